This is an optimization exercise on Yosys and OpenROAD, whose aim is small area and a short achievable clock period, not a production implementation.
RTL that was checked went through simulation tests only; none was proved equivalent to the original.
Order is by start time. A run may have started before the one above it ended, and the first run may already hold edits.
The series may have gaps, and a smaller design here may also do less where the tests do not look.
Only the layout flow was run in runs 3 and 4; the RTL was not checked for function there.

==> flow/design.v <==
package mips_pkg;
    typedef logic [32-1:0] word_t;     
    typedef logic [5-1:0]   reg_addr_t;  
    typedef enum logic [3:0] {
        ALU_ADD   = 4'd0,    
        ALU_SUB   = 4'd1,    
        ALU_AND   = 4'd2,
        ALU_OR    = 4'd3,
        ALU_SLT   = 4'd4,    
        ALU_MULTU = 4'd5,    
        ALU_DIVU  = 4'd6,    
        ALU_MFHI  = 4'd7,
        ALU_MFLO  = 4'd8
    } alu_op_t;
    typedef enum logic [5:0] {
        OP_RTYPE = 6'h00,
        OP_ADDI  = 6'h08
    } opcode_t;
    typedef enum logic [5:0] {
        F_MFHI  = 6'h10,
        F_MFLO  = 6'h12,
        F_MULTU = 6'h19,
        F_DIVU  = 6'h1B,
        F_ADD   = 6'h20,
        F_SUB   = 6'h22,
        F_AND   = 6'h24,
        F_OR    = 6'h25,
        F_SLT   = 6'h2A
    } funct_t;
endpackage
`timescale 1ns/1ps
module regfile
(
    input  logic      clock,
    input  logic      reset,
    input  logic      we,      
    input  mips_pkg::reg_addr_t wa,
    input  mips_pkg::word_t     wd,
    input  mips_pkg::reg_addr_t ra0,     
    input  mips_pkg::reg_addr_t ra1,     
    input  mips_pkg::reg_addr_t ra2,     
    output mips_pkg::word_t     rd0,
    output mips_pkg::word_t     rd1,
    output mips_pkg::word_t     rd2
);
    mips_pkg::word_t rf [32];   
    always_ff @(posedge clock or posedge reset) begin
        if (reset) begin
            for (int i = 0; i < 32; i++) begin
                rf[i] <= '0;
            end
            rf[29] <= 32'h200;    
        end else if (we && (wa != '0)) begin     
            rf[wa] <= wd;
        end
    end
    assign rd0 = (ra0 == '0) ? '0 : rf[ra0];
    assign rd1 = (ra1 == '0) ? '0 : rf[ra1];
    assign rd2 = (ra2 == '0) ? '0 : rf[ra2];   
endmodule
`timescale 1ns/1ps
module mips_alu
(
    input  logic    clock,
    input  logic    reset,
    input  logic    valid,     
    input  mips_pkg::alu_op_t op,
    input  mips_pkg::word_t   a,         
    input  mips_pkg::word_t   b,         
    output mips_pkg::word_t   y,
    output logic    zero
);
    logic                       hilo_en;    
    mips_pkg::word_t                      hi_d;       
    mips_pkg::word_t                      lo_d;       
    mips_pkg::word_t                      hi_q;       
    mips_pkg::word_t                      lo_q;       
    logic [2*32-1:0]  product;    
    mips_pkg::word_t                      quot;
    mips_pkg::word_t                      rem;
    assign product = {{32{1'b0}}, a} * {{32{1'b0}}, b};
    assign quot = (b == '0) ? '0 : a / b;
    assign rem  = (b == '0) ? '0 : a % b;
    assign hilo_en = valid && ((op == mips_pkg::ALU_MULTU) || (op == mips_pkg::ALU_DIVU));
    always_comb begin
        if (op == mips_pkg::ALU_DIVU) begin
            hi_d = rem;
            lo_d = quot;
        end else begin
            {hi_d, lo_d} = product;     
        end
    end
    always_ff @(posedge clock or posedge reset) begin
        if (reset) begin
            hi_q <= '0;
            lo_q <= '0;
        end else if (hilo_en) begin
            hi_q <= hi_d;
            lo_q <= lo_d;
        end
    end
    always_comb begin
        y = '0;                         
        case (op)
            mips_pkg::ALU_ADD:  y = a + b;         
            mips_pkg::ALU_SUB:  y = a - b;
            mips_pkg::ALU_AND:  y = a & b;
            mips_pkg::ALU_OR:   y = a | b;
            mips_pkg::ALU_SLT:  y = ($signed(a) < $signed(b)) ? mips_pkg::word_t'(1) : '0;
            mips_pkg::ALU_MFHI: y = hi_q;
            mips_pkg::ALU_MFLO: y = lo_q;
            default:  y = '0;
        endcase
    end
    assign zero = (y == '0);            
endmodule
`timescale 1ns/1ps
module instr_decode
(
    input  logic    valid,       
    input  mips_pkg::opcode_t opcode,
    input  mips_pkg::funct_t  funct,
    output mips_pkg::alu_op_t alu_op,
    output logic    reg_write,   
    output logic    dst_rt,      
    output logic    use_imm,     
    output logic    illegal
);
    logic bad;                   
    always_comb begin
        alu_op    = mips_pkg::ALU_ADD;
        reg_write = 1'b0;
        dst_rt    = 1'b0;
        use_imm   = 1'b0;
        bad       = 1'b0;
        case (opcode)
            mips_pkg::OP_RTYPE: begin
                reg_write = 1'b1;       
                case (funct)
                    mips_pkg::F_ADD:   alu_op = mips_pkg::ALU_ADD;
                    mips_pkg::F_SUB:   alu_op = mips_pkg::ALU_SUB;
                    mips_pkg::F_AND:   alu_op = mips_pkg::ALU_AND;
                    mips_pkg::F_OR:    alu_op = mips_pkg::ALU_OR;
                    mips_pkg::F_SLT:   alu_op = mips_pkg::ALU_SLT;
                    mips_pkg::F_MFHI:  alu_op = mips_pkg::ALU_MFHI;
                    mips_pkg::F_MFLO:  alu_op = mips_pkg::ALU_MFLO;
                    mips_pkg::F_MULTU: begin
                        alu_op    = mips_pkg::ALU_MULTU;
                        reg_write = 1'b0;     
                    end
                    mips_pkg::F_DIVU: begin
                        alu_op    = mips_pkg::ALU_DIVU;
                        reg_write = 1'b0;     
                    end
                    default: begin
                        bad       = 1'b1;     
                        reg_write = 1'b0;
                    end
                endcase
            end
            mips_pkg::OP_ADDI: begin
                alu_op    = mips_pkg::ALU_ADD;
                reg_write = 1'b1;
                dst_rt    = 1'b1;             
                use_imm   = 1'b1;
            end
            default: begin
                bad = 1'b1;                   
            end
        endcase
    end
    assign illegal = valid && bad;
endmodule
`timescale 1ns/1ps
module mips_exec_core
(
    input  logic      clock,
    input  logic      reset,
    input  logic      instr_valid,   
    input  mips_pkg::word_t     instr,
    input  mips_pkg::reg_addr_t dbg_addr,      
    output mips_pkg::word_t     result,
    output logic      zero,
    output logic      illegal,
    output mips_pkg::word_t     dbg_data
);
    mips_pkg::opcode_t   opcode;
    mips_pkg::funct_t    funct;
    mips_pkg::reg_addr_t rs, rt, rd;
    logic [15:0] imm;
    mips_pkg::word_t     imm_ext;              
    mips_pkg::alu_op_t   alu_op;
    logic      reg_write, dst_rt, use_imm;
    mips_pkg::word_t     rs_val, rt_val;
    mips_pkg::word_t     alu_b;
    mips_pkg::reg_addr_t wa;
    assign opcode = mips_pkg::opcode_t'(instr[31:26]);
    assign rs     = instr[25:21];
    assign rt     = instr[20:16];
    assign rd     = instr[15:11];
    assign funct  = mips_pkg::funct_t'(instr[5:0]);
    assign imm    = instr[15:0];
    assign imm_ext = {{(32-16){imm[15]}}, imm};
    assign alu_b   = use_imm ? imm_ext : rt_val;   
    assign wa      = dst_rt ? rt : rd;             
    instr_decode u_decode (
        .valid     (instr_valid),
        .opcode    (opcode),
        .funct     (funct),
        .alu_op    (alu_op),
        .reg_write (reg_write),
        .dst_rt    (dst_rt),
        .use_imm   (use_imm),
        .illegal   (illegal)
    );
    regfile u_regfile (
        .clock (clock),
        .reset (reset),
        .we    (instr_valid && reg_write),    
        .wa    (wa),
        .wd    (result),
        .ra0   (rs),
        .ra1   (rt),
        .ra2   (dbg_addr),
        .rd0   (rs_val),
        .rd1   (rt_val),
        .rd2   (dbg_data)
    );
    mips_alu u_alu (
        .clock (clock),
        .reset (reset),
        .valid (instr_valid),
        .op    (alu_op),
        .a     (rs_val),
        .b     (alu_b),
        .y     (result),
        .zero  (zero)
    );
endmodule
==> flow/run.sh <==
#!/bin/bash
# synth_recipe.tcl (not shown) runs the flow's synth.tcl, then flattens the netlist and writes it again
# the make line also repeats each setting of config.mk as NAME=value (left out here)
make -C /OpenROAD-flow-scripts/flow DESIGN_CONFIG=/design/flow/config.mk WORK_HOME=/design/flow/orfs CLKGATE_MAP_FILE= SYNTH_SCRIPT=/design/flow/synth_recipe.tcl finish
==> flow/config.mk <==
export PLATFORM = sky130hd
export DESIGN_NAME = mips_exec_core
export DESIGN_NICKNAME = mips_exec_core
export VERILOG_FILES = /design/flow/design.v
export SDC_FILE = /design/flow/constraint.sdc
export NUM_CORES = 8
export LEC_CHECK = 0
export ABC_CLOCK_PERIOD_IN_PS = 40000
export CAP_MARGIN = 20
export CELL_PAD_IN_SITES_GLOBAL_PLACEMENT = 2
export CORE_MARGIN = 2
export CORE_UTILIZATION = 25
export PLACE_DENSITY = 0.3
export SETUP_SLACK_MARGIN = 4
export SLEW_MARGIN = 20
==> flow/constraint.sdc <==
create_clock -name core_clock -period 125.0 [get_ports {clock}]
set_input_delay 25.0000 -clock core_clock [delete_from_list [all_inputs] [get_ports {clock}]]
set_output_delay 25.0000 -clock core_clock [all_outputs]
set_load 0.01 [all_outputs]
==> flow_summary.yaml, run 1 <==
timing:
  whs_ps: 501
  fin_skew_ps: 112
  min_period_ps: 116260
  max_slew.worst_pin.slew_ps: 1290
  setup_viol: 0
  rsz0062_at_grt: "false"
  hold_viol: 0
  clock.fmax_ghz: 0.00860
  max_slew_margin_pct: 13.4
  fin_crit_sh_pct: 93.0
  final-max-slew-violation-count: 0
logic_synthesis:
  yosysWarnings: 4
  synth_area_um2: 122000
  synthArstFlopShare_pct: 100
  synth_edf_count: 0
  synthFlopType: "dfrtp_1"
  yosysSeqAreaShare_pct: 21.6
  synth_cells: 15300
  syn_area_per_cell_um2: 7.98
  synth-seq-cells: 1056
  synth.distinct_cells: 117
clocking:
  cts_buffer_depth: 4
  cts.clk_slew.worst_paths_ps: 60
  cts_root_buf: "clkbuf_16"
  clkLatencyLatePin_ps: 930
  cts_buffers: 149
  cts_tree: "done"
  h-tree-depth: 4
  hold_buffers: 0
  clock_sinks: 1056
detailed_routing:
  drcViolationCount: 0
  first_pass_iters: 10
  drtIter0Drc: 18200
  viasPerCell: 6.15
  wl_per_cell_um: 44.7
  vias: 135000
  wirelength_um: 979000
  detail-route-antenna-nets: 0
global_route:
  grt_pass1_vias: 130000
  grt_antenna_before_repair: 120
  grt-ovfl-total: 0
  track_usage_pct: 38.4
  grt_max_degree: 140
  grt_pass1_wl_um: 1280000
place:
  dp_hpwl_um: 697000
  place.gp.congestion: 0.976
  numPortBuffers: 105
die:
  die-area_um2: 495000
  initial_core_util_pct: 25.0
  die_h_um: 704
  core_um2: 489000
  die_x_um: 704
  io_pins: 106
  rows: 257
setup_path:
  worstPathMaxFanout: 42
  required_ps: 125730
  cp-end-kind: "register"
  crit_buf_inv: 43
  max_stage_delay_ps: 950
  worstSetupPathType: "in2reg"
  arrival_ps: 116990
  crit_path_frequent_cell: "a21oi_1"
  cp_top_family: "compound AO/OA/AOI/OAI gates"
  cp_slowest_cell: "a211oi_1"
  start_kind: "primary input"
hold_path:
  hp-class: "reg2reg"
cells_and_area:
  drive_above_1_share_pct: 10.1
  final_cell_mix: "1893 x nand2_1, 1423 x nor2_1, 1264 x inv_1"
  nFillCells: 52700
  layout_commonest_cell: "nand2_1"
  layout.nets: 17100
  area_growth_pct: 14.6
outcome:
  status: "no timing/DRC/antenna violations"
flow_run:
  cap_viol_max_count: 0
final timing paths:
path	start	cells after the start	slack (ps)	to
min in group asynchronous	reset	2	24570	u_regfile.rf[5][19]
worst max-delay path	instr[20]	393	8740	u_alu.hi_q[27]
worst min register to register	u_alu.lo_q[31]	2	500	u_alu.lo_q[31]
worst min-delay path	u_alu.lo_q[31]	2	500	u_alu.lo_q[31]
max in group asynchronous	reset	7	95810	u_regfile.rf[24][3]
worst max register to register	u_regfile.rf[20][15]	391	33650	u_alu.hi_q[27]
cell type report:
cell class	instances	area [um2]	area share, %
timing repair buffer	802	6580	4.69
inverter	1298	4880	3.48
multi-input combinational	11900	89100	63.6
sequential	1056	26400	18.8
tap	6475	8100	5.78
clock inverter	55	703	0.501
clock buffer	202	4180	2.98
antenna	89	223	0.159
state kept, by name (all words and copies together) (netlist names):
register / cells
u_regfile.rf: 992
u_alu.lo_q: 32
u_alu.hi_q: 32
cell usage after synthesis, types with 24 or more instances:
library cell | n | area share [%]
o21bai_1 | 43 | 0.26
a21oi_1 | 1188 | 4.9
o21ai_0 | 829 | 3.4
nand3_1 | 448 | 1.8
o211ai_1 | 59 | 0.36
a22o_1 | 245 | 1.8
clkbuf_1 | 876 | 2.7
inv_1 | 1280 | 3.9
a222oi_1 | 68 | 0.56
xor2_1 | 165 | 1.2
nand2b_1 | 79 | 0.40
nor2_1 | 1560 | 4.8
nand4_1 | 273 | 1.4
buf_1 | 85 | 0.26
and2_1 | 40 | 0.20
mux2_2 | 89 | 0.82
nor4_1 | 61 | 0.31
a221oi_1 | 285 | 2.0
and3_1 | 209 | 1.1
a221o_1 | 35 | 0.29
buf_4 | 33 | 0.20
dfrtp_1 | 1055 | 22
a211oi_1 | 48 | 0.29
or2_2 | 63 | 0.32
a2111oi_0 | 48 | 0.34
nor2b_1 | 88 | 0.45
mux2i_1 | 37 | 0.30
or3_1 | 63 | 0.32
a31oi_1 | 98 | 0.50
nor3_1 | 252 | 1.0
o31ai_1 | 49 | 0.30
buf_2 | 57 | 0.23
nand3b_1 | 25 | 0.15
fa_1 | 899 | 15
a211o_1 | 24 | 0.17
xnor2_1 | 255 | 1.8
or4_1 | 37 | 0.23
ha_1 | 890 | 9.1
nand2_1 | 1902 | 5.8
a21o_1 | 213 | 1.3
a22oi_1 | 633 | 3.9
o21a_1 | 172 | 1.1
metal layers:
layer	GRT usage (%)	part of all wire, %
met5	0.0777	0.026
met3	9.15	8.2
met4	25.2	7.9
met1	47.6	40
met2	59.5	44
cells by family (layout without fill, tap and decap cells):
kind of cell | count (synthesis) | count (layout) | synth area share, %
multiplexers | 127 | 127 | 1.13
AO/OA/AOI/OAI | 4358 | 4360 | 23.8
XOR/XNOR | 420 | 420 | 3.00
other | 0 | 89 | 0
adder cells (fa/ha/maj) | 1789 | 1789 | 23.8
buffers and inverters | 2361 | 2357 | 7.47
flip-flops | 1056 | 1056 | 21.6
AND/OR/NAND/NOR | 5222 | 5223 | 19.2
worst min-delay path: stages (launching register included):
cell     delay, ps
dfrtp_1        350
nand2_1         50
o21ai_0         70
metrics by stage:
step / util (%) / setup slack [ps] / area (um2) / instances / TNS, ps
6_report: 28.7 / 8740 / 140000 / 21900 / 0
5_1_grt: 28.6 / 3980 / 140000 / 21800 / 0
4_1_cts: 28.5 / 4010 / 139000 / 21800 / 0
3_5_place_dp: 27.5 / -173 / 134000 / 21500 / -476
3_3_place_gp: 27.5 / -1240 / 134000 / 21500 / -30200
2_1_floorplan: - / 18100 / 122000 / 15300 / 0
timing repair:
action / 4_1_cts / 5_1_grt
setup buffers: 6 / 15
endpoints found under the setup margin: 33 / 34
cloned: 1 / 2
resized for setup: 34 / 90
pin swaps: 2 / 8
Power of run 1 is left out: the tool's default activity adds up to more than one toggle a clock period on the data nets, which glitch-free logic cannot reach.
==> run 2: changes to the inputs <==
==> flow/design.v (replaced) <==
package mips_pkg;
    typedef logic [32-1:0] word_t;     
    typedef logic [5-1:0]   reg_addr_t;  
    typedef enum logic [3:0] {
        ALU_ADD   = 4'd0,    
        ALU_SUB   = 4'd1,    
        ALU_AND   = 4'd2,
        ALU_OR    = 4'd3,
        ALU_SLT   = 4'd4,    
        ALU_MULTU = 4'd5,    
        ALU_DIVU  = 4'd6,    
        ALU_MFHI  = 4'd7,
        ALU_MFLO  = 4'd8
    } alu_op_t;
    typedef enum logic [5:0] {
        OP_RTYPE = 6'h00,
        OP_ADDI  = 6'h08
    } opcode_t;
    typedef enum logic [5:0] {
        F_MFHI  = 6'h10,
        F_MFLO  = 6'h12,
        F_MULTU = 6'h19,
        F_DIVU  = 6'h1B,
        F_ADD   = 6'h20,
        F_SUB   = 6'h22,
        F_AND   = 6'h24,
        F_OR    = 6'h25,
        F_SLT   = 6'h2A
    } funct_t;
endpackage
`timescale 1ns/1ps
module regfile
(
    input  logic        clock,
    input  logic        reset,
    input  logic        we,      
    input  logic [4:0]  wa,
    input  logic [31:0] wd,
    input  logic [4:0]  ra0,     
    input  logic [4:0]  ra1,     
    input  logic [4:0]  ra2,     
    output logic [31:0] rd0,
    output logic [31:0] rd1,
    output logic [31:0] rd2
);
    logic [31:0] rf [1:31];      
    logic [31:1] vld;            
    always_ff @(posedge clock or posedge reset) begin
        if (reset) begin
            vld <= '0;
        end else begin
            for (int i = 1; i < 32; i++) begin
                if (we && (wa == i[4:0])) vld[i] <= 1'b1;
            end
        end
    end
    always_ff @(posedge clock) begin
        for (int i = 1; i < 32; i++) begin
            if (we && (wa == i[4:0])) rf[i] <= wd;
        end
    end
    always_comb begin
        rd0 = '0;
        rd1 = '0;
        rd2 = '0;
        for (int i = 1; i < 32; i++) begin
            if (i == 29) begin
                rd0 = rd0 | ({32{ra0 == i[4:0]}} & (vld[i] ? rf[i] : 32'h200));
                rd1 = rd1 | ({32{ra1 == i[4:0]}} & (vld[i] ? rf[i] : 32'h200));
                rd2 = rd2 | ({32{ra2 == i[4:0]}} & (vld[i] ? rf[i] : 32'h200));
            end else begin
                rd0 = rd0 | ({32{(ra0 == i[4:0]) && vld[i]}} & rf[i]);
                rd1 = rd1 | ({32{(ra1 == i[4:0]) && vld[i]}} & rf[i]);
                rd2 = rd2 | ({32{(ra2 == i[4:0]) && vld[i]}} & rf[i]);
            end
        end
    end
endmodule
`timescale 1ns/1ps
module div_steps
#(
    parameter int K0 = 0,
    parameter int K1 = 32
)
(
    input  logic [31:0]      ra_in,
    input  logic [31:0]      b,
    output logic [31:0]      ra_out,
    output logic [K1-K0-1:0] q
);
    logic [31:0] ra [K0:K1];
    logic [32:0] hz;             
    assign hz[32] = 1'b1;
    for (genvar w = 31; w >= 0; w--) begin : g_hz
        assign hz[w] = hz[w+1] & ~b[w];
    end
    assign ra[K0] = ra_in;
    for (genvar k = K0 + 1; k <= K1; k++) begin : g_step
        logic [k-1:0] t;
        logic [k:0]   d;
        logic         ge;
        assign t  = ra[k-1][31:32-k];
        assign d  = {1'b0, t} - {1'b0, b[k-1:0]};
        assign ge = hz[k] & ~d[k];
        assign q[32-k-(32-K1)] = ge;
        if (k < 32) begin : g_lo
            assign ra[k] = {(ge ? d[k-1:0] : t), ra[k-1][31-k:0]};
        end else begin : g_full
            assign ra[k] = ge ? d[k-1:0] : t;
        end
    end
    assign ra_out = ra[K1];
endmodule
module mips_alu
#(
    parameter int KDIV = 16      
)
(
    input  logic        clock,
    input  logic        reset,
    input  logic        hilo_write,   
    input  logic [31:0] instr,
    input  logic [31:0] a,            
    input  logic [31:0] rt,           
    output logic [31:0] y,
    output logic        zero
);
    logic [31:0]     hl_a, hl_b;
    logic [KDIV-1:0] hl_q;
    logic            hl_div;
    logic [63:0]     product;
    logic [31:0]     dv_ra;
    logic [KDIV-1:0] dv_q;
    logic            rt_zero, is_div;
    assign product = {32'd0, a} * {32'd0, rt};
    assign rt_zero = (rt == 32'd0);
    assign is_div  = instr[1];        
    div_steps #(.K0(0), .K1(KDIV)) u_div_front (
        .ra_in  (a),
        .b      (rt),
        .ra_out (dv_ra),
        .q      (dv_q)
    );
    always_ff @(posedge clock or posedge reset) begin
        if (reset) begin
            hl_a   <= '0;
            hl_b   <= '0;
            hl_div <= 1'b0;
        end else if (hilo_write) begin
            hl_div <= is_div && !rt_zero;
            if (is_div && !rt_zero) begin
                hl_a <= dv_ra;
                hl_b <= rt;
            end else begin
                hl_a <= product[31:0];    
                hl_b <= product[63:32];
            end
        end
    end
    always_ff @(posedge clock) begin
        if (hilo_write) hl_q <= dv_q;
    end
    logic [31:0]        rem_f;
    logic [31-KDIV:0]   q_lo;
    logic [31:0]        hi, lo;
    div_steps #(.K0(KDIV), .K1(32)) u_div_back (
        .ra_in  (hl_a),
        .b      (hl_b),
        .ra_out (rem_f),
        .q      (q_lo)
    );
    assign hi = hl_div ? rem_f : hl_b;
    assign lo = hl_div ? {hl_q, q_lo} : hl_a;
    logic        op_i, sub;
    logic [31:0] bsel, sum;
    logic        slt;
    assign op_i = instr[29];                  
    assign sub  = !op_i && instr[1];          
    assign bsel = op_i ? {{16{instr[15]}}, instr[15:0]} : (sub ? ~rt : rt);
    assign sum  = a + bsel + {31'd0, sub};
    assign slt  = (a[31] ^ rt[31]) ? a[31] : sum[31];
    always_comb begin
        if (op_i)
            y = sum;                                   
        else if (instr[5]) begin
            if (instr[2])
                y = instr[0] ? (a | rt) : (a & rt);    
            else if (instr[3])
                y = {31'd0, slt};                      
            else
                y = sum;                               
        end else begin
            if (instr[3])
                y = '0;                                
            else
                y = instr[1] ? lo : hi;                
        end
    end
    assign zero = (y == '0);
endmodule
`timescale 1ns/1ps
module instr_decode
(
    input  logic       valid,       
    input  logic [5:0] opcode,
    input  logic [5:0] funct,
    output logic       reg_write,   
    output logic       hilo_write,  
    output logic       dst_rt,      
    output logic       illegal
);
    logic rtype, addi;
    logic f_alu, f_mf, f_md;
    assign rtype = (opcode == 6'h00);
    assign addi  = (opcode == 6'h08);
    assign f_alu = (funct == 6'h20) || (funct == 6'h22) || (funct == 6'h24) ||
                   (funct == 6'h25) || (funct == 6'h2A);
    assign f_mf  = (funct == 6'h10) || (funct == 6'h12);
    assign f_md  = (funct == 6'h19) || (funct == 6'h1B);
    assign reg_write  = valid && (addi || (rtype && (f_alu || f_mf)));
    assign hilo_write = valid && rtype && f_md;
    assign dst_rt     = opcode[3];
    assign illegal    = valid && !(addi || (rtype && (f_alu || f_mf || f_md)));
endmodule
`timescale 1ns/1ps
module mips_exec_core
(
    input  logic      clock,
    input  logic      reset,
    input  logic      instr_valid,   
    input  mips_pkg::word_t     instr,
    input  mips_pkg::reg_addr_t dbg_addr,      
    output mips_pkg::word_t     result,
    output logic      zero,
    output logic      illegal,
    output mips_pkg::word_t     dbg_data
);
    logic        reg_write, hilo_write, dst_rt;
    logic [31:0] rs_val, rt_val;
    logic [4:0]  wa;
    assign wa = dst_rt ? instr[20:16] : instr[15:11];    
    instr_decode u_decode (
        .valid      (instr_valid),
        .opcode     (instr[31:26]),
        .funct      (instr[5:0]),
        .reg_write  (reg_write),
        .hilo_write (hilo_write),
        .dst_rt     (dst_rt),
        .illegal    (illegal)
    );
    regfile u_regfile (
        .clock (clock),
        .reset (reset),
        .we    (reg_write),
        .wa    (wa),
        .wd    (result),
        .ra0   (instr[25:21]),
        .ra1   (instr[20:16]),
        .ra2   (dbg_addr),
        .rd0   (rs_val),
        .rd1   (rt_val),
        .rd2   (dbg_data)
    );
    mips_alu u_alu (
        .clock      (clock),
        .reset      (reset),
        .hilo_write (hilo_write),
        .instr      (instr),
        .a          (rs_val),
        .rt         (rt_val),
        .y          (result),
        .zero       (zero)
    );
endmodule
==> run 2 against run 1 <==
  * Via count down 5.7%
  * Hold slack better by 14 ps
  * Flip-flop and latch count up 48
  * Core utilization down 0.074 points
  * Non-clock buffer count down 64
  * Final cell count down 7.5%
  * Cell area down 0.97%
  * Clock-buffer cell count down 25
  * Wire length down 4.6%
  * Synthesized cell count down 12%
  * Maximum frequency up 39%
  * Highest routed layer unchanged
==> flow_summary.yaml, run 2 <==
logic_synthesis:
  syn_area_per_cell_um2: 9.03
  synth_edf_count: 1008
  synthArstFlopShare_pct: 8.70
  yosysWarnings: 7
  yosysMostFrequentCell: "nand2_1"
  synth.distinct_cells: 101
  synthFlopType: "edfxtp_1"
  ys_top_cells_by_area: "edfxtp_1 25%, fa_1 15%, ha_1 8.6%"
  yosys.area.top_type: "edfxtp_1"
  synthTopCellsByCount: "1518 x nand2_1, 1327 x inv_1, 1008 x edfxtp_1"
  synth-seq-cells: 1104
  synth_cells: 13500
  yosysTopAreaCellShare_pct: 24.9
  yosysSeqAreaShare_pct: 26.9
  synth_area_um2: 122000
cells_and_area:
  largestRegisters: "u_regfile.rf: 992 flops, u_alu.hl_a: 32 flops, u_alu.hl_b: 32 flops"
  area_growth_pct: 14.2
  layout_commonest_cell: "nand2_1"
  final_cell_mix: "1499 x nand2_1, 1309 x inv_1, 1008 x edfxtp_1"
  regArea_um2: 32700
  nFillCells: 51500
  top_register: "u_regfile.rf"
  finalInstanceArea_um2: 139000
  drive_above_1_share_pct: 9.99
  multiInputGateArea_um2: 82300
  largest_reg_flops: 992
  layout.nets: 15400
global_route:
  top_usage_layer: "met2"
  grtUsageMet3_pct: 9.62
  met2_usage_pct: 54.5
  grt-ovfl-total: 0
  grt_max_degree: 70
  grt_pass1_vias: 122000
  met1_usage_pct: 49.0
  grt_antenna_before_repair: 149
  grt_pass1_wl_um: 1210000
  track_usage_pct: 36.8
detailed_routing:
  vias: 127000
  drtIter0Drc: 20900
  first_pass_iters: 13
  wirelength_um: 934000
  detail-route-antenna-nets: 0
  drcViolationCount: 0
  wl_per_cell_um: 46.1
  viasPerCell: 6.28
setup_path:
  arrival_ps: 58750
  worstSetupPathType: "reg2out"
  max_stage_delay_ps: 990
  crit_path_frequent_cell: "ha_1"
  worstPathMaxFanout: 38
  required_ps: 100000
  cp_slowest_cell: "o41ai_1"
  start_kind: "register"
  cp-end-kind: "primary output"
place:
  placed_area_um2: 134000
  numPortBuffers: 105
  dp_hpwl_um: 665000
  place.gp.congestion: 0.962
timing:
  min_period_ps: 83750
  clock.fmax_ghz: 0.0119
  final-max-slew-violation-count: 0
  max_slew_margin_pct: 14.6
  max_slew.worst_pin.slew_ps: 1280
  hold_viol: 0
  setup_viol: 0
  fin_crit_sh_pct: 67.0
  fin_skew_ps: 79.6
  rsz0062_at_grt: "false"
  setup_tns_ps: 0
clocking:
  cts_tree: "done"
  clkLatencyLatePin_ps: 910
  cts_root_buf: "clkbuf_16"
  h-tree-depth: 4
  clock_sinks: 1104
  cts_buffer_depth: 4
  cts_buffers: 149
  cts.clk_slew.worst_paths_ps: 60
  post_cts_buffers: 0
  post_cts_resized: 0
  hold_buffers: 0
die:
  io_pins: 106
  initial_core_util_pct: 25.1
  die_h_um: 702
  core_um2: 485000
  rows: 256
  die-area_um2: 492000
  die_x_um: 702
hold_path:
  hp-class: "reg2reg"
outcome:
  status: "no timing/DRC/antenna violations"
flow_run:
  cap_viol_max_count: 0
-- run 2: final cells by class --
| cell class | count | share of cell area, % |
|---|---|---|
| clock buffer | 177 | 2.81 |
| inverter | 1335 | 3.62 |
| tap | 6450 | 5.81 |
| sequential | 1104 | 23.5 |
| clock inverter | 89 | 0.578 |
| antenna | 102 | 0.184 |
| timing repair buffer | 738 | 4.22 |
| multi-input combinational | 10300 | 59.2 |
-- run 2: metal layers --
| metal | routed length, um | part of all wire [%] | vias up |
|---|---|---|---|
| met5 | 209 | 0.022 | - |
| met2 | 392000 | 42 | 9261 |
| li1 | - | - | 49400 |
| met1 | 393000 | 42 | 65800 |
| met4 | 59500 | 6.4 | 26 |
| met3 | 89500 | 9.6 | 2577 |
-- run 2: cells by family (layout without fill, tap and decap cells) --
| logic type | Yosys count | count (layout) | synth area share [%] |
|---|---|---|---|
| AOI/OAI and AO/OA | 3783 | 3783 | 22.1 |
| xor gates and xnor gates | 437 | 437 | 3.15 |
| adders and majority gates | 1785 | 1785 | 24.1 |
| buffers and inverters | 2117 | 2339 | 6.63 |
| DFF | 1104 | 1104 | 26.9 |
| muxes | 97 | 97 | 0.839 |
| other | 0 | 102 | 0 |
| and+or+nand+nor | 4154 | 4154 | 16.4 |
-- run 2: final timing paths --
kind | end | from | cells past startpoint | slack, ps
max | zero | u_alu.hl_b[1] | 172 | 41250
min | u_regfile.vld[26] | u_regfile.vld[26] | 1 | 510
max reg2reg | u_regfile.rf[10][31] | u_alu.hl_b[1] | 175 | 68290
min reg2reg | u_regfile.vld[26] | u_regfile.vld[26] | 1 | 510
max in group asynchronous | u_alu.hl_b[13] | reset | 3 | 98810
min in group asynchronous | u_regfile.vld[9] | reset | 2 | 24660
-- run 2: through the flow --
stage	instances	hold WS, ps	setup slack [ps]	util [%]
final	20300	515	41250	28.6
after global routing	20200	523	38260	28.6
after CTS	20100	513	41950	28.6
after detailed placement	19900	497	43030	27.6
after global placement	19900	494	41180	27.5
after floorplan	13500	460	53120	-
-- run 2: worst max-delay path: cells and delay by family, from the launching register on --
| kind | cells | cell delay, ps |
|---|---|---|
| flops | 1 | 380 |
| simple gates | 48 | 15460 |
| compound gates | 83 | 28980 |
| fa+ha+maj | 16 | 5640 |
| buf+inv | 23 | 6320 |
| mux | 2 | 700 |
Power of run 2 is left out for the same reason.
==> run 3: too many edits to list; what changed since run 2 <==
flow/design.v: 274 -> 4510 lines; modules unchanged: 2
  c_fa: new, 4 lines
  c_ha: new, 4 lines
  c_inv: new, 3 lines
  c_or2: new, 3 lines
  c_nand2: new, 3 lines
  c_nand3: new, 3 lines
  c_nand4: new, 3 lines
  c_or3: new, 3 lines
  c_xor2: new, 3 lines
  c_xnor2: new, 3 lines
  c_o22ai: new, 3 lines
  c_a222oi: new, 3 lines
  c_mux2i: new, 3 lines
  c_fa1: new, 4 lines
  c_nor2: new, 3 lines
  rf_read: new, 30 lines
  regfile: edited, 47 -> 46 lines
  mul_benc: new, 5 lines
  mul_bpp: new, 5 lines
  mul_bpp1: new, 5 lines
  mips_alu: edited, 87 -> 85 lines
  mul32: new, 1331 lines, shown in part
  div_stage_1: new, 19 lines
  div_stage_2: new, 22 lines
  div_stage_3: new, 24 lines
  div_stage_4: new, 28 lines
  div_stage_5: new, 30 lines
  div_stage_6: new, 34 lines
  div_stage_7: new, 38 lines
  div_stage_8: new, 44 lines
  and 26 more new or edited modules, 0 of them shown
  removed: div_steps
  code outside the modules changed too, not shown
==> module c_fa as of run 3 <==
module c_fa (input logic a, b, ci, output logic s, co);      
    assign s  = a ^ b ^ ci;
    assign co = (a & b) | (a & ci) | (b & ci);
endmodule
==> module c_ha as of run 3 <==
module c_ha (input logic a, b, output logic s, co);          
    assign s  = a ^ b;
    assign co = a & b;
endmodule
==> module c_inv as of run 3 <==
module c_inv (input logic a, output logic y);
    assign y = ~a;
endmodule
==> module c_or2 as of run 3 <==
module c_or2 (input logic a, b, output logic y);
    assign y = a | b;
endmodule
==> module c_nand2 as of run 3 <==
module c_nand2 (input logic a, b, output logic y);
    assign y = ~(a & b);
endmodule
==> module c_nand3 as of run 3 <==
module c_nand3 (input logic a, b, c, output logic y);
    assign y = ~(a & b & c);
endmodule
==> module c_nand4 as of run 3 <==
module c_nand4 (input logic a, b, c, d, output logic y);
    assign y = ~(a & b & c & d);
endmodule
==> module c_or3 as of run 3 <==
module c_or3 (input logic a, b, c, output logic y);
    assign y = a | b | c;
endmodule
==> module c_xor2 as of run 3 <==
module c_xor2 (input logic a, b, output logic y);
    assign y = a ^ b;
endmodule
==> module c_xnor2 as of run 3 <==
module c_xnor2 (input logic a, b, output logic y);
    assign y = ~(a ^ b);
endmodule
==> module c_o22ai as of run 3 <==
module c_o22ai (input logic a1, a2, b1, b2, output logic y);
    assign y = ~((a1 | a2) & (b1 | b2));
endmodule
==> module c_a222oi as of run 3 <==
module c_a222oi (input logic a1, a2, b1, b2, c1, c2, output logic y);
    assign y = ~((a1 & a2) | (b1 & b2) | (c1 & c2));
endmodule
==> module c_mux2i as of run 3 <==
module c_mux2i (input logic a0, a1, s, output logic y);      
    assign y = ~(s ? a1 : a0);
endmodule
==> module c_fa1 as of run 3 <==
module c_fa1 (input logic a, b, output logic s, co);
    c_xnor2 u_s (.a(a), .b(b), .y(s));
    c_or2   u_c (.a(a), .b(b), .y(co));
endmodule
==> module c_nor2 as of run 3 <==
module c_nor2 (input logic a, b, output logic y);
    assign y = ~(a | b);
endmodule
==> module rf_read as of run 3 <==
module rf_read
(
    input  logic [31:1]  sel,
    input  logic         sel_sp0,
    input  logic [991:0] words,      
    output logic [31:0]  rd
);
    for (genvar j = 0; j < 32; j++) begin : g_bit
        logic [11:0] t;              
        logic [2:0]  n;
        for (genvar g = 0; g < 10; g++) begin : g_grp
            c_a222oi u_t (
                .a1(sel[3*g+1]), .a2(words[32*(3*g)   + j]),
                .b1(sel[3*g+2]), .b2(words[32*(3*g+1) + j]),
                .c1(sel[3*g+3]), .c2(words[32*(3*g+2) + j]),
                .y (t[g]));
        end
        c_nand2 u_t31 (.a(sel[31]), .b(words[32*30 + j]), .y(t[10]));
        c_nand4 u_n0 (.a(t[0]), .b(t[1]), .c(t[2]), .d(t[3]), .y(n[0]));
        c_nand4 u_n1 (.a(t[4]), .b(t[5]), .c(t[6]), .d(t[7]), .y(n[1]));
        if (((32'h200 >> j) & 1) != 0) begin : g_init
            c_inv   u_t0 (.a(sel_sp0), .y(t[11]));
            c_nand4 u_n2 (.a(t[8]), .b(t[9]), .c(t[10]), .d(t[11]), .y(n[2]));
        end else begin : g_noinit
            assign t[11] = 1'b1;
            c_nand3 u_n2 (.a(t[8]), .b(t[9]), .c(t[10]), .y(n[2]));
        end
        c_or3 u_o (.a(n[0]), .b(n[1]), .c(n[2]), .y(rd[j]));
    end
endmodule
==> module regfile as of run 3 <==
module regfile
(
    input  logic        clock,
    input  logic        reset,
    input  logic        we,      
    input  logic [4:0]  wa,
    input  logic [31:0] wd,
    input  logic [4:0]  ra0,     
    input  logic [4:0]  ra1,     
    input  logic [4:0]  ra2,     
    output logic [31:0] rd0,
    output logic [31:0] rd1,
    output logic [31:0] rd2
);
    logic [991:0] rf;            
    logic [31:1]  vld;           
    always_ff @(posedge clock or posedge reset) begin
        if (reset) begin
            vld <= '0;
        end else begin
            for (int i = 1; i < 32; i++) begin
                if (we && (wa == i[4:0])) vld[i] <= 1'b1;
            end
        end
    end
    always_ff @(posedge clock) begin
        for (int i = 1; i < 32; i++) begin
            if (we && (wa == i[4:0])) rf[32*(i-1) +: 32] <= wd;
        end
    end
    logic [31:1] sel0, sel1, sel2;
    logic        sp0_0, sp0_1, sp0_2;
    always_comb begin
        for (int i = 1; i < 32; i++) begin
            sel0[i] = (ra0 == i[4:0]) && vld[i];
            sel1[i] = (ra1 == i[4:0]) && vld[i];
            sel2[i] = (ra2 == i[4:0]) && vld[i];
        end
    end
    assign sp0_0 = (ra0 == 5'(29)) && !vld[29];
    assign sp0_1 = (ra1 == 5'(29)) && !vld[29];
    assign sp0_2 = (ra2 == 5'(29)) && !vld[29];
    rf_read u_rd0 (.sel(sel0), .sel_sp0(sp0_0), .words(rf), .rd(rd0));
    rf_read u_rd1 (.sel(sel1), .sel_sp0(sp0_1), .words(rf), .rd(rd1));
    rf_read u_rd2 (.sel(sel2), .sel_sp0(sp0_2), .words(rf), .rd(rd2));
endmodule
==> module mul_benc as of run 3 <==
module mul_benc (input logic b2, b1, b0, output logic onen, twon, neg);
    assign onen = ~(b1 ^ b0);
    assign twon = ~((b2 & ~b1 & ~b0) | (~b2 & b1 & b0));
    assign neg  = b2;
endmodule
==> module mul_bpp as of run 3 <==
module mul_bpp (input logic a0n, a1n, onen, twon, neg, output logic y);
    logic s;
    c_o22ai u_s (.a1(onen), .a2(a0n), .b1(twon), .b2(a1n), .y(s));
    c_xor2  u_x (.a(s), .b(neg), .y(y));
endmodule
==> module mul_bpp1 as of run 3 <==
module mul_bpp1 (input logic an, seln, neg, output logic y);
    logic s;
    c_nor2 u_s (.a(seln), .b(an), .y(s));
    c_xor2 u_x (.a(s), .b(neg), .y(y));
endmodule
==> module mips_alu, changes in run 3 <==
@@ -1,7 +1,4 @@
 module mips_alu
-#(
-    parameter int KDIV = 16      
-)
 (
     input  logic        clock,
     input  logic        reset,
@@ -12,6 +9,7 @@
     output logic [31:0] y,
     output logic        zero
 );
+    localparam int KDIV = 18;      
     logic [31:0]     hl_a, hl_b;
     logic [KDIV-1:0] hl_q;
     logic            hl_div;
@@ -19,10 +17,10 @@
     logic [31:0]     dv_ra;
     logic [KDIV-1:0] dv_q;
     logic            rt_zero, is_div;
-    assign product = {32'd0, a} * {32'd0, rt};
+    mul32 u_mul (.a(a), .b(rt), .p(product));
     assign rt_zero = (rt == 32'd0);
     assign is_div  = instr[1];        
-    div_steps #(.K0(0), .K1(KDIV)) u_div_front (
+    div_front u_div_front (
         .ra_in  (a),
         .b      (rt),
         .ra_out (dv_ra),
@@ -50,7 +48,7 @@
     logic [31:0]        rem_f;
     logic [31-KDIV:0]   q_lo;
     logic [31:0]        hi, lo;
-    div_steps #(.K0(KDIV), .K1(32)) u_div_back (
+    div_back u_div_back (
         .ra_in  (hl_a),
         .b      (hl_b),
         .ra_out (rem_f),
==> module mul32 as of run 3, first 50 of 1331 lines <==
module mul32
(
    input  logic [31:0] a,
    input  logic [31:0] b,
    output logic [63:0] p
);
    logic [15:0] onen, twon, neg;
    logic [31:0] an, pa;
    logic [32:0] pp_0;
    logic ns_0;
    logic [32:0] pp_1;
    logic ns_1;
    logic [32:0] pp_2;
    logic ns_2;
    logic [32:0] pp_3;
    logic ns_3;
    logic [32:0] pp_4;
    logic ns_4;
    logic [32:0] pp_5;
    logic ns_5;
    logic [32:0] pp_6;
    logic ns_6;
    logic [32:0] pp_7;
    logic ns_7;
    logic [32:0] pp_8;
    logic ns_8;
    logic [32:0] pp_9;
    logic ns_9;
    logic [32:0] pp_10;
    logic ns_10;
    logic [32:0] pp_11;
    logic ns_11;
    logic [32:0] pp_12;
    logic ns_12;
    logic [32:0] pp_13;
    logic ns_13;
    logic [32:0] pp_14;
    logic ns_14;
    logic [32:0] pp_15;
    logic ns_15;
    logic s1, c2, s3, c4, s5, c6, s7, c8, s9, c10, s11, c12, s13, c14, s15, c16;
    logic s17, c18, s19, c20, s21, c22, s23, c24, s25, c26, s27, c28, s29, c30, s31, c32;
    logic s33, c34, s35, c36, s37, c38, s39, c40, s41, c42, s43, c44, s45, c46, s47, c48;
    logic s49, c50, s51, c52, s53, c54, s55, c56, s57, c58, s59, c60, s61, c62, s63, c64;
    logic s65, c66, s67, c68, s69, c70, s71, c72, s73, c74, s75, c76, s77, c78, s79, c80;
    logic s81, c82, s83, c84, s85, c86, s87, c88, s89, c90, s91, c92, s93, c94, s95, c96;
    logic s97, c98, s99, c100, s101, c102, s103, c104, s105, c106, s107, s108, c109, s110, c111, s112;
    logic c113, s114, c115, s116, c117, s118, c119, s120, c121, s122, c123, s124, c125, s126, c127, s128;
    logic c129, s130, c131, s132, c133, s134, c135, s136, c137, s138, c139, s140, c141, s142, c143, s144;
    logic c145, s146, c147, s148, c149, s150, c151, s152, c153, s154, c155, s156, c157, s158, c159, s160;
==> module div_stage_1 as of run 3 <==
module div_stage_1
(
    input  logic        ai,      
    input  logic [0:0] b,
    input  logic        hz,      
    output logic [0:0] y,       
    output logic        ge
);
    logic [0:0] x, t, g, h, c, d, d1;
    assign x = ai;
    assign t = x;
    assign g = t[0] | ~b[0];
    assign h = t ^ ~b;
    assign c = {1'b1};
    assign d = h ^ c;
    assign d1 = d;
    assign ge = hz & g[0];
    c_mux2i u_m0 (.a0(x[0]), .a1(d1[0]), .s(ge), .y(y[0]));
endmodule
==> module div_stage_2 as of run 3 <==
module div_stage_2
(
    input  logic [0:0] r,       
    input  logic        ai,      
    input  logic [1:0] b,
    input  logic        hz,      
    output logic [1:0] y,       
    output logic        ge
);
    logic [1:0] x, t, g, h, c, d, d1;
    assign x = {r, ~ai};
    assign t = ~x;
    assign g = {t[1:1] & ~b[1:1], t[0] | ~b[0]};
    assign h = t ^ ~b;
    wire G0_1 = g[1] | (h[1] & g[0]);
    assign c = {g[0], 1'b1};
    assign d = h ^ c;
    assign d1 = ~d;
    assign ge = hz & G0_1;
    c_mux2i u_m0 (.a0(x[0]), .a1(d1[0]), .s(ge), .y(y[0]));
    c_mux2i u_m1 (.a0(x[1]), .a1(d1[1]), .s(ge), .y(y[1]));
endmodule
==> module div_stage_3 as of run 3 <==
module div_stage_3
(
    input  logic [1:0] r,       
    input  logic        ai,      
    input  logic [2:0] b,
    input  logic        hz,      
    output logic [2:0] y,       
    output logic        ge
);
    logic [2:0] x, t, g, h, c, d, d1;
    assign x = {r, ai};
    assign t = x;
    assign g = {t[2:1] & ~b[2:1], t[0] | ~b[0]};
    assign h = t ^ ~b;
    wire G0_1 = g[1] | (h[1] & g[0]);
    wire G1_2 = g[2] | (h[2] & G0_1);
    assign c = {G0_1, g[0], 1'b1};
    assign d = h ^ c;
    assign d1 = d;
    assign ge = hz & G1_2;
    c_mux2i u_m0 (.a0(x[0]), .a1(d1[0]), .s(ge), .y(y[0]));
    c_mux2i u_m1 (.a0(x[1]), .a1(d1[1]), .s(ge), .y(y[1]));
    c_mux2i u_m2 (.a0(x[2]), .a1(d1[2]), .s(ge), .y(y[2]));
endmodule
==> module div_stage_4 as of run 3 <==
module div_stage_4
(
    input  logic [2:0] r,       
    input  logic        ai,      
    input  logic [3:0] b,
    input  logic        hz,      
    output logic [3:0] y,       
    output logic        ge
);
    logic [3:0] x, t, g, h, c, d, d1;
    assign x = {r, ~ai};
    assign t = ~x;
    assign g = {t[3:1] & ~b[3:1], t[0] | ~b[0]};
    assign h = t ^ ~b;
    wire G0_1 = g[1] | (h[1] & g[0]);
    wire G0_3 = g[3] | (h[3] & g[2]);
    wire P0_3 = h[3] & h[2];
    wire G1_2 = g[2] | (h[2] & G0_1);
    wire G1_3 = G0_3 | (P0_3 & G0_1);
    assign c = {G1_2, G0_1, g[0], 1'b1};
    assign d = h ^ c;
    assign d1 = ~d;
    assign ge = hz & G1_3;
    c_mux2i u_m0 (.a0(x[0]), .a1(d1[0]), .s(ge), .y(y[0]));
    c_mux2i u_m1 (.a0(x[1]), .a1(d1[1]), .s(ge), .y(y[1]));
    c_mux2i u_m2 (.a0(x[2]), .a1(d1[2]), .s(ge), .y(y[2]));
    c_mux2i u_m3 (.a0(x[3]), .a1(d1[3]), .s(ge), .y(y[3]));
endmodule
==> module div_stage_5 as of run 3 <==
module div_stage_5
(
    input  logic [3:0] r,       
    input  logic        ai,      
    input  logic [4:0] b,
    input  logic        hz,      
    output logic [4:0] y,       
    output logic        ge
);
    logic [4:0] x, t, g, h, c, d, d1;
    assign x = {r, ai};
    assign t = x;
    assign g = {t[4:1] & ~b[4:1], t[0] | ~b[0]};
    assign h = t ^ ~b;
    wire G0_1 = g[1] | (h[1] & g[0]);
    wire G0_3 = g[3] | (h[3] & g[2]);
    wire P0_3 = h[3] & h[2];
    wire G1_2 = g[2] | (h[2] & G0_1);
    wire G1_3 = G0_3 | (P0_3 & G0_1);
    wire G2_4 = g[4] | (h[4] & G1_3);
    assign c = {G1_3, G1_2, G0_1, g[0], 1'b1};
    assign d = h ^ c;
    assign d1 = d;
    assign ge = hz & G2_4;
    c_mux2i u_m0 (.a0(x[0]), .a1(d1[0]), .s(ge), .y(y[0]));
    c_mux2i u_m1 (.a0(x[1]), .a1(d1[1]), .s(ge), .y(y[1]));
    c_mux2i u_m2 (.a0(x[2]), .a1(d1[2]), .s(ge), .y(y[2]));
    c_mux2i u_m3 (.a0(x[3]), .a1(d1[3]), .s(ge), .y(y[3]));
    c_mux2i u_m4 (.a0(x[4]), .a1(d1[4]), .s(ge), .y(y[4]));
endmodule
==> module div_stage_6 as of run 3 <==
module div_stage_6
(
    input  logic [4:0] r,       
    input  logic        ai,      
    input  logic [5:0] b,
    input  logic        hz,      
    output logic [5:0] y,       
    output logic        ge
);
    logic [5:0] x, t, g, h, c, d, d1;
    assign x = {r, ~ai};
    assign t = ~x;
    assign g = {t[5:1] & ~b[5:1], t[0] | ~b[0]};
    assign h = t ^ ~b;
    wire G0_1 = g[1] | (h[1] & g[0]);
    wire G0_3 = g[3] | (h[3] & g[2]);
    wire P0_3 = h[3] & h[2];
    wire G0_5 = g[5] | (h[5] & g[4]);
    wire P0_5 = h[5] & h[4];
    wire G1_2 = g[2] | (h[2] & G0_1);
    wire G1_3 = G0_3 | (P0_3 & G0_1);
    wire G2_4 = g[4] | (h[4] & G1_3);
    wire G2_5 = G0_5 | (P0_5 & G1_3);
    assign c = {G2_4, G1_3, G1_2, G0_1, g[0], 1'b1};
    assign d = h ^ c;
    assign d1 = ~d;
    assign ge = hz & G2_5;
    c_mux2i u_m0 (.a0(x[0]), .a1(d1[0]), .s(ge), .y(y[0]));
    c_mux2i u_m1 (.a0(x[1]), .a1(d1[1]), .s(ge), .y(y[1]));
    c_mux2i u_m2 (.a0(x[2]), .a1(d1[2]), .s(ge), .y(y[2]));
    c_mux2i u_m3 (.a0(x[3]), .a1(d1[3]), .s(ge), .y(y[3]));
    c_mux2i u_m4 (.a0(x[4]), .a1(d1[4]), .s(ge), .y(y[4]));
    c_mux2i u_m5 (.a0(x[5]), .a1(d1[5]), .s(ge), .y(y[5]));
endmodule
==> module div_stage_7 as of run 3 <==
module div_stage_7
(
    input  logic [5:0] r,       
    input  logic        ai,      
    input  logic [6:0] b,
    input  logic        hz,      
    output logic [6:0] y,       
    output logic        ge
);
    logic [6:0] x, t, g, h, c, d, d1;
    assign x = {r, ai};
    assign t = x;
    assign g = {t[6:1] & ~b[6:1], t[0] | ~b[0]};
    assign h = t ^ ~b;
    wire G0_1 = g[1] | (h[1] & g[0]);
    wire G0_3 = g[3] | (h[3] & g[2]);
    wire P0_3 = h[3] & h[2];
    wire G0_5 = g[5] | (h[5] & g[4]);
    wire P0_5 = h[5] & h[4];
    wire G1_2 = g[2] | (h[2] & G0_1);
    wire G1_3 = G0_3 | (P0_3 & G0_1);
    wire G1_6 = g[6] | (h[6] & G0_5);
    wire P1_6 = h[6] & P0_5;
    wire G2_4 = g[4] | (h[4] & G1_3);
    wire G2_5 = G0_5 | (P0_5 & G1_3);
    wire G2_6 = G1_6 | (P1_6 & G1_3);
    assign c = {G2_5, G2_4, G1_3, G1_2, G0_1, g[0], 1'b1};
    assign d = h ^ c;
    assign d1 = d;
    assign ge = hz & G2_6;
    c_mux2i u_m0 (.a0(x[0]), .a1(d1[0]), .s(ge), .y(y[0]));
    c_mux2i u_m1 (.a0(x[1]), .a1(d1[1]), .s(ge), .y(y[1]));
    c_mux2i u_m2 (.a0(x[2]), .a1(d1[2]), .s(ge), .y(y[2]));
    c_mux2i u_m3 (.a0(x[3]), .a1(d1[3]), .s(ge), .y(y[3]));
    c_mux2i u_m4 (.a0(x[4]), .a1(d1[4]), .s(ge), .y(y[4]));
    c_mux2i u_m5 (.a0(x[5]), .a1(d1[5]), .s(ge), .y(y[5]));
    c_mux2i u_m6 (.a0(x[6]), .a1(d1[6]), .s(ge), .y(y[6]));
endmodule
==> module div_stage_8 as of run 3 <==
module div_stage_8
(
    input  logic [6:0] r,       
    input  logic        ai,      
    input  logic [7:0] b,
    input  logic        hz,      
    output logic [7:0] y,       
    output logic        ge
);
    logic [7:0] x, t, g, h, c, d, d1;
    assign x = {r, ~ai};
    assign t = ~x;
    assign g = {t[7:1] & ~b[7:1], t[0] | ~b[0]};
    assign h = t ^ ~b;
    wire G0_1 = g[1] | (h[1] & g[0]);
    wire G0_3 = g[3] | (h[3] & g[2]);
    wire P0_3 = h[3] & h[2];
    wire G0_5 = g[5] | (h[5] & g[4]);
    wire P0_5 = h[5] & h[4];
    wire G0_7 = g[7] | (h[7] & g[6]);
    wire P0_7 = h[7] & h[6];
    wire G1_2 = g[2] | (h[2] & G0_1);
    wire G1_3 = G0_3 | (P0_3 & G0_1);
    wire G1_6 = g[6] | (h[6] & G0_5);
    wire P1_6 = h[6] & P0_5;
    wire G1_7 = G0_7 | (P0_7 & G0_5);
    wire P1_7 = P0_7 & P0_5;
    wire G2_4 = g[4] | (h[4] & G1_3);
    wire G2_5 = G0_5 | (P0_5 & G1_3);
    wire G2_6 = G1_6 | (P1_6 & G1_3);
    wire G2_7 = G1_7 | (P1_7 & G1_3);
    assign c = {G2_6, G2_5, G2_4, G1_3, G1_2, G0_1, g[0], 1'b1};
    assign d = h ^ c;
    assign d1 = ~d;
    assign ge = hz & G2_7;
    c_mux2i u_m0 (.a0(x[0]), .a1(d1[0]), .s(ge), .y(y[0]));
    c_mux2i u_m1 (.a0(x[1]), .a1(d1[1]), .s(ge), .y(y[1]));
    c_mux2i u_m2 (.a0(x[2]), .a1(d1[2]), .s(ge), .y(y[2]));
    c_mux2i u_m3 (.a0(x[3]), .a1(d1[3]), .s(ge), .y(y[3]));
    c_mux2i u_m4 (.a0(x[4]), .a1(d1[4]), .s(ge), .y(y[4]));
    c_mux2i u_m5 (.a0(x[5]), .a1(d1[5]), .s(ge), .y(y[5]));
    c_mux2i u_m6 (.a0(x[6]), .a1(d1[6]), .s(ge), .y(y[6]));
    c_mux2i u_m7 (.a0(x[7]), .a1(d1[7]), .s(ge), .y(y[7]));
endmodule
--- a/flow/config.mk
+++ b/flow/config.mk
@@ -13,3 +13,4 @@
 export PLACE_DENSITY = 0.3
 export SETUP_SLACK_MARGIN = 4
 export SLEW_MARGIN = 20
+export SYNTH_HIERARCHICAL = 1
==> run 3 against run 2 <==
  * Flip-flop and latch count rose by 2
  * Maximum frequency increased by 20%
  * Hold slack worse by 9.9 ps
  * Cell area fell by 14%
  * Worst setup slack better by 14000 ps
  * Still clean
  * Critical path type unchanged
  * Synthesized area is 15% lower
  * First-iteration DRC count down 35%
  * Critical endpoint unchanged
  * Via count decreased by 27%
  * Die area is 15% lower
==> flow_summary.yaml, run 3 <==
detailed_routing:
  vias: 92300
  drtIter0Drc: 13600
  wl_per_cell_um: 40.9
  wirelength_um: 634000
  detail-route-antenna-nets: 0
  viasPerCell: 5.95
  first_pass_iters: 14
  drcViolationCount: 0
logic_synthesis:
  synth-seq-cells: 1106
  synth_edf_count: 1010
  yosysSeqAreaShare_pct: 31.8
  synth_xor_area_share_pct: 7.72
  synthTopCellsByCount: "1010 x edfxtp_1, 1004 x inv_1, 960 x a222oi_1"
  synthFlopType: "edfxtp_1"
  synth_compound_area_share_pct: 19.9
  yosysMostFrequentCell: "edfxtp_1"
  synth-simple-area-share_pct: 9.26
  ys_top_cells_by_area: "edfxtp_1 29%, fa_1 13%, a222oi_1 9.3%"
  synth_area_um2: 103000
  synth_comb_area_leader: "adder cells"
  yosysTopAreaCellShare_pct: 29.4
  muxShareOfSynthArea_pct: 6.47
  yosys.area_share.adder_pct: 20.0
  syn_area_per_cell_um2: 11.0
  synthArstFlopShare_pct: 8.68
  synth_cells: 9399
  yosysWarnings: 8
  synth.distinct_cells: 157
  yosys.area.top_type: "edfxtp_1"
timing:
  setup_viol: 0
  min_period_ps: 69940
  hold_viol: 0
  rsz0062_at_grt: "false"
  fin_crit_sh_pct: 56.0
  final-max-slew-violation-count: 0
  fin_skew_ps: 96.0
  max_slew_margin_pct: 20.0
  max_slew.worst_pin.slew_ps: 1170
  clock.fmax_ghz: 0.0143
  setup_tns_ps: 0
place:
  numPortBuffers: 105
  dp_hpwl_um: 448000
  place.gp.congestion: 0.867
clocking:
  post_cts_buffers: 0
  post_cts_resized: 0
  clkLatencyLatePin_ps: 850
  clock_sinks: 1106
  cts.clk_slew.worst_paths_ps: 70
  hold_buffers: 0
  cts_root_buf: "clkbuf_16"
  cts_buffers: 150
  h-tree-depth: 4
  cts_buffer_depth: 4
  cts_tree: "done"
cells_and_area:
  largest_reg_flops: 992
  layout.nets: 11200
  nFillCells: 42400
  drive_above_1_share_pct: 11.8
  area_growth_pct: 15.6
  final_cell_mix: "1010 x edfxtp_1, 1003 x inv_1, 960 x a222oi_1"
  layout_commonest_cell: "edfxtp_1"
  largestRegisters: "u_regfile.rf: 992 flops, u_alu.hl_a: 32 flops, u_alu.hl_b: 32 flops"
  top_register: "u_regfile.rf"
global_route:
  grt_pass1_vias: 92400
  grt_pass1_wl_um: 842000
  grt-ovfl-total: 0
  grt_max_degree: 86
  track_usage_pct: 29.4
  grt_antenna_before_repair: 50
die:
  io_pins: 106
  initial_core_util_pct: 25.1
  core_um2: 410000
  die_h_um: 646
  die-area_um2: 417000
  die_x_um: 646
  rows: 235
setup_path:
  max_stage_delay_ps: 1130
  required_ps: 100000
  arrival_ps: 44940
  start_kind: "register"
  worstSetupPathType: "reg2out"
  cp-end-kind: "primary output"
  worstPathMaxFanout: 33
  cp_slowest_cell: "or4_2"
  crit_path_frequent_cell: "mux2i_1"
outcome:
  status: "no timing/DRC/antenna violations"
flow_run:
  cap_viol_max_count: 0
hold_path:
  hp-class: "reg2reg"
-- run 3: worst paths after layout --
path                              startpoint                end  slack [ps]  cells after the start
max                           u_alu.hl_a[13]               zero       55060                    149
min                        u_regfile.vld[15]  u_regfile.vld[15]         510                      1
max reg2reg                   u_alu.hl_a[13]  u_regfile.rf[487]       83110                    143
min reg2reg                u_regfile.vld[15]  u_regfile.vld[15]         510                      1
max in group asynchronous              reset     u_alu.hl_b[20]       98940                      3
min in group asynchronous              reset      u_alu.hl_b[8]       24910                      2
-- run 3: logic make-up (layout without fill, tap and decap cells) --
logic type,Yosys count,in the layout
and+or+nand+nor,1731,1731
xor gates and xnor gates,909,909
adders and majority gates,1258,1258
muxes,623,623
AOI/OAI and AO/OA,2576,2576
DFF,1106,1106
other,2,20
buffers and inverters,1194,1834
-- run 3: routing by layer --
layer	wire [um]	vias to the layer above	track usage (%)	part of all wire [%]
li1	-	38300	-	-
met1	254000	47900	36.4	40
met2	305000	4773	50.4	48
met3	41200	1246	4.47	6.5
met4	34100	18	13.4	5.4
met5	153	-	0.0925	0.024
-- run 3: cell type report --
type	instances	area, um2	area share [%]
well taps	5451	6820	5.72
clock buffers	185	4020	3.37
flip-flops and latches	1106	32700	27.5
repair buffers	577	4650	3.90
diodes	15	37.5	0.0315
clock inverters	67	531	0.445
multi-input cells	7102	66600	55.9
inverters	1005	3770	3.17
-- run 3: per-stage QoR --
step	cells	util (%)	setup slack, ps	hold slack, ps	area, um2
floorplan	9402	-	48180	463	103000
detailed placement	15200	27.9	55510	492	115000
CTS	15500	29.1	54440	506	119000
finish	15500	29.1	55060	505	119000
global route	15500	29.1	52110	542	119000
global placement	15200	27.9	55660	487	115000
-- run 3: worst max-delay path: cells and delay by family (launching register included) --
| kind | cells | cell delay (ps) |
|---|---|---|
| AOI/OAI and AO/OA | 73 | 19550 |
| buffers and inverters | 23 | 6350 |
| and+or+nand+nor | 23 | 6150 |
| muxes | 15 | 5840 |
| adders and majority gates | 15 | 5460 |
| DFF | 1 | 400 |
-- run 3: modules after synthesis, one instance, submodules excluded, a selection --
| module | cells inside | cell area (um2) | flip-flops and latches |
|---|---|---|---|
| div_stage_8 | 41 | 315 | 0 |
| div_stage_26 | 166 | 1160 | 0 |
| c_mux2i | 1 | 10.0 | 0 |
| div_stage_20 | 133 | 966 | 0 |
| mul32 | 148 | 920 | 0 |
| regfile | 1253 | 32000 | 1023 |
| div_stage_18 | 128 | 933 | 0 |
| c_inv | 1 | 3.75 | 0 |
| div_stage_11 | 67 | 505 | 0 |
Power of run 3 is left out for the same reason.
--- run 4: outline of the changes from run 3 ---
flow/design.v: 4510 -> 5033 lines; modules unchanged: 23
  mips_alu: edited, 85 -> 93 lines
  div_sub_1: new, 14 lines
  div_sub_2: new, 15 lines
  div_sub_3: new, 16 lines
  div_sub_4: new, 19 lines
  div_sub_5: new, 20 lines
  div_sub_6: new, 23 lines
  div_sub_7: new, 26 lines
  div_sub_8: new, 31 lines
  div_sub_9: new, 32 lines
  div_sub_10: new, 35 lines
  div_sub_11: new, 38 lines
  div_sub_12: new, 43 lines
  div_sub_13: new, 46 lines
  div_sub_14: new, 51 lines, not shown
  div_sub_15: new, 56 lines, not shown
  div_sub_16: new, 63 lines, not shown
  div_sub_17: new, 64 lines, not shown
  div_sub_18: new, 67 lines, not shown
  div_sub_19: new, 70 lines, not shown
  div_sub_20: new, 75 lines, not shown
  div_sub_21: new, 78 lines, not shown
  div_sub_22: new, 83 lines, not shown
  div_sub_23: new, 88 lines, not shown
  div_sub_24: new, 95 lines, not shown
  div_sub_25: new, 98 lines, not shown
  div_sub_26: new, 103 lines, not shown
  div_sub_27: new, 108 lines, not shown
  div_sub_28: new, 115 lines, not shown
  div_sub_29: new, 120 lines, not shown
  div4_stage_16: new, 118 lines, shown in part
  and 21 more new or edited modules, 2 of them shown
  removed: div_stage_1, div_stage_2, div_stage_3, div_stage_4, div_stage_5, div_stage_6, div_stage_7, div_stage_8, div_stage_9, div_stage_10, div_stage_11, div_stage_12, div_stage_13, div_stage_14, div_stage_15, div_stage_16, div_stage_17, div_stage_18, div_stage_19, div_stage_20, div_stage_21, div_stage_22, div_stage_23, div_stage_24, div_stage_25, div_stage_26, div_stage_27, div_stage_28, div_stage_29, div_stage_30 and 2 more
==> module mips_alu, changes in run 4 <==
@@ -11,18 +11,22 @@
 );
     localparam int KDIV = 18;      
     logic [31:0]     hl_a, hl_b;
+    logic [33:0]     hl_b3;           
     logic [KDIV-1:0] hl_q;
     logic            hl_div;
     logic [63:0]     product;
     logic [31:0]     dv_ra;
+    logic [33:0]     dv_b3;
     logic [KDIV-1:0] dv_q;
     logic            rt_zero, is_div;
     mul32 u_mul (.a(a), .b(rt), .p(product));
     assign rt_zero = (rt == 32'd0);
     assign is_div  = instr[1];        
+    div_b3 u_div_b3 (.b(rt), .b3(dv_b3));
     div_front u_div_front (
         .ra_in  (a),
         .b      (rt),
+        .b3     (dv_b3),
         .ra_out (dv_ra),
         .q      (dv_q)
     );
@@ -43,7 +47,10 @@
         end
     end
     always_ff @(posedge clock) begin
-        if (hilo_write) hl_q <= dv_q;
+        if (hilo_write) begin
+            hl_q  <= dv_q;
+            hl_b3 <= dv_b3;
+        end
     end
     logic [31:0]        rem_f;
     logic [31-KDIV:0]   q_lo;
@@ -51,6 +58,7 @@
     div_back u_div_back (
         .ra_in  (hl_a),
         .b      (hl_b),
+        .b3     (hl_b3),
         .ra_out (rem_f),
         .q      (q_lo)
     );
==> module div_sub_1 as of run 4 <==
module div_sub_1
(
    input  logic [0:0] x,
    input  logic [0:0] y,
    output logic [0:0] d,
    output logic        ge
);
    logic [0:0] g, h, c;
    assign g = x[0] | ~y[0];
    assign h = x ^ ~y;
    assign c = {1'b1};
    assign d = h ^ c;
    assign ge = g[0];
endmodule
==> module div_sub_2 as of run 4 <==
module div_sub_2
(
    input  logic [1:0] x,
    input  logic [1:0] y,
    output logic [1:0] d,
    output logic        ge
);
    logic [1:0] g, h, c;
    assign g = {x[1:1] & ~y[1:1], x[0] | ~y[0]};
    assign h = x ^ ~y;
    wire G0_1 = g[1] | (h[1] & g[0]);
    assign c = {g[0], 1'b1};
    assign d = h ^ c;
    assign ge = G0_1;
endmodule
==> module div_sub_3 as of run 4 <==
module div_sub_3
(
    input  logic [2:0] x,
    input  logic [2:0] y,
    output logic [2:0] d,
    output logic        ge
);
    logic [2:0] g, h, c;
    assign g = {x[2:1] & ~y[2:1], x[0] | ~y[0]};
    assign h = x ^ ~y;
    wire G0_1 = g[1] | (h[1] & g[0]);
    wire G1_2 = g[2] | (h[2] & G0_1);
    assign c = {G0_1, g[0], 1'b1};
    assign d = h ^ c;
    assign ge = G1_2;
endmodule
==> module div_sub_4 as of run 4 <==
module div_sub_4
(
    input  logic [3:0] x,
    input  logic [3:0] y,
    output logic [3:0] d,
    output logic        ge
);
    logic [3:0] g, h, c;
    assign g = {x[3:1] & ~y[3:1], x[0] | ~y[0]};
    assign h = x ^ ~y;
    wire G0_1 = g[1] | (h[1] & g[0]);
    wire G0_3 = g[3] | (h[3] & g[2]);
    wire P0_3 = h[3] & h[2];
    wire G1_2 = g[2] | (h[2] & G0_1);
    wire G1_3 = G0_3 | (P0_3 & G0_1);
    assign c = {G1_2, G0_1, g[0], 1'b1};
    assign d = h ^ c;
    assign ge = G1_3;
endmodule
==> module div_sub_5 as of run 4 <==
module div_sub_5
(
    input  logic [4:0] x,
    input  logic [4:0] y,
    output logic [4:0] d,
    output logic        ge
);
    logic [4:0] g, h, c;
    assign g = {x[4:1] & ~y[4:1], x[0] | ~y[0]};
    assign h = x ^ ~y;
    wire G0_1 = g[1] | (h[1] & g[0]);
    wire G0_3 = g[3] | (h[3] & g[2]);
    wire P0_3 = h[3] & h[2];
    wire G1_2 = g[2] | (h[2] & G0_1);
    wire G1_3 = G0_3 | (P0_3 & G0_1);
    wire G2_4 = g[4] | (h[4] & G1_3);
    assign c = {G1_3, G1_2, G0_1, g[0], 1'b1};
    assign d = h ^ c;
    assign ge = G2_4;
endmodule
==> module div_sub_6 as of run 4 <==
module div_sub_6
(
    input  logic [5:0] x,
    input  logic [5:0] y,
    output logic [5:0] d,
    output logic        ge
);
    logic [5:0] g, h, c;
    assign g = {x[5:1] & ~y[5:1], x[0] | ~y[0]};
    assign h = x ^ ~y;
    wire G0_1 = g[1] | (h[1] & g[0]);
    wire G0_3 = g[3] | (h[3] & g[2]);
    wire P0_3 = h[3] & h[2];
    wire G0_5 = g[5] | (h[5] & g[4]);
    wire P0_5 = h[5] & h[4];
    wire G1_2 = g[2] | (h[2] & G0_1);
    wire G1_3 = G0_3 | (P0_3 & G0_1);
    wire G2_4 = g[4] | (h[4] & G1_3);
    wire G2_5 = G0_5 | (P0_5 & G1_3);
    assign c = {G2_4, G1_3, G1_2, G0_1, g[0], 1'b1};
    assign d = h ^ c;
    assign ge = G2_5;
endmodule
==> module div_sub_7 as of run 4 <==
module div_sub_7
(
    input  logic [6:0] x,
    input  logic [6:0] y,
    output logic [6:0] d,
    output logic        ge
);
    logic [6:0] g, h, c;
    assign g = {x[6:1] & ~y[6:1], x[0] | ~y[0]};
    assign h = x ^ ~y;
    wire G0_1 = g[1] | (h[1] & g[0]);
    wire G0_3 = g[3] | (h[3] & g[2]);
    wire P0_3 = h[3] & h[2];
    wire G0_5 = g[5] | (h[5] & g[4]);
    wire P0_5 = h[5] & h[4];
    wire G1_2 = g[2] | (h[2] & G0_1);
    wire G1_3 = G0_3 | (P0_3 & G0_1);
    wire G1_6 = g[6] | (h[6] & G0_5);
    wire P1_6 = h[6] & P0_5;
    wire G2_4 = g[4] | (h[4] & G1_3);
    wire G2_5 = G0_5 | (P0_5 & G1_3);
    wire G2_6 = G1_6 | (P1_6 & G1_3);
    assign c = {G2_5, G2_4, G1_3, G1_2, G0_1, g[0], 1'b1};
    assign d = h ^ c;
    assign ge = G2_6;
endmodule
==> module div_sub_8 as of run 4 <==
module div_sub_8
(
    input  logic [7:0] x,
    input  logic [7:0] y,
    output logic [7:0] d,
    output logic        ge
);
    logic [7:0] g, h, c;
    assign g = {x[7:1] & ~y[7:1], x[0] | ~y[0]};
    assign h = x ^ ~y;
    wire G0_1 = g[1] | (h[1] & g[0]);
    wire G0_3 = g[3] | (h[3] & g[2]);
    wire P0_3 = h[3] & h[2];
    wire G0_5 = g[5] | (h[5] & g[4]);
    wire P0_5 = h[5] & h[4];
    wire G0_7 = g[7] | (h[7] & g[6]);
    wire P0_7 = h[7] & h[6];
    wire G1_2 = g[2] | (h[2] & G0_1);
    wire G1_3 = G0_3 | (P0_3 & G0_1);
    wire G1_6 = g[6] | (h[6] & G0_5);
    wire P1_6 = h[6] & P0_5;
    wire G1_7 = G0_7 | (P0_7 & G0_5);
    wire P1_7 = P0_7 & P0_5;
    wire G2_4 = g[4] | (h[4] & G1_3);
    wire G2_5 = G0_5 | (P0_5 & G1_3);
    wire G2_6 = G1_6 | (P1_6 & G1_3);
    wire G2_7 = G1_7 | (P1_7 & G1_3);
    assign c = {G2_6, G2_5, G2_4, G1_3, G1_2, G0_1, g[0], 1'b1};
    assign d = h ^ c;
    assign ge = G2_7;
endmodule
==> module div_sub_9 as of run 4 <==
module div_sub_9
(
    input  logic [8:0] x,
    input  logic [8:0] y,
    output logic [8:0] d,
    output logic        ge
);
    logic [8:0] g, h, c;
    assign g = {x[8:1] & ~y[8:1], x[0] | ~y[0]};
    assign h = x ^ ~y;
    wire G0_1 = g[1] | (h[1] & g[0]);
    wire G0_3 = g[3] | (h[3] & g[2]);
    wire P0_3 = h[3] & h[2];
    wire G0_5 = g[5] | (h[5] & g[4]);
    wire P0_5 = h[5] & h[4];
    wire G0_7 = g[7] | (h[7] & g[6]);
    wire P0_7 = h[7] & h[6];
    wire G1_2 = g[2] | (h[2] & G0_1);
    wire G1_3 = G0_3 | (P0_3 & G0_1);
    wire G1_6 = g[6] | (h[6] & G0_5);
    wire P1_6 = h[6] & P0_5;
    wire G1_7 = G0_7 | (P0_7 & G0_5);
    wire P1_7 = P0_7 & P0_5;
    wire G2_4 = g[4] | (h[4] & G1_3);
    wire G2_5 = G0_5 | (P0_5 & G1_3);
    wire G2_6 = G1_6 | (P1_6 & G1_3);
    wire G2_7 = G1_7 | (P1_7 & G1_3);
    wire G3_8 = g[8] | (h[8] & G2_7);
    assign c = {G2_7, G2_6, G2_5, G2_4, G1_3, G1_2, G0_1, g[0], 1'b1};
    assign d = h ^ c;
    assign ge = G3_8;
endmodule
==> module div_sub_10 as of run 4 <==
module div_sub_10
(
    input  logic [9:0] x,
    input  logic [9:0] y,
    output logic [9:0] d,
    output logic        ge
);
    logic [9:0] g, h, c;
    assign g = {x[9:1] & ~y[9:1], x[0] | ~y[0]};
    assign h = x ^ ~y;
    wire G0_1 = g[1] | (h[1] & g[0]);
    wire G0_3 = g[3] | (h[3] & g[2]);
    wire P0_3 = h[3] & h[2];
    wire G0_5 = g[5] | (h[5] & g[4]);
    wire P0_5 = h[5] & h[4];
    wire G0_7 = g[7] | (h[7] & g[6]);
    wire P0_7 = h[7] & h[6];
    wire G0_9 = g[9] | (h[9] & g[8]);
    wire P0_9 = h[9] & h[8];
    wire G1_2 = g[2] | (h[2] & G0_1);
    wire G1_3 = G0_3 | (P0_3 & G0_1);
    wire G1_6 = g[6] | (h[6] & G0_5);
    wire P1_6 = h[6] & P0_5;
    wire G1_7 = G0_7 | (P0_7 & G0_5);
    wire P1_7 = P0_7 & P0_5;
    wire G2_4 = g[4] | (h[4] & G1_3);
    wire G2_5 = G0_5 | (P0_5 & G1_3);
    wire G2_6 = G1_6 | (P1_6 & G1_3);
    wire G2_7 = G1_7 | (P1_7 & G1_3);
    wire G3_8 = g[8] | (h[8] & G2_7);
    wire G3_9 = G0_9 | (P0_9 & G2_7);
    assign c = {G3_8, G2_7, G2_6, G2_5, G2_4, G1_3, G1_2, G0_1, g[0], 1'b1};
    assign d = h ^ c;
    assign ge = G3_9;
endmodule
==> module div_sub_11 as of run 4 <==
module div_sub_11
(
    input  logic [10:0] x,
    input  logic [10:0] y,
    output logic [10:0] d,
    output logic        ge
);
    logic [10:0] g, h, c;
    assign g = {x[10:1] & ~y[10:1], x[0] | ~y[0]};
    assign h = x ^ ~y;
    wire G0_1 = g[1] | (h[1] & g[0]);
    wire G0_3 = g[3] | (h[3] & g[2]);
    wire P0_3 = h[3] & h[2];
    wire G0_5 = g[5] | (h[5] & g[4]);
    wire P0_5 = h[5] & h[4];
    wire G0_7 = g[7] | (h[7] & g[6]);
    wire P0_7 = h[7] & h[6];
    wire G0_9 = g[9] | (h[9] & g[8]);
    wire P0_9 = h[9] & h[8];
    wire G1_2 = g[2] | (h[2] & G0_1);
    wire G1_3 = G0_3 | (P0_3 & G0_1);
    wire G1_6 = g[6] | (h[6] & G0_5);
    wire P1_6 = h[6] & P0_5;
    wire G1_7 = G0_7 | (P0_7 & G0_5);
    wire P1_7 = P0_7 & P0_5;
    wire G1_10 = g[10] | (h[10] & G0_9);
    wire P1_10 = h[10] & P0_9;
    wire G2_4 = g[4] | (h[4] & G1_3);
    wire G2_5 = G0_5 | (P0_5 & G1_3);
    wire G2_6 = G1_6 | (P1_6 & G1_3);
    wire G2_7 = G1_7 | (P1_7 & G1_3);
    wire G3_8 = g[8] | (h[8] & G2_7);
    wire G3_9 = G0_9 | (P0_9 & G2_7);
    wire G3_10 = G1_10 | (P1_10 & G2_7);
    assign c = {G3_9, G3_8, G2_7, G2_6, G2_5, G2_4, G1_3, G1_2, G0_1, g[0], 1'b1};
    assign d = h ^ c;
    assign ge = G3_10;
endmodule
==> module div_sub_12 as of run 4 <==
module div_sub_12
(
    input  logic [11:0] x,
    input  logic [11:0] y,
    output logic [11:0] d,
    output logic        ge
);
    logic [11:0] g, h, c;
    assign g = {x[11:1] & ~y[11:1], x[0] | ~y[0]};
    assign h = x ^ ~y;
    wire G0_1 = g[1] | (h[1] & g[0]);
    wire G0_3 = g[3] | (h[3] & g[2]);
    wire P0_3 = h[3] & h[2];
    wire G0_5 = g[5] | (h[5] & g[4]);
    wire P0_5 = h[5] & h[4];
    wire G0_7 = g[7] | (h[7] & g[6]);
    wire P0_7 = h[7] & h[6];
    wire G0_9 = g[9] | (h[9] & g[8]);
    wire P0_9 = h[9] & h[8];
    wire G0_11 = g[11] | (h[11] & g[10]);
    wire P0_11 = h[11] & h[10];
    wire G1_2 = g[2] | (h[2] & G0_1);
    wire G1_3 = G0_3 | (P0_3 & G0_1);
    wire G1_6 = g[6] | (h[6] & G0_5);
    wire P1_6 = h[6] & P0_5;
    wire G1_7 = G0_7 | (P0_7 & G0_5);
    wire P1_7 = P0_7 & P0_5;
    wire G1_10 = g[10] | (h[10] & G0_9);
    wire P1_10 = h[10] & P0_9;
    wire G1_11 = G0_11 | (P0_11 & G0_9);
    wire P1_11 = P0_11 & P0_9;
    wire G2_4 = g[4] | (h[4] & G1_3);
    wire G2_5 = G0_5 | (P0_5 & G1_3);
    wire G2_6 = G1_6 | (P1_6 & G1_3);
    wire G2_7 = G1_7 | (P1_7 & G1_3);
    wire G3_8 = g[8] | (h[8] & G2_7);
    wire G3_9 = G0_9 | (P0_9 & G2_7);
    wire G3_10 = G1_10 | (P1_10 & G2_7);
    wire G3_11 = G1_11 | (P1_11 & G2_7);
    assign c = {G3_10, G3_9, G3_8, G2_7, G2_6, G2_5, G2_4, G1_3, G1_2, G0_1, g[0], 1'b1};
    assign d = h ^ c;
    assign ge = G3_11;
endmodule
==> module div_sub_13 as of run 4 <==
module div_sub_13
(
    input  logic [12:0] x,
    input  logic [12:0] y,
    output logic [12:0] d,
    output logic        ge
);
    logic [12:0] g, h, c;
    assign g = {x[12:1] & ~y[12:1], x[0] | ~y[0]};
    assign h = x ^ ~y;
    wire G0_1 = g[1] | (h[1] & g[0]);
    wire G0_3 = g[3] | (h[3] & g[2]);
    wire P0_3 = h[3] & h[2];
    wire G0_5 = g[5] | (h[5] & g[4]);
    wire P0_5 = h[5] & h[4];
    wire G0_7 = g[7] | (h[7] & g[6]);
    wire P0_7 = h[7] & h[6];
    wire G0_9 = g[9] | (h[9] & g[8]);
    wire P0_9 = h[9] & h[8];
    wire G0_11 = g[11] | (h[11] & g[10]);
    wire P0_11 = h[11] & h[10];
    wire G1_2 = g[2] | (h[2] & G0_1);
    wire G1_3 = G0_3 | (P0_3 & G0_1);
    wire G1_6 = g[6] | (h[6] & G0_5);
    wire P1_6 = h[6] & P0_5;
    wire G1_7 = G0_7 | (P0_7 & G0_5);
    wire P1_7 = P0_7 & P0_5;
    wire G1_10 = g[10] | (h[10] & G0_9);
    wire P1_10 = h[10] & P0_9;
    wire G1_11 = G0_11 | (P0_11 & G0_9);
    wire P1_11 = P0_11 & P0_9;
    wire G2_4 = g[4] | (h[4] & G1_3);
    wire G2_5 = G0_5 | (P0_5 & G1_3);
    wire G2_6 = G1_6 | (P1_6 & G1_3);
    wire G2_7 = G1_7 | (P1_7 & G1_3);
    wire G2_12 = g[12] | (h[12] & G1_11);
    wire P2_12 = h[12] & P1_11;
    wire G3_8 = g[8] | (h[8] & G2_7);
    wire G3_9 = G0_9 | (P0_9 & G2_7);
    wire G3_10 = G1_10 | (P1_10 & G2_7);
    wire G3_11 = G1_11 | (P1_11 & G2_7);
    wire G3_12 = G2_12 | (P2_12 & G2_7);
    assign c = {G3_11, G3_10, G3_9, G3_8, G2_7, G2_6, G2_5, G2_4, G1_3, G1_2, G0_1, g[0], 1'b1};
    assign d = h ^ c;
    assign ge = G3_12;
endmodule
==> module div4_stage_1 as of run 4 <==
module div4_stage_1
(
    input  logic [1:0] t,       
    input  logic [1:0] b,
    input  logic [1:0] b3,      
    input  logic        hz1,     
    input  logic        hz2,     
    input  logic        hz3,     
    output logic [1:0] y,       
    output logic [1:0]  q
);
    logic [1:0] d1, d3, m0, m1;
    logic [0:0] d2h;
    logic        g1, g2, g3, c1, c2, c3;
    div_sub_2 u_s1 (.x(t), .y(b), .d(d1), .ge(g1));
    div_sub_1 u_s2 (.x(t[1:1]), .y(b[0:0]), .d(d2h), .ge(g2));
    div_sub_2 u_s3 (.x(t), .y(b3), .d(d3), .ge(g3));
    assign c1 = hz1 & g1;
    assign c2 = hz2 & g2;
    assign c3 = hz3 & g3;
    assign q  = {c2, c2 ? c3 : c1};
    c_mux2i u_a0 (.a0(t[0]), .a1(d1[0]), .s(c1), .y(m0[0]));
    c_mux2i u_b0 (.a0(t[0]), .a1(d3[0]), .s(c3), .y(m1[0]));
    c_mux2i u_c0 (.a0(m0[0]), .a1(m1[0]), .s(c2), .y(y[0]));
    c_mux2i u_a1 (.a0(t[1]), .a1(d1[1]), .s(c1), .y(m0[1]));
    c_mux2i u_b1 (.a0(d2h[0]), .a1(d3[1]), .s(c3), .y(m1[1]));
    c_mux2i u_c1 (.a0(m0[1]), .a1(m1[1]), .s(c2), .y(y[1]));
endmodule
==> module div4_stage_2 as of run 4 <==
module div4_stage_2
(
    input  logic [3:0] t,       
    input  logic [3:0] b,
    input  logic [3:0] b3,      
    input  logic        hz1,     
    input  logic        hz2,     
    input  logic        hz3,     
    output logic [3:0] y,       
    output logic [1:0]  q
);
    logic [3:0] d1, d3, m0, m1;
    logic [2:0] d2h;
    logic        g1, g2, g3, c1, c2, c3;
    div_sub_4 u_s1 (.x(t), .y(b), .d(d1), .ge(g1));
    div_sub_3 u_s2 (.x(t[3:1]), .y(b[2:0]), .d(d2h), .ge(g2));
    div_sub_4 u_s3 (.x(t), .y(b3), .d(d3), .ge(g3));
    assign c1 = hz1 & g1;
    assign c2 = hz2 & g2;
    assign c3 = hz3 & g3;
    assign q  = {c2, c2 ? c3 : c1};
    c_mux2i u_a0 (.a0(t[0]), .a1(d1[0]), .s(c1), .y(m0[0]));
    c_mux2i u_b0 (.a0(t[0]), .a1(d3[0]), .s(c3), .y(m1[0]));
    c_mux2i u_c0 (.a0(m0[0]), .a1(m1[0]), .s(c2), .y(y[0]));
    c_mux2i u_a1 (.a0(t[1]), .a1(d1[1]), .s(c1), .y(m0[1]));
    c_mux2i u_b1 (.a0(d2h[0]), .a1(d3[1]), .s(c3), .y(m1[1]));
    c_mux2i u_c1 (.a0(m0[1]), .a1(m1[1]), .s(c2), .y(y[1]));
    c_mux2i u_a2 (.a0(t[2]), .a1(d1[2]), .s(c1), .y(m0[2]));
    c_mux2i u_b2 (.a0(d2h[1]), .a1(d3[2]), .s(c3), .y(m1[2]));
    c_mux2i u_c2 (.a0(m0[2]), .a1(m1[2]), .s(c2), .y(y[2]));
    c_mux2i u_a3 (.a0(t[3]), .a1(d1[3]), .s(c1), .y(m0[3]));
    c_mux2i u_b3 (.a0(d2h[2]), .a1(d3[3]), .s(c3), .y(m1[3]));
    c_mux2i u_c3 (.a0(m0[3]), .a1(m1[3]), .s(c2), .y(y[3]));
endmodule
==> module div4_stage_16 as of run 4, first 39 of 118 lines <==
module div4_stage_16
(
    input  logic [31:0] t,       
    input  logic [31:0] b,
    input  logic [31:0] b3,      
    input  logic        hz1,     
    input  logic        hz2,     
    input  logic        hz3,     
    output logic [31:0] y,       
    output logic [1:0]  q
);
    logic [31:0] d1, d3, m0, m1;
    logic [30:0] d2h;
    logic        g1, g2, g3, c1, c2, c3;
    div_sub_32 u_s1 (.x(t), .y(b), .d(d1), .ge(g1));
    div_sub_31 u_s2 (.x(t[31:1]), .y(b[30:0]), .d(d2h), .ge(g2));
    div_sub_32 u_s3 (.x(t), .y(b3), .d(d3), .ge(g3));
    assign c1 = hz1 & g1;
    assign c2 = hz2 & g2;
    assign c3 = hz3 & g3;
    assign q  = {c2, c2 ? c3 : c1};
    c_mux2i u_a0 (.a0(t[0]), .a1(d1[0]), .s(c1), .y(m0[0]));
    c_mux2i u_b0 (.a0(t[0]), .a1(d3[0]), .s(c3), .y(m1[0]));
    c_mux2i u_c0 (.a0(m0[0]), .a1(m1[0]), .s(c2), .y(y[0]));
    c_mux2i u_a1 (.a0(t[1]), .a1(d1[1]), .s(c1), .y(m0[1]));
    c_mux2i u_b1 (.a0(d2h[0]), .a1(d3[1]), .s(c3), .y(m1[1]));
    c_mux2i u_c1 (.a0(m0[1]), .a1(m1[1]), .s(c2), .y(y[1]));
    c_mux2i u_a2 (.a0(t[2]), .a1(d1[2]), .s(c1), .y(m0[2]));
    c_mux2i u_b2 (.a0(d2h[1]), .a1(d3[2]), .s(c3), .y(m1[2]));
    c_mux2i u_c2 (.a0(m0[2]), .a1(m1[2]), .s(c2), .y(y[2]));
    c_mux2i u_a3 (.a0(t[3]), .a1(d1[3]), .s(c1), .y(m0[3]));
    c_mux2i u_b3 (.a0(d2h[2]), .a1(d3[3]), .s(c3), .y(m1[3]));
    c_mux2i u_c3 (.a0(m0[3]), .a1(m1[3]), .s(c2), .y(y[3]));
    c_mux2i u_a4 (.a0(t[4]), .a1(d1[4]), .s(c1), .y(m0[4]));
    c_mux2i u_b4 (.a0(d2h[3]), .a1(d3[4]), .s(c3), .y(m1[4]));
    c_mux2i u_c4 (.a0(m0[4]), .a1(m1[4]), .s(c2), .y(y[4]));
    c_mux2i u_a5 (.a0(t[5]), .a1(d1[5]), .s(c1), .y(m0[5]));
    c_mux2i u_b5 (.a0(d2h[4]), .a1(d3[5]), .s(c3), .y(m1[5]));
    c_mux2i u_c5 (.a0(m0[5]), .a1(m1[5]), .s(c2), .y(y[5]));
==> run 4 against run 3 <==
  * Still clean on timing, DRC and antenna
  * Core utilization shrank 0.34 points
  * Clock skew is 5.3 ps higher
  * Synthesized cell count grew 22%
  * Hold slack improved by 97 ps
==> flow_summary.yaml, run 4 <==
setup_path:
  start_kind: "primary input"
  max_stage_delay_ps: 850
  worstPathMaxFanout: 44
  crit_path_frequent_cell: "buf_4"
  cp_slowest_cell: "nor4_1"
  required_ps: 100000
  cp-end-kind: "primary output"
  arrival_ps: 35620
  worstSetupPathType: "in2out"
clocking:
  h-tree-depth: 4
  hold_buffers: 0
  clkLatencyLatePin_ps: 900
  cts_root_buf: "clkbuf_16"
  post_cts_resized: 0
  clock_sinks: 1140
  post_cts_buffers: 0
  cts.clk_slew.worst_paths_ps: 70
  cts_tree: "done"
  cts_buffer_depth: 4
  cts_buffers: 144
die:
  die-area_um2: 487000
  core_um2: 479000
  die_h_um: 698
  die_x_um: 698
  rows: 254
  initial_core_util_pct: 25.1
  io_pins: 106
timing:
  setup_slack_ps: 64380
  rsz0062_at_grt: "false"
  setup_tns_ps: 0
  hold_viol: 0
  max_slew.worst_pin.slew_ps: 1210
  setup_viol: 0
  fin_skew_ps: 101
  clock.fmax_ghz: 0.0165
  fin_crit_sh_pct: 48.5
  min_period_ps: 60620
  max_slew_margin_pct: 19.4
  final-max-slew-violation-count: 0
logic_synthesis:
  synth.distinct_cells: 144
  yosysMostFrequentCell: "inv_1"
  synth_cells: 11400
  synthTopCellsByCount: "1293 x inv_1, 1044 x edfxtp_1, 960 x a222oi_1"
  synth_edf_count: 1044
  syn_area_per_cell_um2: 10.5
  synth_area_um2: 120000
  yosysTopAreaCellShare_pct: 26.1
  synthArstFlopShare_pct: 8.42
  synthFlopType: "edfxtp_1"
  synth-seq-cells: 1140
  yosysWarnings: 8
  ys_top_cells_by_area: "edfxtp_1 26%, fa_1 13%, ha_1 8.6%"
  yosysSeqAreaShare_pct: 28.1
  yosys.area.top_type: "edfxtp_1"
global_route:
  grt_max_degree: 85
  track_usage_pct: 28.8
  grt-ovfl-total: 0
  grt_antenna_before_repair: 82
  grt_pass1_vias: 109000
  grt_pass1_wl_um: 973000
hold_path:
  hp-class: "reg2reg"
cells_and_area:
  layout.nets: 13600
  top_register: "u_regfile.rf"
  area_growth_pct: 14.3
  layout_commonest_cell: "inv_1"
  largest_reg_flops: 992
  largestRegisters: "u_regfile.rf: 992 flops, u_alu.hl_b3: 34 flops"
  drive_above_1_share_pct: 10.8
  final_cell_mix: "1292 x inv_1, 1044 x edfxtp_1, 960 x a222oi_1"
flow_run:
  cap_viol_max_count: 0
detailed_routing:
  viasPerCell: 5.88
  wirelength_um: 730000
  drcViolationCount: 0
  first_pass_iters: 17
  drtIter0Drc: 18600
  wl_per_cell_um: 39.4
  vias: 109000
  detail-route-antenna-nets: 0
place:
  numPortBuffers: 105
  post-place-ws_ps: 64590
  dp_hpwl_um: 510000
  place.gp.congestion: 0.892
outcome:
  status: "no timing/DRC/antenna violations"
-- run 4: changes by cell type in the layout (fill, tap and decap cells not counted), sizes merged, moves of 90 or more --
| cell | delta |
|---|---|
| fa | +95 |
| xnor2 | +103 |
| inv | +295 |
| a21oi | +90 |
| nor2 | +147 |
| mux2i | +305 |
| ha | +258 |
-- run 4: final timing paths --
check | depth (start not counted) | startpoint | slack, ps | endpoint
setup reg to reg | 75 | u_regfile.vld[24] | 93640 | u_alu.hl_b[31]
max in group asynchronous | 3 | reset | 99140 | u_alu.hl_b[4]
min in group asynchronous | 2 | reset | 24710 | u_alu.hl_b[31]
hold / removal | 2 | u_alu.hl_b[13] | 600 | u_alu.hl_b[13]
setup / recovery | 26 | instr[16] | 64380 | zero
hold reg to reg | 2 | u_alu.hl_b[13] | 600 | u_alu.hl_b[13]
-- run 4: Yosys stat by module (local to each module, per instance), excerpt --
| module | copies in the design | cell area (um2) |
|---|---|---|
| div4_stage_16 | 1 | 43.8 |
| div4_stage_2 | 1 | 43.8 |
| mips_alu | 1 | 9030 |
| div4_stage_8 | 1 | 43.8 |
| div_sub_11 | 1 | 474 |
| div4_stage_4 | 1 | 43.8 |
| div_back | 1 | 215 |
| c_xnor2 | 11 | 8.76 |
| div_sub_29 | 1 | 1230 |
| div_sub_4 | 2 | 123 |
| div_sub_25 | 1 | 1090 |
| div4_stage_1 | 1 | 43.8 |
| div_sub_10 | 2 | 438 |
| regfile | 1 | 32000 |
-- run 4: kinds of logic after synthesis --
group | share of synthesized area (%)
AOI/OAI and AO/OA | 19.7
and+or+nand+nor | 9.99
adders and majority gates | 21.4
buffers and inverters | 5.21
DFF | 28.1
xor gates and xnor gates | 7.33
muxes | 8.30
other | 0.00624
-- run 4: layout make-up --
type	count	area [um2]
clock buffers	172	3820
clock inverters	85	852
diodes	75	188
flip-flops and latches	1140	33800
repair buffers	587	4690
well taps	6400	8010
fillers	49800	341000
inverters	1294	4860
multi-input cells	8784	81400
-- run 4: metal layers --
| metal | up-vias | global-route usage [%] | share of wire [%] |
|---|---|---|---|
| li1 | 45700 | - | - |
| met1 | 55800 | 38.0 | 42 |
| met2 | 6135 | 45.2 | 44 |
| met3 | 1355 | 6.63 | 8.7 |
| met4 | 16 | 12.1 | 4.9 |
| met5 | - | 0.324 | 0.043 |
-- run 4: critical path: cells and delay by family --
| kind | cells | cell delay [ps] |
|---|---|---|
| AO/OA/AOI/OAI | 7 | 2670 |
| adder cells (fa/ha/maj) | 1 | 310 |
| buffers and inverters | 6 | 2900 |
| AND/OR/NAND/NOR | 12 | 4630 |
-- run 4: through the flow --
| stage | std cells | instance area [um2] | utilization, % | hold slack (ps) |
|---|---|---|---|---|
| after global placement | 18200 | 133000 | 27.7 | 605 |
| after CTS | 18500 | 137000 | 28.7 | 620 |
| after global routing | 18500 | 138000 | 28.7 | 646 |
| after detailed placement | 18200 | 133000 | 27.7 | 601 |
| after floorplan | 11400 | 120000 | - | 463 |
| final | 18500 | 138000 | 28.7 | 602 |
Power of run 4 is left out for the same reason.
--- run 5: outline of the changes from run 4 ---
flow/design.v: 5033 -> 5234 lines; modules unchanged: 20
  c_mux4: new, 3 lines
  c_a22oi: new, 3 lines
  c_and3: new, 3 lines
  c_a21oi: new, 3 lines
  c_o21ai: new, 3 lines
  rf_read_core: new, 28 lines, not shown
  rf_read: edited, 30 -> 13 lines
  rf_read2: new, 15 lines
  regfile: edited, 46 -> 48 lines, not shown
  alu_add_zero: new, 6 lines
  mips_alu: edited, 93 -> 123 lines, not shown
  alu_add: new, 332 lines, shown in part
  mul32: edited, 1331 -> 1331 lines, not shown
  div_sub_1: edited, 14 -> 14 lines
  div_sub_2: edited, 15 -> 15 lines
  div_sub_3: edited, 16 -> 16 lines
  div_sub_4: edited, 19 -> 19 lines, not shown
  div_sub_5: edited, 20 -> 20 lines, not shown
  div_sub_6: edited, 23 -> 23 lines, not shown
  div_sub_7: edited, 26 -> 26 lines
  div_sub_8: edited, 31 -> 31 lines
  div_sub_9: edited, 32 -> 32 lines
  div_sub_10: edited, 35 -> 35 lines
  div_sub_11: edited, 38 -> 38 lines
  div_sub_12: edited, 43 -> 43 lines
  div_sub_13: edited, 46 -> 46 lines
  div_sub_14: edited, 51 -> 51 lines
  div_sub_15: edited, 56 -> 56 lines
  div_sub_16: edited, 63 -> 63 lines
  div_sub_17: edited, 64 -> 64 lines
  and 36 more new or edited modules, 15 of them shown
==> module c_mux4 as of run 5 <==
module c_mux4 (input logic a0, a1, a2, a3, s0, s1, output logic y);
    assign y = s1 ? (s0 ? a3 : a2) : (s0 ? a1 : a0);
endmodule
==> module c_a22oi as of run 5 <==
module c_a22oi (input logic a1, a2, b1, b2, output logic y);
    assign y = ~((a1 & a2) | (b1 & b2));
endmodule
==> module c_and3 as of run 5 <==
module c_and3 (input logic a, b, c, output logic y);
    assign y = a & b & c;
endmodule
==> module c_a21oi as of run 5 <==
module c_a21oi (input logic a1, a2, b1, output logic y);
    assign y = ~((a1 & a2) | b1);
endmodule
==> module c_o21ai as of run 5 <==
module c_o21ai (input logic a1, a2, b1, output logic y);
    assign y = ~((a1 | a2) & b1);
endmodule
==> module rf_read as of run 5 <==
module rf_read
(
    input  logic [31:1]  sel,
    input  logic         sel_sp0,
    input  logic [991:0] words,
    output logic [31:0]  rd
);
    logic [95:0] n;
    rf_read_core u_c (.sel(sel), .sel_sp0(sel_sp0), .words(words), .n(n));
    for (genvar j = 0; j < 32; j++) begin : g_bit
        c_or3 u_o (.a(n[3*j]), .b(n[3*j+1]), .c(n[3*j+2]), .y(rd[j]));
    end
endmodule
==> module rf_read2 as of run 5 <==
module rf_read2
(
    input  logic [31:1]  sel,
    input  logic         sel_sp0,
    input  logic [991:0] words,
    output logic [31:0]  rd,
    output logic [31:0]  rd_x
);
    logic [95:0] n;
    rf_read_core u_c (.sel(sel), .sel_sp0(sel_sp0), .words(words), .n(n));
    for (genvar j = 0; j < 32; j++) begin : g_bit
        c_or3 u_o (.a(n[3*j]), .b(n[3*j+1]), .c(n[3*j+2]), .y(rd[j]));
        c_or3 u_x (.a(n[3*j]), .b(n[3*j+1]), .c(n[3*j+2]), .y(rd_x[j]));
    end
endmodule
==> module alu_add_zero as of run 5 <==
module alu_add_zero (input logic [31:0] a, b, input logic ci, output logic z);
    logic [31:0] p, k;
    assign p = a ^ b;
    assign k = a | b;
    assign z = &(p ^ ~{k[30:0], ci});
endmodule
==> module alu_add as of run 5, first 18 of 332 lines <==
module alu_add (input logic [31:0] a, b, input logic ci, output logic [31:0] s);
    logic p1, g2, p3, g4, p5, g6, p7, g8, p9, g10, p11, g12, p13, g14, p15, g16;
    logic p17, g18, p19, g20, p21, g22, p23, g24, p25, g26, p27, g28, p29, g30, p31, g32;
    logic p33, g34, p35, g36, p37, g38, p39, g40, p41, g42, p43, g44, p45, g46, p47, g48;
    logic p49, g50, p51, g52, p53, g54, p55, g56, p57, g58, p59, g60, p61, g62, p63, g64;
    logic G65, G66, P67, G68, P69, G70, P71, G72, P73, G74, P75, G76, P77, G78, P79, G80;
    logic P81, G82, P83, G84, P85, G86, P87, G88, P89, G90, P91, G92, P93, G94, P95, G96;
    logic P97, G98, P99, G100, P101, G102, P103, G104, P105, G106, P107, G108, P109, G110, P111, G112;
    logic P113, G114, P115, G116, P117, G118, P119, G120, P121, G122, P123, G124, P125, G126, P127, i128;
    logic G129, G130, G131, P132, G133, P134, G135, P136, G137, P138, G139, P140, G141, P142, G143, P144;
    logic G145, P146, G147, P148, G149, P150, G151, P152, G153, P154, G155, P156, G157, P158, G159, P160;
    logic G161, P162, G163, P164, G165, P166, G167, P168, G169, P170, G171, P172, G173, P174, G175, P176;
    logic G177, P178, G179, P180, G181, P182, G183, P184, G185, P186, G187, P188, G189, i190, G191, G192;
    logic G193, G194, P195, G196, P197, G198, P199, G200, P201, G202, P203, G204, P205, G206, P207, G208;
    logic P209, G210, P211, G212, P213, G214, P215, G216, P217, G218, P219, G220, P221, G222, P223, G224;
    logic P225, G226, P227, G228, P229, G230, P231, G232, P233, G234, P235, G236, P237, G238, P239, G240;
    logic P241, G242, P243, G244, G245, i246, G247, i248, G249, G250, G251, G252, G253, G254, P255, G256;
    logic P257, G258, P259, G260, P261, G262, P263, G264, P265, G266, P267, G268, P269, G270, P271, G272;
==> module div_sub_1 as of run 5 <==
module div_sub_1
(
    input  logic [0:0] x,
    input  logic [0:0] yn,      
    output logic [0:0] d,
    output logic        ge
);
    logic [0:0] g, h, c;
    assign g = x[0] | yn[0];
    assign h = x ^ yn;
    assign c = {1'b1};
    assign d = h ^ c;
    assign ge = g[0];
endmodule
==> module div_sub_2 as of run 5 <==
module div_sub_2
(
    input  logic [1:0] x,
    input  logic [1:0] yn,      
    output logic [1:0] d,
    output logic        ge
);
    logic [1:0] g, h, c;
    assign g = {x[1:1] & yn[1:1], x[0] | yn[0]};
    assign h = x ^ yn;
    wire G0_1 = g[1] | (h[1] & g[0]);
    assign c = {g[0], 1'b1};
    assign d = h ^ c;
    assign ge = G0_1;
endmodule
==> module div_sub_3 as of run 5 <==
module div_sub_3
(
    input  logic [2:0] x,
    input  logic [2:0] yn,      
    output logic [2:0] d,
    output logic        ge
);
    logic [2:0] g, h, c;
    assign g = {x[2:1] & yn[2:1], x[0] | yn[0]};
    assign h = x ^ yn;
    wire G0_1 = g[1] | (h[1] & g[0]);
    wire G1_2 = g[2] | (h[2] & G0_1);
    assign c = {G0_1, g[0], 1'b1};
    assign d = h ^ c;
    assign ge = G1_2;
endmodule
==> module div_sub_7, changes in run 5 <==
@@ -1,13 +1,13 @@
 module div_sub_7
 (
     input  logic [6:0] x,
-    input  logic [6:0] y,
+    input  logic [6:0] yn,      
     output logic [6:0] d,
     output logic        ge
 );
     logic [6:0] g, h, c;
-    assign g = {x[6:1] & ~y[6:1], x[0] | ~y[0]};
-    assign h = x ^ ~y;
+    assign g = {x[6:1] & yn[6:1], x[0] | yn[0]};
+    assign h = x ^ yn;
     wire G0_1 = g[1] | (h[1] & g[0]);
     wire G0_3 = g[3] | (h[3] & g[2]);
     wire P0_3 = h[3] & h[2];
==> module div_sub_8, changes in run 5 <==
@@ -1,13 +1,13 @@
 module div_sub_8
 (
     input  logic [7:0] x,
-    input  logic [7:0] y,
+    input  logic [7:0] yn,      
     output logic [7:0] d,
     output logic        ge
 );
     logic [7:0] g, h, c;
-    assign g = {x[7:1] & ~y[7:1], x[0] | ~y[0]};
-    assign h = x ^ ~y;
+    assign g = {x[7:1] & yn[7:1], x[0] | yn[0]};
+    assign h = x ^ yn;
     wire G0_1 = g[1] | (h[1] & g[0]);
     wire G0_3 = g[3] | (h[3] & g[2]);
     wire P0_3 = h[3] & h[2];
==> module div_sub_9, changes in run 5 <==
@@ -1,13 +1,13 @@
 module div_sub_9
 (
     input  logic [8:0] x,
-    input  logic [8:0] y,
+    input  logic [8:0] yn,      
     output logic [8:0] d,
     output logic        ge
 );
     logic [8:0] g, h, c;
-    assign g = {x[8:1] & ~y[8:1], x[0] | ~y[0]};
-    assign h = x ^ ~y;
+    assign g = {x[8:1] & yn[8:1], x[0] | yn[0]};
+    assign h = x ^ yn;
     wire G0_1 = g[1] | (h[1] & g[0]);
     wire G0_3 = g[3] | (h[3] & g[2]);
     wire P0_3 = h[3] & h[2];
==> module div_sub_10, changes in run 5 <==
@@ -1,13 +1,13 @@
 module div_sub_10
 (
     input  logic [9:0] x,
-    input  logic [9:0] y,
+    input  logic [9:0] yn,      
     output logic [9:0] d,
     output logic        ge
 );
     logic [9:0] g, h, c;
-    assign g = {x[9:1] & ~y[9:1], x[0] | ~y[0]};
-    assign h = x ^ ~y;
+    assign g = {x[9:1] & yn[9:1], x[0] | yn[0]};
+    assign h = x ^ yn;
     wire G0_1 = g[1] | (h[1] & g[0]);
     wire G0_3 = g[3] | (h[3] & g[2]);
     wire P0_3 = h[3] & h[2];
==> module div_sub_11, changes in run 5 <==
@@ -1,13 +1,13 @@
 module div_sub_11
 (
     input  logic [10:0] x,
-    input  logic [10:0] y,
+    input  logic [10:0] yn,      
     output logic [10:0] d,
     output logic        ge
 );
     logic [10:0] g, h, c;
-    assign g = {x[10:1] & ~y[10:1], x[0] | ~y[0]};
-    assign h = x ^ ~y;
+    assign g = {x[10:1] & yn[10:1], x[0] | yn[0]};
+    assign h = x ^ yn;
     wire G0_1 = g[1] | (h[1] & g[0]);
     wire G0_3 = g[3] | (h[3] & g[2]);
     wire P0_3 = h[3] & h[2];
==> module div_sub_12, changes in run 5 <==
@@ -1,13 +1,13 @@
 module div_sub_12
 (
     input  logic [11:0] x,
-    input  logic [11:0] y,
+    input  logic [11:0] yn,      
     output logic [11:0] d,
     output logic        ge
 );
     logic [11:0] g, h, c;
-    assign g = {x[11:1] & ~y[11:1], x[0] | ~y[0]};
-    assign h = x ^ ~y;
+    assign g = {x[11:1] & yn[11:1], x[0] | yn[0]};
+    assign h = x ^ yn;
     wire G0_1 = g[1] | (h[1] & g[0]);
     wire G0_3 = g[3] | (h[3] & g[2]);
     wire P0_3 = h[3] & h[2];
==> module div_sub_13, changes in run 5 <==
@@ -1,13 +1,13 @@
 module div_sub_13
 (
     input  logic [12:0] x,
-    input  logic [12:0] y,
+    input  logic [12:0] yn,      
     output logic [12:0] d,
     output logic        ge
 );
     logic [12:0] g, h, c;
-    assign g = {x[12:1] & ~y[12:1], x[0] | ~y[0]};
-    assign h = x ^ ~y;
+    assign g = {x[12:1] & yn[12:1], x[0] | yn[0]};
+    assign h = x ^ yn;
     wire G0_1 = g[1] | (h[1] & g[0]);
     wire G0_3 = g[3] | (h[3] & g[2]);
     wire P0_3 = h[3] & h[2];
==> module div_sub_14, changes in run 5 <==
@@ -1,13 +1,13 @@
 module div_sub_14
 (
     input  logic [13:0] x,
-    input  logic [13:0] y,
+    input  logic [13:0] yn,      
     output logic [13:0] d,
     output logic        ge
 );
     logic [13:0] g, h, c;
-    assign g = {x[13:1] & ~y[13:1], x[0] | ~y[0]};
-    assign h = x ^ ~y;
+    assign g = {x[13:1] & yn[13:1], x[0] | yn[0]};
+    assign h = x ^ yn;
     wire G0_1 = g[1] | (h[1] & g[0]);
     wire G0_3 = g[3] | (h[3] & g[2]);
     wire P0_3 = h[3] & h[2];
==> module div_sub_15, changes in run 5 <==
@@ -1,13 +1,13 @@
 module div_sub_15
 (
     input  logic [14:0] x,
-    input  logic [14:0] y,
+    input  logic [14:0] yn,      
     output logic [14:0] d,
     output logic        ge
 );
     logic [14:0] g, h, c;
-    assign g = {x[14:1] & ~y[14:1], x[0] | ~y[0]};
-    assign h = x ^ ~y;
+    assign g = {x[14:1] & yn[14:1], x[0] | yn[0]};
+    assign h = x ^ yn;
     wire G0_1 = g[1] | (h[1] & g[0]);
     wire G0_3 = g[3] | (h[3] & g[2]);
     wire P0_3 = h[3] & h[2];
==> module div_sub_16, changes in run 5 <==
@@ -1,13 +1,13 @@
 module div_sub_16
 (
     input  logic [15:0] x,
-    input  logic [15:0] y,
+    input  logic [15:0] yn,      
     output logic [15:0] d,
     output logic        ge
 );
     logic [15:0] g, h, c;
-    assign g = {x[15:1] & ~y[15:1], x[0] | ~y[0]};
-    assign h = x ^ ~y;
+    assign g = {x[15:1] & yn[15:1], x[0] | yn[0]};
+    assign h = x ^ yn;
     wire G0_1 = g[1] | (h[1] & g[0]);
     wire G0_3 = g[3] | (h[3] & g[2]);
     wire P0_3 = h[3] & h[2];
==> module div_sub_17, changes in run 5 <==
@@ -1,13 +1,13 @@
 module div_sub_17
 (
     input  logic [16:0] x,
-    input  logic [16:0] y,
+    input  logic [16:0] yn,      
     output logic [16:0] d,
     output logic        ge
 );
     logic [16:0] g, h, c;
-    assign g = {x[16:1] & ~y[16:1], x[0] | ~y[0]};
-    assign h = x ^ ~y;
+    assign g = {x[16:1] & yn[16:1], x[0] | yn[0]};
+    assign h = x ^ yn;
     wire G0_1 = g[1] | (h[1] & g[0]);
     wire G0_3 = g[3] | (h[3] & g[2]);
     wire P0_3 = h[3] & h[2];
==> module div_sub_18, changes in run 5 <==
@@ -1,13 +1,13 @@
 module div_sub_18
 (
     input  logic [17:0] x,
-    input  logic [17:0] y,
+    input  logic [17:0] yn,      
     output logic [17:0] d,
     output logic        ge
 );
     logic [17:0] g, h, c;
-    assign g = {x[17:1] & ~y[17:1], x[0] | ~y[0]};
-    assign h = x ^ ~y;
+    assign g = {x[17:1] & yn[17:1], x[0] | yn[0]};
+    assign h = x ^ yn;
     wire G0_1 = g[1] | (h[1] & g[0]);
     wire G0_3 = g[3] | (h[3] & g[2]);
     wire P0_3 = h[3] & h[2];
==> module div_sub_19, changes in run 5 <==
@@ -1,13 +1,13 @@
 module div_sub_19
 (
     input  logic [18:0] x,
-    input  logic [18:0] y,
+    input  logic [18:0] yn,      
     output logic [18:0] d,
     output logic        ge
 );
     logic [18:0] g, h, c;
-    assign g = {x[18:1] & ~y[18:1], x[0] | ~y[0]};
-    assign h = x ^ ~y;
+    assign g = {x[18:1] & yn[18:1], x[0] | yn[0]};
+    assign h = x ^ yn;
     wire G0_1 = g[1] | (h[1] & g[0]);
     wire G0_3 = g[3] | (h[3] & g[2]);
     wire P0_3 = h[3] & h[2];
==> module div_sub_20, changes in run 5 <==
@@ -1,13 +1,13 @@
 module div_sub_20
 (
     input  logic [19:0] x,
-    input  logic [19:0] y,
+    input  logic [19:0] yn,      
     output logic [19:0] d,
     output logic        ge
 );
     logic [19:0] g, h, c;
-    assign g = {x[19:1] & ~y[19:1], x[0] | ~y[0]};
-    assign h = x ^ ~y;
+    assign g = {x[19:1] & yn[19:1], x[0] | yn[0]};
+    assign h = x ^ yn;
     wire G0_1 = g[1] | (h[1] & g[0]);
     wire G0_3 = g[3] | (h[3] & g[2]);
     wire P0_3 = h[3] & h[2];
==> module div_sub_21, changes in run 5 <==
@@ -1,13 +1,13 @@
 module div_sub_21
 (
     input  logic [20:0] x,
-    input  logic [20:0] y,
+    input  logic [20:0] yn,      
     output logic [20:0] d,
     output logic        ge
 );
     logic [20:0] g, h, c;
-    assign g = {x[20:1] & ~y[20:1], x[0] | ~y[0]};
-    assign h = x ^ ~y;
+    assign g = {x[20:1] & yn[20:1], x[0] | yn[0]};
+    assign h = x ^ yn;
     wire G0_1 = g[1] | (h[1] & g[0]);
     wire G0_3 = g[3] | (h[3] & g[2]);
     wire P0_3 = h[3] & h[2];
==> module div_sub_22, changes in run 5 <==
@@ -1,13 +1,13 @@
 module div_sub_22
 (
     input  logic [21:0] x,
-    input  logic [21:0] y,
+    input  logic [21:0] yn,      
     output logic [21:0] d,
     output logic        ge
 );
     logic [21:0] g, h, c;
-    assign g = {x[21:1] & ~y[21:1], x[0] | ~y[0]};
-    assign h = x ^ ~y;
+    assign g = {x[21:1] & yn[21:1], x[0] | yn[0]};
+    assign h = x ^ yn;
     wire G0_1 = g[1] | (h[1] & g[0]);
     wire G0_3 = g[3] | (h[3] & g[2]);
     wire P0_3 = h[3] & h[2];
==> module div_sub_23, changes in run 5 <==
@@ -1,13 +1,13 @@
 module div_sub_23
 (
     input  logic [22:0] x,
-    input  logic [22:0] y,
+    input  logic [22:0] yn,      
     output logic [22:0] d,
     output logic        ge
 );
     logic [22:0] g, h, c;
-    assign g = {x[22:1] & ~y[22:1], x[0] | ~y[0]};
-    assign h = x ^ ~y;
+    assign g = {x[22:1] & yn[22:1], x[0] | yn[0]};
+    assign h = x ^ yn;
     wire G0_1 = g[1] | (h[1] & g[0]);
     wire G0_3 = g[3] | (h[3] & g[2]);
     wire P0_3 = h[3] & h[2];
==> module div_sub_24, changes in run 5 <==
@@ -1,13 +1,13 @@
 module div_sub_24
 (
     input  logic [23:0] x,
-    input  logic [23:0] y,
+    input  logic [23:0] yn,      
     output logic [23:0] d,
     output logic        ge
 );
     logic [23:0] g, h, c;
-    assign g = {x[23:1] & ~y[23:1], x[0] | ~y[0]};
-    assign h = x ^ ~y;
+    assign g = {x[23:1] & yn[23:1], x[0] | yn[0]};
+    assign h = x ^ yn;
     wire G0_1 = g[1] | (h[1] & g[0]);
     wire G0_3 = g[3] | (h[3] & g[2]);
     wire P0_3 = h[3] & h[2];
==> module div_sub_25, changes in run 5 <==
@@ -1,13 +1,13 @@
 module div_sub_25
 (
     input  logic [24:0] x,
-    input  logic [24:0] y,
+    input  logic [24:0] yn,      
     output logic [24:0] d,
     output logic        ge
 );
     logic [24:0] g, h, c;
-    assign g = {x[24:1] & ~y[24:1], x[0] | ~y[0]};
-    assign h = x ^ ~y;
+    assign g = {x[24:1] & yn[24:1], x[0] | yn[0]};
+    assign h = x ^ yn;
     wire G0_1 = g[1] | (h[1] & g[0]);
     wire G0_3 = g[3] | (h[3] & g[2]);
     wire P0_3 = h[3] & h[2];
==> module div_sub_26, changes in run 5 <==
@@ -1,13 +1,13 @@
 module div_sub_26
 (
     input  logic [25:0] x,
-    input  logic [25:0] y,
+    input  logic [25:0] yn,      
     output logic [25:0] d,
     output logic        ge
 );
     logic [25:0] g, h, c;
-    assign g = {x[25:1] & ~y[25:1], x[0] | ~y[0]};
-    assign h = x ^ ~y;
+    assign g = {x[25:1] & yn[25:1], x[0] | yn[0]};
+    assign h = x ^ yn;
     wire G0_1 = g[1] | (h[1] & g[0]);
     wire G0_3 = g[3] | (h[3] & g[2]);
     wire P0_3 = h[3] & h[2];
==> module div_sub_27, changes in run 5 <==
@@ -1,13 +1,13 @@
 module div_sub_27
 (
     input  logic [26:0] x,
-    input  logic [26:0] y,
+    input  logic [26:0] yn,      
     output logic [26:0] d,
     output logic        ge
 );
     logic [26:0] g, h, c;
-    assign g = {x[26:1] & ~y[26:1], x[0] | ~y[0]};
-    assign h = x ^ ~y;
+    assign g = {x[26:1] & yn[26:1], x[0] | yn[0]};
+    assign h = x ^ yn;
     wire G0_1 = g[1] | (h[1] & g[0]);
     wire G0_3 = g[3] | (h[3] & g[2]);
     wire P0_3 = h[3] & h[2];
==> module div_sub_28, changes in run 5 <==
@@ -1,13 +1,13 @@
 module div_sub_28
 (
     input  logic [27:0] x,
-    input  logic [27:0] y,
+    input  logic [27:0] yn,      
     output logic [27:0] d,
     output logic        ge
 );
     logic [27:0] g, h, c;
-    assign g = {x[27:1] & ~y[27:1], x[0] | ~y[0]};
-    assign h = x ^ ~y;
+    assign g = {x[27:1] & yn[27:1], x[0] | yn[0]};
+    assign h = x ^ yn;
     wire G0_1 = g[1] | (h[1] & g[0]);
     wire G0_3 = g[3] | (h[3] & g[2]);
     wire P0_3 = h[3] & h[2];
==> module div_sub_29, changes in run 5 <==
@@ -1,13 +1,13 @@
 module div_sub_29
 (
     input  logic [28:0] x,
-    input  logic [28:0] y,
+    input  logic [28:0] yn,      
     output logic [28:0] d,
     output logic        ge
 );
     logic [28:0] g, h, c;
-    assign g = {x[28:1] & ~y[28:1], x[0] | ~y[0]};
-    assign h = x ^ ~y;
+    assign g = {x[28:1] & yn[28:1], x[0] | yn[0]};
+    assign h = x ^ yn;
     wire G0_1 = g[1] | (h[1] & g[0]);
     wire G0_3 = g[3] | (h[3] & g[2]);
     wire P0_3 = h[3] & h[2];
==> module div_sub_30, changes in run 5 <==
@@ -1,13 +1,13 @@
 module div_sub_30
 (
     input  logic [29:0] x,
-    input  logic [29:0] y,
+    input  logic [29:0] yn,      
     output logic [29:0] d,
     output logic        ge
 );
     logic [29:0] g, h, c;
-    assign g = {x[29:1] & ~y[29:1], x[0] | ~y[0]};
-    assign h = x ^ ~y;
+    assign g = {x[29:1] & yn[29:1], x[0] | yn[0]};
+    assign h = x ^ yn;
     wire G0_1 = g[1] | (h[1] & g[0]);
     wire G0_3 = g[3] | (h[3] & g[2]);
     wire P0_3 = h[3] & h[2];
==> module div_sub_31, changes in run 5 <==
@@ -1,13 +1,13 @@
 module div_sub_31
 (
     input  logic [30:0] x,
-    input  logic [30:0] y,
+    input  logic [30:0] yn,      
     output logic [30:0] d,
     output logic        ge
 );
     logic [30:0] g, h, c;
-    assign g = {x[30:1] & ~y[30:1], x[0] | ~y[0]};
-    assign h = x ^ ~y;
+    assign g = {x[30:1] & yn[30:1], x[0] | yn[0]};
+    assign h = x ^ yn;
     wire G0_1 = g[1] | (h[1] & g[0]);
     wire G0_3 = g[3] | (h[3] & g[2]);
     wire P0_3 = h[3] & h[2];
==> module div_sub_32, changes in run 5 <==
@@ -1,13 +1,13 @@
 module div_sub_32
 (
     input  logic [31:0] x,
-    input  logic [31:0] y,
+    input  logic [31:0] yn,      
     output logic [31:0] d,
     output logic        ge
 );
     logic [31:0] g, h, c;
-    assign g = {x[31:1] & ~y[31:1], x[0] | ~y[0]};
-    assign h = x ^ ~y;
+    assign g = {x[31:1] & yn[31:1], x[0] | yn[0]};
+    assign h = x ^ yn;
     wire G0_1 = g[1] | (h[1] & g[0]);
     wire G0_3 = g[3] | (h[3] & g[2]);
     wire P0_3 = h[3] & h[2];
--- a/flow/config.mk
+++ b/flow/config.mk
@@ -9,8 +9,8 @@
 export CAP_MARGIN = 20
 export CELL_PAD_IN_SITES_GLOBAL_PLACEMENT = 2
 export CORE_MARGIN = 2
-export CORE_UTILIZATION = 25
-export PLACE_DENSITY = 0.3
+export CORE_UTILIZATION = 55
+export PLACE_DENSITY = 0.65
 export SETUP_SLACK_MARGIN = 4
 export SLEW_MARGIN = 20
 export SYNTH_HIERARCHICAL = 1
==> run 5 against run 4 <==
  * Sequential share of layout area is 1.9 points higher
  * Synthesized area down 1.7%
  * Die area fell by 55%
  * Maximum frequency up 5.8%
  * Register-to-register slack better by 830 ps
  * Global-route usage is 20 points higher
  * Critical path type unchanged
  * Highest routed layer unchanged
==> flow_summary.yaml, run 5 <==
clocking:
  cts_buffers: 116
  cts.clk_slew.worst_paths_ps: 60
  h-tree-depth: 3
  post_cts_resized: 0
  cts_tree: "done"
  post_cts_buffers: 0
  cts_root_buf: "clkbuf_16"
  cts_buffer_depth: 3
  clock_sinks: 1141
  clkLatencyLatePin_ps: 860
  hold_buffers: 0
logic_synthesis:
  syn_area_per_cell_um2: 11.2
  synth.distinct_cells: 151
  synthArstFlopShare_pct: 2.89
  synth_cells: 10500
  yosysMostFrequentCell: "edfxtp_1"
  yosysWarnings: 8
  synth-seq-cells: 1141
  synth_area_um2: 118000
  yosysTopAreaCellShare_pct: 28.1
  synthFlopType: "edfxtp_1"
  yosysSeqAreaShare_pct: 28.8
  synth_edf_count: 1108
  synthTopCellsByCount: "1108 x edfxtp_1, 975 x a222oi_1, 862 x ha_1"
  ys_top_cells_by_area: "edfxtp_1 28%, fa_1 13%, ha_1 9.1%"
  yosys.area.top_type: "edfxtp_1"
cells_and_area:
  drive_above_1_share_pct: 12.9
  multiInputGateArea_um2: 80300
  top_register: "u_regfile.rf"
  largestRegisters: "u_regfile.rf: 992 flops, u_alu.hl_b3: 34 flops"
  largest_reg_flops: 992
  layout_commonest_cell: "edfxtp_1"
  finalInstanceArea_um2: 129000
  nFillCells: 17500
  final_cell_mix: "1108 x edfxtp_1, 975 x a222oi_1, 862 x ha_1"
  layout.nets: 12600
  final_cells: 14000
  area_growth_pct: 8.94
  regArea_um2: 34100
timing:
  rsz0062_at_grt: "false"
  setup_tns_ps: 0
  fin_skew_ps: 140
  setup_viol: 0
  final-max-slew-violation-count: 0
  fin_crit_sh_pct: 45.9
  max_slew_margin_pct: 11.4
  min_period_ps: 57320
  hold_viol: 0
  max_slew.worst_pin.slew_ps: 1330
  clock.fmax_ghz: 0.0174
hold_path:
  hp-class: "reg2reg"
  hold_path_depth: 1
  holdCritStartpoint: "u_alu.hl_v"
  min_to: "u_alu.hl_v"
detailed_routing:
  detail-route-antenna-nets: 0
  first_pass_iters: 22
  viasPerCell: 8.02
  drcViolationCount: 0
  vias: 112000
  wl_per_cell_um: 39.9
  wirelength_um: 557000
  drtIter0Drc: 27400
place:
  dp.cells: 13600
  dp_hpwl_um: 383000
  numPortBuffers: 105
  placed_area_um2: 125000
  place.gp.congestion: 1.12
outcome:
  status: "no timing/DRC/antenna violations"
setup_path:
  rr_worst_depth: 74
  r2r_setup_slack_ps: 94470
  cp-end-kind: "primary output"
  worstSetupPathType: "in2out"
  rr_startpoint: "u_regfile.vld[13]"
  crit_chain: "clkdlybuf4s50_1 -> nor3b_1 -> and3_1 -> buf_4 -> a222oi_1 -> nand4_1 -> or3_1 -> xnor2_1 -> o21ai_0 -> ha_1 -> nand2_1 -> nor2_1 -> nand2_1 -> o21ai_1 -> xor2_1 -> a222oi_1 -> nand2_1 -> clkdlybuf4s50_1"
  worstPathMaxFanout: 32
  cp_slowest_cell: "a222oi_1"
  crit_path_frequent_cell: "nand2_1"
  crit_buf_inv: 3
  arrival_ps: 32320
  required_ps: 100000
  start_kind: "primary input"
  worstReg2RegEnd: "u_alu.hl_b[31]"
  max_stage_delay_ps: 1060
  cp_top_family: "simple AND/OR/NAND/NOR gates"
global_route:
  grt_pass1_wl_um: 769000
  grt-ovfl-total: 0
  grt_antenna_before_repair: 94
  track_usage_pct: 49.1
  grt_pass1_vias: 106000
  grt_max_degree: 77
die:
  initial_core_util_pct: 55.2
  die_h_um: 468
  io_pins: 106
  die_x_um: 468
  core_um2: 214000
  rows: 170
  die-area_um2: 219000
flow_run:
  cap_viol_max_count: 0
[run 5: cells by family after synthesis]
kind of cell / after synthesis / share of synthesized area [%]
adders and majority gates: 1615 / 21.9
and+or+nand+nor: 2276 / 10.5
other: 2 / 0.00635
AOI/OAI and AO/OA: 2993 / 20.5
buffers and inverters: 1009 / 3.73
muxes: 389 / 6.26
DFF: 1141 / 28.8
xor gates and xnor gates: 1118 / 8.28
[run 5: cell type report]
type / instances / share of cell area (%)
multi-input combinational: 8396 / 62.3
clock inverter: 79 / 0.707
timing repair buffer: 449 / 2.84
antenna: 113 / 0.219
inverter: 808 / 2.35
clock buffer: 140 / 2.34
tap: 2838 / 2.76
sequential: 1141 / 26.5
[run 5: worst max-delay path by stage]
stage	startpoint	endpoint	slack (ps)	cells after the start
final	instr[16]	result[10]	67680	18
after global routing	instr[16]	result[10]	67740	18
after CTS	instr[16]	result[10]	68370	18
after detailed placement	instr[17]	result[31]	68410	19
after global placement	instr[20]	result[31]	68390	19
after floorplan	u_alu.hl_b[4]	result[0]	69460	77
[run 5: per-layer routing]
metal / GRT usage (%) / wire length (um) / up-vias
met1: 60.7 / 193000 / 54500
met5: 2.99 / 807 / -
met4: 28.7 / 42500 / 64
met3: 24.7 / 98200 / 2763
met2: 68.2 / 223000 / 11000
li1: - / - / 43600
[run 5: modules after synthesis, one instance, submodules excluded, excerpt]
module         copies in the design  cell area (um2)
mips_alu                          1             6620
div4_stage_8                      1             42.5
div_sub_4                         2              134
div4_stage_14                     1             42.5
div4_stage_16                     1              149
div_sube_32                       2             1430
[run 5: worst register-to-register path, delay by kind of cell (launching register included)]
kind	cells	cell delay (ps)
flops	1	410
mux	1	290
xor+xnor	1	150
simple gates	4	1470
fa+ha+maj	64	25950
compound gates	1	530
buf+inv	3	1480
[run 5: per-stage QoR]
stage | setup slack, ps | hold slack, ps | utilization, %
6_report | 67680 | 464 | 60.2
3_5_place_dp | 68410 | 453 | 58.2
5_1_grt | 67740 | 486 | 60.1
2_1_floorplan | 69460 | 438 | -
3_3_place_gp | 68390 | 455 | 58.2
4_1_cts | 68370 | 466 | 60.0
Power of run 5 is left out for the same reason.
==> run 6: changes to the inputs <==
--- a/flow/design.v
+++ b/flow/design.v
@@ -264,11 +264,12 @@
     );
     logic        op_i, sub;
     logic [31:0] bsel, sum;
+    logic        sum31x;                  
     logic        slt_e, slt_g, z_add;
     assign op_i = instr[29];                  
     assign sub  = !op_i && instr[1];          
     assign bsel = op_i ? {{16{instr[15]}}, instr[15:0]} : (sub ? ~rt_x : rt_x);
-    alu_add      u_add  (.a(a_x), .b(bsel), .ci(sub), .s(sum));
+    alu_add      u_add  (.a(a_x), .b(bsel), .ci(sub), .s(sum), .s31x(sum31x));
     alu_add_zero u_zadd (.a(a_x), .b(bsel), .ci(sub), .z(z_add));
     logic s_sum, s_and, s_or, s_slt, s_hd, s_hm, s_ld, s_lm;
     assign s_sum = op_i || (instr[5] && !instr[2] && !instr[3]);       
@@ -296,7 +297,7 @@
         end
         if (j == 0) begin : g_slt
             logic slt_n;
-            c_a21oi u_s (.a1(slt_g), .a2(sum[31]), .b1(slt_e), .y(slt_n));
+            c_a21oi u_s (.a1(slt_g), .a2(sum31x), .b1(slt_e), .y(slt_n));
             c_nand3 u_y (.a(late_n[j]), .b(early_n[j]), .c(slt_n), .y(y[j]));
             c_nand3 u_w (.a(late_n[j]), .b(early_n[j]), .c(slt_n), .y(y_wd[j]));
         end else begin : g_o
@@ -311,11 +312,11 @@
                  || (s_hm  && (hl_b != '0))
                  || (s_lm  && (hl_a != '0))
                  || (s_ld  && (hl_q != '0)));
-    c_a222oi u_zl (.a1(s_sum), .a2(!z_add), .b1(slt_g), .b2(sum[31]), .c1(s_hd), .c2(!dv_zr), .y(zl_n));
+    c_a222oi u_zl (.a1(s_sum), .a2(!z_add), .b1(slt_g), .b2(sum31x), .c1(s_hd), .c2(!dv_zr), .y(zl_n));
     c_nand2  u_zq (.a(s_ld), .b(!dv_zq), .y(zq_n));
     c_and3   u_z  (.a(zl_n), .b(zq_n), .c(ze_n), .y(zero));
 endmodule
-module alu_add (input logic [31:0] a, b, input logic ci, output logic [31:0] s);
+module alu_add (input logic [31:0] a, b, input logic ci, output logic [31:0] s, output logic s31x);
     logic p1, g2, p3, g4, p5, g6, p7, g8, p9, g10, p11, g12, p13, g14, p15, g16;
     logic p17, g18, p19, g20, p21, g22, p23, g24, p25, g26, p27, g28, p29, g30, p31, g32;
     logic p33, g34, p35, g36, p37, g38, p39, g40, p41, g42, p43, g44, p45, g46, p47, g48;
@@ -646,6 +647,7 @@
     c_xnor2 u_s29 (.a(p59), .b(G305), .y(s[29]));
     c_xnor2 u_s30 (.a(p61), .b(G306), .y(s[30]));
     c_xnor2 u_s31 (.a(p63), .b(G307), .y(s[31]));
+    c_xnor2 u_s31x (.a(p63), .b(G307), .y(s31x));
 endmodule
 module mul32
 (
==> flow/flow/run.sh (new file) <==
#!/bin/bash
# The standard layout (standard.sh, all steps), except that the
# buffers ORFS puts on the input and output ports are buf_4 cells instead
# of its default delay buffer.  make's output goes to make.log here; each
# ORFS step keeps its own log under orfs/logs/.
set -euo pipefail
export BUFFER_PORTS_ARGS="-buffer_cell sky130_fd_sc_hd__buf_4"
bash standard.sh > make.log 2>&1
==> flow/standard.sh (new file) <==
#!/bin/bash
# synth_recipe.tcl (not shown) runs the flow's synth.tcl, then flattens the netlist and writes it again
# the make line also repeats each setting of config.mk as NAME=value (left out here)
make -C /OpenROAD-flow-scripts/flow DESIGN_CONFIG=/design/flow/config.mk WORK_HOME=/design/flow/orfs CLKGATE_MAP_FILE= SYNTH_SCRIPT=/design/flow/synth_recipe.tcl "${@:-finish}"
--- a/flow/config.mk
+++ b/flow/config.mk
@@ -10,6 +10,7 @@
 export CELL_PAD_IN_SITES_GLOBAL_PLACEMENT = 2
 export CORE_MARGIN = 2
 export CORE_UTILIZATION = 55
+export CTS_BUF_LIST = sky130_fd_sc_hd__clkbuf_8
 export PLACE_DENSITY = 0.65
 export SETUP_SLACK_MARGIN = 4
 export SLEW_MARGIN = 20
removed: flow/run.sh
==> run 6 against run 5 <==
  * Clock-buffer cell count rose by 49
  * Sequential share of layout area rose by 0.098 points
  * First-iteration DRC count fell by 12%
  * Flip-flop and latch count did not move
  * Synthesized area barely moved
  * Hold slack improved by 18 ps
  * Critical path type is now reg2out
==> flow_summary.yaml, run 6 <==
outcome:
  status: "no timing/DRC/antenna violations"
global_route:
  grt_max_degree: 66
  grt_pass1_vias: 106000
  grt-ovfl-total: 0
  track_usage_pct: 48.5
  grt_antenna_before_repair: 71
  grt_pass1_wl_um: 761000
detailed_routing:
  wl_per_cell_um: 39.0
  wirelength_um: 547000
  drcViolationCount: 0
  detail-route-antenna-nets: 0
  drtIter0Drc: 24000
  first_pass_iters: 22
  vias: 111000
  viasPerCell: 7.88
place:
  dp_hpwl_um: 383000
  place.gp.congestion: 1.07
  numPortBuffers: 105
logic_synthesis:
  synthArstFlopShare_pct: 2.89
  yosysTopAreaCellShare_pct: 28.1
  yosysWarnings: 8
  synth_cells: 10500
  synth.distinct_cells: 151
  yosysMostFrequentCell: "edfxtp_1"
  synth_edf_count: 1108
  synth_area_um2: 118000
  yosys.area.top_type: "edfxtp_1"
  ys_top_cells_by_area: "edfxtp_1 28%, fa_1 13%, ha_1 9.1%"
  synthFlopType: "edfxtp_1"
  syn_area_per_cell_um2: 11.2
  synthTopCellsByCount: "1108 x edfxtp_1, 975 x a222oi_1, 862 x ha_1"
  yosysSeqAreaShare_pct: 28.8
  synth-seq-cells: 1141
die:
  io_pins: 106
  die_x_um: 468
  die-area_um2: 219000
  die_h_um: 468
  rows: 170
  core_um2: 214000
  initial_core_util_pct: 55.2
cells_and_area:
  largest_reg_flops: 992
  layout.nets: 12600
  final_cell_mix: "1108 x edfxtp_1, 975 x a222oi_1, 862 x ha_1"
  area_growth_pct: 8.53
  largestRegisters: "u_regfile.rf: 992 flops, u_alu.hl_b3: 34 flops"
  layout_commonest_cell: "edfxtp_1"
  top_register: "u_regfile.rf"
  multiInputGateArea_um2: 80400
  regArea_um2: 34100
  drive_above_1_share_pct: 14.4
  nFillCells: 17700
timing:
  max_slew.worst_pin.slew_ps: 1260
  min_period_ps: 57070
  max_slew_margin_pct: 16.1
  final-max-slew-violation-count: 0
  fin_skew_ps: 76.6
  hold_viol: 0
  setup_viol: 0
  clock.fmax_ghz: 0.0175
  fin_crit_sh_pct: 45.7
  rsz0062_at_grt: "false"
  setup_tns_ps: 0
flow_run:
  cap_viol_max_count: 0
setup_path:
  cp-startpoint: "u_alu.hl_b[0]"
  worstSetupPathType: "reg2out"
  rr_startpoint: "u_alu.hl_b[0]"
  cp_slowest_cell: "o21ai_0"
  arrival_ps: 32070
  required_ps: 100000
  max_stage_delay_ps: 880
  worstPathMaxFanout: 33
  start_kind: "register"
  crit_path_frequent_cell: "buf_4"
  cp-end-kind: "primary output"
clocking:
  cts_buffers: 188
  post_cts_resized: 0
  cts_root_buf: "clkbuf_8"
  cts.clk_slew.worst_paths_ps: 60
  h-tree-depth: 4
  cts_buffer_depth: 3
  cts_tree: "done"
  hold_buffers: 0
  clkLatencyLatePin_ps: 1000
  post_cts_buffers: 0
  clock_sinks: 1141
hold_path:
  holdCritStartpoint: "u_alu.hl_v"
  hp-class: "reg2reg"
run 6: cell count changes after synthesis, sizes merged:
cell   delta
xnor2     +1
run 6: final timing paths:
| path | to | slack (ps) | cells past startpoint |
|---|---|---|---|
| max reg2reg | u_regfile.rf[840] | 93640 | 86 |
| max | result[8] | 67930 | 86 |
| min | u_alu.hl_v | 480 | 1 |
| min reg2reg | u_alu.hl_v | 480 | 1 |
| max in group asynchronous | u_regfile.vld[16] | 100390 | 3 |
| min in group asynchronous | u_alu.hl_div | 23980 | 2 |
run 6: Yosys stat by module (local to each module, per instance), a selection:
module / flip-flops and latches / cell area (um2) / times used / cells
regfile: 1023 / 32000 / 1 / 1253
div_sub_28: 0 / 1230 / 2 / 158
div_sub_24: 0 / 1040 / 2 / 131
alu_add_zero: 0 / 988 / 1 / 137
div_sub_18: 0 / 832 / 2 / 98
div_sub_15: 0 / 636 / 1 / 74
div_sub_12: 0 / 497 / 2 / 60
div_sub_3: 0 / 86.3 / 1 / 12
div4_stage_12: 0 / 42.5 / 1 / 6
div4_stage_15: 0 / 42.5 / 1 / 6
mul_benc: 0 / 37.5 / 16 / 5
c_a21oi: 0 / 8.76 / 76 / 1
c_xnor2: 0 / 8.76 / 33 / 1
c_or3: 0 / 6.26 / 160 / 1
c_and3: 0 / 6.26 / 1 / 1
c_or2: 0 / 6.26 / 11 / 1
run 6: critical path, delay by kind of cell, from the launching register on:
family	cells	cell delay [ps]
simple gates	16	3940
buf+inv	11	4300
compound gates	44	14050
mux	7	4810
flops	1	450
fa+ha+maj	8	3200
run 6: metal layers:
layer  part of all wire [%]  track usage, %  routed length, um  vias up
met2                     40            68.1             221000    10000
met1                     35            59.4             190000    54100
met5                   0.19            1.93               1010        -
met4                    8.5            33.0              46300       64
met3                     16            21.7              89000     2601
li1                       -               -                  -    43700
run 6: area by class of cell:
cell class / instances / share of cell area (%)
clock inverter: 152 / 0.940
antenna: 56 / 0.109
timing repair buffer: 453 / 2.65
sequential: 1141 / 26.6
clock buffer: 189 / 2.03
inverter: 808 / 2.36
multi-input combinational: 8397 / 62.6
tap: 2838 / 2.77
run 6: through the flow:
step | hold WS (ps) | instances | setup slack, ps | util (%) | area, um2
after floorplan | 438 | 10500 | 69460 | - | 118000
after global placement | 451 | 13600 | 69010 | 58.1 | 124000
after detailed placement | 459 | 13600 | 69040 | 58.1 | 124000
after CTS | 477 | 14000 | 68590 | 59.9 | 128000
after global routing | 500 | 14000 | 67060 | 59.9 | 128000
final | 482 | 14000 | 67930 | 59.9 | 128000
run 6: cell families (layout without fill, tap and decap cells):
group / after synthesis / count (layout) / synth area share, %
xor+xnor: 1119 / 1119 / 8.28
simple gates: 2276 / 2276 / 10.5
fa+ha+maj: 1615 / 1615 / 21.9
compound gates: 2993 / 2993 / 20.5
flops: 1141 / 1141 / 28.8
mux: 389 / 389 / 6.25
buf+inv: 1009 / 1602 / 3.73
other cells: 2 / 61 / 0.00635
Power of run 6 is left out for the same reason.
==> run 7: changes to the inputs <==
--- a/flow/design.v
+++ b/flow/design.v
@@ -65,6 +65,15 @@
 module c_o21ai (input logic a1, a2, b1, output logic y);
     assign y = ~((a1 | a2) & b1);
 endmodule
+module c_and4 (input logic a, b, c, d, output logic y);
+    assign y = a & b & c & d;
+endmodule
+module c_nor3 (input logic a, b, c, output logic y);
+    assign y = ~(a | b | c);
+endmodule
+module c_a221oi (input logic a1, a2, b1, b2, c1, output logic y);
+    assign y = ~((a1 & a2) | (b1 & b2) | c1);
+endmodule
 `timescale 1ns/1ps
 module rf_read_core
 (
@@ -111,17 +120,61 @@
 (
     input  logic [31:1]  sel,
     input  logic         sel_sp0,
-    input  logic [991:0] words,
+    input  logic [991:0] words,      
     output logic [31:0]  rd,
     output logic [31:0]  rd_x
 );
-    logic [95:0] n;
-    rf_read_core u_c (.sel(sel), .sel_sp0(sel_sp0), .words(words), .n(n));
     for (genvar j = 0; j < 32; j++) begin : g_bit
-        c_or3 u_o (.a(n[3*j]), .b(n[3*j+1]), .c(n[3*j+2]), .y(rd[j]));
-        c_or3 u_x (.a(n[3*j]), .b(n[3*j+1]), .c(n[3*j+2]), .y(rd_x[j]));
+        logic [11:0] t;              
+        logic [2:0]  m;              
+        for (genvar g = 0; g < 10; g++) begin : g_grp
+            c_a222oi u_t (
+                .a1(sel[3*g+1]), .a2(words[32*(3*g)   + j]),
+                .b1(sel[3*g+2]), .b2(words[32*(3*g+1) + j]),
+                .c1(sel[3*g+3]), .c2(words[32*(3*g+2) + j]),
+                .y (t[g]));
+        end
+        c_nand2 u_t31 (.a(sel[31]), .b(words[32*30 + j]), .y(t[10]));
+        c_and4 u_m0 (.a(t[0]), .b(t[1]), .c(t[2]), .d(t[3]), .y(m[0]));
+        c_and4 u_m1 (.a(t[4]), .b(t[5]), .c(t[6]), .d(t[7]), .y(m[1]));
+        if (((32'h200 >> j) & 1) != 0) begin : g_init
+            c_inv  u_t0 (.a(sel_sp0), .y(t[11]));
+            c_and4 u_m2 (.a(t[8]), .b(t[9]), .c(t[10]), .d(t[11]), .y(m[2]));
+        end else begin : g_noinit
+            assign t[11] = 1'b1;
+            c_and3 u_m2 (.a(t[8]), .b(t[9]), .c(t[10]), .y(m[2]));
+        end
+        c_nand3 u_o (.a(m[0]), .b(m[1]), .c(m[2]), .y(rd[j]));
+        c_nand3 u_x (.a(m[0]), .b(m[1]), .c(m[2]), .y(rd_x[j]));
     end
 endmodule
+module rf_dec
+(
+    input  logic [4:0]  ra,
+    input  logic [31:1] vld,
+    output logic [31:1] sel,         
+    output logic        sel_sp0      
+);
+    logic [4:0] ran;
+    logic [3:0] h;                   
+    logic [7:0] l;                   
+    for (genvar b = 0; b < 5; b++) begin : g_inv
+        c_inv u_i (.a(ra[b]), .y(ran[b]));
+    end
+    for (genvar k = 0; k < 4; k++) begin : g_h
+        c_nor2 u_h (.a(k[1] ? ran[4] : ra[4]), .b(k[0] ? ran[3] : ra[3]), .y(h[k]));
+    end
+    for (genvar k = 0; k < 8; k++) begin : g_l
+        c_nor3 u_l (.a(k[2] ? ran[2] : ra[2]), .b(k[1] ? ran[1] : ra[1]),
+                    .c(k[0] ? ran[0] : ra[0]), .y(l[k]));
+    end
+    for (genvar i = 1; i < 32; i++) begin : g_sel
+        c_and3 u_s (.a(h[i >> 3]), .b(l[i & 7]), .c(vld[i]), .y(sel[i]));
+    end
+    logic vld_sp_n;
+    c_inv  u_v (.a(vld[29]), .y(vld_sp_n));
+    c_and3 u_sp (.a(h[29 >> 3]), .b(l[29 & 7]), .c(vld_sp_n), .y(sel_sp0));
+endmodule
 module regfile
 (
     input  logic        clock,
@@ -156,16 +209,9 @@
     end
     logic [31:1] sel0, sel1, sel2;
     logic        sp0_0, sp0_1, sp0_2;
-    always_comb begin
-        for (int i = 1; i < 32; i++) begin
-            sel0[i] = (ra0 == i[4:0]) && vld[i];
-            sel1[i] = (ra1 == i[4:0]) && vld[i];
-            sel2[i] = (ra2 == i[4:0]) && vld[i];
-        end
-    end
-    assign sp0_0 = (ra0 == 5'(29)) && !vld[29];
-    assign sp0_1 = (ra1 == 5'(29)) && !vld[29];
-    assign sp0_2 = (ra2 == 5'(29)) && !vld[29];
+    rf_dec u_dec0 (.ra(ra0), .vld(vld), .sel(sel0), .sel_sp0(sp0_0));
+    rf_dec u_dec1 (.ra(ra1), .vld(vld), .sel(sel1), .sel_sp0(sp0_1));
+    rf_dec u_dec2 (.ra(ra2), .vld(vld), .sel(sel2), .sel_sp0(sp0_2));
     rf_read2 u_rd0 (.sel(sel0), .sel_sp0(sp0_0), .words(rf), .rd(rd0), .rd_x(rd0_x));
     rf_read2 u_rd1 (.sel(sel1), .sel_sp0(sp0_1), .words(rf), .rd(rd1), .rd_x(rd1_x));
     rf_read  u_rd2 (.sel(sel2), .sel_sp0(sp0_2), .words(rf), .rd(rd2));
@@ -282,39 +328,40 @@
     assign s_lm  = !op_i && !instr[5] && !instr[3] && instr[1] && !hl_div && hl_v;
     assign slt_e = s_slt && (a_x[31] ^ rt_x[31]) && a_x[31];
     assign slt_g = s_slt && !(a_x[31] ^ rt_x[31]);
-    logic [31:0] early_n, late_n;
-    assign early_n = ~(({32{s_and}} & (a_x & rt_x))
-                     | ({32{s_or}}  & (a_x | rt_x))
-                     | ({32{s_hm}}  & hl_b)
-                     | ({32{s_lm}}  & hl_a)
-                     | ({32{s_ld}}  & {hl_q, {(32-KDIV){1'b0}}}));
+    logic [31:0] early, sum_n, rest_n;
+    assign early = ({32{s_and}} & (a_x & rt_x))
+                 | ({32{s_or}}  & (a_x | rt_x))
+                 | ({32{s_hm}}  & hl_b)
+                 | ({32{s_lm}}  & hl_a)
+                 | ({32{s_ld}}  & {hl_q, {(32-KDIV){1'b0}}});
     for (genvar j = 0; j < 32; j++) begin : g_y
+        c_nand2 u_n (.a(s_sum), .b(sum[j]), .y(sum_n[j]));
         if (j < 32 - KDIV) begin : g_q
-            c_a222oi u_l (.a1(s_sum), .a2(sum[j]), .b1(s_hd), .b2(rem_f[j]),
-                          .c1(s_ld), .c2(q_lo[j]), .y(late_n[j]));
+            c_a221oi u_r (.a1(s_hd), .a2(rem_f[j]), .b1(s_ld), .b2(q_lo[j]), .c1(early[j]), .y(rest_n[j]));
         end else begin : g_nq
-            c_a22oi u_l (.a1(s_sum), .a2(sum[j]), .b1(s_hd), .b2(rem_f[j]), .y(late_n[j]));
+            c_a21oi u_r (.a1(s_hd), .a2(rem_f[j]), .b1(early[j]), .y(rest_n[j]));
         end
         if (j == 0) begin : g_slt
             logic slt_n;
             c_a21oi u_s (.a1(slt_g), .a2(sum31x), .b1(slt_e), .y(slt_n));
-            c_nand3 u_y (.a(late_n[j]), .b(early_n[j]), .c(slt_n), .y(y[j]));
-            c_nand3 u_w (.a(late_n[j]), .b(early_n[j]), .c(slt_n), .y(y_wd[j]));
+            c_nand3 u_y (.a(sum_n[j]), .b(rest_n[j]), .c(slt_n), .y(y[j]));
+            c_nand3 u_w (.a(sum_n[j]), .b(rest_n[j]), .c(slt_n), .y(y_wd[j]));
         end else begin : g_o
-            c_nand2 u_y (.a(late_n[j]), .b(early_n[j]), .y(y[j]));
-            c_nand2 u_w (.a(late_n[j]), .b(early_n[j]), .y(y_wd[j]));
+            c_nand2 u_y (.a(sum_n[j]), .b(rest_n[j]), .y(y[j]));
+            c_nand2 u_w (.a(sum_n[j]), .b(rest_n[j]), .y(y_wd[j]));
         end
     end
-    logic zl_n, zq_n, ze_n;
+    logic zs_n, zl_n, zq_n, ze_n;
     assign ze_n = !(slt_e
                  || (s_and && ((a_x & rt_x) != '0))
                  || (s_or  && ((a_x | rt_x) != '0))
                  || (s_hm  && (hl_b != '0))
                  || (s_lm  && (hl_a != '0))
                  || (s_ld  && (hl_q != '0)));
-    c_a222oi u_zl (.a1(s_sum), .a2(!z_add), .b1(slt_g), .b2(sum31x), .c1(s_hd), .c2(!dv_zr), .y(zl_n));
+    c_nand2  u_zs (.a(slt_g), .b(sum31x), .y(zs_n));
+    c_a22oi  u_zl (.a1(s_sum), .a2(!z_add), .b1(s_hd), .b2(!dv_zr), .y(zl_n));
     c_nand2  u_zq (.a(s_ld), .b(!dv_zq), .y(zq_n));
-    c_and3   u_z  (.a(zl_n), .b(zq_n), .c(ze_n), .y(zero));
+    c_and4   u_z  (.a(zs_n), .b(zl_n), .c(zq_n), .d(ze_n), .y(zero));
 endmodule
 module alu_add (input logic [31:0] a, b, input logic ci, output logic [31:0] s, output logic s31x);
     logic p1, g2, p3, g4, p5, g6, p7, g8, p9, g10, p11, g12, p13, g14, p15, g16;
--- a/flow/config.mk
+++ b/flow/config.mk
@@ -9,9 +9,9 @@
 export CAP_MARGIN = 20
 export CELL_PAD_IN_SITES_GLOBAL_PLACEMENT = 2
 export CORE_MARGIN = 2
-export CORE_UTILIZATION = 55
+export CORE_UTILIZATION = 50
 export CTS_BUF_LIST = sky130_fd_sc_hd__clkbuf_8
-export PLACE_DENSITY = 0.65
+export PLACE_DENSITY = 0.6
 export SETUP_SLACK_MARGIN = 4
 export SLEW_MARGIN = 20
 export SYNTH_HIERARCHICAL = 1
==> run 7 against run 6 <==
  * Flip-flop and latch count unchanged
  * Hold slack improved by 15 ps
  * Clock skew increased by 140 ps
  * Cell area increased by 1.3%
  * Synthesized cell count increased by 1.5%
  * Critical path type is now in2out
  * Synthesized area increased by 0.93%
  * First-iteration DRC count increased by 3.5%
  * Largest cell class unchanged
==> flow_summary.yaml, run 7 <==
logic_synthesis:
  yosysMostFrequentCell: "edfxtp_1"
  synth_area_um2: 119000
  syn_area_per_cell_um2: 11.2
  synthArstFlopShare_pct: 2.89
  synth.distinct_cells: 150
  synth_edf_count: 1108
  yosysTopAreaCellShare_pct: 27.9
  synth-seq-cells: 1141
  yosys.area.top_type: "edfxtp_1"
  ys_top_cells_by_area: "edfxtp_1 28%, fa_1 13%, ha_1 9.0%"
  yosysWarnings: 8
  synthFlopType: "edfxtp_1"
  synthTopCellsByCount: "1108 x edfxtp_1, 960 x a222oi_1, 862 x ha_1"
  yosysSeqAreaShare_pct: 28.6
  synth_cells: 10700
cells_and_area:
  largest_reg_flops: 992
  top_register: "u_regfile.rf"
  layout_commonest_cell: "edfxtp_1"
  layout.nets: 12800
  area_growth_pct: 8.92
  largestRegisters: "u_regfile.rf: 992 flops, u_alu.hl_b3: 34 flops"
  final_cell_mix: "1108 x edfxtp_1, 960 x a222oi_1, 898 x inv_1"
  drive_above_1_share_pct: 14.5
global_route:
  grt_max_degree: 72
  grt-ovfl-total: 0
  grt_pass1_wl_um: 811000
  grt_pass1_vias: 107000
  grt_antenna_before_repair: 59
  track_usage_pct: 47.1
die:
  die_h_um: 493
  core_um2: 238000
  initial_core_util_pct: 50.2
  die-area_um2: 243000
  rows: 179
  io_pins: 106
  die_x_um: 493
flow_run:
  cap_viol_max_count: 0
clocking:
  post_cts_resized: 0
  hold_buffers: 0
  clkLatencyLatePin_ps: 1080
  cts_buffers: 194
  post_cts_buffers: 0
  clock_sinks: 1141
  h-tree-depth: 4
  cts.clk_slew.worst_paths_ps: 70
  cts_tree: "done"
  cts_buffer_depth: 3
  cts_root_buf: "clkbuf_8"
setup_path:
  cp_slowest_cell: "buf_4"
  start_kind: "primary input"
  worstReg2RegEnd: "u_alu.hl_a[14]"
  rr_worst_depth: 84
  worstPathMaxFanout: 32
  arrival_ps: 30790
  cp-startpoint: "instr[19]"
  cp-end-kind: "primary output"
  crit_chain: "buf_4 -> inv_1 -> nor2_1 -> and3_1 -> buf_4 -> a222oi_1 -> and4_1 -> nand3_1 -> xnor2_1 -> o21ai_0 -> ha_1 -> a21oi_2 -> o21ai_1 -> a21oi_2 -> o21ai_1 -> a21oi_2 -> xnor2_1 -> a21oi_2 -> nand3_1 -> buf_4"
  crit_buf_inv: 4
  rr_startpoint: "u_regfile.vld[2]"
  crit_path_frequent_cell: "a21oi_2"
  r2r_setup_slack_ps: 93870
  worstSetupPathType: "in2out"
  required_ps: 100000
  cp_top_family: "compound AO/OA/AOI/OAI gates"
  max_stage_delay_ps: 620
detailed_routing:
  drcViolationCount: 0
  wirelength_um: 593000
  first_pass_iters: 23
  viasPerCell: 7.75
  wl_per_cell_um: 40.7
  vias: 113000
  drtIter0Drc: 24900
  detail-route-antenna-nets: 0
timing:
  setup_tns_ps: 0
  hold_viol: 0
  min_period_ps: 55790
  fin_crit_sh_pct: 44.6
  final-max-slew-violation-count: 0
  rsz0062_at_grt: "false"
  clock.fmax_ghz: 0.0179
  fin_skew_ps: 212
  setup_viol: 0
  max_slew.worst_pin.slew_ps: 1300
  max_slew_margin_pct: 13.1
place:
  numPortBuffers: 105
  dp_hpwl_um: 407000
  place.gp.congestion: 1.10
hold_path:
  hold_path_depth: 1
  hp-class: "reg2reg"
  min_to: "u_alu.hl_v"
  holdCritStartpoint: "u_alu.hl_v"
outcome:
  status: "no timing/DRC/antenna violations"
## run 7: changes by cell type after synthesis, sizes merged, moves of 22 or more
cell and change:
nor3 +22, nand4 -123, or3 -129, inv +33, nand2 +59, nand3 +74, and4 +122, and3 +78
## run 7: cells by family (layout without fill, tap and decap cells)
kind of cell / Yosys count / after routing / synth area share, %
simple gates: 2368 / 2368 / 11.0
compound gates: 3040 / 3040 / 20.7
xor+xnor: 1104 / 1104 / 8.10
fa+ha+maj: 1615 / 1615 / 21.7
flops: 1141 / 1141 / 28.6
mux: 392 / 392 / 6.22
buf+inv: 1042 / 1622 / 3.82
other cells: 2 / 100 / 0.00629
## run 7: cell type report
class,count,area [um2]
fillers,20700,108000
multi-input cells,8524,81500
repair buffers,422,3170
clock inverters,162,1230
well taps,3167,3960
flip-flops and latches,1141,34100
inverters,841,3160
diodes,95,238
clock buffers,197,2710
## run 7: routing by layer
| metal | track usage, % | vias up | share of wire [%] | routed length (um) |
|---|---|---|---|---|
| li1 | - | 44200 | - | - |
| met1 | 58.4 | 55900 | 36 | 212000 |
| met2 | 64.3 | 10000 | 39 | 233000 |
| met3 | 24.1 | 2448 | 17 | 99400 |
| met4 | 28.5 | 57 | 7.7 | 45600 |
| met5 | 4.03 | - | 0.36 | 2120 |
## run 7: worst max-delay path by stage
| stage | cells past startpoint | end | slack [ps] |
|---|---|---|---|
| after floorplan | 77 | result[0] | 69460 |
| after global placement | 20 | zero | 69590 |
| after detailed placement | 87 | u_alu.hl_a[16] | 69330 |
| after global routing | 89 | result[0] | 67940 |
| after CTS | 20 | result[0] | 69610 |
| final | 20 | result[0] | 69210 |
## run 7: worst register-to-register path: cells and delay by family (launching register included)
kind	cells	cell delay [ps]
flops	1	460
mux	10	6760
simple gates	21	7050
compound gates	34	11070
fa+ha+maj	12	4420
buf+inv	7	1010
## run 7: through the flow
stage / hold WS [ps] / instances / setup slack, ps / util (%) / instance area (um2)
2_1_floorplan: 438 / 10700 / 69460 / - / 119000
3_3_place_gp: 462 / 14100 / 69590 / 53.0 / 126000
3_5_place_dp: 462 / 14100 / 69330 / 53.0 / 126000
4_1_cts: 485 / 14500 / 69610 / 54.6 / 130000
5_1_grt: 505 / 14500 / 67940 / 54.6 / 130000
6_report: 497 / 14500 / 69210 / 54.7 / 130000
## run 7: Yosys stat by module (local to each module, per instance), a selection
module	flops+latches	times used	cell area [um2]	cells inside
div_sube_32	0	2	1430	180
div_sub_28	0	2	1230	158
div_sub_27	0	1	1030	131
div_sub_12	0	2	497	60
div4_stage_16	0	1	149	24
div_sub_3	0	1	86.3	12
div4_stage_13	0	1	42.5	6
div4_stage_6	0	1	42.5	6
div4_stage_8	0	1	42.5	6
c_a222oi	0	960	10.0	1
c_a21oi	0	94	8.76	1
c_inv	0	34	3.75	1
Power of run 7 is left out for the same reason.
==> run 8: changes to the inputs <==
--- a/flow/design.v
+++ b/flow/design.v
@@ -252,62 +252,41 @@
     output logic [31:0] y_wd,         
     output logic        zero
 );
-    localparam int KDIV = 18;      
-    logic [31:0]     hl_a, hl_b;
-    logic [33:0]     hl_b3;           
-    logic [KDIV-1:0] hl_q;
-    logic            hl_div;
+    logic [31:0]     hl_lo, hl_hi;
     logic            hl_v;            
     logic [63:0]     product;
-    logic [31:0]     dv_ra;
+    logic [31:0]     quot, rem;
     logic [33:0]     dv_b3;
-    logic [KDIV-1:0] dv_q;
     logic            rt_zero, is_div;
     mul32 u_mul (.a(a), .b(rt), .p(product));
     assign rt_zero = (rt == 32'd0);
     assign is_div  = instr[1];        
     div_b3 u_div_b3 (.b(rt), .b3(dv_b3));
-    div_front u_div_front (
+    div_front u_div (
         .ra_in  (a),
         .b      (rt),
         .b3     (dv_b3),
-        .ra_out (dv_ra),
-        .q      (dv_q)
+        .ra_out (rem),
+        .q      (quot)
     );
     always_ff @(posedge clock or posedge reset) begin
         if (reset) begin
-            hl_div <= 1'b0;
-            hl_v   <= 1'b0;
+            hl_v <= 1'b0;
         end else if (hilo_write) begin
-            hl_div <= is_div && !rt_zero;
-            hl_v   <= 1'b1;
+            hl_v <= 1'b1;
         end
     end
     always_ff @(posedge clock) begin
         if (hilo_write) begin
             if (is_div && !rt_zero) begin
-                hl_a <= dv_ra;
-                hl_b <= rt;
+                hl_lo <= quot;
+                hl_hi <= rem;
             end else begin
-                hl_a <= product[31:0];    
-                hl_b <= product[63:32];
+                hl_lo <= product[31:0];    
+                hl_hi <= product[63:32];
             end
-            hl_q  <= dv_q;
-            hl_b3 <= dv_b3;
         end
     end
-    logic [31:0]        rem_f;
-    logic [31-KDIV:0]   q_lo;
-    logic               dv_zr, dv_zq;
-    div_back u_div_back (
-        .ra_in  (hl_a),
-        .b      (hl_b),
-        .b3     (hl_b3),
-        .ra_out (rem_f),
-        .zr     (dv_zr),
-        .zq     (dv_zq),
-        .q      (q_lo)
-    );
     logic        op_i, sub;
     logic [31:0] bsel, sum;
     logic        sum31x;                  
@@ -317,30 +296,23 @@
     assign bsel = op_i ? {{16{instr[15]}}, instr[15:0]} : (sub ? ~rt_x : rt_x);
     alu_add      u_add  (.a(a_x), .b(bsel), .ci(sub), .s(sum), .s31x(sum31x));
     alu_add_zero u_zadd (.a(a_x), .b(bsel), .ci(sub), .z(z_add));
-    logic s_sum, s_and, s_or, s_slt, s_hd, s_hm, s_ld, s_lm;
+    logic s_sum, s_and, s_or, s_slt, s_hi, s_lo;
     assign s_sum = op_i || (instr[5] && !instr[2] && !instr[3]);       
     assign s_and = !op_i && instr[5] && instr[2] && !instr[0];
     assign s_or  = !op_i && instr[5] && instr[2] && instr[0];
     assign s_slt = !op_i && instr[5] && !instr[2] && instr[3];
-    assign s_hd  = !op_i && !instr[5] && !instr[3] && !instr[1] && hl_div;             
-    assign s_hm  = !op_i && !instr[5] && !instr[3] && !instr[1] && !hl_div && hl_v;
-    assign s_ld  = !op_i && !instr[5] && !instr[3] && instr[1] && hl_div;              
-    assign s_lm  = !op_i && !instr[5] && !instr[3] && instr[1] && !hl_div && hl_v;
+    assign s_hi  = !op_i && !instr[5] && !instr[3] && !instr[1] && hl_v;    
+    assign s_lo  = !op_i && !instr[5] && !instr[3] && instr[1] && hl_v;     
     assign slt_e = s_slt && (a_x[31] ^ rt_x[31]) && a_x[31];
     assign slt_g = s_slt && !(a_x[31] ^ rt_x[31]);
     logic [31:0] early, sum_n, rest_n;
     assign early = ({32{s_and}} & (a_x & rt_x))
                  | ({32{s_or}}  & (a_x | rt_x))
-                 | ({32{s_hm}}  & hl_b)
-                 | ({32{s_lm}}  & hl_a)
-                 | ({32{s_ld}}  & {hl_q, {(32-KDIV){1'b0}}});
+                 | ({32{s_hi}}  & hl_hi)
+                 | ({32{s_lo}}  & hl_lo);
+    assign rest_n = ~early;
     for (genvar j = 0; j < 32; j++) begin : g_y
         c_nand2 u_n (.a(s_sum), .b(sum[j]), .y(sum_n[j]));
-        if (j < 32 - KDIV) begin : g_q
-            c_a221oi u_r (.a1(s_hd), .a2(rem_f[j]), .b1(s_ld), .b2(q_lo[j]), .c1(early[j]), .y(rest_n[j]));
-        end else begin : g_nq
-            c_a21oi u_r (.a1(s_hd), .a2(rem_f[j]), .b1(early[j]), .y(rest_n[j]));
-        end
         if (j == 0) begin : g_slt
             logic slt_n;
             c_a21oi u_s (.a1(slt_g), .a2(sum31x), .b1(slt_e), .y(slt_n));
@@ -351,17 +323,15 @@
             c_nand2 u_w (.a(sum_n[j]), .b(rest_n[j]), .y(y_wd[j]));
         end
     end
-    logic zs_n, zl_n, zq_n, ze_n;
+    logic zs_n, zl_n, ze_n;
     assign ze_n = !(slt_e
                  || (s_and && ((a_x & rt_x) != '0))
                  || (s_or  && ((a_x | rt_x) != '0))
-                 || (s_hm  && (hl_b != '0))
-                 || (s_lm  && (hl_a != '0))
-                 || (s_ld  && (hl_q != '0)));
+                 || (s_hi  && (hl_hi != '0))
+                 || (s_lo  && (hl_lo != '0)));
     c_nand2  u_zs (.a(slt_g), .b(sum31x), .y(zs_n));
-    c_a22oi  u_zl (.a1(s_sum), .a2(!z_add), .b1(s_hd), .b2(!dv_zr), .y(zl_n));
-    c_nand2  u_zq (.a(s_ld), .b(!dv_zq), .y(zq_n));
-    c_and4   u_z  (.a(zs_n), .b(zl_n), .c(zq_n), .d(ze_n), .y(zero));
+    c_nand2  u_zl (.a(s_sum), .b(!z_add), .y(zl_n));
+    c_and3   u_z  (.a(zs_n), .b(zl_n), .c(ze_n), .y(zero));
 endmodule
 module alu_add (input logic [31:0] a, b, input logic ci, output logic [31:0] s, output logic s31x);
     logic p1, g2, p3, g4, p5, g6, p7, g8, p9, g10, p11, g12, p13, g14, p15, g16;
@@ -5070,7 +5040,7 @@
     input  logic [31:0] b,
     input  logic [33:0] b3,       
     output logic [31:0] ra_out,   
-    output logic [17:0] q
+    output logic [31:0] q
 );
     logic [31:0] bn;
     logic [33:0] b3n;
@@ -5091,6 +5061,13 @@
     assign hz3[14] = (b <= 32'd5461);
     assign hz3[16] = (b <= 32'd21845);
     assign hz3[18] = (b <= 32'd87381);
+    assign hz3[20] = (b <= 32'd349525);
+    assign hz3[22] = (b <= 32'd1398101);
+    assign hz3[24] = (b <= 32'd5592405);
+    assign hz3[26] = (b <= 32'd22369621);
+    assign hz3[28] = (b <= 32'd89478485);
+    assign hz3[30] = (b <= 32'd357913941);
+    assign hz3[32] = (b <= 32'd1431655765);
     logic [1:0] r1;
     logic [3:0] r2;
     logic [5:0] r3;
@@ -5100,49 +5077,6 @@
     logic [13:0] r7;
     logic [15:0] r8;
     logic [17:0] r9;
-    div4_stage_1 u_s1 (.t(ra_in[31:30]), .bn(bn[1:0]), .b3n(b3n[1:0]), .hz1(hz[2]), .hz2(hz[1]), .hz3(hz3[2]), .y(r1), .q(q[17:16]));
-    div4_stage_2 u_s2 (.t({r1, ra_in[29:28]}), .bn(bn[3:0]), .b3n(b3n[3:0]), .hz1(hz[4]), .hz2(hz[3]), .hz3(hz3[4]), .y(r2), .q(q[15:14]));
-    div4_stage_3 u_s3 (.t({r2, ra_in[27:26]}), .bn(bn[5:0]), .b3n(b3n[5:0]), .hz1(hz[6]), .hz2(hz[5]), .hz3(hz3[6]), .y(r3), .q(q[13:12]));
-    div4_stage_4 u_s4 (.t({r3, ra_in[25:24]}), .bn(bn[7:0]), .b3n(b3n[7:0]), .hz1(hz[8]), .hz2(hz[7]), .hz3(hz3[8]), .y(r4), .q(q[11:10]));
-    div4_stage_5 u_s5 (.t({r4, ra_in[23:22]}), .bn(bn[9:0]), .b3n(b3n[9:0]), .hz1(hz[10]), .hz2(hz[9]), .hz3(hz3[10]), .y(r5), .q(q[9:8]));
-    div4_stage_6 u_s6 (.t({r5, ra_in[21:20]}), .bn(bn[11:0]), .b3n(b3n[11:0]), .hz1(hz[12]), .hz2(hz[11]), .hz3(hz3[12]), .y(r6), .q(q[7:6]));
-    div4_stage_7 u_s7 (.t({r6, ra_in[19:18]}), .bn(bn[13:0]), .b3n(b3n[13:0]), .hz1(hz[14]), .hz2(hz[13]), .hz3(hz3[14]), .y(r7), .q(q[5:4]));
-    div4_stage_8 u_s8 (.t({r7, ra_in[17:16]}), .bn(bn[15:0]), .b3n(b3n[15:0]), .hz1(hz[16]), .hz2(hz[15]), .hz3(hz3[16]), .y(r8), .q(q[3:2]));
-    div4_stage_9 u_s9 (.t({r8, ra_in[15:14]}), .bn(bn[17:0]), .b3n(b3n[17:0]), .hz1(hz[18]), .hz2(hz[17]), .hz3(hz3[18]), .y(r9), .q(q[1:0]));
-    assign ra_out = {r9, ra_in[13:0]};
-endmodule
-module div_back
-(
-    input  logic [31:0] ra_in,    
-    input  logic [31:0] b,
-    input  logic [33:0] b3,       
-    output logic [31:0] ra_out,   
-    output logic        zr,       
-    output logic        zq,       
-    output logic [13:0] q
-);
-    logic [31:0] bn;
-    logic [33:0] b3n;
-    assign bn  = ~b;
-    assign b3n = ~b3;
-    logic [32:0] hz;              
-    assign hz[32] = 1'b1;
-    for (genvar w = 31; w >= 0; w--) begin : g_hz
-        assign hz[w] = hz[w+1] & ~b[w];
-    end
-    logic [32:0] hz3;             
-    logic [34:0] nz3;
-    assign nz3[34] = 1'b0;
-    for (genvar w = 33; w >= 0; w--) begin : g_hz3
-        assign nz3[w] = nz3[w+1] | b3[w];
-    end
-    assign hz3[20] = ~nz3[20];
-    assign hz3[22] = ~nz3[22];
-    assign hz3[24] = ~nz3[24];
-    assign hz3[26] = ~nz3[26];
-    assign hz3[28] = ~nz3[28];
-    assign hz3[30] = ~nz3[30];
-    assign hz3[32] = ~nz3[32];
     logic [19:0] r10;
     logic [21:0] r11;
     logic [23:0] r12;
@@ -5150,14 +5084,22 @@
     logic [27:0] r14;
     logic [29:0] r15;
     logic [31:0] r16;
-    div4_stage_10 u_s10 (.t(ra_in[31:12]), .bn(bn[19:0]), .b3n(b3n[19:0]), .hz1(hz[20]), .hz2(hz[19]), .hz3(hz3[20]), .y(r10), .q(q[13:12]));
+    div4_stage_1 u_s1 (.t(ra_in[31:30]), .bn(bn[1:0]), .b3n(b3n[1:0]), .hz1(hz[2]), .hz2(hz[1]), .hz3(hz3[2]), .y(r1), .q(q[31:30]));
+    div4_stage_2 u_s2 (.t({r1, ra_in[29:28]}), .bn(bn[3:0]), .b3n(b3n[3:0]), .hz1(hz[4]), .hz2(hz[3]), .hz3(hz3[4]), .y(r2), .q(q[29:28]));
+    div4_stage_3 u_s3 (.t({r2, ra_in[27:26]}), .bn(bn[5:0]), .b3n(b3n[5:0]), .hz1(hz[6]), .hz2(hz[5]), .hz3(hz3[6]), .y(r3), .q(q[27:26]));
+    div4_stage_4 u_s4 (.t({r3, ra_in[25:24]}), .bn(bn[7:0]), .b3n(b3n[7:0]), .hz1(hz[8]), .hz2(hz[7]), .hz3(hz3[8]), .y(r4), .q(q[25:24]));
+    div4_stage_5 u_s5 (.t({r4, ra_in[23:22]}), .bn(bn[9:0]), .b3n(b3n[9:0]), .hz1(hz[10]), .hz2(hz[9]), .hz3(hz3[10]), .y(r5), .q(q[23:22]));
+    div4_stage_6 u_s6 (.t({r5, ra_in[21:20]}), .bn(bn[11:0]), .b3n(b3n[11:0]), .hz1(hz[12]), .hz2(hz[11]), .hz3(hz3[12]), .y(r6), .q(q[21:20]));
+    div4_stage_7 u_s7 (.t({r6, ra_in[19:18]}), .bn(bn[13:0]), .b3n(b3n[13:0]), .hz1(hz[14]), .hz2(hz[13]), .hz3(hz3[14]), .y(r7), .q(q[19:18]));
+    div4_stage_8 u_s8 (.t({r7, ra_in[17:16]}), .bn(bn[15:0]), .b3n(b3n[15:0]), .hz1(hz[16]), .hz2(hz[15]), .hz3(hz3[16]), .y(r8), .q(q[17:16]));
+    div4_stage_9 u_s9 (.t({r8, ra_in[15:14]}), .bn(bn[17:0]), .b3n(b3n[17:0]), .hz1(hz[18]), .hz2(hz[17]), .hz3(hz3[18]), .y(r9), .q(q[15:14]));
+    div4_stage_10 u_s10 (.t({r9, ra_in[13:12]}), .bn(bn[19:0]), .b3n(b3n[19:0]), .hz1(hz[20]), .hz2(hz[19]), .hz3(hz3[20]), .y(r10), .q(q[13:12]));
     div4_stage_11 u_s11 (.t({r10, ra_in[11:10]}), .bn(bn[21:0]), .b3n(b3n[21:0]), .hz1(hz[22]), .hz2(hz[21]), .hz3(hz3[22]), .y(r11), .q(q[11:10]));
     div4_stage_12 u_s12 (.t({r11, ra_in[9:8]}), .bn(bn[23:0]), .b3n(b3n[23:0]), .hz1(hz[24]), .hz2(hz[23]), .hz3(hz3[24]), .y(r12), .q(q[9:8]));
     div4_stage_13 u_s13 (.t({r12, ra_in[7:6]}), .bn(bn[25:0]), .b3n(b3n[25:0]), .hz1(hz[26]), .hz2(hz[25]), .hz3(hz3[26]), .y(r13), .q(q[7:6]));
     div4_stage_14 u_s14 (.t({r13, ra_in[5:4]}), .bn(bn[27:0]), .b3n(b3n[27:0]), .hz1(hz[28]), .hz2(hz[27]), .hz3(hz3[28]), .y(r14), .q(q[5:4]));
     div4_stage_15 u_s15 (.t({r14, ra_in[3:2]}), .bn(bn[29:0]), .b3n(b3n[29:0]), .hz1(hz[30]), .hz2(hz[29]), .hz3(hz3[30]), .y(r15), .q(q[3:2]));
     div4_stage_16 u_s16 (.t({r15, ra_in[1:0]}), .bn(bn[31:0]), .b3n(b3n[31:0]), .hz1(hz[32]), .hz2(hz[31]), .hz3(hz3[32]), .y(r16), .zr(zr), .q(q[1:0]));
-    assign zq = (q == '0);
     assign ra_out = r16;
 endmodule
 module div_b3
==> flow/run.sh (new file) <==
#!/bin/bash
# synth_recipe.tcl (not shown) runs the flow's synth.tcl, then flattens the netlist and writes it again
# the make line also repeats each setting of config.mk as NAME=value (left out here)
make -C /OpenROAD-flow-scripts/flow DESIGN_CONFIG=/design/flow/config.mk WORK_HOME=/design/flow/orfs CLKGATE_MAP_FILE= SYNTH_SCRIPT=/design/flow/synth_recipe.tcl finish
--- a/flow/config.mk
+++ b/flow/config.mk
@@ -9,9 +9,8 @@
 export CAP_MARGIN = 20
 export CELL_PAD_IN_SITES_GLOBAL_PLACEMENT = 2
 export CORE_MARGIN = 2
-export CORE_UTILIZATION = 50
-export CTS_BUF_LIST = sky130_fd_sc_hd__clkbuf_8
-export PLACE_DENSITY = 0.6
+export CORE_UTILIZATION = 45
+export PLACE_DENSITY = 0.55
 export SETUP_SLACK_MARGIN = 4
 export SLEW_MARGIN = 20
 export SYNTH_HIERARCHICAL = 1
removed: flow/flow/run.sh
removed: flow/standard.sh
==> run 8 against run 7 <==
  * Via count shrank 5.5%
  * Synthesized cell count shrank 2.3%
  * Clock skew decreased by 120 ps
  * Wire length decreased by 3.9%
  * Sequential share of layout area decreased by 0.91 points
  * Clock-buffer cell count is 57 lower
  * Flip-flop and latch count is 53 lower
  * Highest routed layer unchanged
==> flow_summary.yaml, run 8 <==
setup_path:
  cp_slowest_cell: "o21ai_4"
  worstPathMaxFanout: 32
  r2r_setup_slack_ps: 71110
  rr_worst_depth: 165
  cp-end-kind: "register"
  worstSetupPathType: "in2reg"
  start_kind: "primary input"
  required_ps: 125470
  max_stage_delay_ps: 850
  rr_startpoint: "u_regfile.vld[1]"
  crit_path_frequent_cell: "mux4_2"
  worstReg2RegEnd: "u_alu.hl_hi[10]"
  arrival_ps: 79030
clocking:
  cts.clk_slew.worst_paths_ps: 70
  cts_buffers: 118
  post_cts_resized: 0
  clock_sinks: 1088
  cts_root_buf: "clkbuf_16"
  cts_tree: "done"
  cts_buffer_depth: 3
  hold_buffers: 0
  post_cts_buffers: 0
  clkLatencyLatePin_ps: 820
  h-tree-depth: 3
cells_and_area:
  largest_reg_flops: 992
  largestRegisters: "u_regfile.rf: 992 flops, u_alu.hl_hi: 32 flops, u_alu.hl_lo: 32 flops"
  area_growth_pct: 9.88
  final_cell_mix: "1056 x edfxtp_1, 960 x a222oi_1, 858 x ha_1"
  layout.nets: 12500
  top_register: "u_regfile.rf"
  drive_above_1_share_pct: 13.9
  layout_commonest_cell: "edfxtp_1"
detailed_routing:
  drtIter0Drc: 20300
  wirelength_um: 570000
  detail-route-antenna-nets: 0
  drcViolationCount: 0
  vias: 106000
  viasPerCell: 7.39
  first_pass_iters: 15
  wl_per_cell_um: 39.5
die:
  die_x_um: 514
  initial_core_util_pct: 45.1
  io_pins: 106
  die-area_um2: 264000
  core_um2: 259000
  rows: 187
  die_h_um: 514
global_route:
  grt_antenna_before_repair: 44
  grt_max_degree: 60
  grt_pass1_wl_um: 786000
  grt_pass1_vias: 104000
  grt-ovfl-total: 0
  track_usage_pct: 41.8
timing:
  setup_slack_ps: 46440
  min_period_ps: 78560
  fin_skew_ps: 96.5
  final-max-slew-violation-count: 0
  setup_viol: 0
  max_slew.worst_pin.slew_ps: 1290
  hold_viol: 0
  clock.fmax_ghz: 0.0127
  max_slew_margin_pct: 11.2
  fin_crit_sh_pct: 62.8
  rsz0062_at_grt: "false"
  setup_tns_ps: 0
outcome:
  status: "no timing/DRC/antenna violations"
hold_path:
  hp-class: "reg2reg"
  min_to: "u_alu.hl_v"
  holdCritStartpoint: "u_alu.hl_v"
  hold_path_depth: 1
logic_synthesis:
  yosysWarnings: 9
  syn_area_per_cell_um2: 11.2
  synth_cells: 10500
  synth_area_um2: 117000
place:
  dp_hpwl_um: 407000
  post-place-ws_ps: 45370
  numPortBuffers: 105
  place.gp.congestion: 1.03
flow_run:
  cap_viol_max_count: 0
[run 8: cell type report]
type / instances / area, um2
Antenna cell: 26 / 65.1
Clock buffer: 140 / 3040
Clock inverter: 75 / 803
Fill cell: 23100 / 131000
Inverter: 803 / 3020
Multi-Input combinational cell: 8385 / 80900
Sequential cell: 1088 / 32500
Tap cell: 3402 / 4260
Timing Repair Buffer: 483 / 3900
[run 8: worst max-delay path by stage]
stage	start	to	slack (ps)	depth (start not counted)
final	instr[20]	u_alu.hl_hi[10]	46440	167
after global routing	instr[20]	u_alu.hl_hi[10]	42960	167
after CTS	instr[20]	u_alu.hl_hi[10]	46020	166
after detailed placement	instr[20]	u_alu.hl_hi[8]	45370	166
after global placement	instr[20]	u_alu.hl_hi[6]	46130	166
after floorplan	instr[17]	u_alu.hl_hi[10]	45260	156
[run 8: per-layer routing]
| metal | global-route usage [%] | up-vias | routed length [um] |
|---|---|---|---|
| met1 | 51.3 | 53200 | 205000 |
| met5 | 0 | - | 275 |
| met2 | 62.9 | 8134 | 245000 |
| met4 | 25.5 | 28 | 42000 |
| li1 | - | 43200 | - |
| met3 | 14.6 | 1907 | 77400 |
[run 8: worst max-delay path: cells and delay by family]
family | cells | cell delay, ps
AOI/OAI and AO/OA | 77 | 21790
buffers and inverters | 15 | 4230
adders and majority gates | 19 | 7440
and+or+nand+nor | 39 | 9080
muxes | 17 | 11160
[run 8: metrics by stage]
step	utilization (%)	instances	instance area, um2	hold WS (ps)
after CTS	49.5	14400	128000	475
after detailed placement	48.0	14200	124000	460
final	49.6	14400	128000	473
after floorplan	-	10500	117000	430
after global routing	49.6	14400	128000	491
after global placement	48.0	14200	124000	448
Power of run 8 is left out for the same reason.
==> run 9: changes to the inputs <==
--- a/flow/design.v
+++ b/flow/design.v
@@ -252,41 +252,62 @@
     output logic [31:0] y_wd,         
     output logic        zero
 );
-    logic [31:0]     hl_lo, hl_hi;
+    localparam int KDIV = 20;      
+    logic [31:0]     hl_a, hl_b;
+    logic [33:0]     hl_b3;           
+    logic [KDIV-1:0] hl_q;
+    logic            hl_div;
     logic            hl_v;            
     logic [63:0]     product;
-    logic [31:0]     quot, rem;
+    logic [31:0]     dv_ra;
     logic [33:0]     dv_b3;
+    logic [KDIV-1:0] dv_q;
     logic            rt_zero, is_div;
     mul32 u_mul (.a(a), .b(rt), .p(product));
     assign rt_zero = (rt == 32'd0);
     assign is_div  = instr[1];        
     div_b3 u_div_b3 (.b(rt), .b3(dv_b3));
-    div_front u_div (
+    div_front u_div_front (
         .ra_in  (a),
         .b      (rt),
         .b3     (dv_b3),
-        .ra_out (rem),
-        .q      (quot)
+        .ra_out (dv_ra),
+        .q      (dv_q)
     );
     always_ff @(posedge clock or posedge reset) begin
         if (reset) begin
-            hl_v <= 1'b0;
+            hl_div <= 1'b0;
+            hl_v   <= 1'b0;
         end else if (hilo_write) begin
-            hl_v <= 1'b1;
+            hl_div <= is_div && !rt_zero;
+            hl_v   <= 1'b1;
         end
     end
     always_ff @(posedge clock) begin
         if (hilo_write) begin
             if (is_div && !rt_zero) begin
-                hl_lo <= quot;
-                hl_hi <= rem;
+                hl_a <= dv_ra;
+                hl_b <= rt;
             end else begin
-                hl_lo <= product[31:0];    
-                hl_hi <= product[63:32];
+                hl_a <= product[31:0];    
+                hl_b <= product[63:32];
             end
+            hl_q  <= dv_q;
+            hl_b3 <= dv_b3;
         end
     end
+    logic [31:0]        rem_f;
+    logic [31-KDIV:0]   q_lo;
+    logic               dv_zr, dv_zq;
+    div_back u_div_back (
+        .ra_in  (hl_a),
+        .b      (hl_b),
+        .b3     (hl_b3),
+        .ra_out (rem_f),
+        .zr     (dv_zr),
+        .zq     (dv_zq),
+        .q      (q_lo)
+    );
     logic        op_i, sub;
     logic [31:0] bsel, sum;
     logic        sum31x;                  
@@ -296,23 +317,30 @@
     assign bsel = op_i ? {{16{instr[15]}}, instr[15:0]} : (sub ? ~rt_x : rt_x);
     alu_add      u_add  (.a(a_x), .b(bsel), .ci(sub), .s(sum), .s31x(sum31x));
     alu_add_zero u_zadd (.a(a_x), .b(bsel), .ci(sub), .z(z_add));
-    logic s_sum, s_and, s_or, s_slt, s_hi, s_lo;
+    logic s_sum, s_and, s_or, s_slt, s_hd, s_hm, s_ld, s_lm;
     assign s_sum = op_i || (instr[5] && !instr[2] && !instr[3]);       
     assign s_and = !op_i && instr[5] && instr[2] && !instr[0];
     assign s_or  = !op_i && instr[5] && instr[2] && instr[0];
     assign s_slt = !op_i && instr[5] && !instr[2] && instr[3];
-    assign s_hi  = !op_i && !instr[5] && !instr[3] && !instr[1] && hl_v;    
-    assign s_lo  = !op_i && !instr[5] && !instr[3] && instr[1] && hl_v;     
+    assign s_hd  = !op_i && !instr[5] && !instr[3] && !instr[1] && hl_div;             
+    assign s_hm  = !op_i && !instr[5] && !instr[3] && !instr[1] && !hl_div && hl_v;
+    assign s_ld  = !op_i && !instr[5] && !instr[3] && instr[1] && hl_div;              
+    assign s_lm  = !op_i && !instr[5] && !instr[3] && instr[1] && !hl_div && hl_v;
     assign slt_e = s_slt && (a_x[31] ^ rt_x[31]) && a_x[31];
     assign slt_g = s_slt && !(a_x[31] ^ rt_x[31]);
     logic [31:0] early, sum_n, rest_n;
     assign early = ({32{s_and}} & (a_x & rt_x))
                  | ({32{s_or}}  & (a_x | rt_x))
-                 | ({32{s_hi}}  & hl_hi)
-                 | ({32{s_lo}}  & hl_lo);
-    assign rest_n = ~early;
+                 | ({32{s_hm}}  & hl_b)
+                 | ({32{s_lm}}  & hl_a)
+                 | ({32{s_ld}}  & {hl_q, {(32-KDIV){1'b0}}});
     for (genvar j = 0; j < 32; j++) begin : g_y
         c_nand2 u_n (.a(s_sum), .b(sum[j]), .y(sum_n[j]));
+        if (j < 32 - KDIV) begin : g_q
+            c_a221oi u_r (.a1(s_hd), .a2(rem_f[j]), .b1(s_ld), .b2(q_lo[j]), .c1(early[j]), .y(rest_n[j]));
+        end else begin : g_nq
+            c_a21oi u_r (.a1(s_hd), .a2(rem_f[j]), .b1(early[j]), .y(rest_n[j]));
+        end
         if (j == 0) begin : g_slt
             logic slt_n;
             c_a21oi u_s (.a1(slt_g), .a2(sum31x), .b1(slt_e), .y(slt_n));
@@ -323,15 +351,17 @@
             c_nand2 u_w (.a(sum_n[j]), .b(rest_n[j]), .y(y_wd[j]));
         end
     end
-    logic zs_n, zl_n, ze_n;
+    logic zs_n, zl_n, zq_n, ze_n;
     assign ze_n = !(slt_e
                  || (s_and && ((a_x & rt_x) != '0))
                  || (s_or  && ((a_x | rt_x) != '0))
-                 || (s_hi  && (hl_hi != '0))
-                 || (s_lo  && (hl_lo != '0)));
+                 || (s_hm  && (hl_b != '0))
+                 || (s_lm  && (hl_a != '0))
+                 || (s_ld  && (hl_q != '0)));
     c_nand2  u_zs (.a(slt_g), .b(sum31x), .y(zs_n));
-    c_nand2  u_zl (.a(s_sum), .b(!z_add), .y(zl_n));
-    c_and3   u_z  (.a(zs_n), .b(zl_n), .c(ze_n), .y(zero));
+    c_a22oi  u_zl (.a1(s_sum), .a2(!z_add), .b1(s_hd), .b2(!dv_zr), .y(zl_n));
+    c_nand2  u_zq (.a(s_ld), .b(!dv_zq), .y(zq_n));
+    c_and4   u_z  (.a(zs_n), .b(zl_n), .c(zq_n), .d(ze_n), .y(zero));
 endmodule
 module alu_add (input logic [31:0] a, b, input logic ci, output logic [31:0] s, output logic s31x);
     logic p1, g2, p3, g4, p5, g6, p7, g8, p9, g10, p11, g12, p13, g14, p15, g16;
@@ -4395,10 +4425,12 @@
     assign c2 = hz2 & g2;
     assign c3 = hz3 & g3;
     assign q  = {c2, c2 ? c3 : c1};
-    logic s0;
-    assign s0 = c2 ? c3 : c1;
-    c_mux4 u_m0 (.a0(t[0]), .a1(d1[0]), .a2(t[0]), .a3(d3[0]), .s0(s0), .s1(c2), .y(y[0]));
-    c_mux4 u_m1 (.a0(t[1]), .a1(d1[1]), .a2(d2h[0]), .a3(d3[1]), .s0(s0), .s1(c2), .y(y[1]));
+    c_mux2i u_a0 (.a0(t[0]), .a1(d1[0]), .s(c1), .y(m0[0]));
+    c_mux2i u_b0 (.a0(t[0]), .a1(d3[0]), .s(c3), .y(m1[0]));
+    c_mux2i u_c0 (.a0(m0[0]), .a1(m1[0]), .s(c2), .y(y[0]));
+    c_mux2i u_a1 (.a0(t[1]), .a1(d1[1]), .s(c1), .y(m0[1]));
+    c_mux2i u_b1 (.a0(d2h[0]), .a1(d3[1]), .s(c3), .y(m1[1]));
+    c_mux2i u_c1 (.a0(m0[1]), .a1(m1[1]), .s(c2), .y(y[1]));
 endmodule
 module div4_stage_2
 (
@@ -4421,12 +4453,18 @@
     assign c2 = hz2 & g2;
     assign c3 = hz3 & g3;
     assign q  = {c2, c2 ? c3 : c1};
-    logic s0;
-    assign s0 = c2 ? c3 : c1;
-    c_mux4 u_m0 (.a0(t[0]), .a1(d1[0]), .a2(t[0]), .a3(d3[0]), .s0(s0), .s1(c2), .y(y[0]));
-    c_mux4 u_m1 (.a0(t[1]), .a1(d1[1]), .a2(d2h[0]), .a3(d3[1]), .s0(s0), .s1(c2), .y(y[1]));
-    c_mux4 u_m2 (.a0(t[2]), .a1(d1[2]), .a2(d2h[1]), .a3(d3[2]), .s0(s0), .s1(c2), .y(y[2]));
-    c_mux4 u_m3 (.a0(t[3]), .a1(d1[3]), .a2(d2h[2]), .a3(d3[3]), .s0(s0), .s1(c2), .y(y[3]));
+    c_mux2i u_a0 (.a0(t[0]), .a1(d1[0]), .s(c1), .y(m0[0]));
+    c_mux2i u_b0 (.a0(t[0]), .a1(d3[0]), .s(c3), .y(m1[0]));
+    c_mux2i u_c0 (.a0(m0[0]), .a1(m1[0]), .s(c2), .y(y[0]));
+    c_mux2i u_a1 (.a0(t[1]), .a1(d1[1]), .s(c1), .y(m0[1]));
+    c_mux2i u_b1 (.a0(d2h[0]), .a1(d3[1]), .s(c3), .y(m1[1]));
+    c_mux2i u_c1 (.a0(m0[1]), .a1(m1[1]), .s(c2), .y(y[1]));
+    c_mux2i u_a2 (.a0(t[2]), .a1(d1[2]), .s(c1), .y(m0[2]));
+    c_mux2i u_b2 (.a0(d2h[1]), .a1(d3[2]), .s(c3), .y(m1[2]));
+    c_mux2i u_c2 (.a0(m0[2]), .a1(m1[2]), .s(c2), .y(y[2]));
+    c_mux2i u_a3 (.a0(t[3]), .a1(d1[3]), .s(c1), .y(m0[3]));
+    c_mux2i u_b3 (.a0(d2h[2]), .a1(d3[3]), .s(c3), .y(m1[3]));
+    c_mux2i u_c3 (.a0(m0[3]), .a1(m1[3]), .s(c2), .y(y[3]));
 endmodule
 module div4_stage_3
 (
@@ -4449,14 +4487,24 @@
     assign c2 = hz2 & g2;
     assign c3 = hz3 & g3;
     assign q  = {c2, c2 ? c3 : c1};
-    logic s0;
-    assign s0 = c2 ? c3 : c1;
-    c_mux4 u_m0 (.a0(t[0]), .a1(d1[0]), .a2(t[0]), .a3(d3[0]), .s0(s0), .s1(c2), .y(y[0]));
-    c_mux4 u_m1 (.a0(t[1]), .a1(d1[1]), .a2(d2h[0]), .a3(d3[1]), .s0(s0), .s1(c2), .y(y[1]));
-    c_mux4 u_m2 (.a0(t[2]), .a1(d1[2]), .a2(d2h[1]), .a3(d3[2]), .s0(s0), .s1(c2), .y(y[2]));
-    c_mux4 u_m3 (.a0(t[3]), .a1(d1[3]), .a2(d2h[2]), .a3(d3[3]), .s0(s0), .s1(c2), .y(y[3]));
-    c_mux4 u_m4 (.a0(t[4]), .a1(d1[4]), .a2(d2h[3]), .a3(d3[4]), .s0(s0), .s1(c2), .y(y[4]));
-    c_mux4 u_m5 (.a0(t[5]), .a1(d1[5]), .a2(d2h[4]), .a3(d3[5]), .s0(s0), .s1(c2), .y(y[5]));
+    c_mux2i u_a0 (.a0(t[0]), .a1(d1[0]), .s(c1), .y(m0[0]));
+    c_mux2i u_b0 (.a0(t[0]), .a1(d3[0]), .s(c3), .y(m1[0]));
+    c_mux2i u_c0 (.a0(m0[0]), .a1(m1[0]), .s(c2), .y(y[0]));
+    c_mux2i u_a1 (.a0(t[1]), .a1(d1[1]), .s(c1), .y(m0[1]));
+    c_mux2i u_b1 (.a0(d2h[0]), .a1(d3[1]), .s(c3), .y(m1[1]));
+    c_mux2i u_c1 (.a0(m0[1]), .a1(m1[1]), .s(c2), .y(y[1]));
+    c_mux2i u_a2 (.a0(t[2]), .a1(d1[2]), .s(c1), .y(m0[2]));
+    c_mux2i u_b2 (.a0(d2h[1]), .a1(d3[2]), .s(c3), .y(m1[2]));
+    c_mux2i u_c2 (.a0(m0[2]), .a1(m1[2]), .s(c2), .y(y[2]));
+    c_mux2i u_a3 (.a0(t[3]), .a1(d1[3]), .s(c1), .y(m0[3]));
+    c_mux2i u_b3 (.a0(d2h[2]), .a1(d3[3]), .s(c3), .y(m1[3]));
+    c_mux2i u_c3 (.a0(m0[3]), .a1(m1[3]), .s(c2), .y(y[3]));
+    c_mux2i u_a4 (.a0(t[4]), .a1(d1[4]), .s(c1), .y(m0[4]));
+    c_mux2i u_b4 (.a0(d2h[3]), .a1(d3[4]), .s(c3), .y(m1[4]));
+    c_mux2i u_c4 (.a0(m0[4]), .a1(m1[4]), .s(c2), .y(y[4]));
+    c_mux2i u_a5 (.a0(t[5]), .a1(d1[5]), .s(c1), .y(m0[5]));
+    c_mux2i u_b5 (.a0(d2h[4]), .a1(d3[5]), .s(c3), .y(m1[5]));
+    c_mux2i u_c5 (.a0(m0[5]), .a1(m1[5]), .s(c2), .y(y[5]));
 endmodule
 module div4_stage_4
 (
@@ -4479,16 +4527,30 @@
     assign c2 = hz2 & g2;
     assign c3 = hz3 & g3;
     assign q  = {c2, c2 ? c3 : c1};
-    logic s0;
-    assign s0 = c2 ? c3 : c1;
-    c_mux4 u_m0 (.a0(t[0]), .a1(d1[0]), .a2(t[0]), .a3(d3[0]), .s0(s0), .s1(c2), .y(y[0]));
-    c_mux4 u_m1 (.a0(t[1]), .a1(d1[1]), .a2(d2h[0]), .a3(d3[1]), .s0(s0), .s1(c2), .y(y[1]));
-    c_mux4 u_m2 (.a0(t[2]), .a1(d1[2]), .a2(d2h[1]), .a3(d3[2]), .s0(s0), .s1(c2), .y(y[2]));
-    c_mux4 u_m3 (.a0(t[3]), .a1(d1[3]), .a2(d2h[2]), .a3(d3[3]), .s0(s0), .s1(c2), .y(y[3]));
-    c_mux4 u_m4 (.a0(t[4]), .a1(d1[4]), .a2(d2h[3]), .a3(d3[4]), .s0(s0), .s1(c2), .y(y[4]));
-    c_mux4 u_m5 (.a0(t[5]), .a1(d1[5]), .a2(d2h[4]), .a3(d3[5]), .s0(s0), .s1(c2), .y(y[5]));
-    c_mux4 u_m6 (.a0(t[6]), .a1(d1[6]), .a2(d2h[5]), .a3(d3[6]), .s0(s0), .s1(c2), .y(y[6]));
-    c_mux4 u_m7 (.a0(t[7]), .a1(d1[7]), .a2(d2h[6]), .a3(d3[7]), .s0(s0), .s1(c2), .y(y[7]));
+    c_mux2i u_a0 (.a0(t[0]), .a1(d1[0]), .s(c1), .y(m0[0]));
+    c_mux2i u_b0 (.a0(t[0]), .a1(d3[0]), .s(c3), .y(m1[0]));
+    c_mux2i u_c0 (.a0(m0[0]), .a1(m1[0]), .s(c2), .y(y[0]));
+    c_mux2i u_a1 (.a0(t[1]), .a1(d1[1]), .s(c1), .y(m0[1]));
+    c_mux2i u_b1 (.a0(d2h[0]), .a1(d3[1]), .s(c3), .y(m1[1]));
+    c_mux2i u_c1 (.a0(m0[1]), .a1(m1[1]), .s(c2), .y(y[1]));
+    c_mux2i u_a2 (.a0(t[2]), .a1(d1[2]), .s(c1), .y(m0[2]));
+    c_mux2i u_b2 (.a0(d2h[1]), .a1(d3[2]), .s(c3), .y(m1[2]));
+    c_mux2i u_c2 (.a0(m0[2]), .a1(m1[2]), .s(c2), .y(y[2]));
+    c_mux2i u_a3 (.a0(t[3]), .a1(d1[3]), .s(c1), .y(m0[3]));
+    c_mux2i u_b3 (.a0(d2h[2]), .a1(d3[3]), .s(c3), .y(m1[3]));
+    c_mux2i u_c3 (.a0(m0[3]), .a1(m1[3]), .s(c2), .y(y[3]));
+    c_mux2i u_a4 (.a0(t[4]), .a1(d1[4]), .s(c1), .y(m0[4]));
+    c_mux2i u_b4 (.a0(d2h[3]), .a1(d3[4]), .s(c3), .y(m1[4]));
+    c_mux2i u_c4 (.a0(m0[4]), .a1(m1[4]), .s(c2), .y(y[4]));
+    c_mux2i u_a5 (.a0(t[5]), .a1(d1[5]), .s(c1), .y(m0[5]));
+    c_mux2i u_b5 (.a0(d2h[4]), .a1(d3[5]), .s(c3), .y(m1[5]));
+    c_mux2i u_c5 (.a0(m0[5]), .a1(m1[5]), .s(c2), .y(y[5]));
+    c_mux2i u_a6 (.a0(t[6]), .a1(d1[6]), .s(c1), .y(m0[6]));
+    c_mux2i u_b6 (.a0(d2h[5]), .a1(d3[6]), .s(c3), .y(m1[6]));
+    c_mux2i u_c6 (.a0(m0[6]), .a1(m1[6]), .s(c2), .y(y[6]));
+    c_mux2i u_a7 (.a0(t[7]), .a1(d1[7]), .s(c1), .y(m0[7]));
+    c_mux2i u_b7 (.a0(d2h[6]), .a1(d3[7]), .s(c3), .y(m1[7]));
+    c_mux2i u_c7 (.a0(m0[7]), .a1(m1[7]), .s(c2), .y(y[7]));
 endmodule
 module div4_stage_5
 (
@@ -4511,18 +4573,36 @@
     assign c2 = hz2 & g2;
     assign c3 = hz3 & g3;
     assign q  = {c2, c2 ? c3 : c1};
-    logic s0;
-    assign s0 = c2 ? c3 : c1;
-    c_mux4 u_m0 (.a0(t[0]), .a1(d1[0]), .a2(t[0]), .a3(d3[0]), .s0(s0), .s1(c2), .y(y[0]));
-    c_mux4 u_m1 (.a0(t[1]), .a1(d1[1]), .a2(d2h[0]), .a3(d3[1]), .s0(s0), .s1(c2), .y(y[1]));
-    c_mux4 u_m2 (.a0(t[2]), .a1(d1[2]), .a2(d2h[1]), .a3(d3[2]), .s0(s0), .s1(c2), .y(y[2]));
-    c_mux4 u_m3 (.a0(t[3]), .a1(d1[3]), .a2(d2h[2]), .a3(d3[3]), .s0(s0), .s1(c2), .y(y[3]));
-    c_mux4 u_m4 (.a0(t[4]), .a1(d1[4]), .a2(d2h[3]), .a3(d3[4]), .s0(s0), .s1(c2), .y(y[4]));
-    c_mux4 u_m5 (.a0(t[5]), .a1(d1[5]), .a2(d2h[4]), .a3(d3[5]), .s0(s0), .s1(c2), .y(y[5]));
-    c_mux4 u_m6 (.a0(t[6]), .a1(d1[6]), .a2(d2h[5]), .a3(d3[6]), .s0(s0), .s1(c2), .y(y[6]));
-    c_mux4 u_m7 (.a0(t[7]), .a1(d1[7]), .a2(d2h[6]), .a3(d3[7]), .s0(s0), .s1(c2), .y(y[7]));
-    c_mux4 u_m8 (.a0(t[8]), .a1(d1[8]), .a2(d2h[7]), .a3(d3[8]), .s0(s0), .s1(c2), .y(y[8]));
-    c_mux4 u_m9 (.a0(t[9]), .a1(d1[9]), .a2(d2h[8]), .a3(d3[9]), .s0(s0), .s1(c2), .y(y[9]));
+    c_mux2i u_a0 (.a0(t[0]), .a1(d1[0]), .s(c1), .y(m0[0]));
+    c_mux2i u_b0 (.a0(t[0]), .a1(d3[0]), .s(c3), .y(m1[0]));
+    c_mux2i u_c0 (.a0(m0[0]), .a1(m1[0]), .s(c2), .y(y[0]));
+    c_mux2i u_a1 (.a0(t[1]), .a1(d1[1]), .s(c1), .y(m0[1]));
+    c_mux2i u_b1 (.a0(d2h[0]), .a1(d3[1]), .s(c3), .y(m1[1]));
+    c_mux2i u_c1 (.a0(m0[1]), .a1(m1[1]), .s(c2), .y(y[1]));
+    c_mux2i u_a2 (.a0(t[2]), .a1(d1[2]), .s(c1), .y(m0[2]));
+    c_mux2i u_b2 (.a0(d2h[1]), .a1(d3[2]), .s(c3), .y(m1[2]));
+    c_mux2i u_c2 (.a0(m0[2]), .a1(m1[2]), .s(c2), .y(y[2]));
+    c_mux2i u_a3 (.a0(t[3]), .a1(d1[3]), .s(c1), .y(m0[3]));
+    c_mux2i u_b3 (.a0(d2h[2]), .a1(d3[3]), .s(c3), .y(m1[3]));
+    c_mux2i u_c3 (.a0(m0[3]), .a1(m1[3]), .s(c2), .y(y[3]));
+    c_mux2i u_a4 (.a0(t[4]), .a1(d1[4]), .s(c1), .y(m0[4]));
+    c_mux2i u_b4 (.a0(d2h[3]), .a1(d3[4]), .s(c3), .y(m1[4]));
+    c_mux2i u_c4 (.a0(m0[4]), .a1(m1[4]), .s(c2), .y(y[4]));
+    c_mux2i u_a5 (.a0(t[5]), .a1(d1[5]), .s(c1), .y(m0[5]));
+    c_mux2i u_b5 (.a0(d2h[4]), .a1(d3[5]), .s(c3), .y(m1[5]));
+    c_mux2i u_c5 (.a0(m0[5]), .a1(m1[5]), .s(c2), .y(y[5]));
+    c_mux2i u_a6 (.a0(t[6]), .a1(d1[6]), .s(c1), .y(m0[6]));
+    c_mux2i u_b6 (.a0(d2h[5]), .a1(d3[6]), .s(c3), .y(m1[6]));
+    c_mux2i u_c6 (.a0(m0[6]), .a1(m1[6]), .s(c2), .y(y[6]));
+    c_mux2i u_a7 (.a0(t[7]), .a1(d1[7]), .s(c1), .y(m0[7]));
+    c_mux2i u_b7 (.a0(d2h[6]), .a1(d3[7]), .s(c3), .y(m1[7]));
+    c_mux2i u_c7 (.a0(m0[7]), .a1(m1[7]), .s(c2), .y(y[7]));
+    c_mux2i u_a8 (.a0(t[8]), .a1(d1[8]), .s(c1), .y(m0[8]));
+    c_mux2i u_b8 (.a0(d2h[7]), .a1(d3[8]), .s(c3), .y(m1[8]));
+    c_mux2i u_c8 (.a0(m0[8]), .a1(m1[8]), .s(c2), .y(y[8]));
+    c_mux2i u_a9 (.a0(t[9]), .a1(d1[9]), .s(c1), .y(m0[9]));
+    c_mux2i u_b9 (.a0(d2h[8]), .a1(d3[9]), .s(c3), .y(m1[9]));
+    c_mux2i u_c9 (.a0(m0[9]), .a1(m1[9]), .s(c2), .y(y[9]));
 endmodule
 module div4_stage_6
 (
@@ -4545,20 +4625,42 @@
     assign c2 = hz2 & g2;
     assign c3 = hz3 & g3;
     assign q  = {c2, c2 ? c3 : c1};
-    logic s0;
-    assign s0 = c2 ? c3 : c1;
-    c_mux4 u_m0 (.a0(t[0]), .a1(d1[0]), .a2(t[0]), .a3(d3[0]), .s0(s0), .s1(c2), .y(y[0]));
-    c_mux4 u_m1 (.a0(t[1]), .a1(d1[1]), .a2(d2h[0]), .a3(d3[1]), .s0(s0), .s1(c2), .y(y[1]));
-    c_mux4 u_m2 (.a0(t[2]), .a1(d1[2]), .a2(d2h[1]), .a3(d3[2]), .s0(s0), .s1(c2), .y(y[2]));
-    c_mux4 u_m3 (.a0(t[3]), .a1(d1[3]), .a2(d2h[2]), .a3(d3[3]), .s0(s0), .s1(c2), .y(y[3]));
-    c_mux4 u_m4 (.a0(t[4]), .a1(d1[4]), .a2(d2h[3]), .a3(d3[4]), .s0(s0), .s1(c2), .y(y[4]));
-    c_mux4 u_m5 (.a0(t[5]), .a1(d1[5]), .a2(d2h[4]), .a3(d3[5]), .s0(s0), .s1(c2), .y(y[5]));
-    c_mux4 u_m6 (.a0(t[6]), .a1(d1[6]), .a2(d2h[5]), .a3(d3[6]), .s0(s0), .s1(c2), .y(y[6]));
-    c_mux4 u_m7 (.a0(t[7]), .a1(d1[7]), .a2(d2h[6]), .a3(d3[7]), .s0(s0), .s1(c2), .y(y[7]));
-    c_mux4 u_m8 (.a0(t[8]), .a1(d1[8]), .a2(d2h[7]), .a3(d3[8]), .s0(s0), .s1(c2), .y(y[8]));
-    c_mux4 u_m9 (.a0(t[9]), .a1(d1[9]), .a2(d2h[8]), .a3(d3[9]), .s0(s0), .s1(c2), .y(y[9]));
-    c_mux4 u_m10 (.a0(t[10]), .a1(d1[10]), .a2(d2h[9]), .a3(d3[10]), .s0(s0), .s1(c2), .y(y[10]));
-    c_mux4 u_m11 (.a0(t[11]), .a1(d1[11]), .a2(d2h[10]), .a3(d3[11]), .s0(s0), .s1(c2), .y(y[11]));
+    c_mux2i u_a0 (.a0(t[0]), .a1(d1[0]), .s(c1), .y(m0[0]));
+    c_mux2i u_b0 (.a0(t[0]), .a1(d3[0]), .s(c3), .y(m1[0]));
+    c_mux2i u_c0 (.a0(m0[0]), .a1(m1[0]), .s(c2), .y(y[0]));
+    c_mux2i u_a1 (.a0(t[1]), .a1(d1[1]), .s(c1), .y(m0[1]));
+    c_mux2i u_b1 (.a0(d2h[0]), .a1(d3[1]), .s(c3), .y(m1[1]));
+    c_mux2i u_c1 (.a0(m0[1]), .a1(m1[1]), .s(c2), .y(y[1]));
+    c_mux2i u_a2 (.a0(t[2]), .a1(d1[2]), .s(c1), .y(m0[2]));
+    c_mux2i u_b2 (.a0(d2h[1]), .a1(d3[2]), .s(c3), .y(m1[2]));
+    c_mux2i u_c2 (.a0(m0[2]), .a1(m1[2]), .s(c2), .y(y[2]));
+    c_mux2i u_a3 (.a0(t[3]), .a1(d1[3]), .s(c1), .y(m0[3]));
+    c_mux2i u_b3 (.a0(d2h[2]), .a1(d3[3]), .s(c3), .y(m1[3]));
+    c_mux2i u_c3 (.a0(m0[3]), .a1(m1[3]), .s(c2), .y(y[3]));
+    c_mux2i u_a4 (.a0(t[4]), .a1(d1[4]), .s(c1), .y(m0[4]));
+    c_mux2i u_b4 (.a0(d2h[3]), .a1(d3[4]), .s(c3), .y(m1[4]));
+    c_mux2i u_c4 (.a0(m0[4]), .a1(m1[4]), .s(c2), .y(y[4]));
+    c_mux2i u_a5 (.a0(t[5]), .a1(d1[5]), .s(c1), .y(m0[5]));
+    c_mux2i u_b5 (.a0(d2h[4]), .a1(d3[5]), .s(c3), .y(m1[5]));
+    c_mux2i u_c5 (.a0(m0[5]), .a1(m1[5]), .s(c2), .y(y[5]));
+    c_mux2i u_a6 (.a0(t[6]), .a1(d1[6]), .s(c1), .y(m0[6]));
+    c_mux2i u_b6 (.a0(d2h[5]), .a1(d3[6]), .s(c3), .y(m1[6]));
+    c_mux2i u_c6 (.a0(m0[6]), .a1(m1[6]), .s(c2), .y(y[6]));
+    c_mux2i u_a7 (.a0(t[7]), .a1(d1[7]), .s(c1), .y(m0[7]));
+    c_mux2i u_b7 (.a0(d2h[6]), .a1(d3[7]), .s(c3), .y(m1[7]));
+    c_mux2i u_c7 (.a0(m0[7]), .a1(m1[7]), .s(c2), .y(y[7]));
+    c_mux2i u_a8 (.a0(t[8]), .a1(d1[8]), .s(c1), .y(m0[8]));
+    c_mux2i u_b8 (.a0(d2h[7]), .a1(d3[8]), .s(c3), .y(m1[8]));
+    c_mux2i u_c8 (.a0(m0[8]), .a1(m1[8]), .s(c2), .y(y[8]));
+    c_mux2i u_a9 (.a0(t[9]), .a1(d1[9]), .s(c1), .y(m0[9]));
+    c_mux2i u_b9 (.a0(d2h[8]), .a1(d3[9]), .s(c3), .y(m1[9]));
+    c_mux2i u_c9 (.a0(m0[9]), .a1(m1[9]), .s(c2), .y(y[9]));
+    c_mux2i u_a10 (.a0(t[10]), .a1(d1[10]), .s(c1), .y(m0[10]));
+    c_mux2i u_b10 (.a0(d2h[9]), .a1(d3[10]), .s(c3), .y(m1[10]));
+    c_mux2i u_c10 (.a0(m0[10]), .a1(m1[10]), .s(c2), .y(y[10]));
+    c_mux2i u_a11 (.a0(t[11]), .a1(d1[11]), .s(c1), .y(m0[11]));
+    c_mux2i u_b11 (.a0(d2h[10]), .a1(d3[11]), .s(c3), .y(m1[11]));
+    c_mux2i u_c11 (.a0(m0[11]), .a1(m1[11]), .s(c2), .y(y[11]));
 endmodule
 module div4_stage_7
 (
@@ -4581,22 +4683,48 @@
     assign c2 = hz2 & g2;
     assign c3 = hz3 & g3;
     assign q  = {c2, c2 ? c3 : c1};
-    logic s0;
-    assign s0 = c2 ? c3 : c1;
-    c_mux4 u_m0 (.a0(t[0]), .a1(d1[0]), .a2(t[0]), .a3(d3[0]), .s0(s0), .s1(c2), .y(y[0]));
-    c_mux4 u_m1 (.a0(t[1]), .a1(d1[1]), .a2(d2h[0]), .a3(d3[1]), .s0(s0), .s1(c2), .y(y[1]));
-    c_mux4 u_m2 (.a0(t[2]), .a1(d1[2]), .a2(d2h[1]), .a3(d3[2]), .s0(s0), .s1(c2), .y(y[2]));
-    c_mux4 u_m3 (.a0(t[3]), .a1(d1[3]), .a2(d2h[2]), .a3(d3[3]), .s0(s0), .s1(c2), .y(y[3]));
-    c_mux4 u_m4 (.a0(t[4]), .a1(d1[4]), .a2(d2h[3]), .a3(d3[4]), .s0(s0), .s1(c2), .y(y[4]));
-    c_mux4 u_m5 (.a0(t[5]), .a1(d1[5]), .a2(d2h[4]), .a3(d3[5]), .s0(s0), .s1(c2), .y(y[5]));
-    c_mux4 u_m6 (.a0(t[6]), .a1(d1[6]), .a2(d2h[5]), .a3(d3[6]), .s0(s0), .s1(c2), .y(y[6]));
-    c_mux4 u_m7 (.a0(t[7]), .a1(d1[7]), .a2(d2h[6]), .a3(d3[7]), .s0(s0), .s1(c2), .y(y[7]));
-    c_mux4 u_m8 (.a0(t[8]), .a1(d1[8]), .a2(d2h[7]), .a3(d3[8]), .s0(s0), .s1(c2), .y(y[8]));
-    c_mux4 u_m9 (.a0(t[9]), .a1(d1[9]), .a2(d2h[8]), .a3(d3[9]), .s0(s0), .s1(c2), .y(y[9]));
-    c_mux4 u_m10 (.a0(t[10]), .a1(d1[10]), .a2(d2h[9]), .a3(d3[10]), .s0(s0), .s1(c2), .y(y[10]));
-    c_mux4 u_m11 (.a0(t[11]), .a1(d1[11]), .a2(d2h[10]), .a3(d3[11]), .s0(s0), .s1(c2), .y(y[11]));
-    c_mux4 u_m12 (.a0(t[12]), .a1(d1[12]), .a2(d2h[11]), .a3(d3[12]), .s0(s0), .s1(c2), .y(y[12]));
-    c_mux4 u_m13 (.a0(t[13]), .a1(d1[13]), .a2(d2h[12]), .a3(d3[13]), .s0(s0), .s1(c2), .y(y[13]));
+    c_mux2i u_a0 (.a0(t[0]), .a1(d1[0]), .s(c1), .y(m0[0]));
+    c_mux2i u_b0 (.a0(t[0]), .a1(d3[0]), .s(c3), .y(m1[0]));
+    c_mux2i u_c0 (.a0(m0[0]), .a1(m1[0]), .s(c2), .y(y[0]));
+    c_mux2i u_a1 (.a0(t[1]), .a1(d1[1]), .s(c1), .y(m0[1]));
+    c_mux2i u_b1 (.a0(d2h[0]), .a1(d3[1]), .s(c3), .y(m1[1]));
+    c_mux2i u_c1 (.a0(m0[1]), .a1(m1[1]), .s(c2), .y(y[1]));
+    c_mux2i u_a2 (.a0(t[2]), .a1(d1[2]), .s(c1), .y(m0[2]));
+    c_mux2i u_b2 (.a0(d2h[1]), .a1(d3[2]), .s(c3), .y(m1[2]));
+    c_mux2i u_c2 (.a0(m0[2]), .a1(m1[2]), .s(c2), .y(y[2]));
+    c_mux2i u_a3 (.a0(t[3]), .a1(d1[3]), .s(c1), .y(m0[3]));
+    c_mux2i u_b3 (.a0(d2h[2]), .a1(d3[3]), .s(c3), .y(m1[3]));
+    c_mux2i u_c3 (.a0(m0[3]), .a1(m1[3]), .s(c2), .y(y[3]));
+    c_mux2i u_a4 (.a0(t[4]), .a1(d1[4]), .s(c1), .y(m0[4]));
+    c_mux2i u_b4 (.a0(d2h[3]), .a1(d3[4]), .s(c3), .y(m1[4]));
+    c_mux2i u_c4 (.a0(m0[4]), .a1(m1[4]), .s(c2), .y(y[4]));
+    c_mux2i u_a5 (.a0(t[5]), .a1(d1[5]), .s(c1), .y(m0[5]));
+    c_mux2i u_b5 (.a0(d2h[4]), .a1(d3[5]), .s(c3), .y(m1[5]));
+    c_mux2i u_c5 (.a0(m0[5]), .a1(m1[5]), .s(c2), .y(y[5]));
+    c_mux2i u_a6 (.a0(t[6]), .a1(d1[6]), .s(c1), .y(m0[6]));
+    c_mux2i u_b6 (.a0(d2h[5]), .a1(d3[6]), .s(c3), .y(m1[6]));
+    c_mux2i u_c6 (.a0(m0[6]), .a1(m1[6]), .s(c2), .y(y[6]));
+    c_mux2i u_a7 (.a0(t[7]), .a1(d1[7]), .s(c1), .y(m0[7]));
+    c_mux2i u_b7 (.a0(d2h[6]), .a1(d3[7]), .s(c3), .y(m1[7]));
+    c_mux2i u_c7 (.a0(m0[7]), .a1(m1[7]), .s(c2), .y(y[7]));
+    c_mux2i u_a8 (.a0(t[8]), .a1(d1[8]), .s(c1), .y(m0[8]));
+    c_mux2i u_b8 (.a0(d2h[7]), .a1(d3[8]), .s(c3), .y(m1[8]));
+    c_mux2i u_c8 (.a0(m0[8]), .a1(m1[8]), .s(c2), .y(y[8]));
+    c_mux2i u_a9 (.a0(t[9]), .a1(d1[9]), .s(c1), .y(m0[9]));
+    c_mux2i u_b9 (.a0(d2h[8]), .a1(d3[9]), .s(c3), .y(m1[9]));
+    c_mux2i u_c9 (.a0(m0[9]), .a1(m1[9]), .s(c2), .y(y[9]));
+    c_mux2i u_a10 (.a0(t[10]), .a1(d1[10]), .s(c1), .y(m0[10]));
+    c_mux2i u_b10 (.a0(d2h[9]), .a1(d3[10]), .s(c3), .y(m1[10]));
+    c_mux2i u_c10 (.a0(m0[10]), .a1(m1[10]), .s(c2), .y(y[10]));
+    c_mux2i u_a11 (.a0(t[11]), .a1(d1[11]), .s(c1), .y(m0[11]));
+    c_mux2i u_b11 (.a0(d2h[10]), .a1(d3[11]), .s(c3), .y(m1[11]));
+    c_mux2i u_c11 (.a0(m0[11]), .a1(m1[11]), .s(c2), .y(y[11]));
+    c_mux2i u_a12 (.a0(t[12]), .a1(d1[12]), .s(c1), .y(m0[12]));
+    c_mux2i u_b12 (.a0(d2h[11]), .a1(d3[12]), .s(c3), .y(m1[12]));
+    c_mux2i u_c12 (.a0(m0[12]), .a1(m1[12]), .s(c2), .y(y[12]));
+    c_mux2i u_a13 (.a0(t[13]), .a1(d1[13]), .s(c1), .y(m0[13]));
+    c_mux2i u_b13 (.a0(d2h[12]), .a1(d3[13]), .s(c3), .y(m1[13]));
+    c_mux2i u_c13 (.a0(m0[13]), .a1(m1[13]), .s(c2), .y(y[13]));
 endmodule
 module div4_stage_8
 (
@@ -4619,24 +4747,54 @@
     assign c2 = hz2 & g2;
     assign c3 = hz3 & g3;
     assign q  = {c2, c2 ? c3 : c1};
-    logic s0;
-    assign s0 = c2 ? c3 : c1;
-    c_mux4 u_m0 (.a0(t[0]), .a1(d1[0]), .a2(t[0]), .a3(d3[0]), .s0(s0), .s1(c2), .y(y[0]));
-    c_mux4 u_m1 (.a0(t[1]), .a1(d1[1]), .a2(d2h[0]), .a3(d3[1]), .s0(s0), .s1(c2), .y(y[1]));
-    c_mux4 u_m2 (.a0(t[2]), .a1(d1[2]), .a2(d2h[1]), .a3(d3[2]), .s0(s0), .s1(c2), .y(y[2]));
-    c_mux4 u_m3 (.a0(t[3]), .a1(d1[3]), .a2(d2h[2]), .a3(d3[3]), .s0(s0), .s1(c2), .y(y[3]));
-    c_mux4 u_m4 (.a0(t[4]), .a1(d1[4]), .a2(d2h[3]), .a3(d3[4]), .s0(s0), .s1(c2), .y(y[4]));
-    c_mux4 u_m5 (.a0(t[5]), .a1(d1[5]), .a2(d2h[4]), .a3(d3[5]), .s0(s0), .s1(c2), .y(y[5]));
-    c_mux4 u_m6 (.a0(t[6]), .a1(d1[6]), .a2(d2h[5]), .a3(d3[6]), .s0(s0), .s1(c2), .y(y[6]));
-    c_mux4 u_m7 (.a0(t[7]), .a1(d1[7]), .a2(d2h[6]), .a3(d3[7]), .s0(s0), .s1(c2), .y(y[7]));
-    c_mux4 u_m8 (.a0(t[8]), .a1(d1[8]), .a2(d2h[7]), .a3(d3[8]), .s0(s0), .s1(c2), .y(y[8]));
-    c_mux4 u_m9 (.a0(t[9]), .a1(d1[9]), .a2(d2h[8]), .a3(d3[9]), .s0(s0), .s1(c2), .y(y[9]));
-    c_mux4 u_m10 (.a0(t[10]), .a1(d1[10]), .a2(d2h[9]), .a3(d3[10]), .s0(s0), .s1(c2), .y(y[10]));
-    c_mux4 u_m11 (.a0(t[11]), .a1(d1[11]), .a2(d2h[10]), .a3(d3[11]), .s0(s0), .s1(c2), .y(y[11]));
-    c_mux4 u_m12 (.a0(t[12]), .a1(d1[12]), .a2(d2h[11]), .a3(d3[12]), .s0(s0), .s1(c2), .y(y[12]));
-    c_mux4 u_m13 (.a0(t[13]), .a1(d1[13]), .a2(d2h[12]), .a3(d3[13]), .s0(s0), .s1(c2), .y(y[13]));
-    c_mux4 u_m14 (.a0(t[14]), .a1(d1[14]), .a2(d2h[13]), .a3(d3[14]), .s0(s0), .s1(c2), .y(y[14]));
-    c_mux4 u_m15 (.a0(t[15]), .a1(d1[15]), .a2(d2h[14]), .a3(d3[15]), .s0(s0), .s1(c2), .y(y[15]));
+    c_mux2i u_a0 (.a0(t[0]), .a1(d1[0]), .s(c1), .y(m0[0]));
+    c_mux2i u_b0 (.a0(t[0]), .a1(d3[0]), .s(c3), .y(m1[0]));
+    c_mux2i u_c0 (.a0(m0[0]), .a1(m1[0]), .s(c2), .y(y[0]));
+    c_mux2i u_a1 (.a0(t[1]), .a1(d1[1]), .s(c1), .y(m0[1]));
+    c_mux2i u_b1 (.a0(d2h[0]), .a1(d3[1]), .s(c3), .y(m1[1]));
+    c_mux2i u_c1 (.a0(m0[1]), .a1(m1[1]), .s(c2), .y(y[1]));
+    c_mux2i u_a2 (.a0(t[2]), .a1(d1[2]), .s(c1), .y(m0[2]));
+    c_mux2i u_b2 (.a0(d2h[1]), .a1(d3[2]), .s(c3), .y(m1[2]));
+    c_mux2i u_c2 (.a0(m0[2]), .a1(m1[2]), .s(c2), .y(y[2]));
+    c_mux2i u_a3 (.a0(t[3]), .a1(d1[3]), .s(c1), .y(m0[3]));
+    c_mux2i u_b3 (.a0(d2h[2]), .a1(d3[3]), .s(c3), .y(m1[3]));
+    c_mux2i u_c3 (.a0(m0[3]), .a1(m1[3]), .s(c2), .y(y[3]));
+    c_mux2i u_a4 (.a0(t[4]), .a1(d1[4]), .s(c1), .y(m0[4]));
+    c_mux2i u_b4 (.a0(d2h[3]), .a1(d3[4]), .s(c3), .y(m1[4]));
+    c_mux2i u_c4 (.a0(m0[4]), .a1(m1[4]), .s(c2), .y(y[4]));
+    c_mux2i u_a5 (.a0(t[5]), .a1(d1[5]), .s(c1), .y(m0[5]));
+    c_mux2i u_b5 (.a0(d2h[4]), .a1(d3[5]), .s(c3), .y(m1[5]));
+    c_mux2i u_c5 (.a0(m0[5]), .a1(m1[5]), .s(c2), .y(y[5]));
+    c_mux2i u_a6 (.a0(t[6]), .a1(d1[6]), .s(c1), .y(m0[6]));
+    c_mux2i u_b6 (.a0(d2h[5]), .a1(d3[6]), .s(c3), .y(m1[6]));
+    c_mux2i u_c6 (.a0(m0[6]), .a1(m1[6]), .s(c2), .y(y[6]));
+    c_mux2i u_a7 (.a0(t[7]), .a1(d1[7]), .s(c1), .y(m0[7]));
+    c_mux2i u_b7 (.a0(d2h[6]), .a1(d3[7]), .s(c3), .y(m1[7]));
+    c_mux2i u_c7 (.a0(m0[7]), .a1(m1[7]), .s(c2), .y(y[7]));
+    c_mux2i u_a8 (.a0(t[8]), .a1(d1[8]), .s(c1), .y(m0[8]));
+    c_mux2i u_b8 (.a0(d2h[7]), .a1(d3[8]), .s(c3), .y(m1[8]));
+    c_mux2i u_c8 (.a0(m0[8]), .a1(m1[8]), .s(c2), .y(y[8]));
+    c_mux2i u_a9 (.a0(t[9]), .a1(d1[9]), .s(c1), .y(m0[9]));
+    c_mux2i u_b9 (.a0(d2h[8]), .a1(d3[9]), .s(c3), .y(m1[9]));
+    c_mux2i u_c9 (.a0(m0[9]), .a1(m1[9]), .s(c2), .y(y[9]));
+    c_mux2i u_a10 (.a0(t[10]), .a1(d1[10]), .s(c1), .y(m0[10]));
+    c_mux2i u_b10 (.a0(d2h[9]), .a1(d3[10]), .s(c3), .y(m1[10]));
+    c_mux2i u_c10 (.a0(m0[10]), .a1(m1[10]), .s(c2), .y(y[10]));
+    c_mux2i u_a11 (.a0(t[11]), .a1(d1[11]), .s(c1), .y(m0[11]));
+    c_mux2i u_b11 (.a0(d2h[10]), .a1(d3[11]), .s(c3), .y(m1[11]));
+    c_mux2i u_c11 (.a0(m0[11]), .a1(m1[11]), .s(c2), .y(y[11]));
+    c_mux2i u_a12 (.a0(t[12]), .a1(d1[12]), .s(c1), .y(m0[12]));
+    c_mux2i u_b12 (.a0(d2h[11]), .a1(d3[12]), .s(c3), .y(m1[12]));
+    c_mux2i u_c12 (.a0(m0[12]), .a1(m1[12]), .s(c2), .y(y[12]));
+    c_mux2i u_a13 (.a0(t[13]), .a1(d1[13]), .s(c1), .y(m0[13]));
+    c_mux2i u_b13 (.a0(d2h[12]), .a1(d3[13]), .s(c3), .y(m1[13]));
+    c_mux2i u_c13 (.a0(m0[13]), .a1(m1[13]), .s(c2), .y(y[13]));
+    c_mux2i u_a14 (.a0(t[14]), .a1(d1[14]), .s(c1), .y(m0[14]));
+    c_mux2i u_b14 (.a0(d2h[13]), .a1(d3[14]), .s(c3), .y(m1[14]));
+    c_mux2i u_c14 (.a0(m0[14]), .a1(m1[14]), .s(c2), .y(y[14]));
+    c_mux2i u_a15 (.a0(t[15]), .a1(d1[15]), .s(c1), .y(m0[15]));
+    c_mux2i u_b15 (.a0(d2h[14]), .a1(d3[15]), .s(c3), .y(m1[15]));
+    c_mux2i u_c15 (.a0(m0[15]), .a1(m1[15]), .s(c2), .y(y[15]));
 endmodule
 module div4_stage_9
 (
@@ -4659,26 +4817,60 @@
     assign c2 = hz2 & g2;
     assign c3 = hz3 & g3;
     assign q  = {c2, c2 ? c3 : c1};
-    logic s0;
-    assign s0 = c2 ? c3 : c1;
-    c_mux4 u_m0 (.a0(t[0]), .a1(d1[0]), .a2(t[0]), .a3(d3[0]), .s0(s0), .s1(c2), .y(y[0]));
-    c_mux4 u_m1 (.a0(t[1]), .a1(d1[1]), .a2(d2h[0]), .a3(d3[1]), .s0(s0), .s1(c2), .y(y[1]));
-    c_mux4 u_m2 (.a0(t[2]), .a1(d1[2]), .a2(d2h[1]), .a3(d3[2]), .s0(s0), .s1(c2), .y(y[2]));
-    c_mux4 u_m3 (.a0(t[3]), .a1(d1[3]), .a2(d2h[2]), .a3(d3[3]), .s0(s0), .s1(c2), .y(y[3]));
-    c_mux4 u_m4 (.a0(t[4]), .a1(d1[4]), .a2(d2h[3]), .a3(d3[4]), .s0(s0), .s1(c2), .y(y[4]));
-    c_mux4 u_m5 (.a0(t[5]), .a1(d1[5]), .a2(d2h[4]), .a3(d3[5]), .s0(s0), .s1(c2), .y(y[5]));
-    c_mux4 u_m6 (.a0(t[6]), .a1(d1[6]), .a2(d2h[5]), .a3(d3[6]), .s0(s0), .s1(c2), .y(y[6]));
-    c_mux4 u_m7 (.a0(t[7]), .a1(d1[7]), .a2(d2h[6]), .a3(d3[7]), .s0(s0), .s1(c2), .y(y[7]));
-    c_mux4 u_m8 (.a0(t[8]), .a1(d1[8]), .a2(d2h[7]), .a3(d3[8]), .s0(s0), .s1(c2), .y(y[8]));
-    c_mux4 u_m9 (.a0(t[9]), .a1(d1[9]), .a2(d2h[8]), .a3(d3[9]), .s0(s0), .s1(c2), .y(y[9]));
-    c_mux4 u_m10 (.a0(t[10]), .a1(d1[10]), .a2(d2h[9]), .a3(d3[10]), .s0(s0), .s1(c2), .y(y[10]));
-    c_mux4 u_m11 (.a0(t[11]), .a1(d1[11]), .a2(d2h[10]), .a3(d3[11]), .s0(s0), .s1(c2), .y(y[11]));
-    c_mux4 u_m12 (.a0(t[12]), .a1(d1[12]), .a2(d2h[11]), .a3(d3[12]), .s0(s0), .s1(c2), .y(y[12]));
-    c_mux4 u_m13 (.a0(t[13]), .a1(d1[13]), .a2(d2h[12]), .a3(d3[13]), .s0(s0), .s1(c2), .y(y[13]));
-    c_mux4 u_m14 (.a0(t[14]), .a1(d1[14]), .a2(d2h[13]), .a3(d3[14]), .s0(s0), .s1(c2), .y(y[14]));
-    c_mux4 u_m15 (.a0(t[15]), .a1(d1[15]), .a2(d2h[14]), .a3(d3[15]), .s0(s0), .s1(c2), .y(y[15]));
-    c_mux4 u_m16 (.a0(t[16]), .a1(d1[16]), .a2(d2h[15]), .a3(d3[16]), .s0(s0), .s1(c2), .y(y[16]));
-    c_mux4 u_m17 (.a0(t[17]), .a1(d1[17]), .a2(d2h[16]), .a3(d3[17]), .s0(s0), .s1(c2), .y(y[17]));
+    c_mux2i u_a0 (.a0(t[0]), .a1(d1[0]), .s(c1), .y(m0[0]));
+    c_mux2i u_b0 (.a0(t[0]), .a1(d3[0]), .s(c3), .y(m1[0]));
+    c_mux2i u_c0 (.a0(m0[0]), .a1(m1[0]), .s(c2), .y(y[0]));
+    c_mux2i u_a1 (.a0(t[1]), .a1(d1[1]), .s(c1), .y(m0[1]));
+    c_mux2i u_b1 (.a0(d2h[0]), .a1(d3[1]), .s(c3), .y(m1[1]));
+    c_mux2i u_c1 (.a0(m0[1]), .a1(m1[1]), .s(c2), .y(y[1]));
+    c_mux2i u_a2 (.a0(t[2]), .a1(d1[2]), .s(c1), .y(m0[2]));
+    c_mux2i u_b2 (.a0(d2h[1]), .a1(d3[2]), .s(c3), .y(m1[2]));
+    c_mux2i u_c2 (.a0(m0[2]), .a1(m1[2]), .s(c2), .y(y[2]));
+    c_mux2i u_a3 (.a0(t[3]), .a1(d1[3]), .s(c1), .y(m0[3]));
+    c_mux2i u_b3 (.a0(d2h[2]), .a1(d3[3]), .s(c3), .y(m1[3]));
+    c_mux2i u_c3 (.a0(m0[3]), .a1(m1[3]), .s(c2), .y(y[3]));
+    c_mux2i u_a4 (.a0(t[4]), .a1(d1[4]), .s(c1), .y(m0[4]));
+    c_mux2i u_b4 (.a0(d2h[3]), .a1(d3[4]), .s(c3), .y(m1[4]));
+    c_mux2i u_c4 (.a0(m0[4]), .a1(m1[4]), .s(c2), .y(y[4]));
+    c_mux2i u_a5 (.a0(t[5]), .a1(d1[5]), .s(c1), .y(m0[5]));
+    c_mux2i u_b5 (.a0(d2h[4]), .a1(d3[5]), .s(c3), .y(m1[5]));
+    c_mux2i u_c5 (.a0(m0[5]), .a1(m1[5]), .s(c2), .y(y[5]));
+    c_mux2i u_a6 (.a0(t[6]), .a1(d1[6]), .s(c1), .y(m0[6]));
+    c_mux2i u_b6 (.a0(d2h[5]), .a1(d3[6]), .s(c3), .y(m1[6]));
+    c_mux2i u_c6 (.a0(m0[6]), .a1(m1[6]), .s(c2), .y(y[6]));
+    c_mux2i u_a7 (.a0(t[7]), .a1(d1[7]), .s(c1), .y(m0[7]));
+    c_mux2i u_b7 (.a0(d2h[6]), .a1(d3[7]), .s(c3), .y(m1[7]));
+    c_mux2i u_c7 (.a0(m0[7]), .a1(m1[7]), .s(c2), .y(y[7]));
+    c_mux2i u_a8 (.a0(t[8]), .a1(d1[8]), .s(c1), .y(m0[8]));
+    c_mux2i u_b8 (.a0(d2h[7]), .a1(d3[8]), .s(c3), .y(m1[8]));
+    c_mux2i u_c8 (.a0(m0[8]), .a1(m1[8]), .s(c2), .y(y[8]));
+    c_mux2i u_a9 (.a0(t[9]), .a1(d1[9]), .s(c1), .y(m0[9]));
+    c_mux2i u_b9 (.a0(d2h[8]), .a1(d3[9]), .s(c3), .y(m1[9]));
+    c_mux2i u_c9 (.a0(m0[9]), .a1(m1[9]), .s(c2), .y(y[9]));
+    c_mux2i u_a10 (.a0(t[10]), .a1(d1[10]), .s(c1), .y(m0[10]));
+    c_mux2i u_b10 (.a0(d2h[9]), .a1(d3[10]), .s(c3), .y(m1[10]));
+    c_mux2i u_c10 (.a0(m0[10]), .a1(m1[10]), .s(c2), .y(y[10]));
+    c_mux2i u_a11 (.a0(t[11]), .a1(d1[11]), .s(c1), .y(m0[11]));
+    c_mux2i u_b11 (.a0(d2h[10]), .a1(d3[11]), .s(c3), .y(m1[11]));
+    c_mux2i u_c11 (.a0(m0[11]), .a1(m1[11]), .s(c2), .y(y[11]));
+    c_mux2i u_a12 (.a0(t[12]), .a1(d1[12]), .s(c1), .y(m0[12]));
+    c_mux2i u_b12 (.a0(d2h[11]), .a1(d3[12]), .s(c3), .y(m1[12]));
+    c_mux2i u_c12 (.a0(m0[12]), .a1(m1[12]), .s(c2), .y(y[12]));
+    c_mux2i u_a13 (.a0(t[13]), .a1(d1[13]), .s(c1), .y(m0[13]));
+    c_mux2i u_b13 (.a0(d2h[12]), .a1(d3[13]), .s(c3), .y(m1[13]));
+    c_mux2i u_c13 (.a0(m0[13]), .a1(m1[13]), .s(c2), .y(y[13]));
+    c_mux2i u_a14 (.a0(t[14]), .a1(d1[14]), .s(c1), .y(m0[14]));
+    c_mux2i u_b14 (.a0(d2h[13]), .a1(d3[14]), .s(c3), .y(m1[14]));
+    c_mux2i u_c14 (.a0(m0[14]), .a1(m1[14]), .s(c2), .y(y[14]));
+    c_mux2i u_a15 (.a0(t[15]), .a1(d1[15]), .s(c1), .y(m0[15]));
+    c_mux2i u_b15 (.a0(d2h[14]), .a1(d3[15]), .s(c3), .y(m1[15]));
+    c_mux2i u_c15 (.a0(m0[15]), .a1(m1[15]), .s(c2), .y(y[15]));
+    c_mux2i u_a16 (.a0(t[16]), .a1(d1[16]), .s(c1), .y(m0[16]));
+    c_mux2i u_b16 (.a0(d2h[15]), .a1(d3[16]), .s(c3), .y(m1[16]));
+    c_mux2i u_c16 (.a0(m0[16]), .a1(m1[16]), .s(c2), .y(y[16]));
+    c_mux2i u_a17 (.a0(t[17]), .a1(d1[17]), .s(c1), .y(m0[17]));
+    c_mux2i u_b17 (.a0(d2h[16]), .a1(d3[17]), .s(c3), .y(m1[17]));
+    c_mux2i u_c17 (.a0(m0[17]), .a1(m1[17]), .s(c2), .y(y[17]));
 endmodule
 module div4_stage_10
 (
@@ -4701,28 +4893,66 @@
     assign c2 = hz2 & g2;
     assign c3 = hz3 & g3;
     assign q  = {c2, c2 ? c3 : c1};
-    logic s0;
-    assign s0 = c2 ? c3 : c1;
-    c_mux4 u_m0 (.a0(t[0]), .a1(d1[0]), .a2(t[0]), .a3(d3[0]), .s0(s0), .s1(c2), .y(y[0]));
-    c_mux4 u_m1 (.a0(t[1]), .a1(d1[1]), .a2(d2h[0]), .a3(d3[1]), .s0(s0), .s1(c2), .y(y[1]));
-    c_mux4 u_m2 (.a0(t[2]), .a1(d1[2]), .a2(d2h[1]), .a3(d3[2]), .s0(s0), .s1(c2), .y(y[2]));
-    c_mux4 u_m3 (.a0(t[3]), .a1(d1[3]), .a2(d2h[2]), .a3(d3[3]), .s0(s0), .s1(c2), .y(y[3]));
-    c_mux4 u_m4 (.a0(t[4]), .a1(d1[4]), .a2(d2h[3]), .a3(d3[4]), .s0(s0), .s1(c2), .y(y[4]));
-    c_mux4 u_m5 (.a0(t[5]), .a1(d1[5]), .a2(d2h[4]), .a3(d3[5]), .s0(s0), .s1(c2), .y(y[5]));
-    c_mux4 u_m6 (.a0(t[6]), .a1(d1[6]), .a2(d2h[5]), .a3(d3[6]), .s0(s0), .s1(c2), .y(y[6]));
-    c_mux4 u_m7 (.a0(t[7]), .a1(d1[7]), .a2(d2h[6]), .a3(d3[7]), .s0(s0), .s1(c2), .y(y[7]));
-    c_mux4 u_m8 (.a0(t[8]), .a1(d1[8]), .a2(d2h[7]), .a3(d3[8]), .s0(s0), .s1(c2), .y(y[8]));
-    c_mux4 u_m9 (.a0(t[9]), .a1(d1[9]), .a2(d2h[8]), .a3(d3[9]), .s0(s0), .s1(c2), .y(y[9]));
-    c_mux4 u_m10 (.a0(t[10]), .a1(d1[10]), .a2(d2h[9]), .a3(d3[10]), .s0(s0), .s1(c2), .y(y[10]));
-    c_mux4 u_m11 (.a0(t[11]), .a1(d1[11]), .a2(d2h[10]), .a3(d3[11]), .s0(s0), .s1(c2), .y(y[11]));
-    c_mux4 u_m12 (.a0(t[12]), .a1(d1[12]), .a2(d2h[11]), .a3(d3[12]), .s0(s0), .s1(c2), .y(y[12]));
-    c_mux4 u_m13 (.a0(t[13]), .a1(d1[13]), .a2(d2h[12]), .a3(d3[13]), .s0(s0), .s1(c2), .y(y[13]));
-    c_mux4 u_m14 (.a0(t[14]), .a1(d1[14]), .a2(d2h[13]), .a3(d3[14]), .s0(s0), .s1(c2), .y(y[14]));
-    c_mux4 u_m15 (.a0(t[15]), .a1(d1[15]), .a2(d2h[14]), .a3(d3[15]), .s0(s0), .s1(c2), .y(y[15]));
-    c_mux4 u_m16 (.a0(t[16]), .a1(d1[16]), .a2(d2h[15]), .a3(d3[16]), .s0(s0), .s1(c2), .y(y[16]));
-    c_mux4 u_m17 (.a0(t[17]), .a1(d1[17]), .a2(d2h[16]), .a3(d3[17]), .s0(s0), .s1(c2), .y(y[17]));
-    c_mux4 u_m18 (.a0(t[18]), .a1(d1[18]), .a2(d2h[17]), .a3(d3[18]), .s0(s0), .s1(c2), .y(y[18]));
-    c_mux4 u_m19 (.a0(t[19]), .a1(d1[19]), .a2(d2h[18]), .a3(d3[19]), .s0(s0), .s1(c2), .y(y[19]));
+    c_mux2i u_a0 (.a0(t[0]), .a1(d1[0]), .s(c1), .y(m0[0]));
+    c_mux2i u_b0 (.a0(t[0]), .a1(d3[0]), .s(c3), .y(m1[0]));
+    c_mux2i u_c0 (.a0(m0[0]), .a1(m1[0]), .s(c2), .y(y[0]));
+    c_mux2i u_a1 (.a0(t[1]), .a1(d1[1]), .s(c1), .y(m0[1]));
+    c_mux2i u_b1 (.a0(d2h[0]), .a1(d3[1]), .s(c3), .y(m1[1]));
+    c_mux2i u_c1 (.a0(m0[1]), .a1(m1[1]), .s(c2), .y(y[1]));
+    c_mux2i u_a2 (.a0(t[2]), .a1(d1[2]), .s(c1), .y(m0[2]));
+    c_mux2i u_b2 (.a0(d2h[1]), .a1(d3[2]), .s(c3), .y(m1[2]));
+    c_mux2i u_c2 (.a0(m0[2]), .a1(m1[2]), .s(c2), .y(y[2]));
+    c_mux2i u_a3 (.a0(t[3]), .a1(d1[3]), .s(c1), .y(m0[3]));
+    c_mux2i u_b3 (.a0(d2h[2]), .a1(d3[3]), .s(c3), .y(m1[3]));
+    c_mux2i u_c3 (.a0(m0[3]), .a1(m1[3]), .s(c2), .y(y[3]));
+    c_mux2i u_a4 (.a0(t[4]), .a1(d1[4]), .s(c1), .y(m0[4]));
+    c_mux2i u_b4 (.a0(d2h[3]), .a1(d3[4]), .s(c3), .y(m1[4]));
+    c_mux2i u_c4 (.a0(m0[4]), .a1(m1[4]), .s(c2), .y(y[4]));
+    c_mux2i u_a5 (.a0(t[5]), .a1(d1[5]), .s(c1), .y(m0[5]));
+    c_mux2i u_b5 (.a0(d2h[4]), .a1(d3[5]), .s(c3), .y(m1[5]));
+    c_mux2i u_c5 (.a0(m0[5]), .a1(m1[5]), .s(c2), .y(y[5]));
+    c_mux2i u_a6 (.a0(t[6]), .a1(d1[6]), .s(c1), .y(m0[6]));
+    c_mux2i u_b6 (.a0(d2h[5]), .a1(d3[6]), .s(c3), .y(m1[6]));
+    c_mux2i u_c6 (.a0(m0[6]), .a1(m1[6]), .s(c2), .y(y[6]));
+    c_mux2i u_a7 (.a0(t[7]), .a1(d1[7]), .s(c1), .y(m0[7]));
+    c_mux2i u_b7 (.a0(d2h[6]), .a1(d3[7]), .s(c3), .y(m1[7]));
+    c_mux2i u_c7 (.a0(m0[7]), .a1(m1[7]), .s(c2), .y(y[7]));
+    c_mux2i u_a8 (.a0(t[8]), .a1(d1[8]), .s(c1), .y(m0[8]));
+    c_mux2i u_b8 (.a0(d2h[7]), .a1(d3[8]), .s(c3), .y(m1[8]));
+    c_mux2i u_c8 (.a0(m0[8]), .a1(m1[8]), .s(c2), .y(y[8]));
+    c_mux2i u_a9 (.a0(t[9]), .a1(d1[9]), .s(c1), .y(m0[9]));
+    c_mux2i u_b9 (.a0(d2h[8]), .a1(d3[9]), .s(c3), .y(m1[9]));
+    c_mux2i u_c9 (.a0(m0[9]), .a1(m1[9]), .s(c2), .y(y[9]));
+    c_mux2i u_a10 (.a0(t[10]), .a1(d1[10]), .s(c1), .y(m0[10]));
+    c_mux2i u_b10 (.a0(d2h[9]), .a1(d3[10]), .s(c3), .y(m1[10]));
+    c_mux2i u_c10 (.a0(m0[10]), .a1(m1[10]), .s(c2), .y(y[10]));
+    c_mux2i u_a11 (.a0(t[11]), .a1(d1[11]), .s(c1), .y(m0[11]));
+    c_mux2i u_b11 (.a0(d2h[10]), .a1(d3[11]), .s(c3), .y(m1[11]));
+    c_mux2i u_c11 (.a0(m0[11]), .a1(m1[11]), .s(c2), .y(y[11]));
+    c_mux2i u_a12 (.a0(t[12]), .a1(d1[12]), .s(c1), .y(m0[12]));
+    c_mux2i u_b12 (.a0(d2h[11]), .a1(d3[12]), .s(c3), .y(m1[12]));
+    c_mux2i u_c12 (.a0(m0[12]), .a1(m1[12]), .s(c2), .y(y[12]));
+    c_mux2i u_a13 (.a0(t[13]), .a1(d1[13]), .s(c1), .y(m0[13]));
+    c_mux2i u_b13 (.a0(d2h[12]), .a1(d3[13]), .s(c3), .y(m1[13]));
+    c_mux2i u_c13 (.a0(m0[13]), .a1(m1[13]), .s(c2), .y(y[13]));
+    c_mux2i u_a14 (.a0(t[14]), .a1(d1[14]), .s(c1), .y(m0[14]));
+    c_mux2i u_b14 (.a0(d2h[13]), .a1(d3[14]), .s(c3), .y(m1[14]));
+    c_mux2i u_c14 (.a0(m0[14]), .a1(m1[14]), .s(c2), .y(y[14]));
+    c_mux2i u_a15 (.a0(t[15]), .a1(d1[15]), .s(c1), .y(m0[15]));
+    c_mux2i u_b15 (.a0(d2h[14]), .a1(d3[15]), .s(c3), .y(m1[15]));
+    c_mux2i u_c15 (.a0(m0[15]), .a1(m1[15]), .s(c2), .y(y[15]));
+    c_mux2i u_a16 (.a0(t[16]), .a1(d1[16]), .s(c1), .y(m0[16]));
+    c_mux2i u_b16 (.a0(d2h[15]), .a1(d3[16]), .s(c3), .y(m1[16]));
+    c_mux2i u_c16 (.a0(m0[16]), .a1(m1[16]), .s(c2), .y(y[16]));
+    c_mux2i u_a17 (.a0(t[17]), .a1(d1[17]), .s(c1), .y(m0[17]));
+    c_mux2i u_b17 (.a0(d2h[16]), .a1(d3[17]), .s(c3), .y(m1[17]));
+    c_mux2i u_c17 (.a0(m0[17]), .a1(m1[17]), .s(c2), .y(y[17]));
+    c_mux2i u_a18 (.a0(t[18]), .a1(d1[18]), .s(c1), .y(m0[18]));
+    c_mux2i u_b18 (.a0(d2h[17]), .a1(d3[18]), .s(c3), .y(m1[18]));
+    c_mux2i u_c18 (.a0(m0[18]), .a1(m1[18]), .s(c2), .y(y[18]));
+    c_mux2i u_a19 (.a0(t[19]), .a1(d1[19]), .s(c1), .y(m0[19]));
+    c_mux2i u_b19 (.a0(d2h[18]), .a1(d3[19]), .s(c3), .y(m1[19]));
+    c_mux2i u_c19 (.a0(m0[19]), .a1(m1[19]), .s(c2), .y(y[19]));
 endmodule
 module div4_stage_11
 (
@@ -5040,7 +5270,7 @@
     input  logic [31:0] b,
     input  logic [33:0] b3,       
     output logic [31:0] ra_out,   
-    output logic [31:0] q
+    output logic [19:0] q
 );
     logic [31:0] bn;
     logic [33:0] b3n;
@@ -5062,12 +5292,6 @@
     assign hz3[16] = (b <= 32'd21845);
     assign hz3[18] = (b <= 32'd87381);
     assign hz3[20] = (b <= 32'd349525);
-    assign hz3[22] = (b <= 32'd1398101);
-    assign hz3[24] = (b <= 32'd5592405);
-    assign hz3[26] = (b <= 32'd22369621);
-    assign hz3[28] = (b <= 32'd89478485);
-    assign hz3[30] = (b <= 32'd357913941);
-    assign hz3[32] = (b <= 32'd1431655765);
     logic [1:0] r1;
     logic [3:0] r2;
     logic [5:0] r3;
@@ -5078,28 +5302,62 @@
     logic [15:0] r8;
     logic [17:0] r9;
     logic [19:0] r10;
+    div4_stage_1 u_s1 (.t(ra_in[31:30]), .bn(bn[1:0]), .b3n(b3n[1:0]), .hz1(hz[2]), .hz2(hz[1]), .hz3(hz3[2]), .y(r1), .q(q[19:18]));
+    div4_stage_2 u_s2 (.t({r1, ra_in[29:28]}), .bn(bn[3:0]), .b3n(b3n[3:0]), .hz1(hz[4]), .hz2(hz[3]), .hz3(hz3[4]), .y(r2), .q(q[17:16]));
+    div4_stage_3 u_s3 (.t({r2, ra_in[27:26]}), .bn(bn[5:0]), .b3n(b3n[5:0]), .hz1(hz[6]), .hz2(hz[5]), .hz3(hz3[6]), .y(r3), .q(q[15:14]));
+    div4_stage_4 u_s4 (.t({r3, ra_in[25:24]}), .bn(bn[7:0]), .b3n(b3n[7:0]), .hz1(hz[8]), .hz2(hz[7]), .hz3(hz3[8]), .y(r4), .q(q[13:12]));
+    div4_stage_5 u_s5 (.t({r4, ra_in[23:22]}), .bn(bn[9:0]), .b3n(b3n[9:0]), .hz1(hz[10]), .hz2(hz[9]), .hz3(hz3[10]), .y(r5), .q(q[11:10]));
+    div4_stage_6 u_s6 (.t({r5, ra_in[21:20]}), .bn(bn[11:0]), .b3n(b3n[11:0]), .hz1(hz[12]), .hz2(hz[11]), .hz3(hz3[12]), .y(r6), .q(q[9:8]));
+    div4_stage_7 u_s7 (.t({r6, ra_in[19:18]}), .bn(bn[13:0]), .b3n(b3n[13:0]), .hz1(hz[14]), .hz2(hz[13]), .hz3(hz3[14]), .y(r7), .q(q[7:6]));
+    div4_stage_8 u_s8 (.t({r7, ra_in[17:16]}), .bn(bn[15:0]), .b3n(b3n[15:0]), .hz1(hz[16]), .hz2(hz[15]), .hz3(hz3[16]), .y(r8), .q(q[5:4]));
+    div4_stage_9 u_s9 (.t({r8, ra_in[15:14]}), .bn(bn[17:0]), .b3n(b3n[17:0]), .hz1(hz[18]), .hz2(hz[17]), .hz3(hz3[18]), .y(r9), .q(q[3:2]));
+    div4_stage_10 u_s10 (.t({r9, ra_in[13:12]}), .bn(bn[19:0]), .b3n(b3n[19:0]), .hz1(hz[20]), .hz2(hz[19]), .hz3(hz3[20]), .y(r10), .q(q[1:0]));
+    assign ra_out = {r10, ra_in[11:0]};
+endmodule
+module div_back
+(
+    input  logic [31:0] ra_in,    
+    input  logic [31:0] b,
+    input  logic [33:0] b3,       
+    output logic [31:0] ra_out,   
+    output logic        zr,       
+    output logic        zq,       
+    output logic [11:0] q
+);
+    logic [31:0] bn;
+    logic [33:0] b3n;
+    assign bn  = ~b;
+    assign b3n = ~b3;
+    logic [32:0] hz;              
+    assign hz[32] = 1'b1;
+    for (genvar w = 31; w >= 0; w--) begin : g_hz
+        assign hz[w] = hz[w+1] & ~b[w];
+    end
+    logic [32:0] hz3;             
+    logic [34:0] nz3;
+    assign nz3[34] = 1'b0;
+    for (genvar w = 33; w >= 0; w--) begin : g_hz3
+        assign nz3[w] = nz3[w+1] | b3[w];
+    end
+    assign hz3[22] = ~nz3[22];
+    assign hz3[24] = ~nz3[24];
+    assign hz3[26] = ~nz3[26];
+    assign hz3[28] = ~nz3[28];
+    assign hz3[30] = ~nz3[30];
+    assign hz3[32] = ~nz3[32];
     logic [21:0] r11;
     logic [23:0] r12;
     logic [25:0] r13;
     logic [27:0] r14;
     logic [29:0] r15;
     logic [31:0] r16;
-    div4_stage_1 u_s1 (.t(ra_in[31:30]), .bn(bn[1:0]), .b3n(b3n[1:0]), .hz1(hz[2]), .hz2(hz[1]), .hz3(hz3[2]), .y(r1), .q(q[31:30]));
-    div4_stage_2 u_s2 (.t({r1, ra_in[29:28]}), .bn(bn[3:0]), .b3n(b3n[3:0]), .hz1(hz[4]), .hz2(hz[3]), .hz3(hz3[4]), .y(r2), .q(q[29:28]));
-    div4_stage_3 u_s3 (.t({r2, ra_in[27:26]}), .bn(bn[5:0]), .b3n(b3n[5:0]), .hz1(hz[6]), .hz2(hz[5]), .hz3(hz3[6]), .y(r3), .q(q[27:26]));
-    div4_stage_4 u_s4 (.t({r3, ra_in[25:24]}), .bn(bn[7:0]), .b3n(b3n[7:0]), .hz1(hz[8]), .hz2(hz[7]), .hz3(hz3[8]), .y(r4), .q(q[25:24]));
-    div4_stage_5 u_s5 (.t({r4, ra_in[23:22]}), .bn(bn[9:0]), .b3n(b3n[9:0]), .hz1(hz[10]), .hz2(hz[9]), .hz3(hz3[10]), .y(r5), .q(q[23:22]));
-    div4_stage_6 u_s6 (.t({r5, ra_in[21:20]}), .bn(bn[11:0]), .b3n(b3n[11:0]), .hz1(hz[12]), .hz2(hz[11]), .hz3(hz3[12]), .y(r6), .q(q[21:20]));
-    div4_stage_7 u_s7 (.t({r6, ra_in[19:18]}), .bn(bn[13:0]), .b3n(b3n[13:0]), .hz1(hz[14]), .hz2(hz[13]), .hz3(hz3[14]), .y(r7), .q(q[19:18]));
-    div4_stage_8 u_s8 (.t({r7, ra_in[17:16]}), .bn(bn[15:0]), .b3n(b3n[15:0]), .hz1(hz[16]), .hz2(hz[15]), .hz3(hz3[16]), .y(r8), .q(q[17:16]));
-    div4_stage_9 u_s9 (.t({r8, ra_in[15:14]}), .bn(bn[17:0]), .b3n(b3n[17:0]), .hz1(hz[18]), .hz2(hz[17]), .hz3(hz3[18]), .y(r9), .q(q[15:14]));
-    div4_stage_10 u_s10 (.t({r9, ra_in[13:12]}), .bn(bn[19:0]), .b3n(b3n[19:0]), .hz1(hz[20]), .hz2(hz[19]), .hz3(hz3[20]), .y(r10), .q(q[13:12]));
-    div4_stage_11 u_s11 (.t({r10, ra_in[11:10]}), .bn(bn[21:0]), .b3n(b3n[21:0]), .hz1(hz[22]), .hz2(hz[21]), .hz3(hz3[22]), .y(r11), .q(q[11:10]));
+    div4_stage_11 u_s11 (.t(ra_in[31:10]), .bn(bn[21:0]), .b3n(b3n[21:0]), .hz1(hz[22]), .hz2(hz[21]), .hz3(hz3[22]), .y(r11), .q(q[11:10]));
     div4_stage_12 u_s12 (.t({r11, ra_in[9:8]}), .bn(bn[23:0]), .b3n(b3n[23:0]), .hz1(hz[24]), .hz2(hz[23]), .hz3(hz3[24]), .y(r12), .q(q[9:8]));
     div4_stage_13 u_s13 (.t({r12, ra_in[7:6]}), .bn(bn[25:0]), .b3n(b3n[25:0]), .hz1(hz[26]), .hz2(hz[25]), .hz3(hz3[26]), .y(r13), .q(q[7:6]));
     div4_stage_14 u_s14 (.t({r13, ra_in[5:4]}), .bn(bn[27:0]), .b3n(b3n[27:0]), .hz1(hz[28]), .hz2(hz[27]), .hz3(hz3[28]), .y(r14), .q(q[5:4]));
     div4_stage_15 u_s15 (.t({r14, ra_in[3:2]}), .bn(bn[29:0]), .b3n(b3n[29:0]), .hz1(hz[30]), .hz2(hz[29]), .hz3(hz3[30]), .y(r15), .q(q[3:2]));
     div4_stage_16 u_s16 (.t({r15, ra_in[1:0]}), .bn(bn[31:0]), .b3n(b3n[31:0]), .hz1(hz[32]), .hz2(hz[31]), .hz3(hz3[32]), .y(r16), .zr(zr), .q(q[1:0]));
+    assign zq = (q == '0);
     assign ra_out = r16;
 endmodule
 module div_b3
==> flow/flow/run.sh (new file) <==
#!/bin/bash
# The standard layout (standard.sh, all steps), except that the
# buffers ORFS puts on the input and output ports are buf_4 cells instead
# of its default delay buffer.  make's output goes to make.log here; each
# ORFS step keeps its own log under orfs/logs/.
set -euo pipefail
export BUFFER_PORTS_ARGS="-buffer_cell sky130_fd_sc_hd__buf_4"
bash standard.sh > make.log 2>&1
==> flow/standard.sh (new file) <==
#!/bin/bash
# synth_recipe.tcl (not shown) runs the flow's synth.tcl, then flattens the netlist and writes it again
# the make line also repeats each setting of config.mk as NAME=value (left out here)
make -C /OpenROAD-flow-scripts/flow DESIGN_CONFIG=/design/flow/config.mk WORK_HOME=/design/flow/orfs CLKGATE_MAP_FILE= SYNTH_SCRIPT=/design/flow/synth_recipe.tcl "${@:-finish}"
--- a/flow/config.mk
+++ b/flow/config.mk
@@ -9,8 +9,9 @@
 export CAP_MARGIN = 20
 export CELL_PAD_IN_SITES_GLOBAL_PLACEMENT = 2
 export CORE_MARGIN = 2
-export CORE_UTILIZATION = 45
-export PLACE_DENSITY = 0.55
+export CORE_UTILIZATION = 55
+export CTS_BUF_LIST = sky130_fd_sc_hd__clkbuf_8
+export PLACE_DENSITY = 0.65
 export SETUP_SLACK_MARGIN = 4
 export SLEW_MARGIN = 20
 export SYNTH_HIERARCHICAL = 1
removed: flow/run.sh
==> run 9 against run 8 <==
  * Non-clock buffer count down 53
  * Clock-buffer cell count up 50
  * Final cell count about the same
  * Highest routed layer unchanged
  * Flip-flop and latch count up 55
  * Clock skew up 67 ps
  * Still clean
  * Critical path type is now in2out
  * Via count up 5.8%
  * Critical path depth down 147
==> flow_summary.yaml, run 9 <==
outcome:
  status: "no timing/DRC/antenna violations"
timing:
  setup_tns_ps: 0
  fin_crit_sh_pct: 44.7
  final-max-slew-violation-count: 0
  max_slew_margin_pct: 10.3
  clock.fmax_ghz: 0.0179
  hold_viol: 0
  rsz0062_at_grt: "false"
  whs_ps: 466
  fin_skew_ps: 164
  min_period_ps: 55930
  max_slew.worst_pin.slew_ps: 1340
  setup_viol: 0
setup_path:
  r2r_setup_slack_ps: 94860
  worstSetupPathType: "in2out"
  cp-end-kind: "primary output"
  rr_worst_depth: 90
  rr_startpoint: "u_regfile.vld[10]"
  required_ps: 100000
  arrival_ps: 30930
  start_kind: "primary input"
  worstReg2RegEnd: "u_alu.hl_a[16]"
  worstPathMaxFanout: 32
logic_synthesis:
  synth.distinct_cells: 156
  synth_edf_count: 1110
  synthTopCellsByCount: "1110 x edfxtp_1, 960 x a222oi_1, 862 x ha_1"
  synth_area_um2: 120000
  synth-seq-cells: 1143
  synth_cells: 10900
  yosys.area.top_type: "edfxtp_1"
  yosysTopAreaCellShare_pct: 27.7
  synthFlopType: "edfxtp_1"
  yosysMostFrequentCell: "edfxtp_1"
  yosysSeqAreaShare_pct: 28.4
  ys_top_cells_by_area: "edfxtp_1 28%, fa_1 13%, ha_1 9.0%"
  synthArstFlopShare_pct: 2.89
  syn_area_per_cell_um2: 11.0
  yosysWarnings: 8
cells_and_area:
  top_register: "u_regfile.rf"
  final_cell_mix: "1110 x edfxtp_1, 960 x a222oi_1, 902 x inv_1"
  layout_commonest_cell: "edfxtp_1"
  area_growth_pct: 8.42
  drive_above_1_share_pct: 12.7
  finalInstanceArea_um2: 130000
  largestRegisters: "u_regfile.rf: 992 flops, u_alu.hl_b3: 34 flops"
  largest_reg_flops: 992
  nFillCells: 17800
  layout.nets: 13000
clocking:
  post_cts_resized: 0
  clock_sinks: 1143
  cts_buffers: 188
  cts_root_buf: "clkbuf_8"
  h-tree-depth: 4
  cts.clk_slew.worst_paths_ps: 60
  clkLatencyLatePin_ps: 1040
  post_cts_buffers: 0
  cts_tree: "done"
  hold_buffers: 0
  cts_buffer_depth: 3
die:
  io_pins: 106
  initial_core_util_pct: 55.4
  die-area_um2: 222000
  core_um2: 217000
  rows: 171
  die_x_um: 472
  die_h_um: 472
detailed_routing:
  top_layer: "met5"
  route.met3.wl_um: 95700
  first_pass_iters: 30
  drt-met1-wl_um: 189000
  wl_met2_um: 219000
  vias: 113000
  viasPerCell: 7.82
  detail-route-antenna-nets: 0
  wirelength_um: 552000
  wl_per_cell_um: 38.3
  drcViolationCount: 0
  drtIter0Drc: 26300
place:
  placed_area_um2: 126000
  place.gp.congestion: 1.09
  dp_hpwl_um: 379000
  numPortBuffers: 105
hold_path:
  hp-class: "reg2reg"
  holdCritStartpoint: "u_alu.hl_v"
  hold_path_depth: 1
  min_to: "u_alu.hl_v"
global_route:
  grt_max_degree: 65
  grt-ovfl-total: 0
  grt_pass1_vias: 109000
  grt_pass1_wl_um: 768000
  track_usage_pct: 47.8
  grt_antenna_before_repair: 62
flow_run:
  cap_viol_max_count: 0
-- run 9: through the flow --
stage,utilization [%],cells,setup WS (ps)
6_report,60.1,14400,69070
2_1_floorplan,-,10900,71510
3_5_place_dp,58.2,14000,69710
5_1_grt,60.0,14300,69250
3_3_place_gp,58.2,14000,69780
4_1_cts,60.0,14300,69700
-- run 9: worst max path at each step --
stage          startpoint        end  slack, ps  depth (start not counted)
2_1_floorplan   instr[17]       zero      71510                         17
3_3_place_gp    instr[17]  result[0]      69780                         20
3_5_place_dp    instr[17]  result[0]      69710                         20
4_1_cts         instr[17]  result[0]      69700                         20
5_1_grt         instr[17]  result[0]      69250                         20
6_report        instr[17]  result[0]      69070                         20
-- run 9: routing by layer --
layer	GRT usage, %	vias to the layer above
met5	2.62	-
met4	31.4	72
met3	25.3	2903
met2	66.6	10200
met1	56.8	54700
li1	-	44800
-- run 9: logic make-up (layout without fill, tap and decap cells) --
| family | Yosys count | in the layout | synth area share [%] |
|---|---|---|---|
| xor+xnor | 1106 | 1106 | 8.05 |
| flops | 1143 | 1143 | 28.4 |
| buf+inv | 1031 | 1624 | 3.72 |
| fa+ha+maj | 1634 | 1634 | 21.7 |
| other cells | 2 | 65 | 0.00624 |
| compound gates | 2995 | 2995 | 20.3 |
| simple gates | 2359 | 2359 | 10.9 |
| mux | 620 | 620 | 6.97 |
-- run 9: layout make-up --
class	count	area [um2]	area share, %
Clock buffer	190	2620	2.01
Multi-Input combinational cell	8719	82300	63.1
Antenna cell	60	150	0.115
Inverter	848	3180	2.44
Timing Repair Buffer	430	3230	2.48
Tap cell	2854	3570	2.74
Clock inverter	156	1190	0.912
Sequential cell	1143	34200	26.2
-- run 9: worst max-delay path: stages --
cell and delay, ps:
buf_4 140, inv_1 120, nor3_2 560, and3_1 270
buf_4 530, a222oi_1 240, and4_1 430, nand3_1 430
xnor2_1 110, o21ai_0 410, ha_1 370, a21oi_2 270
o21ai_1 240, a21oi_2 280, o21ai_1 160, a21oi_2 410
xnor2_1 200, a21oi_2 180, nand3_1 270, buf_4 270
-- run 9: modules after synthesis (local to each module, per instance), a selection --
| module | flip-flops and latches | area [um2] | times used |
|---|---|---|---|
| c_nand3 | 0 | 5.00 | 161 |
| c_nor2 | 0 | 3.75 | 88 |
| div_sub_20 | 0 | 810 | 2 |
| div4_stage_8 | 0 | 43.8 | 1 |
| div_sub_5 | 0 | 171 | 1 |
| div_sub_3 | 0 | 86.3 | 1 |
Power of run 9 is left out for the same reason.
==> run 10: changes to the inputs <==
--- a/flow/design.v
+++ b/flow/design.v
@@ -122,7 +122,8 @@
     input  logic         sel_sp0,
     input  logic [991:0] words,      
     output logic [31:0]  rd,
-    output logic [31:0]  rd_x
+    output logic [31:0]  rd_x,
+    output logic [31:0]  rd_a        
 );
     for (genvar j = 0; j < 32; j++) begin : g_bit
         logic [11:0] t;              
@@ -146,6 +147,7 @@
         end
         c_nand3 u_o (.a(m[0]), .b(m[1]), .c(m[2]), .y(rd[j]));
         c_nand3 u_x (.a(m[0]), .b(m[1]), .c(m[2]), .y(rd_x[j]));
+        c_nand3 u_a (.a(m[0]), .b(m[1]), .c(m[2]), .y(rd_a[j]));
     end
 endmodule
 module rf_dec
@@ -161,15 +163,17 @@
     for (genvar b = 0; b < 5; b++) begin : g_inv
         c_inv u_i (.a(ra[b]), .y(ran[b]));
     end
+    logic [3:0] h2;                  
     for (genvar k = 0; k < 4; k++) begin : g_h
         c_nor2 u_h (.a(k[1] ? ran[4] : ra[4]), .b(k[0] ? ran[3] : ra[3]), .y(h[k]));
+        c_nor2 u_h2 (.a(k[1] ? ran[4] : ra[4]), .b(k[0] ? ran[3] : ra[3]), .y(h2[k]));
     end
     for (genvar k = 0; k < 8; k++) begin : g_l
         c_nor3 u_l (.a(k[2] ? ran[2] : ra[2]), .b(k[1] ? ran[1] : ra[1]),
                     .c(k[0] ? ran[0] : ra[0]), .y(l[k]));
     end
     for (genvar i = 1; i < 32; i++) begin : g_sel
-        c_and3 u_s (.a(h[i >> 3]), .b(l[i & 7]), .c(vld[i]), .y(sel[i]));
+        c_and3 u_s (.a((i & 4) != 0 ? h2[i >> 3] : h[i >> 3]), .b(l[i & 7]), .c(vld[i]), .y(sel[i]));
     end
     logic vld_sp_n;
     c_inv  u_v (.a(vld[29]), .y(vld_sp_n));
@@ -189,7 +193,9 @@
     output logic [31:0] rd1,
     output logic [31:0] rd2,
     output logic [31:0] rd0_x,   
-    output logic [31:0] rd1_x
+    output logic [31:0] rd1_x,
+    output logic [31:0] rd0_a,   
+    output logic [31:0] rd1_a
 );
     logic [991:0] rf;            
     logic [31:1]  vld;           
@@ -212,8 +218,8 @@
     rf_dec u_dec0 (.ra(ra0), .vld(vld), .sel(sel0), .sel_sp0(sp0_0));
     rf_dec u_dec1 (.ra(ra1), .vld(vld), .sel(sel1), .sel_sp0(sp0_1));
     rf_dec u_dec2 (.ra(ra2), .vld(vld), .sel(sel2), .sel_sp0(sp0_2));
-    rf_read2 u_rd0 (.sel(sel0), .sel_sp0(sp0_0), .words(rf), .rd(rd0), .rd_x(rd0_x));
-    rf_read2 u_rd1 (.sel(sel1), .sel_sp0(sp0_1), .words(rf), .rd(rd1), .rd_x(rd1_x));
+    rf_read2 u_rd0 (.sel(sel0), .sel_sp0(sp0_0), .words(rf), .rd(rd0), .rd_x(rd0_x), .rd_a(rd0_a));
+    rf_read2 u_rd1 (.sel(sel1), .sel_sp0(sp0_1), .words(rf), .rd(rd1), .rd_x(rd1_x), .rd_a(rd1_a));
     rf_read  u_rd2 (.sel(sel2), .sel_sp0(sp0_2), .words(rf), .rd(rd2));
 endmodule
 `timescale 1ns/1ps
@@ -248,6 +254,8 @@
     input  logic [31:0] rt,           
     input  logic [31:0] a_x,          
     input  logic [31:0] rt_x,         
+    input  logic [31:0] a_a,          
+    input  logic [31:0] rt_a,
     output logic [31:0] y,
     output logic [31:0] y_wd,         
     output logic        zero
@@ -314,9 +322,9 @@
     logic        slt_e, slt_g, z_add;
     assign op_i = instr[29];                  
     assign sub  = !op_i && instr[1];          
-    assign bsel = op_i ? {{16{instr[15]}}, instr[15:0]} : (sub ? ~rt_x : rt_x);
-    alu_add      u_add  (.a(a_x), .b(bsel), .ci(sub), .s(sum), .s31x(sum31x));
-    alu_add_zero u_zadd (.a(a_x), .b(bsel), .ci(sub), .z(z_add));
+    assign bsel = op_i ? {{16{instr[15]}}, instr[15:0]} : (sub ? ~rt_a : rt_a);
+    alu_add      u_add  (.a(a_a), .b(bsel), .ci(sub), .s(sum), .s31x(sum31x));
+    alu_add_zero u_zadd (.a(a_a), .b(bsel), .ci(sub), .z(z_add));
     logic s_sum, s_and, s_or, s_slt, s_hd, s_hm, s_ld, s_lm;
     assign s_sum = op_i || (instr[5] && !instr[2] && !instr[3]);       
     assign s_and = !op_i && instr[5] && instr[2] && !instr[0];
@@ -5216,53 +5224,143 @@
     output logic        zr,      
     output logic [1:0]  q
 );
-    logic [31:0] d1, d3, m0, m1;
-    logic [30:0] d2h;
-    logic        g1, g2, g3, c1, c2, c3;
-    logic        e0, e1, e2, e3;
-    div_sube_32 u_s1 (.x(t), .yn(bn), .d(d1), .eq(e1), .ge(g1));
-    div_sube_31 u_s2 (.x(t[31:1]), .yn(bn[30:0]), .d(d2h), .eq(e2), .ge(g2));
-    div_sube_32 u_s3 (.x(t), .yn(b3n), .d(d3), .eq(e3), .ge(g3));
-    assign e0 = (t == '0);
-    assign c1 = hz1 & g1;
-    assign c2 = hz2 & g2;
-    assign c3 = hz3 & g3;
-    assign q  = {c2, c2 ? c3 : c1};
-    assign zr = c2 ? (c3 ? e3 : e2 & t[0] == 1'b0) : (c1 ? e1 : e0);
-    logic s0;
-    assign s0 = c2 ? c3 : c1;
-    c_mux4 u_m0 (.a0(t[0]), .a1(d1[0]), .a2(t[0]), .a3(d3[0]), .s0(s0), .s1(c2), .y(y[0]));
-    c_mux4 u_m1 (.a0(t[1]), .a1(d1[1]), .a2(d2h[0]), .a3(d3[1]), .s0(s0), .s1(c2), .y(y[1]));
-    c_mux4 u_m2 (.a0(t[2]), .a1(d1[2]), .a2(d2h[1]), .a3(d3[2]), .s0(s0), .s1(c2), .y(y[2]));
-    c_mux4 u_m3 (.a0(t[3]), .a1(d1[3]), .a2(d2h[2]), .a3(d3[3]), .s0(s0), .s1(c2), .y(y[3]));
-    c_mux4 u_m4 (.a0(t[4]), .a1(d1[4]), .a2(d2h[3]), .a3(d3[4]), .s0(s0), .s1(c2), .y(y[4]));
-    c_mux4 u_m5 (.a0(t[5]), .a1(d1[5]), .a2(d2h[4]), .a3(d3[5]), .s0(s0), .s1(c2), .y(y[5]));
-    c_mux4 u_m6 (.a0(t[6]), .a1(d1[6]), .a2(d2h[5]), .a3(d3[6]), .s0(s0), .s1(c2), .y(y[6]));
-    c_mux4 u_m7 (.a0(t[7]), .a1(d1[7]), .a2(d2h[6]), .a3(d3[7]), .s0(s0), .s1(c2), .y(y[7]));
-    c_mux4 u_m8 (.a0(t[8]), .a1(d1[8]), .a2(d2h[7]), .a3(d3[8]), .s0(s0), .s1(c2), .y(y[8]));
-    c_mux4 u_m9 (.a0(t[9]), .a1(d1[9]), .a2(d2h[8]), .a3(d3[9]), .s0(s0), .s1(c2), .y(y[9]));
-    c_mux4 u_m10 (.a0(t[10]), .a1(d1[10]), .a2(d2h[9]), .a3(d3[10]), .s0(s0), .s1(c2), .y(y[10]));
-    c_mux4 u_m11 (.a0(t[11]), .a1(d1[11]), .a2(d2h[10]), .a3(d3[11]), .s0(s0), .s1(c2), .y(y[11]));
-    c_mux4 u_m12 (.a0(t[12]), .a1(d1[12]), .a2(d2h[11]), .a3(d3[12]), .s0(s0), .s1(c2), .y(y[12]));
-    c_mux4 u_m13 (.a0(t[13]), .a1(d1[13]), .a2(d2h[12]), .a3(d3[13]), .s0(s0), .s1(c2), .y(y[13]));
-    c_mux4 u_m14 (.a0(t[14]), .a1(d1[14]), .a2(d2h[13]), .a3(d3[14]), .s0(s0), .s1(c2), .y(y[14]));
-    c_mux4 u_m15 (.a0(t[15]), .a1(d1[15]), .a2(d2h[14]), .a3(d3[15]), .s0(s0), .s1(c2), .y(y[15]));
-    c_mux4 u_m16 (.a0(t[16]), .a1(d1[16]), .a2(d2h[15]), .a3(d3[16]), .s0(s0), .s1(c2), .y(y[16]));
-    c_mux4 u_m17 (.a0(t[17]), .a1(d1[17]), .a2(d2h[16]), .a3(d3[17]), .s0(s0), .s1(c2), .y(y[17]));
-    c_mux4 u_m18 (.a0(t[18]), .a1(d1[18]), .a2(d2h[17]), .a3(d3[18]), .s0(s0), .s1(c2), .y(y[18]));
-    c_mux4 u_m19 (.a0(t[19]), .a1(d1[19]), .a2(d2h[18]), .a3(d3[19]), .s0(s0), .s1(c2), .y(y[19]));
-    c_mux4 u_m20 (.a0(t[20]), .a1(d1[20]), .a2(d2h[19]), .a3(d3[20]), .s0(s0), .s1(c2), .y(y[20]));
-    c_mux4 u_m21 (.a0(t[21]), .a1(d1[21]), .a2(d2h[20]), .a3(d3[21]), .s0(s0), .s1(c2), .y(y[21]));
-    c_mux4 u_m22 (.a0(t[22]), .a1(d1[22]), .a2(d2h[21]), .a3(d3[22]), .s0(s0), .s1(c2), .y(y[22]));
-    c_mux4 u_m23 (.a0(t[23]), .a1(d1[23]), .a2(d2h[22]), .a3(d3[23]), .s0(s0), .s1(c2), .y(y[23]));
-    c_mux4 u_m24 (.a0(t[24]), .a1(d1[24]), .a2(d2h[23]), .a3(d3[24]), .s0(s0), .s1(c2), .y(y[24]));
-    c_mux4 u_m25 (.a0(t[25]), .a1(d1[25]), .a2(d2h[24]), .a3(d3[25]), .s0(s0), .s1(c2), .y(y[25]));
-    c_mux4 u_m26 (.a0(t[26]), .a1(d1[26]), .a2(d2h[25]), .a3(d3[26]), .s0(s0), .s1(c2), .y(y[26]));
-    c_mux4 u_m27 (.a0(t[27]), .a1(d1[27]), .a2(d2h[26]), .a3(d3[27]), .s0(s0), .s1(c2), .y(y[27]));
-    c_mux4 u_m28 (.a0(t[28]), .a1(d1[28]), .a2(d2h[27]), .a3(d3[28]), .s0(s0), .s1(c2), .y(y[28]));
-    c_mux4 u_m29 (.a0(t[29]), .a1(d1[29]), .a2(d2h[28]), .a3(d3[29]), .s0(s0), .s1(c2), .y(y[29]));
-    c_mux4 u_m30 (.a0(t[30]), .a1(d1[30]), .a2(d2h[29]), .a3(d3[30]), .s0(s0), .s1(c2), .y(y[30]));
-    c_mux4 u_m31 (.a0(t[31]), .a1(d1[31]), .a2(d2h[30]), .a3(d3[31]), .s0(s0), .s1(c2), .y(y[31]));
+    logic [30:0] da, ra, ran;
+    logic [31:0] tb, db, yn;
+    logic        ga, gb, ca, cb;
+    div_sub_31 u_a (.x(t[31:1]), .yn(bn[30:0]), .d(da), .ge(ga));
+    assign ca = hz2 & ga;
+    c_mux2i u_ma0 (.a0(t[1]), .a1(da[0]), .s(ca), .y(ran[0]));
+    c_inv   u_ia0 (.a(ran[0]), .y(ra[0]));
+    c_mux2i u_ma1 (.a0(t[2]), .a1(da[1]), .s(ca), .y(ran[1]));
+    c_inv   u_ia1 (.a(ran[1]), .y(ra[1]));
+    c_mux2i u_ma2 (.a0(t[3]), .a1(da[2]), .s(ca), .y(ran[2]));
+    c_inv   u_ia2 (.a(ran[2]), .y(ra[2]));
+    c_mux2i u_ma3 (.a0(t[4]), .a1(da[3]), .s(ca), .y(ran[3]));
+    c_inv   u_ia3 (.a(ran[3]), .y(ra[3]));
+    c_mux2i u_ma4 (.a0(t[5]), .a1(da[4]), .s(ca), .y(ran[4]));
+    c_inv   u_ia4 (.a(ran[4]), .y(ra[4]));
+    c_mux2i u_ma5 (.a0(t[6]), .a1(da[5]), .s(ca), .y(ran[5]));
+    c_inv   u_ia5 (.a(ran[5]), .y(ra[5]));
+    c_mux2i u_ma6 (.a0(t[7]), .a1(da[6]), .s(ca), .y(ran[6]));
+    c_inv   u_ia6 (.a(ran[6]), .y(ra[6]));
+    c_mux2i u_ma7 (.a0(t[8]), .a1(da[7]), .s(ca), .y(ran[7]));
+    c_inv   u_ia7 (.a(ran[7]), .y(ra[7]));
+    c_mux2i u_ma8 (.a0(t[9]), .a1(da[8]), .s(ca), .y(ran[8]));
+    c_inv   u_ia8 (.a(ran[8]), .y(ra[8]));
+    c_mux2i u_ma9 (.a0(t[10]), .a1(da[9]), .s(ca), .y(ran[9]));
+    c_inv   u_ia9 (.a(ran[9]), .y(ra[9]));
+    c_mux2i u_ma10 (.a0(t[11]), .a1(da[10]), .s(ca), .y(ran[10]));
+    c_inv   u_ia10 (.a(ran[10]), .y(ra[10]));
+    c_mux2i u_ma11 (.a0(t[12]), .a1(da[11]), .s(ca), .y(ran[11]));
+    c_inv   u_ia11 (.a(ran[11]), .y(ra[11]));
+    c_mux2i u_ma12 (.a0(t[13]), .a1(da[12]), .s(ca), .y(ran[12]));
+    c_inv   u_ia12 (.a(ran[12]), .y(ra[12]));
+    c_mux2i u_ma13 (.a0(t[14]), .a1(da[13]), .s(ca), .y(ran[13]));
+    c_inv   u_ia13 (.a(ran[13]), .y(ra[13]));
+    c_mux2i u_ma14 (.a0(t[15]), .a1(da[14]), .s(ca), .y(ran[14]));
+    c_inv   u_ia14 (.a(ran[14]), .y(ra[14]));
+    c_mux2i u_ma15 (.a0(t[16]), .a1(da[15]), .s(ca), .y(ran[15]));
+    c_inv   u_ia15 (.a(ran[15]), .y(ra[15]));
+    c_mux2i u_ma16 (.a0(t[17]), .a1(da[16]), .s(ca), .y(ran[16]));
+    c_inv   u_ia16 (.a(ran[16]), .y(ra[16]));
+    c_mux2i u_ma17 (.a0(t[18]), .a1(da[17]), .s(ca), .y(ran[17]));
+    c_inv   u_ia17 (.a(ran[17]), .y(ra[17]));
+    c_mux2i u_ma18 (.a0(t[19]), .a1(da[18]), .s(ca), .y(ran[18]));
+    c_inv   u_ia18 (.a(ran[18]), .y(ra[18]));
+    c_mux2i u_ma19 (.a0(t[20]), .a1(da[19]), .s(ca), .y(ran[19]));
+    c_inv   u_ia19 (.a(ran[19]), .y(ra[19]));
+    c_mux2i u_ma20 (.a0(t[21]), .a1(da[20]), .s(ca), .y(ran[20]));
+    c_inv   u_ia20 (.a(ran[20]), .y(ra[20]));
+    c_mux2i u_ma21 (.a0(t[22]), .a1(da[21]), .s(ca), .y(ran[21]));
+    c_inv   u_ia21 (.a(ran[21]), .y(ra[21]));
+    c_mux2i u_ma22 (.a0(t[23]), .a1(da[22]), .s(ca), .y(ran[22]));
+    c_inv   u_ia22 (.a(ran[22]), .y(ra[22]));
+    c_mux2i u_ma23 (.a0(t[24]), .a1(da[23]), .s(ca), .y(ran[23]));
+    c_inv   u_ia23 (.a(ran[23]), .y(ra[23]));
+    c_mux2i u_ma24 (.a0(t[25]), .a1(da[24]), .s(ca), .y(ran[24]));
+    c_inv   u_ia24 (.a(ran[24]), .y(ra[24]));
+    c_mux2i u_ma25 (.a0(t[26]), .a1(da[25]), .s(ca), .y(ran[25]));
+    c_inv   u_ia25 (.a(ran[25]), .y(ra[25]));
+    c_mux2i u_ma26 (.a0(t[27]), .a1(da[26]), .s(ca), .y(ran[26]));
+    c_inv   u_ia26 (.a(ran[26]), .y(ra[26]));
+    c_mux2i u_ma27 (.a0(t[28]), .a1(da[27]), .s(ca), .y(ran[27]));
+    c_inv   u_ia27 (.a(ran[27]), .y(ra[27]));
+    c_mux2i u_ma28 (.a0(t[29]), .a1(da[28]), .s(ca), .y(ran[28]));
+    c_inv   u_ia28 (.a(ran[28]), .y(ra[28]));
+    c_mux2i u_ma29 (.a0(t[30]), .a1(da[29]), .s(ca), .y(ran[29]));
+    c_inv   u_ia29 (.a(ran[29]), .y(ra[29]));
+    c_mux2i u_ma30 (.a0(t[31]), .a1(da[30]), .s(ca), .y(ran[30]));
+    c_inv   u_ia30 (.a(ran[30]), .y(ra[30]));
+    assign tb = {ra, t[0]};
+    logic eb;
+    div_sube_32 u_b (.x(tb), .yn(bn), .d(db), .eq(eb), .ge(gb));
+    assign cb = hz1 & gb;
+    c_mux2i u_mb0 (.a0(tb[0]), .a1(db[0]), .s(cb), .y(yn[0]));
+    c_inv   u_ib0 (.a(yn[0]), .y(y[0]));
+    c_mux2i u_mb1 (.a0(tb[1]), .a1(db[1]), .s(cb), .y(yn[1]));
+    c_inv   u_ib1 (.a(yn[1]), .y(y[1]));
+    c_mux2i u_mb2 (.a0(tb[2]), .a1(db[2]), .s(cb), .y(yn[2]));
+    c_inv   u_ib2 (.a(yn[2]), .y(y[2]));
+    c_mux2i u_mb3 (.a0(tb[3]), .a1(db[3]), .s(cb), .y(yn[3]));
+    c_inv   u_ib3 (.a(yn[3]), .y(y[3]));
+    c_mux2i u_mb4 (.a0(tb[4]), .a1(db[4]), .s(cb), .y(yn[4]));
+    c_inv   u_ib4 (.a(yn[4]), .y(y[4]));
+    c_mux2i u_mb5 (.a0(tb[5]), .a1(db[5]), .s(cb), .y(yn[5]));
+    c_inv   u_ib5 (.a(yn[5]), .y(y[5]));
+    c_mux2i u_mb6 (.a0(tb[6]), .a1(db[6]), .s(cb), .y(yn[6]));
+    c_inv   u_ib6 (.a(yn[6]), .y(y[6]));
+    c_mux2i u_mb7 (.a0(tb[7]), .a1(db[7]), .s(cb), .y(yn[7]));
+    c_inv   u_ib7 (.a(yn[7]), .y(y[7]));
+    c_mux2i u_mb8 (.a0(tb[8]), .a1(db[8]), .s(cb), .y(yn[8]));
+    c_inv   u_ib8 (.a(yn[8]), .y(y[8]));
+    c_mux2i u_mb9 (.a0(tb[9]), .a1(db[9]), .s(cb), .y(yn[9]));
+    c_inv   u_ib9 (.a(yn[9]), .y(y[9]));
+    c_mux2i u_mb10 (.a0(tb[10]), .a1(db[10]), .s(cb), .y(yn[10]));
+    c_inv   u_ib10 (.a(yn[10]), .y(y[10]));
+    c_mux2i u_mb11 (.a0(tb[11]), .a1(db[11]), .s(cb), .y(yn[11]));
+    c_inv   u_ib11 (.a(yn[11]), .y(y[11]));
+    c_mux2i u_mb12 (.a0(tb[12]), .a1(db[12]), .s(cb), .y(yn[12]));
+    c_inv   u_ib12 (.a(yn[12]), .y(y[12]));
+    c_mux2i u_mb13 (.a0(tb[13]), .a1(db[13]), .s(cb), .y(yn[13]));
+    c_inv   u_ib13 (.a(yn[13]), .y(y[13]));
+    c_mux2i u_mb14 (.a0(tb[14]), .a1(db[14]), .s(cb), .y(yn[14]));
+    c_inv   u_ib14 (.a(yn[14]), .y(y[14]));
+    c_mux2i u_mb15 (.a0(tb[15]), .a1(db[15]), .s(cb), .y(yn[15]));
+    c_inv   u_ib15 (.a(yn[15]), .y(y[15]));
+    c_mux2i u_mb16 (.a0(tb[16]), .a1(db[16]), .s(cb), .y(yn[16]));
+    c_inv   u_ib16 (.a(yn[16]), .y(y[16]));
+    c_mux2i u_mb17 (.a0(tb[17]), .a1(db[17]), .s(cb), .y(yn[17]));
+    c_inv   u_ib17 (.a(yn[17]), .y(y[17]));
+    c_mux2i u_mb18 (.a0(tb[18]), .a1(db[18]), .s(cb), .y(yn[18]));
+    c_inv   u_ib18 (.a(yn[18]), .y(y[18]));
+    c_mux2i u_mb19 (.a0(tb[19]), .a1(db[19]), .s(cb), .y(yn[19]));
+    c_inv   u_ib19 (.a(yn[19]), .y(y[19]));
+    c_mux2i u_mb20 (.a0(tb[20]), .a1(db[20]), .s(cb), .y(yn[20]));
+    c_inv   u_ib20 (.a(yn[20]), .y(y[20]));
+    c_mux2i u_mb21 (.a0(tb[21]), .a1(db[21]), .s(cb), .y(yn[21]));
+    c_inv   u_ib21 (.a(yn[21]), .y(y[21]));
+    c_mux2i u_mb22 (.a0(tb[22]), .a1(db[22]), .s(cb), .y(yn[22]));
+    c_inv   u_ib22 (.a(yn[22]), .y(y[22]));
+    c_mux2i u_mb23 (.a0(tb[23]), .a1(db[23]), .s(cb), .y(yn[23]));
+    c_inv   u_ib23 (.a(yn[23]), .y(y[23]));
+    c_mux2i u_mb24 (.a0(tb[24]), .a1(db[24]), .s(cb), .y(yn[24]));
+    c_inv   u_ib24 (.a(yn[24]), .y(y[24]));
+    c_mux2i u_mb25 (.a0(tb[25]), .a1(db[25]), .s(cb), .y(yn[25]));
+    c_inv   u_ib25 (.a(yn[25]), .y(y[25]));
+    c_mux2i u_mb26 (.a0(tb[26]), .a1(db[26]), .s(cb), .y(yn[26]));
+    c_inv   u_ib26 (.a(yn[26]), .y(y[26]));
+    c_mux2i u_mb27 (.a0(tb[27]), .a1(db[27]), .s(cb), .y(yn[27]));
+    c_inv   u_ib27 (.a(yn[27]), .y(y[27]));
+    c_mux2i u_mb28 (.a0(tb[28]), .a1(db[28]), .s(cb), .y(yn[28]));
+    c_inv   u_ib28 (.a(yn[28]), .y(y[28]));
+    c_mux2i u_mb29 (.a0(tb[29]), .a1(db[29]), .s(cb), .y(yn[29]));
+    c_inv   u_ib29 (.a(yn[29]), .y(y[29]));
+    c_mux2i u_mb30 (.a0(tb[30]), .a1(db[30]), .s(cb), .y(yn[30]));
+    c_inv   u_ib30 (.a(yn[30]), .y(y[30]));
+    c_mux2i u_mb31 (.a0(tb[31]), .a1(db[31]), .s(cb), .y(yn[31]));
+    c_inv   u_ib31 (.a(yn[31]), .y(y[31]));
+    assign q = {ca, cb};
+    assign zr = cb ? eb : (tb == '0);
 endmodule
 module div_front
 (
@@ -5439,7 +5537,7 @@
     output mips_pkg::word_t     dbg_data
 );
     logic        reg_write, hilo_write, dst_rt;
-    logic [31:0] rs_val, rt_val, rs_x, rt_x;
+    logic [31:0] rs_val, rt_val, rs_x, rt_x, rs_a, rt_a;
     logic [4:0]  wa;
     logic [31:0] wd;                                     
     assign wa = dst_rt ? instr[20:16] : instr[15:11];    
@@ -5465,7 +5563,9 @@
         .rd1   (rt_val),
         .rd2   (dbg_data),
         .rd0_x (rs_x),
-        .rd1_x (rt_x)
+        .rd1_x (rt_x),
+        .rd0_a (rs_a),
+        .rd1_a (rt_a)
     );
     mips_alu u_alu (
         .clock      (clock),
@@ -5476,6 +5576,8 @@
         .rt         (rt_val),
         .a_x        (rs_x),
         .rt_x       (rt_x),
+        .a_a        (rs_a),
+        .rt_a       (rt_a),
         .y          (result),
         .y_wd       (wd),
         .zero       (zero)
--- a/flow/config.mk
+++ b/flow/config.mk
@@ -9,9 +9,9 @@
 export CAP_MARGIN = 20
 export CELL_PAD_IN_SITES_GLOBAL_PLACEMENT = 2
 export CORE_MARGIN = 2
-export CORE_UTILIZATION = 55
+export CORE_UTILIZATION = 50
 export CTS_BUF_LIST = sky130_fd_sc_hd__clkbuf_8
-export PLACE_DENSITY = 0.65
+export PLACE_DENSITY = 0.6
 export SETUP_SLACK_MARGIN = 4
 export SLEW_MARGIN = 20
 export SYNTH_HIERARCHICAL = 1
==> run 10 against run 9 <==
  * Still clean
  * Wire length increased by 5.0%
  * Global-route usage is 1.9 points lower
  * Clock skew is 38 ps higher
  * Critical path depth is the same
  * Worst setup slack worse by 540 ps
  * Flip-flop and latch count is the same
  * Maximum frequency shrank 0.96%
  * Sequential share of layout area rose by 0.089 points
==> flow_summary.yaml, run 10 <==
logic_synthesis:
  synth_cells: 10800
  synth_area_um2: 119000
  yosysWarnings: 8
  syn_area_per_cell_um2: 11.0
detailed_routing:
  drcViolationCount: 0
  wirelength_um: 579000
  first_pass_iters: 19
  drtIter0Drc: 24300
  viasPerCell: 7.61
  detail-route-antenna-nets: 0
  wl_per_cell_um: 39.4
  vias: 112000
timing:
  fin_skew_ps: 202
  clock.fmax_ghz: 0.0177
  fin_crit_sh_pct: 45.2
  min_period_ps: 56470
  rsz0062_at_grt: "false"
  setup_viol: 0
  max_slew_margin_pct: 18.2
  final-max-slew-violation-count: 0
  hold_viol: 0
  max_slew.worst_pin.slew_ps: 1230
  setup_tns_ps: 0
clocking:
  cts_root_buf: "clkbuf_8"
  h-tree-depth: 4
  cts_buffer_depth: 3
  post_cts_resized: 0
  clkLatencyLatePin_ps: 1080
  post_cts_buffers: 0
  cts.clk_slew.worst_paths_ps: 50
  hold_buffers: 0
  clock_sinks: 1143
  cts_tree: "done"
  cts_buffers: 193
global_route:
  met2_usage_pct: 64.0
  track_usage_pct: 45.9
  grt_pass1_vias: 107000
  met1_usage_pct: 56.3
  grt_pass1_wl_um: 793000
  grtUsageMet3_pct: 24.7
  grt_antenna_before_repair: 53
  top_usage_layer: "met2"
  grt-ovfl-total: 0
  grt_max_degree: 81
die:
  die-area_um2: 242000
  die_h_um: 492
  io_pins: 106
  initial_core_util_pct: 50.2
  rows: 179
  core_um2: 237000
  die_x_um: 492
cells_and_area:
  top_register: "u_regfile.rf"
  layout_commonest_cell: "edfxtp_1"
  final_cell_mix: "1110 x edfxtp_1, 960 x a222oi_1, 942 x inv_1"
  largestRegisters: "u_regfile.rf: 992 flops, u_alu.hl_b3: 34 flops"
  area_growth_pct: 9.14
  largest_reg_flops: 992
  drive_above_1_share_pct: 12.6
  layout.nets: 12900
hold_path:
  hold_path_depth: 1
  hp-class: "reg2reg"
place:
  numPortBuffers: 105
  place.gp.congestion: 1.11
  dp_hpwl_um: 397000
setup_path:
  cp-end-kind: "primary output"
  required_ps: 100000
  start_kind: "primary input"
  rr_worst_depth: 92
  arrival_ps: 31470
  worstPathMaxFanout: 23
  worstSetupPathType: "in2out"
flow_run:
  cap_viol_max_count: 0
outcome:
  status: "no timing/DRC/antenna violations"
-- run 10: worst max-delay path, cell delays in order --
cell and delay, ps:
buf_4 140, inv_1 120, nor3_2 420, and3_1 920, buf_4 620, a222oi_1 190, and4_1 440, nand3_1 200
xnor2_1 160, o21ai_0 890, ha_1 460, a21oi_2 180, o21ai_1 130, a21oi_2 180, o21ai_1 140, a21oi_2 440
xnor2_1 200, a21oi_2 170, nand3_1 160, buf_4 230
-- run 10: stage by stage --
step	utilization [%]	hold slack (ps)	setup slack (ps)	instance area [um2]	std cells
global route	54.7	499	67960	130000	14600
floorplan	-	438	71590	119000	10800
finish	54.7	476	68530	130000	14700
CTS	54.6	474	69150	130000	14600
global placement	52.9	450	69190	126000	14300
detailed placement	52.9	458	69170	126000	14300
-- run 10: area by class of cell --
class                   instances  area (um2)
inverters                     897        3370
clock buffers                 193        2660
flip-flops and latches       1143       34200
diodes                         87         218
fillers                     20600      107000
well taps                    3167        3960
repair buffers                433        3260
clock inverters               147        1400
multi-input cells            8622       81000
-- run 10: layer usage --
layer | wire length, um | share of wire [%]
met5 | 1230 | 0.21
met4 | 39400 | 6.8
met3 | 99500 | 17
met2 | 233000 | 40
met1 | 206000 | 36
-- run 10: path summary, 6_finish.rpt --
| kind | startpoint | to | slack [ps] |
|---|---|---|---|
| min in group asynchronous | reset | u_regfile.vld[27] | 24080 |
| worst max register to register | u_regfile.vld[18] | u_alu.hl_a[14] | 93420 |
| worst min-delay path | u_alu.hl_v | u_alu.hl_v | 480 |
| worst max-delay path | instr[18] | result[0] | 68530 |
| worst min register to register | u_alu.hl_v | u_alu.hl_v | 480 |
| max in group asynchronous | reset | u_alu.hl_div | 100510 |
Power of run 10 is left out for the same reason.
==> run 11: too many edits to list; what changed since run 10 <==
flow/design.v: 5585 -> 5765 lines; modules unchanged: 77
  rf_read2: edited, 34 -> 32 lines
  rf_dec: edited, 29 -> 27 lines
  regfile: edited, 43 -> 41 lines
  mips_alu: edited, 127 -> 95 lines
  div4_stage_11: edited, 46 -> 88 lines, not shown
  div4_stage_12: edited, 48 -> 94 lines, not shown
  div4_stage_13: edited, 50 -> 100 lines, not shown
  div4_stage_14: edited, 52 -> 106 lines, not shown
  div4_stage_15: edited, 54 -> 112 lines, not shown
  div4_stage_16: edited, 150 -> 122 lines, shown in part
  div_front: edited, 50 -> 68 lines
  div_back: edited, 46 -> 28 lines
  mips_exec_core: edited, 59 -> 55 lines
==> module rf_read2, changes in run 11 <==
@@ -4,8 +4,7 @@
     input  logic         sel_sp0,
     input  logic [991:0] words,      
     output logic [31:0]  rd,
-    output logic [31:0]  rd_x,
-    output logic [31:0]  rd_a        
+    output logic [31:0]  rd_x
 );
     for (genvar j = 0; j < 32; j++) begin : g_bit
         logic [11:0] t;              
@@ -29,6 +28,5 @@
         end
         c_nand3 u_o (.a(m[0]), .b(m[1]), .c(m[2]), .y(rd[j]));
         c_nand3 u_x (.a(m[0]), .b(m[1]), .c(m[2]), .y(rd_x[j]));
-        c_nand3 u_a (.a(m[0]), .b(m[1]), .c(m[2]), .y(rd_a[j]));
     end
 endmodule
==> module rf_dec as of run 11 <==
module rf_dec
(
    input  logic [4:0]  ra,
    input  logic [31:1] vld,
    output logic [31:1] sel,         
    output logic        sel_sp0      
);
    logic [4:0] ran;
    logic [3:0] h;                   
    logic [7:0] l;                   
    for (genvar b = 0; b < 5; b++) begin : g_inv
        c_inv u_i (.a(ra[b]), .y(ran[b]));
    end
    for (genvar k = 0; k < 4; k++) begin : g_h
        c_nor2 u_h (.a(k[1] ? ran[4] : ra[4]), .b(k[0] ? ran[3] : ra[3]), .y(h[k]));
    end
    for (genvar k = 0; k < 8; k++) begin : g_l
        c_nor3 u_l (.a(k[2] ? ran[2] : ra[2]), .b(k[1] ? ran[1] : ra[1]),
                    .c(k[0] ? ran[0] : ra[0]), .y(l[k]));
    end
    for (genvar i = 1; i < 32; i++) begin : g_sel
        c_and3 u_s (.a(h[i >> 3]), .b(l[i & 7]), .c(vld[i]), .y(sel[i]));
    end
    logic vld_sp_n;
    c_inv  u_v (.a(vld[29]), .y(vld_sp_n));
    c_and3 u_sp (.a(h[29 >> 3]), .b(l[29 & 7]), .c(vld_sp_n), .y(sel_sp0));
endmodule
==> module regfile, changes in run 11 <==
@@ -12,9 +12,7 @@
     output logic [31:0] rd1,
     output logic [31:0] rd2,
     output logic [31:0] rd0_x,   
-    output logic [31:0] rd1_x,
-    output logic [31:0] rd0_a,   
-    output logic [31:0] rd1_a
+    output logic [31:0] rd1_x
 );
     logic [991:0] rf;            
     logic [31:1]  vld;           
@@ -37,7 +35,7 @@
     rf_dec u_dec0 (.ra(ra0), .vld(vld), .sel(sel0), .sel_sp0(sp0_0));
     rf_dec u_dec1 (.ra(ra1), .vld(vld), .sel(sel1), .sel_sp0(sp0_1));
     rf_dec u_dec2 (.ra(ra2), .vld(vld), .sel(sel2), .sel_sp0(sp0_2));
-    rf_read2 u_rd0 (.sel(sel0), .sel_sp0(sp0_0), .words(rf), .rd(rd0), .rd_x(rd0_x), .rd_a(rd0_a));
-    rf_read2 u_rd1 (.sel(sel1), .sel_sp0(sp0_1), .words(rf), .rd(rd1), .rd_x(rd1_x), .rd_a(rd1_a));
+    rf_read2 u_rd0 (.sel(sel0), .sel_sp0(sp0_0), .words(rf), .rd(rd0), .rd_x(rd0_x));
+    rf_read2 u_rd1 (.sel(sel1), .sel_sp0(sp0_1), .words(rf), .rd(rd1), .rd_x(rd1_x));
     rf_read  u_rd2 (.sel(sel2), .sel_sp0(sp0_2), .words(rf), .rd(rd2));
 endmodule
==> module mips_alu as of run 11 <==
module mips_alu
(
    input  logic        clock,
    input  logic        reset,
    input  logic        hilo_write,   
    input  logic [31:0] instr,
    input  logic [31:0] a,            
    input  logic [31:0] rt,           
    input  logic [31:0] a_x,          
    input  logic [31:0] rt_x,         
    output logic [31:0] y,
    output logic [31:0] y_wd,         
    output logic        zero
);
    logic [31:0]     hl_lo, hl_hi;
    logic            hl_v;            
    logic [63:0]     product;
    logic [31:0]     quot, rem;
    logic [33:0]     dv_b3;
    logic            rt_zero, is_div;
    mul32 u_mul (.a(a), .b(rt), .p(product));
    assign rt_zero = (rt == 32'd0);
    assign is_div  = instr[1];        
    div_b3 u_div_b3 (.b(rt), .b3(dv_b3));
    div_front u_div (
        .ra_in  (a),
        .b      (rt),
        .b3     (dv_b3),
        .ra_out (rem),
        .q      (quot)
    );
    always_ff @(posedge clock or posedge reset) begin
        if (reset) begin
            hl_v <= 1'b0;
        end else if (hilo_write) begin
            hl_v <= 1'b1;
        end
    end
    always_ff @(posedge clock) begin
        if (hilo_write) begin
            if (is_div && !rt_zero) begin
                hl_lo <= quot;
                hl_hi <= rem;
            end else begin
                hl_lo <= product[31:0];    
                hl_hi <= product[63:32];
            end
        end
    end
    logic        op_i, sub;
    logic [31:0] bsel, sum;
    logic        sum31x;                  
    logic        slt_e, slt_g, z_add;
    assign op_i = instr[29];                  
    assign sub  = !op_i && instr[1];          
    assign bsel = op_i ? {{16{instr[15]}}, instr[15:0]} : (sub ? ~rt_x : rt_x);
    alu_add      u_add  (.a(a_x), .b(bsel), .ci(sub), .s(sum), .s31x(sum31x));
    alu_add_zero u_zadd (.a(a_x), .b(bsel), .ci(sub), .z(z_add));
    logic s_sum, s_and, s_or, s_slt, s_hi, s_lo;
    assign s_sum = op_i || (instr[5] && !instr[2] && !instr[3]);       
    assign s_and = !op_i && instr[5] && instr[2] && !instr[0];
    assign s_or  = !op_i && instr[5] && instr[2] && instr[0];
    assign s_slt = !op_i && instr[5] && !instr[2] && instr[3];
    assign s_hi  = !op_i && !instr[5] && !instr[3] && !instr[1] && hl_v;    
    assign s_lo  = !op_i && !instr[5] && !instr[3] && instr[1] && hl_v;     
    assign slt_e = s_slt && (a_x[31] ^ rt_x[31]) && a_x[31];
    assign slt_g = s_slt && !(a_x[31] ^ rt_x[31]);
    logic [31:0] early, sum_n, rest_n;
    assign early = ({32{s_and}} & (a_x & rt_x))
                 | ({32{s_or}}  & (a_x | rt_x))
                 | ({32{s_hi}}  & hl_hi)
                 | ({32{s_lo}}  & hl_lo);
    assign rest_n = ~early;
    for (genvar j = 0; j < 32; j++) begin : g_y
        c_nand2 u_n (.a(s_sum), .b(sum[j]), .y(sum_n[j]));
        if (j == 0) begin : g_slt
            logic slt_n;
            c_a21oi u_s (.a1(slt_g), .a2(sum31x), .b1(slt_e), .y(slt_n));
            c_nand3 u_y (.a(sum_n[j]), .b(rest_n[j]), .c(slt_n), .y(y[j]));
            c_nand3 u_w (.a(sum_n[j]), .b(rest_n[j]), .c(slt_n), .y(y_wd[j]));
        end else begin : g_o
            c_nand2 u_y (.a(sum_n[j]), .b(rest_n[j]), .y(y[j]));
            c_nand2 u_w (.a(sum_n[j]), .b(rest_n[j]), .y(y_wd[j]));
        end
    end
    logic zs_n, zl_n, ze_n;
    assign ze_n = !(slt_e
                 || (s_and && ((a_x & rt_x) != '0))
                 || (s_or  && ((a_x | rt_x) != '0))
                 || (s_hi  && (hl_hi != '0))
                 || (s_lo  && (hl_lo != '0)));
    c_nand2  u_zs (.a(slt_g), .b(sum31x), .y(zs_n));
    c_nand2  u_zl (.a(s_sum), .b(!z_add), .y(zl_n));
    c_and3   u_z  (.a(zs_n), .b(zl_n), .c(ze_n), .y(zero));
endmodule
==> module div4_stage_16 as of run 11, first 40 of 122 lines <==
module div4_stage_16
(
    input  logic [31:0] t,       
    input  logic [31:0] bn,      
    input  logic [31:0] b3n,     
    input  logic        hz1,     
    input  logic        hz2,     
    input  logic        hz3,     
    output logic [31:0] y,       
    output logic        zr,      
    output logic [1:0]  q
);
    logic [31:0] d1, d3, m0, m1;
    logic [30:0] d2h;
    logic        g1, g2, g3, c1, c2, c3;
    logic        e0, e1, e2, e3;
    div_sube_32 u_s1 (.x(t), .yn(bn), .d(d1), .eq(e1), .ge(g1));
    div_sube_31 u_s2 (.x(t[31:1]), .yn(bn[30:0]), .d(d2h), .eq(e2), .ge(g2));
    div_sube_32 u_s3 (.x(t), .yn(b3n), .d(d3), .eq(e3), .ge(g3));
    assign e0 = (t == '0);
    assign c1 = hz1 & g1;
    assign c2 = hz2 & g2;
    assign c3 = hz3 & g3;
    assign q  = {c2, c2 ? c3 : c1};
    assign zr = c2 ? (c3 ? e3 : e2 & t[0] == 1'b0) : (c1 ? e1 : e0);
    c_mux2i u_a0 (.a0(t[0]), .a1(d1[0]), .s(c1), .y(m0[0]));
    c_mux2i u_b0 (.a0(t[0]), .a1(d3[0]), .s(c3), .y(m1[0]));
    c_mux2i u_c0 (.a0(m0[0]), .a1(m1[0]), .s(c2), .y(y[0]));
    c_mux2i u_a1 (.a0(t[1]), .a1(d1[1]), .s(c1), .y(m0[1]));
    c_mux2i u_b1 (.a0(d2h[0]), .a1(d3[1]), .s(c3), .y(m1[1]));
    c_mux2i u_c1 (.a0(m0[1]), .a1(m1[1]), .s(c2), .y(y[1]));
    c_mux2i u_a2 (.a0(t[2]), .a1(d1[2]), .s(c1), .y(m0[2]));
    c_mux2i u_b2 (.a0(d2h[1]), .a1(d3[2]), .s(c3), .y(m1[2]));
    c_mux2i u_c2 (.a0(m0[2]), .a1(m1[2]), .s(c2), .y(y[2]));
    c_mux2i u_a3 (.a0(t[3]), .a1(d1[3]), .s(c1), .y(m0[3]));
    c_mux2i u_b3 (.a0(d2h[2]), .a1(d3[3]), .s(c3), .y(m1[3]));
    c_mux2i u_c3 (.a0(m0[3]), .a1(m1[3]), .s(c2), .y(y[3]));
    c_mux2i u_a4 (.a0(t[4]), .a1(d1[4]), .s(c1), .y(m0[4]));
    c_mux2i u_b4 (.a0(d2h[3]), .a1(d3[4]), .s(c3), .y(m1[4]));
    c_mux2i u_c4 (.a0(m0[4]), .a1(m1[4]), .s(c2), .y(y[4]));
==> module div_front as of run 11 <==
module div_front
(
    input  logic [31:0] ra_in,    
    input  logic [31:0] b,
    input  logic [33:0] b3,       
    output logic [31:0] ra_out,   
    output logic [31:0] q
);
    logic [31:0] bn;
    logic [33:0] b3n;
    assign bn  = ~b;
    assign b3n = ~b3;
    logic [32:0] hz;              
    assign hz[32] = 1'b1;
    for (genvar w = 31; w >= 0; w--) begin : g_hz
        assign hz[w] = hz[w+1] & ~b[w];
    end
    logic [32:0] hz3;             
    assign hz3[2] = (b <= 32'd1);
    assign hz3[4] = (b <= 32'd5);
    assign hz3[6] = (b <= 32'd21);
    assign hz3[8] = (b <= 32'd85);
    assign hz3[10] = (b <= 32'd341);
    assign hz3[12] = (b <= 32'd1365);
    assign hz3[14] = (b <= 32'd5461);
    assign hz3[16] = (b <= 32'd21845);
    assign hz3[18] = (b <= 32'd87381);
    assign hz3[20] = (b <= 32'd349525);
    assign hz3[22] = (b <= 32'd1398101);
    assign hz3[24] = (b <= 32'd5592405);
    assign hz3[26] = (b <= 32'd22369621);
    assign hz3[28] = (b <= 32'd89478485);
    assign hz3[30] = (b <= 32'd357913941);
    assign hz3[32] = (b <= 32'd1431655765);
    logic [1:0] r1;
    logic [3:0] r2;
    logic [5:0] r3;
    logic [7:0] r4;
    logic [9:0] r5;
    logic [11:0] r6;
    logic [13:0] r7;
    logic [15:0] r8;
    logic [17:0] r9;
    logic [19:0] r10;
    logic [21:0] r11;
    logic [23:0] r12;
    logic [25:0] r13;
    logic [27:0] r14;
    logic [29:0] r15;
    logic [31:0] r16;
    div4_stage_1 u_s1 (.t(ra_in[31:30]), .bn(bn[1:0]), .b3n(b3n[1:0]), .hz1(hz[2]), .hz2(hz[1]), .hz3(hz3[2]), .y(r1), .q(q[31:30]));
    div4_stage_2 u_s2 (.t({r1, ra_in[29:28]}), .bn(bn[3:0]), .b3n(b3n[3:0]), .hz1(hz[4]), .hz2(hz[3]), .hz3(hz3[4]), .y(r2), .q(q[29:28]));
    div4_stage_3 u_s3 (.t({r2, ra_in[27:26]}), .bn(bn[5:0]), .b3n(b3n[5:0]), .hz1(hz[6]), .hz2(hz[5]), .hz3(hz3[6]), .y(r3), .q(q[27:26]));
    div4_stage_4 u_s4 (.t({r3, ra_in[25:24]}), .bn(bn[7:0]), .b3n(b3n[7:0]), .hz1(hz[8]), .hz2(hz[7]), .hz3(hz3[8]), .y(r4), .q(q[25:24]));
    div4_stage_5 u_s5 (.t({r4, ra_in[23:22]}), .bn(bn[9:0]), .b3n(b3n[9:0]), .hz1(hz[10]), .hz2(hz[9]), .hz3(hz3[10]), .y(r5), .q(q[23:22]));
    div4_stage_6 u_s6 (.t({r5, ra_in[21:20]}), .bn(bn[11:0]), .b3n(b3n[11:0]), .hz1(hz[12]), .hz2(hz[11]), .hz3(hz3[12]), .y(r6), .q(q[21:20]));
    div4_stage_7 u_s7 (.t({r6, ra_in[19:18]}), .bn(bn[13:0]), .b3n(b3n[13:0]), .hz1(hz[14]), .hz2(hz[13]), .hz3(hz3[14]), .y(r7), .q(q[19:18]));
    div4_stage_8 u_s8 (.t({r7, ra_in[17:16]}), .bn(bn[15:0]), .b3n(b3n[15:0]), .hz1(hz[16]), .hz2(hz[15]), .hz3(hz3[16]), .y(r8), .q(q[17:16]));
    div4_stage_9 u_s9 (.t({r8, ra_in[15:14]}), .bn(bn[17:0]), .b3n(b3n[17:0]), .hz1(hz[18]), .hz2(hz[17]), .hz3(hz3[18]), .y(r9), .q(q[15:14]));
    div4_stage_10 u_s10 (.t({r9, ra_in[13:12]}), .bn(bn[19:0]), .b3n(b3n[19:0]), .hz1(hz[20]), .hz2(hz[19]), .hz3(hz3[20]), .y(r10), .q(q[13:12]));
    div4_stage_11 u_s11 (.t({r10, ra_in[11:10]}), .bn(bn[21:0]), .b3n(b3n[21:0]), .hz1(hz[22]), .hz2(hz[21]), .hz3(hz3[22]), .y(r11), .q(q[11:10]));
    div4_stage_12 u_s12 (.t({r11, ra_in[9:8]}), .bn(bn[23:0]), .b3n(b3n[23:0]), .hz1(hz[24]), .hz2(hz[23]), .hz3(hz3[24]), .y(r12), .q(q[9:8]));
    div4_stage_13 u_s13 (.t({r12, ra_in[7:6]}), .bn(bn[25:0]), .b3n(b3n[25:0]), .hz1(hz[26]), .hz2(hz[25]), .hz3(hz3[26]), .y(r13), .q(q[7:6]));
    div4_stage_14 u_s14 (.t({r13, ra_in[5:4]}), .bn(bn[27:0]), .b3n(b3n[27:0]), .hz1(hz[28]), .hz2(hz[27]), .hz3(hz3[28]), .y(r14), .q(q[5:4]));
    div4_stage_15 u_s15 (.t({r14, ra_in[3:2]}), .bn(bn[29:0]), .b3n(b3n[29:0]), .hz1(hz[30]), .hz2(hz[29]), .hz3(hz3[30]), .y(r15), .q(q[3:2]));
    div4_stage_16 u_s16 (.t({r15, ra_in[1:0]}), .bn(bn[31:0]), .b3n(b3n[31:0]), .hz1(hz[32]), .hz2(hz[31]), .hz3(hz3[32]), .y(r16), .zr(zr), .q(q[1:0]));
    assign ra_out = r16;
endmodule
==> module div_back as of run 11 <==
module div_back
(
    input  logic [31:0] ra_in,    
    input  logic [31:0] b,
    input  logic [33:0] b3,       
    output logic [31:0] ra_out,   
    output logic        zr,       
    output logic        zq,       
    output logic [-1:0] q
);
    logic [31:0] bn;
    logic [33:0] b3n;
    assign bn  = ~b;
    assign b3n = ~b3;
    logic [32:0] hz;              
    assign hz[32] = 1'b1;
    for (genvar w = 31; w >= 0; w--) begin : g_hz
        assign hz[w] = hz[w+1] & ~b[w];
    end
    logic [32:0] hz3;             
    logic [34:0] nz3;
    assign nz3[34] = 1'b0;
    for (genvar w = 33; w >= 0; w--) begin : g_hz3
        assign nz3[w] = nz3[w+1] | b3[w];
    end
    assign zq = (q == '0);
    assign ra_out = r16;
endmodule
==> module mips_exec_core, changes in run 11 <==
@@ -11,7 +11,7 @@
     output mips_pkg::word_t     dbg_data
 );
     logic        reg_write, hilo_write, dst_rt;
-    logic [31:0] rs_val, rt_val, rs_x, rt_x, rs_a, rt_a;
+    logic [31:0] rs_val, rt_val, rs_x, rt_x;
     logic [4:0]  wa;
     logic [31:0] wd;                                     
     assign wa = dst_rt ? instr[20:16] : instr[15:11];    
@@ -37,9 +37,7 @@
         .rd1   (rt_val),
         .rd2   (dbg_data),
         .rd0_x (rs_x),
-        .rd1_x (rt_x),
-        .rd0_a (rs_a),
-        .rd1_a (rt_a)
+        .rd1_x (rt_x)
     );
     mips_alu u_alu (
         .clock      (clock),
@@ -50,8 +48,6 @@
         .rt         (rt_val),
         .a_x        (rs_x),
         .rt_x       (rt_x),
-        .a_a        (rs_a),
-        .rt_a       (rt_a),
         .y          (result),
         .y_wd       (wd),
         .zero       (zero)
removed: flow/flow/run.sh
removed: flow/standard.sh
==> flow/run.sh (new file) <==
#!/bin/bash
# synth_recipe.tcl (not shown) runs the flow's synth.tcl, then flattens the netlist and writes it again
# the make line also repeats each setting of config.mk as NAME=value (left out here)
make -C /OpenROAD-flow-scripts/flow DESIGN_CONFIG=/design/flow/config.mk WORK_HOME=/design/flow/orfs CLKGATE_MAP_FILE= SYNTH_SCRIPT=/design/flow/synth_recipe.tcl finish
--- a/flow/config.mk
+++ b/flow/config.mk
@@ -9,9 +9,8 @@
 export CAP_MARGIN = 20
 export CELL_PAD_IN_SITES_GLOBAL_PLACEMENT = 2
 export CORE_MARGIN = 2
-export CORE_UTILIZATION = 50
-export CTS_BUF_LIST = sky130_fd_sc_hd__clkbuf_8
-export PLACE_DENSITY = 0.6
+export CORE_UTILIZATION = 45
+export PLACE_DENSITY = 0.55
 export SETUP_SLACK_MARGIN = 4
 export SLEW_MARGIN = 20
 export SYNTH_HIERARCHICAL = 1
==> run 11 against run 10 <==
  * Wire length is essentially flat
  * Core utilization shrank 5.1 points
  * Flip-flop and latch count shrank 55
  * Largest cell class unchanged
==> flow_summary.yaml, run 11 <==
die:
  die_x_um: 518
  initial_core_util_pct: 45.2
  rows: 188
  die_h_um: 518
  core_um2: 263000
  die-area_um2: 268000
  io_pins: 106
detailed_routing:
  vias: 110000
  wirelength_um: 579000
  viasPerCell: 7.27
  drcViolationCount: 0
  first_pass_iters: 17
  wl_per_cell_um: 38.4
  detail-route-antenna-nets: 0
  drtIter0Drc: 21000
cells_and_area:
  nFillCells: 23900
  top_register: "u_regfile.rf"
  area_growth_pct: 9.74
  multiInputGateArea_um2: 82800
  largest_reg_flops: 992
  layout.nets: 13100
  largestRegisters: "u_regfile.rf: 992 flops, u_alu.hl_hi: 32 flops, u_alu.hl_lo: 32 flops"
  final_cell_mix: "1056 x edfxtp_1, 960 x a222oi_1, 858 x mux2i_1, 858 x ha_1, 779 x inv_1"
  layout_commonest_cell: "edfxtp_1"
  drive_above_1_share_pct: 10.5
  regArea_um2: 32500
setup_path:
  worstSetupPathType: "in2reg"
  crit_path_frequent_cell: "mux2i_1"
  r2r_setup_slack_ps: 76240
  arrival_ps: 73960
  worstPathMaxFanout: 32
  cp_slowest_cell: "and2_2"
  cp-end-kind: "register"
  start_kind: "primary input"
  rr_worst_depth: 152
  required_ps: 125530
  max_stage_delay_ps: 870
global_route:
  grt-ovfl-total: 0
  track_usage_pct: 41.3
  grt_pass1_vias: 107000
  grt_antenna_before_repair: 54
  grt_max_degree: 66
  grt_pass1_wl_um: 802000
timing:
  final-max-slew-violation-count: 0
  rsz0062_at_grt: "false"
  min_period_ps: 73440
  max_slew.worst_pin.slew_ps: 1210
  fin_skew_ps: 93.1
  setup_tns_ps: 0
  clock.fmax_ghz: 0.0136
  max_slew_margin_pct: 18.8
  setup_viol: 0
  fin_crit_sh_pct: 58.7
  hold_viol: 0
logic_synthesis:
  syn_area_per_cell_um2: 10.8
  yosysWarnings: 9
  synth_area_um2: 119000
  synth_cells: 11000
hold_path:
  hp-class: "reg2reg"
  hold_path_depth: 1
clocking:
  cts.clk_slew.worst_paths_ps: 70
  post_cts_resized: 0
  cts_root_buf: "clkbuf_16"
  cts_buffers: 108
  post_cts_buffers: 0
  h-tree-depth: 3
  clock_sinks: 1088
  cts_buffer_depth: 3
  clkLatencyLatePin_ps: 790
  cts_tree: "done"
  hold_buffers: 0
flow_run:
  cap_viol_max_count: 0
outcome:
  status: "no timing/DRC/antenna violations"
place:
  numPortBuffers: 105
  place.gp.congestion: 0.995
  dp_hpwl_um: 402000
-- run 11: cell types whose count changed in the layout (fill, tap and decap cells not counted), sizes merged, moves of 31 or more --
cell | before | now
mux2i | 435 | 860
buf | 433 | 390
o32a | 2 | 33
nand3 | 338 | 275
mux4 | 130 | 0
clkbuf | 193 | 130
inv | 947 | 804
diode | 87 | 23
nor4 | 83 | 46
a21oi | 432 | 464
edfxtp | 1110 | 1056
clkdlybuf4s50 | 0 | 103
-- run 11: worst paths after layout --
check,to,from
max in group asynchronous,u_regfile.vld[20],reset
max,u_alu.hl_hi[6],instr[17]
min reg2reg,u_alu.hl_v,u_alu.hl_v
min in group asynchronous,u_regfile.vld[11],reset
min,u_alu.hl_v,u_alu.hl_v
max reg2reg,u_alu.hl_hi[6],u_regfile.vld[9]
-- run 11: cell type report --
| cell class | count | share of cell area [%] |
|---|---|---|
| multi-input cells | 8960 | 63.5 |
| well taps | 3515 | 3.37 |
| clock inverters | 69 | 0.561 |
| flip-flops and latches | 1088 | 24.9 |
| repair buffers | 493 | 3.07 |
| inverters | 807 | 2.33 |
| clock buffers | 130 | 2.15 |
| diodes | 23 | 0.0442 |
-- run 11: critical path: cells and delay by family --
| family | cells | cell delay (ps) |
|---|---|---|
| adders and majority gates | 19 | 6550 |
| buffers and inverters | 13 | 3180 |
| and+or+nand+nor | 40 | 13410 |
| muxes | 29 | 12190 |
| AOI/OAI and AO/OA | 54 | 13230 |
-- run 11: metal layers --
| layer | track usage, % | up-vias | share of wire (%) |
|---|---|---|---|
| met3 | 14.4 | 1843 | 14 |
| met5 | 0.942 | - | 0.11 |
| met1 | 52.7 | 54600 | 38 |
| met2 | 60.8 | 8301 | 42 |
| li1 | - | 44900 | - |
| met4 | 23.0 | 48 | 6.7 |
-- run 11: metrics by stage --
step / hold slack (ps) / std cells / setup WS (ps) / util (%) / area (um2)
finish: 473 / 15100 / 51560 / 49.6 / 130000
floorplan: 430 / 11000 / 59200 / - / 119000
detailed placement: 451 / 14900 / 51660 / 48.3 / 127000
CTS: 465 / 15100 / 52280 / 49.6 / 130000
global placement: 443 / 14900 / 52680 / 48.2 / 127000
global route: 475 / 15100 / 48560 / 49.6 / 130000
Power of run 11 is left out for the same reason.
--- run 12: outline of the changes from run 11 ---
flow/design.v: 5765 -> 5573 lines; modules unchanged: 81
  mips_alu: edited, 95 -> 125 lines, not shown
  div4_stage_11: edited, 88 -> 46 lines
  div4_stage_12: edited, 94 -> 48 lines
  div4_stage_13: edited, 100 -> 50 lines, not shown
  div4_stage_14: edited, 106 -> 52 lines, not shown
  div4_stage_15: edited, 112 -> 54 lines, not shown
  div4_stage_16: edited, 122 -> 150 lines, shown in part
  div_front: edited, 68 -> 50 lines
  div_back: edited, 28 -> 46 lines
==> module div4_stage_11 as of run 12 <==
module div4_stage_11
(
    input  logic [21:0] t,       
    input  logic [21:0] bn,      
    input  logic [21:0] b3n,     
    input  logic        hz1,     
    input  logic        hz2,     
    input  logic        hz3,     
    output logic [21:0] y,       
    output logic [1:0]  q
);
    logic [21:0] d1, d3, m0, m1;
    logic [20:0] d2h;
    logic        g1, g2, g3, c1, c2, c3;
    div_sub_22 u_s1 (.x(t), .yn(bn), .d(d1), .ge(g1));
    div_sub_21 u_s2 (.x(t[21:1]), .yn(bn[20:0]), .d(d2h), .ge(g2));
    div_sub_22 u_s3 (.x(t), .yn(b3n), .d(d3), .ge(g3));
    assign c1 = hz1 & g1;
    assign c2 = hz2 & g2;
    assign c3 = hz3 & g3;
    assign q  = {c2, c2 ? c3 : c1};
    logic s0;
    assign s0 = c2 ? c3 : c1;
    c_mux4 u_m0 (.a0(t[0]), .a1(d1[0]), .a2(t[0]), .a3(d3[0]), .s0(s0), .s1(c2), .y(y[0]));
    c_mux4 u_m1 (.a0(t[1]), .a1(d1[1]), .a2(d2h[0]), .a3(d3[1]), .s0(s0), .s1(c2), .y(y[1]));
    c_mux4 u_m2 (.a0(t[2]), .a1(d1[2]), .a2(d2h[1]), .a3(d3[2]), .s0(s0), .s1(c2), .y(y[2]));
    c_mux4 u_m3 (.a0(t[3]), .a1(d1[3]), .a2(d2h[2]), .a3(d3[3]), .s0(s0), .s1(c2), .y(y[3]));
    c_mux4 u_m4 (.a0(t[4]), .a1(d1[4]), .a2(d2h[3]), .a3(d3[4]), .s0(s0), .s1(c2), .y(y[4]));
    c_mux4 u_m5 (.a0(t[5]), .a1(d1[5]), .a2(d2h[4]), .a3(d3[5]), .s0(s0), .s1(c2), .y(y[5]));
    c_mux4 u_m6 (.a0(t[6]), .a1(d1[6]), .a2(d2h[5]), .a3(d3[6]), .s0(s0), .s1(c2), .y(y[6]));
    c_mux4 u_m7 (.a0(t[7]), .a1(d1[7]), .a2(d2h[6]), .a3(d3[7]), .s0(s0), .s1(c2), .y(y[7]));
    c_mux4 u_m8 (.a0(t[8]), .a1(d1[8]), .a2(d2h[7]), .a3(d3[8]), .s0(s0), .s1(c2), .y(y[8]));
    c_mux4 u_m9 (.a0(t[9]), .a1(d1[9]), .a2(d2h[8]), .a3(d3[9]), .s0(s0), .s1(c2), .y(y[9]));
    c_mux4 u_m10 (.a0(t[10]), .a1(d1[10]), .a2(d2h[9]), .a3(d3[10]), .s0(s0), .s1(c2), .y(y[10]));
    c_mux4 u_m11 (.a0(t[11]), .a1(d1[11]), .a2(d2h[10]), .a3(d3[11]), .s0(s0), .s1(c2), .y(y[11]));
    c_mux4 u_m12 (.a0(t[12]), .a1(d1[12]), .a2(d2h[11]), .a3(d3[12]), .s0(s0), .s1(c2), .y(y[12]));
    c_mux4 u_m13 (.a0(t[13]), .a1(d1[13]), .a2(d2h[12]), .a3(d3[13]), .s0(s0), .s1(c2), .y(y[13]));
    c_mux4 u_m14 (.a0(t[14]), .a1(d1[14]), .a2(d2h[13]), .a3(d3[14]), .s0(s0), .s1(c2), .y(y[14]));
    c_mux4 u_m15 (.a0(t[15]), .a1(d1[15]), .a2(d2h[14]), .a3(d3[15]), .s0(s0), .s1(c2), .y(y[15]));
    c_mux4 u_m16 (.a0(t[16]), .a1(d1[16]), .a2(d2h[15]), .a3(d3[16]), .s0(s0), .s1(c2), .y(y[16]));
    c_mux4 u_m17 (.a0(t[17]), .a1(d1[17]), .a2(d2h[16]), .a3(d3[17]), .s0(s0), .s1(c2), .y(y[17]));
    c_mux4 u_m18 (.a0(t[18]), .a1(d1[18]), .a2(d2h[17]), .a3(d3[18]), .s0(s0), .s1(c2), .y(y[18]));
    c_mux4 u_m19 (.a0(t[19]), .a1(d1[19]), .a2(d2h[18]), .a3(d3[19]), .s0(s0), .s1(c2), .y(y[19]));
    c_mux4 u_m20 (.a0(t[20]), .a1(d1[20]), .a2(d2h[19]), .a3(d3[20]), .s0(s0), .s1(c2), .y(y[20]));
    c_mux4 u_m21 (.a0(t[21]), .a1(d1[21]), .a2(d2h[20]), .a3(d3[21]), .s0(s0), .s1(c2), .y(y[21]));
endmodule
==> module div4_stage_12 as of run 12 <==
module div4_stage_12
(
    input  logic [23:0] t,       
    input  logic [23:0] bn,      
    input  logic [23:0] b3n,     
    input  logic        hz1,     
    input  logic        hz2,     
    input  logic        hz3,     
    output logic [23:0] y,       
    output logic [1:0]  q
);
    logic [23:0] d1, d3, m0, m1;
    logic [22:0] d2h;
    logic        g1, g2, g3, c1, c2, c3;
    div_sub_24 u_s1 (.x(t), .yn(bn), .d(d1), .ge(g1));
    div_sub_23 u_s2 (.x(t[23:1]), .yn(bn[22:0]), .d(d2h), .ge(g2));
    div_sub_24 u_s3 (.x(t), .yn(b3n), .d(d3), .ge(g3));
    assign c1 = hz1 & g1;
    assign c2 = hz2 & g2;
    assign c3 = hz3 & g3;
    assign q  = {c2, c2 ? c3 : c1};
    logic s0;
    assign s0 = c2 ? c3 : c1;
    c_mux4 u_m0 (.a0(t[0]), .a1(d1[0]), .a2(t[0]), .a3(d3[0]), .s0(s0), .s1(c2), .y(y[0]));
    c_mux4 u_m1 (.a0(t[1]), .a1(d1[1]), .a2(d2h[0]), .a3(d3[1]), .s0(s0), .s1(c2), .y(y[1]));
    c_mux4 u_m2 (.a0(t[2]), .a1(d1[2]), .a2(d2h[1]), .a3(d3[2]), .s0(s0), .s1(c2), .y(y[2]));
    c_mux4 u_m3 (.a0(t[3]), .a1(d1[3]), .a2(d2h[2]), .a3(d3[3]), .s0(s0), .s1(c2), .y(y[3]));
    c_mux4 u_m4 (.a0(t[4]), .a1(d1[4]), .a2(d2h[3]), .a3(d3[4]), .s0(s0), .s1(c2), .y(y[4]));
    c_mux4 u_m5 (.a0(t[5]), .a1(d1[5]), .a2(d2h[4]), .a3(d3[5]), .s0(s0), .s1(c2), .y(y[5]));
    c_mux4 u_m6 (.a0(t[6]), .a1(d1[6]), .a2(d2h[5]), .a3(d3[6]), .s0(s0), .s1(c2), .y(y[6]));
    c_mux4 u_m7 (.a0(t[7]), .a1(d1[7]), .a2(d2h[6]), .a3(d3[7]), .s0(s0), .s1(c2), .y(y[7]));
    c_mux4 u_m8 (.a0(t[8]), .a1(d1[8]), .a2(d2h[7]), .a3(d3[8]), .s0(s0), .s1(c2), .y(y[8]));
    c_mux4 u_m9 (.a0(t[9]), .a1(d1[9]), .a2(d2h[8]), .a3(d3[9]), .s0(s0), .s1(c2), .y(y[9]));
    c_mux4 u_m10 (.a0(t[10]), .a1(d1[10]), .a2(d2h[9]), .a3(d3[10]), .s0(s0), .s1(c2), .y(y[10]));
    c_mux4 u_m11 (.a0(t[11]), .a1(d1[11]), .a2(d2h[10]), .a3(d3[11]), .s0(s0), .s1(c2), .y(y[11]));
    c_mux4 u_m12 (.a0(t[12]), .a1(d1[12]), .a2(d2h[11]), .a3(d3[12]), .s0(s0), .s1(c2), .y(y[12]));
    c_mux4 u_m13 (.a0(t[13]), .a1(d1[13]), .a2(d2h[12]), .a3(d3[13]), .s0(s0), .s1(c2), .y(y[13]));
    c_mux4 u_m14 (.a0(t[14]), .a1(d1[14]), .a2(d2h[13]), .a3(d3[14]), .s0(s0), .s1(c2), .y(y[14]));
    c_mux4 u_m15 (.a0(t[15]), .a1(d1[15]), .a2(d2h[14]), .a3(d3[15]), .s0(s0), .s1(c2), .y(y[15]));
    c_mux4 u_m16 (.a0(t[16]), .a1(d1[16]), .a2(d2h[15]), .a3(d3[16]), .s0(s0), .s1(c2), .y(y[16]));
    c_mux4 u_m17 (.a0(t[17]), .a1(d1[17]), .a2(d2h[16]), .a3(d3[17]), .s0(s0), .s1(c2), .y(y[17]));
    c_mux4 u_m18 (.a0(t[18]), .a1(d1[18]), .a2(d2h[17]), .a3(d3[18]), .s0(s0), .s1(c2), .y(y[18]));
    c_mux4 u_m19 (.a0(t[19]), .a1(d1[19]), .a2(d2h[18]), .a3(d3[19]), .s0(s0), .s1(c2), .y(y[19]));
    c_mux4 u_m20 (.a0(t[20]), .a1(d1[20]), .a2(d2h[19]), .a3(d3[20]), .s0(s0), .s1(c2), .y(y[20]));
    c_mux4 u_m21 (.a0(t[21]), .a1(d1[21]), .a2(d2h[20]), .a3(d3[21]), .s0(s0), .s1(c2), .y(y[21]));
    c_mux4 u_m22 (.a0(t[22]), .a1(d1[22]), .a2(d2h[21]), .a3(d3[22]), .s0(s0), .s1(c2), .y(y[22]));
    c_mux4 u_m23 (.a0(t[23]), .a1(d1[23]), .a2(d2h[22]), .a3(d3[23]), .s0(s0), .s1(c2), .y(y[23]));
endmodule
==> module div4_stage_16 as of run 12, first 41 of 150 lines <==
module div4_stage_16
(
    input  logic [31:0] t,       
    input  logic [31:0] bn,      
    input  logic [31:0] b3n,     
    input  logic        hz1,     
    input  logic        hz2,     
    input  logic        hz3,     
    output logic [31:0] y,       
    output logic        zr,      
    output logic [1:0]  q
);
    logic [30:0] da, ra, ran;
    logic [31:0] tb, db, yn;
    logic        ga, gb, ca, cb;
    div_sub_31 u_a (.x(t[31:1]), .yn(bn[30:0]), .d(da), .ge(ga));
    assign ca = hz2 & ga;
    c_mux2i u_ma0 (.a0(t[1]), .a1(da[0]), .s(ca), .y(ran[0]));
    c_inv   u_ia0 (.a(ran[0]), .y(ra[0]));
    c_mux2i u_ma1 (.a0(t[2]), .a1(da[1]), .s(ca), .y(ran[1]));
    c_inv   u_ia1 (.a(ran[1]), .y(ra[1]));
    c_mux2i u_ma2 (.a0(t[3]), .a1(da[2]), .s(ca), .y(ran[2]));
    c_inv   u_ia2 (.a(ran[2]), .y(ra[2]));
    c_mux2i u_ma3 (.a0(t[4]), .a1(da[3]), .s(ca), .y(ran[3]));
    c_inv   u_ia3 (.a(ran[3]), .y(ra[3]));
    c_mux2i u_ma4 (.a0(t[5]), .a1(da[4]), .s(ca), .y(ran[4]));
    c_inv   u_ia4 (.a(ran[4]), .y(ra[4]));
    c_mux2i u_ma5 (.a0(t[6]), .a1(da[5]), .s(ca), .y(ran[5]));
    c_inv   u_ia5 (.a(ran[5]), .y(ra[5]));
    c_mux2i u_ma6 (.a0(t[7]), .a1(da[6]), .s(ca), .y(ran[6]));
    c_inv   u_ia6 (.a(ran[6]), .y(ra[6]));
    c_mux2i u_ma7 (.a0(t[8]), .a1(da[7]), .s(ca), .y(ran[7]));
    c_inv   u_ia7 (.a(ran[7]), .y(ra[7]));
    c_mux2i u_ma8 (.a0(t[9]), .a1(da[8]), .s(ca), .y(ran[8]));
    c_inv   u_ia8 (.a(ran[8]), .y(ra[8]));
    c_mux2i u_ma9 (.a0(t[10]), .a1(da[9]), .s(ca), .y(ran[9]));
    c_inv   u_ia9 (.a(ran[9]), .y(ra[9]));
    c_mux2i u_ma10 (.a0(t[11]), .a1(da[10]), .s(ca), .y(ran[10]));
    c_inv   u_ia10 (.a(ran[10]), .y(ra[10]));
    c_mux2i u_ma11 (.a0(t[12]), .a1(da[11]), .s(ca), .y(ran[11]));
    c_inv   u_ia11 (.a(ran[11]), .y(ra[11]));
==> module div_front as of run 12 <==
module div_front
(
    input  logic [31:0] ra_in,    
    input  logic [31:0] b,
    input  logic [33:0] b3,       
    output logic [31:0] ra_out,   
    output logic [19:0] q
);
    logic [31:0] bn;
    logic [33:0] b3n;
    assign bn  = ~b;
    assign b3n = ~b3;
    logic [32:0] hz;              
    assign hz[32] = 1'b1;
    for (genvar w = 31; w >= 0; w--) begin : g_hz
        assign hz[w] = hz[w+1] & ~b[w];
    end
    logic [32:0] hz3;             
    assign hz3[2] = (b <= 32'd1);
    assign hz3[4] = (b <= 32'd5);
    assign hz3[6] = (b <= 32'd21);
    assign hz3[8] = (b <= 32'd85);
    assign hz3[10] = (b <= 32'd341);
    assign hz3[12] = (b <= 32'd1365);
    assign hz3[14] = (b <= 32'd5461);
    assign hz3[16] = (b <= 32'd21845);
    assign hz3[18] = (b <= 32'd87381);
    assign hz3[20] = (b <= 32'd349525);
    logic [1:0] r1;
    logic [3:0] r2;
    logic [5:0] r3;
    logic [7:0] r4;
    logic [9:0] r5;
    logic [11:0] r6;
    logic [13:0] r7;
    logic [15:0] r8;
    logic [17:0] r9;
    logic [19:0] r10;
    div4_stage_1 u_s1 (.t(ra_in[31:30]), .bn(bn[1:0]), .b3n(b3n[1:0]), .hz1(hz[2]), .hz2(hz[1]), .hz3(hz3[2]), .y(r1), .q(q[19:18]));
    div4_stage_2 u_s2 (.t({r1, ra_in[29:28]}), .bn(bn[3:0]), .b3n(b3n[3:0]), .hz1(hz[4]), .hz2(hz[3]), .hz3(hz3[4]), .y(r2), .q(q[17:16]));
    div4_stage_3 u_s3 (.t({r2, ra_in[27:26]}), .bn(bn[5:0]), .b3n(b3n[5:0]), .hz1(hz[6]), .hz2(hz[5]), .hz3(hz3[6]), .y(r3), .q(q[15:14]));
    div4_stage_4 u_s4 (.t({r3, ra_in[25:24]}), .bn(bn[7:0]), .b3n(b3n[7:0]), .hz1(hz[8]), .hz2(hz[7]), .hz3(hz3[8]), .y(r4), .q(q[13:12]));
    div4_stage_5 u_s5 (.t({r4, ra_in[23:22]}), .bn(bn[9:0]), .b3n(b3n[9:0]), .hz1(hz[10]), .hz2(hz[9]), .hz3(hz3[10]), .y(r5), .q(q[11:10]));
    div4_stage_6 u_s6 (.t({r5, ra_in[21:20]}), .bn(bn[11:0]), .b3n(b3n[11:0]), .hz1(hz[12]), .hz2(hz[11]), .hz3(hz3[12]), .y(r6), .q(q[9:8]));
    div4_stage_7 u_s7 (.t({r6, ra_in[19:18]}), .bn(bn[13:0]), .b3n(b3n[13:0]), .hz1(hz[14]), .hz2(hz[13]), .hz3(hz3[14]), .y(r7), .q(q[7:6]));
    div4_stage_8 u_s8 (.t({r7, ra_in[17:16]}), .bn(bn[15:0]), .b3n(b3n[15:0]), .hz1(hz[16]), .hz2(hz[15]), .hz3(hz3[16]), .y(r8), .q(q[5:4]));
    div4_stage_9 u_s9 (.t({r8, ra_in[15:14]}), .bn(bn[17:0]), .b3n(b3n[17:0]), .hz1(hz[18]), .hz2(hz[17]), .hz3(hz3[18]), .y(r9), .q(q[3:2]));
    div4_stage_10 u_s10 (.t({r9, ra_in[13:12]}), .bn(bn[19:0]), .b3n(b3n[19:0]), .hz1(hz[20]), .hz2(hz[19]), .hz3(hz3[20]), .y(r10), .q(q[1:0]));
    assign ra_out = {r10, ra_in[11:0]};
endmodule
==> module div_back as of run 12 <==
module div_back
(
    input  logic [31:0] ra_in,    
    input  logic [31:0] b,
    input  logic [33:0] b3,       
    output logic [31:0] ra_out,   
    output logic        zr,       
    output logic        zq,       
    output logic [11:0] q
);
    logic [31:0] bn;
    logic [33:0] b3n;
    assign bn  = ~b;
    assign b3n = ~b3;
    logic [32:0] hz;              
    assign hz[32] = 1'b1;
    for (genvar w = 31; w >= 0; w--) begin : g_hz
        assign hz[w] = hz[w+1] & ~b[w];
    end
    logic [32:0] hz3;             
    logic [34:0] nz3;
    assign nz3[34] = 1'b0;
    for (genvar w = 33; w >= 0; w--) begin : g_hz3
        assign nz3[w] = nz3[w+1] | b3[w];
    end
    assign hz3[22] = ~nz3[22];
    assign hz3[24] = ~nz3[24];
    assign hz3[26] = ~nz3[26];
    assign hz3[28] = ~nz3[28];
    assign hz3[30] = ~nz3[30];
    assign hz3[32] = ~nz3[32];
    logic [21:0] r11;
    logic [23:0] r12;
    logic [25:0] r13;
    logic [27:0] r14;
    logic [29:0] r15;
    logic [31:0] r16;
    div4_stage_11 u_s11 (.t(ra_in[31:10]), .bn(bn[21:0]), .b3n(b3n[21:0]), .hz1(hz[22]), .hz2(hz[21]), .hz3(hz3[22]), .y(r11), .q(q[11:10]));
    div4_stage_12 u_s12 (.t({r11, ra_in[9:8]}), .bn(bn[23:0]), .b3n(b3n[23:0]), .hz1(hz[24]), .hz2(hz[23]), .hz3(hz3[24]), .y(r12), .q(q[9:8]));
    div4_stage_13 u_s13 (.t({r12, ra_in[7:6]}), .bn(bn[25:0]), .b3n(b3n[25:0]), .hz1(hz[26]), .hz2(hz[25]), .hz3(hz3[26]), .y(r13), .q(q[7:6]));
    div4_stage_14 u_s14 (.t({r13, ra_in[5:4]}), .bn(bn[27:0]), .b3n(b3n[27:0]), .hz1(hz[28]), .hz2(hz[27]), .hz3(hz3[28]), .y(r14), .q(q[5:4]));
    div4_stage_15 u_s15 (.t({r14, ra_in[3:2]}), .bn(bn[29:0]), .b3n(b3n[29:0]), .hz1(hz[30]), .hz2(hz[29]), .hz3(hz3[30]), .y(r15), .q(q[3:2]));
    div4_stage_16 u_s16 (.t({r15, ra_in[1:0]}), .bn(bn[31:0]), .b3n(b3n[31:0]), .hz1(hz[32]), .hz2(hz[31]), .hz3(hz3[32]), .y(r16), .zr(zr), .q(q[1:0]));
    assign zq = (q == '0);
    assign ra_out = r16;
endmodule
removed: flow/run.sh
==> flow/flow/run.sh (new file) <==
#!/bin/bash
# The standard layout (standard.sh, all steps), except that the
# buffers ORFS puts on the input and output ports are buf_4 cells instead
# of its default delay buffer.  make's output goes to make.log here; each
# ORFS step keeps its own log under orfs/logs/.
set -euo pipefail
export BUFFER_PORTS_ARGS="-buffer_cell sky130_fd_sc_hd__buf_4"
bash standard.sh > make.log 2>&1
==> flow/standard.sh (new file) <==
#!/bin/bash
# synth_recipe.tcl (not shown) runs the flow's synth.tcl, then flattens the netlist and writes it again
# the make line also repeats each setting of config.mk as NAME=value (left out here)
make -C /OpenROAD-flow-scripts/flow DESIGN_CONFIG=/design/flow/config.mk WORK_HOME=/design/flow/orfs CLKGATE_MAP_FILE= SYNTH_SCRIPT=/design/flow/synth_recipe.tcl "${@:-finish}"
--- a/flow/config.mk
+++ b/flow/config.mk
@@ -9,8 +9,9 @@
 export CAP_MARGIN = 20
 export CELL_PAD_IN_SITES_GLOBAL_PLACEMENT = 2
 export CORE_MARGIN = 2
-export CORE_UTILIZATION = 45
-export PLACE_DENSITY = 0.55
+export CORE_UTILIZATION = 50
+export CTS_BUF_LIST = sky130_fd_sc_hd__clkbuf_8
+export PLACE_DENSITY = 0.6
 export SETUP_SLACK_MARGIN = 4
 export SLEW_MARGIN = 20
 export SYNTH_HIERARCHICAL = 1
==> run 12 against run 11 <==
  * Final cell count shrank 3.1%
  * Wire length grew 0.12%
  * Synthesized area is essentially flat
  * Sequential share of layout area grew 1.5 points
  * Still clean on timing, DRC and antenna
  * Largest cell class unchanged
  * Global-route usage grew 4.8 points
==> flow_summary.yaml, run 12 <==
cells_and_area:
  drive_above_1_share_pct: 12.7
  area_growth_pct: 8.95
  layout.nets: 12800
  finalInstanceArea_um2: 129000
  largest_reg_flops: 992
  top_register: "u_regfile.rf"
  final_cell_mix: "1110 x edfxtp_1, 960 x a222oi_1, 947 x inv_1"
  largestRegisters: "u_regfile.rf: 992 flops, u_alu.hl_b3: 34 flops"
  nFillCells: 20700
  layout_commonest_cell: "edfxtp_1"
clocking:
  clock_sinks: 1143
  post_cts_buffers: 0
  cts.clk_slew.worst_paths_ps: 60
  cts_buffers: 185
  cts_tree: "done"
  h-tree-depth: 4
  post_cts_resized: 0
  clkLatencyLatePin_ps: 1030
  cts_root_buf: "clkbuf_8"
  hold_buffers: 0
  cts_buffer_depth: 3
place:
  dp_hpwl_um: 399000
  placed_area_um2: 125000
  numPortBuffers: 105
  place.gp.congestion: 1.02
global_route:
  grt_pass1_vias: 106000
  grt-ovfl-total: 0
  grt_antenna_before_repair: 55
  grt_max_degree: 81
  track_usage_pct: 46.1
  grt_pass1_wl_um: 794000
logic_synthesis:
  synth_area_um2: 119000
  synth_cells: 10800
  yosysWarnings: 8
  syn_area_per_cell_um2: 11.0
die:
  io_pins: 106
  initial_core_util_pct: 50.4
  die-area_um2: 241000
  core_um2: 236000
  die_x_um: 491
  rows: 178
  die_h_um: 491
setup_path:
  r2r_setup_slack_ps: 93350
  max_stage_delay_ps: 750
  crit_chain: "buf_4 -> inv_1 -> nor3_2 -> and3_2 -> buf_4 -> a222oi_1 -> and4_1 -> nand3_1 -> xnor2_1 -> o21ai_0 -> ha_1 -> a21oi_2 -> o21ai_1 -> a21oi_2 -> o21ai_1 -> a21oi_2 -> xnor2_1 -> nand2_1 -> and4_1 -> buf_4"
  worstReg2RegEnd: "u_alu.hl_a[28]"
  cp_slowest_cell: "and3_2"
  start_kind: "primary input"
  cp-end-kind: "primary output"
  rr_startpoint: "u_regfile.vld[10]"
  required_ps: 100000
  crit_path_end: "zero"
  worstPathMaxFanout: 22
  rr_worst_depth: 89
  cp-startpoint: "instr[17]"
  arrival_ps: 31490
  worstSetupPathType: "in2out"
detailed_routing:
  wl_per_cell_um: 39.7
  wirelength_um: 580000
  drtIter0Drc: 23600
  detail-route-antenna-nets: 0
  drcViolationCount: 0
  vias: 112000
  viasPerCell: 7.64
  first_pass_iters: 22
timing:
  max_slew_margin_pct: 16.9
  max_slew.worst_pin.slew_ps: 1240
  clock.fmax_ghz: 0.0177
  fin_skew_ps: 146
  fin_crit_sh_pct: 45.2
  setup_tns_ps: 0
  hold_viol: 0
  final-max-slew-violation-count: 0
  min_period_ps: 56490
  rsz0062_at_grt: "false"
  setup_viol: 0
flow_run:
  cap_viol_max_count: 0
hold_path:
  hp-class: "reg2reg"
outcome:
  status: "no timing/DRC/antenna violations"
## run 12: cell count changes in the layout (fill, tap and decap cells not counted), moves of 31 or more
cell | previous run | this run
clkbuf_8 | 0 | 191
diode_2 | 23 | 107
edfxtp_1 | 1056 | 1110
mux2_1 | 6 | 49
o32a_1 | 31 | 0
clkbuf_16 | 109 | 0
buf_4 | 385 | 439
a21oi_1 | 333 | 275
clkdlybuf4s50_1 | 103 | 0
mux4_2 | 0 | 130
mux2_2 | 66 | 24
nor4_1 | 42 | 76
mux2i_1 | 858 | 435
inv_1 | 779 | 947
## run 12: through the flow
step,cells,utilization [%],hold slack [ps],worst slack (ps)
2_1_floorplan,10800,-,438,71510
3_3_place_gp,14200,53.2,452,69050
3_5_place_dp,14200,53.2,450,68980
4_1_cts,14500,54.8,466,68970
5_1_grt,14500,54.8,484,68240
6_report,14600,54.9,465,68510
## run 12: worst max-delay path: cells and delay by family
kind            cells  cell delay [ps]
simple gates        6             2690
compound gates      7             1550
buf+inv             4              960
xor+xnor            2              720
fa+ha+maj           1              460
## run 12: worst min path at each step
stage / end / cells past startpoint / start / slack (ps)
finish: u_alu.hl_v / 1 / u_alu.hl_v / 460
CTS: u_alu.hl_v / 1 / u_alu.hl_v / 470
global route: u_alu.hl_v / 1 / u_alu.hl_v / 480
global placement: u_alu.hl_v / 1 / u_alu.hl_v / 450
floorplan: u_alu.hl_v / 1 / u_alu.hl_v / 440
detailed placement: u_alu.hl_v / 1 / u_alu.hl_v / 450
## run 12: routing by layer
metal | global-route usage (%) | vias up | wire, um
met3 | 24.6 | 2323 | 98600
met1 | 57.3 | 55200 | 211000
li1 | - | 44200 | -
met2 | 63.4 | 9912 | 229000
met5 | 4.76 | - | 2080
met4 | 24.4 | 42 | 39000
## run 12: cell type report
class	instances	area, um2	area share [%]
tap	3150	3940	3.05
sequential	1143	34200	26.4
antenna	107	268	0.207
inverter	897	3370	2.60
clock buffer	191	2630	2.03
clock inverter	141	1090	0.846
timing repair buffer	439	3300	2.55
multi-input combinational	8546	80600	62.3
Power of run 12 is left out for the same reason.

-- separate check: timing with driven ports --
Ports are ideal in the flow. The routed layouts listed here were re-timed in OpenROAD. Step 1 assumes that a clkbuf_16 drives the clock port and a buf_2 every other input. Step 2, shift: input delay + t, output delay - t, t = (earliest + latest rising clock arrival at the registers) / 2. This alone moves slack from input paths to output paths. Slacks: ideal ports / drivers / drivers and shift; pairs: ideal ports / drivers.
run | t, ns | setup slack, ns | worst hold slack (ns) | worst setup path at the end | cell pins on the clock port's net
run 1 | 0.999 | 8.743 / 8.847 / 7.848 | 0.501 / 0.501 / 0.501 | input to register | 1
run 2 | 0.989 | 41.246 / 41.123 / 42.112 | 0.515 / 0.515 / 0.515 | register to output | 1
run 3 | 0.896 | 55.058 / 54.964 / 55.860 | 0.505 / 0.505 / 0.505 | register to output | 1
run 4 | 0.926 | 64.382 / 64.341 / 64.341 | 0.602 / 0.602 / 0.602 | input to output | 1
run 5 | 0.890 | 67.681 / 67.651 / 67.651 | 0.464 / 0.464 / 0.464 | input to output | 1
run 6 | 1.046 | 67.929 / 67.847 / 68.353 | 0.482 / 0.482 / 0.482 | input to output | 1
run 7 | 1.086 | 69.208 / 69.183 / 68.891 | 0.497 / 0.497 / 0.497 | input to register | 1
run 8 | 0.839 | 46.442 / 46.446 / 45.607 | 0.473 / 0.473 / 0.473 | input to register | 1
run 9 | 1.053 | 69.075 / 69.039 / 69.039 | 0.466 / 0.466 / 0.466 | input to output | 1
run 10 | 1.081 | 68.534 / 68.500 / 68.500 | 0.476 / 0.476 / 0.476 | input to output | 1
run 11 | 0.829 | 51.564 / 51.566 / 50.738 | 0.473 / 0.473 / 0.473 | input to register | 1
run 12 | 1.062 | 68.511 / 68.483 / 68.457 | 0.465 / 0.465 / 0.465 | input to register | 1
After both steps setup and hold are still met in every run listed. The setup slack of run 1, which loses most, moves by +0.104 ns with the drivers and by -0.895 ns with both steps.
